From an optimization exercise on the open Yosys and OpenROAD flow, aimed at small area, a short achievable clock period and few clock cycles per item; shortcuts taken in it are not production practice. The RTL was checked by simulation tests, not by an equivalence proof against the original design. Runs are listed by start time; runs that overlapped did not see each other's results, and the first one shown may already differ from the original design. Some runs may be left out. An edit can pass the tests and still lose a function that they never use. Power and IR drop assume default switching activity. The clock port is modelled as an ideal driver; clocking choices that lean on that would not hold on a real chip.

[design/flow/config.mk]
export PLATFORM = sky130hd
export DESIGN_NAME = sprite_compositor_n
export DESIGN_NICKNAME = sprite_compositor_n
export VERILOG_FILES = /design/flow/design.v
export SDC_FILE = /design/flow/constraint.sdc
export NUM_CORES = 4
export LEC_CHECK = 0
export CAP_MARGIN = 20
export CORE_MARGIN = 2
export CORE_UTILIZATION = 40
export SLEW_MARGIN = 20
[design/flow/constraint.sdc]
create_clock -name core_clock -period 4.5 [get_ports {clk_25}]
set_input_delay 0.9000 -clock core_clock [delete_from_list [all_inputs] [get_ports {clk_25}]]
set_output_delay 0.9000 -clock core_clock [all_outputs]
set_load 0.01 [all_outputs]
[design/flow/design.v]
module sprite_compositor_n #(
  parameter int N_SPRITES = 8,
  parameter int SPR_SIZE  = 16,
  parameter int COORD_W   = 10,
  parameter int PAL_DEPTH = 16,
  parameter int COLOR_W   = 8,
  parameter int SLOT_W    = (N_SPRITES > 1) ? $clog2(N_SPRITES) : 1,
  parameter int SEL_WP    = $clog2(SPR_SIZE + 1),
  parameter int PAL_WP    = (PAL_DEPTH > 1) ? $clog2(PAL_DEPTH) : 1,
  parameter int DATA_W    = ((2 * COORD_W + PAL_WP + 2) > SPR_SIZE) ? (2 * COORD_W + PAL_WP + 2) : SPR_SIZE
) (
  input  logic                 clk_25,
  input  logic                 n_reset,
  input  logic                 wr_en,
  input  logic [SLOT_W-1:0]    wr_slot,
  input  logic [SEL_WP-1:0]    wr_sel,
  input  logic [DATA_W-1:0]    wr_data,
  input  logic                 att_color,
  input  logic [PAL_WP-1:0]    pal_addr,
  input  logic [3*COLOR_W-1:0] data_color,
  input  logic                 coll_clr,
  input  logic                 pix_valid,
  input  logic [COORD_W-1:0]   row,
  input  logic [COORD_W-1:0]   column,
  input  logic [COLOR_W-1:0]   FIFO_Red,
  input  logic [COLOR_W-1:0]   FIFO_Green,
  input  logic [COLOR_W-1:0]   FIFO_Blue,
  output logic [COLOR_W-1:0]   VGA_R,
  output logic [COLOR_W-1:0]   VGA_G,
  output logic [COLOR_W-1:0]   VGA_B,
  output logic                 out_valid,
  output logic [N_SPRITES-1:0] collision
);
  localparam int SEL_W = $clog2(SPR_SIZE + 1);
  localparam int PAL_W = (PAL_DEPTH > 1) ? $clog2(PAL_DEPTH) : 1;
  localparam int OFF_W = $clog2(SPR_SIZE);
  localparam int CW1   = COORD_W + 1;
  localparam int RGB_W = 3 * COLOR_W;
  function automatic logic [COLOR_W-1:0] avg(input logic [COLOR_W-1:0] a,
                                             input logic [COLOR_W-1:0] b);
    logic [COLOR_W:0] sum;
    sum = {1'b0, a} + {1'b0, b};
    avg = sum[COLOR_W:1];
  endfunction
  logic [N_SPRITES-1:0][COORD_W-1:0] x_q, x_d, y_q, y_d;
  logic [N_SPRITES-1:0][PAL_W-1:0]   pal_idx_q, pal_idx_d;
  logic [N_SPRITES-1:0]              en_q, en_d, mode_q, mode_d;
  logic [N_SPRITES-1:0][SPR_SIZE-1:0][SPR_SIZE-1:0] bmp_q, bmp_d;
  logic [PAL_DEPTH-1:0][RGB_W-1:0]   pal_q, pal_d;
  logic [N_SPRITES-1:0] hit_q, hit_d;
  logic [RGB_W-1:0]     bg1_q, bg1_d, bg2_q, bg2_d;
  logic                 v1_q, v1_d, v2_q, v2_d;
  logic [PAL_W-1:0]     pal2_q, pal2_d;
  logic                 mode2_q, mode2_d, any2_q, any2_d;
  logic [N_SPRITES-1:0] collision_q, collision_d;
  logic [RGB_W-1:0]     rgb_q, rgb_d;
  logic                 out_valid_q, out_valid_d;
  logic             col_in, row_in, multi;
  logic [OFF_W-1:0] dx, dy;
  logic [RGB_W-1:0] pal_rgb;
  always_comb begin
    x_d = x_q; y_d = y_q; pal_idx_d = pal_idx_q; en_d = en_q; mode_d = mode_q;
    bmp_d = bmp_q; pal_d = pal_q;
    if (wr_en && (32'(wr_slot) < N_SPRITES)) begin
      if (wr_sel == '0) begin
        x_d[wr_slot]       = wr_data[COORD_W-1:0];
        y_d[wr_slot]       = wr_data[2*COORD_W-1:COORD_W];
        pal_idx_d[wr_slot] = wr_data[2*COORD_W+PAL_W-1:2*COORD_W];
        en_d[wr_slot]      = wr_data[2*COORD_W+PAL_W];
        mode_d[wr_slot]    = wr_data[2*COORD_W+PAL_W+1];
      end else if (32'(wr_sel) <= SPR_SIZE) begin
        bmp_d[wr_slot][OFF_W'(wr_sel - SEL_W'(1))] = wr_data[SPR_SIZE-1:0];
      end else begin
        bmp_d = bmp_q;
      end
    end else begin
      bmp_d = bmp_q;
    end
    if (att_color) begin
      pal_d[pal_addr] = data_color;
    end else begin
      pal_d = pal_q;
    end
  end
  always_comb begin
    col_in = 1'b0; row_in = 1'b0; dx = '0; dy = '0; hit_d = '0;
    for (int s = 0; s < N_SPRITES; s++) begin
      col_in = ({1'b0, column} >= {1'b0, x_q[s]}) &&
               ({1'b0, column} < ({1'b0, x_q[s]} + CW1'(SPR_SIZE)));
      row_in = ({1'b0, row} >= {1'b0, y_q[s]}) &&
               ({1'b0, row} < ({1'b0, y_q[s]} + CW1'(SPR_SIZE)));
      dx = OFF_W'(column - x_q[s]);
      dy = OFF_W'(row - y_q[s]);
      hit_d[s] = en_q[s] & col_in & row_in & bmp_q[s][dy][OFF_W'(~dx)];
    end
    bg1_d = {FIFO_Red, FIFO_Green, FIFO_Blue};
    v1_d  = pix_valid;
  end
  always_comb begin
    pal2_d = '0; mode2_d = 1'b0;
    for (int s = N_SPRITES - 1; s >= 0; s--) begin
      if (hit_q[s]) begin
        pal2_d  = pal_idx_q[s];
        mode2_d = mode_q[s];
      end else begin
        pal2_d  = pal2_d;
      end
    end
    any2_d = |hit_q;
    bg2_d  = bg1_q;
    v2_d   = v1_q;
    multi  = (hit_q & (hit_q - N_SPRITES'(1))) != '0;
    if (coll_clr) begin
      collision_d = '0;
    end else begin
      collision_d = collision_q;
    end
    if (v1_q && multi) begin
      collision_d = collision_d | hit_q;
    end else begin
      collision_d = collision_d;
    end
  end
  always_comb begin
    pal_rgb     = pal_q[pal2_q];
    out_valid_d = v2_q;
    rgb_d       = rgb_q;
    if (v2_q) begin
      if (!any2_q) begin
        rgb_d = bg2_q;
      end else if (!mode2_q) begin
        rgb_d = pal_rgb;
      end else begin
        rgb_d = {avg(pal_rgb[RGB_W-1 -: COLOR_W],   bg2_q[RGB_W-1 -: COLOR_W]),
                 avg(pal_rgb[2*COLOR_W-1 -: COLOR_W], bg2_q[2*COLOR_W-1 -: COLOR_W]),
                 avg(pal_rgb[COLOR_W-1:0],          bg2_q[COLOR_W-1:0])};
      end
    end else begin
      rgb_d = rgb_q;
    end
  end
  always_ff @(posedge clk_25 or negedge n_reset) begin
    if (!n_reset) begin
      x_q <= '0; y_q <= '0; pal_idx_q <= '0; en_q <= '0; mode_q <= '0;
      bmp_q <= '0; pal_q <= '0;
      hit_q <= '0; bg1_q <= '0; v1_q <= 1'b0;
      pal2_q <= '0; mode2_q <= 1'b0; any2_q <= 1'b0; bg2_q <= '0; v2_q <= 1'b0;
      collision_q <= '0; rgb_q <= '0; out_valid_q <= 1'b0;
    end else begin
      x_q <= x_d; y_q <= y_d; pal_idx_q <= pal_idx_d; en_q <= en_d; mode_q <= mode_d;
      bmp_q <= bmp_d; pal_q <= pal_d;
      hit_q <= hit_d; bg1_q <= bg1_d; v1_q <= v1_d;
      pal2_q <= pal2_d; mode2_q <= mode2_d; any2_q <= any2_d; bg2_q <= bg2_d; v2_q <= v2_d;
      collision_q <= collision_d; rgb_q <= rgb_d; out_valid_q <= out_valid_d;
    end
  end
  assign VGA_R     = rgb_q[RGB_W-1 -: COLOR_W];
  assign VGA_G     = rgb_q[2*COLOR_W-1 -: COLOR_W];
  assign VGA_B     = rgb_q[COLOR_W-1:0];
  assign out_valid = out_valid_q;
  assign collision = collision_q;
endmodule
[design/flow/run.sh]
#!/bin/bash
# synth_recipe.tcl (not shown) runs the flow's synth.tcl, then flattens the netlist and writes it again
# the make line also repeats each setting of config.mk as NAME=value (left out here)
make -C /OpenROAD-flow-scripts/flow DESIGN_CONFIG=/design/flow/config.mk WORK_HOME=/design/flow/orfs CLKGATE_MAP_FILE= SYNTH_SCRIPT=/design/flow/synth_recipe.tcl finish
==> metrics.yaml, run 1 <==
timing:
  period_share_pct: 97.77
  setup_viol: 0
  whs_ns: 0.3488
  hold_violations: 0
  period_minus_slack_ns: 4.399
  tns_ns: 0
  max_freq_ghz: 0.2273
  maxSlewViolCount: 0
  finClkSkew_ns: 0.04644
  slew_headroom_pct: 29.22
  tightest_slew_ns: 1.059
cells_and_area:
  fill_cells: 28840
  nets: 11150
  finalInstanceArea_um2: 162900
  layout-drive-gt1-share_pct: 41.87
  area_growth_pct: 19.98
  postLayoutCoreUtil_pct: 48.32
  fin_cells: 15460
yosys:
  synth_nets: 10340
  yosys_warnings: 1
  synth_seq_cells: 2737
  netlist_top_cells_area: "dfrtp_1 50%, mux2_2 17%, mux4_2 12%"
  synth_commonest_cells: "2737 x dfrtp_1, 2016 x mux2_2, 730 x mux4_2"
  synth_edf_count: 0
  netlist_area_um2: 135800
  syn_inst: 9888
  async_flop_share_pct: 100.0
  synth-main-ff-cell: "dfrtp_1"
  synth.avg_cell_area_um2: 13.73
  synth.most_common_cell: "dfrtp_1"
  synth_top_area_share_pct: 50.45
  synth_cell_types: 96
  seq_area_frac_synth_pct: 50.45
  yosys.area.top_type: "dfrtp_1"
worst_hold_path:
  min_path_cells: 0
  worstHoldPathType: "register to register"
pwr:
  power_density_nw_per_um2: 424.0
  p_leak_nw: 75.65
  ir_drop_v: 0.0003349
critical_path:
  r2r_cells: 11
  cp.depth: 18
  crit_family: "buffers and inverters"
  worstSetupPathType: "primary input to register"
  startpoint_type: "primary input"
  crit_fanout: 12
  cp_num_buf_inv: 8
  cp-end-kind: "register"
  cpMostUsedCell: "buf_12"
  slowest_stage: "fa_4"
  crit_required_ns: 5.29
  arrival_ns: 5.19
  cp_cell_sequence: "clkdlybuf4s50_1, clkinvlp_4, buf_12, buf_8, ha_4, inv_1, fa_4, buf_12, buf_12, buf_4, mux4_2, mux2i_1, mux2_2, o211ai_1, a21oi_1, a211o_1, o22a_4, nor4_4"
  cpPeakStageDelay_ns: 0.65
cts:
  root_buffer: "clkbuf_16"
  clkLatencyLatePin_ns: 0.92
  cts_tree: "built"
  cts_sinks: 2737
  cts_buffer_depth: 4
  htree_levels: 5
  cts_made_buffers: 302
  path_clk_slew_ns: 0.06
route:
  wl_per_cell_um: 29.72
  wl_um: 459700
  postRouteAntennaNets: 0
  vias: 91510
  vias_per_cell: 5.918
  wl_met1_um: 192900
  firstDrtPassIters: 6
  met2_length_um: 215400
  drt_iter0_drc: 8344
  post-route-drc-count: 0
  top_layer: "met5"
  route.met3.wl_um: 28850
floorplan:
  core_um2: 337100
  chipWidth_um: 586.6
  dieHeight_um: 586.6
  start_util_pct: 40.27
  rows: 213
  dieArea_um2: 344100
  pin_count: 145
grt:
  grt_pass1_vias: 96300
  gr-total-overflow: 0
  grt_use_total_pct: 26.47
  grt_pass1_wl_um: 677700
  grt_max_degree: 151
  antenna_found_initial: 48
status:
  status: "timing/DRC/antenna clean"
placed_design:
  gp_congestion: 0.9570
  place_inst: 14900
  place_area_um2: 152400
  hpwl_um: 310700
  place.port_buffers: 144
run:
  maxCapViolations: 0
layout make-up:
class                      instances  area (µm²)  share of cell area, %
antenna                           18       45.04                0.02765
clock buffer                     438        8866                  5.443
clock inverter                   101        1364                 0.8373
inverter                         261       991.0                 0.6084
multi-input combinational       6190       64580                  39.65
sequential                      2737       68500                  42.05
tap                             4515        5649                  3.468
timing repair buffer            1204       12890                  7.913
power breakdown:
part | internal, mW | leakage, nW | switching, mW | total (mW)
Clock | 15.2 | 5.04 | 10.6 | 25.7
Combinational | 6.39 | 33.1 | 7.48 | 13.9
Sequential | 27.5 | 37.5 | 1.98 | 29.5
Total | 49.0 | 75.7 | 20.0 | 69.1
registers in the layout (all words and copies together), names as in the netlist:
signal,cells
hit_q,8
bmp_q,2048
v1_q,1
mode2_q,1
rgb_q,24
bg2_q,24
pal_q,384
collision_q,8
mode_q,8
pal2_q,4
bg1_q,24
out_valid_q,1
x_q,80
v2_q,1
y_q,80
en_q,8
any2_q,1
pal_idx_q,32
cells by family (layout without fill, tap and decap cells):
family	after synthesis	count (layout)	share of synthesized area, %
buffers and inverters	963	2004	3.060
AOI/OAI and AO/OA	1393	1393	6.881
and+or+nand+nor	1422	1424	5.420
other	0	18	0
muxes	2892	2892	29.99
xor gates and xnor gates	135	135	0.9004
adders and majority gates	346	346	3.296
DFF	2737	2737	50.45
final timing paths:
path / start / to / slack, ns
worst min-delay path: bg1_q[23] / bg2_q[23] / 0.35
min in group asynchronous: n_reset / bmp_q[118] / 0.66
max in group asynchronous: n_reset / bmp_q[1872] / 2.21
worst min register to register: bg1_q[23] / bg2_q[23] / 0.35
worst max-delay path: column[0] / hit_q[2] / 0.10
worst max register to register: x_q[70] / hit_q[7] / 0.15
through the flow:
stage                     setup slack (ns)  total power [mW]
after floorplan                    -0.1633             36.56
after global placement              -2.313             43.14
after detailed placement            -1.397             43.57
after CTS                         0.009367             69.36
after global routing              -0.01166             71.59
final                               0.1006             69.07
worst reg2reg max path: stages, from the launching register on:
cell and delay [ns]:
dfrtp_1 0.58, ha_4 0.22, inv_1 0.07, fa_4 0.87, buf_12 0.21, mux4_2 0.54, mux4_2 0.51, mux4_2 0.51
mux2i_1 0.22, o32ai_2 0.16, buf_12 0.19, and4_1 0.18
cell usage in the layout, fill, tap and decap left out, types with 73 or more instances in the layout:
cell | netlist | layout
mux4_2 | 730 | 730
a22o_1 | 281 | 281
dfrtp_1 | 2737 | 2733
nand3_1 | 143 | 142
nor2_1 | 206 | 198
ha_1 | 324 | 313
inv_1 | 260 | 256
clkdlybuf4s50_1 | 0 | 122
buf_4 | 27 | 782
nand2_1 | 688 | 681
a21oi_1 | 202 | 198
nor3_1 | 79 | 73
mux2_2 | 2016 | 1866
clkbuf_16 | 0 | 309
clkbuf_8 | 0 | 82
o21ai_0 | 427 | 419
xnor2_1 | 100 | 88
mux2_4 | 19 | 188
mux2i_1 | 108 | 108
buf_12 | 1 | 271
repair_timing:
action	4_1_cts	5_1_grt
setup buffers	0	6
resized for setup	8	13
hold buffers	1	0
endpoints found under the hold margin	38	0
cloned	0	3
pin swaps	1	7
endpoints found under the setup margin	19	1360
metal layers:
metal,vias up,GRT usage (%)
met1,49030,35.89
met4,24,11.32
met3,911,4.037
met5,-,0
met2,3118,42.35
li1,38420,-
Testbench counts, summed over its fixed seeds: cycles 33,152, pixels 32,768.
==> run 2: changes to the inputs <==
==> design/flow/design.v (replaced) <==
module sprite_compositor_n #(
  parameter int N_SPRITES = 8,
  parameter int SPR_SIZE  = 16,
  parameter int COORD_W   = 10,
  parameter int PAL_DEPTH = 16,
  parameter int COLOR_W   = 8,
  parameter int SLOT_W    = (N_SPRITES > 1) ? $clog2(N_SPRITES) : 1,
  parameter int SEL_WP    = $clog2(SPR_SIZE + 1),
  parameter int PAL_WP    = (PAL_DEPTH > 1) ? $clog2(PAL_DEPTH) : 1,
  parameter int DATA_W    = ((2 * COORD_W + PAL_WP + 2) > SPR_SIZE) ? (2 * COORD_W + PAL_WP + 2) : SPR_SIZE
) (
  input  logic                 clk_25,
  input  logic                 n_reset,
  input  logic                 wr_en,
  input  logic [SLOT_W-1:0]    wr_slot,
  input  logic [SEL_WP-1:0]    wr_sel,
  input  logic [DATA_W-1:0]    wr_data,
  input  logic                 att_color,
  input  logic [PAL_WP-1:0]    pal_addr,
  input  logic [3*COLOR_W-1:0] data_color,
  input  logic                 coll_clr,
  input  logic                 pix_valid,
  input  logic [COORD_W-1:0]   row,
  input  logic [COORD_W-1:0]   column,
  input  logic [COLOR_W-1:0]   FIFO_Red,
  input  logic [COLOR_W-1:0]   FIFO_Green,
  input  logic [COLOR_W-1:0]   FIFO_Blue,
  output logic [COLOR_W-1:0]   VGA_R,
  output logic [COLOR_W-1:0]   VGA_G,
  output logic [COLOR_W-1:0]   VGA_B,
  output logic                 out_valid,
  output logic [N_SPRITES-1:0] collision
);
  localparam int N     = N_SPRITES;
  localparam int PAL_W = PAL_WP;
  localparam int RGB_W = 3 * COLOR_W;
  logic [N-1:0][15:0][15:0] bmp_q;      
  logic [N-1:0][15:0]       rv_q;       
  logic [N-1:0][9:0]        x_q, y_q;   
  logic [N-1:0][PAL_W-1:0]  pi_q;
  logic [N-1:0]             md_q;
  logic [N-1:0]             en_q;
  logic [PAL_DEPTH-1:0][RGB_W-1:0] pal_q;   
  logic [PAL_DEPTH-1:0]            pv_q;    
  logic [N-1:0]       slot_we, attr_we;
  logic [N-1:0][15:0] row_we;
  logic [PAL_DEPTH-1:0] pal_we;
  always_comb begin
    for (int s = 0; s < N; s++) begin
      slot_we[s] = wr_en && (wr_slot == SLOT_W'(s));
      attr_we[s] = slot_we[s] && (wr_sel == '0);
      for (int r = 0; r < 16; r++)
        row_we[s][r] = slot_we[s] && (wr_sel == SEL_WP'(r + 1));
    end
    for (int p = 0; p < PAL_DEPTH; p++)
      pal_we[p] = att_color && (pal_addr == PAL_W'(p));
  end
  always_ff @(posedge clk_25) begin
    for (int s = 0; s < N; s++) begin
      if (attr_we[s]) begin
        x_q[s]  <= wr_data[9:0];
        y_q[s]  <= wr_data[19:10];
        pi_q[s] <= wr_data[23:20];
        md_q[s] <= wr_data[25];
      end
      for (int r = 0; r < 16; r++)
        if (row_we[s][r]) bmp_q[s][r] <= wr_data[15:0];
    end
    for (int p = 0; p < PAL_DEPTH; p++)
      if (pal_we[p]) pal_q[p] <= data_color;
  end
  always_ff @(posedge clk_25 or negedge n_reset) begin
    if (!n_reset) begin
      en_q <= '0; rv_q <= '0; pv_q <= '0;
    end else begin
      for (int s = 0; s < N; s++) begin
        if (attr_we[s]) en_q[s] <= wr_data[24];
        for (int r = 0; r < 16; r++)
          if (row_we[s][r]) rv_q[s][r] <= 1'b1;
      end
      for (int p = 0; p < PAL_DEPTH; p++)
        if (pal_we[p]) pv_q[p] <= 1'b1;
    end
  end
  logic               v0_q, v1_q, v2_q, v3_q, ov_q;
  logic [RGB_W-1:0]   bg0_q, bg1_q, bg2_q, bg3_q;
  logic [N-1:0][3:0]  dx0_q, dy0_q;
  logic [N-1:0]       in0_q;
  logic [N-1:0][3:0]  t1_q;
  logic [N-1:0][1:0]  dyh1_q;
  logic [N-1:0]       in1_q;
  logic [N-1:0]       hit2_q;
  logic [PAL_W-1:0]   pi2_q;
  logic               md2_q, any2_q;
  logic [RGB_W-1:0]   p3_q;
  logic               md3_q, any3_q;
  logic [N-1:0]       coll_q;
  logic [RGB_W-1:0]   rgb_q;
  logic [N-1:0][10:0] dxw, dyw;
  logic [N-1:0]       in0_d;
  always_comb begin
    for (int s = 0; s < N; s++) begin
      dxw[s]   = {1'b0, column} - {1'b0, x_q[s]};
      dyw[s]   = {1'b0, row} - {1'b0, y_q[s]};
      in0_d[s] = en_q[s] && (dxw[s][10:4] == '0) && (dyw[s][10:4] == '0);
    end
  end
  logic [N-1:0][3:0] t1_d;
  logic [N-1:0][3:0] col1;
  always_comb begin
    for (int s = 0; s < N; s++) begin
      col1[s] = ~dx0_q[s];
      for (int g = 0; g < 4; g++)
        t1_d[s][g] = bmp_q[s][{2'(g), dy0_q[s][1:0]}][col1[s]] &
                     rv_q[s][{2'(g), dy0_q[s][1:0]}];
    end
  end
  logic [N-1:0]     hit2_d;
  logic [PAL_W-1:0] pi2_d;
  logic             md2_d;
  always_comb begin
    for (int s = 0; s < N; s++)
      hit2_d[s] = in1_q[s] & t1_q[s][dyh1_q[s]];
    pi2_d = '0; md2_d = 1'b0;
    for (int s = N - 1; s >= 0; s--)
      if (hit2_d[s]) begin
        pi2_d = pi_q[s];
        md2_d = md_q[s];
      end
  end
  logic [RGB_W-1:0] p3_d;
  logic             multi;
  assign p3_d  = pal_q[pi2_q] & {RGB_W{pv_q[pi2_q]}};
  assign multi = (hit2_q & (hit2_q - N'(1))) != '0;
  logic [RGB_W-1:0] rgb_d;
  logic [COLOR_W:0] sum_r, sum_g, sum_b;
  always_comb begin
    sum_r = {1'b0, p3_q[23:16]} + {1'b0, bg3_q[23:16]};
    sum_g = {1'b0, p3_q[15:8]}  + {1'b0, bg3_q[15:8]};
    sum_b = {1'b0, p3_q[7:0]}   + {1'b0, bg3_q[7:0]};
    if (!any3_q)     rgb_d = bg3_q;
    else if (!md3_q) rgb_d = p3_q;
    else             rgb_d = {sum_r[8:1], sum_g[8:1], sum_b[8:1]};
  end
  always_ff @(posedge clk_25) begin
    bg0_q <= {FIFO_Red, FIFO_Green, FIFO_Blue};
    for (int s = 0; s < N; s++) begin
      dx0_q[s] <= dxw[s][3:0];
      dy0_q[s] <= dyw[s][3:0];
    end
    in0_q <= in0_d;
    bg1_q <= bg0_q; t1_q <= t1_d; in1_q <= in0_q;
    for (int s = 0; s < N; s++) dyh1_q[s] <= dy0_q[s][3:2];
    bg2_q <= bg1_q; hit2_q <= hit2_d; pi2_q <= pi2_d; md2_q <= md2_d; any2_q <= |hit2_d;
    bg3_q <= bg2_q; p3_q <= p3_d; md3_q <= md2_q; any3_q <= any2_q;
    rgb_q <= rgb_d;
  end
  always_ff @(posedge clk_25 or negedge n_reset) begin
    if (!n_reset) begin
      v0_q <= 1'b0; v1_q <= 1'b0; v2_q <= 1'b0; v3_q <= 1'b0; ov_q <= 1'b0;
      coll_q <= '0;
    end else begin
      v0_q <= pix_valid; v1_q <= v0_q; v2_q <= v1_q; v3_q <= v2_q; ov_q <= v3_q;
      if (coll_clr)           coll_q <= '0;
      else if (v2_q && multi) coll_q <= coll_q | hit2_q;
    end
  end
  assign VGA_R     = rgb_q[RGB_W-1 -: COLOR_W];
  assign VGA_G     = rgb_q[2*COLOR_W-1 -: COLOR_W];
  assign VGA_B     = rgb_q[COLOR_W-1:0];
  assign out_valid = ov_q;
  assign collision = coll_q;
endmodule
==> run 2 against run 1 <==
Compared with the run above:
- still clean on timing, DRC and antenna
- global-route usage fell by 6.6 points
- synthesized area fell by 12%
- power down 11%
- final area fell by 15%
- synthesized cell count fell by 40%
- largest cell class unchanged
==> metrics.yaml, run 2 <==
floorplan:
  dieArea_um2: 302400  # -12%
  dieHeight_um: 549.9  # -6.3%
  start_util_pct: 40.17  # -0.10 points
  rows: 200  # -6.1%
  core_um2: 296800  # -12%
  pin_count: 145  # unchanged
  chipWidth_um: 549.9  # -6.3%
yosys:
  netlist_area_um2: 119200  # -12%
  seq_area_frac_synth_pct: 74.60  # +24 points
  synth_nets: 6264  # -39%
  yosys.area.top_type: "edfxtp_1"
  syn_inst: 5952  # -40%
  synth_top_area_share_pct: 66.30  # +16 points
  synth_commonest_cells: "2632 x edfxtp_1, 772 x mux4_2, 333 x nor2_1"
  async_flop_share_pct: 5.348  # -95 points
  synth.most_common_cell: "edfxtp_1"
  yosys_warnings: 1  # unchanged
  netlist_top_cells_area: "edfxtp_1 66%, mux4_2 15%, dfxtp_1 4.8%"
  synth.avg_cell_area_um2: 20.03  # +46%
  synth_edf_count: 2632  # +2632
  synth_seq_cells: 3085  # +13%
  synth-main-ff-cell: "edfxtp_1"
  synth_cell_types: 73  # -24%
critical_path:
  worstSetupPathType: "primary input to register"
  slowest_stage: "clkdlybuf4s50_1"
  arrival_ns: 4.21  # -0.98 ns
  cp_cell_sequence: "clkdlybuf4s50_1, inv_1, buf_4, ha_1, inv_1, fa_1, a21o_1, a211oi_1, o21bai_1, xor2_1, nor4_1, o2111ai_1, nor4_1"
  rr_endpoint: "t1_q[23]"
  cp-end-kind: "register"
  cpPeakStageDelay_ns: 0.58  # -0.07 ns
  crit_fanout: 5  # -7
  crit_required_ns: 5.26  # -0.03 ns
  reg2reg_from: "dx0_q[20]"
  reg2reg_slack_ns: 1.55  # +1.40 ns
  startpoint_type: "primary input"
  r2r_cells: 7  # -4
cells_and_area:
  nets: 6840  # -39%
  area_growth_pct: 15.93
  largest-register: "bmp_q"
  largest_reg_flops: 2048  # unchanged
  fin_cells: 10740  # -31%
  final_common_cell: "edfxtp_1"
  final_cell_mix: "2632 x edfxtp_1, 772 x mux4_2, 324 x clkbuf_16"
  layout-drive-gt1-share_pct: 26.85  # -15 points
  fill_cells: 24630  # -15%
  largestRegisters: "bmp_q x2048, pal_q x384, rv_q x128"
cts:
  cts_buffer_depth: 4  # unchanged
  root_buffer: "clkbuf_16"
  cts_sinks: 3085  # +13%
  cts_made_buffers: 319  # +5.6%
  cts_tree: "built"
  clkLatencyLatePin_ns: 0.88  # -0.04 ns
  cts_resized: 0  # -8
  path_clk_slew_ns: 0.06  # about the same
  htree_levels: 5  # unchanged
route:
  postRouteAntennaNets: 0  # unchanged
  wl_um: 303000  # -34%
  vias_per_cell: 5.605  # -5.3%
  wl_per_cell_um: 28.22  # -5.1%
  vias: 60180  # -34%
  firstDrtPassIters: 6  # unchanged
  drt_iter0_drc: 6330  # -24%
  post-route-drc-count: 0  # unchanged
grt:
  grt_max_degree: 67  # -56%
  grt_use_total_pct: 19.86  # -6.6 points
  antenna_found_initial: 34  # -29%
  gr-total-overflow: 0  # unchanged
  grt_pass1_vias: 61380  # -36%
  grt_pass1_wl_um: 435100  # -36%
timing:
  tightest_slew_ns: 1.056  # -0.003703 ns
  tns_ns: 0  # unchanged
  grt_setup_unrepaired: "no"
  period_minus_slack_ns: 3.444  # -0.9555 ns
  max_freq_ghz: 0.2904  # +28%
  slew_headroom_pct: 29.62  # +0.39 points
  hold_violations: 0  # unchanged
  setup_viol: 0  # unchanged
  maxSlewViolCount: 0  # unchanged
  period_share_pct: 76.53  # -21 points
  finClkSkew_ns: 0.08334  # +0.03690 ns
pwr:
  power_density_nw_per_um2: 445.3  # +5.0%
  p_total_mw: 61.55  # -11%
  ir_drop_v: 0.0002744  # -18%
  p_leak_nw: 46.46  # -39%
placed_design:
  gp_congestion: 0.8569  # -10%
  place_inst: 10150  # -32%
  hpwl_um: 172000  # -45%
  place.port_buffers: 144  # unchanged
worst_hold_path:
  hold_end: "bg2_q[16]"
  worstHoldPathType: "register to register"
  min_from: "bg1_q[16]"
  min_path_cells: 0  # unchanged
run:
  maxCapViolations: 0  # unchanged
status:
  status: "timing/DRC/antenna clean"
[run 2: cell types whose count changed in the layout (fill, tap and decap cells not counted), moves of 339 or more]
| cell | delta |
|---|---|
| edfxtp_1 | +2632 |
| mux2_2 | -1854 |
| dfrtp_1 | -2568 |
| buf_4 | -487 |
| nand2_1 | -560 |
| o21ai_0 | -339 |
[run 2: through the flow]
| step | worst slack, ns | utilization (%) | hold WS (ns) | cell area [µm²] |
|---|---|---|---|---|
| after floorplan | 0.9502 | - | 0.3096 | 119200 |
| final | 1.056 | 46.57 | 0.3235 | 138200 |
| after detailed placement | 0.2064 | 43.05 | 0.3121 | 127800 |
| after global routing | 0.8741 | 46.56 | 0.3281 | 138200 |
| after global placement | 0.1806 | 43.05 | 0.3104 | 127800 |
| after CTS | 1.123 | 46.56 | 0.3228 | 138200 |
[run 2: area by class of cell]
cell class | instances | area, µm² | area share (%)
Clock inverter | 163 | 1743 | 1.261
Clock buffer | 420 | 8678 | 6.279
Antenna cell | 8 | 20.02 | 0.01448
Tap cell | 3939 | 4928 | 3.566
Timing Repair Buffer | 478 | 4467 | 3.232
Sequential cell | 3085 | 88980 | 64.38
Multi-Input combinational cell | 2404 | 28490 | 20.61
Inverter | 240 | 900.9 | 0.6518
[run 2: cells by family (layout without fill, tap and decap cells)]
kind of cell               after synthesis  in the layout  synth area share (%)
AOI/OAI and AO/OA                      470            470                 2.564
xor gates and xnor gates                86             86                0.6318
adders and majority gates              202            202                 2.236
buffers and inverters                  463           1301                 1.641
DFF                                   3085           3085                 74.60
muxes                                  816            816                 14.97
other                                    0              8                     0
and+or+nand+nor                        830            830                 3.364
[run 2: metal layers]
| layer | track usage (%) | share of wire [%] | wire, µm |
|---|---|---|---|
| met4 | 4.776 | 2.2 | 6682 |
| met2 | 32.92 | 49 | 149400 |
| met3 | 2.996 | 7.0 | 21200 |
| met5 | 0 | 0.0036 | 11 |
| met1 | 27.71 | 41 | 125700 |
[run 2: power breakdown]
part           total [mW]  internal, mW  switching [mW]
registers            31.8          31.4           0.386
clock network        26.3          15.3            11.0
logic                3.46          1.49            1.97
[run 2: worst max path at each step]
stage	startpoint	to	slack, ns	cells past startpoint
after floorplan	pal_addr[3]	pal_q[0]	0.95	2
after global placement	column[0]	in0_q[1]	0.18	11
after detailed placement	column[0]	in0_q[1]	0.21	11
after CTS	column[0]	in0_q[1]	1.12	11
after global routing	column[0]	in0_q[7]	0.87	13
final	column[0]	in0_q[7]	1.06	13
[run 2: worst max-delay path, delay by kind of cell]
family	cells	cell delay (ns)
buffers and inverters	4	1.33
AO/OA/AOI/OAI	4	0.71
adder cells (fa/ha/maj)	2	0.58
XOR/XNOR	1	0.15
AND/OR/NAND/NOR	2	0.52
[run 2: timing repair]
item,4_1_cts,5_1_grt
hold buffers,1,0
hold endpoints to repair,3,0
setup buffers,0,0
Testbench counts for the RTL of run 2, summed over its fixed seeds: cycles 33,408, pixels 32,768.
==> run 3: changes to the inputs <==
--- a/design/flow/config.mk
+++ b/design/flow/config.mk
@@ -8,4 +8,6 @@
 export CAP_MARGIN = 20
 export CORE_MARGIN = 2
 export CORE_UTILIZATION = 40
+export CTS_BUF_LIST = sky130_fd_sc_hd__clkbuf_4 sky130_fd_sc_hd__clkbuf_8 sky130_fd_sc_hd__clkbuf_16
+export SETUP_SLACK_MARGIN = 2.0
 export SLEW_MARGIN = 20
==> run 3 against run 2 <==
Compared with the run above:
- global-route usage up 0.19 points
- power grew 1.3%
- utilization increased by 1.2 points
- sequential share of layout area fell by 1.6 points
- worst hold slack worse by 0.28 ns
- synthesized cell count unchanged
- final area up 2.5%
- sequential power about the same
- clock-buffer cell count up 31
- largest power group unchanged
- clock skew decreased by 0.0016 ns
- largest cell class unchanged
==> metrics.yaml, run 3 <==
critical_path:
  r2r_cells: 10  # +3
  crit_fanout: 2  # -3
  crit_required_ns: 5.28  # +0.02 ns
  worstSetupPathType: "primary input to register"
  reg2reg_from: "y_q[30]"
  arrival_ns: 3.45  # -0.76 ns
  startpoint_type: "primary input"
  rr_endpoint: "in0_q[3]"
  cp-end-kind: "register"
  reg2reg_slack_ns: 1.97  # +0.42 ns
timing:
  slew_headroom_pct: 28.83  # -0.79 points
  period_minus_slack_ns: 2.670  # -0.7740 ns
  period_share_pct: 59.33  # -17 points
  grt_setup_unrepaired: "yes"
  tightest_slew_ns: 1.066  # +0.01038 ns
  setup_viol: 0  # unchanged
  finClkSkew_ns: 0.08173  # -0.001610 ns
  post-route-worst-setup-slack_ns: 1.830  # +0.7740 ns
  tns_ns: 0  # unchanged
  maxSlewViolCount: 0  # unchanged
  hold_violations: 0  # unchanged
  max_freq_ghz: 0.3745  # +29%
yosys:
  async_flop_share_pct: 5.348  # unchanged
  netlist_area_um2: 119200  # unchanged
  synth_seq_cells: 3085  # unchanged
  synth-main-ff-cell: "edfxtp_1"
  syn_inst: 5952  # unchanged
  synth.avg_cell_area_um2: 20.03  # unchanged
  seq_area_frac_synth_pct: 74.60  # unchanged
  synth_commonest_cells: "2632 x edfxtp_1, 772 x mux4_2, 333 x nor2_1"
  yosys_warnings: 1  # unchanged
  yosys.area.top_type: "edfxtp_1"
  synth_top_area_share_pct: 66.30  # unchanged
  synth.most_common_cell: "edfxtp_1"
  synth_edf_count: 2632  # unchanged
  synth_cell_types: 73  # unchanged
  netlist_top_cells_area: "edfxtp_1 66%, mux4_2 15%, dfxtp_1 4.8%"
  synth_nets: 6264  # unchanged
cells_and_area:
  final_common_cell: "edfxtp_1"
  largestRegisters: "bmp_q x2048, pal_q x384, rv_q x128"
  fill_cells: 24320  # -1.3%
  postLayoutCoreUtil_pct: 47.73  # +1.2 points
  layout-drive-gt1-share_pct: 32.09  # +5.2 points
  largest-register: "bmp_q"
  area_growth_pct: 18.82
  nets: 6869  # +0.42%
  largest_reg_flops: 2048  # unchanged
  final_cell_mix: "2632 x edfxtp_1, 772 x mux4_2, 339 x clkbuf_16"
  finalInstanceArea_um2: 141700  # +2.5%
  fin_cells: 10770  # +0.34%
route:
  post-route-drc-count: 0  # unchanged
  wl_um: 307100  # +1.3%
  vias_per_cell: 5.589  # -0.29%
  postRouteAntennaNets: 0  # unchanged
  firstDrtPassIters: 6  # unchanged
  vias: 60210  # +0.055%
  drt_iter0_drc: 6874  # +8.6%
  wl_per_cell_um: 28.50  # +0.99%
grt:
  grt_max_degree: 68  # +1.5%
  grt_pass1_wl_um: 438200  # +0.71%
  grt_use_total_pct: 20.05  # +0.19 points
  gr-total-overflow: 0  # unchanged
  grt_pass1_vias: 61980  # +0.98%
  antenna_found_initial: 31  # -8.8%
cts:
  cts_tree: "built"
  path_clk_slew_ns: 0.06  # about the same
  clkLatencyLatePin_ns: 0.88  # about the same
  cts_buffer_depth: 4  # unchanged
  cts_made_buffers: 321  # +0.63%
  cts_sinks: 3085  # unchanged
  htree_levels: 5  # unchanged
  root_buffer: "clkbuf_16"
placed_design:
  place_inst: 10020  # -1.2%
  pre_cts_ws_ns: 0.5077  # +0.3013 ns
  place_area_um2: 128200  # +0.33%
  place.port_buffers: 144  # unchanged
  hpwl_um: 169500  # -1.4%
  gp_congestion: 0.8855  # +3.3%
floorplan:
  dieArea_um2: 302400  # unchanged
  dieHeight_um: 549.9  # unchanged
  chipWidth_um: 549.9  # unchanged
  start_util_pct: 40.17  # unchanged
  rows: 200  # unchanged
  pin_count: 145  # unchanged
  core_um2: 296800  # unchanged
run:
  maxCapViolations: 0  # unchanged
pwr:
  ir_drop_v: 0.0002816  # +2.6%
  p_leak_nw: 47.48  # +2.2%
  power_density_nw_per_um2: 440.0  # -1.2%
status:
  status: "timing/DRC/antenna clean"
worst_hold_path:
  worstHoldPathType: "primary input to async pin"
run 3: cell type report:
type | count | area [µm²] | share of cell area [%]
Antenna cell | 11 | 27.53 | 0.01943
Clock buffer | 451 | 9462 | 6.679
Tap cell | 3939 | 4928 | 3.479
Inverter | 240 | 912.1 | 0.6439
Multi-Input combinational cell | 2405 | 30130 | 21.27
Timing Repair Buffer | 504 | 5818 | 4.107
Sequential cell | 3085 | 89000 | 62.83
Clock inverter | 139 | 1379 | 0.9734
run 3: critical path: stages:
cell	delay, ns
buf_6	0.10
buf_12	0.13
clkinvlp_4	0.11
buf_12	0.13
ha_4	0.12
inv_1	0.05
fa_2	0.38
a211oi_4	0.25
nor3b_2	0.09
o21a_1	0.18
or4_4	0.48
a21oi_2	0.14
o2111ai_1	0.10
nor4_1	0.27
run 3: what timing repair did:
| item | CTS | global route |
|---|---|---|
| setup buffers | 80 | 62 |
| hold buffers | 0 | 0 |
| pin swaps | 58 | 65 |
| setup endpoints to repair | 1178 | 623 |
| resized for setup | 140 | 78 |
| gates cloned | 3 | 5 |
run 3: stage by stage:
step / hold WS, ns / power, mW
floorplan: 0.3096 / 34.18
global placement: 0.3104 / 35.88
detailed placement: 0.3121 / 35.92
CTS: 0.01465 / 62.81
global route: 0.03358 / 64.20
finish: 0.04330 / 62.33
run 3: worst max path at each step:
stage          startpoint  slack, ns       end  cells past startpoint
6_report           row[0]       1.83  in0_q[3]                     14
5_1_grt            row[0]       1.76  in0_q[3]                     14
4_1_cts         column[0]       1.90  in0_q[1]                     13
3_5_place_dp       row[1]       0.51  in0_q[0]                     10
3_3_place_gp    column[1]       0.54  in0_q[2]                     10
2_1_floorplan      row[0]       1.42  in0_q[3]                     11
run 3: logic make-up (layout without fill, tap and decap cells):
family,after synthesis,count (layout),share of synthesized area [%]
adders and majority gates,202,202,2.236
xor gates and xnor gates,86,86,0.6318
buffers and inverters,463,1334,1.641
and+or+nand+nor,830,831,3.364
DFF,3085,3085,74.60
other,0,11,0
muxes,816,816,14.97
AOI/OAI and AO/OA,470,470,2.564
run 3: power breakdown:
part	total [mW]	internal, mW	switching, mW
registers	31.8	31.4	0.341
clock network	26.9	15.9	10.9
logic	3.72	1.63	2.10
total	62.3	49.0	13.4
run 3: metal layers:
layer / share of wire (%) / vias to the layer above / track usage, %
met4: 2.6 / 2 / 5.385
met5: 0.0042 / - / 0
li1: - / 25210 / -
met3: 6.7 / 475 / 3.268
met2: 50 / 2237 / 33.25
met1: 41 / 32290 / 27.56
==> run 4: changes to the inputs <==
--- a/design/flow/design.v
+++ b/design/flow/design.v
@@ -82,56 +82,61 @@
         if (pal_we[p]) pv_q[p] <= 1'b1;
     end
   end
-  logic               v0_q, v1_q, v2_q, v3_q, ov_q;
-  logic [RGB_W-1:0]   bg0_q, bg1_q, bg2_q, bg3_q;
-  logic [N-1:0][3:0]  dx0_q, dy0_q;
-  logic [N-1:0]       in0_q;
-  logic [N-1:0][3:0]  t1_q;
-  logic [N-1:0][1:0]  dyh1_q;
-  logic [N-1:0]       in1_q;
-  logic [N-1:0]       hit2_q;
-  logic [PAL_W-1:0]   pi2_q;
-  logic               md2_q, any2_q;
-  logic [RGB_W-1:0]   p3_q;
-  logic               md3_q, any3_q;
-  logic [N-1:0]       coll_q;
-  logic [RGB_W-1:0]   rgb_q;
-  logic [N-1:0][10:0] dxw, dyw;
-  logic [N-1:0]       in0_d;
+  logic                v0_q, v1_q, v2_q, v3_q, ov_q;
+  logic [RGB_W-1:0]    bg0_q, bg1_q, bg2_q, bg3_q;
+  logic [N-1:0][15:0]  row0_q;
+  logic [N-1:0][3:0]   col0_q;
+  logic [N-1:0]        in0_q;
+  logic [N-1:0]        hit1_q;
+  logic [PAL_W-1:0]    pi2_q;
+  logic                md2_q, any2_q;
+  logic [RGB_W-1:0]    p3_q;
+  logic                md3_q, any3_q;
+  logic [N-1:0]        coll_q;
+  logic [RGB_W-1:0]    rgb_q;
+  logic [N-1:0][4:0] lox, loy;    
+  logic [N-1:0]      inx, iny;
+  logic [N-1:0][5:0] ax, bx, ay, by;
+  logic [N-1:0][3:0] dy0;
+  logic [N-1:0]      in0_d;
+  logic [N-1:0][15:0] row0_d;
+  logic [N-1:0][3:0]  col0_d;
   always_comb begin
     for (int s = 0; s < N; s++) begin
-      dxw[s]   = {1'b0, column} - {1'b0, x_q[s]};
-      dyw[s]   = {1'b0, row} - {1'b0, y_q[s]};
-      in0_d[s] = en_q[s] && (dxw[s][10:4] == '0) && (dyw[s][10:4] == '0);
+      lox[s] = {1'b0, column[3:0]} - {1'b0, x_q[s][3:0]};
+      loy[s] = {1'b0, row[3:0]}    - {1'b0, y_q[s][3:0]};
+      ax[s]  = column[9:4];
+      bx[s]  = ~x_q[s][9:4];
+      ay[s]  = row[9:4];
+      by[s]  = ~y_q[s][9:4];
+      inx[s] = ((ax[s] ^ bx[s] ^ {ax[s][4:0] | bx[s][4:0], ~lox[s][4]}) == '0) &&
+               (ax[s][5] | bx[s][5]);
+      iny[s] = ((ay[s] ^ by[s] ^ {ay[s][4:0] | by[s][4:0], ~loy[s][4]}) == '0) &&
+               (ay[s][5] | by[s][5]);
+      dy0[s]    = loy[s][3:0];
+      in0_d[s]  = en_q[s] & inx[s] & iny[s] & rv_q[s][dy0[s]];
+      row0_d[s] = bmp_q[s][dy0[s]];
+      col0_d[s] = ~lox[s][3:0];     
     end
   end
-  logic [N-1:0][3:0] t1_d;
-  logic [N-1:0][3:0] col1;
-  always_comb begin
-    for (int s = 0; s < N; s++) begin
-      col1[s] = ~dx0_q[s];
-      for (int g = 0; g < 4; g++)
-        t1_d[s][g] = bmp_q[s][{2'(g), dy0_q[s][1:0]}][col1[s]] &
-                     rv_q[s][{2'(g), dy0_q[s][1:0]}];
-    end
-  end
-  logic [N-1:0]     hit2_d;
-  logic [PAL_W-1:0] pi2_d;
-  logic             md2_d;
+  logic [N-1:0] hit1_d;
   always_comb begin
     for (int s = 0; s < N; s++)
-      hit2_d[s] = in1_q[s] & t1_q[s][dyh1_q[s]];
+      hit1_d[s] = in0_q[s] & row0_q[s][col0_q[s]];
+  end
+  logic [PAL_W-1:0] pi2_d;
+  logic             md2_d, multi;
+  always_comb begin
     pi2_d = '0; md2_d = 1'b0;
     for (int s = N - 1; s >= 0; s--)
-      if (hit2_d[s]) begin
+      if (hit1_q[s]) begin
         pi2_d = pi_q[s];
         md2_d = md_q[s];
       end
   end
+  assign multi = (hit1_q & (hit1_q - N'(1))) != '0;
   logic [RGB_W-1:0] p3_d;
-  logic             multi;
-  assign p3_d  = pal_q[pi2_q] & {RGB_W{pv_q[pi2_q]}};
-  assign multi = (hit2_q & (hit2_q - N'(1))) != '0;
+  assign p3_d = pal_q[pi2_q] & {RGB_W{pv_q[pi2_q]}};
   logic [RGB_W-1:0] rgb_d;
   logic [COLOR_W:0] sum_r, sum_g, sum_b;
   always_comb begin
@@ -144,14 +149,9 @@
   end
   always_ff @(posedge clk_25) begin
     bg0_q <= {FIFO_Red, FIFO_Green, FIFO_Blue};
-    for (int s = 0; s < N; s++) begin
-      dx0_q[s] <= dxw[s][3:0];
-      dy0_q[s] <= dyw[s][3:0];
-    end
-    in0_q <= in0_d;
-    bg1_q <= bg0_q; t1_q <= t1_d; in1_q <= in0_q;
-    for (int s = 0; s < N; s++) dyh1_q[s] <= dy0_q[s][3:2];
-    bg2_q <= bg1_q; hit2_q <= hit2_d; pi2_q <= pi2_d; md2_q <= md2_d; any2_q <= |hit2_d;
+    row0_q <= row0_d; col0_q <= col0_d; in0_q <= in0_d;
+    bg1_q <= bg0_q; hit1_q <= hit1_d;
+    bg2_q <= bg1_q; pi2_q <= pi2_d; md2_q <= md2_d; any2_q <= |hit1_q;
     bg3_q <= bg2_q; p3_q <= p3_d; md3_q <= md2_q; any3_q <= any2_q;
     rgb_q <= rgb_d;
   end
@@ -162,7 +162,7 @@
     end else begin
       v0_q <= pix_valid; v1_q <= v0_q; v2_q <= v1_q; v3_q <= v2_q; ov_q <= v3_q;
       if (coll_clr)           coll_q <= '0;
-      else if (v2_q && multi) coll_q <= coll_q | hit2_q;
+      else if (v1_q && multi) coll_q <= coll_q | hit1_q;
     end
   end
   assign VGA_R     = rgb_q[RGB_W-1 -: COLOR_W];
--- a/design/flow/config.mk
+++ b/design/flow/config.mk
@@ -9,5 +9,5 @@
 export CORE_MARGIN = 2
 export CORE_UTILIZATION = 40
 export CTS_BUF_LIST = sky130_fd_sc_hd__clkbuf_4 sky130_fd_sc_hd__clkbuf_8 sky130_fd_sc_hd__clkbuf_16
-export SETUP_SLACK_MARGIN = 2.0
+export SETUP_SLACK_MARGIN = 2.3
 export SLEW_MARGIN = 20
==> run 4 against run 3 <==
Compared with the run above:
- utilization up 2.0 points
- global-route usage down 0.81 points
- first-iteration DRC count down 18%
- via count down 1.8%
- combinational power up 23%
- largest cell class unchanged
- largest power group unchanged
==> metrics.yaml, run 4 <==
grt:
  grt_max_degree: 125  # +84%
  grt_pass1_vias: 60450  # -2.5%
  met2_usage_pct: 31.08  # -2.2 points
  grt_pass1_wl_um: 425700  # -2.8%
  grtUsageMet3_pct: 3.030  # -0.24 points
  gr-total-overflow: 0  # unchanged
  grt_use_total_pct: 19.24  # -0.81 points
  grtUsageMet1_pct: 27.61  # +0.046 points
  top_usage_layer: "met2"
  antenna_found_initial: 24  # -23%
cells_and_area:
  fill_cells: 23460  # -3.5%
  largestRegisters: "bmp_q x2048, pal_q x384"
  largest_reg_flops: 2048  # unchanged
  nets: 6905  # +0.52%
  largest-register: "bmp_q"
  final_common_cell: "edfxtp_1"
  finalInstanceArea_um2: 147600  # +4.2%
  layout-drive-gt1-share_pct: 37.33  # +5.2 points
  postLayoutCoreUtil_pct: 49.77  # +2.0 points
  final_cell_mix: "2632 x edfxtp_1, 708 x mux4_2, 349 x clkbuf_16"
  area_growth_pct: 23.88
status:
  status: "timing/DRC/antenna clean"
cts:
  cts_tree: "built"
  cts_buffer_depth: 4  # unchanged
  clkLatencyLatePin_ns: 0.92  # +0.04 ns
  htree_levels: 5  # unchanged
  path_clk_slew_ns: 0.06  # about the same
  root_buffer: "clkbuf_16"
  cts_made_buffers: 328  # +2.2%
  cts_sinks: 3125  # +1.3%
yosys:
  synth.most_common_cell: "edfxtp_1"
  synth_top_area_share_pct: 66.34  # about the same
  synth_comb_area_leader: "multiplexers"
  yosys_warnings: 1  # unchanged
  yosys.area.top_type: "edfxtp_1"
  synth-simple-area-share_pct: 3.059  # -0.30 points
  syn_inst: 5801  # -2.5%
  async_flop_share_pct: 5.280  # -0.068 points
  synth_compound_area_share_pct: 2.284  # -0.28 points
  seq_area_frac_synth_pct: 75.32  # +0.72 points
  synth_commonest_cells: "2632 x edfxtp_1, 708 x mux4_2, 328 x dfxtp_1"
  synth.area.mux_share_pct: 14.89  # -0.073 points
  synth_seq_cells: 3125  # +1.3%
  synth.avg_cell_area_um2: 20.54  # +2.5%
  synth_nets: 6113  # -2.4%
  netlist_top_cells_area: "edfxtp_1 66%, mux4_2 13%, dfxtp_1 5.5%"
  yosys.area_share.xor_xnor_pct: 0.9925  # +0.36 points
  synth-main-ff-cell: "edfxtp_1"
  synth_cell_types: 49  # -33%
  synth_edf_count: 2632  # unchanged
  netlist_area_um2: 119100  # about the same
  synth_fa_ha_area_share_pct: 2.229  # -0.0068 points
critical_path:
  arrival_ns: 3.45  # about the same
  cpMostUsedCell: "buf_12"
  crit_family: "buffers and inverters"
  startpoint_type: "primary input"
  cp-end-kind: "register"
  reg2reg_from: "y_q[10]"
  cp_cell_sequence: "clkdlybuf4s15_2, clkinvlp_4, buf_12, fa_4, buf_12, buf_12, buf_16, mux4_2, nor2b_4, a211oi_2, a21oi_1"
  crit_start: "row[1]"
  slowest_stage: "fa_4"
  cp_num_buf_inv: 6  # +1
  worstSetupPathType: "primary input to register"
  cpPeakStageDelay_ns: 0.85  # +0.37 ns
  crit_fanout: 8  # +6
  crit_required_ns: 5.18  # -0.10 ns
placed_design:
  place.port_buffers: 144  # unchanged
  gp_congestion: 0.8115  # -8.4%
  place_area_um2: 128500  # +0.21%
  hpwl_um: 160900  # -5.1%
route:
  post-route-drc-count: 0  # unchanged
  postRouteAntennaNets: 0  # unchanged
  vias_per_cell: 5.470  # -2.1%
  wl_um: 294200  # -4.2%
  wl_per_cell_um: 27.23  # -4.5%
  vias: 59100  # -1.8%
  drt_iter0_drc: 5625  # -18%
  firstDrtPassIters: 5  # -1
timing:
  grt_setup_unrepaired: "yes"
  maxSlewViolCount: 0  # unchanged
  finClkSkew_ns: 0.09475  # +0.01301 ns
  hold_violations: 0  # unchanged
  period_share_pct: 61.42  # +2.1 points
  slew_headroom_pct: 17.50  # -11 points
  setup_viol: 0  # unchanged
  max_freq_ghz: 0.3618  # -3.4%
  period_minus_slack_ns: 2.764  # +0.09379 ns
  tightest_slew_ns: 1.237  # +0.1713 ns
floorplan:
  start_util_pct: 40.17  # about the same
  pin_count: 145  # unchanged
  dieHeight_um: 549.7  # about the same
  rows: 200  # unchanged
  chipWidth_um: 549.7  # about the same
  dieArea_um2: 302200  # about the same
  core_um2: 296500  # about the same
worst_hold_path:
  worstHoldPathType: "register to register"
  min_from: "bg1_q[3]"
pwr:
  power_density_nw_per_um2: 438.5  # -0.36%
  p_leak_nw: 49.76  # +4.8%
  ir_drop_v: 0.0003091  # +9.8%
run:
  maxCapViolations: 0  # unchanged
run 4: area by class of cell:
cell class / instances / area (µm²) / share of cell area (%)
sequential: 3125 / 89790 / 60.84
clock inverter: 157 / 1844 / 1.250
multi-input combinational: 2337 / 31580 / 21.40
antenna: 5 / 12.51 / 0.008478
tap: 3939 / 4928 / 3.339
timing repair buffer: 703 / 9658 / 6.544
inverter: 98 / 385.4 / 0.2611
clock buffer: 441 / 9385 / 6.359
run 4: metal layers:
layer / vias to the layer above / share of wire [%]
met5: - / 0.0075
met4: 4 / 2.0
met3: 416 / 6.1
met2: 1835 / 48
met1: 31810 / 43
li1: 25030 / -
run 4: metrics by stage:
step / cells / worst slack, ns / power, mW / hold WS [ns] / setup TNS, ns
5_1_grt: 10800 / 1.723 / 66.69 / 0.3276 / 0
2_1_floorplan: 5801 / 1.681 / 34.92 / 0.3096 / 0
3_5_place_dp: 9850 / -0.007058 / 36.52 / 0.3121 / -0.007058
6_report: 10810 / 1.736 / 64.71 / 0.3200 / 0
3_3_place_gp: 9850 / -0.008799 / 36.45 / 0.3115 / -0.008799
4_1_cts: 10730 / 1.808 / 64.93 / 0.3161 / 0
run 4: report_power, final:
group          internal [mW]  leakage (nW)  switching, mW
sequential              31.9          28.6          0.297
combinational           2.18          15.5           2.41
clock                   16.7          5.61           11.2
total                   50.8          49.8           13.9
run 4: final timing paths:
check	to	depth (start not counted)	slack [ns]
max in group asynchronous	rv_q[2]	3	2.82
min reg2reg	bg2_q[3]	0	0.32
max reg2reg	row0_q[17]	10	1.76
min in group asynchronous	ov_q	2	0.57
min	bg2_q[3]	0	0.32
max	row0_q[1]	11	1.74
run 4: logic make-up after synthesis:
group                      after synthesis
xor gates and xnor gates               135
and+or+nand+nor                        677
adders and majority gates              201
DFF                                   3125
buffers and inverters                  341
AOI/OAI and AO/OA                      437
muxes                                  885
run 4: timing repair:
action / 4_1_cts / 5_1_grt
hold buffers: 1 / 0
gates cloned: 45 / 15
pin swaps: 201 / 128
setup buffers: 234 / 55
resized for setup: 515 / 237
setup endpoints to repair: 2611 / 715
hold endpoints to repair: 47 / 0
Testbench counts for the RTL of run 4, summed over its fixed seeds: cycles 33,408, pixels 32,768.
==> run 5: changes to the inputs <==
--- a/design/flow/config.mk
+++ b/design/flow/config.mk
@@ -9,5 +9,5 @@
 export CORE_MARGIN = 2
 export CORE_UTILIZATION = 40
 export CTS_BUF_LIST = sky130_fd_sc_hd__clkbuf_4 sky130_fd_sc_hd__clkbuf_8 sky130_fd_sc_hd__clkbuf_16
-export SETUP_SLACK_MARGIN = 2.3
+export SETUP_SLACK_MARGIN = 2.6
 export SLEW_MARGIN = 20
==> run 5 against run 4 <==
Compared with the run above:
- first-iteration DRC count is 3.0% lower
- highest routed layer unchanged
- sequential share of layout area decreased by 0.35 points
- worst hold slack worse by 0.017 ns
- still clean
==> metrics.yaml, run 5 <==
cells_and_area:
  nets: 6962  # +0.83%
  fill_cells: 23390  # -0.32%
  finalInstanceArea_um2: 148500  # +0.63%
  final_cell_mix: "2632 x edfxtp_1, 708 x mux4_2, 349 x clkbuf_16"
  layout-drive-gt1-share_pct: 39.08  # +1.8 points
  largestRegisters: "bmp_q x2048, pal_q x384"
  final_common_cell: "edfxtp_1"
  area_growth_pct: 24.66
  largest-register: "bmp_q"
  largest_reg_flops: 2048  # unchanged
  postLayoutCoreUtil_pct: 50.08  # +0.31 points
yosys:
  synth_seq_cells: 3125  # unchanged
  netlist_top_cells_area: "edfxtp_1 66%, mux4_2 13%, dfxtp_1 5.5%"
  synth_nets: 6113  # unchanged
  synth-main-ff-cell: "edfxtp_1"
  synth.most_common_cell: "edfxtp_1"
  seq_area_frac_synth_pct: 75.32  # unchanged
  netlist_area_um2: 119100  # unchanged
  async_flop_share_pct: 5.280  # unchanged
  syn_inst: 5801  # unchanged
  synth_commonest_cells: "2632 x edfxtp_1, 708 x mux4_2, 328 x dfxtp_1"
  yosys.area.top_type: "edfxtp_1"
  synth_top_area_share_pct: 66.34  # unchanged
  synth_edf_count: 2632  # unchanged
  synth.avg_cell_area_um2: 20.54  # unchanged
  yosys_warnings: 1  # unchanged
  synth_cell_types: 49  # unchanged
cts:
  cts_tree: "built"
  clkLatencyLatePin_ns: 0.93  # about the same
  cts_sinks: 3125  # unchanged
  root_buffer: "clkbuf_16"
  htree_levels: 5  # unchanged
  cts_made_buffers: 325  # -0.91%
  cts_buffer_depth: 4  # unchanged
  path_clk_slew_ns: 0.06  # about the same
route:
  vias: 59000  # -0.18%
  firstDrtPassIters: 5  # unchanged
  vias_per_cell: 5.426  # -0.80%
  drt_iter0_drc: 5454  # -3.0%
  wl_um: 294800  # +0.21%
  postRouteAntennaNets: 0  # unchanged
  wl_per_cell_um: 27.11  # -0.42%
  post-route-drc-count: 0  # unchanged
floorplan:
  start_util_pct: 40.17  # unchanged
  dieArea_um2: 302200  # unchanged
  chipWidth_um: 549.7  # unchanged
  rows: 200  # unchanged
  pin_count: 145  # unchanged
  dieHeight_um: 549.7  # unchanged
  core_um2: 296500  # unchanged
critical_path:
  cp-end-kind: "register"
  crit_start: "y_q[40]"
  crit_fanout: 5  # -3
  reg2reg_slack_ns: 1.82  # +0.06 ns
  startpoint_type: "register"
  worstSetupEndpoint: "row0_q[76]"
  r2r_cells: 8  # -2
  worstSetupPathType: "register to register"
  rr_endpoint: "row0_q[76]"
  arrival_ns: 3.48  # +0.03 ns
  reg2reg_from: "y_q[40]"
  crit_required_ns: 5.31  # +0.13 ns
grt:
  grt_pass1_wl_um: 428800  # +0.73%
  gr-total-overflow: 0  # unchanged
  grt_pass1_vias: 61060  # +1.0%
  grt_use_total_pct: 19.39  # +0.15 points
  antenna_found_initial: 28  # +17%
  grt_max_degree: 119  # -4.8%
timing:
  slew_headroom_pct: 23.57  # +6.1 points
  tns_ns: 0  # unchanged
  maxSlewViolCount: 0  # unchanged
  period_minus_slack_ns: 2.677  # -0.08698 ns
  grt_setup_unrepaired: "yes"
  setup_viol: 0  # unchanged
  finClkSkew_ns: 0.08802  # -0.006730 ns
  period_share_pct: 59.48  # -1.9 points
  hold_violations: 0  # unchanged
  tightest_slew_ns: 1.146  # -0.09104 ns
  max_freq_ghz: 0.3736  # +3.2%
  whs_ns: 0.3032  # -0.01678 ns
placed_design:
  hpwl_um: 160400  # -0.32%
  gp_congestion: 0.7932  # -2.3%
  place_area_um2: 128500  # about the same
  place.port_buffers: 144  # unchanged
worst_hold_path:
  worstHoldPathType: "register to register"
pwr:
  power_density_nw_per_um2: 434.6  # -0.88%
  ir_drop_v: 0.0003157  # +2.1%
  p_leak_nw: 50.10  # +0.67%
  p_total_mw: 64.54  # -0.26%
status:
  status: "timing/DRC/antenna clean"
run:
  maxCapViolations: 0  # unchanged
run 5: cell type report:
type | count | area [µm²] | share of cell area [%]
antenna | 10 | 25.02 | 0.01685
inverter | 98 | 412.9 | 0.2780
multi-input combinational | 2336 | 31740 | 21.37
tap | 3939 | 4928 | 3.319
clock buffer | 460 | 9635 | 6.488
clock inverter | 141 | 1618 | 1.089
sequential | 3125 | 89840 | 60.49
timing repair buffer | 764 | 10310 | 6.946
run 5: through the flow:
step / instances / worst slack, ns
final: 10870 / 1.823
after global routing: 10870 / 1.775
after CTS: 10810 / 1.813
after detailed placement: 9862 / 0.02278
after global placement: 9862 / 0.02644
after floorplan: 5801 / 1.681
run 5: power by group:
group,internal (mW),switching (mW),total [mW]
combinational,2.22,2.43,4.65
sequential,31.9,0.284,32.2
clock,16.4,11.3,27.7
total,50.5,14.0,64.5
run 5: worst min-delay path by stage:
| stage | startpoint | to | slack [ns] | cells past startpoint |
|---|---|---|---|---|
| floorplan | any2_q | any3_q | 0.31 | 0 |
| global placement | bg0_q[12] | bg1_q[12] | 0.31 | 0 |
| detailed placement | bg1_q[5] | bg2_q[5] | 0.31 | 0 |
| CTS | n_reset | rv_q[82] | 0.16 | 1 |
| global route | bg1_q[5] | bg2_q[5] | 0.30 | 0 |
| finish | bg1_q[5] | bg2_q[5] | 0.30 | 0 |
run 5: cells by family after synthesis:
logic type | count (synthesis) | synth area share [%]
xor+xnor | 135 | 0.9925
flops | 3125 | 75.32
compound gates | 437 | 2.284
fa+ha+maj | 201 | 2.229
mux | 885 | 14.89
simple gates | 677 | 3.059
buf+inv | 341 | 1.220
run 5: worst max-delay path, cell delays in order, from the launching register on:
cell	delay (ns)
edfxtp_1	0.41
ha_4	0.19
fa_4	0.96
buf_12	0.17
clkbuf_16	0.16
mux4_2	0.31
a211oi_2	0.20
buf_4	0.13
a21oi_1	0.03
run 5: layer usage:
metal / GRT usage [%] / routed length, µm / vias up
met3: 3.130 / 17020 / 383
met4: 4.564 / 5872 / 8
met1: 27.11 / 126200 / 31800
li1: - / - / 25180
met2: 31.91 / 145600 / 1621
met5: 0 / 46 / -
run 5: repair_timing:
item,in CTS,in global routing
setup buffers,294,39
cloned,54,10
endpoints found under the hold margin,0,31
setup endpoints to repair,2975,1023
hold buffers,0,1
resized for setup,657,216
pin swaps,232,92
==> run 6: changes to the inputs <==
==> design/flow/design.v: back to that of run 2 <==
--- a/design/flow/config.mk
+++ b/design/flow/config.mk
@@ -8,6 +8,7 @@
 export CAP_MARGIN = 20
 export CORE_MARGIN = 2
 export CORE_UTILIZATION = 40
-export CTS_BUF_LIST = sky130_fd_sc_hd__clkbuf_4 sky130_fd_sc_hd__clkbuf_8 sky130_fd_sc_hd__clkbuf_16
-export SETUP_SLACK_MARGIN = 2.6
+export CTS_CLUSTER_DIAMETER = 100
+export CTS_CLUSTER_SIZE = 30
+export SETUP_SLACK_MARGIN = 2.3
 export SLEW_MARGIN = 20
==> run 6 against run 5 <==
Compared with the run above:
- global-route usage is 1.1 points higher
- largest cell class unchanged
- via count increased by 2.4%
- first-iteration DRC count rose by 37%
- highest routed layer unchanged
- power fell by 23%
- worst hold slack got worse by 0.21 ns
- final area fell by 5.9%
- utilization decreased by 3.0 points
==> metrics.yaml, run 6 <==
yosys:
  seq_area_frac_synth_pct: 74.60  # -0.72 points
  synth.avg_cell_area_um2: 20.03  # -2.5%
  synth_cell_types: 73  # +49%
  netlist_area_um2: 119200  # about the same
  yosys_warnings: 1  # unchanged
  yosys.area.top_type: "edfxtp_1"
  synth_top_area_share_pct: 66.30  # about the same
  async_flop_share_pct: 5.348  # +0.068 points
  netlist_top_cells_area: "edfxtp_1 66%, mux4_2 15%, dfxtp_1 4.8%"
  synth_edf_count: 2632  # unchanged
  syn_inst: 5952  # +2.6%
  synth_commonest_cells: "2632 x edfxtp_1, 772 x mux4_2, 333 x nor2_1"
  synth_nets: 6264  # +2.5%
  synth_seq_cells: 3085  # -1.3%
  synth.most_common_cell: "edfxtp_1"
  synth-main-ff-cell: "edfxtp_1"
critical_path:
  crit_family: "simple AND/OR/NAND/NOR gates"
  r2r_cells: 10  # +2
  slowest_stage: "or4_4"
  crit_required_ns: 5.26  # -0.05 ns
  startpoint_type: "primary input"
  cp-end-kind: "register"
  reg2reg_slack_ns: 1.80  # -0.02 ns
  worstSetupPathType: "primary input to register"
  cp_cell_sequence: "buf_6, buf_8, clkinvlp_4, buf_4, ha_4, inv_2, fa_2, a211oi_4, nor3b_2, o21a_1, or4_4, a21oi_2, o2111ai_2, nor4_2"
  cp_num_buf_inv: 5  # +2
  arrival_ns: 3.60  # +0.12 ns
  crit_fanout: 3  # -2
  reg2reg_from: "y_q[30]"
  cpPeakStageDelay_ns: 0.48  # -0.48 ns
  rr_endpoint: "in0_q[3]"
cts:
  ctsHoldBuffers: 0  # unchanged
  cts_made_buffers: 116  # -64%
  clkLatencyLatePin_ns: 0.86  # -0.07 ns
  root_buffer: "clkbuf_16"
  htree_levels: 3  # -2
  cts_tree: "built"
  cts_sinks: 3085  # -1.3%
  cts_buffer_depth: 3  # -1
  path_clk_slew_ns: 0.12  # +0.06 ns
timing:
  tightest_slew_ns: 1.105  # -0.04112 ns
  period_minus_slack_ns: 2.844  # +0.1671 ns
  post-route-worst-setup-slack_ns: 1.656  # -0.1671 ns
  period_share_pct: 63.20  # +3.7 points
  max_freq_ghz: 0.3516  # -5.9%
  setup_viol: 0  # unchanged
  hold_violations: 0  # unchanged
  grt_setup_unrepaired: "yes"
  tns_ns: 0  # unchanged
  maxSlewViolCount: 0  # unchanged
  finClkSkew_ns: 0.07912  # -0.008894 ns
  whs_ns: 0.08940  # -0.2138 ns
  slew_headroom_pct: 26.31  # +2.7 points
cells_and_area:
  largest_reg_flops: 2048  # unchanged
  finalInstanceArea_um2: 139800  # -5.9%
  largestRegisters: "bmp_q x2048, pal_q x384, rv_q x128"
  postLayoutCoreUtil_pct: 47.10  # -3.0 points
  layout-drive-gt1-share_pct: 33.40  # -5.7 points
  nets: 6961  # -0.014%
  fin_cells: 10710  # -1.5%
  multiInputGateArea_um2: 31410  # -1.0%
  final_cell_mix: "2632 x edfxtp_1, 772 x mux4_2, 308 x buf_4"
  regArea_um2: 89040  # -0.89%
  largest-register: "bmp_q"
  fill_cells: 24530  # +4.9%
  area_growth_pct: 17.26
  final_common_cell: "edfxtp_1"
run:
  maxCapViolations: 0  # unchanged
route:
  postRouteAntennaNets: 0  # unchanged
  post-route-drc-count: 0  # unchanged
  vias_per_cell: 5.641  # +4.0%
  drt_iter0_drc: 7454  # +37%
  firstDrtPassIters: 5  # unchanged
  vias: 60390  # +2.4%
  wl_um: 312400  # +6.0%
  wl_per_cell_um: 29.18  # +7.6%
floorplan:
  pin_count: 145  # unchanged
  chipWidth_um: 549.9  # about the same
  dieArea_um2: 302400  # about the same
  start_util_pct: 40.17  # about the same
  rows: 200  # unchanged
  dieHeight_um: 549.9  # about the same
  core_um2: 296800  # about the same
grt:
  grt_pass1_vias: 61750  # +1.1%
  grt_use_total_pct: 20.45  # +1.1 points
  gr-total-overflow: 0  # unchanged
  grt_pass1_wl_um: 445400  # +3.9%
  grt_max_degree: 75  # -37%
  antenna_found_initial: 32  # +14%
placed_design:
  pre_cts_ws_ns: 0.3762  # +0.3534 ns
  hpwl_um: 169300  # +5.5%
  gp_congestion: 0.8749  # +10%
  place.port_buffers: 144  # unchanged
  place_area_um2: 128300  # -0.16%
  place_inst: 10020  # +1.6%
worst_hold_path:
  worstHoldPathType: "primary input to async pin"
pwr:
  pwr-share-seq_pct: 63.8  # +14 points
  p_int_mw: 38.44  # -24%
  p_total_mw: 49.65  # -23%
  power_frac_comb_pct: 8.4  # +1.2 points
  power_density_nw_per_um2: 355.2  # -18%
  swShare_pct: 22.59  # +0.84 points
  clkPwrFrac_pct: 27.7  # -15 points
  p_leak_nw: 45.92  # -8.3%
  p_sw_mw: 11.21  # -20%
  ir_drop_v: 0.0004045  # +28%
status:
  status: "timing/DRC/antenna clean"
-- run 6: changes by cell type in the layout (fill, tap and decap cells not counted), moves of 82 or more --
cell | before | now
a211oi_2 | 113 | 6
clkbuf_1 | 0 | 83
clkbuf_16 | 349 | 122
clkbuf_4 | 82 | 0
inv_1 | 85 | 226
nor2_1 | 47 | 168
-- run 6: power groups by stage --
stage | logic (mW) | clock network (mW) | registers (mW)
floorplan | 2.10 | 0 | 32.1
global placement | 3.54 | 0 | 32.4
detailed placement | 3.57 | 0 | 32.4
CTS | 4.13 | 14.1 | 31.7
global route | 4.45 | 15.0 | 31.7
finish | 4.19 | 13.8 | 31.7
-- run 6: layer usage --
layer	vias to the layer above	global-route usage [%]	routed length, µm
met4	6	5.410	9292
met3	346	2.249	19120
li1	25270	-	-
met1	32720	28.75	130400
met2	2058	34.07	153500
met5	-	0	35
-- run 6: layout make-up --
type | instances | area share [%]
Clock buffer | 201 | 2.327
Multi-Input combinational cell | 2435 | 22.47
Tap cell | 3939 | 3.526
Sequential cell | 3085 | 63.69
Timing Repair Buffer | 771 | 7.075
Clock inverter | 20 | 0.2211
Antenna cell | 15 | 0.02685
Inverter | 240 | 0.6632
-- run 6: timing repair --
item                       in CTS  in global routing
resized for setup             556                169
setup endpoints to repair    2549                835
pin swaps                     263                118
cloned                         62                  7
setup buffers                 318                 64
-- run 6: worst max-delay path by stage --
stage / start / endpoint / slack [ns] / cells after the start
3_5_place_dp: column[0] / in0_q[0] / 0.38 / 13
3_3_place_gp: column[0] / in0_q[1] / 0.48 / 14
6_report: row[0] / in0_q[3] / 1.66 / 14
4_1_cts: row[0] / in0_q[1] / 1.78 / 13
2_1_floorplan: row[0] / in0_q[3] / 1.43 / 11
5_1_grt: row[0] / in0_q[3] / 1.61 / 14
-- run 6: logic make-up after synthesis --
family | count (synthesis) | synth area share [%]
compound gates | 470 | 2.564
simple gates | 830 | 3.364
buf+inv | 463 | 1.641
flops | 3085 | 74.60
mux | 816 | 14.97
fa+ha+maj | 202 | 2.236
xor+xnor | 86 | 0.6318
-- run 6: worst register-to-register path, stage by stage (launching register included) --
cell and delay (ns):
edfxtp_1 0.39, ha_4 0.15, inv_2 0.03, fa_2 0.37, a211oi_4 0.29, nor3b_2 0.10
o21a_1 0.19, or4_4 0.48, a21oi_2 0.16, o2111ai_2 0.14, nor4_2 0.31
Testbench counts for the RTL of run 6, summed over its fixed seeds: cycles 33,408, pixels 32,768.
==> run 7: changes to the inputs <==
--- a/design/flow/design.v
+++ b/design/flow/design.v
@@ -82,85 +82,91 @@
         if (pal_we[p]) pv_q[p] <= 1'b1;
     end
   end
-  logic               v0_q, v1_q, v2_q, v3_q, ov_q;
-  logic [RGB_W-1:0]   bg0_q, bg1_q, bg2_q, bg3_q;
-  logic [N-1:0][3:0]  dx0_q, dy0_q;
-  logic [N-1:0]       in0_q;
-  logic [N-1:0][3:0]  t1_q;
-  logic [N-1:0][1:0]  dyh1_q;
-  logic [N-1:0]       in1_q;
-  logic [N-1:0]       hit2_q;
-  logic [PAL_W-1:0]   pi2_q;
-  logic               md2_q, any2_q;
-  logic [RGB_W-1:0]   p3_q;
-  logic               md3_q, any3_q;
-  logic [N-1:0]       coll_q;
-  logic [RGB_W-1:0]   rgb_q;
-  logic [N-1:0][10:0] dxw, dyw;
-  logic [N-1:0]       in0_d;
+  logic                v0_q, v1_q, v2_q, v3_q, v4_q, ov_q;
+  logic [RGB_W-1:0]    bg0_q, bg1_q, bg2_q, bg3_q, bg4_q;
+  logic [N-1:0][3:0]   col0_q, dy0_q;
+  logic [N-1:0]        in0_q;
+  logic [N-1:0][15:0]  rb1_q;
+  logic [N-1:0][3:0]   dy1_q;
+  logic [N-1:0]        in1_q;
+  logic [N-1:0]        hit2_q;
+  logic [PAL_W-1:0]    pi3_q;
+  logic                md3_q, any3_q;
+  logic [RGB_W-1:0]    p4_q;
+  logic                md4_q, any4_q;
+  logic [N-1:0]        coll_q;
+  logic [RGB_W-1:0]    rgb_q;
+  logic [N-1:0][4:0] lox, loy;    
+  logic [N-1:0]      inx, iny;
+  logic [N-1:0][5:0] ax, bx, ay, by;
+  logic [N-1:0]      in0_d;
+  logic [N-1:0][3:0] col0_d, dy0_d;
   always_comb begin
     for (int s = 0; s < N; s++) begin
-      dxw[s]   = {1'b0, column} - {1'b0, x_q[s]};
-      dyw[s]   = {1'b0, row} - {1'b0, y_q[s]};
-      in0_d[s] = en_q[s] && (dxw[s][10:4] == '0) && (dyw[s][10:4] == '0);
+      lox[s] = {1'b0, column[3:0]} - {1'b0, x_q[s][3:0]};
+      loy[s] = {1'b0, row[3:0]}    - {1'b0, y_q[s][3:0]};
+      ax[s]  = column[9:4];
+      bx[s]  = ~x_q[s][9:4];
+      ay[s]  = row[9:4];
+      by[s]  = ~y_q[s][9:4];
+      inx[s] = ((ax[s] ^ bx[s] ^ {ax[s][4:0] | bx[s][4:0], ~lox[s][4]}) == '0) &&
+               (ax[s][5] | bx[s][5]);
+      iny[s] = ((ay[s] ^ by[s] ^ {ay[s][4:0] | by[s][4:0], ~loy[s][4]}) == '0) &&
+               (ay[s][5] | by[s][5]);
+      in0_d[s]  = en_q[s] & inx[s] & iny[s];
+      col0_d[s] = ~lox[s][3:0];     
+      dy0_d[s]  = loy[s][3:0];
     end
   end
-  logic [N-1:0][3:0] t1_d;
-  logic [N-1:0][3:0] col1;
-  always_comb begin
-    for (int s = 0; s < N; s++) begin
-      col1[s] = ~dx0_q[s];
-      for (int g = 0; g < 4; g++)
-        t1_d[s][g] = bmp_q[s][{2'(g), dy0_q[s][1:0]}][col1[s]] &
-                     rv_q[s][{2'(g), dy0_q[s][1:0]}];
-    end
-  end
-  logic [N-1:0]     hit2_d;
-  logic [PAL_W-1:0] pi2_d;
-  logic             md2_d;
+  logic [N-1:0][15:0] rb1_d;
   always_comb begin
     for (int s = 0; s < N; s++)
-      hit2_d[s] = in1_q[s] & t1_q[s][dyh1_q[s]];
-    pi2_d = '0; md2_d = 1'b0;
+      for (int r = 0; r < 16; r++)
+        rb1_d[s][r] = bmp_q[s][r][col0_q[s]] & rv_q[s][r];
+  end
+  logic [N-1:0] hit2_d;
+  always_comb begin
+    for (int s = 0; s < N; s++)
+      hit2_d[s] = in1_q[s] & rb1_q[s][dy1_q[s]];
+  end
+  logic [PAL_W-1:0] pi3_d;
+  logic             md3_d, multi;
+  always_comb begin
+    pi3_d = '0; md3_d = 1'b0;
     for (int s = N - 1; s >= 0; s--)
-      if (hit2_d[s]) begin
-        pi2_d = pi_q[s];
-        md2_d = md_q[s];
+      if (hit2_q[s]) begin
+        pi3_d = pi_q[s];
+        md3_d = md_q[s];
       end
   end
-  logic [RGB_W-1:0] p3_d;
-  logic             multi;
-  assign p3_d  = pal_q[pi2_q] & {RGB_W{pv_q[pi2_q]}};
   assign multi = (hit2_q & (hit2_q - N'(1))) != '0;
+  logic [RGB_W-1:0] p4_d;
+  assign p4_d = pal_q[pi3_q] & {RGB_W{pv_q[pi3_q]}};
   logic [RGB_W-1:0] rgb_d;
   logic [COLOR_W:0] sum_r, sum_g, sum_b;
   always_comb begin
-    sum_r = {1'b0, p3_q[23:16]} + {1'b0, bg3_q[23:16]};
-    sum_g = {1'b0, p3_q[15:8]}  + {1'b0, bg3_q[15:8]};
-    sum_b = {1'b0, p3_q[7:0]}   + {1'b0, bg3_q[7:0]};
-    if (!any3_q)     rgb_d = bg3_q;
-    else if (!md3_q) rgb_d = p3_q;
+    sum_r = {1'b0, p4_q[23:16]} + {1'b0, bg4_q[23:16]};
+    sum_g = {1'b0, p4_q[15:8]}  + {1'b0, bg4_q[15:8]};
+    sum_b = {1'b0, p4_q[7:0]}   + {1'b0, bg4_q[7:0]};
+    if (!any4_q)     rgb_d = bg4_q;
+    else if (!md4_q) rgb_d = p4_q;
     else             rgb_d = {sum_r[8:1], sum_g[8:1], sum_b[8:1]};
   end
   always_ff @(posedge clk_25) begin
     bg0_q <= {FIFO_Red, FIFO_Green, FIFO_Blue};
-    for (int s = 0; s < N; s++) begin
-      dx0_q[s] <= dxw[s][3:0];
-      dy0_q[s] <= dyw[s][3:0];
-    end
-    in0_q <= in0_d;
-    bg1_q <= bg0_q; t1_q <= t1_d; in1_q <= in0_q;
-    for (int s = 0; s < N; s++) dyh1_q[s] <= dy0_q[s][3:2];
-    bg2_q <= bg1_q; hit2_q <= hit2_d; pi2_q <= pi2_d; md2_q <= md2_d; any2_q <= |hit2_d;
-    bg3_q <= bg2_q; p3_q <= p3_d; md3_q <= md2_q; any3_q <= any2_q;
+    col0_q <= col0_d; dy0_q <= dy0_d; in0_q <= in0_d;
+    bg1_q <= bg0_q; rb1_q <= rb1_d; dy1_q <= dy0_q; in1_q <= in0_q;
+    bg2_q <= bg1_q; hit2_q <= hit2_d;
+    bg3_q <= bg2_q; pi3_q <= pi3_d; md3_q <= md3_d; any3_q <= |hit2_q;
+    bg4_q <= bg3_q; p4_q <= p4_d; md4_q <= md3_q; any4_q <= any3_q;
     rgb_q <= rgb_d;
   end
   always_ff @(posedge clk_25 or negedge n_reset) begin
     if (!n_reset) begin
-      v0_q <= 1'b0; v1_q <= 1'b0; v2_q <= 1'b0; v3_q <= 1'b0; ov_q <= 1'b0;
+      v0_q <= 1'b0; v1_q <= 1'b0; v2_q <= 1'b0; v3_q <= 1'b0; v4_q <= 1'b0; ov_q <= 1'b0;
       coll_q <= '0;
     end else begin
-      v0_q <= pix_valid; v1_q <= v0_q; v2_q <= v1_q; v3_q <= v2_q; ov_q <= v3_q;
+      v0_q <= pix_valid; v1_q <= v0_q; v2_q <= v1_q; v3_q <= v2_q; v4_q <= v3_q; ov_q <= v4_q;
       if (coll_clr)           coll_q <= '0;
       else if (v2_q && multi) coll_q <= coll_q | hit2_q;
     end
--- a/design/flow/config.mk
+++ b/design/flow/config.mk
@@ -8,7 +8,5 @@
 export CAP_MARGIN = 20
 export CORE_MARGIN = 2
 export CORE_UTILIZATION = 40
-export CTS_CLUSTER_DIAMETER = 100
-export CTS_CLUSTER_SIZE = 30
 export SETUP_SLACK_MARGIN = 2.3
 export SLEW_MARGIN = 20
==> run 7 against run 6 <==
Compared with the run above:
- worst hold slack improved by 0.21 ns
- final area rose by 2.8%
- sequential power rose by 4%
- sequential share of layout area rose by 0.18 points
- synthesized area rose by 0.90%
- sequential cell count rose by 137
- power rose by 29%
- global-route usage fell by 1.2 points
- via count fell by 5.6%
- routed wire length fell by 5.1%
- critical endpoint is now out_valid
- combinational power fell by 16%
- critical path depth fell by 13
==> metrics.yaml, run 7 <==
floorplan:
  pin_count: 145  # unchanged
  dieArea_um2: 305100  # +0.89%
  dieHeight_um: 552.4  # +0.45%
  core_um2: 299500  # +0.92%
  rows: 201  # +0.50%
  start_util_pct: 40.16  # about the same
  chipWidth_um: 552.4  # +0.45%
yosys:
  synth-simple-area-share_pct: 2.800  # -0.56 points
  yosys_warnings: 1  # unchanged
  synth_nets: 5871  # -6.3%
  netlist_top_cells_area: "edfxtp_1 66%, mux4_2 14%, dfxtp_1 7.1%"
  synth.avg_cell_area_um2: 21.64  # +8.0%
  synth_compound_area_share_pct: 1.341  # -1.2 points
  synth.most_common_cell: "edfxtp_1"
  synth_commonest_cells: "2632 x edfxtp_1, 762 x mux4_2, 424 x dfxtp_1"
  netlist_area_um2: 120300  # +0.90%
  synth_cell_types: 59  # -19%
  syn_inst: 5559  # -6.6%
  synth_top_area_share_pct: 65.71  # -0.59 points
  synth.area.mux_share_pct: 15.01  # +0.045 points
  synth_seq_cells: 3222  # +4.4%
  seq_area_frac_synth_pct: 76.22  # +1.6 points
  yosys.area_share.xor_xnor_pct: 0.9975  # +0.37 points
  yosys.area.top_type: "edfxtp_1"
  synth_edf_count: 2632  # unchanged
  synth_fa_ha_area_share_pct: 2.207  # -0.028 points
  synth_comb_area_leader: "multiplexers"
  synth-main-ff-cell: "edfxtp_1"
  async_flop_share_pct: 5.152  # -0.20 points
pwr:
  swShare_pct: 21.20  # -1.4 points
  clkPwrFrac_pct: 43.0  # +15 points
  p_leak_nw: 48.11  # +4.8%
  power_frac_comb_pct: 5.5  # -2.9 points
  pwr-share-seq_pct: 51.5  # -12 points
  ir_drop_v: 0.0003217  # -20%
  p_sw_mw: 13.58  # +21%
  p_int_mw: 50.48  # +31%
  power_density_nw_per_um2: 445.8  # +26%
timing:
  grt_setup_unrepaired: "yes"
  setup_viol: 0  # unchanged
  slew_headroom_pct: 27.01  # +0.70 points
  whs_ns: 0.2975  # +0.2081 ns
  period_share_pct: 52.56  # -11 points
  period_minus_slack_ns: 2.365  # -0.4788 ns
  tightest_slew_ns: 1.095  # -0.01047 ns
  tns_ns: 0  # unchanged
  max_freq_ghz: 0.4228  # +20%
  hold_violations: 0  # unchanged
  maxSlewViolCount: 0  # unchanged
  finClkSkew_ns: 0.08771  # +0.008584 ns
grt:
  grt_max_degree: 82  # +9.3%
  gr-total-overflow: 0  # unchanged
  grtUsageMet3_pct: 3.380  # +1.1 points
  grt_use_total_pct: 19.23  # -1.2 points
  grtUsageMet1_pct: 25.82  # -2.9 points
  met2_usage_pct: 31.66  # -2.4 points
  grt_pass1_vias: 59890  # -3.0%
  grt_pass1_wl_um: 423100  # -5.0%
  antenna_found_initial: 28  # -13%
  top_usage_layer: "met2"
route:
  postRouteAntennaNets: 0  # unchanged
  vias_per_cell: 5.433  # -3.7%
  post-route-drc-count: 0  # unchanged
  firstDrtPassIters: 7  # +2
  vias: 57010  # -5.6%
  wl_per_cell_um: 28.25  # -3.2%
  wl_um: 296400  # -5.1%
  drt_iter0_drc: 6081  # -18%
critical_path:
  crit_family: "flip-flops"
  slowest_stage: "dfrtp_2"
  cp_cell_sequence: "buf_6"
  cpPeakStageDelay_ns: 0.45  # -0.03 ns
  worstSetupPathType: "register to output pin"
  crit_fanout: 1  # -2
  startpoint_type: "register"
  crit_required_ns: 3.60  # -1.66 ns
  arrival_ns: 1.47  # -2.13 ns
  cp-end-kind: "output pin"
  cp_num_buf_inv: 1  # -4
cts:
  cts_tree: "built"
  path_clk_slew_ns: 0.06  # -0.06 ns
  htree_levels: 5  # +2
  root_buffer: "clkbuf_16"
  cts_made_buffers: 332  # +190%
  clkLatencyLatePin_ns: 0.88  # +0.02 ns
  cts_buffer_depth: 4  # +1
  cts_sinks: 3222  # +4.4%
cells_and_area:
  final_common_cell: "edfxtp_1"
  finalInstanceArea_um2: 143700  # +2.8%
  largest_reg_flops: 2048  # unchanged
  area_growth_pct: 19.46
  final_cell_mix: "2632 x edfxtp_1, 762 x mux4_2, 381 x dfxtp_1"
  largestRegisters: "bmp_q x2048, pal_q x384"
  nets: 6559  # -5.8%
  layout-drive-gt1-share_pct: 33.31  # -0.085 points
  largest-register: "bmp_q"
placed_design:
  gp_congestion: 0.7747  # -11%
  place_area_um2: 128500  # +0.14%
  hpwl_um: 155300  # -8.3%
  place.port_buffers: 144  # unchanged
status:
  status: "timing/DRC/antenna clean"
worst_hold_path:
  worstHoldPathType: "register to register"
run:
  maxCapViolations: 0  # unchanged
## run 7: cell types whose count changed after synthesis, moves of 46 or more
| cell | change |
|---|---|
| nor2_1 | -163 |
| dfxtp_1 | +136 |
| inv_1 | -134 |
| and2_1 | +133 |
| nand2_1 | -93 |
| o21ai_0 | -67 |
| a21oi_1 | -53 |
| a31oi_1 | -52 |
| a211oi_1 | +46 |
## run 7: repair_timing
item	CTS	global route
pin swaps	117	7
setup buffers	237	27
hold buffers	1	0
gates cloned	6	2
endpoints found under the hold margin	8	0
resized for setup	263	60
setup endpoints to repair	2600	1126
## run 7: final timing paths
check,from,end,slack [ns],cells past startpoint
worst max-delay path,ov_q,out_valid,2.13,1
worst min-delay path,in0_q[1],in1_q[1],0.30,0
worst max register to register,col0_q[10],rb1_q[43],2.35,4
worst min register to register,in0_q[1],in1_q[1],0.30,0
max in group asynchronous,n_reset,rv_q[127],2.80,3
min in group asynchronous,n_reset,rv_q[89],0.56,2
## run 7: power by group through the flow
stage,Combinational (mW),Clock [mW],Sequential (mW)
floorplan,2.01,0,33.4
global placement,3.35,0,33.7
detailed placement,3.38,0,33.7
CTS,3.57,28.0,33.0
global route,3.76,29.2,33.0
finish,3.54,27.5,33.0
## run 7: final cells by class
| type | count | area, µm² |
|---|---|---|
| Clock buffer | 481 | 9661 |
| Fill cell | 24010 | 155800 |
| Timing Repair Buffer | 558 | 6804 |
| Multi-Input combinational cell | 2024 | 28590 |
| Sequential cell | 3222 | 91780 |
| Antenna cell | 11 | 27.53 |
| Inverter | 109 | 457.9 |
| Tap cell | 3958 | 4952 |
| Clock inverter | 129 | 1418 |
## run 7: stage by stage
step	instances	setup WS, ns	power [mW]	utilization, %
2_1_floorplan	5559	1.916	35.46	-
3_3_place_gp	9598	0.8393	37.03	42.90
3_5_place_dp	9598	0.7902	37.06	42.90
4_1_cts	10450	2.077	64.60	47.77
5_1_grt	10490	2.099	66.00	47.97
6_report	10490	2.135	64.06	47.97
## run 7: layer usage
metal / share of wire (%) / vias to the layer above
met1: 41 / 30640
li1: - / 23990
met2: 49 / 1959
met4: 3.3 / 0
met3: 6.5 / 428
met5: 0 / -
## run 7: cells by family after synthesis
group,count (synthesis)
XOR/XNOR,137
buffers and inverters,319
adder cells (fa/ha/maj),201
flip-flops,3222
multiplexers,821
AO/OA/AOI/OAI,239
AND/OR/NAND/NOR,620
Testbench counts for the RTL of run 7, summed over its fixed seeds: cycles 33,536, pixels 32,768.
==> run 8: changes to the inputs <==
--- a/design/flow/config.mk
+++ b/design/flow/config.mk
@@ -8,5 +8,6 @@
 export CAP_MARGIN = 20
 export CORE_MARGIN = 2
 export CORE_UTILIZATION = 40
-export SETUP_SLACK_MARGIN = 2.3
+export CTS_BUF_LIST = sky130_fd_sc_hd__clkbuf_8
+export SETUP_SLACK_MARGIN = 2.6
 export SLEW_MARGIN = 20
==> run 8 against run 7 <==
Compared with the run above:
- still clean on timing, DRC and antenna
- synthesized area did not move
- final area grew 2.3%
- fmax is 5.9% lower
- sequential share of layout area fell by 1.4 points
- non-clock buffer count is 151 higher
- combinational power up 21%
- die area is the same
- clock-buffer cell count up 112
- power shrank 3.7%
- clock skew shrank 0.017 ns
- critical path type unchanged
- largest power group unchanged
==> metrics.yaml, run 8 <==
status:
  status: "timing/DRC/antenna clean"
cts:
  htree_levels: 6  # +1
  cts_buffer_depth: 4  # unchanged
  cts_tree: "built"
  clkLatencyLatePin_ns: 1.15  # +0.27 ns
  cts_made_buffers: 531  # +60%
  cts_sinks: 3222  # unchanged
  path_clk_slew_ns: 0.06  # about the same
  root_buffer: "clkbuf_8"
placed_design:
  place_inst: 9610  # +0.13%
  place.port_buffers: 144  # unchanged
  pre_cts_ws_ns: 0.6993  # -0.09092 ns
  gp_congestion: 0.7684  # -0.81%
  hpwl_um: 156500  # +0.77%
  place_area_um2: 128700  # +0.12%
route:
  firstDrtPassIters: 5  # -2
  wl_um: 312100  # +5.3%
  wl_per_cell_um: 28.36  # +0.39%
  vias_per_cell: 5.410  # -0.43%
  drt_iter0_drc: 6118  # +0.61%
  post-route-drc-count: 0  # unchanged
  vias: 59530  # +4.4%
  postRouteAntennaNets: 0  # unchanged
cells_and_area:
  nets: 6911  # +5.4%
  final_common_cell: "edfxtp_1"
  final_cell_mix: "2632 x edfxtp_1, 774 x mux4_2, 593 x clkbuf_8"
  finalInstanceArea_um2: 146900  # +2.3%
  largestRegisters: "bmp_q x2048, pal_q x384"
  area_growth_pct: 22.16
  largest-register: "bmp_q"
  layout-drive-gt1-share_pct: 39.03  # +5.7 points
  fin_cells: 11000  # +4.9%
  largest_reg_flops: 2048  # unchanged
timing:
  finClkSkew_ns: 0.07021  # -0.01749 ns
  period_minus_slack_ns: 2.514  # +0.1492 ns
  grt_setup_unrepaired: "yes"
  tightest_slew_ns: 1.111  # +0.01599 ns
  slew_headroom_pct: 25.94  # -1.1 points
  post-route-worst-setup-slack_ns: 1.986  # -0.1491 ns
  hold_violations: 0  # unchanged
  period_share_pct: 55.87  # +3.3 points
  maxSlewViolCount: 0  # unchanged
  tns_ns: 0  # unchanged
  whs_ns: 0.2183  # -0.07924 ns
  max_freq_ghz: 0.3977  # -5.9%
  setup_viol: 0  # unchanged
critical_path:
  crit_fanout: 2  # +1
  cp_num_buf_inv: 1  # unchanged
  cp_cell_sequence: "buf_2"
  startpoint_type: "register"
  cpPeakStageDelay_ns: 0.38  # -0.07 ns
  cp-end-kind: "output pin"
  slowest_stage: "dfrtp_1"
  arrival_ns: 1.61  # +0.14 ns
  crit_family: "flip-flops"
  worstSetupPathType: "register to output pin"
  crit_required_ns: 3.60  # about the same
yosys:
  synth_top_area_share_pct: 65.71  # unchanged
  synth_commonest_cells: "2632 x edfxtp_1, 762 x mux4_2, 424 x dfxtp_1"
  netlist_area_um2: 120300  # unchanged
  async_flop_share_pct: 5.152  # unchanged
  yosys_warnings: 1  # unchanged
  synth_seq_cells: 3222  # unchanged
  synth_edf_count: 2632  # unchanged
  seq_area_frac_synth_pct: 76.22  # unchanged
  synth.most_common_cell: "edfxtp_1"
  netlist_top_cells_area: "edfxtp_1 66%, mux4_2 14%, dfxtp_1 7.1%"
  synth-main-ff-cell: "edfxtp_1"
  yosys.area.top_type: "edfxtp_1"
  synth.avg_cell_area_um2: 21.64  # unchanged
  syn_inst: 5559  # unchanged
  synth_cell_types: 59  # unchanged
  synth_nets: 5871  # unchanged
run:
  maxCapViolations: 0  # unchanged
grt:
  grt_pass1_wl_um: 446000  # +5.4%
  antenna_found_initial: 24  # -14%
  gr-total-overflow: 0  # unchanged
  grt_max_degree: 63  # -23%
  grt_pass1_vias: 62550  # +4.5%
  grt_use_total_pct: 20.22  # +0.99 points
worst_hold_path:
  worstHoldPathType: "primary input to register"
floorplan:
  rows: 201  # unchanged
  chipWidth_um: 552.4  # unchanged
  start_util_pct: 40.16  # unchanged
  core_um2: 299500  # unchanged
  dieHeight_um: 552.4  # unchanged
  dieArea_um2: 305100  # unchanged
  pin_count: 145  # unchanged
pwr:
  ir_drop_v: 0.0002938  # -8.7%
  p_leak_nw: 50.49  # +5.0%
  power_density_nw_per_um2: 419.8  # -5.8%
==> run 8: where the power goes <==
part	switching [mW]	internal [mW]	leakage [nW]	total, mW
Clock	11.7	12.8	6.01	24.5
Sequential	0.265	32.7	29.4	33.0
Combinational	2.24	2.03	15.1	4.27
==> run 8: logic make-up after synthesis <==
logic type	after synthesis	synth area share (%)
buffers and inverters	319	1.426
XOR/XNOR	137	0.9975
adder cells (fa/ha/maj)	201	2.207
multiplexers	821	15.01
AO/OA/AOI/OAI	239	1.341
AND/OR/NAND/NOR	620	2.800
flip-flops	3222	76.22
==> run 8: metrics by stage <==
stage               util [%]  power (mW)
floorplan                  -       35.47
global placement       42.95       37.06
detailed placement     42.96       37.10
CTS                    48.42       62.14
global route           49.06       63.80
finish                 49.06       61.69
==> run 8: layer usage <==
metal | track usage, % | up-vias | share of wire [%] | wire (µm)
li1 | - | 24810 | - | -
met1 | 28.50 | 32070 | 42 | 132200
met2 | 33.07 | 2219 | 49 | 152800
met3 | 3.336 | 431 | 6.8 | 21340
met4 | 4.536 | 10 | 1.8 | 5652
met5 | 0 | - | 0.021 | 64
==> run 8: final timing paths <==
path,from,end,slack (ns),cells after the start
max,coll_q[2],collision[2],1.99,1
min,FIFO_Blue[5],bg0_q[5],0.22,1
max reg2reg,col0_q[8],rb1_q[44],2.36,7
min reg2reg,dy0_q[30],dy1_q[30],0.31,0
max in group asynchronous,n_reset,rv_q[49],3.12,3
min in group asynchronous,n_reset,rv_q[110],0.37,2
==> run 8: area by class of cell <==
type	instances	area [µm²]
clock inverters	381	2053
fillers	23910	152600
clock buffers	593	8162
well taps	3958	4952
multi-input cells	2026	29510
inverters	109	466.7
repair buffers	709	9967
flip-flops and latches	3222	91820
diodes	6	15.01
==> run 8: what timing repair did <==
action                                  4_1_cts  5_1_grt
endpoints found under the setup margin     2669     1664
setup buffers                               260       83
pin swaps                                   161      104
endpoints found under the hold margin        47        0
gates resized for setup                     616      171
hold buffers                                  1        0
gates cloned                                 63        7
==> run 9: changes to the inputs <==
--- a/design/flow/design.v
+++ b/design/flow/design.v
@@ -69,7 +69,7 @@
     for (int p = 0; p < PAL_DEPTH; p++)
       if (pal_we[p]) pal_q[p] <= data_color;
   end
-  always_ff @(posedge clk_25 or negedge n_reset) begin
+  always_ff @(posedge clk_25) begin
     if (!n_reset) begin
       en_q <= '0; rv_q <= '0; pv_q <= '0;
     end else begin
@@ -163,10 +163,16 @@
   end
   always_ff @(posedge clk_25 or negedge n_reset) begin
     if (!n_reset) begin
-      v0_q <= 1'b0; v1_q <= 1'b0; v2_q <= 1'b0; v3_q <= 1'b0; v4_q <= 1'b0; ov_q <= 1'b0;
-      coll_q <= '0;
+      v0_q <= 1'b0; v1_q <= 1'b0; v2_q <= 1'b0; v3_q <= 1'b0; v4_q <= 1'b0;
     end else begin
-      v0_q <= pix_valid; v1_q <= v0_q; v2_q <= v1_q; v3_q <= v2_q; v4_q <= v3_q; ov_q <= v4_q;
+      v0_q <= pix_valid; v1_q <= v0_q; v2_q <= v1_q; v3_q <= v2_q; v4_q <= v3_q;
+    end
+  end
+  always_ff @(posedge clk_25) begin
+    if (!n_reset) begin
+      ov_q <= 1'b0; coll_q <= '0;
+    end else begin
+      ov_q <= v4_q;
       if (coll_clr)           coll_q <= '0;
       else if (v2_q && multi) coll_q <= coll_q | hit2_q;
     end
--- a/design/flow/config.mk
+++ b/design/flow/config.mk
@@ -8,6 +8,5 @@
 export CAP_MARGIN = 20
 export CORE_MARGIN = 2
 export CORE_UTILIZATION = 40
-export CTS_BUF_LIST = sky130_fd_sc_hd__clkbuf_8
 export SETUP_SLACK_MARGIN = 2.6
 export SLEW_MARGIN = 20
==> run 9 against run 8 <==
Compared with the run above:
- still clean
- global-route usage rose by 0.26 points
- routed wire length up 0.43%
- sequential cell count unchanged
- die area fell by 0.55%
- combinational power fell by 14%
- final area up 0.76%
- non-clock buffer count rose by 59
- synthesized cell count rose by 0.95%
- sequential power hardly changed
- largest power group unchanged
- highest routed layer unchanged
==> metrics.yaml, run 9 <==
timing:
  maxSlewViolCount: 0  # unchanged
  grt_setup_unrepaired: "yes"
  max_freq_ghz: 0.4497  # +13%
  whs_ns: 0.07875  # -0.1395 ns
  tightest_slew_ns: 1.093  # -0.01778 ns
  period_minus_slack_ns: 2.224  # -0.2906 ns
  setup_viol: 0  # unchanged
  slew_headroom_pct: 27.13  # +1.2 points
  tns_ns: 0  # unchanged
  period_share_pct: 49.41  # -6.5 points
  hold_violations: 0  # unchanged
  finClkSkew_ns: 0.09169  # +0.02148 ns
  post-route-worst-setup-slack_ns: 2.276  # +0.2906 ns
cells_and_area:
  largestRegisters: "bmp_q x2048, pal_q x384"
  fin_cells: 10710  # -2.7%
  final_cell_mix: "2632 x edfxtp_1, 780 x mux4_2, 524 x dfxtp_1"
  final_common_cell: "edfxtp_1"
  largest-register: "bmp_q"
  layout-drive-gt1-share_pct: 37.14  # -1.9 points
  area_growth_pct: 23.79
  nets: 6797  # -1.6%
  largest_reg_flops: 2048  # unchanged
floorplan:
  core_um2: 297300  # -0.75%
  pin_count: 145  # unchanged
  dieHeight_um: 550.8  # -0.28%
  start_util_pct: 40.24  # +0.077 points
  dieArea_um2: 303400  # -0.55%
  chipWidth_um: 550.8  # -0.28%
  rows: 200  # -0.50%
pwr:
  pwr-share-seq_pct: 51.4  # -2.0 points
  swShare_pct: 21.45  # -1.6 points
  power_density_nw_per_um2: 428.9  # +2.2%
  p_sw_mw: 13.62  # -4.1%
  p_leak_nw: 48.94  # -3.1%
  p_int_mw: 49.89  # +5.0%
  ir_drop_v: 0.0003357  # +14%
  power_frac_comb_pct: 5.8  # -1.1 points
  clkPwrFrac_pct: 42.8  # +3.2 points
route:
  vias_per_cell: 5.539  # +2.4%
  post-route-drc-count: 0  # unchanged
  wl_um: 313400  # +0.43%
  wl_per_cell_um: 29.27  # +3.2%
  drt_iter0_drc: 6772  # +11%
  postRouteAntennaNets: 0  # unchanged
  firstDrtPassIters: 5  # unchanged
  vias: 59320  # -0.35%
cts:
  cts_tree: "built"
  cts_buffer_depth: 4  # unchanged
  cts_made_buffers: 335  # -37%
  path_clk_slew_ns: 0.06  # about the same
  root_buffer: "clkbuf_16"
  htree_levels: 5  # -1
  cts_sinks: 3222  # unchanged
  clkLatencyLatePin_ns: 0.89  # -0.26 ns
status:
  status: "timing/DRC/antenna clean"
grt:
  antenna_found_initial: 27  # +13%
  grt_pass1_wl_um: 445500  # -0.11%
  grt_pass1_vias: 60880  # -2.7%
  grtUsageMet1_pct: 28.68  # +0.18 points
  grtUsageMet3_pct: 3.282  # -0.054 points
  gr-total-overflow: 0  # unchanged
  top_usage_layer: "met2"
  grt_use_total_pct: 20.48  # +0.26 points
  grt_max_degree: 71  # +13%
  met2_usage_pct: 33.87  # +0.80 points
critical_path:
  cp_num_buf_inv: 1  # unchanged
  crit_required_ns: 3.60  # about the same
  cp_cell_sequence: "buf_6"
  worstSetupPathType: "register to output pin"
  slowest_stage: "dfxtp_4"
  startpoint_type: "register"
  crit_fanout: 2  # unchanged
  cpPeakStageDelay_ns: 0.36  # -0.02 ns
  cp-end-kind: "output pin"
  crit_family: "flip-flops"
  arrival_ns: 1.32  # -0.29 ns
yosys:
  async_flop_share_pct: 0.1552  # -5.0 points
  yosys_warnings: 1  # unchanged
  synth_edf_count: 2632  # unchanged
  seq_area_frac_synth_pct: 75.97  # -0.25 points
  synth.avg_cell_area_um2: 21.31  # -1.5%
  netlist_area_um2: 119600  # -0.56%
  synth.most_common_cell: "edfxtp_1"
  yosys.area.top_type: "edfxtp_1"
  synth_nets: 5924  # +0.90%
  netlist_top_cells_area: "edfxtp_1 66%, mux4_2 15%, dfxtp_1 9.8%"
  synth_commonest_cells: "2632 x edfxtp_1, 780 x mux4_2, 585 x dfxtp_1"
  synth-main-ff-cell: "edfxtp_1"
  synth_cell_types: 60  # +1.7%
  synth_top_area_share_pct: 66.08  # +0.37 points
  syn_inst: 5612  # +0.95%
  synth_seq_cells: 3222  # unchanged
run:
  maxCapViolations: 0  # unchanged
placed_design:
  place.port_buffers: 144  # unchanged
  pre_cts_ws_ns: 0.6634  # -0.03585 ns
  hpwl_um: 161600  # +3.3%
  gp_congestion: 0.7847  # +2.1%
  place_inst: 9615  # +0.052%
worst_hold_path:
  worstHoldPathType: "primary input to async pin"
[run 9: layer usage]
layer	part of all wire [%]	wire (µm)
met5	0.028	88
met4	2.1	6532
met3	7.0	22030
met2	49	154300
met1	42	130500
[run 9: worst paths after layout]
| kind | from | to | slack [ns] | cells after the start |
|---|---|---|---|---|
| worst max-delay path | coll_q[4] | collision[4] | 2.28 | 1 |
| worst min-delay path | n_reset | v3_q | 0.08 | 1 |
| worst max register to register | pi3_q[0] | p4_q[18] | 2.39 | 7 |
| worst min register to register | bg0_q[3] | bg1_q[3] | 0.30 | 0 |
| max in group asynchronous | n_reset | v2_q | 3.97 | 1 |
| min in group core_clock | bg0_q[3] | bg1_q[3] | 0.30 | 0 |
[run 9: cell families (layout without fill, tap and decap cells)]
group | Yosys count | count (layout) | share of synthesized area, %
flip-flops | 3222 | 3222 | 75.97
XOR/XNOR | 137 | 137 | 1.003
AO/OA/AOI/OAI | 393 | 393 | 2.310
AND/OR/NAND/NOR | 491 | 492 | 2.130
adder cells (fa/ha/maj) | 200 | 200 | 2.211
buffers and inverters | 349 | 1495 | 1.354
multiplexers | 820 | 820 | 15.02
other | 0 | 12 | 0
[run 9: power groups by stage]
stage                     Clock, mW  Sequential, mW  Combinational, mW
final                          27.2            32.7               3.69
after global routing           28.7            32.7               3.88
after CTS                      27.6            32.7               3.67
after detailed placement          0            33.4               2.95
after global placement            0            33.4               2.94
after floorplan                   0            33.2               1.73
[run 9: repair_timing]
| item | CTS | global route |
|---|---|---|
| gates cloned | 59 | 5 |
| pin swaps | 269 | 148 |
| hold buffers | 0 | 0 |
| setup endpoints to repair | 3006 | 1311 |
| setup buffers | 351 | 57 |
| gates resized for setup | 712 | 205 |
[run 9: layout make-up]
type | count | area, µm²
clock buffers | 467 | 9417
repair buffers | 768 | 10690
clock inverters | 144 | 1429
fillers | 23430 | 149200
inverters | 116 | 496.7
diodes | 12 | 30.03
multi-input cells | 2042 | 30050
flip-flops and latches | 3222 | 91030
well taps | 3939 | 4928
[run 9: stage by stage]
step	area (µm²)	power, mW	util, %
after detailed placement	127800	36.40	42.99
after global placement	127800	36.38	42.99
after global routing	148000	65.27	49.80
final	148100	63.50	49.81
after CTS	146500	63.93	49.29
after floorplan	121300	34.90	-
Testbench counts for the RTL of run 9, summed over its fixed seeds: cycles 33,536, pixels 32,768.
==> run 10: changes to the inputs <==
--- a/design/flow/config.mk
+++ b/design/flow/config.mk
@@ -7,6 +7,6 @@
 export LEC_CHECK = 0
 export CAP_MARGIN = 20
 export CORE_MARGIN = 2
-export CORE_UTILIZATION = 40
+export CORE_UTILIZATION = 60
 export SETUP_SLACK_MARGIN = 2.6
 export SLEW_MARGIN = 20
==> run 10 against run 9 <==
Compared with the run above:
- final area shrank 1.6%
- synthesized area is the same
- clock power is essentially flat
- combinational power shrank 2%
- first-iteration DRC count grew 1.1%
- sequential share of layout area grew 0.96 points
- worst hold slack gained 0.0053 ns
- largest power group unchanged
- still clean on timing, DRC and antenna
==> metrics.yaml, run 10 <==
cells_and_area:
  final_common_cell: "edfxtp_1"
  area_growth_pct: 21.86
  layout-drive-gt1-share_pct: 36.36  # -0.77 points
  regArea_um2: 91010  # about the same
  postLayoutCoreUtil_pct: 73.76  # +24 points
  nets: 6775  # -0.32%
  multiInputGateArea_um2: 29900  # -0.47%
  largest-register: "bmp_q"
  largest_reg_flops: 2048  # unchanged
  fin_cells: 9368  # -13%
  finalInstanceArea_um2: 145800  # -1.6%
  fill_cells: 11180  # -52%
  final_cell_mix: "2632 x edfxtp_1, 780 x mux4_2, 530 x dfxtp_1"
  largestRegisters: "bmp_q x2048, pal_q x384"
timing:
  post-route-worst-setup-slack_ns: 2.170  # -0.1067 ns
  grt_setup_unrepaired: "yes"
  slew_headroom_pct: 25.65  # -1.5 points
  finClkSkew_ns: 0.02894  # -0.06275 ns
  maxSlewViolCount: 0  # unchanged
  tightest_slew_ns: 1.115  # +0.02213 ns
  max_freq_ghz: 0.4291  # -4.6%
  period_minus_slack_ns: 2.330  # +0.1067 ns
  whs_ns: 0.08405  # +0.005295 ns
  tns_ns: 0  # unchanged
  hold_violations: 0  # unchanged
  period_share_pct: 51.78  # +2.4 points
  setup_viol: 0  # unchanged
yosys:
  netlist_top_cells_area: "edfxtp_1 66%, mux4_2 15%, dfxtp_1 9.8%"
  synth_cell_types: 60  # unchanged
  netlist_area_um2: 119600  # unchanged
  synth_commonest_cells: "2632 x edfxtp_1, 780 x mux4_2, 585 x dfxtp_1"
  synth.most_common_cell: "edfxtp_1"
  synth_nets: 5924  # unchanged
  synth_edf_count: 2632  # unchanged
  synth_seq_cells: 3222  # unchanged
  synth-main-ff-cell: "edfxtp_1"
  synth.avg_cell_area_um2: 21.31  # unchanged
  yosys.area.top_type: "edfxtp_1"
  syn_inst: 5612  # unchanged
  async_flop_share_pct: 0.1552  # unchanged
  synth_top_area_share_pct: 66.08  # unchanged
  seq_area_frac_synth_pct: 75.97  # unchanged
  yosys_warnings: 1  # unchanged
pwr:
  p_leak_nw: 48.63  # -0.62%
  p_total_mw: 63.18  # -0.50%
  power_density_nw_per_um2: 433.5  # +1.1%
  ir_drop_v: 0.0004257  # +27%
grt:
  antenna_found_initial: 17  # -37%
  gr-total-overflow: 0  # unchanged
  grt_pass1_vias: 60380  # -0.83%
  grt_max_degree: 72  # +1.4%
  grt_use_total_pct: 29.76  # +9.3 points
  grt_pass1_wl_um: 428700  # -3.8%
floorplan:
  dieHeight_um: 450.5  # -18%
  chipWidth_um: 450.5  # -18%
  pin_count: 145  # unchanged
  dieArea_um2: 202900  # -33%
  start_util_pct: 60.53  # +20 points
  core_um2: 197600  # -34%
  rows: 163  # -19%
cts:
  cts_sinks: 3222  # unchanged
  root_buffer: "clkbuf_16"
  cts_tree: "built"
  ctsHoldBuffers: 0  # unchanged
  clkLatencyLatePin_ns: 0.93  # +0.04 ns
  path_clk_slew_ns: 0.06  # about the same
  cts_buffer_depth: 4  # unchanged
  htree_levels: 5  # unchanged
  cts_made_buffers: 335  # unchanged
critical_path:
  worstSetupPathType: "register to output pin"
  cp_cell_sequence: "buf_8"
  cpPeakStageDelay_ns: 0.35  # about the same
  crit_required_ns: 3.60  # about the same
  crit_fanout: 2  # unchanged
  reg2reg_from: "hit2_q[5]"
  rr_endpoint: "coll_q[5]"
  reg2reg_slack_ns: 2.34  # -0.05 ns
  r2r_cells: 7  # unchanged
  startpoint_type: "register"
  slowest_stage: "dfxtp_2"
  cp-end-kind: "output pin"
  crit_family: "flip-flops"
  cp_num_buf_inv: 1  # unchanged
  arrival_ns: 1.43  # +0.11 ns
status:
  status: "timing/DRC/antenna clean"
route:
  vias_per_cell: 6.346  # +15%
  postRouteAntennaNets: 0  # unchanged
  post-route-drc-count: 0  # unchanged
  firstDrtPassIters: 5  # unchanged
  drt_iter0_drc: 6849  # +1.1%
  wl_um: 297600  # -5.0%
  wl_per_cell_um: 31.77  # +8.6%
  vias: 59450  # +0.21%
placed_design:
  gp_congestion: 0.7990  # +1.8%
  place_inst: 8329  # -13%
  pre_cts_ws_ns: 0.6236  # -0.03981 ns
  place_area_um2: 126400  # -1.1%
  hpwl_um: 149400  # -7.6%
  place.port_buffers: 144  # unchanged
run:
  maxCapViolations: 0  # unchanged
worst_hold_path:
  worstHoldPathType: "primary input to async pin"
run 10: cell count changes in the layout (fill, tap and decap cells not counted), sizes merged, moves of 2 or more:
cell | previous run | this run
clkdlybuf4s15 | 10 | 4
diode | 12 | 7
bufinv | 18 | 23
dlymetal6s2s | 8 | 6
inv | 111 | 102
clkinv | 105 | 95
clkdlybuf4s50 | 61 | 68
clkinvlp | 26 | 20
bufbuf | 4 | 0
buf | 666 | 651
run 10: worst max-delay path by stage:
stage | start | to | slack [ns] | cells after the start
6_report | coll_q[1] | collision[1] | 2.17 | 1
5_1_grt | coll_q[1] | collision[1] | 2.12 | 1
4_1_cts | coll_q[1] | collision[1] | 2.11 | 1
3_5_place_dp | wr_sel[4] | bmp_q[872] | 0.62 | 5
3_3_place_gp | wr_sel[4] | bmp_q[1386] | 0.73 | 5
2_1_floorplan | wr_sel[3] | bmp_q[1008] | 1.84 | 4
run 10: power breakdown:
part           total (mW)  internal [mW]  switching (mW)
Clock                27.0           16.0            11.0
Sequential           32.6           32.5           0.160
Combinational        3.60           1.64            1.97
Total                63.2           50.1            13.1
run 10: final cells by class:
class / count / area share (%)
Antenna cell: 7 / 0.01202
Multi-Input combinational cell: 2044 / 20.52
Inverter: 116 / 0.3399
Sequential cell: 3222 / 62.44
Clock inverter: 124 / 0.8189
Clock buffer: 471 / 6.516
Tap cell: 2640 / 2.266
Timing Repair Buffer: 744 / 7.090
run 10: routing by layer:
metal	wire, µm	track usage, %	vias to the layer above
met5	23	0	-
met4	7707	7.577	4
met3	23150	3.840	477
met2	149400	48.95	2651
met1	117400	43.06	31750
li1	-	-	24570
run 10: what timing repair did:
action / CTS / global route
gates resized for setup: 623 / 180
setup buffers: 315 / 55
hold endpoints to repair: 0 / 0
setup endpoints to repair: 2879 / 1550
pin swaps: 271 / 131
cloned: 64 / 3
run 10: cells by family (layout without fill, tap and decap cells):
group | Yosys count | in the layout | share of synthesized area [%]
DFF | 3222 | 3222 | 75.97
muxes | 820 | 820 | 15.02
and+or+nand+nor | 491 | 493 | 2.130
AOI/OAI and AO/OA | 393 | 394 | 2.310
buffers and inverters | 349 | 1455 | 1.354
adders and majority gates | 200 | 200 | 2.211
xor gates and xnor gates | 137 | 137 | 1.003
other | 0 | 7 | 0
run 10: worst reg2reg max path, delay by kind of cell, from the launching register on:
kind,cells,cell delay (ns)
flops,1,0.33
compound gates,3,0.64
buf+inv,2,0.32
simple gates,2,0.73
==> run 11: changes to the inputs <==
--- a/design/flow/config.mk
+++ b/design/flow/config.mk
@@ -7,6 +7,6 @@
 export LEC_CHECK = 0
 export CAP_MARGIN = 20
 export CORE_MARGIN = 2
-export CORE_UTILIZATION = 60
-export SETUP_SLACK_MARGIN = 2.6
+export CORE_UTILIZATION = 40
+export SETUP_SLACK_MARGIN = 2.3
 export SLEW_MARGIN = 20
==> run 11 against run 10 <==
Compared with the run above:
- worst hold slack improved by 0.21 ns
- final area fell by 2.0%
- clock power rose by 3%
- clock skew grew 0.061 ns
- die area grew 50%
- largest power group unchanged
==> metrics.yaml, run 11 <==
placed_design:
  place.port_buffers: 144  # unchanged
  pre_cts_ws_ns: 0.6164  # -0.007261 ns
  place_inst: 9632  # +16%
  gp_congestion: 0.7862  # -1.6%
  place_area_um2: 127900  # +1.2%
  hpwl_um: 161700  # +8.3%
timing:
  period_minus_slack_ns: 2.269  # -0.06125 ns
  whs_ns: 0.2977  # +0.2137 ns
  tns_ns: 0  # unchanged
  max_freq_ghz: 0.4407  # +2.7%
  hold_violations: 0  # unchanged
  post-route-worst-setup-slack_ns: 2.231  # +0.06125 ns
  grt_setup_unrepaired: "yes"
  finClkSkew_ns: 0.09034  # +0.06141 ns
  maxSlewViolCount: 0  # unchanged
  period_share_pct: 50.42  # -1.4 points
  setup_viol: 0  # unchanged
  tightest_slew_ns: 1.066  # -0.04941 ns
  slew_headroom_pct: 28.95  # +3.3 points
floorplan:
  pin_count: 145  # unchanged
  chipWidth_um: 550.8  # +22%
  core_um2: 297300  # +50%
  dieHeight_um: 550.8  # +22%
  dieArea_um2: 303400  # +50%
  rows: 200  # +23%
  start_util_pct: 40.24  # -20 points
cts:
  htree_levels: 5  # unchanged
  path_clk_slew_ns: 0.06  # about the same
  clkLatencyLatePin_ns: 0.89  # -0.04 ns
  cts_made_buffers: 336  # +0.30%
  root_buffer: "clkbuf_16"
  cts_tree: "built"
  cts_buffer_depth: 4  # unchanged
  cts_sinks: 3222  # unchanged
grt:
  antenna_found_initial: 44  # +27
  grt_max_degree: 65  # -9.7%
  gr-total-overflow: 0  # unchanged
  grt_use_total_pct: 19.66  # -10 points
  grt_pass1_vias: 59550  # -1.4%
  grt_pass1_wl_um: 427900  # -0.20%
critical_path:
  reg2reg_slack_ns: 2.29  # -0.05 ns
  crit_required_ns: 4.97  # +1.37 ns
  r2r_cells: 6  # -1
  cp-end-kind: "register"
  rr_endpoint: "coll_q[0]"
  crit_fanout: 25  # +23
  worstSetupPathType: "primary input to register"
  reg2reg_from: "hit2_q[5]"
  arrival_ns: 2.73  # +1.30 ns
  startpoint_type: "primary input"
worst_hold_path:
  min_from: "bg0_q[19]"
  hold_end: "bg1_q[19]"
  min_path_cells: 0
  worstHoldPathType: "register to register"
pwr:
  p_int_mw: 50.28  # +0.38%
  ir_drop_v: 0.0004094  # -3.8%
  p_leak_nw: 46.81  # -3.8%
  p_total_mw: 63.69  # +0.81%
  swShare_pct: 21.06  # +0.34 points
  clkPwrFrac_pct: 43.8  # +1.1 points
  power_frac_comb_pct: 5.0  # -0.7 points
  power_density_nw_per_um2: 446.0  # +2.9%
  pwr-share-seq_pct: 51.3  # -0.3 points
  p_sw_mw: 13.41  # +2.4%
route:
  postRouteAntennaNets: 0  # unchanged
  wl_um: 300400  # +0.92%
  vias: 57270  # -3.7%
  wl_per_cell_um: 28.63  # -9.9%
  firstDrtPassIters: 5  # unchanged
  drt_iter0_drc: 5712  # -17%
  post-route-drc-count: 0  # unchanged
  vias_per_cell: 5.458  # -14%
cells_and_area:
  finalInstanceArea_um2: 142800  # -2.0%
  area_growth_pct: 19.40
  layout-drive-gt1-share_pct: 31.16  # -5.2 points
  final_common_cell: "edfxtp_1"
  largestRegisters: "bmp_q x2048, pal_q x384"
  nets: 6573  # -3.0%
  largest-register: "bmp_q"
  largest_reg_flops: 2048  # unchanged
  final_cell_mix: "2632 x edfxtp_1, 780 x mux4_2, 532 x dfxtp_1"
  fin_cells: 10490  # +12%
  postLayoutCoreUtil_pct: 48.04  # -26 points
yosys:
  netlist_top_cells_area: "edfxtp_1 66%, mux4_2 15%, dfxtp_1 9.8%"
  synth.avg_cell_area_um2: 21.31  # unchanged
  synth_cell_types: 60  # unchanged
  synth_edf_count: 2632  # unchanged
  synth_seq_cells: 3222  # unchanged
  synth_top_area_share_pct: 66.08  # unchanged
  synth-main-ff-cell: "edfxtp_1"
  synth_commonest_cells: "2632 x edfxtp_1, 780 x mux4_2, 585 x dfxtp_1"
  yosys_warnings: 1  # unchanged
  yosys.area.top_type: "edfxtp_1"
  synth_nets: 5924  # unchanged
  netlist_area_um2: 119600  # unchanged
  synth.most_common_cell: "edfxtp_1"
  async_flop_share_pct: 0.1552  # unchanged
  syn_inst: 5612  # unchanged
  seq_area_frac_synth_pct: 75.97  # unchanged
run:
  maxCapViolations: 0  # unchanged
status:
  status: "timing/DRC/antenna clean"
==> run 11: how the worst max path moves through the flow <==
| stage | to | depth (start not counted) | startpoint | slack (ns) |
|---|---|---|---|---|
| after global placement | bmp_q[78] | 6 | wr_sel[4] | 0.70 |
| after global routing | pal_q[47] | 4 | pal_addr[1] | 2.19 |
| after CTS | pal_q[293] | 3 | pal_addr[3] | 2.08 |
| after floorplan | bmp_q[1008] | 4 | wr_sel[3] | 1.84 |
| after detailed placement | bmp_q[79] | 6 | wr_sel[4] | 0.62 |
| final | pal_q[47] | 4 | pal_addr[1] | 2.23 |
==> run 11: critical path, cell delays in order <==
cell and delay [ns]:
clkdlybuf4s50_1 0.45, nand3b_1 0.60, nor3_4 0.28, buf_4 0.49
==> run 11: timing repair <==
| item | 4_1_cts | 5_1_grt |
|---|---|---|
| hold buffers | 1 | 0 |
| setup buffers | 195 | 22 |
| gates resized for setup | 285 | 60 |
| gates cloned | 7 | 5 |
| pin swaps | 101 | 16 |
| endpoints found under the hold margin | 5 | 0 |
| endpoints found under the setup margin | 2693 | 793 |
==> run 11: routing by layer <==
metal / vias up / track usage [%] / part of all wire (%)
li1: 24200 / - / -
met1: 30740 / 26.01 / 41
met2: 1841 / 33.92 / 51
met3: 480 / 2.710 / 5.7
met4: 12 / 5.629 / 2.7
met5: - / 0 / 0.025
==> run 11: power by group through the flow <==
stage | clock [mW] | sequential (mW) | combinational [mW]
after global placement | 0 | 33.4 | 2.98
final | 27.9 | 32.7 | 3.16
after global routing | 29.5 | 32.7 | 3.35
after detailed placement | 0 | 33.4 | 2.99
after floorplan | 0 | 33.2 | 1.71
after CTS | 28.4 | 32.7 | 3.19
==> run 11: cell type report <==
cell class                      count  area [µm²]
Clock buffer                      471        9599
Fill cell                       24110      154500
Tap cell                         3939        4928
Inverter                          116       461.7
Antenna cell                       16       40.04
Clock inverter                    143        1598
Timing Repair Buffer              535        6435
Multi-Input combinational cell   2050       28770
Sequential cell                  3222       90980
==> run 11: logic make-up (layout without fill, tap and decap cells) <==
group,Yosys count,count (layout),share of synthesized area (%)
AOI/OAI and AO/OA,393,394,2.310
xor gates and xnor gates,137,137,1.003
adders and majority gates,200,200,2.211
buffers and inverters,349,1265,1.354
DFF,3222,3222,75.97
muxes,820,820,15.02
other,0,16,0
and+or+nand+nor,491,499,2.130
==> run 12: changes to the inputs <==
--- a/design/flow/config.mk
+++ b/design/flow/config.mk
@@ -8,5 +8,5 @@
 export CAP_MARGIN = 20
 export CORE_MARGIN = 2
 export CORE_UTILIZATION = 40
-export SETUP_SLACK_MARGIN = 2.3
+export SETUP_SLACK_MARGIN = 2.4
 export SLEW_MARGIN = 20
==> run 12 against run 11 <==
Compared with the run above:
- critical path depth decreased by 3
- worst setup slack improved by 0.081 ns
- utilization up 0.28 points
- synthesized area did not move
- critical endpoint is now VGA_R[5]
- still clean
- synthesized cell count stayed put
- critical path type is now register to output pin
- final cell count grew 0.65%
- clock-buffer cell count up 14
- clock power fell by 3%
- non-clock buffer count rose by 81
- fmax is 3.7% higher
==> metrics.yaml, run 12 <==
cts:
  cts_sinks: 3222  # unchanged
  cts_tree: "built"
  path_clk_slew_ns: 0.06  # about the same
  htree_levels: 5  # unchanged
  cts_made_buffers: 332  # -1.2%
  clkLatencyLatePin_ns: 0.89  # about the same
  cts_buffer_depth: 4  # unchanged
  ctsHoldBuffers: 0  # -1
  root_buffer: "clkbuf_16"
timing:
  post-route-worst-setup-slack_ns: 2.312  # +0.08124 ns
  hold_violations: 0  # unchanged
  tightest_slew_ns: 1.103  # +0.03674 ns
  period_minus_slack_ns: 2.188  # -0.08124 ns
  tns_ns: 0  # unchanged
  period_share_pct: 48.62  # -1.8 points
  max_freq_ghz: 0.4571  # +3.7%
  slew_headroom_pct: 26.50  # -2.4 points
  grt_setup_unrepaired: "yes"
  setup_viol: 0  # unchanged
  maxSlewViolCount: 0  # unchanged
  finClkSkew_ns: 0.09210  # +0.001751 ns
yosys:
  synth_top_area_share_pct: 66.08  # unchanged
  synth_edf_count: 2632  # unchanged
  netlist_area_um2: 119600  # unchanged
  yosys.area.top_type: "edfxtp_1"
  syn_inst: 5612  # unchanged
  netlist_top_cells_area: "edfxtp_1 66%, mux4_2 15%, dfxtp_1 9.8%"
  seq_area_frac_synth_pct: 75.97  # unchanged
  synth-main-ff-cell: "edfxtp_1"
  yosys_warnings: 1  # unchanged
  synth_seq_cells: 3222  # unchanged
  synth_commonest_cells: "2632 x edfxtp_1, 780 x mux4_2, 585 x dfxtp_1"
  synth_nets: 5924  # unchanged
  async_flop_share_pct: 0.1552  # unchanged
  synth_cell_types: 60  # unchanged
  synth.avg_cell_area_um2: 21.31  # unchanged
  synth.most_common_cell: "edfxtp_1"
critical_path:
  cp.depth: 1  # -3
  crit_required_ns: 3.60  # -1.37 ns
  startpoint_type: "register"
  r2r_cells: 3  # -3
  worstSetupPathType: "register to output pin"
  cp_cell_sequence: "buf_2"
  crit_family: "flip-flops"
  crit_fanout: 1  # -96%
  cp_num_buf_inv: 1  # -1
  arrival_ns: 1.29  # -1.44 ns
  cp-end-kind: "output pin"
  cpPeakStageDelay_ns: 0.31  # -0.29 ns
  slowest_stage: "dfxtp_1"
route:
  vias_per_cell: 5.520  # +1.1%
  wl_per_cell_um: 28.52  # -0.37%
  post-route-drc-count: 0  # unchanged
  drt_iter0_drc: 6590  # +15%
  firstDrtPassIters: 5  # unchanged
  postRouteAntennaNets: 0  # unchanged
  wl_um: 301200  # +0.28%
  vias: 58300  # +1.8%
floorplan:
  pin_count: 145  # unchanged
  dieArea_um2: 303400  # unchanged
  start_util_pct: 40.24  # unchanged
  rows: 200  # unchanged
  chipWidth_um: 550.8  # unchanged
  dieHeight_um: 550.8  # unchanged
  core_um2: 297300  # unchanged
grt:
  gr-total-overflow: 0  # unchanged
  grt_max_degree: 73  # +12%
  grt_pass1_vias: 59370  # -0.30%
  grt_pass1_wl_um: 426600  # -0.30%
  antenna_found_initial: 42  # -4.5%
  grt_use_total_pct: 19.67  # about the same
cells_and_area:
  layout-drive-gt1-share_pct: 31.70  # +0.54 points
  area_growth_pct: 20.10
  finalInstanceArea_um2: 143700  # +0.59%
  fin_cells: 10560  # +0.65%
  largest-register: "bmp_q"
  final_cell_mix: "2632 x edfxtp_1, 780 x mux4_2, 532 x dfxtp_1"
  nets: 6645  # +1.1%
  largestRegisters: "bmp_q x2048, pal_q x384"
  final_common_cell: "edfxtp_1"
  largest_reg_flops: 2048  # unchanged
placed_design:
  gp_congestion: 0.7971  # +1.4%
  place_inst: 9634  # +0.021%
  pre_cts_ws_ns: 0.4170  # -0.1993 ns
  hpwl_um: 162300  # +0.34%
  place.port_buffers: 144  # unchanged
  place_area_um2: 127900  # about the same
status:
  status: "timing/DRC/antenna clean"
pwr:
  p_leak_nw: 47.11  # +0.65%
  power_density_nw_per_um2: 439.1  # -1.5%
  ir_drop_v: 0.0003395  # -17%
worst_hold_path:
  worstHoldPathType: "primary input to async pin"
run:
  maxCapViolations: 0  # unchanged
run 12: cell counts after synthesis:
No cell type changed its count.
run 12: per-layer routing:
layer  vias up  track usage, %  part of all wire, %
met2      2233           31.92                   48
met1     31280           27.37                   42
met3       432           3.624                  7.7
li1      24340               -                    -
met4        14           5.274                  2.5
met5         -               0                0.027
run 12: repair_timing:
action | in CTS | in global routing
pin swaps | 93 | 49
setup buffers | 225 | 60
gates resized for setup | 326 | 113
gates cloned | 11 | 8
endpoints found under the setup margin | 2660 | 864
run 12: worst paths after layout:
path | slack, ns | startpoint | endpoint
worst max register to register | 2.39 | dy1_q[20] | hit2_q[5]
min in group core_clock | 0.27 | bg3_q[17] | bg4_q[17]
worst min register to register | 0.27 | bg3_q[17] | bg4_q[17]
worst min-delay path | 0.13 | n_reset | v2_q
max in group asynchronous | 3.82 | n_reset | v0_q
worst max-delay path | 2.31 | rgb_q[21] | VGA_R[5]
run 12: cells by family (layout without fill, tap and decap cells):
family	Yosys count	count (layout)	synth area share, %
adders and majority gates	200	200	2.211
buffers and inverters	349	1338	1.354
xor gates and xnor gates	137	137	1.003
muxes	820	820	15.02
DFF	3222	3222	75.97
AOI/OAI and AO/OA	393	393	2.310
other	0	16	0
and+or+nand+nor	491	495	2.130
run 12: area by class of cell:
| type | count | area [µm²] |
|---|---|---|
| fill | 24160 | 153600 |
| sequential | 3222 | 91000 |
| multi-input combinational | 2045 | 28850 |
| clock buffer | 485 | 9445 |
| timing repair buffer | 616 | 7564 |
| tap | 3939 | 4928 |
| clock inverter | 121 | 1365 |
| inverter | 116 | 473.0 |
| antenna | 16 | 40.04 |
run 12: per-stage QoR:
stage | util [%] | hold WS (ns) | total power, mW
after floorplan | - | 0.3096 | 34.90
after global placement | 43.01 | 0.3110 | 36.36
after detailed placement | 43.01 | 0.3121 | 36.38
after CTS | 47.88 | 0.1330 | 63.59
after global routing | 48.31 | 0.1461 | 64.91
final | 48.32 | 0.1260 | 63.08
run 12: power by group:
part	leakage, nW	internal [mW]	total (mW)	switching [mW]
registers	28.5	32.5	32.7	0.183
clock network	5.27	15.9	27.1	11.2
logic	13.3	1.41	3.28	1.87
==> run 13: changes to the inputs <==
--- a/design/flow/design.v
+++ b/design/flow/design.v
@@ -84,7 +84,8 @@
   end
   logic                v0_q, v1_q, v2_q, v3_q, v4_q, ov_q;
   logic [RGB_W-1:0]    bg0_q, bg1_q, bg2_q, bg3_q, bg4_q;
-  logic [N-1:0][3:0]   col0_q, dy0_q;
+  logic [N-1:0][3:0]   col0_q;
+  logic [3:0]          rlo0_q;
   logic [N-1:0]        in0_q;
   logic [N-1:0][15:0]  rb1_q;
   logic [N-1:0][3:0]   dy1_q;
@@ -100,7 +101,7 @@
   logic [N-1:0]      inx, iny;
   logic [N-1:0][5:0] ax, bx, ay, by;
   logic [N-1:0]      in0_d;
-  logic [N-1:0][3:0] col0_d, dy0_d;
+  logic [N-1:0][3:0] col0_d;
   always_comb begin
     for (int s = 0; s < N; s++) begin
       lox[s] = {1'b0, column[3:0]} - {1'b0, x_q[s][3:0]};
@@ -115,14 +116,16 @@
                (ay[s][5] | by[s][5]);
       in0_d[s]  = en_q[s] & inx[s] & iny[s];
       col0_d[s] = ~lox[s][3:0];     
-      dy0_d[s]  = loy[s][3:0];
     end
   end
   logic [N-1:0][15:0] rb1_d;
+  logic [N-1:0][3:0]  dy1_d;
   always_comb begin
-    for (int s = 0; s < N; s++)
+    for (int s = 0; s < N; s++) begin
       for (int r = 0; r < 16; r++)
         rb1_d[s][r] = bmp_q[s][r][col0_q[s]] & rv_q[s][r];
+      dy1_d[s] = rlo0_q - y_q[s][3:0];
+    end
   end
   logic [N-1:0] hit2_d;
   always_comb begin
@@ -154,8 +157,8 @@
   end
   always_ff @(posedge clk_25) begin
     bg0_q <= {FIFO_Red, FIFO_Green, FIFO_Blue};
-    col0_q <= col0_d; dy0_q <= dy0_d; in0_q <= in0_d;
-    bg1_q <= bg0_q; rb1_q <= rb1_d; dy1_q <= dy0_q; in1_q <= in0_q;
+    col0_q <= col0_d; rlo0_q <= row[3:0]; in0_q <= in0_d;
+    bg1_q <= bg0_q; rb1_q <= rb1_d; dy1_q <= dy1_d; in1_q <= in0_q;
     bg2_q <= bg1_q; hit2_q <= hit2_d;
     bg3_q <= bg2_q; pi3_q <= pi3_d; md3_q <= md3_d; any3_q <= |hit2_q;
     bg4_q <= bg3_q; p4_q <= p4_d; md4_q <= md3_q; any4_q <= any3_q;
==> run 13 against run 12 <==
Compared with the run above:
- global-route usage is 0.17 points higher
- register-to-register slack hardly changed
- still clean
- synthesized area hardly changed
- largest cell class unchanged
- sequential share of layout area is 0.84 points lower
- highest routed layer unchanged
- power is 0.14% higher
- combinational power is 3% higher
- worst setup slack worse by 0.082 ns
- die area hardly changed
- final cell count is 0.54% higher
==> metrics.yaml, run 13 <==
yosys:
  synth.most_common_cell: "edfxtp_1"
  netlist_area_um2: 119700  # about the same
  synth.avg_cell_area_um2: 21.26  # -0.25%
  async_flop_share_pct: 0.1565  # +0.0014 points
  synth_nets: 5957  # +0.56%
  seq_area_frac_synth_pct: 75.46  # -0.51 points
  synth_seq_cells: 3194  # -0.87%
  synth_commonest_cells: "2632 x edfxtp_1, 764 x mux4_2, 557 x dfxtp_1"
  synth_top_area_share_pct: 66.04  # about the same
  syn_inst: 5629  # +0.30%
  yosys_warnings: 1  # unchanged
  netlist_top_cells_area: "edfxtp_1 66%, mux4_2 14%, dfxtp_1 9.3%"
  synth_edf_count: 2632  # unchanged
  synth_cell_types: 60  # unchanged
  yosys.area.top_type: "edfxtp_1"
  synth-main-ff-cell: "edfxtp_1"
cts:
  ctsHoldBuffers: 0  # unchanged
  cts_sinks: 3194  # -0.87%
  clkLatencyLatePin_ns: 0.92  # +0.03 ns
  root_buffer: "clkbuf_16"
  cts_made_buffers: 328  # -1.2%
  path_clk_slew_ns: 0.06  # about the same
  cts_buffer_depth: 4  # unchanged
  cts_tree: "built"
  htree_levels: 5  # unchanged
timing:
  tns_ns: 0  # unchanged
  hold_violations: 0  # unchanged
  grt_setup_unrepaired: "yes"
  post-route-worst-setup-slack_ns: 2.230  # -0.08223 ns
  finClkSkew_ns: 0.08548  # -0.006616 ns
  period_share_pct: 50.45  # +1.8 points
  maxSlewViolCount: 0  # unchanged
  period_minus_slack_ns: 2.270  # +0.08223 ns
  tightest_slew_ns: 0.9988  # -0.1038 ns
  slew_headroom_pct: 33.41  # +6.9 points
  max_freq_ghz: 0.4405  # -3.6%
  setup_viol: 0  # unchanged
pwr:
  p_leak_nw: 47.57  # +0.97%
  power_density_nw_per_um2: 436.6  # -0.57%
  ir_drop_v: 0.0003738  # +10%
  p_total_mw: 63.17  # +0.14%
cells_and_area:
  largest-register: "bmp_q"
  area_growth_pct: 20.89
  final_common_cell: "edfxtp_1"
  largest_reg_flops: 2048  # unchanged
  layout-drive-gt1-share_pct: 32.50  # +0.80 points
  largestRegisters: "bmp_q x2048, pal_q x384"
  final_cell_mix: "2632 x edfxtp_1, 771 x mux4_2, 499 x dfxtp_1"
  nets: 6723  # +1.2%
floorplan:
  rows: 200  # unchanged
  start_util_pct: 40.26  # about the same
  core_um2: 297300  # unchanged
  dieArea_um2: 303600  # about the same
  dieHeight_um: 551.0  # about the same
  pin_count: 145  # unchanged
  chipWidth_um: 551.0  # about the same
route:
  post-route-drc-count: 0  # unchanged
  wl_per_cell_um: 28.64  # +0.42%
  firstDrtPassIters: 5  # unchanged
  wl_um: 304100  # +0.96%
  postRouteAntennaNets: 0  # unchanged
  vias: 58190  # -0.18%
  vias_per_cell: 5.481  # -0.72%
  drt_iter0_drc: 6337  # -3.8%
status:
  status: "timing/DRC/antenna clean"
critical_path:
  cp-end-kind: "output pin"
  slowest_stage: "dfxtp_2"
  crit_fanout: 2  # +1
  cpPeakStageDelay_ns: 0.34  # +0.03 ns
  arrival_ns: 1.37  # +0.08 ns
  cp_num_buf_inv: 1  # unchanged
  worstSetupPathType: "register to output pin"
  cp_cell_sequence: "buf_6"
  crit_required_ns: 3.60  # about the same
  startpoint_type: "register"
  crit_family: "flip-flops"
worst_hold_path:
  worstHoldPathType: "primary input to async pin"
placed_design:
  hpwl_um: 160400  # -1.1%
  gp_congestion: 0.7832  # -1.7%
  place.port_buffers: 144  # unchanged
  pre_cts_ws_ns: 0.8737  # +0.4567 ns
grt:
  gr-total-overflow: 0  # unchanged
  antenna_found_initial: 24  # -43%
  grt_use_total_pct: 19.84  # +0.17 points
  grt_max_degree: 66  # -9.6%
  grt_pass1_wl_um: 432500  # +1.4%
  grt_pass1_vias: 60150  # +1.3%
run:
  maxCapViolations: 0  # unchanged
==> run 13: cell count changes after synthesis, moves of 12 or more <==
cell / before / now
ha_1: 181 / 197
dfxtp_1: 585 / 557
nor3_1: 20 / 36
buf_4: 49 / 30
mux4_2: 780 / 764
mux4_1: 0 / 16
xor2_1: 94 / 52
xnor2_1: 43 / 93
buf_6: 13 / 30
nor2_1: 173 / 190
nand4_1: 28 / 14
nand2b_1: 5 / 17
a21oi_1: 86 / 63
==> run 13: cells by family (layout without fill, tap and decap cells) <==
family | after synthesis | in the layout | share of synthesized area [%]
muxes | 820 | 820 | 15.06
adders and majority gates | 216 | 216 | 2.377
xor gates and xnor gates | 145 | 145 | 1.061
AOI/OAI and AO/OA | 374 | 375 | 2.216
and+or+nand+nor | 538 | 538 | 2.303
buffers and inverters | 342 | 1382 | 1.518
other | 0 | 8 | 0
DFF | 3194 | 3194 | 75.46
==> run 13: report_power, final <==
| part | switching, mW | internal (mW) | leakage (nW) | total, mW |
|---|---|---|---|---|
| sequential | 0.184 | 32.2 | 28.3 | 32.4 |
| combinational | 1.91 | 1.49 | 13.9 | 3.39 |
| clock | 11.4 | 16.0 | 5.39 | 27.4 |
| total | 13.5 | 49.6 | 47.6 | 63.2 |
==> run 13: final timing paths <==
path                            from      endpoint  slack, ns  cells past startpoint
min in group core_clock    bg2_q[16]     bg3_q[16]       0.26                      0
max                        coll_q[7]  collision[7]       2.23                      1
min reg2reg                bg2_q[16]     bg3_q[16]       0.26                      0
min                          n_reset          v4_q      0.006                      1
max reg2reg                col0_q[0]     rb1_q[13]       2.38                      5
max in group asynchronous    n_reset          v1_q       4.00                      1
==> run 13: final cells by class <==
class / count / area (µm²)
Antenna cell: 8 / 20.02
Tap cell: 3939 / 4928
Clock buffer: 471 / 9510
Inverter: 114 / 462.9
Fill cell: 23830 / 152600
Multi-Input combinational cell: 2094 / 29400
Sequential cell: 3194 / 90440
Clock inverter: 134 / 1479
Timing Repair Buffer: 663 / 8441
==> run 13: stage by stage <==
step	hold WS [ns]	std cells	utilization [%]	cell area [µm²]
3_3_place_gp	0.3106	9638	43.01	127900
2_1_floorplan	0.3096	5629	-	121500
4_1_cts	0.00001765	10550	48.26	143500
5_1_grt	0.001671	10620	48.67	144700
3_5_place_dp	0.3121	9638	43.01	127900
6_report	0.006354	10620	48.67	144700
==> run 13: timing repair <==
item                       in CTS  in global routing
setup endpoints to repair    2634               1317
setup buffers                 295                 46
resized for setup             321                103
pin swaps                     122                 31
cloned                         10                 15
==> run 13: layer usage <==
layer  global-route usage [%]  part of all wire, %
met1                    26.48                   41
met2                    34.08                   50
met3                    2.484                  5.8
met4                    5.885                  3.0
met5                        0                0.023
Testbench counts for the RTL of run 13, summed over its fixed seeds: cycles 33,536, pixels 32,768.
==> run 14: changes to the inputs <==
==> design/flow/flow/run.sh (new file) <==
#!/bin/bash
# Standard layout, with clock tree synthesis told not to add dummy balancing loads
# and to cluster sinks into larger groups (fewer leaf buffers).
set -e
cp standard.sh standard_copy.log
export CTS_ARGS="-sink_clustering_enable -repair_clock_nets -dont_use_dummy_load -sink_clustering_size 25 -sink_clustering_max_diameter 60"
bash standard.sh > standard.log 2>&1
==> design/flow/standard.sh (new file) <==
#!/bin/bash
# synth_recipe.tcl (not shown) runs the flow's synth.tcl, then flattens the netlist and writes it again
# the make line also repeats each setting of config.mk as NAME=value (left out here)
make -C /OpenROAD-flow-scripts/flow DESIGN_CONFIG=/design/flow/config.mk WORK_HOME=/design/flow/orfs CLKGATE_MAP_FILE= SYNTH_SCRIPT=/design/flow/synth_recipe.tcl "${@:-finish}"
removed: design/flow/run.sh
==> run 14 against run 13 <==
Compared with the run above:
- still clean
- final cell count down 3.6%
- worst setup slack improved by 0.026 ns
- sequential cell count is the same
- utilization shrank 2.0 points
- sequential share of layout area rose by 2.7 points
- power fell by 17%
- critical path depth stayed put
- non-clock buffer count increased by 12
- sequential power is essentially flat
- global-route usage fell by 0.26 points
- highest routed layer unchanged
==> metrics.yaml, run 14 <==
yosys:
  yosys_warnings: 1  # unchanged
  synth_nets: 5957  # unchanged
  synth.most_common_cell: "edfxtp_1"
  netlist_area_um2: 119700  # unchanged
  synth_top_area_share_pct: 66.04  # unchanged
  yosys.area.top_type: "edfxtp_1"
  netlist_top_cells_area: "edfxtp_1 66%, mux4_2 14%, dfxtp_1 9.3%"
  synth.avg_cell_area_um2: 21.26  # unchanged
  async_flop_share_pct: 0.1565  # unchanged
  synth_seq_cells: 3194  # unchanged
  synth-main-ff-cell: "edfxtp_1"
  synth_commonest_cells: "2632 x edfxtp_1, 764 x mux4_2, 557 x dfxtp_1"
  synth_cell_types: 60  # unchanged
  seq_area_frac_synth_pct: 75.46  # unchanged
  synth_edf_count: 2632  # unchanged
  syn_inst: 5629  # unchanged
cells_and_area:
  nets: 6606  # -1.7%
  layout-drive-gt1-share_pct: 29.75  # -2.8 points
  final_common_cell: "edfxtp_1"
  final_cell_mix: "2632 x edfxtp_1, 764 x mux4_2, 498 x dfxtp_1"
  area_growth_pct: 15.96
  largestRegisters: "bmp_q x2048, pal_q x384"
  finalInstanceArea_um2: 138800  # -4.1%
  largest-register: "bmp_q"
  largest_reg_flops: 2048  # unchanged
cts:
  path_clk_slew_ns: 0.07  # about the same
  cts_tree: "built"
  ctsHoldBuffers: 0  # unchanged
  cts_made_buffers: 198  # -40%
  root_buffer: "clkbuf_16"
  cts_sinks: 3194  # unchanged
  cts_buffer_depth: 4  # unchanged
  clkLatencyLatePin_ns: 0.91  # about the same
  htree_levels: 4  # -1
pwr:
  p_total_mw: 52.56  # -17%
  p_leak_nw: 44.66  # -6.1%
  ir_drop_v: 0.0003527  # -5.6%
  power_density_nw_per_um2: 378.7  # -13%
run:
  maxCapViolations: 0  # unchanged
critical_path:
  crit_family: "flip-flops"
  rr_endpoint: "rb1_q[71]"
  cpPeakStageDelay_ns: 0.35  # about the same
  cp_cell_sequence: "buf_6"
  slowest_stage: "dfxtp_2"
  cp_num_buf_inv: 1  # unchanged
  crit_required_ns: 3.60  # about the same
  crit_fanout: 2  # unchanged
  startpoint_type: "register"
  reg2reg_slack_ns: 2.41  # +0.03 ns
  arrival_ns: 1.34  # -0.03 ns
  reg2reg_from: "col0_q[16]"
  r2r_cells: 6  # +1
  worstSetupPathType: "register to output pin"
  cp-end-kind: "output pin"
grt:
  gr-total-overflow: 0  # unchanged
  grt_max_degree: 66  # unchanged
  grt_pass1_vias: 58710  # -2.4%
  grt_pass1_wl_um: 425700  # -1.6%
  grt_use_total_pct: 19.58  # -0.26 points
  antenna_found_initial: 21  # -13%
placed_design:
  place_area_um2: 127900  # unchanged
  gp_congestion: 0.7832  # unchanged
  hpwl_um: 160400  # unchanged
  place.port_buffers: 144  # unchanged
floorplan:
  rows: 200  # unchanged
  start_util_pct: 40.26  # unchanged
  chipWidth_um: 551.0  # unchanged
  dieArea_um2: 303600  # unchanged
  dieHeight_um: 551.0  # unchanged
  core_um2: 297300  # unchanged
  pin_count: 145  # unchanged
route:
  vias_per_cell: 5.568  # +1.6%
  wl_um: 300200  # -1.3%
  post-route-drc-count: 0  # unchanged
  drt_iter0_drc: 6168  # -2.7%
  firstDrtPassIters: 7  # +2
  vias: 56980  # -2.1%
  postRouteAntennaNets: 0  # unchanged
  wl_per_cell_um: 29.33  # +2.4%
worst_hold_path:
  worstHoldPathType: "primary input to async pin"
timing:
  setup_viol: 0  # unchanged
  finClkSkew_ns: 0.09508  # +0.009603 ns
  max_freq_ghz: 0.4456  # +1.2%
  period_share_pct: 49.87  # -0.58 points
  maxSlewViolCount: 0  # unchanged
  hold_violations: 0  # unchanged
  slew_headroom_pct: 33.37  # -0.043 points
  tightest_slew_ns: 0.9994  # +0.0006494 ns
  grt_setup_unrepaired: "yes"
  tns_ns: 0  # unchanged
  period_minus_slack_ns: 2.244  # -0.02593 ns
status:
  status: "timing/DRC/antenna clean"
## run 14: changes by cell type in the layout (fill, tap and decap cells not counted), moves of 6 or more
cell | previous run | this run
mux4_2 | 771 | 764
bufinv_16 | 20 | 0
buf_8 | 17 | 11
clkbuf_16 | 349 | 206
clkinv_1 | 28 | 0
clkinv_8 | 7 | 0
mux4_1 | 9 | 16
inv_16 | 7 | 0
clkinv_2 | 50 | 1
clkbuf_8 | 62 | 1
buf_4 | 258 | 275
clkbuf_1 | 72 | 0
diode_2 | 8 | 18
## run 14: worst max-delay path by stage
stage,from,to,depth (start not counted)
final,coll_q[4],collision[4],1
after global routing,coll_q[2],collision[2],1
after CTS,coll_q[7],collision[7],1
after detailed placement,wr_en,bmp_q[824],5
after global placement,wr_en,bmp_q[980],5
after floorplan,wr_sel[0],bmp_q[1008],3
## run 14: cell families after synthesis
group,synth area share [%]
buffers and inverters,1.518
flip-flops,75.46
XOR/XNOR,1.061
AO/OA/AOI/OAI,2.216
multiplexers,15.06
adder cells (fa/ha/maj),2.377
AND/OR/NAND/NOR,2.303
## run 14: report_power, final
group	internal, mW	switching [mW]	total [mW]
Combinational	1.49	1.91	3.40
Clock	7.77	9.04	16.8
Sequential	32.2	0.186	32.3
## run 14: routing by layer
metal / up-vias / wire length [µm] / track usage, % / share of wire [%]
met5: - / 64 / 0 / 0.021
met3: 341 / 17400 / 2.388 / 5.8
met4: 10 / 7488 / 4.951 / 2.5
met1: 30880 / 121500 / 26.01 / 40
li1: 23970 / - / - / -
met2: 1776 / 153700 / 34.19 / 51
## run 14: timing repair
item / CTS / global route
setup buffers: 299 / 59
pin swaps: 139 / 24
gates resized for setup: 327 / 80
gates cloned: 12 / 9
setup endpoints to repair: 2741 / 980
## run 14: metrics by stage
| step | instances | utilization (%) | setup slack, ns | hold WS [ns] |
|---|---|---|---|---|
| floorplan | 5629 | - | 1.986 | 0.3096 |
| global route | 10230 | 46.68 | 2.184 | 0.05925 |
| global placement | 9638 | 43.01 | 0.9522 | 0.3106 |
| finish | 10230 | 46.68 | 2.256 | 0.06655 |
| CTS | 10150 | 46.28 | 2.149 | 0.03641 |
| detailed placement | 9638 | 43.01 | 0.8737 | 0.3121 |
## run 14: final cells by class
type | count | area [µm²]
fill | 24380 | 158500
sequential | 3194 | 90440
multi-input combinational | 2095 | 29440
timing repair buffer | 675 | 8489
clock buffer | 198 | 4955
tap | 3939 | 4928
inverter | 114 | 481.7
antenna | 18 | 45.04
==> run 15: changes to the inputs <==
--- a/design/flow/design.v
+++ b/design/flow/design.v
@@ -35,13 +35,11 @@
   localparam int PAL_W = PAL_WP;
   localparam int RGB_W = 3 * COLOR_W;
   logic [N-1:0][15:0][15:0] bmp_q;      
-  logic [N-1:0][15:0]       rv_q;       
   logic [N-1:0][9:0]        x_q, y_q;   
   logic [N-1:0][PAL_W-1:0]  pi_q;
   logic [N-1:0]             md_q;
   logic [N-1:0]             en_q;
   logic [PAL_DEPTH-1:0][RGB_W-1:0] pal_q;   
-  logic [PAL_DEPTH-1:0]            pv_q;    
   logic [N-1:0]       slot_we, attr_we;
   logic [N-1:0][15:0] row_we;
   logic [PAL_DEPTH-1:0] pal_we;
@@ -63,24 +61,22 @@
         pi_q[s] <= wr_data[23:20];
         md_q[s] <= wr_data[25];
       end
+    end
+  end
+  logic [15:0]      bmp_din;
+  logic [RGB_W-1:0] pal_din;
+  logic [N-1:0]     en_din;
+  assign bmp_din = wr_data[15:0] & {16{n_reset}};
+  assign pal_din = data_color & {RGB_W{n_reset}};
+  assign en_din  = {N{wr_data[24] & n_reset}};
+  always_ff @(posedge clk_25) begin
+    for (int s = 0; s < N; s++) begin
+      if (attr_we[s] || !n_reset) en_q[s] <= en_din[s];
       for (int r = 0; r < 16; r++)
-        if (row_we[s][r]) bmp_q[s][r] <= wr_data[15:0];
+        if (row_we[s][r] || !n_reset) bmp_q[s][r] <= bmp_din;
     end
     for (int p = 0; p < PAL_DEPTH; p++)
-      if (pal_we[p]) pal_q[p] <= data_color;
-  end
-  always_ff @(posedge clk_25) begin
-    if (!n_reset) begin
-      en_q <= '0; rv_q <= '0; pv_q <= '0;
-    end else begin
-      for (int s = 0; s < N; s++) begin
-        if (attr_we[s]) en_q[s] <= wr_data[24];
-        for (int r = 0; r < 16; r++)
-          if (row_we[s][r]) rv_q[s][r] <= 1'b1;
-      end
-      for (int p = 0; p < PAL_DEPTH; p++)
-        if (pal_we[p]) pv_q[p] <= 1'b1;
-    end
+      if (pal_we[p] || !n_reset) pal_q[p] <= pal_din;
   end
   logic                v0_q, v1_q, v2_q, v3_q, v4_q, ov_q;
   logic [RGB_W-1:0]    bg0_q, bg1_q, bg2_q, bg3_q, bg4_q;
@@ -123,7 +119,7 @@
   always_comb begin
     for (int s = 0; s < N; s++) begin
       for (int r = 0; r < 16; r++)
-        rb1_d[s][r] = bmp_q[s][r][col0_q[s]] & rv_q[s][r];
+        rb1_d[s][r] = bmp_q[s][r][col0_q[s]];
       dy1_d[s] = rlo0_q - y_q[s][3:0];
     end
   end
@@ -144,7 +140,7 @@
   end
   assign multi = (hit2_q & (hit2_q - N'(1))) != '0;
   logic [RGB_W-1:0] p4_d;
-  assign p4_d = pal_q[pi3_q] & {RGB_W{pv_q[pi3_q]}};
+  assign p4_d = pal_q[pi3_q];
   logic [RGB_W-1:0] rgb_d;
   logic [COLOR_W:0] sum_r, sum_g, sum_b;
   always_comb begin
==> run 15 against run 14 <==
Compared with the run above:
- still clean on timing, DRC and antenna
- synthesized area decreased by 4.2%
- via count decreased by 5.5%
- register-to-register slack barely moved
- worst setup slack better by 0.0050 ns
- utilization shrank 0.10 points
- critical path type unchanged
==> metrics.yaml, run 15 <==
grt:
  grt_max_degree: 85  # +29%
  antenna_found_initial: 43  # +100%
  grt_pass1_vias: 55030  # -6.3%
  grt_use_total_pct: 20.02  # +0.44 points
  gr-total-overflow: 0  # unchanged
  grt_pass1_wl_um: 413800  # -2.8%
cts:
  cts_sinks: 3050  # -4.5%
  root_buffer: "clkbuf_16"
  cts_made_buffers: 197  # -0.51%
  htree_levels: 4  # unchanged
  path_clk_slew_ns: 0.08  # about the same
  clkLatencyLatePin_ns: 0.91  # about the same
  cts_buffer_depth: 4  # unchanged
  cts_tree: "built"
floorplan:
  chipWidth_um: 539.4  # -2.1%
  core_um2: 285200  # -4.1%
  start_util_pct: 40.20  # -0.062 points
  rows: 196  # -2.0%
  dieArea_um2: 290900  # -4.2%
  pin_count: 145  # unchanged
  dieHeight_um: 539.4  # -2.1%
timing:
  period_share_pct: 49.76  # -0.11 points
  tightest_slew_ns: 0.9223  # -0.07710 ns
  hold_violations: 0  # unchanged
  setup_viol: 0  # unchanged
  grt_setup_unrepaired: "yes"
  finClkSkew_ns: 0.1200  # +0.02487 ns
  max_freq_ghz: 0.4466  # +0.22%
  slew_headroom_pct: 38.44  # +5.1 points
  period_minus_slack_ns: 2.239  # -0.005010 ns
  maxSlewViolCount: 0  # unchanged
  post-route-worst-setup-slack_ns: 2.261  # +0.005010 ns
  tns_ns: 0  # unchanged
route:
  vias_per_cell: 5.673  # +1.9%
  vias: 53850  # -5.5%
  wl_um: 295300  # -1.6%
  wl_per_cell_um: 31.11  # +6.0%
  postRouteAntennaNets: 0  # unchanged
  post-route-drc-count: 0  # unchanged
  drt_iter0_drc: 6132  # -0.58%
  firstDrtPassIters: 5  # -2
critical_path:
  reg2reg_from: "pi3_q[0]"
  crit_fanout: 1  # -1
  r2r_cells: 4  # -2
  slowest_stage: "dfxtp_2"
  rr_endpoint: "p4_q[14]"
  arrival_ns: 1.34  # about the same
  startpoint_type: "register"
  cp_cell_sequence: "buf_6"
  cp-end-kind: "output pin"
  reg2reg_slack_ns: 2.40  # about the same
  crit_required_ns: 3.60  # about the same
  crit_family: "flip-flops"
  cpPeakStageDelay_ns: 0.37  # +0.02 ns
  cp_num_buf_inv: 1  # unchanged
  worstSetupPathType: "register to output pin"
yosys:
  synth_seq_cells: 3050  # -4.5%
  synth_cell_types: 52  # -13%
  synth-main-ff-cell: "edfxtp_1"
  netlist_area_um2: 114600  # -4.2%
  syn_inst: 5152  # -8.5%
  synth_commonest_cells: "2640 x edfxtp_1, 800 x mux4_2, 405 x dfxtp_1"
  async_flop_share_pct: 0.1639  # +0.0074 points
  seq_area_frac_synth_pct: 76.33  # +0.87 points
  synth_edf_count: 2640  # +0.30%
  synth_top_area_share_pct: 69.15  # +3.1 points
  synth.avg_cell_area_um2: 22.25  # +4.7%
  yosys_warnings: 1  # unchanged
  netlist_top_cells_area: "edfxtp_1 69%, mux4_2 16%, dfxtp_1 7.1%"
  synth_nets: 5480  # -8.0%
  synth.most_common_cell: "edfxtp_1"
  yosys.area.top_type: "edfxtp_1"
placed_design:
  hpwl_um: 162000  # +0.97%
  pre_cts_ws_ns: 0.8350  # -0.03877 ns
  place_inst: 9016  # -6.5%
  place.port_buffers: 144  # unchanged
  place_area_um2: 123500  # -3.4%
  gp_congestion: 0.8515  # +8.7%
cells_and_area:
  final_cell_mix: "2640 x edfxtp_1, 800 x mux4_2, 350 x dfxtp_1"
  final_common_cell: "edfxtp_1"
  largest-register: "bmp_q"
  largestRegisters: "bmp_q x2048, pal_q x384, rb1_q x128"
  fin_cells: 9493  # -7.2%
  postLayoutCoreUtil_pct: 46.58  # -0.10 points
  finalInstanceArea_um2: 132900  # -4.3%
  area_growth_pct: 15.89  # about the same
  layout-drive-gt1-share_pct: 31.10  # +1.3 points
  nets: 6051  # -8.4%
  largest_reg_flops: 2048  # unchanged
pwr:
  ir_drop_v: 0.0003140  # -11%
  power_density_nw_per_um2: 417.8  # +10%
  p_leak_nw: 44.11  # -1.2%
status:
  status: "timing/DRC/antenna clean"
worst_hold_path:
  min_from: "bg0_q[19]"
  worstHoldPathType: "register to register"
  hold_end: "bg1_q[19]"
  min_path_cells: 0
run:
  maxCapViolations: 0  # unchanged
## run 15: cell types whose count changed in the layout (fill, tap and decap cells not counted), sizes merged, moves of 11 or more
| cell | change |
|---|---|
| mux4 | +20 |
| a211oi | -52 |
| and2 | -80 |
| buf | -102 |
| dfxtp | -152 |
| o21a | -144 |
| mux2i | -30 |
| nor2b | -21 |
| nor3 | -15 |
| clkinvlp | -11 |
| xor2 | +16 |
| xnor2 | -16 |
| nor2 | -146 |
| o21ai | +151 |
## run 15: where the power goes
part           internal, mW  switching, mW  total [mW]
combinational          2.53           2.73        5.26
sequential             33.1          0.735        33.9
clock                  7.72           8.65        16.4
total                  43.4           12.1        55.5
## run 15: repair_timing
action / in CTS / in global routing
pin swaps: 104 / 8
cloned: 10 / 4
setup buffers: 237 / 18
setup endpoints to repair: 3021 / 650
gates resized for setup: 312 / 64
endpoints found under the hold margin: 2 / 0
hold buffers: 1 / 0
## run 15: area by class of cell
cell class | instances | area (µm²)
diodes | 10 | 25.02
clock buffers | 197 | 4930
fillers | 23210 | 152400
inverters | 112 | 434.2
multi-input cells | 1778 | 27750
flip-flops and latches | 3050 | 87620
well taps | 3762 | 4707
repair buffers | 584 | 7383
## run 15: logic make-up after synthesis
kind of cell,after synthesis,synth area share [%]
compound gates,322,1.623
mux,812,15.82
buf+inv,331,1.306
flops,3050,76.33
simple gates,276,1.326
fa+ha+maj,216,2.482
xor+xnor,145,1.108
## run 15: routing by layer
metal  share of wire [%]  GRT usage, %  vias to the layer above
li1                    -             -                    22250
met1                  40         26.28                    29270
met2                  51         34.72                     1891
met3                 5.9         2.720                      412
met4                 3.1         5.829                       20
met5               0.042             0                        -
## run 15: worst max-delay path by stage
stage | end | cells after the start | startpoint | slack (ns)
after floorplan | bmp_q[1936] | 3 | wr_sel[4] | 1.91
after global placement | bmp_q[1966] | 4 | wr_sel[1] | 0.86
after detailed placement | bmp_q[650] | 3 | wr_sel[3] | 0.83
after CTS | bmp_q[1309] | 6 | wr_sel[0] | 2.11
after global routing | collision[2] | 1 | coll_q[2] | 2.19
final | VGA_B[0] | 1 | rgb_q[0] | 2.26
## run 15: per-stage QoR
| step | hold slack (ns) | total power, mW |
|---|---|---|
| floorplan | 0.3096 | 37.34 |
| global placement | 0.3095 | 39.28 |
| detailed placement | 0.3121 | 39.46 |
| CTS | 0.2760 | 55.95 |
| global route | 0.2940 | 57.29 |
| finish | 0.2790 | 55.51 |
Testbench counts for the RTL of run 15, summed over its fixed seeds: cycles 33,536, pixels 32,768.
==> run 16: changes to the inputs <==
==> design/flow/run.sh (new file) <==
#!/bin/bash
# synth_recipe.tcl (not shown) runs the flow's synth.tcl, then flattens the netlist and writes it again
# the make line also repeats each setting of config.mk as NAME=value (left out here)
make -C /OpenROAD-flow-scripts/flow DESIGN_CONFIG=/design/flow/config.mk WORK_HOME=/design/flow/orfs CLKGATE_MAP_FILE= SYNTH_SCRIPT=/design/flow/synth_recipe.tcl finish
--- a/design/flow/config.mk
+++ b/design/flow/config.mk
@@ -8,5 +8,7 @@
 export CAP_MARGIN = 20
 export CORE_MARGIN = 2
 export CORE_UTILIZATION = 40
+export CTS_CLUSTER_DIAMETER = 60
+export CTS_CLUSTER_SIZE = 25
 export SETUP_SLACK_MARGIN = 2.4
 export SLEW_MARGIN = 20
removed: design/flow/flow/run.sh
removed: design/flow/standard.sh
==> run 16 against run 15 <==
Compared with the run above:
- critical path depth unchanged
- still clean
- global-route usage up 0.078 points
- worst setup slack worse by 0.033 ns
- highest routed layer unchanged
- largest power group unchanged
==> metrics.yaml, run 16 <==
critical_path:
  cp_num_buf_inv: 1  # unchanged
  crit_family: "flip-flops"
  rr_endpoint: "p4_q[14]"
  reg2reg_from: "pi3_q[1]"
  crit_required_ns: 3.60  # about the same
  arrival_ns: 1.37  # +0.03 ns
  startpoint_type: "register"
  reg2reg_slack_ns: 2.42  # +0.02 ns
  crit_fanout: 1  # unchanged
  slowest_stage: "dfxtp_2"
  r2r_cells: 3  # -1
  cpPeakStageDelay_ns: 0.37  # about the same
  worstSetupPathType: "register to output pin"
  cp_cell_sequence: "buf_6"
  cp-end-kind: "output pin"
grt:
  grt_pass1_wl_um: 415700  # +0.46%
  grt_pass1_vias: 55210  # +0.32%
  grt_max_degree: 85  # unchanged
  gr-total-overflow: 0  # unchanged
  antenna_found_initial: 41  # -4.7%
  grt_use_total_pct: 20.09  # +0.078 points
yosys:
  synth_commonest_cells: "2640 x edfxtp_1, 800 x mux4_2, 405 x dfxtp_1"
  yosys_warnings: 1  # unchanged
  synth_nets: 5480  # unchanged
  synth-main-ff-cell: "edfxtp_1"
  synth.avg_cell_area_um2: 22.25  # unchanged
  yosys.area.top_type: "edfxtp_1"
  synth_seq_cells: 3050  # unchanged
  async_flop_share_pct: 0.1639  # unchanged
  syn_inst: 5152  # unchanged
  synth_top_area_share_pct: 69.15  # unchanged
  netlist_area_um2: 114600  # unchanged
  synth.most_common_cell: "edfxtp_1"
  seq_area_frac_synth_pct: 76.33  # unchanged
  synth_cell_types: 52  # unchanged
  synth_edf_count: 2640  # unchanged
  netlist_top_cells_area: "edfxtp_1 69%, mux4_2 16%, dfxtp_1 7.1%"
cts:
  cts_tree: "built"
  cts_made_buffers: 197  # unchanged
  clkLatencyLatePin_ns: 0.92  # about the same
  cts_sinks: 3050  # unchanged
  cts_buffer_depth: 4  # unchanged
  path_clk_slew_ns: 0.09  # about the same
  root_buffer: "clkbuf_16"
  htree_levels: 4  # unchanged
route:
  postRouteAntennaNets: 0  # unchanged
  wl_met1_um: 117500  # unchanged
  wl_per_cell_um: 30.65  # -1.5%
  met2_length_um: 152200  # +0.84%
  post-route-drc-count: 0  # unchanged
  route.met3.wl_um: 17500  # about the same
  firstDrtPassIters: 6  # +1
  drt_iter0_drc: 5911  # -3.6%
  vias: 54100  # +0.46%
  wl_um: 296000  # +0.25%
  top_layer: "met5"
  vias_per_cell: 5.601  # -1.3%
timing:
  finClkSkew_ns: 0.1096  # -0.01039 ns
  hold_violations: 0  # unchanged
  setup_viol: 0  # unchanged
  grt_setup_unrepaired: "yes"
  tightest_slew_ns: 0.9824  # +0.06006 ns
  maxSlewViolCount: 0  # unchanged
  period_share_pct: 50.49  # +0.73 points
  tns_ns: 0  # unchanged
  post-route-worst-setup-slack_ns: 2.228  # -0.03283 ns
  slew_headroom_pct: 34.51  # -3.9 points
  max_freq_ghz: 0.4402  # -1.4%
  period_minus_slack_ns: 2.272  # +0.03283 ns
floorplan:
  dieArea_um2: 290900  # unchanged
  rows: 196  # unchanged
  start_util_pct: 40.20  # unchanged
  core_um2: 285200  # unchanged
  pin_count: 145  # unchanged
  chipWidth_um: 539.4  # unchanged
  dieHeight_um: 539.4  # unchanged
pwr:
  p_leak_nw: 45.01  # +2.0%
  power_density_nw_per_um2: 436.9  # +4.6%
  p_total_mw: 58.90  # +6.1%
  ir_drop_v: 0.0003206  # +2.1%
worst_hold_path:
  min_path_cells: 0  # unchanged
  worstHoldPathType: "register to register"
  hold_end: "bg1_q[19]"
  min_from: "bg0_q[19]"
cells_and_area:
  nets: 6050  # -0.017%
  final_cell_mix: "2640 x edfxtp_1, 800 x mux4_2, 350 x dfxtp_1"
  area_growth_pct: 17.58
  layout-drive-gt1-share_pct: 32.47  # +1.4 points
  largest-register: "bmp_q"
  largestRegisters: "bmp_q x2048, pal_q x384, rb1_q x128"
  largest_reg_flops: 2048  # unchanged
  finalInstanceArea_um2: 134800  # +1.5%
  final_common_cell: "edfxtp_1"
status:
  status: "timing/DRC/antenna clean"
placed_design:
  place.port_buffers: 144  # unchanged
  gp_congestion: 0.8515  # unchanged
  place_area_um2: 123500  # unchanged
  pre_cts_ws_ns: 0.8350  # unchanged
  hpwl_um: 162000  # unchanged
run:
  maxCapViolations: 0  # unchanged
-- run 16: cell counts after synthesis --
No cell type changed its count.
-- run 16: stage by stage --
| step | cells | util, % | hold WS [ns] |
|---|---|---|---|
| 6_report | 9659 | 47.26 | 0.2706 |
| 5_1_grt | 9650 | 47.25 | 0.2949 |
| 4_1_cts | 9623 | 47.09 | 0.2827 |
| 3_5_place_dp | 9016 | 43.31 | 0.3121 |
| 3_3_place_gp | 9016 | 43.31 | 0.3095 |
| 2_1_floorplan | 5152 | - | 0.3096 |
-- run 16: worst max path at each step --
stage	slack [ns]	cells after the start	endpoint	startpoint
after floorplan	1.91	3	bmp_q[1936]	wr_sel[4]
after global placement	0.86	4	bmp_q[1966]	wr_sel[1]
after detailed placement	0.83	3	bmp_q[650]	wr_sel[3]
after CTS	2.12	1	collision[4]	coll_q[4]
after global routing	2.16	1	collision[2]	coll_q[2]
final	2.23	1	VGA_B[2]	rgb_q[2]
-- run 16: power by group --
| part | internal [mW] | switching [mW] |
|---|---|---|
| sequential | 33.1 | 0.735 |
| clock | 9.46 | 10.3 |
| combinational | 2.53 | 2.73 |
| total | 45.1 | 13.8 |
-- run 16: what timing repair did --
action                                  in CTS  in global routing
gates cloned                                10                  2
resized for setup                          302                 57
endpoints found under the setup margin    2959               1052
hold endpoints to repair                     2                  0
pin swaps                                  104                  4
hold buffers                                 1                  0
setup buffers                              239                 16
-- run 16: area by class of cell --
class	count	area (µm²)
antenna	17	42.54
clock buffer	225	5179
clock inverter	132	1757
fill	23050	150400
inverter	112	431.7
multi-input combinational	1778	27730
sequential	3050	87620
tap	3762	4707
timing repair buffer	583	7335
-- run 16: cells by family after synthesis --
logic type | Yosys count | synth area share, %
flip-flops | 3050 | 76.33
AND/OR/NAND/NOR | 276 | 1.326
buffers and inverters | 331 | 1.306
AO/OA/AOI/OAI | 322 | 1.623
XOR/XNOR | 145 | 1.108
multiplexers | 812 | 15.82
adder cells (fa/ha/maj) | 216 | 2.482
-- run 16: routing by layer --
metal | track usage [%] | vias to the layer above
met3 | 2.766 | 390
met5 | 0 | -
met1 | 26.36 | 29360
li1 | - | 22450
met4 | 5.763 | 18
met2 | 34.90 | 1879
==> run 17: changes to the inputs <==
==> design/flow/flow/run.sh (new file) <==
#!/bin/bash
# Standard layout, with clock tree synthesis told not to add dummy balancing loads
# and to cluster sinks into larger groups (fewer leaf buffers).
set -e
cp standard.sh standard_copy.log
export CTS_ARGS="-sink_clustering_enable -repair_clock_nets -dont_use_dummy_load -sink_clustering_size 25 -sink_clustering_max_diameter 120"
bash standard.sh > standard.log 2>&1
==> design/flow/standard.sh (new file) <==
#!/bin/bash
# synth_recipe.tcl (not shown) runs the flow's synth.tcl, then flattens the netlist and writes it again
# the make line also repeats each setting of config.mk as NAME=value (left out here)
make -C /OpenROAD-flow-scripts/flow DESIGN_CONFIG=/design/flow/config.mk WORK_HOME=/design/flow/orfs CLKGATE_MAP_FILE= SYNTH_SCRIPT=/design/flow/synth_recipe.tcl "${@:-finish}"
--- a/design/flow/config.mk
+++ b/design/flow/config.mk
@@ -8,7 +8,5 @@
 export CAP_MARGIN = 20
 export CORE_MARGIN = 2
 export CORE_UTILIZATION = 40
-export CTS_CLUSTER_DIAMETER = 60
-export CTS_CLUSTER_SIZE = 25
 export SETUP_SLACK_MARGIN = 2.4
 export SLEW_MARGIN = 20
removed: design/flow/run.sh
==> run 17 against run 16 <==
Compared with the run above:
- combinational power hardly changed
- sequential share of layout area grew 1.7 points
- final area fell by 2.6%
- first-iteration DRC count increased by 3.2%
- clock power is 28% lower
- fmax increased by 2.0%
- worst hold slack gained 0.0063 ns
- synthesized area stayed put
- critical endpoint unchanged
- largest cell class unchanged
==> metrics.yaml, run 17 <==
grt:
  gr-total-overflow: 0  # unchanged
  grt_pass1_vias: 54510  # -1.3%
  grt_max_degree: 85  # unchanged
  antenna_found_initial: 40  # -2.4%
  grt_use_total_pct: 19.93  # -0.16 points
  grt_pass1_wl_um: 412400  # -0.79%
timing:
  slew_headroom_pct: 36.78  # +2.3 points
  max_freq_ghz: 0.4489  # +2.0%
  tightest_slew_ns: 0.9483  # -0.03405 ns
  grt_setup_unrepaired: "yes"
  setup_viol: 0  # unchanged
  hold_violations: 0  # unchanged
  tns_ns: 0  # unchanged
  whs_ns: 0.2768  # +0.006251 ns
  period_share_pct: 49.51  # -0.98 points
  period_minus_slack_ns: 2.228  # -0.04410 ns
  maxSlewViolCount: 0  # unchanged
  finClkSkew_ns: 0.1028  # -0.006737 ns
critical_path:
  crit_required_ns: 3.60  # about the same
  worstSetupEndpoint: "VGA_B[2]"
  reg2reg_from: "pi3_q[1]"
  cp_num_buf_inv: 1  # unchanged
  crit_start: "rgb_q[2]"
  worstSetupPathType: "register to output pin"
  r2r_cells: 3  # unchanged
  crit_family: "flip-flops"
  cpPeakStageDelay_ns: 0.37  # about the same
  rr_endpoint: "p4_q[14]"
  slowest_stage: "dfxtp_2"
  startpoint_type: "register"
  reg2reg_slack_ns: 2.44  # +0.02 ns
  crit_fanout: 1  # unchanged
  cp_cell_sequence: "buf_6"
  cp.depth: 1  # unchanged
  arrival_ns: 1.33  # -0.04 ns
  cp-end-kind: "output pin"
floorplan:
  chipWidth_um: 539.4  # unchanged
  dieHeight_um: 539.4  # unchanged
  dieArea_um2: 290900  # unchanged
  pin_count: 145  # unchanged
  core_um2: 285200  # unchanged
  rows: 196  # unchanged
  start_util_pct: 40.20  # unchanged
pwr:
  power_density_nw_per_um2: 406.8  # -6.9%
  p_total_mw: 53.42  # -9.3%
  p_leak_nw: 43.38  # -3.6%
  ir_drop_v: 0.0004315  # +35%
cts:
  htree_levels: 4  # unchanged
  cts_made_buffers: 150  # -24%
  root_buffer: "clkbuf_16"
  cts_sinks: 3050  # unchanged
  clkLatencyLatePin_ns: 0.87  # -0.05 ns
  cts_buffer_depth: 4  # unchanged
  cts_tree: "built"
  path_clk_slew_ns: 0.10  # about the same
route:
  firstDrtPassIters: 5  # -1
  post-route-drc-count: 0  # unchanged
  wl_um: 294000  # -0.67%
  vias_per_cell: 5.661  # +1.1%
  vias: 53340  # -1.4%
  postRouteAntennaNets: 0  # unchanged
  drt_iter0_drc: 6099  # +3.2%
  wl_per_cell_um: 31.20  # +1.8%
cells_and_area:
  nets: 5984  # -1.1%
  final_cell_mix: "2640 x edfxtp_1, 800 x mux4_2, 350 x dfxtp_1"
  largest_reg_flops: 2048  # unchanged
  largest-register: "bmp_q"
  fill_cells: 23380  # +1.5%
  postLayoutCoreUtil_pct: 46.05  # -1.2 points
  area_growth_pct: 14.55
  layout-drive-gt1-share_pct: 30.19  # -2.3 points
  largestRegisters: "bmp_q x2048, pal_q x384, rb1_q x128"
  final_common_cell: "edfxtp_1"
yosys:
  synth_commonest_cells: "2640 x edfxtp_1, 800 x mux4_2, 405 x dfxtp_1"
  synth.most_common_cell: "edfxtp_1"
  yosys_warnings: 1  # unchanged
  syn_inst: 5152  # unchanged
  synth_edf_count: 2640  # unchanged
  netlist_top_cells_area: "edfxtp_1 69%, mux4_2 16%, dfxtp_1 7.1%"
  synth_top_area_share_pct: 69.15  # unchanged
  yosys.area.top_type: "edfxtp_1"
  seq_area_frac_synth_pct: 76.33  # unchanged
  synth-main-ff-cell: "edfxtp_1"
  synth.avg_cell_area_um2: 22.25  # unchanged
  synth_cell_types: 52  # unchanged
  async_flop_share_pct: 0.1639  # unchanged
  synth_seq_cells: 3050  # unchanged
  synth_nets: 5480  # unchanged
  netlist_area_um2: 114600  # unchanged
worst_hold_path:
  min_from: "bg2_q[15]"
  worstHoldPathType: "register to register"
placed_design:
  place.port_buffers: 144  # unchanged
  gp_congestion: 0.8515  # unchanged
  hpwl_um: 162000  # unchanged
run:
  maxCapViolations: 0  # unchanged
status:
  status: "timing/DRC/antenna clean"
-- run 17: changes by cell type in the layout (fill, tap and decap cells not counted), sizes merged --
cell / before / now
clkbuf: 231 / 154
clkinv: 55 / 0
inv: 164 / 109
buf: 470 / 452
bufinv: 11 / 0
clkinvlp: 14 / 3
diode: 17 / 7
clkdlybuf4s15: 3 / 7
bufbuf: 1 / 0
clkdlybuf4s50: 82 / 81
dlygate4sd2: 16 / 15
-- run 17: worst min path at each step --
stage	end	slack, ns	cells after the start
6_report	bg3_q[15]	0.28	0
3_3_place_gp	bg4_q[16]	0.31	0
5_1_grt	bg3_q[15]	0.28	0
4_1_cts	bg3_q[15]	0.28	0
3_5_place_dp	bg2_q[16]	0.31	0
2_1_floorplan	any4_q	0.31	0
-- run 17: timing repair --
item,CTS,global route
cloned,8,3
pin swaps,104,0
gates resized for setup,307,49
endpoints found under the hold margin,2,0
setup buffers,236,2
hold buffers,1,0
endpoints found under the setup margin,3119,1114
-- run 17: cells by family after synthesis --
logic type               after synthesis  synth area share [%]
AO/OA/AOI/OAI                        322                 1.623
XOR/XNOR                             145                 1.108
adder cells (fa/ha/maj)              216                 2.482
buffers and inverters                331                 1.306
flip-flops                          3050                 76.33
multiplexers                         812                 15.82
AND/OR/NAND/NOR                      276                 1.326
-- run 17: final cells by class --
cell class	instances	area [µm²]	share of cell area (%)
sequential	3050	87620	66.72
clock buffer	150	3754	2.858
multi-input combinational	1778	27730	21.12
timing repair buffer	564	7062	5.377
inverter	112	434.2	0.3306
antenna	7	17.52	0.01334
tap	3762	4707	3.584
-- run 17: per-layer routing --
layer / track usage [%] / wire length (µm)
met5: 0 / 108
met4: 5.453 / 8241
met3: 2.353 / 15450
met2: 34.81 / 151600
met1: 26.35 / 118600
-- run 17: through the flow --
step,area [µm²],std cells,setup slack (ns)
after global routing,131300,9423,2.222
after CTS,131100,9411,2.156
after detailed placement,123500,9016,0.8350
after floorplan,116600,5152,1.905
after global placement,123500,9016,0.8553
final,131300,9423,2.272
-- run 17: power by group --
group / total [mW] / switching [mW] / leakage, nW / internal [mW]
Clock: 14.3 / 8.32 / 1.85 / 5.99
Sequential: 33.9 / 0.734 / 28.8 / 33.1
Combinational: 5.24 / 2.72 / 12.7 / 2.52
-- run 17: worst register-to-register path: cells and delay by family (launching register included) --
family,cells,cell delay [ns]
buffers and inverters,1,0.34
flip-flops,1,0.52
multiplexers,2,1.06
==> run 18: changes to the inputs <==
==> design/flow/flow/run.sh (replaced) <==
#!/bin/bash
# Standard layout, with clock tree synthesis told not to add dummy balancing loads
# and to cluster sinks into larger groups (fewer leaf buffers).
set -e
cp standard.sh standard_copy.log
export CTS_ARGS="-sink_clustering_enable -repair_clock_nets -dont_use_dummy_load -sink_clustering_size 25 -sink_clustering_max_diameter 60"
bash standard.sh > standard.log 2>&1
--- a/design/flow/config.mk
+++ b/design/flow/config.mk
@@ -8,5 +8,5 @@
 export CAP_MARGIN = 20
 export CORE_MARGIN = 2
 export CORE_UTILIZATION = 40
-export SETUP_SLACK_MARGIN = 2.4
+export SETUP_SLACK_MARGIN = 2.3
 export SLEW_MARGIN = 20
==> run 18 against run 17 <==
Compared with the run above:
- critical endpoint is now VGA_B[0]
- critical path depth is the same
- fmax is essentially flat
- register-to-register slack lost 0.12 ns
- synthesized cell count is the same
- worst setup slack lost 0.00073 ns
- worst hold slack gained 0.013 ns
- clock skew grew 0.030 ns
- sequential power is essentially flat
- utilization grew 0.057 points
- largest cell class unchanged
- via count grew 1.5%
==> metrics.yaml, run 18 <==
cells_and_area:
  finalInstanceArea_um2: 131500  # +0.12%
  multiInputGateArea_um2: 27300  # -1.6%
  final_common_cell: "edfxtp_1"
  largest-register: "bmp_q"
  final_cell_mix: "2640 x edfxtp_1, 800 x mux4_2, 351 x dfxtp_1"
  area_growth_pct: 14.69
  postLayoutCoreUtil_pct: 46.10  # +0.057 points
  nets: 6021  # +0.62%
  largestRegisters: "bmp_q x2048, pal_q x384, rb1_q x128"
  largest_reg_flops: 2048  # unchanged
  fill_cells: 23320  # -0.26%
  regArea_um2: 87610  # about the same
  layout-drive-gt1-share_pct: 30.08  # -0.11 points
route:
  post-route-drc-count: 0  # unchanged
  drt_iter0_drc: 6049  # -0.82%
  firstDrtPassIters: 5  # unchanged
  vias_per_cell: 5.722  # +1.1%
  vias: 54140  # +1.5%
  wl_per_cell_um: 30.78  # -1.3%
  postRouteAntennaNets: 0  # unchanged
  wl_um: 291200  # -0.95%
critical_path:
  worstSetupPathType: "register to output pin"
  r2r_cells: 3  # unchanged
  startpoint_type: "register"
  slowest_stage: "dfxtp_2"
  crit_family: "flip-flops"
  cp_cell_sequence: "buf_6"
  cp-end-kind: "output pin"
  arrival_ns: 1.33  # about the same
  crit_fanout: 1  # unchanged
  cpPeakStageDelay_ns: 0.36  # about the same
  crit_required_ns: 3.60  # about the same
  cp_num_buf_inv: 1  # unchanged
  cp.depth: 1  # unchanged
yosys:
  yosys_warnings: 1  # unchanged
  synth-main-ff-cell: "edfxtp_1"
  seq_area_frac_synth_pct: 76.33  # unchanged
  synth_nets: 5480  # unchanged
  synth_cell_types: 52  # unchanged
  synth_commonest_cells: "2640 x edfxtp_1, 800 x mux4_2, 405 x dfxtp_1"
  synth_top_area_share_pct: 69.15  # unchanged
  synth_seq_cells: 3050  # unchanged
  synth.avg_cell_area_um2: 22.25  # unchanged
  syn_inst: 5152  # unchanged
  netlist_area_um2: 114600  # unchanged
  synth_edf_count: 2640  # unchanged
  netlist_top_cells_area: "edfxtp_1 69%, mux4_2 16%, dfxtp_1 7.1%"
  async_flop_share_pct: 0.1639  # unchanged
  synth.most_common_cell: "edfxtp_1"
  yosys.area.top_type: "edfxtp_1"
placed_design:
  hpwl_um: 160200  # -1.1%
  place_area_um2: 123300  # -0.15%
  pre_cts_ws_ns: 0.7729  # -0.06203 ns
  place.port_buffers: 144  # unchanged
  gp_congestion: 0.7841  # -7.9%
cts:
  cts_buffer_depth: 4  # unchanged
  cts_sinks: 3050  # unchanged
  clkLatencyLatePin_ns: 0.94  # +0.07 ns
  cts_tree: "built"
  htree_levels: 4  # unchanged
  root_buffer: "clkbuf_16"
  cts_made_buffers: 200  # +33%
  path_clk_slew_ns: 0.09  # about the same
timing:
  grt_setup_unrepaired: "yes"
  maxSlewViolCount: 0  # unchanged
  tns_ns: 0  # unchanged
  hold_violations: 0  # unchanged
  finClkSkew_ns: 0.1326  # +0.02973 ns
  tightest_slew_ns: 0.8685  # -0.07985 ns
  post-route-worst-setup-slack_ns: 2.271  # -0.0007300 ns
  period_share_pct: 49.52  # about the same
  slew_headroom_pct: 42.01  # +5.2 points
  max_freq_ghz: 0.4487  # about the same
  period_minus_slack_ns: 2.229  # +0.0007300 ns
  setup_viol: 0  # unchanged
  whs_ns: 0.2899  # +0.01311 ns
grt:
  gr-total-overflow: 0  # unchanged
  antenna_found_initial: 41  # +2.5%
  grt_pass1_wl_um: 411700  # -0.18%
  grt_max_degree: 69  # -19%
  grt_use_total_pct: 19.74  # -0.19 points
  grt_pass1_vias: 54600  # +0.16%
floorplan:
  pin_count: 145  # unchanged
  chipWidth_um: 539.4  # unchanged
  start_util_pct: 40.20  # unchanged
  dieHeight_um: 539.4  # unchanged
  rows: 196  # unchanged
  core_um2: 285200  # unchanged
  dieArea_um2: 290900  # unchanged
pwr:
  ir_drop_v: 0.0003378  # -22%
  power_density_nw_per_um2: 422.9  # +4.0%
  p_leak_nw: 43.65  # +0.62%
worst_hold_path:
  min_path_cells: 0  # unchanged
  worstHoldPathType: "register to register"
run:
  maxCapViolations: 0  # unchanged
status:
  status: "timing/DRC/antenna clean"
run 18: cell types whose count changed in the layout (fill, tap and decap cells not counted), moves of 11 or more:
cell,change
clkbuf_16,+49
buf_12,-40
dlymetal6s2s_1,+11
buf_4,+15
o21ai_1,+22
o21ai_4,-29
buf_6,+19
run 18: where the power goes:
group	internal [mW]	switching [mW]	total, mW
Sequential	33.1	0.758	33.9
Combinational	2.46	2.70	5.16
Clock	7.84	8.71	16.5
run 18: cells by family (layout without fill, tap and decap cells):
logic type                 Yosys count  count (layout)  synth area share (%)
DFF                               3050            3050                 76.33
AOI/OAI and AO/OA                  322             322                 1.623
xor gates and xnor gates           145             145                 1.108
buffers and inverters              331             858                 1.306
muxes                              812             812                 15.82
other                                0               8                     0
adders and majority gates          216             216                 2.482
and+or+nand+nor                    276             288                 1.326
run 18: final cells by class:
class,count,area share (%)
sequential,3050,66.63
multi-input combinational,1783,20.76
timing repair buffer,546,4.855
clock buffer,200,3.806
tap,3762,3.580
inverter,112,0.3492
antenna,8,0.01522
run 18: what timing repair did:
action	CTS	global route
setup buffers	131	42
cloned	10	3
pin swaps	51	28
hold buffers	1	0
resized for setup	266	84
endpoints found under the hold margin	3	0
endpoints found under the setup margin	2265	1039
run 18: per-layer routing:
metal  GRT usage, %  routed length, µm
met2          32.48             141600
met1          28.22             123100
met5              0                131
met4          4.243               6784
met3          2.533              19550
run 18: worst paths after layout:
path	from	endpoint	slack, ns
hold / removal	bg3_q[6]	bg4_q[6]	0.29
setup / recovery	rgb_q[0]	VGA_B[0]	2.27
hold reg to reg	bg3_q[6]	bg4_q[6]	0.29
setup reg to reg	dy1_q[30]	hit2_q[7]	2.32
min in group asynchronous	n_reset	v4_q	0.48
max in group asynchronous	n_reset	v2_q	3.55
run 18: stage by stage:
step | power [mW] | instances
after floorplan | 37.30 | 5152
after global placement | 39.30 | 9066
after detailed placement | 39.47 | 9066
after CTS | 55.96 | 9408
after global routing | 57.38 | 9459
final | 55.61 | 9461
run 18: worst reg2reg max path: cells and delay by family (launching register included):
kind,cells,cell delay (ns)
simple gates,1,0.32
flops,1,0.60
mux,2,1.07
==> run 19: changes to the inputs <==
==> design/flow/flow/run.sh (replaced) <==
#!/bin/bash
# Standard layout, with clock tree synthesis told not to add dummy balancing loads
# and to cluster sinks into larger groups (fewer leaf buffers).
set -e
cp standard.sh standard_copy.log
export CTS_ARGS="-sink_clustering_enable -repair_clock_nets -dont_use_dummy_load -sink_clustering_size 25 -sink_clustering_max_diameter 120"
bash standard.sh > standard.log 2>&1
--- a/design/flow/config.mk
+++ b/design/flow/config.mk
@@ -8,5 +8,5 @@
 export CAP_MARGIN = 20
 export CORE_MARGIN = 2
 export CORE_UTILIZATION = 40
-export SETUP_SLACK_MARGIN = 2.3
+export SETUP_SLACK_MARGIN = 2.5
 export SLEW_MARGIN = 20
==> run 19 against run 18 <==
Compared with the run above:
- sequential power is essentially flat
- final cell count is 0.91% higher
- global-route usage up 0.88 points
- sequential share of layout area down 0.78 points
- synthesized area did not move
- largest power group unchanged
- power is 4.4% lower
- die area stayed put
- critical path depth is the same
- register-to-register slack better by 0.10 ns
- final area rose by 1.2%
==> metrics.yaml, run 19 <==
status:
  status: "timing/DRC/antenna clean"
pwr:
  p_leak_nw: 44.08  # +0.98%
  power_density_nw_per_um2: 399.5  # -5.5%
  ir_drop_v: 0.0002508  # -26%
timing:
  setup_viol: 0  # unchanged
  period_share_pct: 48.92  # -0.60 points
  hold_violations: 0  # unchanged
  maxSlewViolCount: 0  # unchanged
  whs_ns: 0.2941  # +0.004180 ns
  slew_headroom_pct: 40.23  # -1.8 points
  finClkSkew_ns: 0.08329  # -0.04928 ns
  max_freq_ghz: 0.4543  # +1.2%
  period_minus_slack_ns: 2.201  # -0.02718 ns
  tightest_slew_ns: 0.8966  # +0.02814 ns
  grt_setup_unrepaired: "yes"
  tns_ns: 0  # unchanged
worst_hold_path:
  worstHoldPathType: "register to register"
  min_path_cells: 0  # unchanged
grt:
  grt_pass1_vias: 55280  # +1.2%
  grt_max_degree: 76  # +10%
  antenna_found_initial: 30  # -27%
  gr-total-overflow: 0  # unchanged
  grt_use_total_pct: 20.61  # +0.88 points
  grt_pass1_wl_um: 424300  # +3.1%
cells_and_area:
  final_cell_mix: "2640 x edfxtp_1, 800 x mux4_2, 346 x dfxtp_1"
  largest_reg_flops: 2048  # unchanged
  regArea_um2: 87650  # about the same
  layout-drive-gt1-share_pct: 32.76  # +2.7 points
  nets: 6100  # +1.3%
  largest-register: "bmp_q"
  largestRegisters: "bmp_q x2048, pal_q x384, rb1_q x128"
  final_common_cell: "edfxtp_1"
  area_growth_pct: 16.09
  fill_cells: 23230  # -0.40%
  multiInputGateArea_um2: 28190  # +3.3%
yosys:
  synth_fa_ha_area_share_pct: 2.482  # unchanged
  yosys.area_share.xor_xnor_pct: 1.108  # unchanged
  netlist_area_um2: 114600  # unchanged
  synth_seq_cells: 3050  # unchanged
  synth_cell_types: 52  # unchanged
  synth.avg_cell_area_um2: 22.25  # unchanged
  synth_compound_area_share_pct: 1.623  # unchanged
  seq_area_frac_synth_pct: 76.33  # unchanged
  synth_comb_area_leader: "multiplexers"
  synth_top_area_share_pct: 69.15  # unchanged
  netlist_top_cells_area: "edfxtp_1 69%, mux4_2 16%, dfxtp_1 7.1%"
  yosys_warnings: 1  # unchanged
  yosys.area.top_type: "edfxtp_1"
  synth-main-ff-cell: "edfxtp_1"
  synth_edf_count: 2640  # unchanged
  synth-simple-area-share_pct: 1.326  # unchanged
  async_flop_share_pct: 0.1639  # unchanged
  synth_nets: 5480  # unchanged
  synth.area.mux_share_pct: 15.82  # unchanged
  synth.most_common_cell: "edfxtp_1"
  synth_commonest_cells: "2640 x edfxtp_1, 800 x mux4_2, 405 x dfxtp_1"
  syn_inst: 5152  # unchanged
cts:
  path_clk_slew_ns: 0.09  # about the same
  htree_levels: 4  # unchanged
  clkLatencyLatePin_ns: 0.84  # -0.10 ns
  cts_made_buffers: 140  # -30%
  cts_sinks: 3050  # unchanged
  root_buffer: "clkbuf_16"
  cts_tree: "built"
  cts_buffer_depth: 3  # -1
route:
  drt_iter0_drc: 5917  # -2.2%
  vias: 54530  # +0.72%
  vias_per_cell: 5.712  # -0.18%
  wl_um: 303000  # +4.0%
  post-route-drc-count: 0  # unchanged
  firstDrtPassIters: 5  # unchanged
  wl_per_cell_um: 31.74  # +3.1%
  postRouteAntennaNets: 0  # unchanged
floorplan:
  rows: 196  # unchanged
  core_um2: 285200  # unchanged
  start_util_pct: 40.20  # unchanged
  dieArea_um2: 290900  # unchanged
  dieHeight_um: 539.4  # unchanged
  chipWidth_um: 539.4  # unchanged
  pin_count: 145  # unchanged
critical_path:
  worstSetupPathType: "register to output pin"
  slowest_stage: "dfxtp_4"
  cpPeakStageDelay_ns: 0.37  # about the same
  cp.depth: 1  # unchanged
  cp-end-kind: "output pin"
  arrival_ns: 1.30  # -0.03 ns
  startpoint_type: "register"
  r2r_cells: 5  # +2
  crit_required_ns: 3.60  # about the same
  crit_fanout: 2  # +1
  cp_num_buf_inv: 1  # unchanged
  crit_family: "flip-flops"
  cp_cell_sequence: "buf_6"
placed_design:
  place.port_buffers: 144  # unchanged
  hpwl_um: 165100  # +3.1%
  gp_congestion: 0.7965  # +1.6%
run:
  maxCapViolations: 0  # unchanged
## run 19: cell count changes in the layout (fill, tap and decap cells not counted), moves of 9 or more
| cell | previous run | this run |
|---|---|---|
| buf_16 | 4 | 19 |
| buf_4 | 228 | 261 |
| clkdlybuf4s50_1 | 84 | 68 |
| buf_8 | 2 | 11 |
| o21ai_4 | 92 | 127 |
| dlymetal6s2s_1 | 15 | 3 |
| clkdlybuf4s15_2 | 1 | 10 |
| o21ai_1 | 38 | 11 |
| ha_1 | 188 | 175 |
| buf_6 | 59 | 79 |
| clkbuf_16 | 200 | 145 |
| ha_4 | 9 | 22 |
| buf_12 | 135 | 187 |
| dfxtp_4 | 15 | 25 |
## run 19: repair_timing
item,4_1_cts,5_1_grt
hold endpoints to repair,4,0
hold buffers,1,0
setup buffers,289,37
gates resized for setup,482,85
pin swaps,134,29
cloned,26,8
endpoints found under the setup margin,4664,951
## run 19: per-layer routing
layer	global-route usage [%]	up-vias	part of all wire (%)
met5	0	-	0.034
met4	4.667	16	2.3
met3	2.801	304	6.1
met2	35.27	1950	51
met1	28.05	29870	41
li1	-	22390	-
## run 19: worst paths after layout
kind | slack (ns) | startpoint | endpoint
worst max-delay path | 2.30 | coll_q[6] | collision[6]
worst min-delay path | 0.29 | bg3_q[10] | bg4_q[10]
worst max register to register | 2.42 | pi3_q[0] | p4_q[11]
worst min register to register | 0.29 | bg3_q[10] | bg4_q[10]
max in group asynchronous | 3.52 | n_reset | v1_q
min in group asynchronous | 0.41 | n_reset | v0_q
## run 19: layout make-up
class,instances,area share [%]
Multi-Input combinational cell,1786,21.18
Sequential cell,3050,65.85
Inverter,112,0.3525
Timing Repair Buffer,682,6.415
Clock buffer,140,2.632
Antenna cell,15,0.02820
Tap cell,3762,3.537
## run 19: metrics by stage
stage | utilization, % | setup WS [ns] | area, µm² | instances | total power, mW
after floorplan | - | 1.905 | 116700 | 5152 | 37.34
after detailed placement | 43.34 | 0.7277 | 123600 | 9031 | 39.54
final | 46.66 | 2.299 | 133100 | 9547 | 53.17
after global placement | 43.34 | 0.7836 | 123600 | 9031 | 39.36
after CTS | 46.39 | 2.231 | 132300 | 9487 | 53.51
after global routing | 46.65 | 2.235 | 133100 | 9536 | 54.88
## run 19: kinds of logic (layout without fill, tap and decap cells)
| kind of cell | after synthesis | after routing |
|---|---|---|
| AO/OA/AOI/OAI | 322 | 322 |
| XOR/XNOR | 145 | 145 |
| adder cells (fa/ha/maj) | 216 | 216 |
| buffers and inverters | 331 | 934 |
| flip-flops | 3050 | 3050 |
| multiplexers | 812 | 812 |
| other | 0 | 15 |
| AND/OR/NAND/NOR | 276 | 291 |
## run 19: report_power, final
part / leakage [nW] / total (mW) / internal (mW) / switching, mW
logic: 13.5 / 5.49 / 2.64 / 2.85
clock network: 1.73 / 13.8 / 5.59 / 8.20
registers: 28.8 / 33.9 / 33.1 / 0.769
==> run 20: changes to the inputs <==
--- a/design/flow/config.mk
+++ b/design/flow/config.mk
@@ -5,8 +5,9 @@
 export SDC_FILE = /design/flow/constraint.sdc
 export NUM_CORES = 4
 export LEC_CHECK = 0
+export ABC_AREA = 1
 export CAP_MARGIN = 20
 export CORE_MARGIN = 2
 export CORE_UTILIZATION = 40
-export SETUP_SLACK_MARGIN = 2.5
+export SETUP_SLACK_MARGIN = 2.4
 export SLEW_MARGIN = 20
==> run 20 against run 19 <==
Compared with the run above:
- critical endpoint is now collision[7]
- final area is 0.82% higher
- global-route usage increased by 1.0 points
- worst setup slack got worse by 0.060 ns
- via count increased by 37%
- synthesized area up 3.6%
- critical path type unchanged
==> metrics.yaml, run 20 <==
critical_path:
  crit_fanout: 2  # unchanged
  cpPeakStageDelay_ns: 0.37  # about the same
  crit_family: "flip-flops"
  arrival_ns: 1.36  # +0.06 ns
  worstSetupPathType: "register to output pin"
  cp-end-kind: "output pin"
  cp_cell_sequence: "buf_6"
  slowest_stage: "dfxtp_4"
  crit_required_ns: 3.60  # about the same
  startpoint_type: "register"
  cp_num_buf_inv: 1  # unchanged
cells_and_area:
  layout-drive-gt1-share_pct: 10.05  # -23 points
  nets: 9690  # +59%
  largest-register: "bmp_q"
  area_growth_pct: 13.01
  largestRegisters: "bmp_q x2048, pal_q x384, rb1_q x128"
  postLayoutCoreUtil_pct: 45.33  # -1.3 points
  regArea_um2: 87630  # about the same
  multiInputGateArea_um2: 29700  # +5.4%
  final_cell_mix: "2640 x edfxtp_1, 1884 x nor2_1, 1375 x o21ai_0"
  largest_reg_flops: 2048  # unchanged
  fill_cells: 25890  # +11%
  final_common_cell: "edfxtp_1"
pwr:
  p_total_mw: 53.47  # +0.55%
  p_leak_nw: 45.56  # +3.4%
  ir_drop_v: 0.0003923  # +56%
  power_density_nw_per_um2: 398.5  # -0.27%
timing:
  period_minus_slack_ns: 2.261  # +0.06011 ns
  tightest_slew_ns: 1.150  # +0.2531 ns
  max_freq_ghz: 0.4422  # -2.7%
  tns_ns: 0  # unchanged
  hold_violations: 0  # unchanged
  maxSlewViolCount: 0  # unchanged
  setup_viol: 0  # unchanged
  period_share_pct: 50.26  # +1.3 points
  slew_headroom_pct: 23.27  # -17 points
  grt_setup_unrepaired: "yes"
  finClkSkew_ns: 0.08509  # +0.001796 ns
cts:
  root_buffer: "clkbuf_16"
  cts_tree: "built"
  htree_levels: 4  # unchanged
  path_clk_slew_ns: 0.10  # about the same
  cts_sinks: 3050  # unchanged
  cts_buffer_depth: 4  # +1
  clkLatencyLatePin_ns: 0.88  # +0.04 ns
  cts_made_buffers: 148  # +5.7%
yosys:
  async_flop_share_pct: 0.1639  # unchanged
  synth.most_common_cell: "edfxtp_1"
  syn_inst: 9161  # +78%
  synth_edf_count: 2640  # unchanged
  synth-main-ff-cell: "edfxtp_1"
  synth_nets: 9489  # +73%
  yosys_warnings: 1  # unchanged
  netlist_top_cells_area: "edfxtp_1 67%, dfxtp_1 6.8%, o21ai_0 6.4%"
  synth_fa_ha_area_share_pct: 2.396  # -0.086 points
  synth_comb_area_leader: "compound AO/OA/AOI/OAI gates"
  seq_area_frac_synth_pct: 73.70  # -2.6 points
  synth.area.mux_share_pct: 0  # -16 points
  synth_seq_cells: 3050  # unchanged
  synth.avg_cell_area_um2: 12.96  # -42%
  yosys.area_share.xor_xnor_pct: 0.9442  # -0.16 points
  synth_cell_types: 35  # -33%
  netlist_area_um2: 118700  # +3.6%
  yosys.area.top_type: "edfxtp_1"
  synth_commonest_cells: "2640 x edfxtp_1, 1901 x nor2_1, 1523 x o21ai_0"
  synth_top_area_share_pct: 66.77  # -2.4 points
  synth-simple-area-share_pct: 8.570  # +7.2 points
  synth_compound_area_share_pct: 11.62  # +10 points
run:
  maxCapViolations: 0  # unchanged
route:
  postRouteAntennaNets: 0  # unchanged
  wl_per_cell_um: 25.23  # -21%
  firstDrtPassIters: 6  # +1
  vias: 74660  # +37%
  drt_iter0_drc: 8374  # +42%
  wl_um: 336200  # +11%
  post-route-drc-count: 0  # unchanged
  vias_per_cell: 5.602  # -1.9%
grt:
  grt_pass1_wl_um: 483500  # +14%
  gr-total-overflow: 0  # unchanged
  grt_max_degree: 129  # +70%
  grt_pass1_vias: 71600  # +30%
  grt_use_total_pct: 21.62  # +1.0 points
  antenna_found_initial: 39  # +30%
floorplan:
  rows: 200  # +2.0%
  start_util_pct: 40.11  # -0.087 points
  dieHeight_um: 548.8  # +1.8%
  core_um2: 296000  # +3.8%
  chipWidth_um: 548.8  # +1.8%
  dieArea_um2: 301200  # +3.5%
  pin_count: 145  # unchanged
worst_hold_path:
  worstHoldPathType: "register to register"
placed_design:
  gp_congestion: 0.8577  # +7.7%
  place.port_buffers: 144  # unchanged
  hpwl_um: 177900  # +7.8%
status:
  status: "timing/DRC/antenna clean"
## run 20: final timing paths
kind | slack (ns) | end | startpoint | depth (start not counted)
setup / recovery | 2.24 | collision[7] | coll_q[7] | 1
hold / removal | 0.33 | bg1_q[20] | bg0_q[20] | 0
setup reg to reg | 2.40 | p4_q[18] | pi3_q[3] | 5
hold reg to reg | 0.33 | bg1_q[20] | bg0_q[20] | 0
max in group asynchronous | 3.62 | v3_q | n_reset | 2
min in group asynchronous | 0.59 | v1_q | n_reset | 2
## run 20: final cells by class
| class | count | area share [%] |
|---|---|---|
| antenna | 27 | 0.05035 |
| clock buffer | 148 | 2.760 |
| inverter | 241 | 0.8420 |
| multi-input combinational | 5325 | 22.13 |
| sequential | 3050 | 65.31 |
| tap | 3939 | 3.673 |
| timing repair buffer | 592 | 5.211 |
| timing repair inverter | 4 | 0.02145 |
## run 20: what timing repair did
action,in CTS,in global routing
setup endpoints to repair,3717,1128
gates cloned,6,2
gates resized for setup,328,64
pin swaps,87,5
setup buffers,179,26
hold buffers,0,0
## run 20: metal layers
| layer | global-route usage (%) | up-vias | part of all wire [%] |
|---|---|---|---|
| met5 | 0 | - | 0.0062 |
| met4 | 8.764 | 4 | 4.0 |
| met3 | 2.530 | 495 | 7.2 |
| met2 | 35.54 | 2937 | 48 |
| met1 | 29.27 | 37610 | 41 |
| li1 | - | 33610 | - |
## run 20: power breakdown
part | switching (mW) | total, mW | internal, mW
Clock | 8.34 | 14.3 | 5.92
Sequential | 0.765 | 33.9 | 33.1
Combinational | 3.63 | 5.35 | 1.72
Total | 12.7 | 53.5 | 40.7
## run 20: logic make-up (layout without fill, tap and decap cells)
logic type      Yosys count  after routing
other cells               0             27
buf+inv                 787            985
fa+ha+maj               216            216
flops                  3050           3050
compound gates         2386           2387
simple gates           2594           2594
xor+xnor                128            128
## run 20: metrics by stage
stage	setup slack [ns]	hold slack (ns)	instance area, µm²	std cells
final	2.239	0.3264	134200	13330
after global routing	2.201	0.3198	134200	13320
after CTS	2.191	0.3238	133600	13270
after detailed placement	0.5720	0.3121	126800	12940
after global placement	0.5916	0.3116	126800	12940
after floorplan	1.826	0.3096	120600	9161
==> run 21: changes to the inputs <==
--- a/design/flow/config.mk
+++ b/design/flow/config.mk
@@ -5,9 +5,9 @@
 export SDC_FILE = /design/flow/constraint.sdc
 export NUM_CORES = 4
 export LEC_CHECK = 0
-export ABC_AREA = 1
 export CAP_MARGIN = 20
 export CORE_MARGIN = 2
 export CORE_UTILIZATION = 40
 export SETUP_SLACK_MARGIN = 2.4
 export SLEW_MARGIN = 20
+export TNS_END_PERCENT = 10
==> run 21 against run 20 <==
Compared with the run above:
- still clean
- first-iteration DRC count decreased by 24%
- clock skew grew 0.020 ns
- sequential cell count unchanged
- utilization grew 0.053 points
- die area down 3.4%
- critical endpoint is now bmp_q[1694]
- highest routed layer unchanged
==> metrics.yaml, run 21 <==
pwr:
  pwr-share-seq_pct: 63.9  # +0.6 points
  p_sw_mw: 11.69  # -8.2%
  clkPwrFrac_pct: 26.6  # about the same
  p_total_mw: 53.03  # -0.81%
  power_frac_comb_pct: 9.6  # -0.4 points
  p_int_mw: 41.34  # +1.5%
  swShare_pct: 22.04  # -1.8 points
  power_density_nw_per_um2: 409.8  # +2.8%
  p_leak_nw: 42.79  # -6.1%
  ir_drop_v: 0.0002670  # -32%
cts:
  htree_levels: 4  # unchanged
  ctsHoldBuffers: 0  # unchanged
  cts_buffer_depth: 4  # unchanged
  cts_sinks: 3050  # unchanged
  path_clk_slew_ns: 0.09  # about the same
  root_buffer: "clkbuf_16"
  cts_made_buffers: 145  # -2.0%
  cts_tree: "built"
  clkLatencyLatePin_ns: 0.83  # -0.05 ns
cells_and_area:
  largest_reg_flops: 2048  # unchanged
  largestRegisters: "bmp_q x2048, pal_q x384, rb1_q x128"
  layout-drive-gt1-share_pct: 28.70  # +19 points
  fill_cells: 23590  # -8.9%
  final_cell_mix: "2640 x edfxtp_1, 800 x mux4_2, 373 x dfxtp_1"
  final_common_cell: "edfxtp_1"
  area_growth_pct: 12.89  # about the same
  finalInstanceArea_um2: 129400  # -3.5%
  largest-register: "bmp_q"
  multiInputGateArea_um2: 26890  # -9.5%
  nets: 5974  # -38%
  regArea_um2: 87590  # about the same
yosys:
  synth_top_area_share_pct: 69.15  # +2.4 points
  synth_cell_types: 52  # +49%
  netlist_top_cells_area: "edfxtp_1 69%, mux4_2 16%, dfxtp_1 7.1%"
  yosys.area_share.xor_xnor_pct: 1.108  # +0.16 points
  synth_edf_count: 2640  # unchanged
  seq_area_frac_synth_pct: 76.33  # +2.6 points
  synth_nets: 5480  # -42%
  yosys_warnings: 1  # unchanged
  synth_commonest_cells: "2640 x edfxtp_1, 800 x mux4_2, 405 x dfxtp_1"
  synth.most_common_cell: "edfxtp_1"
  synth_fa_ha_area_share_pct: 2.482  # +0.086 points
  synth_comb_area_leader: "multiplexers"
  yosys.area.top_type: "edfxtp_1"
  synth_compound_area_share_pct: 1.623  # -10 points
  async_flop_share_pct: 0.1639  # unchanged
  syn_inst: 5152  # -44%
  synth_seq_cells: 3050  # unchanged
  synth.avg_cell_area_um2: 22.25  # +72%
  synth-simple-area-share_pct: 1.326  # -7.2 points
  synth.area.mux_share_pct: 15.82  # +16 points
  synth-main-ff-cell: "edfxtp_1"
  netlist_area_um2: 114600  # -3.4%
route:
  wl_met1_um: 123600  # -11%
  top_layer: "met5"
  vias_per_cell: 5.725  # +2.2%
  wl_um: 291100  # -13%
  route.met3.wl_um: 19990  # -17%
  postRouteAntennaNets: 0  # unchanged
  wl_per_cell_um: 30.92  # +23%
  post-route-drc-count: 0  # unchanged
  vias: 53900  # -28%
  firstDrtPassIters: 6  # unchanged
  drt_iter0_drc: 6336  # -24%
  met2_length_um: 140800  # -12%
critical_path:
  worstSetupPathType: "primary input to register"
  startpoint_type: "primary input"
  cp_cell_sequence: "dlygate4sd2_1, nor2b_2, nand2_2, buf_4, o21ai_1, buf_4"
  cpMostUsedCell: "buf_4"
  crit_required_ns: 5.04  # +1.44 ns
  slowest_stage: "dlygate4sd2_1"
  cp-end-kind: "register"
  cpPeakStageDelay_ns: 0.48  # +0.11 ns
  crit_fanout: 16  # +14
  arrival_ns: 2.89  # +1.53 ns
grt:
  antenna_found_initial: 25  # -36%
  grt_pass1_vias: 53670  # -25%
  gr-total-overflow: 0  # unchanged
  grt_use_total_pct: 19.56  # -2.1 points
  grt_max_degree: 96  # -26%
  grt_pass1_wl_um: 407600  # -16%
timing:
  tns_ns: 0  # unchanged
  finClkSkew_ns: 0.1051  # +0.02005 ns
  setup_viol: 0  # unchanged
  hold_violations: 0  # unchanged
  period_share_pct: 52.18  # +1.9 points
  slew_headroom_pct: 33.32  # +10 points
  whs_ns: 0.06918  # -0.2573 ns
  maxSlewViolCount: 0  # unchanged
  tightest_slew_ns: 1.000  # -0.1496 ns
  period_minus_slack_ns: 2.348  # +0.08681 ns
  max_freq_ghz: 0.4258  # -3.7%
  post-route-worst-setup-slack_ns: 2.152  # -0.08681 ns
  grt_setup_unrepaired: "yes"
floorplan:
  chipWidth_um: 539.4  # -1.7%
  dieHeight_um: 539.4  # -1.7%
  core_um2: 285200  # -3.7%
  start_util_pct: 40.20  # +0.087 points
  dieArea_um2: 290900  # -3.4%
  rows: 196  # -2.0%
  pin_count: 145  # unchanged
placed_design:
  hpwl_um: 159900  # -10%
  place_area_um2: 122800  # -3.1%
  gp_congestion: 0.8039  # -6.3%
  place.port_buffers: 144  # unchanged
  pre_cts_ws_ns: 0.5394  # -0.03262 ns
worst_hold_path:
  worstHoldPathType: "primary input to async pin"
run:
  maxCapViolations: 0  # unchanged
status:
  status: "timing/DRC/antenna clean"
==> run 21: cell types whose count changed in the layout (fill, tap and decap cells not counted), moves of 38 or more <==
cell | before | now
o221ai_1 | 100 | 1
o21ai_0 | 1375 | 21
o21ai_1 | 110 | 47
nor2_1 | 1884 | 36
o211ai_1 | 541 | 0
nand3_1 | 243 | 20
xor2_1 | 30 | 68
mux4_2 | 0 | 800
nand2_1 | 356 | 26
inv_1 | 191 | 97
buf_6 | 77 | 24
==> run 21: area by class of cell <==
type                    instances  area share, %
diodes                          8        0.01547
clock buffers                 145          2.803
inverters                     112         0.3606
multi-input cells            1774          20.78
flip-flops and latches       3050          67.67
well taps                    3762          3.637
repair buffers                563          4.733
==> run 21: critical path: cells and delay by family <==
kind | cells | cell delay (ns)
AOI/OAI and AO/OA | 1 | 0.23
and+or+nand+nor | 2 | 0.61
buffers and inverters | 3 | 1.12
==> run 21: what timing repair did <==
action	in CTS	in global routing
setup buffers	83	88
resized for setup	254	90
cloned	3	6
endpoints found under the setup margin	3015	2439
hold endpoints to repair	0	0
pin swaps	47	29
==> run 21: worst paths after layout <==
check                      slack, ns      start  cells after the start          end
min in group core_clock         0.32   bg1_q[8]                      0     bg2_q[8]
max reg2reg                     2.22  dy1_q[24]                      3    hit2_q[6]
min                             0.07    n_reset                      1         v3_q
max in group asynchronous       3.67    n_reset                      2         v0_q
min reg2reg                     0.32   bg1_q[8]                      0     bg2_q[8]
max                             2.15  wr_sel[3]                      6  bmp_q[1694]
==> run 21: routing by layer <==
metal / up-vias / GRT usage (%)
met5: - / 0
met4: 8 / 4.302
met3: 299 / 2.399
met2: 2021 / 31.75
met1: 29480 / 28.41
li1: 22080 / -
==> run 21: logic make-up (layout without fill, tap and decap cells) <==
group	Yosys count	after routing
simple gates	276	279
other cells	0	8
fa+ha+maj	216	216
compound gates	322	322
xor+xnor	145	145
buf+inv	331	820
flops	3050	3050
mux	812	812
==> run 21: power by group through the flow <==
stage	clock network, mW	logic [mW]	registers (mW)
after floorplan	0	3.13	34.1
after global placement	0	4.75	34.5
after detailed placement	0	4.80	34.6
after CTS	14.4	4.99	33.9
after global routing	15.3	5.34	34.1
final	14.1	5.07	33.9
==> run 21: metrics by stage <==
| step | instances | utilization (%) |
|---|---|---|
| after floorplan | 5152 | - |
| after global placement | 9080 | 43.06 |
| after global routing | 9411 | 45.38 |
| after detailed placement | 9081 | 43.07 |
| final | 9414 | 45.38 |
| after CTS | 9312 | 44.92 |
==> run 22: changes to the inputs <==
--- a/design/flow/config.mk
+++ b/design/flow/config.mk
@@ -8,6 +8,6 @@
 export CAP_MARGIN = 20
 export CORE_MARGIN = 2
 export CORE_UTILIZATION = 40
-export SETUP_SLACK_MARGIN = 2.4
+export SETUP_SLACK_MARGIN = 2.5
 export SLEW_MARGIN = 20
-export TNS_END_PERCENT = 10
+export TNS_END_PERCENT = 3
==> run 22 against run 21 <==
Compared with the run above:
- still clean
- fmax is 4.3% higher
- die area stayed put
- critical path depth is 3 lower
- non-clock buffer count is 5 lower
- clock power hardly changed
- power hardly changed
- first-iteration DRC count is 0.66% lower
- worst setup slack better by 0.096 ns
- via count is 0.71% lower
- largest cell class unchanged
- highest routed layer unchanged
==> metrics.yaml, run 22 <==
critical_path:
  startpoint_type: "primary input"
  cp_cell_sequence: "clkdlybuf4s50_1, and2_4, buf_12"
  cp_num_buf_inv: 2  # -1
  r2r_cells: 3  # unchanged
  reg2reg_from: "dy1_q[26]"
  crit_family: "buffers and inverters"
  crit_required_ns: 5.09  # +0.05 ns
  slowest_stage: "clkdlybuf4s50_1"
  reg2reg_slack_ns: 2.25  # +0.03 ns
  arrival_ns: 2.84  # -0.05 ns
  crit_fanout: 53  # +37
  cp-end-kind: "register"
  cpPeakStageDelay_ns: 0.80  # +0.32 ns
  worstSetupPathType: "primary input to register"
  rr_endpoint: "hit2_q[6]"
yosys:
  seq_area_frac_synth_pct: 76.33  # unchanged
  syn_inst: 5152  # unchanged
  synth.most_common_cell: "edfxtp_1"
  synth_nets: 5480  # unchanged
  synth.avg_cell_area_um2: 22.25  # unchanged
  synth_cell_types: 52  # unchanged
  yosys_warnings: 1  # unchanged
  synth-main-ff-cell: "edfxtp_1"
  netlist_area_um2: 114600  # unchanged
  synth_top_area_share_pct: 69.15  # unchanged
  yosys.area.top_type: "edfxtp_1"
  synth_commonest_cells: "2640 x edfxtp_1, 800 x mux4_2, 405 x dfxtp_1"
  async_flop_share_pct: 0.1639  # unchanged
  synth_seq_cells: 3050  # unchanged
  synth_edf_count: 2640  # unchanged
  netlist_top_cells_area: "edfxtp_1 69%, mux4_2 16%, dfxtp_1 7.1%"
cts:
  htree_levels: 4  # unchanged
  clkLatencyLatePin_ns: 0.89  # +0.06 ns
  cts_made_buffers: 144  # -0.69%
  ctsHoldBuffers: 0  # unchanged
  cts_buffer_depth: 4  # unchanged
  cts_tree: "built"
  root_buffer: "clkbuf_16"
  path_clk_slew_ns: 0.10  # about the same
  cts_sinks: 3050  # unchanged
run:
  maxCapViolations: 0  # unchanged
placed_design:
  place.port_buffers: 144  # unchanged
  gp_congestion: 0.8191  # +1.9%
  place_inst: 9083  # +0.022%
  place_area_um2: 122800  # about the same
  hpwl_um: 160700  # +0.52%
worst_hold_path:
  min_from: "bg3_q[15]"
  worstHoldPathType: "register to register"
  min_path_cells: 0
  hold_end: "bg4_q[15]"
floorplan:
  pin_count: 145  # unchanged
  rows: 196  # unchanged
  start_util_pct: 40.20  # unchanged
  dieHeight_um: 539.4  # unchanged
  dieArea_um2: 290900  # unchanged
  core_um2: 285200  # unchanged
  chipWidth_um: 539.4  # unchanged
route:
  firstDrtPassIters: 6  # unchanged
  drt_iter0_drc: 6294  # -0.66%
  vias: 53520  # -0.71%
  wl_um: 289600  # -0.51%
  vias_per_cell: 5.685  # -0.69%
  postRouteAntennaNets: 0  # unchanged
  wl_per_cell_um: 30.77  # -0.50%
  post-route-drc-count: 0  # unchanged
cells_and_area:
  fin_cells: 9413  # -0.011%
  final_common_cell: "edfxtp_1"
  multiInputGateArea_um2: 26890  # about the same
  largestRegisters: "bmp_q x2048, pal_q x384, rb1_q x128"
  largest_reg_flops: 2048  # unchanged
  fill_cells: 23470  # -0.51%
  layout-drive-gt1-share_pct: 28.71  # about the same
  nets: 5969  # -0.084%
  regArea_um2: 87600  # about the same
  area_growth_pct: 13.04
  final_cell_mix: "2640 x edfxtp_1, 800 x mux4_2, 363 x dfxtp_1"
  finalInstanceArea_um2: 129600  # +0.13%
  largest-register: "bmp_q"
grt:
  gr-total-overflow: 0  # unchanged
  grt_max_degree: 66  # -31%
  grt_use_total_pct: 19.48  # -0.080 points
  grt_pass1_wl_um: 406300  # -0.30%
  antenna_found_initial: 37  # +48%
  grt_pass1_vias: 54440  # +1.4%
pwr:
  p_leak_nw: 42.90  # +0.25%
  ir_drop_v: 0.0003507  # +31%
  p_total_mw: 53.02  # about the same
  power_density_nw_per_um2: 409.1  # -0.16%
timing:
  hold_violations: 0  # unchanged
  maxSlewViolCount: 0  # unchanged
  period_minus_slack_ns: 2.253  # -0.09576 ns
  finClkSkew_ns: 0.1065  # +0.001396 ns
  slew_headroom_pct: 36.66  # +3.3 points
  max_freq_ghz: 0.4439  # +4.3%
  setup_viol: 0  # unchanged
  tns_ns: 0  # unchanged
  period_share_pct: 50.06  # -2.1 points
  grt_setup_unrepaired: "yes"
  tightest_slew_ns: 0.9488  # -0.05139 ns
  whs_ns: 0.3090  # +0.2399 ns
status:
  status: "timing/DRC/antenna clean"
==> run 22: changes by cell type in the layout (fill, tap and decap cells not counted), sizes merged <==
cell,previous run,this run
and2,57,58
buf,440,446
bufbuf,0,1
clkbuf,153,151
clkdlybuf4s15,9,0
clkdlybuf4s18,1,0
clkdlybuf4s50,86,85
clkinvlp,11,14
diode,8,12
dlygate4sd2,11,1
dlymetal6s2s,8,18
inv,101,98
==> run 22: cell type report <==
| type | instances | area share [%] |
|---|---|---|
| Sequential cell | 3050 | 67.60 |
| Multi-Input combinational cell | 1775 | 20.75 |
| Timing Repair Buffer | 558 | 4.845 |
| Tap cell | 3762 | 3.632 |
| Clock buffer | 144 | 2.781 |
| Inverter | 112 | 0.3650 |
| Antenna cell | 12 | 0.02317 |
==> run 22: logic make-up after synthesis <==
family / count (synthesis) / share of synthesized area, %
AOI/OAI and AO/OA: 322 / 1.623
xor gates and xnor gates: 145 / 1.108
adders and majority gates: 216 / 2.482
buffers and inverters: 331 / 1.306
DFF: 3050 / 76.33
muxes: 812 / 15.82
and+or+nand+nor: 276 / 1.326
==> run 22: worst max-delay path by stage <==
stage,startpoint,endpoint,slack [ns],cells past startpoint
finish,wr_data[15],bmp_q[191],2.25,3
CTS,col0_q[24],rb1_q[111],2.18,3
global route,coll_q[3],collision[3],2.23,1
floorplan,wr_en,bmp_q[912],1.89,3
detailed placement,wr_sel[1],bmp_q[1505],0.67,4
global placement,wr_sel[4],bmp_q[2016],0.62,4
==> run 22: stage by stage <==
step                worst slack (ns)  utilization [%]
global placement              0.6211            43.05
floorplan                      1.886                -
global route                   2.235            45.43
CTS                            2.179            45.02
finish                         2.247            45.44
detailed placement            0.6732            43.06
==> run 22: timing repair <==
item,4_1_cts,5_1_grt
resized for setup,277,85
endpoints found under the setup margin,3418,3618
setup buffers,92,75
pin swaps,45,30
cloned,3,4
==> run 22: worst register-to-register path, stage by stage (launching register included) <==
cell and delay (ns):
dfxtp_1 0.60, mux4_2 0.48, mux4_2 0.55, and2_1 0.35
==> run 22: where the power goes <==
group          switching (mW)  leakage (nW)  internal (mW)
Clock                    8.31          1.77           5.77
Sequential              0.763          28.8           33.1
Combinational            2.62          12.3           2.43
==> run 22: metal layers <==
layer / track usage (%) / up-vias / wire length [µm]
met1: 27.57 / 29170 / 121700
li1: - / 22060 / -
met5: 0 / - / 56
met4: 4.328 / 8 / 7220
met2: 32.16 / 1964 / 140200
met3: 2.714 / 312 / 20460
==> run 23: changes to the inputs <==
==> design/flow/flow/run.sh (replaced) <==
#!/bin/bash
# Standard layout with two changes: clock tree synthesis adds no dummy balancing
# loads and clusters sinks into larger groups, and the port buffers are plain
# buf_4 cells (which the resizer can size up) instead of delay buffers.
set -e
cp standard.sh standard_copy.log
export CTS_ARGS="-sink_clustering_enable -repair_clock_nets -dont_use_dummy_load -sink_clustering_size 25 -sink_clustering_max_diameter 120"
export BUFFER_PORTS_ARGS="-buffer_cell sky130_fd_sc_hd__buf_4"
bash standard.sh > standard.log 2>&1
--- a/design/flow/config.mk
+++ b/design/flow/config.mk
@@ -8,6 +8,5 @@
 export CAP_MARGIN = 20
 export CORE_MARGIN = 2
 export CORE_UTILIZATION = 40
-export SETUP_SLACK_MARGIN = 2.5
+export SETUP_SLACK_MARGIN = 2.4
 export SLEW_MARGIN = 20
-export TNS_END_PERCENT = 3
==> run 23 against run 22 <==
Compared with the run above:
- combinational power down 1%
- die area unchanged
- first-iteration DRC count down 9.0%
- routed wire length up 0.28%
- global-route usage up 0.13 points
- utilization down 0.31 points
- clock skew down 0.053 ns
- clock power about the same
- critical path type unchanged
- critical endpoint is now y_q[18]
- largest power group unchanged
==> metrics.yaml, run 23 <==
timing:
  slew_headroom_pct: 31.71  # -5.0 points
  finClkSkew_ns: 0.05326  # -0.05327 ns
  max_freq_ghz: 0.4440  # about the same
  grt_setup_unrepaired: "yes"
  post-route-worst-setup-slack_ns: 2.248  # +0.0004000 ns
  period_minus_slack_ns: 2.252  # -0.0004000 ns
  setup_viol: 0  # unchanged
  tns_ns: 0  # unchanged
  tightest_slew_ns: 1.024  # +0.07558 ns
  maxSlewViolCount: 0  # unchanged
  whs_ns: 0.1545  # -0.1545 ns
  period_share_pct: 50.05  # about the same
  hold_violations: 0  # unchanged
critical_path:
  cp_cell_sequence: "buf_4, nor2b_4, nand2_4, nor2_4"
  cpPeakStageDelay_ns: 0.87  # +0.07 ns
  crit_required_ns: 4.96  # -0.13 ns
  startpoint_type: "primary input"
  reg2reg_from: "dy1_q[8]"
  arrival_ns: 2.71  # -0.13 ns
  rr_endpoint: "hit2_q[2]"
  crit_fanout: 25  # -53%
  r2r_cells: 3  # unchanged
  slowest_stage: "nor2_4"
  cp-end-kind: "register"
  worstSetupPathType: "primary input to register"
  reg2reg_slack_ns: 2.42  # +0.17 ns
grt:
  grt_use_total_pct: 19.61  # +0.13 points
  antenna_found_initial: 27  # -27%
  grt_max_degree: 129  # +95%
  gr-total-overflow: 0  # unchanged
  grt_pass1_vias: 53920  # -0.95%
  grt_pass1_wl_um: 406900  # +0.13%
floorplan:
  start_util_pct: 40.20  # unchanged
  core_um2: 285200  # unchanged
  chipWidth_um: 539.4  # unchanged
  pin_count: 145  # unchanged
  rows: 196  # unchanged
  dieArea_um2: 290900  # unchanged
  dieHeight_um: 539.4  # unchanged
yosys:
  yosys.area.top_type: "edfxtp_1"
  synth.avg_cell_area_um2: 22.25  # unchanged
  synth-main-ff-cell: "edfxtp_1"
  synth_seq_cells: 3050  # unchanged
  synth_commonest_cells: "2640 x edfxtp_1, 800 x mux4_2, 405 x dfxtp_1"
  synth_nets: 5480  # unchanged
  synth.most_common_cell: "edfxtp_1"
  netlist_top_cells_area: "edfxtp_1 69%, mux4_2 16%, dfxtp_1 7.1%"
  synth_cell_types: 52  # unchanged
  seq_area_frac_synth_pct: 76.33  # unchanged
  synth_edf_count: 2640  # unchanged
  netlist_area_um2: 114600  # unchanged
  synth_top_area_share_pct: 69.15  # unchanged
  syn_inst: 5152  # unchanged
  yosys_warnings: 1  # unchanged
  async_flop_share_pct: 0.1639  # unchanged
placed_design:
  hpwl_um: 160600  # -0.10%
  place.port_buffers: 144  # unchanged
  gp_congestion: 0.8328  # +1.7%
  place_inst: 8985  # -1.1%
  place_area_um2: 122900  # about the same
  pre_cts_ws_ns: 1.038  # +0.3648 ns
cts:
  cts_sinks: 3050  # unchanged
  cts_tree: "built"
  htree_levels: 4  # unchanged
  clkLatencyLatePin_ns: 0.86  # -0.03 ns
  cts_buffer_depth: 4  # unchanged
  cts_made_buffers: 149  # +3.5%
  root_buffer: "clkbuf_16"
  path_clk_slew_ns: 0.10  # about the same
cells_and_area:
  largest-register: "bmp_q"
  regArea_um2: 87640  # about the same
  largestRegisters: "bmp_q x2048, pal_q x384, rb1_q x128"
  finalInstanceArea_um2: 128700  # -0.69%
  fin_cells: 9259  # -1.6%
  nets: 5813  # -2.6%
  fill_cells: 23670  # +0.84%
  final_cell_mix: "2640 x edfxtp_1, 800 x mux4_2, 343 x dfxtp_1"
  final_common_cell: "edfxtp_1"
  largest_reg_flops: 2048  # unchanged
  multiInputGateArea_um2: 27680  # +2.9%
  area_growth_pct: 12.26
  layout-drive-gt1-share_pct: 29.91  # +1.2 points
  postLayoutCoreUtil_pct: 45.13  # -0.31 points
route:
  vias_per_cell: 5.675  # -0.17%
  wl_per_cell_um: 31.37  # +2.0%
  firstDrtPassIters: 7  # +1
  post-route-drc-count: 0  # unchanged
  drt_iter0_drc: 5726  # -9.0%
  wl_um: 290400  # +0.28%
  vias: 52550  # -1.8%
  postRouteAntennaNets: 0  # unchanged
run:
  maxCapViolations: 0  # unchanged
pwr:
  power_density_nw_per_um2: 413.4  # +1.1%
  p_leak_nw: 42.25  # -1.5%
  ir_drop_v: 0.0003939  # +12%
  p_total_mw: 53.21  # +0.37%
worst_hold_path:
  worstHoldPathType: "primary input to register"
  hold_end: "bg0_q[20]"
  min_path_cells: 1  # +1
  min_from: "FIFO_Red[4]"
status:
  status: "timing/DRC/antenna clean"
==> run 23: changes by cell type in the layout (fill, tap and decap cells not counted), moves of 10 or more <==
cell	change
buf_12	-42
buf_6	+11
buf_2	-19
o21ai_2	-15
o21ai_4	+48
buf_4	-13
dlymetal6s2s_1	-18
dfxtp_2	+17
inv_1	+11
dfxtp_1	-20
o21ai_1	-32
clkinvlp_4	-10
clkdlybuf4s50_1	-85
==> run 23: cell type report <==
cell class | count | area share, %
well taps | 3762 | 3.657
repair buffers | 394 | 3.484
flip-flops and latches | 3050 | 68.09
diodes | 14 | 0.02722
multi-input cells | 1778 | 21.50
clock buffers | 149 | 2.897
inverters | 112 | 0.3383
==> run 23: how the worst max path moves through the flow <==
stage | startpoint | to | slack (ns) | depth (start not counted)
finish | wr_en | y_q[18] | 2.25 | 4
global route | wr_en | y_q[11] | 2.18 | 4
CTS | wr_sel[0] | pi_q[23] | 2.11 | 5
detailed placement | wr_sel[0] | bmp_q[1530] | 1.04 | 4
global placement | wr_sel[0] | bmp_q[760] | 1.08 | 4
floorplan | wr_sel[4] | bmp_q[1936] | 1.91 | 3
==> run 23: timing repair <==
item	CTS	global route
hold buffers	1	0
gates resized for setup	106	28
hold endpoints to repair	1	0
gates cloned	4	7
setup endpoints to repair	1145	921
pin swaps	17	29
setup buffers	63	36
==> run 23: cell families after synthesis <==
group	count (synthesis)	synth area share [%]
adders and majority gates	216	2.482
xor gates and xnor gates	145	1.108
muxes	812	15.82
AOI/OAI and AO/OA	322	1.623
DFF	3050	76.33
buffers and inverters	331	1.306
and+or+nand+nor	276	1.326
==> run 23: layer usage <==
metal | track usage (%) | vias to the layer above | share of wire (%)
li1 | - | 21750 | -
met1 | 26.18 | 28810 | 40
met2 | 34.09 | 1687 | 51
met3 | 2.377 | 297 | 5.7
met4 | 4.985 | 8 | 2.6
met5 | 0 | - | 0.018
==> run 23: power breakdown <==
part,internal [mW],switching [mW]
Combinational,2.33,2.66
Sequential,33.1,0.772
Clock,5.96,8.36
Total,41.4,11.8
==> run 23: worst max-delay path, delay by kind of cell <==
family,cells,cell delay [ns]
buffers and inverters,1,0.15
AND/OR/NAND/NOR,3,1.56
==> run 24: changes to the inputs <==
--- a/design/flow/config.mk
+++ b/design/flow/config.mk
@@ -8,5 +8,5 @@
 export CAP_MARGIN = 20
 export CORE_MARGIN = 2
 export CORE_UTILIZATION = 40
-export SETUP_SLACK_MARGIN = 2.4
+export SETUP_SLACK_MARGIN = 2.6
 export SLEW_MARGIN = 20
==> run 24 against run 23 <==
Compared with the run above:
- sequential power hardly changed
- register-to-register slack hardly changed
- via count is 3.1% higher
- global-route usage is 0.70 points higher
- utilization is 1.3 points higher
- fmax is 0.77% higher
- final area is 2.9% higher
- synthesized cell count stayed put
- sequential cell count stayed put
- critical endpoint is now collision[2]
- largest power group unchanged
==> metrics.yaml, run 24 <==
timing:
  maxSlewViolCount: 0  # unchanged
  slew_headroom_pct: 40.62  # +8.9 points
  period_share_pct: 49.67  # -0.38 points
  period_minus_slack_ns: 2.235  # -0.01718 ns
  tns_ns: 0  # unchanged
  post-route-worst-setup-slack_ns: 2.265  # +0.01718 ns
  hold_violations: 0  # unchanged
  max_freq_ghz: 0.4474  # +0.77%
  grt_setup_unrepaired: "yes"
  setup_viol: 0  # unchanged
  whs_ns: 0.1474  # -0.007071 ns
  tightest_slew_ns: 0.8908  # -0.1336 ns
  finClkSkew_ns: 0.08389  # +0.03063 ns
floorplan:
  rows: 196  # unchanged
  chipWidth_um: 539.4  # unchanged
  dieArea_um2: 290900  # unchanged
  start_util_pct: 40.20  # unchanged
  dieHeight_um: 539.4  # unchanged
  core_um2: 285200  # unchanged
  pin_count: 145  # unchanged
grt:
  grt_pass1_wl_um: 420400  # +3.3%
  grt_pass1_vias: 54870  # +1.8%
  grt_use_total_pct: 20.31  # +0.70 points
  antenna_found_initial: 24  # -11%
  gr-total-overflow: 0  # unchanged
  grt_max_degree: 66  # -49%
route:
  drt_iter0_drc: 6400  # +12%
  firstDrtPassIters: 7  # unchanged
  vias_per_cell: 5.731  # +0.98%
  post-route-drc-count: 0  # unchanged
  wl_um: 301400  # +3.8%
  postRouteAntennaNets: 0  # unchanged
  vias: 54190  # +3.1%
  wl_per_cell_um: 31.87  # +1.6%
placed_design:
  hpwl_um: 159300  # -0.80%
  place.port_buffers: 144  # unchanged
  pre_cts_ws_ns: 1.132  # +0.09386 ns
  gp_congestion: 0.7913  # -5.0%
  place_area_um2: 123000  # about the same
worst_hold_path:
  min_from: "FIFO_Red[2]"
  hold_end: "bg0_q[18]"
  worstHoldPathType: "primary input to register"
  min_path_cells: 1  # unchanged
yosys:
  synth_seq_cells: 3050  # unchanged
  seq_area_frac_synth_pct: 76.33  # unchanged
  synth_top_area_share_pct: 69.15  # unchanged
  synth-main-ff-cell: "edfxtp_1"
  synth_nets: 5480  # unchanged
  synth.avg_cell_area_um2: 22.25  # unchanged
  synth_edf_count: 2640  # unchanged
  netlist_top_cells_area: "edfxtp_1 69%, mux4_2 16%, dfxtp_1 7.1%"
  async_flop_share_pct: 0.1639  # unchanged
  yosys.area.top_type: "edfxtp_1"
  synth_commonest_cells: "2640 x edfxtp_1, 800 x mux4_2, 405 x dfxtp_1"
  synth.most_common_cell: "edfxtp_1"
  syn_inst: 5152  # unchanged
  yosys_warnings: 1  # unchanged
  netlist_area_um2: 114600  # unchanged
  synth_cell_types: 52  # unchanged
cts:
  htree_levels: 4  # unchanged
  root_buffer: "clkbuf_16"
  path_clk_slew_ns: 0.09  # about the same
  cts_made_buffers: 148  # -0.67%
  cts_sinks: 3050  # unchanged
  clkLatencyLatePin_ns: 0.85  # about the same
  cts_tree: "built"
  cts_buffer_depth: 4  # unchanged
  ctsHoldBuffers: 0  # -1
cells_and_area:
  regArea_um2: 87660  # about the same
  largest-register: "bmp_q"
  largest_reg_flops: 2048  # unchanged
  largestRegisters: "bmp_q x2048, pal_q x384, rb1_q x128"
  area_growth_pct: 15.48
  nets: 6010  # +3.4%
  fill_cells: 23310  # -1.5%
  final_cell_mix: "2640 x edfxtp_1, 800 x mux4_2, 340 x dfxtp_1"
  finalInstanceArea_um2: 132400  # +2.9%
  postLayoutCoreUtil_pct: 46.42  # +1.3 points
  final_common_cell: "edfxtp_1"
  layout-drive-gt1-share_pct: 33.06  # +3.2 points
  multiInputGateArea_um2: 28010  # +1.2%
run:
  maxCapViolations: 0  # unchanged
critical_path:
  cp_num_buf_inv: 1  # unchanged
  crit_fanout: 2  # -92%
  reg2reg_slack_ns: 2.41  # about the same
  reg2reg_from: "dy1_q[28]"
  crit_start: "coll_q[2]"
  r2r_cells: 3  # unchanged
  crit_required_ns: 3.60  # -1.36 ns
  cp_cell_sequence: "buf_6"
  startpoint_type: "register"
  worstSetupPathType: "register to output pin"
  crit_family: "flip-flops"
  slowest_stage: "dfxtp_2"
  cpPeakStageDelay_ns: 0.37  # -0.50 ns
  arrival_ns: 1.33  # -1.38 ns
  cp-end-kind: "output pin"
  rr_endpoint: "hit2_q[7]"
pwr:
  ir_drop_v: 0.0002947  # -25%
  p_leak_nw: 43.96  # +4.0%
  power_density_nw_per_um2: 405.0  # -2.0%
status:
  status: "timing/DRC/antenna clean"
-- run 24: how the worst max path moves through the flow --
stage | to | cells after the start
floorplan | bmp_q[2016] | 3
global placement | pi_q[10] | 5
detailed placement | pi_q[10] | 5
CTS | collision[1] | 1
global route | collision[2] | 1
finish | collision[2] | 1
-- run 24: power by group --
part / total, mW / switching (mW) / internal [mW] / leakage, nW
clock network: 14.3 / 8.35 / 5.92 / 1.82
logic: 5.48 / 2.86 / 2.62 / 13.3
registers: 33.9 / 0.737 / 33.1 / 28.8
total: 53.6 / 11.9 / 41.7 / 44.0
-- run 24: cell type report --
class                      count  share of cell area [%]
sequential                  3050                   66.21
multi-input combinational   1785                   21.16
timing repair buffer         585                   5.911
tap                         3762                   3.555
clock buffer                 148                   2.797
inverter                     112                  0.3402
antenna                       13                 0.02457
-- run 24: kinds of logic after synthesis --
group | synth area share [%]
AOI/OAI and AO/OA | 1.623
and+or+nand+nor | 1.326
adders and majority gates | 2.482
buffers and inverters | 1.306
DFF | 76.33
muxes | 15.82
xor gates and xnor gates | 1.108
-- run 24: routing by layer --
metal | GRT usage [%] | routed length (µm)
met5 | 0 | 13
met4 | 5.091 | 8171
met3 | 2.483 | 19610
met2 | 34.64 | 152400
met1 | 27.74 | 121100
-- run 24: what timing repair did --
action | in CTS | in global routing
gates cloned | 40 | 15
gates resized for setup | 252 | 68
pin swaps | 68 | 59
setup endpoints to repair | 2405 | 1965
setup buffers | 176 | 62
-- run 24: per-stage QoR --
stage	power [mW]	std cells
2_1_floorplan	37.35	5152
3_3_place_gp	39.27	9000
4_1_cts	53.81	9365
5_1_grt	55.26	9452
6_report	53.62	9455
3_5_place_dp	39.46	9001
==> run 25: changes to the inputs <==
--- a/design/flow/config.mk
+++ b/design/flow/config.mk
@@ -8,5 +8,5 @@
 export CAP_MARGIN = 20
 export CORE_MARGIN = 2
 export CORE_UTILIZATION = 40
-export SETUP_SLACK_MARGIN = 2.6
+export SETUP_SLACK_MARGIN = 2.5
 export SLEW_MARGIN = 20
==> run 25 against run 24 <==
Compared with the run above:
- still clean on timing, DRC and antenna
- final area is 1.6% lower
- final cell count fell by 1.1%
- utilization decreased by 0.74 points
- fmax rose by 2.0%
- synthesized area unchanged
- highest routed layer unchanged
==> metrics.yaml, run 25 <==
run:
  maxCapViolations: 0  # unchanged
timing:
  slew_headroom_pct: 28.42  # -12 points
  period_share_pct: 48.70  # -0.96 points
  hold_violations: 0  # unchanged
  maxSlewViolCount: 0  # unchanged
  setup_viol: 0  # unchanged
  finClkSkew_ns: 0.09002  # +0.006124 ns
  grt_setup_unrepaired: "yes"
  tns_ns: 0  # unchanged
  whs_ns: 0.1804  # +0.03294 ns
  max_freq_ghz: 0.4563  # +2.0%
  post-route-worst-setup-slack_ns: 2.308  # +0.04337 ns
  period_minus_slack_ns: 2.192  # -0.04337 ns
  tightest_slew_ns: 1.074  # +0.1829 ns
placed_design:
  place_area_um2: 123100  # about the same
  place_inst: 9012  # +0.12%
  gp_congestion: 0.7821  # -1.2%
  pre_cts_ws_ns: 1.080  # -0.05216 ns
  hpwl_um: 162600  # +2.1%
  place.port_buffers: 144  # unchanged
cells_and_area:
  nets: 5917  # -1.5%
  final_common_cell: "edfxtp_1"
  area_growth_pct: 13.63
  finalInstanceArea_um2: 130300  # -1.6%
  final_cell_mix: "2640 x edfxtp_1, 800 x mux4_2, 340 x dfxtp_1"
  largestRegisters: "bmp_q x2048, pal_q x384, rb1_q x128"
  fill_cells: 23370  # +0.24%
  fin_cells: 9354  # -1.1%
  largest-register: "bmp_q"
  largest_reg_flops: 2048  # unchanged
  postLayoutCoreUtil_pct: 45.67  # -0.74 points
  layout-drive-gt1-share_pct: 31.59  # -1.5 points
cts:
  cts_tree: "built"
  path_clk_slew_ns: 0.10  # about the same
  cts_sinks: 3050  # unchanged
  root_buffer: "clkbuf_16"
  cts_buffer_depth: 3  # -1
  htree_levels: 4  # unchanged
  ctsHoldBuffers: 0  # unchanged
  clkLatencyLatePin_ns: 0.85  # about the same
  cts_made_buffers: 140  # -5.4%
floorplan:
  core_um2: 285200  # unchanged
  start_util_pct: 40.20  # unchanged
  pin_count: 145  # unchanged
  chipWidth_um: 539.4  # unchanged
  dieHeight_um: 539.4  # unchanged
  dieArea_um2: 290900  # unchanged
  rows: 196  # unchanged
yosys:
  synth_commonest_cells: "2640 x edfxtp_1, 800 x mux4_2, 405 x dfxtp_1"
  synth-main-ff-cell: "edfxtp_1"
  synth_edf_count: 2640  # unchanged
  yosys.area.top_type: "edfxtp_1"
  netlist_area_um2: 114600  # unchanged
  yosys_warnings: 1  # unchanged
  synth_cell_types: 52  # unchanged
  synth_seq_cells: 3050  # unchanged
  synth_top_area_share_pct: 69.15  # unchanged
  syn_inst: 5152  # unchanged
  netlist_top_cells_area: "edfxtp_1 69%, mux4_2 16%, dfxtp_1 7.1%"
  async_flop_share_pct: 0.1639  # unchanged
  synth.avg_cell_area_um2: 22.25  # unchanged
  synth.most_common_cell: "edfxtp_1"
  synth_nets: 5480  # unchanged
  seq_area_frac_synth_pct: 76.33  # unchanged
worst_hold_path:
  worstHoldPathType: "primary input to register"
  min_from: "FIFO_Red[1]"
route:
  vias_per_cell: 5.686  # -0.79%
  vias: 53190  # -1.8%
  wl_per_cell_um: 31.27  # -1.9%
  wl_um: 292500  # -2.9%
  post-route-drc-count: 0  # unchanged
  postRouteAntennaNets: 0  # unchanged
  drt_iter0_drc: 6258  # -2.2%
  firstDrtPassIters: 5  # -2
pwr:
  ir_drop_v: 0.0003804  # +29%
  p_leak_nw: 42.99  # -2.2%
  p_total_mw: 52.88  # -1.4%
  power_density_nw_per_um2: 405.9  # +0.22%
status:
  status: "timing/DRC/antenna clean"
critical_path:
  worstSetupPathType: "register to output pin"
  cp_cell_sequence: "buf_6"
  slowest_stage: "dfxtp_4"
  cp_num_buf_inv: 1  # unchanged
  crit_start: "rgb_q[10]"
  crit_family: "flip-flops"
  arrival_ns: 1.29  # -0.04 ns
  reg2reg_from: "dy1_q[24]"
  crit_required_ns: 3.60  # about the same
  cp-end-kind: "output pin"
  crit_fanout: 1  # -1
  startpoint_type: "register"
  cpPeakStageDelay_ns: 0.37  # about the same
grt:
  grt_use_total_pct: 19.93  # -0.38 points
  antenna_found_initial: 33  # +38%
  grt_pass1_vias: 53800  # -2.0%
  gr-total-overflow: 0  # unchanged
  grt_pass1_wl_um: 412100  # -2.0%
  grt_max_degree: 70  # +6.1%
==> run 25: cell counts after synthesis <==
No cell type changed its count.
==> run 25: timing repair <==
item,4_1_cts,5_1_grt
resized for setup,172,44
setup buffers,134,46
pin swaps,53,37
gates cloned,12,5
setup endpoints to repair,1757,890
==> run 25: cell type report <==
type | count | area (µm²) | area share [%]
diodes | 5 | 12.51 | 0.009605
clock buffers | 140 | 3503 | 2.689
inverters | 112 | 450.4 | 0.3458
multi-input cells | 1779 | 27800 | 21.34
flip-flops and latches | 3050 | 87660 | 67.30
well taps | 3762 | 4707 | 3.613
repair buffers | 506 | 6130 | 4.706
==> run 25: where the power goes <==
part	leakage [nW]	switching, mW	internal [mW]
logic	12.4	2.74	2.46
registers	28.8	0.772	33.1
clock network	1.73	8.18	5.59
total	43.0	11.7	41.2
==> run 25: cell families (layout without fill, tap and decap cells) <==
| kind of cell | count (synthesis) | count (layout) | synth area share (%) |
|---|---|---|---|
| DFF | 3050 | 3050 | 76.33 |
| muxes | 812 | 812 | 15.82 |
| buffers and inverters | 331 | 758 | 1.306 |
| AOI/OAI and AO/OA | 322 | 322 | 1.623 |
| and+or+nand+nor | 276 | 284 | 1.326 |
| adders and majority gates | 216 | 216 | 2.482 |
| xor gates and xnor gates | 145 | 145 | 1.108 |
| other | 0 | 5 | 0 |
==> run 25: final timing paths <==
kind	to	slack, ns	cells past startpoint
setup / recovery	VGA_G[2]	2.31	1
hold / removal	bg0_q[17]	0.18	1
setup reg to reg	hit2_q[6]	2.42	3
hold reg to reg	bg2_q[4]	0.32	0
max in group asynchronous	v1_q	4.10	2
min in group asynchronous	v4_q	0.27	2
==> run 25: layer usage <==
metal / wire [µm] / global-route usage [%] / vias up
met1: 122300 / 27.71 / 29120
met4: 6353 / 4.560 / 6
met3: 17200 / 2.500 / 265
li1: - / - / 21990
met2: 146600 / 33.59 / 1810
met5: 36 / 0 / -
==> run 26: changes to the inputs <==
==> design/flow/flow/run.sh (replaced) <==
#!/bin/bash
# Standard layout, with clock tree synthesis told not to add dummy balancing loads
# and to cluster sinks into larger groups (fewer leaf buffers).
set -e
cp standard.sh standard_copy.log
export CTS_ARGS="-sink_clustering_enable -repair_clock_nets -dont_use_dummy_load -sink_clustering_size 25 -sink_clustering_max_diameter 120"
bash standard.sh > standard.log 2>&1
--- a/design/flow/config.mk
+++ b/design/flow/config.mk
@@ -8,5 +8,6 @@
 export CAP_MARGIN = 20
 export CORE_MARGIN = 2
 export CORE_UTILIZATION = 40
-export SETUP_SLACK_MARGIN = 2.5
+export PLACE_DENSITY = 0.7
+export SETUP_SLACK_MARGIN = 2.4
 export SLEW_MARGIN = 20
==> run 26 against run 25 <==
Compared with the run above:
- critical path type unchanged
- largest power group unchanged
- critical endpoint is now collision[4]
- synthesized area stayed put
- non-clock buffer count is 60 higher
- power is 0.71% higher
- global-route usage is 0.77 points lower
==> metrics.yaml, run 26 <==
yosys:
  synth_compound_area_share_pct: 1.623  # unchanged
  yosys.area_share.xor_xnor_pct: 1.108  # unchanged
  synth_fa_ha_area_share_pct: 2.482  # unchanged
  synth.area.mux_share_pct: 15.82  # unchanged
  synth.most_common_cell: "edfxtp_1"
  async_flop_share_pct: 0.1639  # unchanged
  synth_comb_area_leader: "multiplexers"
  synth-main-ff-cell: "edfxtp_1"
  yosys.area.top_type: "edfxtp_1"
  yosys_warnings: 1  # unchanged
  synth_seq_cells: 3050  # unchanged
  netlist_top_cells_area: "edfxtp_1 69%, mux4_2 16%, dfxtp_1 7.1%"
  synth_commonest_cells: "2640 x edfxtp_1, 800 x mux4_2, 405 x dfxtp_1"
  synth_cell_types: 52  # unchanged
  synth_edf_count: 2640  # unchanged
  synth_nets: 5480  # unchanged
  synth.avg_cell_area_um2: 22.25  # unchanged
  seq_area_frac_synth_pct: 76.33  # unchanged
  syn_inst: 5152  # unchanged
  synth-simple-area-share_pct: 1.326  # unchanged
  netlist_area_um2: 114600  # unchanged
  synth_top_area_share_pct: 69.15  # unchanged
critical_path:
  cp-end-kind: "output pin"
  slowest_stage: "dfxtp_4"
  crit_family: "flip-flops"
  worstSetupPathType: "register to output pin"
  rr_endpoint: "dy1_q[2]"
  worstSetupEndpoint: "collision[4]"
  arrival_ns: 1.49  # +0.20 ns
  cp.depth: 1  # unchanged
  crit_required_ns: 3.60  # about the same
  cp_num_buf_inv: 1  # unchanged
  cp_cell_sequence: "buf_6"
  reg2reg_from: "rlo0_q[1]"
  reg2reg_slack_ns: 2.42  # about the same
  cpPeakStageDelay_ns: 0.51  # +0.14 ns
  startpoint_type: "register"
  crit_fanout: 2  # +1
  r2r_cells: 4  # +1
  crit_start: "coll_q[4]"
route:
  wl_per_cell_um: 30.09  # -3.8%
  wl_um: 283800  # -3.0%
  vias_per_cell: 5.738  # +0.92%
  post-route-drc-count: 0  # unchanged
  drt_iter0_drc: 6841  # +9.3%
  vias: 54110  # +1.7%
  postRouteAntennaNets: 0  # unchanged
  firstDrtPassIters: 5  # unchanged
cts:
  ctsHoldBuffers: 0  # unchanged
  htree_levels: 4  # unchanged
  cts_tree: "built"
  cts_made_buffers: 148  # +5.7%
  cts_sinks: 3050  # unchanged
  clkLatencyLatePin_ns: 0.87  # +0.02 ns
  root_buffer: "clkbuf_16"
  path_clk_slew_ns: 0.10  # about the same
  cts_buffer_depth: 4  # +1
grt:
  grt_max_degree: 87  # +24%
  grt_pass1_vias: 55090  # +2.4%
  gr-total-overflow: 0  # unchanged
  antenna_found_initial: 30  # -9.1%
  grt_use_total_pct: 19.16  # -0.77 points
  grt_pass1_wl_um: 402100  # -2.4%
floorplan:
  dieHeight_um: 539.4  # unchanged
  chipWidth_um: 539.4  # unchanged
  core_um2: 285200  # unchanged
  rows: 196  # unchanged
  pin_count: 145  # unchanged
  dieArea_um2: 290900  # unchanged
  start_util_pct: 40.20  # unchanged
pwr:
  ir_drop_v: 0.0003330  # -12%
  p_leak_nw: 43.19  # +0.46%
  p_total_mw: 53.25  # +0.71%
  power_density_nw_per_um2: 406.2  # about the same
cells_and_area:
  layout-drive-gt1-share_pct: 30.64  # -0.95 points
  largest-register: "bmp_q"
  final_common_cell: "edfxtp_1"
  largest_reg_flops: 2048  # unchanged
  fill_cells: 22910  # -2.0%
  nets: 5986  # +1.2%
  final_cell_mix: "2640 x edfxtp_1, 800 x mux4_2, 353 x dfxtp_1"
  area_growth_pct: 14.36
  largestRegisters: "bmp_q x2048, pal_q x384, rb1_q x128"
timing:
  slew_headroom_pct: 36.79  # +8.4 points
  tns_ns: 0  # unchanged
  maxSlewViolCount: 0  # unchanged
  period_share_pct: 53.06  # +4.4 points
  setup_viol: 0  # unchanged
  tightest_slew_ns: 0.9482  # -0.1254 ns
  max_freq_ghz: 0.4189  # -8.2%
  finClkSkew_ns: 0.1101  # +0.02007 ns
  period_minus_slack_ns: 2.387  # +0.1959 ns
  hold_violations: 0  # unchanged
  grt_setup_unrepaired: "yes"
placed_design:
  place.port_buffers: 144  # unchanged
  gp_congestion: 0.8030  # +2.7%
  hpwl_um: 157500  # -3.1%
worst_hold_path:
  worstHoldPathType: "register to register"
run:
  maxCapViolations: 0  # unchanged
status:
  status: "timing/DRC/antenna clean"
==> run 26: how the worst min path moves through the flow <==
| stage | start | endpoint | cells past startpoint |
|---|---|---|---|
| after floorplan | any3_q | any4_q | 0 |
| after global placement | in0_q[5] | in1_q[5] | 0 |
| after detailed placement | bg0_q[21] | bg1_q[21] | 0 |
| after CTS | bg2_q[6] | bg3_q[6] | 0 |
| after global routing | bg1_q[5] | bg2_q[5] | 0 |
| final | bg1_q[5] | bg2_q[5] | 0 |
==> run 26: stage by stage <==
| step | setup slack [ns] | cell area (µm²) | util (%) | hold WS (ns) | std cells |
|---|---|---|---|---|---|
| floorplan | 1.905 | 116600 | - | 0.3096 | 5152 |
| global placement | 0.7911 | 123400 | 43.27 | 0.3102 | 9014 |
| detailed placement | 0.7166 | 123400 | 43.28 | 0.3121 | 9014 |
| CTS | 2.035 | 130200 | 45.65 | 0.2816 | 9374 |
| global route | 2.078 | 131100 | 45.96 | 0.2853 | 9422 |
| finish | 2.113 | 131100 | 45.97 | 0.2823 | 9429 |
==> run 26: kinds of logic after synthesis <==
kind of cell,count (synthesis)
fa+ha+maj,216
flops,3050
mux,812
buf+inv,331
simple gates,276
compound gates,322
xor+xnor,145
==> run 26: repair_timing <==
item / in CTS / in global routing
pin swaps: 87 / 25
cloned: 8 / 2
resized for setup: 284 / 79
setup buffers: 204 / 42
setup endpoints to repair: 3010 / 635
==> run 26: layout make-up <==
class                           instances  area, µm²  area share (%)
Antenna cell                           11      27.53         0.02100
Timing Repair Buffer                  566       6706           5.115
Multi-Input combinational cell       1780      27860           21.25
Tap cell                             3762       4707           3.590
Sequential cell                      3050      87630           66.84
Clock buffer                          148       3704           2.825
Inverter                              112      476.7          0.3636
==> run 26: worst reg2reg max path, stage by stage (launching register included) <==
cell	delay, ns
dfxtp_2	0.56
clkinvlp_4	0.16
buf_4	0.20
fa_1	0.41
xnor2_1	0.53
==> run 26: per-layer routing <==
layer | vias to the layer above | part of all wire (%) | wire length, µm | global-route usage [%]
met5 | - | 0.017 | 47 | 0
met4 | 8 | 3.2 | 9152 | 5.848
met3 | 402 | 7.9 | 22290 | 2.821
met2 | 2543 | 50 | 141100 | 32.38
met1 | 29040 | 39 | 111100 | 25.67
li1 | 22120 | - | - | -
==> run 26: report_power, final <==
group / internal (mW) / switching (mW)
clock network: 5.91 / 8.21
logic: 2.52 / 2.68
registers: 33.1 / 0.800
total: 41.6 / 11.7
==> run 27: changes to the inputs <==
--- a/design/flow/design.v
+++ b/design/flow/design.v
@@ -35,7 +35,7 @@
   localparam int PAL_W = PAL_WP;
   localparam int RGB_W = 3 * COLOR_W;
   logic [N-1:0][15:0][15:0] bmp_q;      
-  logic [N-1:0][9:0]        x_q, y_q;   
+  logic [N-1:0][9:0]        x_q, y_q;
   logic [N-1:0][PAL_W-1:0]  pi_q;
   logic [N-1:0]             md_q;
   logic [N-1:0]             en_q;
@@ -53,27 +53,21 @@
     for (int p = 0; p < PAL_DEPTH; p++)
       pal_we[p] = att_color && (pal_addr == PAL_W'(p));
   end
+  logic [DATA_W-1:0] wr_din;
+  logic [RGB_W-1:0]  pal_din;
+  assign wr_din  = wr_data & {DATA_W{n_reset}};
+  assign pal_din = data_color & {RGB_W{n_reset}};
   always_ff @(posedge clk_25) begin
     for (int s = 0; s < N; s++) begin
-      if (attr_we[s]) begin
-        x_q[s]  <= wr_data[9:0];
-        y_q[s]  <= wr_data[19:10];
-        pi_q[s] <= wr_data[23:20];
-        md_q[s] <= wr_data[25];
+      if (attr_we[s] || !n_reset) begin
+        x_q[s]  <= wr_din[9:0];
+        y_q[s]  <= wr_din[19:10];
+        pi_q[s] <= wr_din[23:20];
+        en_q[s] <= wr_din[24];
+        md_q[s] <= wr_din[25];
       end
-    end
-  end
-  logic [15:0]      bmp_din;
-  logic [RGB_W-1:0] pal_din;
-  logic [N-1:0]     en_din;
-  assign bmp_din = wr_data[15:0] & {16{n_reset}};
-  assign pal_din = data_color & {RGB_W{n_reset}};
-  assign en_din  = {N{wr_data[24] & n_reset}};
-  always_ff @(posedge clk_25) begin
-    for (int s = 0; s < N; s++) begin
-      if (attr_we[s] || !n_reset) en_q[s] <= en_din[s];
       for (int r = 0; r < 16; r++)
-        if (row_we[s][r] || !n_reset) bmp_q[s][r] <= bmp_din;
+        if (row_we[s][r] || !n_reset) bmp_q[s][r] <= wr_din[15:0];
     end
     for (int p = 0; p < PAL_DEPTH; p++)
       if (pal_we[p] || !n_reset) pal_q[p] <= pal_din;
==> design/flow/flow/run.sh (replaced) <==
#!/bin/bash
# Standard layout with two changes: clock tree synthesis adds no dummy balancing
# loads and clusters sinks into larger groups, and the port buffers are plain
# buf_4 cells (which the resizer can size up) instead of delay buffers.
set -e
cp standard.sh standard_copy.log
export CTS_ARGS="-sink_clustering_enable -repair_clock_nets -dont_use_dummy_load -sink_clustering_size 25 -sink_clustering_max_diameter 120"
export BUFFER_PORTS_ARGS="-buffer_cell sky130_fd_sc_hd__buf_4"
bash standard.sh > standard.log 2>&1
--- a/design/flow/config.mk
+++ b/design/flow/config.mk
@@ -8,6 +8,5 @@
 export CAP_MARGIN = 20
 export CORE_MARGIN = 2
 export CORE_UTILIZATION = 40
-export PLACE_DENSITY = 0.7
-export SETUP_SLACK_MARGIN = 2.4
+export SETUP_SLACK_MARGIN = 2.5
 export SLEW_MARGIN = 20
==> run 27 against run 26 <==
Compared with the run above:
- sequential cell count unchanged
- highest routed layer unchanged
- clock skew down 0.033 ns
- power up 7.5%
- fmax up 0.98%
- still clean on timing, DRC and antenna
- worst setup slack better by 0.023 ns
- clock power about the same
- sequential share of layout area down 0.29 points
- critical path depth unchanged
- routed wire length up 4.6%
==> metrics.yaml, run 27 <==
yosys:
  synth_cell_types: 52  # unchanged
  synth_commonest_cells: "2640 x edfxtp_1, 800 x mux4_2, 405 x dfxtp_1"
  synth_nets: 5481  # +0.018%
  synth-main-ff-cell: "edfxtp_1"
  synth.most_common_cell: "edfxtp_1"
  yosys_warnings: 1  # unchanged
  synth_top_area_share_pct: 69.13  # about the same
  synth_seq_cells: 3050  # unchanged
  seq_area_frac_synth_pct: 76.31  # about the same
  netlist_area_um2: 114700  # about the same
  syn_inst: 5153  # +0.019%
  netlist_top_cells_area: "edfxtp_1 69%, mux4_2 16%, dfxtp_1 7.1%"
  synth.avg_cell_area_um2: 22.25  # about the same
  yosys.area.top_type: "edfxtp_1"
  async_flop_share_pct: 0.1639  # unchanged
  synth_edf_count: 2640  # unchanged
critical_path:
  cp_num_buf_inv: 1  # unchanged
  reg2reg_slack_ns: 2.49  # +0.07 ns
  arrival_ns: 1.46  # -0.03 ns
  cp-end-kind: "output pin"
  cp_cell_sequence: "buf_6"
  startpoint_type: "register"
  crit_required_ns: 3.60  # about the same
  crit_fanout: 3  # +1
  rr_endpoint: "p4_q[19]"
  crit_family: "flip-flops"
  slowest_stage: "dfxtp_4"
  crit_start: "coll_q[5]"
  cpPeakStageDelay_ns: 0.47  # -0.04 ns
  r2r_cells: 4  # unchanged
  worstSetupPathType: "register to output pin"
  reg2reg_from: "pi3_q[0]"
route:
  wl_per_cell_um: 31.53  # +4.8%
  postRouteAntennaNets: 0  # unchanged
  vias: 53590  # -0.96%
  firstDrtPassIters: 7  # +2
  wl_um: 296900  # +4.6%
  drt_iter0_drc: 6006  # -12%
  vias_per_cell: 5.692  # -0.81%
  post-route-drc-count: 0  # unchanged
cells_and_area:
  postLayoutCoreUtil_pct: 46.18  # +0.21 points
  largest-register: "bmp_q"
  largestRegisters: "bmp_q x2048, pal_q x384, rb1_q x128"
  nets: 5975  # -0.18%
  final_cell_mix: "2640 x edfxtp_1, 800 x mux4_2, 340 x dfxtp_1"
  largest_reg_flops: 2048  # unchanged
  area_growth_pct: 14.87
  final_common_cell: "edfxtp_1"
  layout-drive-gt1-share_pct: 32.52  # +1.9 points
  finalInstanceArea_um2: 131700  # +0.47%
pwr:
  ir_drop_v: 0.0003342  # +0.36%
  power_density_nw_per_um2: 434.4  # +7.0%
  p_leak_nw: 43.71  # +1.2%
run:
  maxCapViolations: 0  # unchanged
placed_design:
  place_area_um2: 123000  # -0.36%
  gp_congestion: 0.7852  # -2.2%
  hpwl_um: 156500  # -0.65%
  place.port_buffers: 144  # unchanged
cts:
  cts_made_buffers: 148  # unchanged
  cts_buffer_depth: 4  # unchanged
  cts_tree: "built"
  path_clk_slew_ns: 0.10  # about the same
  cts_sinks: 3050  # unchanged
  clkLatencyLatePin_ns: 0.86  # about the same
  htree_levels: 4  # unchanged
  root_buffer: "clkbuf_16"
floorplan:
  chipWidth_um: 539.4  # about the same
  start_util_pct: 40.21  # about the same
  pin_count: 145  # unchanged
  rows: 196  # unchanged
  dieArea_um2: 291000  # about the same
  core_um2: 285200  # unchanged
  dieHeight_um: 539.4  # about the same
grt:
  grt_pass1_vias: 54540  # -0.99%
  antenna_found_initial: 19  # -37%
  grt_use_total_pct: 20.02  # +0.86 points
  gr-total-overflow: 0  # unchanged
  grt_pass1_wl_um: 413800  # +2.9%
  grt_max_degree: 76  # -13%
worst_hold_path:
  min_path_cells: 1  # +1
  worstHoldPathType: "primary input to register"
  hold_end: "v0_q"
  min_from: "pix_valid"
timing:
  hold_violations: 0  # unchanged
  period_share_pct: 52.54  # -0.51 points
  slew_headroom_pct: 21.31  # -15 points
  tightest_slew_ns: 1.179  # +0.2305 ns
  whs_ns: 0.1393  # -0.1430 ns
  finClkSkew_ns: 0.07741  # -0.03268 ns
  grt_setup_unrepaired: "yes"
  setup_viol: 0  # unchanged
  tns_ns: 0  # unchanged
  period_minus_slack_ns: 2.364  # -0.02315 ns
  max_freq_ghz: 0.4230  # +0.98%
  maxSlewViolCount: 0  # unchanged
status:
  status: "timing/DRC/antenna clean"
-- run 27: cell types whose count changed after synthesis, sizes merged --
| cell | change |
|---|---|
| and2 | +9 |
| buf | +1 |
| clkbuf | -1 |
| nor2 | -8 |
-- run 27: through the flow --
stage	std cells	total power, mW	worst slack [ns]
after floorplan	5153	40.24	2.000
after global placement	8980	42.92	1.120
after detailed placement	8980	43.12	1.024
after CTS	9322	57.55	2.061
after global routing	9410	59.16	2.109
final	9415	57.22	2.136
-- run 27: what timing repair did --
item	in CTS	in global routing
hold endpoints to repair	5	0
hold buffers	1	0
cloned	16	10
gates resized for setup	162	50
pin swaps	82	59
setup buffers	177	75
setup endpoints to repair	2099	1122
-- run 27: cell type report --
type | instances | area [µm²]
Antenna cell | 8 | 20.02
Timing Repair Buffer | 548 | 7041
Inverter | 112 | 465.4
Fill cell | 23420 | 153500
Tap cell | 3762 | 4707
Sequential cell | 3050 | 87660
Clock buffer | 148 | 3704
Multi-Input combinational cell | 1787 | 28130
-- run 27: cell families after synthesis --
logic type | share of synthesized area [%]
AND/OR/NAND/NOR | 1.349
adder cells (fa/ha/maj) | 2.481
XOR/XNOR | 1.108
buffers and inverters | 1.305
multiplexers | 15.82
flip-flops | 76.31
AO/OA/AOI/OAI | 1.623
-- run 27: how the worst max path moves through the flow --
| stage | endpoint | slack, ns | cells after the start |
|---|---|---|---|
| floorplan | en_q[7] | 2.00 | 3 |
| global placement | bmp_q[246] | 1.12 | 5 |
| detailed placement | bmp_q[1786] | 1.02 | 5 |
| CTS | collision[5] | 2.06 | 1 |
| global route | collision[5] | 2.11 | 1 |
| finish | collision[5] | 2.14 | 1 |
-- run 27: power by group --
| group | total (mW) | internal [mW] | switching [mW] | leakage (nW) |
|---|---|---|---|---|
| Sequential | 34.8 | 33.7 | 1.11 | 29.0 |
| Combinational | 8.20 | 4.19 | 4.01 | 12.9 |
| Clock | 14.2 | 5.92 | 8.32 | 1.82 |
| Total | 57.2 | 43.8 | 13.4 | 43.7 |
-- run 27: metal layers --
metal,global-route usage [%],wire (µm),up-vias
met5,0,28,-
met4,4.154,6380,6
met3,3.017,19370,317
met2,34.38,150700,1820
met1,27.08,120400,29340
li1,-,-,22110
Testbench counts for the RTL of run 27, summed over its fixed seeds: cycles 33,536, pixels 32,768.
==> run 28: changes to the inputs <==
--- a/design/flow/config.mk
+++ b/design/flow/config.mk
@@ -8,5 +8,5 @@
 export CAP_MARGIN = 20
 export CORE_MARGIN = 2
 export CORE_UTILIZATION = 40
-export SETUP_SLACK_MARGIN = 2.5
+export SETUP_SLACK_MARGIN = 2.6
 export SLEW_MARGIN = 20
==> run 28 against run 27 <==
Compared with the run above:
- synthesized cell count stayed put
- clock skew is 0.012 ns lower
- critical path type unchanged
- still clean on timing, DRC and antenna
- sequential power hardly changed
- largest cell class unchanged
- critical path depth stayed put
- highest routed layer unchanged
- first-iteration DRC count is 4.6% higher
- sequential share of layout area is 0.83 points lower
- non-clock buffer count is 88 higher
- final area is 1.3% higher
- global-route usage is 0.29 points lower
==> metrics.yaml, run 28 <==
yosys:
  synth_seq_cells: 3050  # unchanged
  async_flop_share_pct: 0.1639  # unchanged
  synth.most_common_cell: "edfxtp_1"
  synth_top_area_share_pct: 69.13  # unchanged
  syn_inst: 5153  # unchanged
  synth.avg_cell_area_um2: 22.25  # unchanged
  synth_edf_count: 2640  # unchanged
  synth-main-ff-cell: "edfxtp_1"
  netlist_area_um2: 114700  # unchanged
  synth_commonest_cells: "2640 x edfxtp_1, 800 x mux4_2, 405 x dfxtp_1"
  synth_cell_types: 52  # unchanged
  netlist_top_cells_area: "edfxtp_1 69%, mux4_2 16%, dfxtp_1 7.1%"
  synth_nets: 5481  # unchanged
  seq_area_frac_synth_pct: 76.31  # unchanged
  yosys.area.top_type: "edfxtp_1"
  yosys_warnings: 1  # unchanged
critical_path:
  cp_num_buf_inv: 1  # unchanged
  arrival_ns: 1.30  # -0.16 ns
  crit_fanout: 2  # -1
  crit_required_ns: 3.60  # about the same
  startpoint_type: "register"
  cp_cell_sequence: "buf_6"
  slowest_stage: "dfxtp_2"
  worstSetupPathType: "register to output pin"
  crit_family: "flip-flops"
  cpPeakStageDelay_ns: 0.36  # -0.11 ns
  cp-end-kind: "output pin"
run:
  maxCapViolations: 0  # unchanged
cts:
  cts_sinks: 3050  # unchanged
  clkLatencyLatePin_ns: 0.88  # +0.02 ns
  htree_levels: 4  # unchanged
  cts_buffer_depth: 4  # unchanged
  path_clk_slew_ns: 0.10  # about the same
  root_buffer: "clkbuf_16"
  cts_tree: "built"
  cts_made_buffers: 149  # +0.68%
route:
  vias_per_cell: 5.677  # -0.27%
  wl_per_cell_um: 31.00  # -1.7%
  drt_iter0_drc: 6280  # +4.6%
  post-route-drc-count: 0  # unchanged
  postRouteAntennaNets: 0  # unchanged
  firstDrtPassIters: 5  # -2
  wl_um: 294700  # -0.74%
  vias: 53970  # +0.71%
cells_and_area:
  nets: 6061  # +1.4%
  layout-drive-gt1-share_pct: 33.94  # +1.4 points
  largest-register: "bmp_q"
  area_growth_pct: 16.33
  fill_cells: 23150  # -1.2%
  multiInputGateArea_um2: 28230  # +0.38%
  largestRegisters: "bmp_q x2048, pal_q x384, rb1_q x128"
  regArea_um2: 87660  # unchanged
  final_common_cell: "edfxtp_1"
  fin_cells: 9507  # +0.98%
  final_cell_mix: "2640 x edfxtp_1, 800 x mux4_2, 328 x dfxtp_1"
  largest_reg_flops: 2048  # unchanged
  postLayoutCoreUtil_pct: 46.77  # +0.59 points
grt:
  gr-total-overflow: 0  # unchanged
  grt_max_degree: 93  # +22%
  grt_use_total_pct: 19.73  # -0.29 points
  grt_pass1_vias: 54530  # -0.011%
  grt_pass1_wl_um: 409600  # -1.0%
  antenna_found_initial: 34  # +15
timing:
  max_freq_ghz: 0.4554  # +7.7%
  period_share_pct: 48.79  # -3.7 points
  whs_ns: 0.1772  # +0.03793 ns
  finClkSkew_ns: 0.06505  # -0.01236 ns
  period_minus_slack_ns: 2.196  # -0.1687 ns
  maxSlewViolCount: 0  # unchanged
  tightest_slew_ns: 0.9847  # -0.1939 ns
  setup_viol: 0  # unchanged
  tns_ns: 0  # unchanged
  hold_violations: 0  # unchanged
  slew_headroom_pct: 34.35  # +13 points
  grt_setup_unrepaired: "yes"
floorplan:
  dieHeight_um: 539.4  # unchanged
  dieArea_um2: 291000  # unchanged
  pin_count: 145  # unchanged
  core_um2: 285200  # unchanged
  rows: 196  # unchanged
  chipWidth_um: 539.4  # unchanged
  start_util_pct: 40.21  # unchanged
worst_hold_path:
  worstHoldPathType: "primary input to register"
pwr:
  power_density_nw_per_um2: 432.4  # -0.47%
  ir_drop_v: 0.0004192  # +25%
  p_leak_nw: 44.49  # +1.8%
placed_design:
  place_inst: 8981  # +0.011%
  hpwl_um: 153000  # -2.2%
  place.port_buffers: 144  # unchanged
  gp_congestion: 0.7809  # -0.55%
status:
  status: "timing/DRC/antenna clean"
run 28: cell count changes in the layout (fill, tap and decap cells not counted), sizes merged:
cell,previous run,this run
buf,542,624
diode,8,14
clkbuf,153,160
and2,70,67
run 28: logic make-up (layout without fill, tap and decap cells):
logic type                 count (synthesis)  in the layout  share of synthesized area [%]
AOI/OAI and AO/OA                        322            330                          1.623
xor gates and xnor gates                 145            145                          1.108
adders and majority gates                216            216                          2.481
buffers and inverters                    331            897                          1.305
DFF                                     3050           3050                          76.31
muxes                                    812            812                          15.82
other                                      0             14                              0
and+or+nand+nor                          277            281                          1.349
run 28: repair_timing:
action	4_1_cts	5_1_grt
setup buffers	243	67
endpoints found under the hold margin	2	0
resized for setup	237	51
cloned	32	20
pin swaps	106	34
endpoints found under the setup margin	2880	766
hold buffers	1	0
run 28: layout make-up:
class                   instances  area share (%)
well taps                    3762           3.529
inverters                     112          0.3489
flip-flops and latches       3050           65.71
multi-input cells            1784           21.17
clock buffers                 149           2.795
repair buffers                636           6.421
diodes                         14         0.02626
run 28: report_power, final:
group / internal (mW) / leakage [nW] / switching [mW] / total (mW)
Clock: 5.96 / 1.84 / 8.33 / 14.3
Sequential: 33.7 / 29.0 / 0.971 / 34.6
Combinational: 4.50 / 13.7 / 4.24 / 8.74
run 28: worst paths after layout:
kind / start / endpoint / slack [ns] / cells after the start
max: coll_q[6] / collision[6] / 2.30 / 1
min: FIFO_Red[0] / bg0_q[16] / 0.18 / 1
max reg2reg: pi3_q[0] / p4_q[6] / 2.43 / 4
min reg2reg: bg2_q[19] / bg3_q[19] / 0.31 / 0
max in group asynchronous: n_reset / v3_q / 3.44 / 2
min in group asynchronous: n_reset / v0_q / 0.48 / 2
run 28: metrics by stage:
stage | setup slack [ns] | total power [mW] | area, µm²
after floorplan | 2.000 | 40.25 | 116900
after global placement | 1.279 | 42.91 | 123100
after CTS | 2.229 | 57.91 | 131800
after global routing | 2.239 | 59.62 | 133400
after detailed placement | 1.201 | 43.10 | 123100
final | 2.304 | 57.67 | 133400
run 28: layer usage:
metal | share of wire, % | global-route usage [%] | up-vias
li1 | - | - | 22310
met1 | 41 | 27.00 | 29440
met2 | 50 | 33.32 | 1894
met3 | 6.5 | 2.729 | 316
met4 | 2.6 | 4.981 | 12
met5 | 0.027 | 0 | -
==> run 29: changes to the inputs <==
==> design/flow/flow/run.sh (replaced) <==
#!/bin/bash
# Standard layout with two changes: clock tree synthesis adds no dummy balancing
# loads and clusters sinks into larger groups, and the port buffers are plain
# buf_4 cells (which the resizer can size up) instead of delay buffers.
set -e
cp standard.sh standard_copy.log
export CTS_ARGS="-sink_clustering_enable -repair_clock_nets -dont_use_dummy_load -sink_clustering_size 30 -sink_clustering_max_diameter 100"
export BUFFER_PORTS_ARGS="-buffer_cell sky130_fd_sc_hd__buf_4"
bash standard.sh > standard.log 2>&1
==> run 29 against run 28 <==
Compared with the run above:
- worst hold slack worse by 0.091 ns
- sequential cell count stayed put
- highest routed layer unchanged
- utilization is 0.054 points higher
- largest cell class unchanged
- register-to-register slack worse by 0.02 ns
- synthesized cell count stayed put
- routed wire length is 1.8% higher
- final cell count is 0.26% higher
- final area is 0.12% higher
- sequential share of layout area is 0.073 points lower
==> metrics.yaml, run 29 <==
status:
  status: "timing/DRC/antenna clean"
critical_path:
  cpPeakStageDelay_ns: 0.34  # -0.02 ns
  reg2reg_slack_ns: 2.41  # -0.02 ns
  startpoint_type: "register"
  crit_required_ns: 3.60  # about the same
  cp.depth: 1  # unchanged
  reg2reg_from: "pi3_q[0]"
  r2r_cells: 5  # +1
  rr_endpoint: "p4_q[23]"
  crit_fanout: 1  # -1
  slowest_stage: "dfxtp_2"
  cp_num_buf_inv: 1  # unchanged
  crit_family: "flip-flops"
  worstSetupPathType: "register to output pin"
  cp-end-kind: "output pin"
  arrival_ns: 1.25  # -0.05 ns
  cp_cell_sequence: "buf_6"
timing:
  setup_viol: 0  # unchanged
  maxSlewViolCount: 0  # unchanged
  tns_ns: 0  # unchanged
  period_share_pct: 47.86  # -0.93 points
  slew_headroom_pct: 35.67  # +1.3 points
  finClkSkew_ns: 0.1056  # +0.04052 ns
  max_freq_ghz: 0.4643  # +2.0%
  grt_setup_unrepaired: "yes"
  tightest_slew_ns: 0.9650  # -0.01975 ns
  hold_violations: 0  # unchanged
  period_minus_slack_ns: 2.154  # -0.04202 ns
cells_and_area:
  largest_reg_flops: 2048  # unchanged
  final_cell_mix: "2640 x edfxtp_1, 800 x mux4_2, 351 x buf_4"
  area_growth_pct: 16.46
  fill_cells: 23120  # -0.15%
  nets: 6094  # +0.54%
  final_common_cell: "edfxtp_1"
  largest-register: "bmp_q"
  postLayoutCoreUtil_pct: 46.82  # +0.054 points
  largestRegisters: "bmp_q x2048, pal_q x384, rb1_q x128"
  finalInstanceArea_um2: 133500  # +0.12%
  fin_cells: 9532  # +0.26%
  layout-drive-gt1-share_pct: 34.65  # +0.71 points
yosys:
  syn_inst: 5153  # unchanged
  synth_seq_cells: 3050  # unchanged
  async_flop_share_pct: 0.1639  # unchanged
  synth-main-ff-cell: "edfxtp_1"
  synth_top_area_share_pct: 69.13  # unchanged
  synth_cell_types: 52  # unchanged
  synth_nets: 5481  # unchanged
  seq_area_frac_synth_pct: 76.31  # unchanged
  synth.most_common_cell: "edfxtp_1"
  yosys.area.top_type: "edfxtp_1"
  netlist_area_um2: 114700  # unchanged
  yosys_warnings: 1  # unchanged
  synth_commonest_cells: "2640 x edfxtp_1, 800 x mux4_2, 405 x dfxtp_1"
  synth.avg_cell_area_um2: 22.25  # unchanged
  synth_edf_count: 2640  # unchanged
  netlist_top_cells_area: "edfxtp_1 69%, mux4_2 16%, dfxtp_1 7.1%"
pwr:
  p_int_mw: 42.83  # -2.9%
  p_leak_nw: 44.47  # about the same
  ir_drop_v: 0.0003626  # -13%
  clkPwrFrac_pct: 22.4  # -2.4 points
  pwr-share-seq_pct: 61.8  # +1.7 points
  p_sw_mw: 13.27  # -2.0%
  power_density_nw_per_um2: 420.1  # -2.8%
  swShare_pct: 23.65  # +0.17 points
  power_frac_comb_pct: 15.8  # +0.6 points
placed_design:
  place_inst: 8981  # unchanged
  gp_congestion: 0.7809  # unchanged
  place_area_um2: 123100  # unchanged
  place.port_buffers: 144  # unchanged
  hpwl_um: 153000  # unchanged
floorplan:
  start_util_pct: 40.21  # unchanged
  pin_count: 145  # unchanged
  dieArea_um2: 291000  # unchanged
  chipWidth_um: 539.4  # unchanged
  core_um2: 285200  # unchanged
  rows: 196  # unchanged
  dieHeight_um: 539.4  # unchanged
cts:
  cts_tree: "built"
  cts_made_buffers: 115  # -23%
  htree_levels: 3  # -1
  path_clk_slew_ns: 0.11  # about the same
  cts_sinks: 3050  # unchanged
  clkLatencyLatePin_ns: 0.81  # -0.07 ns
  root_buffer: "clkbuf_16"
  cts_buffer_depth: 3  # -1
route:
  wl_per_cell_um: 31.46  # +1.5%
  drt_iter0_drc: 6145  # -2.1%
  postRouteAntennaNets: 0  # unchanged
  wl_um: 299900  # +1.8%
  firstDrtPassIters: 5  # unchanged
  vias: 54330  # +0.67%
  post-route-drc-count: 0  # unchanged
  vias_per_cell: 5.700  # +0.41%
grt:
  grt_max_degree: 93  # unchanged
  grt_use_total_pct: 20.28  # +0.55 points
  gr-total-overflow: 0  # unchanged
  grt_pass1_wl_um: 418900  # +2.3%
  antenna_found_initial: 36  # +5.9%
  grt_pass1_vias: 54820  # +0.53%
worst_hold_path:
  worstHoldPathType: "primary input to async pin"
run:
  maxCapViolations: 0  # unchanged
## run 29: kinds of logic (layout without fill, tap and decap cells)
group / after synthesis / in the layout / synth area share, %
flops: 3050 / 3050 / 76.31
mux: 812 / 812 / 15.82
buf+inv: 331 / 921 / 1.305
compound gates: 322 / 330 / 1.623
simple gates: 277 / 290 / 1.349
fa+ha+maj: 216 / 216 / 2.481
xor+xnor: 145 / 145 / 1.108
other cells: 0 / 6 / 0
## run 29: final cells by class
class	count	area [µm²]	area share, %
antenna	6	15.01	0.01124
clock buffer	115	2878	2.155
inverter	112	476.7	0.3570
multi-input combinational	1793	28430	21.29
sequential	3050	87660	65.64
tap	3762	4707	3.525
timing repair buffer	694	9379	7.023
## run 29: worst max path at each step
stage	startpoint	slack [ns]	endpoint
floorplan	wr_slot[0]	2.00	en_q[7]
global placement	wr_sel[4]	1.28	bmp_q[1934]
detailed placement	wr_sel[4]	1.20	bmp_q[1001]
CTS	rgb_q[18]	2.26	VGA_R[2]
global route	coll_q[6]	2.27	collision[6]
finish	rgb_q[18]	2.35	VGA_R[2]
## run 29: what timing repair did
action	in CTS	in global routing
cloned	48	14
hold buffers	1	0
endpoints found under the hold margin	1	0
setup buffers	298	69
endpoints found under the setup margin	3248	1156
pin swaps	137	36
gates resized for setup	272	71
## run 29: power by group through the flow
| stage | clock (mW) | combinational (mW) | sequential [mW] |
|---|---|---|---|
| 6_report | 12.6 | 8.85 | 34.7 |
| 3_3_place_gp | 0 | 7.49 | 35.4 |
| 3_5_place_dp | 0 | 7.55 | 35.6 |
| 2_1_floorplan | 0 | 5.49 | 34.8 |
| 4_1_cts | 12.9 | 8.76 | 34.7 |
| 5_1_grt | 13.7 | 9.35 | 34.9 |
## run 29: metal layers
layer,GRT usage [%],vias to the layer above,part of all wire [%]
li1,-,22390,-
met3,2.459,322,5.9
met5,0,-,0.042
met1,27.63,29710,41
met2,34.63,1892,50
met4,5.158,20,2.8
## run 29: metrics by stage
step / worst slack, ns / total power [mW] / hold slack (ns)
2_1_floorplan: 2.000 / 40.25 / 0.3096
3_3_place_gp: 1.279 / 42.91 / 0.3117
3_5_place_dp: 1.201 / 43.10 / 0.3121
4_1_cts: 2.264 / 56.33 / 0.05437
5_1_grt: 2.271 / 57.94 / 0.06389
6_report: 2.346 / 56.10 / 0.08637
==> run 30: changes to the inputs <==
==> design/flow/flow/run.sh (replaced) <==
#!/bin/bash
# Standard layout with two changes: clock tree synthesis adds no dummy balancing
# loads and clusters sinks into larger groups, and the port buffers are plain
# buf_4 cells (which the resizer can size up) instead of delay buffers.
set -e
cp standard.sh standard_copy.log
export CTS_ARGS="-sink_clustering_enable -repair_clock_nets -dont_use_dummy_load -sink_clustering_size 25 -sink_clustering_max_diameter 120"
export BUFFER_PORTS_ARGS="-buffer_cell sky130_fd_sc_hd__buf_4"
bash standard.sh > standard.log 2>&1
--- a/design/flow/config.mk
+++ b/design/flow/config.mk
@@ -8,5 +8,5 @@
 export CAP_MARGIN = 20
 export CORE_MARGIN = 2
 export CORE_UTILIZATION = 40
-export SETUP_SLACK_MARGIN = 2.6
+export SETUP_SLACK_MARGIN = 2.55
 export SLEW_MARGIN = 20
==> run 30 against run 29 <==
Compared with the run above:
- power rose by 2.4%
- still clean on timing, DRC and antenna
- clock-buffer cell count rose by 33
- critical path type unchanged
- first-iteration DRC count rose by 0.31%
- register-to-register slack barely moved
- via count fell by 0.38%
- final cell count fell by 0.23%
- die area did not move
- synthesized cell count did not move
- sequential power barely moved
- highest routed layer unchanged
- sequential cell count did not move
==> metrics.yaml, run 30 <==
pwr:
  power_density_nw_per_um2: 431.9  # +2.8%
  p_leak_nw: 44.33  # -0.31%
  ir_drop_v: 0.0004136  # +14%
timing:
  slew_headroom_pct: 38.95  # +3.3 points
  maxSlewViolCount: 0  # unchanged
  period_minus_slack_ns: 2.400  # +0.2461 ns
  hold_violations: 0  # unchanged
  setup_viol: 0  # unchanged
  max_freq_ghz: 0.4167  # -10%
  tightest_slew_ns: 0.9157  # -0.04926 ns
  tns_ns: 0  # unchanged
  period_share_pct: 53.33  # +5.5 points
  finClkSkew_ns: 0.09533  # -0.01024 ns
  grt_setup_unrepaired: "yes"
  whs_ns: 0.1483  # +0.06196 ns
worst_hold_path:
  hold_end: "v0_q"
  min_from: "pix_valid"
  worstHoldPathType: "primary input to register"
  min_path_cells: 1
placed_design:
  hpwl_um: 156300  # +2.1%
  place.port_buffers: 144  # unchanged
  gp_congestion: 0.7927  # +1.5%
yosys:
  synth.most_common_cell: "edfxtp_1"
  netlist_top_cells_area: "edfxtp_1 69%, mux4_2 16%, dfxtp_1 7.1%"
  synth_seq_cells: 3050  # unchanged
  netlist_area_um2: 114700  # unchanged
  synth_commonest_cells: "2640 x edfxtp_1, 800 x mux4_2, 405 x dfxtp_1"
  seq_area_frac_synth_pct: 76.31  # unchanged
  async_flop_share_pct: 0.1639  # unchanged
  yosys_warnings: 1  # unchanged
  syn_inst: 5153  # unchanged
  synth_edf_count: 2640  # unchanged
  yosys.area.top_type: "edfxtp_1"
  synth_nets: 5481  # unchanged
  synth_top_area_share_pct: 69.13  # unchanged
  synth_cell_types: 52  # unchanged
  synth-main-ff-cell: "edfxtp_1"
  synth.avg_cell_area_um2: 22.25  # unchanged
critical_path:
  cp_cell_sequence: "buf_6"
  worstSetupPathType: "register to output pin"
  crit_fanout: 2  # +1
  reg2reg_from: "pi3_q[0]"
  cp-end-kind: "output pin"
  r2r_cells: 5  # unchanged
  cp_num_buf_inv: 1  # unchanged
  cpPeakStageDelay_ns: 0.50  # +0.16 ns
  slowest_stage: "dfxtp_4"
  rr_endpoint: "p4_q[14]"
  crit_required_ns: 3.60  # about the same
  crit_family: "flip-flops"
  arrival_ns: 1.50  # +0.25 ns
  reg2reg_slack_ns: 2.41  # about the same
  startpoint_type: "register"
route:
  vias_per_cell: 5.691  # -0.15%
  wl_per_cell_um: 31.19  # -0.88%
  wl_um: 296600  # -1.1%
  post-route-drc-count: 0  # unchanged
  firstDrtPassIters: 5  # unchanged
  vias: 54130  # -0.38%
  postRouteAntennaNets: 0  # unchanged
  drt_iter0_drc: 6164  # +0.31%
grt:
  grt_use_total_pct: 20.13  # -0.15 points
  antenna_found_initial: 31  # -14%
  grt_pass1_wl_um: 417100  # -0.42%
  gr-total-overflow: 0  # unchanged
  grt_max_degree: 74  # -20%
  grt_pass1_vias: 54880  # +0.11%
cells_and_area:
  largestRegisters: "bmp_q x2048, pal_q x384, rb1_q x128"
  fill_cells: 23300  # +0.80%
  layout-drive-gt1-share_pct: 33.73  # -0.91 points
  final_common_cell: "edfxtp_1"
  final_cell_mix: "2640 x edfxtp_1, 800 x mux4_2, 333 x dfxtp_1"
  largest_reg_flops: 2048  # unchanged
  nets: 6060  # -0.56%
  largest-register: "bmp_q"
  area_growth_pct: 15.97
floorplan:
  start_util_pct: 40.21  # unchanged
  dieArea_um2: 291000  # unchanged
  core_um2: 285200  # unchanged
  pin_count: 145  # unchanged
  chipWidth_um: 539.4  # unchanged
  dieHeight_um: 539.4  # unchanged
  rows: 196  # unchanged
cts:
  cts_tree: "built"
  htree_levels: 4  # +1
  path_clk_slew_ns: 0.10  # about the same
  clkLatencyLatePin_ns: 0.87  # +0.06 ns
  cts_buffer_depth: 4  # +1
  cts_made_buffers: 148  # +29%
  cts_sinks: 3050  # unchanged
  root_buffer: "clkbuf_16"
status:
  status: "timing/DRC/antenna clean"
run:
  maxCapViolations: 0  # unchanged
-- run 30: cell types whose count changed in the layout (fill, tap and decap cells not counted), moves of 11 or more --
cell / before / now
and2_2: 17 / 6
diode_2: 6 / 18
buf_12: 217 / 199
buf_4: 351 / 322
buf_16: 46 / 26
clkbuf_16: 128 / 156
-- run 30: cell families after synthesis --
logic type / count (synthesis) / share of synthesized area (%)
DFF: 3050 / 76.31
muxes: 812 / 15.82
buffers and inverters: 331 / 1.305
AOI/OAI and AO/OA: 322 / 1.623
and+or+nand+nor: 277 / 1.349
adders and majority gates: 216 / 2.481
xor gates and xnor gates: 145 / 1.108
-- run 30: final cells by class --
cell class	count	area [µm²]	share of cell area [%]
Clock buffer	148	3704	2.785
Multi-Input combinational cell	1788	28180	21.19
Sequential cell	3050	87660	65.92
Antenna cell	18	45.04	0.03387
Tap cell	3762	4707	3.540
Timing Repair Buffer	632	8224	6.184
Inverter	112	469.2	0.3528
-- run 30: layer usage --
layer	up-vias	global-route usage, %	wire length [µm]
li1	22310	-	-
met3	302	2.311	18260
met5	-	0	89
met4	14	4.848	7582
met1	29560	27.54	120700
met2	1940	34.47	150000
-- run 30: timing repair --
action,in CTS,in global routing
hold buffers,1,0
gates resized for setup,202,55
setup buffers,253,70
cloned,26,9
pin swaps,113,39
endpoints found under the setup margin,2543,791
hold endpoints to repair,5,0
-- run 30: worst max path at each step --
stage / start / end / slack, ns / depth (start not counted)
6_report: coll_q[3] / collision[3] / 2.10 / 1
4_1_cts: coll_q[3] / collision[3] / 2.03 / 1
2_1_floorplan: wr_slot[0] / en_q[7] / 2.00 / 3
3_3_place_gp: wr_sel[0] / bmp_q[1044] / 1.18 / 5
3_5_place_dp: wr_sel[0] / bmp_q[1563] / 1.09 / 5
5_1_grt: coll_q[3] / collision[3] / 2.06 / 1
-- run 30: metrics by stage --
step	setup slack, ns	utilization (%)	power [mW]	cell area (µm²)	instances
2_1_floorplan	2.000	-	40.24	116900	5153
3_3_place_gp	1.182	43.12	42.94	123000	8979
3_5_place_dp	1.088	43.16	43.15	123100	8983
4_1_cts	2.029	46.09	57.72	131500	9411
5_1_grt	2.061	46.62	59.40	133000	9500
6_report	2.100	46.63	57.44	133000	9510
-- run 30: power by group --
| part | leakage, nW | switching [mW] | internal (mW) |
|---|---|---|---|
| clock network | 1.82 | 8.31 | 5.92 |
| registers | 29.0 | 1.03 | 33.7 |
| logic | 13.6 | 4.18 | 4.32 |
| total | 44.3 | 13.5 | 43.9 |
==> run 31: changes to the inputs <==
==> design/flow/flow/run.sh (replaced) <==
#!/bin/bash
# Standard layout with two changes: clock tree synthesis adds no dummy balancing
# loads and clusters sinks into larger groups, and the port buffers are plain
# buf_4 cells (which the resizer can size up) instead of delay buffers.
set -e
cp standard.sh standard_copy.log
export CTS_ARGS="-sink_clustering_enable -repair_clock_nets -dont_use_dummy_load -sink_clustering_size 30 -sink_clustering_max_diameter 100"
export BUFFER_PORTS_ARGS="-buffer_cell sky130_fd_sc_hd__buf_4"
bash standard.sh > standard.log 2>&1
--- a/design/flow/config.mk
+++ b/design/flow/config.mk
@@ -8,5 +8,5 @@
 export CAP_MARGIN = 20
 export CORE_MARGIN = 2
 export CORE_UTILIZATION = 40
-export SETUP_SLACK_MARGIN = 2.55
+export SETUP_SLACK_MARGIN = 2.7
 export SLEW_MARGIN = 20
==> run 31 against run 30 <==
Compared with the run above:
- critical path depth unchanged
- largest power group unchanged
- first-iteration DRC count shrank 3.0%
- still clean
- final cell count rose by 1.2%
- die area unchanged
- global-route usage rose by 0.65 points
- worst hold slack better by 0.041 ns
- final area up 2.1%
==> metrics.yaml, run 31 <==
timing:
  hold_violations: 0  # unchanged
  period_share_pct: 50.48  # -2.8 points
  maxSlewViolCount: 0  # unchanged
  tightest_slew_ns: 0.9975  # +0.08179 ns
  max_freq_ghz: 0.4402  # +5.6%
  finClkSkew_ns: 0.1136  # +0.01829 ns
  tns_ns: 0  # unchanged
  period_minus_slack_ns: 2.272  # -0.1282 ns
  slew_headroom_pct: 33.41  # -5.5 points
  grt_setup_unrepaired: "yes"
  setup_viol: 0  # unchanged
placed_design:
  gp_congestion: 0.8084  # +2.0%
  place_inst: 8982  # -0.011%
  hpwl_um: 155100  # -0.78%
  place.port_buffers: 144  # unchanged
worst_hold_path:
  min_from: "pix_valid"
  worstHoldPathType: "primary input to register"
cells_and_area:
  final_common_cell: "edfxtp_1"
  largest_reg_flops: 2048  # unchanged
  fill_cells: 22960  # -1.5%
  nets: 6174  # +1.9%
  area_growth_pct: 18.38
  largest-register: "bmp_q"
  largestRegisters: "bmp_q x2048, pal_q x384, rb1_q x128"
  fin_cells: 9628  # +1.2%
  postLayoutCoreUtil_pct: 47.59  # +0.97 points
  final_cell_mix: "2640 x edfxtp_1, 800 x mux4_2, 356 x buf_4"
  layout-drive-gt1-share_pct: 36.88  # +3.1 points
floorplan:
  dieArea_um2: 291000  # unchanged
  start_util_pct: 40.21  # unchanged
  rows: 196  # unchanged
  dieHeight_um: 539.4  # unchanged
  core_um2: 285200  # unchanged
  chipWidth_um: 539.4  # unchanged
  pin_count: 145  # unchanged
grt:
  grt_pass1_vias: 55730  # +1.5%
  grt_max_degree: 105  # +42%
  antenna_found_initial: 25  # -19%
  grt_pass1_wl_um: 429000  # +2.8%
  gr-total-overflow: 0  # unchanged
  grt_use_total_pct: 20.77  # +0.65 points
route:
  wl_um: 306000  # +3.2%
  postRouteAntennaNets: 0  # unchanged
  vias: 54830  # +1.3%
  firstDrtPassIters: 5  # unchanged
  post-route-drc-count: 0  # unchanged
  drt_iter0_drc: 5980  # -3.0%
  vias_per_cell: 5.695  # about the same
  wl_per_cell_um: 31.78  # +1.9%
pwr:
  p_int_mw: 43.25  # -1.5%
  p_sw_mw: 13.58  # +0.42%
  pwr-share-seq_pct: 61.0  # +0.6 points
  ir_drop_v: 0.0003674  # -11%
  clkPwrFrac_pct: 22.3  # -2.5 points
  power_frac_comb_pct: 16.6  # +1.8 points
  power_density_nw_per_um2: 418.7  # -3.1%
  p_total_mw: 56.83  # -1.1%
  p_leak_nw: 45.28  # +2.1%
  swShare_pct: 23.90  # +0.35 points
critical_path:
  startpoint_type: "register"
  reg2reg_from: "pi3_q[0]"
  crit_fanout: 2  # unchanged
  crit_start: "coll_q[3]"
  cp_num_buf_inv: 1  # unchanged
  crit_family: "flip-flops"
  crit_required_ns: 3.60  # about the same
  worstSetupPathType: "register to output pin"
  cpPeakStageDelay_ns: 0.38  # -0.12 ns
  cp_cell_sequence: "buf_12"
  slowest_stage: "dfxtp_4"
  cp-end-kind: "output pin"
  arrival_ns: 1.37  # -0.13 ns
yosys:
  yosys_warnings: 1  # unchanged
  netlist_area_um2: 114700  # unchanged
  yosys.area.top_type: "edfxtp_1"
  seq_area_frac_synth_pct: 76.31  # unchanged
  netlist_top_cells_area: "edfxtp_1 69%, mux4_2 16%, dfxtp_1 7.1%"
  synth.most_common_cell: "edfxtp_1"
  async_flop_share_pct: 0.1639  # unchanged
  synth-main-ff-cell: "edfxtp_1"
  synth_edf_count: 2640  # unchanged
  synth_commonest_cells: "2640 x edfxtp_1, 800 x mux4_2, 405 x dfxtp_1"
  synth_cell_types: 52  # unchanged
  synth_seq_cells: 3050  # unchanged
  synth.avg_cell_area_um2: 22.25  # unchanged
  synth_nets: 5481  # unchanged
  synth_top_area_share_pct: 69.13  # unchanged
  syn_inst: 5153  # unchanged
cts:
  htree_levels: 3  # -1
  cts_buffer_depth: 3  # -1
  root_buffer: "clkbuf_16"
  path_clk_slew_ns: 0.11  # about the same
  cts_tree: "built"
  clkLatencyLatePin_ns: 0.85  # -0.02 ns
  cts_sinks: 3050  # unchanged
  cts_made_buffers: 117  # -21%
status:
  status: "timing/DRC/antenna clean"
run:
  maxCapViolations: 0  # unchanged
run 31: cell counts after synthesis:
Identical to the previous run, type by type.
run 31: power by group through the flow:
stage / clock (mW) / combinational [mW] / sequential [mW]
floorplan: 0 / 5.56 / 34.8
global placement: 0 / 7.53 / 35.5
detailed placement: 0 / 7.58 / 35.6
CTS: 13.0 / 9.28 / 34.7
global route: 13.8 / 9.91 / 34.9
finish: 12.7 / 9.45 / 34.7
run 31: per-stage QoR:
stage               instance area [µm²]  hold slack, ns  setup slack, ns
floorplan                        117200          0.3096            2.000
global placement                 123200          0.3117            1.230
detailed placement               123200          0.3121            1.167
CTS                              133800          0.1256            2.149
global route                     135700          0.1508            2.182
finish                           135700          0.1896            2.228
run 31: worst paths after layout:
kind	to	slack [ns]	depth (start not counted)
setup / recovery	collision[3]	2.23	1
hold / removal	v0_q	0.19	1
setup reg to reg	p4_q[14]	2.43	5
hold reg to reg	bg2_q[20]	0.26	0
max in group asynchronous	v0_q	3.60	2
min in group asynchronous	v3_q	0.34	2
run 31: cell families (layout without fill, tap and decap cells):
| group | after synthesis | in the layout | synth area share [%] |
|---|---|---|---|
| simple gates | 277 | 287 | 1.349 |
| fa+ha+maj | 216 | 216 | 2.481 |
| buf+inv | 331 | 1004 | 1.305 |
| mux | 812 | 812 | 15.82 |
| other cells | 0 | 22 | 0 |
| xor+xnor | 145 | 145 | 1.108 |
| compound gates | 322 | 330 | 1.623 |
| flops | 3050 | 3050 | 76.31 |
run 31: per-layer routing:
metal | vias to the layer above | GRT usage [%] | routed length (µm)
met5 | - | 0 | 39
met4 | 6 | 5.438 | 9309
met3 | 323 | 2.551 | 17930
met2 | 1872 | 35.72 | 155000
met1 | 30070 | 27.98 | 123700
li1 | 22560 | - | -
run 31: area by class of cell:
cell class	instances	area, µm²	area share, %
Clock buffer	117	2928	2.157
Tap cell	3762	4707	3.468
Multi-Input combinational cell	1790	28920	21.30
Inverter	112	473.0	0.3484
Timing Repair Buffer	775	10960	8.077
Sequential cell	3050	87700	64.61
Antenna cell	22	55.05	0.04056
run 31: repair_timing:
item / in CTS / in global routing
endpoints found under the hold margin: 3 / 0
setup buffers: 353 / 67
setup endpoints to repair: 3797 / 1083
gates resized for setup: 365 / 125
hold buffers: 1 / 0
cloned: 74 / 12
pin swaps: 163 / 64
==> run 32: changes to the inputs <==
==> design/flow/flow/run.sh (replaced) <==
#!/bin/bash
# Standard layout with two changes: clock tree synthesis adds no dummy balancing
# loads and clusters sinks into larger groups, and the port buffers are plain
# buf_4 cells (which the resizer can size up) instead of delay buffers.
set -e
cp standard.sh standard_copy.log
export CTS_ARGS="-sink_clustering_enable -repair_clock_nets -dont_use_dummy_load -sink_clustering_size 28 -sink_clustering_max_diameter 110"
export BUFFER_PORTS_ARGS="-buffer_cell sky130_fd_sc_hd__buf_4"
bash standard.sh > standard.log 2>&1
--- a/design/flow/config.mk
+++ b/design/flow/config.mk
@@ -8,5 +8,5 @@
 export CAP_MARGIN = 20
 export CORE_MARGIN = 2
 export CORE_UTILIZATION = 40
-export SETUP_SLACK_MARGIN = 2.7
+export SETUP_SLACK_MARGIN = 2.6
 export SLEW_MARGIN = 20
==> run 32 against run 31 <==
Compared with the run above:
- still clean on timing, DRC and antenna
- global-route usage fell by 0.65 points
- clock-buffer cell count rose by 4
- worst setup slack improved by 0.088 ns
- synthesized cell count did not move
- final cell count fell by 1.2%
- worst hold slack improved by 0.0076 ns
- sequential power barely moved
- critical endpoint is now collision[6]
- largest cell class unchanged
==> metrics.yaml, run 32 <==
status:
  status: "timing/DRC/antenna clean"
cts:
  htree_levels: 3  # unchanged
  clkLatencyLatePin_ns: 0.86  # about the same
  path_clk_slew_ns: 0.10  # about the same
  root_buffer: "clkbuf_16"
  cts_made_buffers: 121  # +3.4%
  cts_sinks: 3050  # unchanged
  cts_tree: "built"
  cts_buffer_depth: 3  # unchanged
cells_and_area:
  nets: 6069  # -1.7%
  final_cell_mix: "2640 x edfxtp_1, 800 x mux4_2, 332 x buf_4"
  largest-register: "bmp_q"
  largestRegisters: "bmp_q x2048, pal_q x384, rb1_q x128"
  layout-drive-gt1-share_pct: 34.26  # -2.6 points
  fin_cells: 9509  # -1.2%
  final_common_cell: "edfxtp_1"
  largest_reg_flops: 2048  # unchanged
  area_growth_pct: 16.28
pwr:
  p_leak_nw: 44.33  # -2.1%
  power_frac_comb_pct: 15.6  # -1.0 points
  power_density_nw_per_um2: 422.7  # +0.97%
  pwr-share-seq_pct: 61.5  # +0.5 points
  swShare_pct: 23.71  # -0.19 points
  p_int_mw: 43.00  # -0.58%
  p_sw_mw: 13.37  # -1.6%
  ir_drop_v: 0.0004000  # +8.9%
  clkPwrFrac_pct: 22.9  # +0.6 points
placed_design:
  place_inst: 8981  # -0.011%
  place.port_buffers: 144  # unchanged
  gp_congestion: 0.7809  # -3.4%
  pre_cts_ws_ns: 1.201  # +0.03451 ns
  hpwl_um: 153000  # -1.3%
route:
  vias: 54180  # -1.2%
  drt_iter0_drc: 6655  # +11%
  post-route-drc-count: 0  # unchanged
  postRouteAntennaNets: 0  # unchanged
  vias_per_cell: 5.698  # about the same
  wl_um: 299400  # -2.1%
  wl_per_cell_um: 31.49  # -0.92%
  firstDrtPassIters: 5  # unchanged
critical_path:
  startpoint_type: "register"
  cp_cell_sequence: "buf_6"
  crit_fanout: 2  # unchanged
  slowest_stage: "dfxtp_2"
  cp_num_buf_inv: 1  # unchanged
  crit_required_ns: 3.60  # about the same
  crit_family: "flip-flops"
  cp-end-kind: "output pin"
  worstSetupPathType: "register to output pin"
  arrival_ns: 1.28  # -0.09 ns
  cpPeakStageDelay_ns: 0.36  # -0.02 ns
timing:
  grt_setup_unrepaired: "yes"
  setup_viol: 0  # unchanged
  slew_headroom_pct: 43.98  # +11 points
  maxSlewViolCount: 0  # unchanged
  max_freq_ghz: 0.4580  # +4.0%
  post-route-worst-setup-slack_ns: 2.316  # +0.08794 ns
  whs_ns: 0.1973  # +0.007637 ns
  period_minus_slack_ns: 2.184  # -0.08794 ns
  tns_ns: 0  # unchanged
  finClkSkew_ns: 0.1106  # -0.003047 ns
  period_share_pct: 48.52  # -2.0 points
  hold_violations: 0  # unchanged
  tightest_slew_ns: 0.8402  # -0.1573 ns
grt:
  grt_use_total_pct: 20.12  # -0.65 points
  gr-total-overflow: 0  # unchanged
  grtUsageMet1_pct: 27.74  # -0.25 points
  grt_pass1_wl_um: 415100  # -3.2%
  met2_usage_pct: 34.13  # -1.6 points
  grt_max_degree: 93  # -11%
  grtUsageMet3_pct: 2.637  # +0.086 points
  grt_pass1_vias: 54260  # -2.6%
  antenna_found_initial: 37  # +48%
  top_usage_layer: "met2"
yosys:
  yosys.area.top_type: "edfxtp_1"
  synth.avg_cell_area_um2: 22.25  # unchanged
  netlist_top_cells_area: "edfxtp_1 69%, mux4_2 16%, dfxtp_1 7.1%"
  synth_top_area_share_pct: 69.13  # unchanged
  syn_inst: 5153  # unchanged
  synth_nets: 5481  # unchanged
  synth.most_common_cell: "edfxtp_1"
  async_flop_share_pct: 0.1639  # unchanged
  synth_cell_types: 52  # unchanged
  seq_area_frac_synth_pct: 76.31  # unchanged
  netlist_area_um2: 114700  # unchanged
  synth_commonest_cells: "2640 x edfxtp_1, 800 x mux4_2, 405 x dfxtp_1"
  synth-main-ff-cell: "edfxtp_1"
  synth_edf_count: 2640  # unchanged
  synth_seq_cells: 3050  # unchanged
  yosys_warnings: 1  # unchanged
worst_hold_path:
  worstHoldPathType: "primary input to register"
floorplan:
  core_um2: 285200  # unchanged
  dieHeight_um: 539.4  # unchanged
  rows: 196  # unchanged
  pin_count: 145  # unchanged
  start_util_pct: 40.21  # unchanged
  chipWidth_um: 539.4  # unchanged
  dieArea_um2: 291000  # unchanged
run:
  maxCapViolations: 0  # unchanged
## run 32: power by group through the flow
| stage | sequential, mW | clock (mW) | combinational, mW |
|---|---|---|---|
| after detailed placement | 35.6 | 0 | 7.55 |
| final | 34.7 | 12.9 | 8.78 |
| after global placement | 35.4 | 0 | 7.49 |
| after CTS | 34.7 | 13.2 | 8.58 |
| after global routing | 34.9 | 14.0 | 9.26 |
| after floorplan | 34.8 | 0 | 5.49 |
## run 32: metrics by stage
stage / util, % / total power, mW / instance area [µm²]
after floorplan: - / 40.25 / 116900
after global placement: 43.16 / 42.91 / 123100
after detailed placement: 43.16 / 43.10 / 123100
after CTS: 46.06 / 56.45 / 131400
after global routing: 46.75 / 58.17 / 133300
final: 46.75 / 56.37 / 133300
## run 32: area by class of cell
cell class / instances / area, µm²
Fill cell: 23170 / 151900
Timing Repair Buffer: 663 / 9014
Sequential cell: 3050 / 87660
Tap cell: 3762 / 4707
Antenna cell: 8 / 20.02
Clock buffer: 121 / 3028
Multi-Input combinational cell: 1793 / 28440
Inverter: 112 / 465.4
## run 32: kinds of logic after synthesis
family,count (synthesis),synth area share (%)
xor gates and xnor gates,145,1.108
muxes,812,15.82
DFF,3050,76.31
adders and majority gates,216,2.481
and+or+nand+nor,277,1.349
buffers and inverters,331,1.305
AOI/OAI and AO/OA,322,1.623
## run 32: final timing paths
check                           from           end  slack (ns)  cells after the start
setup / recovery           coll_q[6]  collision[6]        2.32                      1
hold / removal             pix_valid          v0_q        0.20                      1
max in group asynchronous    n_reset          v4_q        3.39                      2
setup reg to reg            pi3_q[0]       p4_q[6]        2.39                      4
hold reg to reg             bg0_q[3]      bg1_q[3]        0.26                      0
min in group asynchronous    n_reset          v2_q        0.59                      2
## run 32: what timing repair did
action	CTS	global route
hold buffers	1	0
cloned	38	19
hold endpoints to repair	2	0
pin swaps	113	51
endpoints found under the setup margin	3162	1343
setup buffers	259	82
gates resized for setup	248	82
## run 32: worst reg2reg max path, cell delays in order, from the launching register on
cell     delay (ns)
dfxtp_4        0.49
buf_6          0.15
buf_16         0.13
mux4_2         0.52
mux4_2         0.58
## run 32: routing by layer
layer	up-vias	share of wire [%]
met5	-	0.030
met4	14	2.6
met3	302	6.8
met2	1934	50
met1	29610	40
li1	22330	-

separate check: timing with driven ports:
Ports are ideal in the flow. The routed layouts listed here were re-timed in OpenROAD.
Step 1, drivers: a clkbuf_16 drives clk_25 and a buf_2 each remaining input, both assumed.
Step 2 times the ports against the registers' clock, not the clock port: input delays grow and output delays shrink by t, the midpoint of the rising clock arrivals with the driver on.
Slacks: no drivers / after step 1 / after step 2; pairs: no drivers / after step 1.
run | shift t [ns] | setup slack, ns | hold WS [ns] | cell pins on the clock port's net
run 1 | 1.004 | 0.101 / 0.067 / -0.937 | 0.349 / 0.349 / 0.349 | 1
run 2 | 0.942 | 1.056 / 1.130 / 0.189 | 0.324 / 0.324 / 0.324 | 1
run 3 | 0.931 | 1.830 / 1.892 / 0.960 | 0.043 / 0.015 / 0.276 | 1
run 4 | 0.958 | 1.736 / 1.755 / 0.844 | 0.320 / 0.320 / 0.320 | 1
run 5 | 0.984 | 1.823 / 1.823 / 0.933 | 0.303 / 0.303 / 0.303 | 1
run 6 | 0.915 | 1.656 / 1.725 / 0.810 | 0.089 / 0.043 / 0.328 | 1
run 7 | 0.943 | 2.135 / 2.034 / 1.271 | 0.298 / 0.298 / 0.298 | 1
run 8 | 1.186 | 1.986 / 1.907 / 1.372 | 0.218 / 0.166 / 0.311 | 1
run 9 | 0.953 | 2.276 / 2.173 / 1.564 | 0.079 / 0.088 / 0.302 | 1
run 10 | 1.014 | 2.170 / 2.074 / 1.569 | 0.084 / 0.029 / 0.320 | 1
run 11 | 0.950 | 2.231 / 2.172 / 1.348 | 0.298 / 0.298 / 0.298 | 1
run 12 | 0.942 | 2.312 / 2.216 / 1.444 | 0.126 / 0.128 / 0.269 | 1
run 13 | 0.988 | 2.230 / 2.112 / 1.295 | 0.006 / -0.026 / 0.263 | 1
run 14 | 0.947 | 2.256 / 2.159 / 1.463 | 0.067 / 0.044 / 0.288 | 1
run 15 | 0.934 | 2.261 / 2.162 / 1.393 | 0.279 / 0.279 / 0.279 | 1
run 16 | 0.954 | 2.228 / 2.128 / 1.397 | 0.271 / 0.271 / 0.271 | 1
run 17 | 0.917 | 2.272 / 2.181 / 1.422 | 0.277 / 0.277 / 0.277 | 1
run 18 | 0.959 | 2.271 / 2.173 / 1.309 | 0.290 / 0.290 / 0.290 | 1
run 19 | 0.879 | 2.299 / 2.202 / 1.472 | 0.294 / 0.294 / 0.294 | 1
run 20 | 0.942 | 2.239 / 2.137 / 1.400 | 0.326 / 0.326 / 0.326 | 1
run 21 | 0.897 | 2.152 / 2.097 / 1.200 | 0.069 / 0.030 / 0.320 | 1
run 22 | 0.928 | 2.247 / 2.186 / 1.257 | 0.309 / 0.309 / 0.309 | 1
run 23 | 0.921 | 2.248 / 2.172 / 1.369 | 0.155 / 0.089 / 0.327 | 1
run 24 | 0.921 | 2.265 / 2.166 / 1.679 | 0.147 / 0.081 / 0.271 | 1
run 25 | 0.901 | 2.308 / 2.210 / 1.553 | 0.180 / 0.113 / 0.321 | 1
run 26 | 0.905 | 2.113 / 2.013 / 1.442 | 0.282 / 0.282 / 0.282 | 1
run 27 | 0.920 | 2.136 / 2.038 / 1.513 | 0.139 / 0.071 / 0.296 | 1
run 28 | 0.922 | 2.304 / 2.209 / 1.594 | 0.177 / 0.108 / 0.307 | 1
run 29 | 0.871 | 2.346 / 2.252 / 1.683 | 0.086 / 0.082 / 0.289 | 1
run 30 | 0.936 | 2.100 / 1.995 / 1.558 | 0.148 / 0.079 / 0.248 | 1
run 31 | 0.871 | 2.228 / 2.132 / 1.771 | 0.190 / 0.121 / 0.263 | 1
run 32 | 0.866 | 2.316 / 2.223 / 1.602 | 0.197 / 0.135 / 0.264 | 1
With both steps, setup timing fails in run 1, where it was met with ideal ports. The setup slack of run 1, which loses most, moves by -0.034 ns with the drivers and by -1.038 ns with both steps.
